This is an optimization exercise on Yosys and OpenROAD, whose aim is small area, a short achievable clock period and few clock cycles, not a production implementation. At most, simulation tests tie the RTL to the original design; equivalence was not proved. Runs are listed by start time; runs that overlapped did not see each other's results, and the first one shown may already differ from the original design. The series may have gaps, and a smaller design here may also do less where the tests do not look. Function not checked in runs 7 to 13, 17, 18, 22 to 24, 27, 29 to 31, 39 to 41, 45, 59 and 60: the RTL went through the layout flow alone.

File: run.sh
#!/bin/bash
# synth_recipe.tcl (not shown) runs the flow's synth.tcl, then flattens the netlist and writes it again
# the make line also repeats each setting of config.mk as NAME=value (left out here)
make -C /OpenROAD-flow-scripts/flow DESIGN_CONFIG=/design/flow/config.mk WORK_HOME=/design/flow/orfs CLKGATE_MAP_FILE= SYNTH_SCRIPT=/design/flow/synth_recipe.tcl finish
File: config.mk
export PLATFORM = sky130hd
export DESIGN_NAME = cpu_lite_top
export DESIGN_NICKNAME = cpu_lite_top
export VERILOG_FILES = /design/flow/design.v
export SDC_FILE = /design/flow/constraint.sdc
export NUM_CORES = 8
export LEC_CHECK = 0
export CAP_MARGIN = 20
export CORE_MARGIN = 2
export CORE_UTILIZATION = 25
export PLACE_DENSITY = 0.35
export SLEW_MARGIN = 20
File: constraint.sdc
create_clock -name core_clock -period 14.0 [get_ports {clk_i}]
set_input_delay 2.8000 -clock core_clock [delete_from_list [all_inputs] [get_ports {clk_i}]]
set_output_delay 2.8000 -clock core_clock [all_outputs]
set_load 0.01 [all_outputs]
File: design.v
`default_nettype none
package isa_pkg;
    typedef logic [32-1:0]       word_t;
    typedef logic [5-1:0] reg_addr_t;
    typedef logic [31:0]            instr_t;
    typedef enum logic [6:0] {
        OP     = 7'b0110011,   
        OP_IMM = 7'b0010011    
    } opcode_t;
    typedef enum logic [2:0] {
        ALU_ADD,
        ALU_SUB,
        ALU_AND,
        ALU_OR,
        ALU_XOR,
        ALU_SLL,
        ALU_SLT
    } alu_op_t;
    localparam logic [2:0] F3_ADD_SUB = 3'b000;
    localparam logic [2:0] F3_SLL     = 3'b001;
    localparam logic [2:0] F3_SLT     = 3'b010;
    localparam logic [2:0] F3_XOR     = 3'b100;
    localparam logic [2:0] F3_OR      = 3'b110;
    localparam logic [2:0] F3_AND     = 3'b111;
    localparam logic [6:0] F7_BASE    = 7'b0000000;
    localparam logic [6:0] F7_ALT     = 7'b0100000;   
endpackage
`default_nettype wire
`default_nettype none
package host_pkg;
    typedef logic [7:0]              byte_t;
    typedef logic [1:0]              byte_sel_t;    
    typedef logic [4-1:0] imem_addr_t;
    typedef enum logic [1:0] {
        IDLE,      
        LOADING,   
        RUN        
    } load_state_t;
endpackage
`default_nettype wire
`default_nettype none
module instr_store (
    input  logic                  clk_i,
    input  logic                  reset,
    input  logic                  host_valid_i,
    input  host_pkg::byte_t                 host_byte_i,
    input  host_pkg::imem_addr_t            fetch_addr_i,
    output isa_pkg::instr_t                fetch_instr_o,
    output logic [4:0] instr_count_o,
    output logic                  run_o
);
    isa_pkg::instr_t                mem [16];
    host_pkg::load_state_t           state_q;
    logic [1:0]            phase_q;     
    logic [4:0] count_q;     
    logic [23:0]           asm_q;       
    logic                  end_seen;
    logic                  data_stb;
    logic                  word_done;
    logic                  has_room;
    assign end_seen  = host_valid_i && (state_q == host_pkg::LOADING) &&
                       (phase_q == 2'd0) && (host_byte_i == 8'hFF);
    assign data_stb  = host_valid_i && (state_q == host_pkg::LOADING) && !end_seen;
    assign word_done = data_stb && (phase_q == 2'd3);
    assign has_room  = (count_q < 16);   
    always_ff @(posedge clk_i or posedge reset) begin
        if (reset) begin
            state_q <= host_pkg::IDLE;
            phase_q <= '0;
            count_q <= '0;
        end else begin
            case (state_q)
                host_pkg::IDLE: begin
                    if (host_valid_i && (host_byte_i == 8'hFE)) begin
                        state_q <= host_pkg::LOADING;
                        phase_q <= '0;
                        count_q <= '0;
                    end
                end
                host_pkg::LOADING: begin
                    if (end_seen) begin
                        state_q <= host_pkg::RUN;
                    end else if (data_stb) begin
                        phase_q <= phase_q + 2'd1;   
                        if (word_done && has_room) begin
                            count_q <= count_q + 1'b1;
                        end
                    end
                end
                default: state_q <= state_q;   
            endcase
        end
    end
    always_ff @(posedge clk_i) begin
        if (data_stb) begin
            asm_q <= {host_byte_i, asm_q[23:8]};
        end
        if (word_done && has_room) begin
            mem[count_q[4-1:0]] <= {host_byte_i, asm_q};
        end
    end
    assign fetch_instr_o = mem[fetch_addr_i];
    assign instr_count_o = count_q;
    assign run_o         = (state_q == host_pkg::RUN);
endmodule
`default_nettype wire
`default_nettype none
module exec_core (
    input  logic                  clk_i,
    input  logic                  reset,
    input  logic                  run_i,
    input  logic [4:0] instr_count_i,
    input  isa_pkg::instr_t                instr_i,
    output host_pkg::imem_addr_t            fetch_addr_o,
    output isa_pkg::reg_addr_t             rs1_addr_o,
    output isa_pkg::reg_addr_t             rs2_addr_o,
    input  isa_pkg::word_t                 rs1_data_i,
    input  isa_pkg::word_t                 rs2_data_i,
    output isa_pkg::word_t                 operand_a_o,
    output isa_pkg::word_t                 operand_b_o,
    output isa_pkg::alu_op_t               alu_op_o,
    input  isa_pkg::word_t                 result_i,
    output logic                  wr_en_o,
    output isa_pkg::reg_addr_t             wr_addr_o,
    output isa_pkg::word_t                 wr_data_o,
    output logic                  done_o
);
    logic [4:0]   pc_q;
    logic [4+1:0] pc_inc;      
    logic                    active;      
    logic                    supported;
    logic                    is_imm;
    logic                    done_q;
    isa_pkg::opcode_t                 opcode;
    logic [2:0]              funct3;
    logic [6:0]              funct7;
    isa_pkg::word_t                   imm_sext;
    assign opcode   = isa_pkg::opcode_t'(instr_i[6:0]);
    assign funct3   = instr_i[14:12];
    assign funct7   = instr_i[31:25];
    assign imm_sext = {{(32-12){instr_i[31]}}, instr_i[31:20]};
    assign active = run_i && (pc_q < instr_count_i);
    assign pc_inc = pc_q + 1'b1;
    always_comb begin
        alu_op_o  = isa_pkg::ALU_ADD;
        supported = 1'b0;
        is_imm    = 1'b0;
        case (opcode)
            isa_pkg::OP: begin
                supported = 1'b1;
                case ({funct7, funct3})
                    {isa_pkg::F7_BASE, isa_pkg::F3_ADD_SUB}: alu_op_o = isa_pkg::ALU_ADD;
                    {isa_pkg::F7_ALT,  isa_pkg::F3_ADD_SUB}: alu_op_o = isa_pkg::ALU_SUB;
                    {isa_pkg::F7_BASE, isa_pkg::F3_AND}:     alu_op_o = isa_pkg::ALU_AND;
                    {isa_pkg::F7_BASE, isa_pkg::F3_OR}:      alu_op_o = isa_pkg::ALU_OR;
                    {isa_pkg::F7_BASE, isa_pkg::F3_XOR}:     alu_op_o = isa_pkg::ALU_XOR;
                    {isa_pkg::F7_BASE, isa_pkg::F3_SLL}:     alu_op_o = isa_pkg::ALU_SLL;
                    {isa_pkg::F7_BASE, isa_pkg::F3_SLT}:     alu_op_o = isa_pkg::ALU_SLT;
                    default:               supported = 1'b0;
                endcase
            end
            isa_pkg::OP_IMM: begin
                supported = 1'b1;
                is_imm    = 1'b1;
                case (funct3)
                    isa_pkg::F3_ADD_SUB: alu_op_o = isa_pkg::ALU_ADD;   
                    isa_pkg::F3_AND:     alu_op_o = isa_pkg::ALU_AND;
                    isa_pkg::F3_OR:      alu_op_o = isa_pkg::ALU_OR;
                    default:    supported = 1'b0;
                endcase
            end
            default: supported = 1'b0;   
        endcase
    end
    always_ff @(posedge clk_i or posedge reset) begin
        if (reset) begin
            pc_q   <= '0;
            done_q <= 1'b0;
        end else begin
            if (active) begin
                pc_q <= pc_inc[4:0];
            end
            if (run_i && (pc_inc >= instr_count_i)) begin
                done_q <= 1'b1;
            end
        end
    end
    assign fetch_addr_o = pc_q[4-1:0];
    assign rs1_addr_o   = instr_i[19:15];
    assign rs2_addr_o   = instr_i[24:20];
    assign operand_a_o  = rs1_data_i;
    assign operand_b_o  = is_imm ? imm_sext : rs2_data_i;
    assign wr_addr_o    = instr_i[11:7];
    assign wr_en_o      = active && supported && (wr_addr_o != '0);
    assign wr_data_o    = result_i;
    assign done_o       = done_q;
endmodule
`default_nettype wire
`default_nettype none
module alu (
    input  isa_pkg::word_t   operand_a_i,
    input  isa_pkg::word_t   operand_b_i,
    input  isa_pkg::alu_op_t alu_op_i,
    output isa_pkg::word_t   result_o
);
    always_comb begin
        case (alu_op_i)
            isa_pkg::ALU_ADD: result_o = operand_a_i + operand_b_i;
            isa_pkg::ALU_SUB: result_o = operand_a_i - operand_b_i;
            isa_pkg::ALU_AND: result_o = operand_a_i & operand_b_i;
            isa_pkg::ALU_OR:  result_o = operand_a_i | operand_b_i;
            isa_pkg::ALU_XOR: result_o = operand_a_i ^ operand_b_i;
            isa_pkg::ALU_SLL: result_o = operand_a_i << operand_b_i[4:0];   
            isa_pkg::ALU_SLT: begin
                if ($signed(operand_a_i) < $signed(operand_b_i)) begin
                    result_o = isa_pkg::word_t'(1);
                end else begin
                    result_o = '0;
                end
            end
            default: result_o = '0;
        endcase
    end
endmodule
`default_nettype wire
`default_nettype none
module reg_file (
    input  logic      clk_i,
    input  logic      reset,
    input  isa_pkg::reg_addr_t rs1_addr_i,
    input  isa_pkg::reg_addr_t rs2_addr_i,
    output isa_pkg::word_t     rs1_data_o,
    output isa_pkg::word_t     rs2_data_o,
    input  logic      wr_en_i,
    input  isa_pkg::reg_addr_t wr_addr_i,
    input  isa_pkg::word_t     wr_data_i,
    input  isa_pkg::reg_addr_t reg_sel_i,
    input  host_pkg::byte_sel_t byte_sel_i,
    output host_pkg::byte_t     value_o,
    output logic      is_positive_o
);
    isa_pkg::word_t regs [32];
    isa_pkg::word_t sel_word;   
    always_ff @(posedge clk_i or posedge reset) begin
        if (reset) begin
            for (int i = 0; i < 32; i++) begin
                regs[i] <= '0;
            end
        end else if (wr_en_i && (wr_addr_i != '0)) begin
            regs[wr_addr_i] <= wr_data_i;   
        end
    end
    assign rs1_data_o = regs[rs1_addr_i];
    assign rs2_data_o = regs[rs2_addr_i];
    assign sel_word      = regs[reg_sel_i];
    assign value_o       = sel_word[{byte_sel_i, 3'b000} +: 8];
    assign is_positive_o = ~sel_word[32-1];
endmodule
`default_nettype wire
`default_nettype none
module cpu_lite_top (
    input  logic      clk_i,
    input  logic      reset,
    input  logic      host_valid_i,
    input  host_pkg::byte_t     host_byte_i,
    input  isa_pkg::reg_addr_t reg_sel_i,
    input  host_pkg::byte_sel_t byte_sel_i,
    output host_pkg::byte_t     value_o,
    output logic      is_positive_o,
    output logic      done_o
);
    logic                  run;
    logic [4:0] instr_count;
    host_pkg::imem_addr_t            fetch_addr;
    isa_pkg::instr_t                fetch_instr;
    isa_pkg::reg_addr_t             rs1_addr;
    isa_pkg::reg_addr_t             rs2_addr;
    isa_pkg::word_t                 rs1_data;
    isa_pkg::word_t                 rs2_data;
    isa_pkg::word_t                 operand_a;
    isa_pkg::word_t                 operand_b;
    isa_pkg::alu_op_t               alu_op;
    isa_pkg::word_t                 alu_result;
    logic                  wr_en;
    isa_pkg::reg_addr_t             wr_addr;
    isa_pkg::word_t                 wr_data;
    instr_store u_instr_store (
        .clk_i         (clk_i),
        .reset         (reset),
        .host_valid_i  (host_valid_i),
        .host_byte_i   (host_byte_i),
        .fetch_addr_i  (fetch_addr),
        .fetch_instr_o (fetch_instr),
        .instr_count_o (instr_count),
        .run_o         (run)
    );
    exec_core u_exec_core (
        .clk_i         (clk_i),
        .reset         (reset),
        .run_i         (run),
        .instr_count_i (instr_count),
        .instr_i       (fetch_instr),
        .fetch_addr_o  (fetch_addr),
        .rs1_addr_o    (rs1_addr),
        .rs2_addr_o    (rs2_addr),
        .rs1_data_i    (rs1_data),
        .rs2_data_i    (rs2_data),
        .operand_a_o   (operand_a),
        .operand_b_o   (operand_b),
        .alu_op_o      (alu_op),
        .result_i      (alu_result),
        .wr_en_o       (wr_en),
        .wr_addr_o     (wr_addr),
        .wr_data_o     (wr_data),
        .done_o        (done_o)
    );
    alu u_alu (
        .operand_a_i (operand_a),
        .operand_b_i (operand_b),
        .alu_op_i    (alu_op),
        .result_o    (alu_result)
    );
    reg_file u_reg_file (
        .clk_i         (clk_i),
        .reset         (reset),
        .rs1_addr_i    (rs1_addr),
        .rs2_addr_i    (rs2_addr),
        .rs1_data_o    (rs1_data),
        .rs2_data_o    (rs2_data),
        .wr_en_i       (wr_en),
        .wr_addr_i     (wr_addr),
        .wr_data_i     (wr_data),
        .reg_sel_i     (reg_sel_i),
        .byte_sel_i    (byte_sel_i),
        .value_o       (value_o),
        .is_positive_o (is_positive_o)
    );
endmodule
`default_nettype wire
==> results of run 1 <==
sequential cells by signal, summed over array words and instances, names as in the netlist:
signal,count
u_exec_core.pc_q,5
u_instr_store.state_q,2
u_reg_file.regs,1024
u_instr_store.phase_q,2
u_instr_store.asm_q,24
u_instr_store.mem,512
u_instr_store.count_q,5
u_exec_core.done_q,1
cell usage after synthesis, types with 72 or more instances:
master,count,area share (%)
sky130_fd_sc_hd__nand2_1,454,2.0
sky130_fd_sc_hd__o21ai_0,232,1.3
sky130_fd_sc_hd__a21oi_1,864,5.0
sky130_fd_sc_hd__a221oi_1,248,2.5
sky130_fd_sc_hd__nor2_1,1001,4.3
sky130_fd_sc_hd__clkbuf_1,622,2.7
sky130_fd_sc_hd__a31oi_1,107,0.77
sky130_fd_sc_hd__inv_1,134,0.58
sky130_fd_sc_hd__edfxtp_1,536,19
sky130_fd_sc_hd__dfrtp_1,1039,30
sky130_fd_sc_hd__a22o_1,270,2.7
sky130_fd_sc_hd__buf_2,82,0.47
sky130_fd_sc_hd__mux2_2,292,3.8
sky130_fd_sc_hd__a22oi_1,545,4.7
sky130_fd_sc_hd__nand3_1,184,1.1
sky130_fd_sc_hd__nand4_1,177,1.3
sky130_fd_sc_hd__ha_1,118,1.7
sky130_fd_sc_hd__nor3_1,137,0.79
sky130_fd_sc_hd__mux4_2,134,3.5
sky130_fd_sc_hd__mux2i_1,121,1.4
sky130_fd_sc_hd__o22ai_1,72,0.52
critical path, delay by kind of cell, from the launching register on:
family,cells,cell delay [ns]
fa+ha+maj,1,0.54
buf+inv,4,1.48
xor+xnor,1,0.11
flops,1,0.98
compound gates,12,4.91
simple gates,8,2.81
mux,2,0.71
cell type report:
cell class	instances	area [um2]
diodes	73	183
fillers	35494	242000
multi-input cells	5966	42200
inverters	138	522
flip-flops and latches	1575	42100
well taps	4557	5700
clock buffers	274	5480
clock inverters	89	1050
repair buffers	512	4260
per-stage QoR:
step           setup slack, ns  TNS (ns)  cell area, um2  hold WS (ns)
6_report                  2.18         0          102000         0.436
5_1_grt                   2.04         0          101000         0.444
4_1_cts                   2.25         0          101000         0.428
3_5_place_dp              2.30         0           94700         0.419
3_3_place_gp              2.19         0           94600         0.415
2_1_floorplan            -3.12  -3245.57           86500         0.466
worst paths after layout:
path / depth (start not counted) / slack [ns] / end / start
min reg2reg: 0 / 0.44 / u_reg_file.regs[0][21] / u_reg_file.regs[0][21]
max reg2reg: 28 / 2.18 / u_reg_file.regs[7][29] / u_exec_core.pc_q[1]
max: 28 / 2.18 / u_reg_file.regs[7][29] / u_exec_core.pc_q[1]
min: 0 / 0.44 / u_reg_file.regs[0][21] / u_reg_file.regs[0][21]
max in group asynchronous: 5 / 9.08 / u_exec_core.pc_q[0] / reset
min in group asynchronous: 3 / 2.50 / u_reg_file.regs[9][24] / reset
cell usage in the layout (no fill, tap or decap), drive strengths merged, types with 40 or more instances in the layout:
| master | n |
|---|---|
| nor2 | 1002 |
| o32ai | 45 |
| nor3 | 138 |
| inv | 146 |
| nand3 | 185 |
| nand4 | 177 |
| a22oi | 545 |
| a21oi | 867 |
| a31oi | 107 |
| a222oi | 57 |
| dfrtp | 1039 |
| mux4 | 134 |
| a22o | 270 |
| nand2 | 454 |
| ha | 118 |
| edfxtp | 536 |
| mux2i | 123 |
| a211oi | 62 |
| and2 | 40 |
| clkbuf | 274 |
| buf | 485 |
| clkinv | 58 |
| a32oi | 62 |
| and3 | 58 |
| o22ai | 72 |
| diode | 73 |
| mux2 | 292 |
| o21ai | 249 |
| a221oi | 250 |
metal layers:
layer / routed length, um / vias up / share of wire, %
met5: 384 / - / 0.057
met4: 59300 / 52 / 8.8
met3: 82100 / 2772 / 12
met2: 268000 / 8464 / 40
met1: 261000 / 45703 / 39
li1: - / 32719 / -
cell families after synthesis:
kind of cell / share of synthesized area, %
adders and majority gates: 1.75
muxes: 8.73
buffers and inverters: 4.36
xor gates and xnor gates: 0.274
AOI/OAI and AO/OA: 24.1
DFF: 48.7
and+or+nand+nor: 12.1
==> run summary, run 1 <==
- Sinks on the clock net: 1575
- Number of setup violations in the final report: 0
- Critical path fanouts, max: 66
- Resized cells post-CTS: 0
- Die X: 592 um
- Data arrival time of the critical path: 12.58 ns
- Final HPWL DP: 447000 um
- Clock transition at the registers of the reported paths: 0.06 ns
- Measured slew at the worst slew-check pin: 1.39 ns
- Netlist Area Pre-Place: 86500 um2
- Insertion delay to the later sink of the worst-skew pair: 0.97 ns
- Drt via density: 6.80
- Slowest Stage Delay on Critical Path: 1.02 ns
- Warning count from the yosys run: 5
- RSZ-0062 raised after global routing: false
- Initial antenna violation count: 79
- # H-tree levels: 4
- Utilization of the core after routing: 29.6%
- IO Port Bufs: 27
- Final Wtd Congestion: 1.08
- Fin. max-slew vios: 0
- Cts-stage hold buffer count: 0
- Site Rows: 215
- Critical path startpoint category: flip-flop
- Routed wirelength normalized by instance count: 50.9 um
- Global Route met1 Usage: 46.5%
- Via count: 89710
- Relative area change from synthesis to final layout: 17.4%
- Worst setup EP type: flip-flop
- CTS tree: done
- Routed wire length: 671000 um
- Via count of the first global-routing pass: 81403
- Number of nets in the finished design: 8529
- DR DRC count: 0
- Leading register cell type out of synthesis: sky130_fd_sc_hd__dfrtp_1
- Async set or reset register ratio after synthesis: 66.0%
- Slowest stage cell, crit path: sky130_fd_sc_hd__nor4b_1
- Vertical die dimension: 592 um
- Number of buffers created by CTS: 198
- Maximum Capacitance Violations: 0
- Total GRT Usage: 37.2%
- Relative slew slack: 6.80%
- Global-route wire length before repair: 862000 um
- Total congestion overflow: 0
- DRT iter0 DRCs: 16680
- Final Cycle Share: 84.4%
- Grt peak-use layer: met2
- Placeable core region: 344000 um2
- Clock tree root driver cell: sky130_fd_sc_hd__clkbuf_16
- Average cell area after synthesis: 10.2 um2
- Setup clock skew after layout: 0.108 ns
- Initial core utilization: 25.2%
- Placed Instances: 12743
- Number of hold violations in the final report: 0
- Antenna-violating nets left: 0
- Count of mapped cells out of synthesis: 8469
- Status: timing/DRC/antenna clean
- Top-Level Pins: 28
- Met2 global-route usage: 51.8%
- Critical setup path kind: reg -> reg
- Met3 usage: 15.0%
- Worst min path class: reg -> reg
- CP required: 14.76 ns
- Area enclosed by the die boundary: 351000 um2
- Buffers from clock root to sink, at most: 4
- Layout cell share with drive strength beyond 1: 17.8%
- Part of the Yosys area used for sequential elements: 48.7%
- Number of distinct library cell variants in the gate-level netlist after synthesis: 92
- EDFF count, synth: 536
- Final critical-path required period: 11.82 ns
- Largest net degree at the start of global routing: 151
- Count of non-filler cells in the finished layout: 13184
- Synth Register Bits: 1575
- Setup repair bufs after CTS: 0
- Fmax: 84.6 MHz
- First-pass detailed-route iteration total: 10
Testbench counts, summed over its fixed seeds: cycles 14,006.
Power of run 1 is not shown: the default activity estimate is doubtful for this run.
==> inputs of run 2 (changes only) <==
==> design.v (replaced) <==
`default_nettype none
module alu (
    input  wire [31:0] instr_i,    
    input  wire [31:0] a_i,        
    input  wire [31:0] b_i,        
    output logic [31:0] result_o,
    output logic       writes_o    
);
    wire [6:0] op  = instr_i[6:0];
    wire [2:0] f3  = instr_i[14:12];
    wire [6:0] f7  = instr_i[31:25];
    wire [4:0] rd  = instr_i[11:7];
    wire is_r = (op == 7'b0110011);
    wire is_i = (op == 7'b0010011);
    wire f7z  = (f7 == 7'b0000000);
    wire f7s  = (f7 == 7'b0100000);
    logic r_ok, i_ok;
    always_comb begin
        case (f3)
            3'b000:  r_ok = f7z | f7s;
            3'b001, 3'b010, 3'b100, 3'b110, 3'b111: r_ok = f7z;
            default: r_ok = 1'b0;
        endcase
        i_ok = (f3 == 3'b000) | (f3 == 3'b110) | (f3 == 3'b111);
    end
    assign writes_o = ((is_r & r_ok) | (is_i & i_ok)) & (rd != 5'd0);
    wire [31:0] opb    = is_i ? {{20{instr_i[31]}}, instr_i[31:20]} : b_i;
    wire        do_sub = ~is_i & (instr_i[30] | (f3 == 3'b010));
    wire [31:0] sum    = a_i + (do_sub ? ~opb : opb) + {31'd0, do_sub};
    wire        lt     = (a_i[31] ^ opb[31]) ? a_i[31] : sum[31];
    always_comb begin
        case (f3)
            3'b000:  result_o = sum;
            3'b111:  result_o = a_i & opb;
            3'b110:  result_o = a_i | opb;
            3'b100:  result_o = a_i ^ opb;
            3'b001:  result_o = a_i << opb[4:0];
            default: result_o = {31'd0, lt};
        endcase
    end
endmodule
`default_nettype wire
`default_nettype none
module reg_file (
    input  wire        clk_i,
    input  wire        reset,
    input  wire [4:0]  addr_i,     
    output logic [31:0] rdata_o,   
    input  wire        wr_en_i,
    input  wire [3:0]  wr_idx_i,
    input  wire [4:0]  wr_tag_i,
    input  wire [31:0] wr_data_i
);
    logic [15:0] valid_q;
    logic [4:0]  tag_q  [16];
    logic [31:0] data_q [16];
    logic [15:0] match;
    always_comb begin
        rdata_o = '0;
        for (int i = 0; i < 16; i++) begin
            match[i] = valid_q[i] & (tag_q[i] == addr_i);
            rdata_o  = rdata_o | (data_q[i] & {32{match[i]}});
        end
    end
    always_ff @(posedge clk_i or posedge reset) begin
        if (reset) begin
            valid_q <= '0;
        end else if (wr_en_i) begin
            for (int i = 0; i < 16; i++) begin
                if (wr_idx_i == i[3:0]) valid_q[i] <= 1'b1;
                else if (match[i])      valid_q[i] <= 1'b0;
            end
        end
    end
    always_ff @(posedge clk_i) begin
        for (int i = 0; i < 16; i++) begin
            if (wr_en_i && (wr_idx_i == i[3:0])) begin
                tag_q[i]  <= wr_tag_i;
                data_q[i] <= wr_data_i;
            end
        end
    end
endmodule
`default_nettype wire
`default_nettype none
module cpu_lite_top (
    input  wire        clk_i,
    input  wire        reset,
    input  wire        host_valid_i,
    input  wire [7:0]  host_byte_i,
    input  wire [4:0]  reg_sel_i,
    input  wire [1:0]  byte_sel_i,
    output wire [7:0]  value_o,
    output wire        is_positive_o,
    output wire        done_o
);
    logic        loading_q;    
    logic        done_q;
    logic [1:0]  phase_q;      
    logic [4:0]  count_q;      
    logic        exec_q;       
    logic [31:0] instr_q;      
    logic [31:0] a_q;          
    logic [31:0] b_q;          
    wire start_seen = host_valid_i & ~loading_q & ~done_q & (host_byte_i == 8'hFE);
    wire end_seen   = host_valid_i & loading_q & (phase_q == 2'd0) & (host_byte_i == 8'hFF);
    wire data_stb   = host_valid_i & loading_q & ~end_seen;
    always_ff @(posedge clk_i or posedge reset) begin
        if (reset) begin
            loading_q <= 1'b0;
            done_q    <= 1'b0;
            phase_q   <= 2'd0;
            count_q   <= 5'd0;
            exec_q    <= 1'b0;
        end else begin
            if (start_seen) loading_q <= 1'b1;
            if (end_seen) begin
                loading_q <= 1'b0;
                done_q    <= 1'b1;
            end
            if (data_stb) phase_q <= phase_q + 2'd1;
            exec_q <= data_stb & (phase_q == 2'd3) & ~count_q[4];
            if (exec_q) count_q <= count_q + 5'd1;
        end
    end
    logic [31:0] rdata;
    logic [31:0] result;
    logic        writes;
    always_ff @(posedge clk_i) begin
        if (data_stb) instr_q <= {host_byte_i, instr_q[31:8]};
        if (data_stb && (phase_q == 2'd2)) a_q <= rdata;
        b_q <= rdata;
    end
    wire [4:0] rs1      = {host_byte_i[3:0], instr_q[31]};
    wire [4:0] rs2      = {host_byte_i[0], instr_q[31:28]};
    wire [4:0] int_addr = exec_q ? instr_q[11:7] : (phase_q[0] ? rs2 : rs1);
    wire [4:0] addr     = loading_q ? int_addr : reg_sel_i;
    alu u_alu (
        .instr_i  (instr_q),
        .a_i      (a_q),
        .b_i      (b_q),
        .result_o (result),
        .writes_o (writes)
    );
    reg_file u_reg_file (
        .clk_i     (clk_i),
        .reset     (reset),
        .addr_i    (addr),
        .rdata_o   (rdata),
        .wr_en_i   (exec_q & writes),
        .wr_idx_i  (count_q[3:0]),
        .wr_tag_i  (instr_q[11:7]),
        .wr_data_i (result)
    );
    assign value_o       = rdata[{byte_sel_i, 3'b000} +: 8];
    assign is_positive_o = ~rdata[31];
    assign done_o        = done_q;
endmodule
`default_nettype wire
==> run summary, run 2 <==
- Sequential Area: 21000 um2 (-50%)
- Critical path startpoint category: primary input
- Number of hold violations in the final report: 0 (unchanged)
- Warning count from the yosys run: 5 (unchanged)
- Fmax: 94.5 MHz (+12%)
- Die X: 372 um (-37%)
- Number of buffers created by CTS: 82 (-59%)
- Count of non-filler cells in the finished layout: 4510 (-66%)
- Flip-flop count of the largest register, all copies and words added: 512 (-50%)
- Share of the synthesized area in the top cell type: 58.1% (+28 points)
- Cell depth of the worst hold path: 0 (unchanged)
- Buffers from clock root to sink, at most: 3 (-1)
- Design area: 39400 um2 (-61%)
- Synthesized-area fraction occupied by ao, oa, aoi and oai cells: 14.0% (-10 points)
- Status: timing/DRC/antenna clean
- Setup slack at placement: 3.40 ns (+1.10 ns)
- Insertion delay to the later sink of the worst-skew pair: 0.68 ns (-0.29 ns)
- Final critical-path required period: 10.58 ns (-1.24 ns)
- Largest register by flop count: u_reg_file.data_q
- Final Wtd Congestion: 0.875 (-19%)
- Routed wire length: 129000 um (-81%)
- Clock tree root driver cell: sky130_fd_sc_hd__clkbuf_16
- Antenna-violating nets left: 0 (unchanged)
- Drt via density: 5.03 (-26%)
- Async set or reset register ratio after synthesis: 3.64% (-62 points)
- # H-tree levels: 3 (-1)
- # fillers: 13663 (-62%)
- Vertical die dimension: 372 um (-37%)
- DR DRC count: 0 (unchanged)
- Placeable core region: 135000 um2 (-61%)
- Site Rows: 135 (-37%)
- Maximum Capacitance Violations: 0 (unchanged)
- Worst min path class: reg -> reg
- Part of the Yosys area used for sequential elements: 61.9% (+13 points)
- DRT iter0 DRCs: 1741 (-90%)
- Data arrival time of the critical path: 7.78 ns (-4.80 ns)
- Setup repair bufs after CTS: 0 (unchanged)
- Resized cells post-CTS: 0 (unchanged)
- Via count of the first global-routing pass: 23215 (-71%)
- Total congestion overflow: 0 (unchanged)
- Synth Register Bits: 714 (-55%)
- Final Hold Slack: 0.417 ns (-0.0184 ns)
- Total negative slack: 0 ns (unchanged)
- EDFF count, synth: 656 (+22%)
- Number of nets in the finished design: 2779 (-67%)
- RSZ-0062 raised after global routing: false
- Initial antenna violation count: 1 (-99%)
- Sinks on the clock net: 714 (-55%)
- Utilization of the core after routing: 29.2% (-0.37 points)
- Top cells by area, synth: sky130_fd_sc_hd__edfxtp_1 58%, sky130_fd_sc_hd__xor2_1 3.8%, sky130_fd_sc_hd__ha_1 3.8%
- IO Port Bufs: 27 (unchanged)
- Share of cell area taken by muxes after synthesis: 3.48% (-5.2 points)
- Post-synthesis share of cell area spent on xor and xnor gates: 6.58% (+6.3 points)
- Netlist Area Pre-Place: 33900 um2 (-61%)
- Final HPWL DP: 82400 um (-82%)
- Post-detailed-placement cell area: 36800 um2 (-61%)
- Relative area change from synthesis to final layout: 16.3%
- Critical path fanouts, max: 19 (-71%)
- Count of mapped cells out of synthesis: 2596 (-69%)
- Top-Level Pins: 28 (unchanged)
- Main combinational cell family by area after synthesis: compound AO/OA/AOI/OAI gates
- Measured slew at the worst slew-check pin: 1.12 ns (-0.274 ns)
- Most instantiated library cell after synthesis: sky130_fd_sc_hd__edfxtp_1
- Cell accounting for the most synthesized area: sky130_fd_sc_hd__edfxtp_1
- Average cell area after synthesis: 13.1 um2 (+28%)
- Final Cycle Share: 75.6% (-8.8 points)
- Largest net degree at the start of global routing: 42 (-72%)
- Total area of multi-input combinational cells: 12000 um2 (-72%)
- Slowest Stage Delay on Critical Path: 0.51 ns (-0.51 ns)
- CTS tree: done
- Final worst-path setup slack: 3.42 ns (+1.24 ns)
## run 2: changes by cell type in the layout (fill, tap and decap cells not counted), moves of 138 or more
cell	delta
sky130_fd_sc_hd__mux2_2	-281
sky130_fd_sc_hd__xor2_1	+138
sky130_fd_sc_hd__dfrtp_1	-1009
sky130_fd_sc_hd__a22oi_1	-421
sky130_fd_sc_hd__nand2_1	-271
sky130_fd_sc_hd__a221oi_1	-212
sky130_fd_sc_hd__a21oi_1	-723
sky130_fd_sc_hd__a22o_1	-223
sky130_fd_sc_hd__buf_4	-354
sky130_fd_sc_hd__o21ai_0	-149
sky130_fd_sc_hd__nor2_1	-828
## run 2: final cells by class
class / count / area share [%]
Sequential cell: 714 / 53.2
Timing Repair Buffer: 131 / 2.70
Clock inverter: 56 / 1.32
Clock buffer: 97 / 5.43
Inverter: 127 / 1.22
Multi-Input combinational cell: 1602 / 30.4
Tap cell: 1781 / 5.65
Antenna cell: 2 / 0.0127
## run 2: per-layer routing
| layer | GRT usage, % | up-vias | part of all wire, % |
|---|---|---|---|
| met5 | 0 | - | 0 |
| met4 | 4.22 | 0 | 1.7 |
| met3 | 2.07 | 122 | 3.5 |
| met2 | 31.5 | 527 | 49 |
| met1 | 25.1 | 11936 | 46 |
| li1 | - | 10086 | - |
## run 2: path summary, 6_finish.rpt
check | startpoint | slack (ns) | endpoint
max | host_byte_i[1] | 3.42 | value_o[6]
min | instr_q[19] | 0.42 | instr_q[11]
max reg2reg | instr_q[2] | 7.42 | u_reg_file.data_q[10][31]
min reg2reg | instr_q[19] | 0.42 | instr_q[11]
max in group asynchronous | reset | 10.90 | u_reg_file.valid_q[7]
min in group asynchronous | reset | 2.58 | loading_q
## run 2: cell families after synthesis
family / Yosys count
AOI/OAI and AO/OA: 664
xor gates and xnor gates: 255
adders and majority gates: 103
buffers and inverters: 280
DFF: 714
muxes: 106
and+or+nand+nor: 474
Testbench counts for the RTL of run 2, summed over its fixed seeds: cycles 11,399.
Power of run 2 is not shown: the default activity estimate is doubtful for this run.
==> inputs of run 3 (changes only) <==
--- a/config.mk
+++ b/config.mk
@@ -5,8 +5,10 @@
 export SDC_FILE = /design/flow/constraint.sdc
 export NUM_CORES = 8
 export LEC_CHECK = 0
+export ABC_CLOCK_PERIOD_IN_PS = 6000
 export CAP_MARGIN = 20
 export CORE_MARGIN = 2
 export CORE_UTILIZATION = 25
 export PLACE_DENSITY = 0.35
+export SETUP_SLACK_MARGIN = 5
 export SLEW_MARGIN = 20
==> run summary, run 3 <==
- Initial core utilization: 25.1%
- Async set or reset register ratio after synthesis: 3.64% (unchanged)
- Buffers from clock root to sink, at most: 3 (unchanged)
- Area enclosed by the die boundary: 139000 um2
- Top cells by area, synth: sky130_fd_sc_hd__edfxtp_1 58%, sky130_fd_sc_hd__xor2_1 3.8%, sky130_fd_sc_hd__ha_1 3.8%
- Cts-stage hold buffer count: 0
- Netlist Area Pre-Place: 33900 um2 (unchanged)
- # H-tree levels: 3 (unchanged)
- Most instantiated library cell after synthesis: sky130_fd_sc_hd__edfxtp_1
- Number of buffers and inverters on the critical path: 40
- Number of nets in the finished design: 2977 (+7.1%)
- Post-synth top cells: 656 x sky130_fd_sc_hd__edfxtp_1, 174 x sky130_fd_sc_hd__nand2_1, 147 x sky130_fd_sc_hd__xor2_1
- RSZ-0062 raised after global routing: true
- First-pass detailed-route iteration total: 8
- Status: timing/DRC/antenna clean
- Most common cell after layout, fill and taps aside: sky130_fd_sc_hd__edfxtp_1
- Top-Level Pins: 28 (unchanged)
- Routed wire length: 140000 um (+8.4%)
- Relative area change from synthesis to final layout: 24.3%
- Final Wtd Congestion: 0.875 (unchanged)
- Average cell area after synthesis: 13.1 um2 (unchanged)
- Initial antenna violation count: 2 (+1)
- Worst min path class: reg -> reg
- Routed wirelength normalized by instance count: 29.7 um
- Placed Instances: 4355
- Slowest stage cell, crit path: sky130_fd_sc_hd__or3_4
- Layout cell share with drive strength beyond 1: 19.8%
- Count of mapped cells out of synthesis: 2596 (unchanged)
- Setup clock skew after layout: 0.0232 ns
- Share of the synthesized area in the top cell type: 58.1% (unchanged)
- Site Rows: 135 (unchanged)
- Final Cycle Share: 63.9% (-12 points)
- Critical setup path kind: in -> reg
- Delay-heaviest family, CP: buffers and inverters
- Fmax: 112 MHz (+18%)
- Cell accounting for the most synthesized area: sky130_fd_sc_hd__edfxtp_1
- Synth Register Bits: 714 (unchanged)
- CP required: 14.43 ns
- Largest register by flop count: u_reg_file.data_q
- Worst setup EP type: flip-flop
- Flip-flop count of the largest register, all copies and words added: 512 (unchanged)
- EDFF count, synth: 656 (unchanged)
- Slowest Stage Delay on Critical Path: 0.39 ns (-0.12 ns)
- Clock transition at the registers of the reported paths: 0.06 ns
- Maximum Capacitance Violations: 0 (unchanged)
- Antenna-violating nets left: 0 (unchanged)
- Vertical die dimension: 372 um (unchanged)
- # fillers: 13500 (-1.2%)
- Number of distinct library cell variants in the gate-level netlist after synthesis: 89
- Total GRT Usage: 20.0%
- Part of the Yosys area used for sequential elements: 61.9% (unchanged)
- CTS tree: done
- Fin. max-slew vios: 0
- Largest net degree at the start of global routing: 42 (unchanged)
- Critical path fanouts, max: 4 (-15)
- Insertion delay to the later sink of the worst-skew pair: 0.68 ns (about the same)
- Via count: 23723
- Via count of the first global-routing pass: 23953 (+3.2%)
- Clock tree root driver cell: sky130_fd_sc_hd__clkbuf_16
- Final HPWL DP: 82400 um (unchanged)
- Number of buffers created by CTS: 82 (unchanged)
- Final critical-path required period: 8.94 ns (-1.64 ns)
- Sinks on the clock net: 714 (unchanged)
- Critical path startpoint category: primary input
- Total congestion overflow: 0 (unchanged)
- DR DRC count: 0 (unchanged)
- Number of setup violations in the final report: 0
- Number of hold violations in the final report: 0 (unchanged)
- Die X: 372 um (unchanged)
- Warning count from the yosys run: 5 (unchanged)
- Total negative slack: 0 ns (unchanged)
- Measured slew at the worst slew-check pin: 1.11 ns (-0.0107 ns)
- Data arrival time of the critical path: 9.37 ns (+1.59 ns)
- Placeable core region: 135000 um2 (unchanged)
- Global-route wire length before repair: 195000 um
- Top library cells by usage in the layout, fill and taps aside: 656 x sky130_fd_sc_hd__edfxtp_1, 234 x sky130_fd_sc_hd__buf_4, 174 x sky130_fd_sc_hd__nand2_1
- Drt via density: 5.04 (+0.26%)
- Count of non-filler cells in the finished layout: 4707 (+4.4%)
- Relative slew slack: 25.0%
- Library cell appearing most often on the critical path: sky130_fd_sc_hd__buf_4
- DRT iter0 DRCs: 1996 (+15%)
- IO Port Bufs: 27 (unchanged)
- Leading register cell type out of synthesis: sky130_fd_sc_hd__edfxtp_1
==> run 3: stage by stage <==
stage / worst slack, ns / instance area, um2 / hold WS (ns) / util, %
after global routing: 4.93 / 42200 / 0.424 / 31.2
final: 5.06 / 42200 / 0.418 / 31.2
after global placement: 3.36 / 36800 / 0.402 / 27.2
after floorplan: 5.78 / 33900 / 0.400 / -
after detailed placement: 3.40 / 36800 / 0.405 / 27.2
after CTS: 5.00 / 41600 / 0.418 / 30.8
==> run 3: area by class of cell <==
class	instances	area, um2	share of cell area [%]
clock inverter	56	522	1.24
tap	1781	2230	5.28
inverter	127	488	1.16
clock buffer	97	2140	5.07
antenna	1	2.50	0.00593
sequential	714	21000	49.8
multi-input combinational	1603	12400	29.5
timing repair buffer	328	3370	7.98
==> run 3: cell families after synthesis <==
group                      after synthesis  synth area share, %
DFF                                    714                 61.9
AOI/OAI and AO/OA                      664                 14.0
and+or+nand+nor                        474                 6.72
buffers and inverters                  280                 3.53
xor gates and xnor gates               255                 6.58
muxes                                  106                 3.48
adders and majority gates              103                 3.82
==> run 3: per-layer routing <==
metal | vias to the layer above | global-route usage (%) | part of all wire [%]
met2 | 615 | 34.5 | 50
met1 | 12467 | 27.0 | 45
met5 | - | 0 | 0
met4 | 0 | 4.36 | 1.8
li1 | 10507 | - | -
met3 | 134 | 2.02 | 3.8
==> run 3: path summary, 6_finish.rpt <==
kind | slack, ns | depth (start not counted) | from | to
max in group asynchronous | 10.89 | 2 | reset | u_reg_file.valid_q[7]
min | 0.42 | 0 | instr_q[19] | instr_q[11]
max | 5.06 | 49 | host_byte_i[1] | a_q[25]
max reg2reg | 5.90 | 46 | loading_q | a_q[25]
min in group asynchronous | 2.58 | 2 | reset | done_q
min reg2reg | 0.42 | 0 | instr_q[19] | instr_q[11]
==> run 3: timing repair <==
item | in CTS | in global routing
endpoints found under the setup margin | 9 | 10
gates cloned | 14 | 0
pin swaps | 66 | 31
setup buffers | 141 | 43
gates resized for setup | 180 | 54
Power of run 3 is not shown: the default activity estimate is doubtful for this run.
==> inputs of run 4 (changes only) <==
--- a/config.mk
+++ b/config.mk
@@ -5,7 +5,6 @@
 export SDC_FILE = /design/flow/constraint.sdc
 export NUM_CORES = 8
 export LEC_CHECK = 0
-export ABC_CLOCK_PERIOD_IN_PS = 6000
 export CAP_MARGIN = 20
 export CORE_MARGIN = 2
 export CORE_UTILIZATION = 25
==> run summary, run 4 <==
- Largest register by flop count: u_reg_file.data_q
- Total GRT Usage: 20.0% (unchanged)
- Placed Instances: 4355 (unchanged)
- Simple logic cell fraction of the synthesized area: 6.72% (unchanged)
- Grt peak-use layer: met2
- Final critical-path required period: 8.94 ns (unchanged)
- Most instantiated library cell after synthesis: sky130_fd_sc_hd__edfxtp_1
- DR DRC count: 0 (unchanged)
- Clock transition at the registers of the reported paths: 0.06 ns (about the same)
- Final Hold Slack: 0.418 ns (unchanged)
- First-pass detailed-route iteration total: 8 (unchanged)
- Post-synthesis share of cell area spent on xor and xnor gates: 6.58% (unchanged)
- Final Wtd Congestion: 0.875 (unchanged)
- Critical hold path startpoint: instr_q[19]
- # H-tree levels: 3 (unchanged)
- Share of the synthesized area in the top cell type: 58.1% (unchanged)
- Synthesized-area fraction occupied by ao, oa, aoi and oai cells: 14.0% (unchanged)
- Met3 usage: 2.02% (unchanged)
- Die X: 372 um (unchanged)
- Reg2reg end: a_q[25]
- Critical setup path kind: in -> reg
- Count of mapped cells out of synthesis: 2596 (unchanged)
- Cts-stage hold buffer count: 0 (unchanged)
- Top-Level Pins: 28 (unchanged)
- Routed wirelength normalized by instance count: 29.7 um (unchanged)
- Initial core utilization: 25.1% (unchanged)
- Worst-case register-to-register setup slack: 5.90 ns (about the same)
- Number of hold violations in the final report: 0 (unchanged)
- Maximum Capacitance Violations: 0 (unchanged)
- Leading register cell type out of synthesis: sky130_fd_sc_hd__edfxtp_1
- Netlist Area Pre-Place: 33900 um2 (unchanged)
- Global Route met1 Usage: 27.0% (unchanged)
- Initial antenna violation count: 2 (unchanged)
- Total negative slack: 0 ns (unchanged)
- Fmax: 112 MHz (unchanged)
- Synth Register Bits: 714 (unchanged)
- Vertical die dimension: 372 um (unchanged)
- Final HPWL DP: 82400 um (unchanged)
- Site Rows: 135 (unchanged)
- Layout cell share with drive strength beyond 1: 19.8% (unchanged)
- Post-synth top cells: 656 x sky130_fd_sc_hd__edfxtp_1, 174 x sky130_fd_sc_hd__nand2_1, 147 x sky130_fd_sc_hd__xor2_1
- Critical path startpoint category: primary input
- Number of buffers created by CTS: 82 (unchanged)
- Count of non-filler cells in the finished layout: 4707 (unchanged)
- Most common cell after layout, fill and taps aside: sky130_fd_sc_hd__edfxtp_1
- Average cell area after synthesis: 13.1 um2 (unchanged)
- CTS tree: done
- Number of nets in the finished design: 2977 (unchanged)
- Largest net degree at the start of global routing: 42 (unchanged)
- Slowest stage cell, crit path: sky130_fd_sc_hd__or3_4
- Worst reg2reg path depth: 46 (unchanged)
- Buffers from clock root to sink, at most: 3 (unchanged)
- RSZ-0062 raised after global routing: true
- Share of cell area taken by muxes after synthesis: 3.48% (unchanged)
- Insertion delay to the later sink of the worst-skew pair: 0.68 ns (about the same)
- Adder and majority cell fraction of the synthesized area: 3.82% (unchanged)
- Top cells by area, synth: sky130_fd_sc_hd__edfxtp_1 58%, sky130_fd_sc_hd__xor2_1 3.8%, sky130_fd_sc_hd__ha_1 3.8%
- Relative area change from synthesis to final layout: 24.3% (unchanged)
- Library cell appearing most often on the critical path: sky130_fd_sc_hd__buf_4
- Total congestion overflow: 0 (unchanged)
- Antenna-violating nets left: 0 (unchanged)
- Status: timing/DRC/antenna clean
- Placeable core region: 135000 um2 (unchanged)
- Via count of the first global-routing pass: 23953 (unchanged)
- Data arrival time of the critical path: 9.37 ns (about the same)
- Last element of the critical path: a_q[25]
- Via count: 23723 (unchanged)
- Main combinational cell family by area after synthesis: compound AO/OA/AOI/OAI gates
- Flip-flop count of the largest register, all copies and words added: 512 (unchanged)
- Clock tree root driver cell: sky130_fd_sc_hd__clkbuf_16
- Part of the Yosys area used for sequential elements: 61.9% (unchanged)
-- run 4: cell counts after synthesis --
Identical to the previous run, type by type.
-- run 4: critical path: cells and delay by family --
kind | cells | cell delay (ns)
muxes | 1 | 0.06
AOI/OAI and AO/OA | 4 | 0.59
and+or+nand+nor | 4 | 0.98
buffers and inverters | 40 | 4.93
-- run 4: how the worst min path moves through the flow --
stage | cells past startpoint | to
final | 0 | instr_q[11]
after global routing | 0 | instr_q[7]
after CTS | 0 | instr_q[11]
after detailed placement | 0 | instr_q[11]
after global placement | 0 | instr_q[11]
after floorplan | 0 | instr_q[10]
-- run 4: timing repair --
item	4_1_cts	5_1_grt
endpoints found under the hold margin	0	0
endpoints found under the setup margin	9	10
resized for setup	180	54
cloned	14	0
setup buffers	141	43
pin swaps	66	31
-- run 4: cell type report --
type | count | area [um2]
Clock buffer | 97 | 2140
Sequential cell | 714 | 21000
Tap cell | 1781 | 2230
Antenna cell | 1 | 2.50
Fill cell | 13500 | 93000
Clock inverter | 56 | 522
Timing Repair Buffer | 328 | 3370
Multi-Input combinational cell | 1603 | 12400
Inverter | 127 | 488
-- run 4: metal layers --
metal / vias up / part of all wire (%)
met3: 134 / 3.8
met1: 12467 / 45
met4: 0 / 1.8
met2: 615 / 50
li1: 10507 / -
met5: - / 0
-- run 4: metrics by stage --
stage / instance area [um2] / setup slack (ns)
4_1_cts: 41600 / 5.00
6_report: 42200 / 5.06
5_1_grt: 42200 / 4.93
3_3_place_gp: 36800 / 3.36
3_5_place_dp: 36800 / 3.40
2_1_floorplan: 33900 / 5.78
-- run 4: kinds of logic after synthesis --
group,after synthesis
buffers and inverters,280
AND/OR/NAND/NOR,474
flip-flops,714
XOR/XNOR,255
AO/OA/AOI/OAI,664
multiplexers,106
adder cells (fa/ha/maj),103
Power of run 4 is not shown: the default activity estimate is doubtful for this run.
==> inputs of run 5 (changes only) <==
==> flow/run.sh (new file) <==
#!/bin/bash
set -euo pipefail
bash standard.sh SETUP_SLACK_MARGIN=7 finish > standard_make.log 2>&1
==> standard.sh (new file) <==
#!/bin/bash
# synth_recipe.tcl (not shown) runs the flow's synth.tcl, then flattens the netlist and writes it again
# the make line also repeats each setting of config.mk as NAME=value (left out here)
make -C /OpenROAD-flow-scripts/flow DESIGN_CONFIG=/design/flow/config.mk WORK_HOME=/design/flow/orfs CLKGATE_MAP_FILE= SYNTH_SCRIPT=/design/flow/synth_recipe.tcl "${@:-finish}"
removed: run.sh
==> run summary, run 5 <==
- Most common cell after layout, fill and taps aside: sky130_fd_sc_hd__edfxtp_1
- Number of buffers created by CTS: 82 (unchanged)
- Maximum Capacitance Violations: 0 (unchanged)
- Part of the Yosys area used for sequential elements: 61.9% (unchanged)
- Largest register by flop count: u_reg_file.data_q
- Total congestion overflow: 0 (unchanged)
- Resized cells post-CTS: 253 (+41%)
- CTS tree: done
- Setup repair bufs after CTS: 123 (-13%)
- Number of hold violations in the final report: 0 (unchanged)
- Via count of the first global-routing pass: 23843 (-0.46%)
- Placeable core region: 135000 um2 (unchanged)
- # fillers: 13524 (+0.18%)
- Critical setup path kind: in -> out
- Post-synth top cells: 656 x sky130_fd_sc_hd__edfxtp_1, 174 x sky130_fd_sc_hd__nand2_1, 147 x sky130_fd_sc_hd__xor2_1
- Total negative slack: 0 ns (unchanged)
- Synth Register Bits: 714 (unchanged)
- Netlist Area Pre-Place: 33900 um2 (unchanged)
- Via count: 23794 (+0.30%)
- RSZ-0062 raised after global routing: true
- # H-tree levels: 3 (unchanged)
- Relative area change from synthesis to final layout: 24.8%
- Final worst-path setup slack: 5.26 ns (+0.203 ns)
- Final HPWL DP: 80000 um (-2.8%)
- Data arrival time of the critical path: 5.94 ns (-3.43 ns)
- Final Hold Slack: 0.419 ns (+0.00117 ns)
- Sequential Area: 21000 um2 (unchanged)
- Placed Instances: 4356 (+0.023%)
- Initial core utilization: 25.1% (unchanged)
- Clock tree root driver cell: sky130_fd_sc_hd__clkbuf_16
- Leading register cell type out of synthesis: sky130_fd_sc_hd__edfxtp_1
- Insertion delay to the later sink of the worst-skew pair: 0.67 ns (about the same)
- Post-detailed-placement cell area: 36800 um2 (+0.22%)
- Flip-flop count of the largest register, all copies and words added: 512 (unchanged)
- Initial antenna violation count: 0 (-2)
- Routed wirelength normalized by instance count: 29.7 um (+0.27%)
- Cts-stage hold buffer count: 0 (unchanged)
- Top cells by area, synth: sky130_fd_sc_hd__edfxtp_1 58%, sky130_fd_sc_hd__xor2_1 3.8%, sky130_fd_sc_hd__ha_1 3.8%
- Setup slack at placement: 3.30 ns (-0.0995 ns)
- Vertical die dimension: 372 um (unchanged)
- Design area: 42300 um2 (+0.40%)
- Routed wire length: 139000 um
- Status: timing/DRC/antenna clean
- Drt via density: 5.08
- Cell accounting for the most synthesized area: sky130_fd_sc_hd__edfxtp_1
- Die X: 372 um (unchanged)
- Buffers from clock root to sink, at most: 3 (unchanged)
- Total GRT Usage: 19.8% (-0.19 points)
- Count of mapped cells out of synthesis: 2596 (unchanged)
- Most instantiated library cell after synthesis: sky130_fd_sc_hd__edfxtp_1
- Final critical-path required period: 8.74 ns (-0.203 ns)
- Critical hold path startpoint: instr_q[16]
- Top library cells by usage in the layout, fill and taps aside: 656 x sky130_fd_sc_hd__edfxtp_1, 180 x sky130_fd_sc_hd__buf_4, 174 x sky130_fd_sc_hd__nand2_1
- Critical path startpoint category: primary input
- Clock transition at the registers of the reported paths: 0.06 ns (about the same)
- Number of nets in the finished design: 2952 (-0.84%)
- DR DRC count: 0 (unchanged)
- Layout cell share with drive strength beyond 1: 20.2% (+0.33 points)
- Site Rows: 135 (unchanged)
- First-pass detailed-route iteration total: 5 (-3)
- Relative slew slack: 34.7%
- Largest net degree at the start of global routing: 39 (-7.1%)
- Share of the synthesized area in the top cell type: 58.1% (unchanged)
- Antenna-violating nets left: 0 (unchanged)
- Total area of multi-input combinational cells: 12700 um2 (+1.8%)
- Count of non-filler cells in the finished layout: 4680 (-0.57%)
- Fmax: 114 MHz (+2.3%)
- Async set or reset register ratio after synthesis: 3.64%
- Final Wtd Congestion: 0.905 (+3.4%)
- Top-Level Pins: 28 (unchanged)
- Average cell area after synthesis: 13.1 um2 (unchanged)
==> run 5: final timing paths <==
kind	slack, ns	cells past startpoint	endpoint
worst max-delay path	5.26	15	value_o[1]
worst min-delay path	0.42	0	instr_q[8]
worst max register to register	7.48	15	u_reg_file.data_q[6][31]
worst min register to register	0.42	0	instr_q[8]
max in group asynchronous	11.04	3	u_reg_file.valid_q[4]
min in group asynchronous	2.60	3	u_reg_file.valid_q[3]
==> run 5: cell families (layout without fill, tap and decap cells) <==
group	Yosys count	after routing	synth area share, %
buffers and inverters	280	581	3.53
AO/OA/AOI/OAI	664	664	14.0
other	0	2	0
XOR/XNOR	255	255	6.58
AND/OR/NAND/NOR	474	474	6.72
flip-flops	714	714	61.9
adder cells (fa/ha/maj)	103	103	3.82
multiplexers	106	106	3.48
==> run 5: critical path: stages <==
cell and delay, ns:
sky130_fd_sc_hd__buf_8 0.10, sky130_fd_sc_hd__mux2i_4 0.18, sky130_fd_sc_hd__buf_8 0.19, sky130_fd_sc_hd__o221a_4 0.26, sky130_fd_sc_hd__buf_6 0.13, sky130_fd_sc_hd__xnor2_4 0.12, sky130_fd_sc_hd__nor4_4 0.07, sky130_fd_sc_hd__and2_4 0.16
sky130_fd_sc_hd__buf_12 0.14, sky130_fd_sc_hd__buf_12 0.14, sky130_fd_sc_hd__a222oi_1 0.35, sky130_fd_sc_hd__nand4_1 0.16, sky130_fd_sc_hd__a211o_4 0.38, sky130_fd_sc_hd__mux4_2 0.55, sky130_fd_sc_hd__buf_6 0.16
==> run 5: cell type report <==
cell class / instances / share of cell area (%)
flip-flops and latches: 714 / 49.6
clock buffers: 108 / 5.20
well taps: 1781 / 5.26
clock inverters: 42 / 0.801
inverters: 127 / 1.19
multi-input cells: 1602 / 29.9
repair buffers: 304 / 8.07
diodes: 2 / 0.0118
==> run 5: per-layer routing <==
layer / up-vias / GRT usage, % / part of all wire [%]
met5: - / 0 / 0
met4: 0 / 5.05 / 2.3
met3: 165 / 2.12 / 3.9
met2: 645 / 34.2 / 49
met1: 12526 / 26.4 / 44
li1: 10458 / - / -
Power of run 5 is not shown: the default activity estimate is doubtful for this run.
==> inputs of run 6 (changes only) <==
==> flow/run.sh (replaced) <==
#!/bin/bash
set -euo pipefail
bash standard.sh SETUP_SLACK_MARGIN=8.5 finish > standard_make.log 2>&1
==> run summary, run 6 <==
- Buffers from clock root to sink, at most: 3 (unchanged)
- Drt via density: 5.10 (+0.38%)
- Routed wirelength normalized by instance count: 30.1 um (+1.3%)
- Count of mapped cells out of synthesis: 2596 (unchanged)
- Delay-heaviest family, CP: compound AO/OA/AOI/OAI gates
- Layout cell share with drive strength beyond 1: 20.6% (+0.46 points)
- Status: timing/DRC/antenna clean
- Reg2reg end: u_reg_file.data_q[13][31]
- Total length of routed met2 wires: 69900 um (+1.6%)
- Top routing layer used: met4
- Last element of the critical path: value_o[1]
- Maximum Capacitance Violations: 0 (unchanged)
- Die X: 372 um (unchanged)
- Worst-case register-to-register setup slack: 8.67 ns (+1.19 ns)
- Final HPWL DP: 80000 um (unchanged)
- Routed wire length: 141000 um (+1.6%)
- Clock tree root driver cell: sky130_fd_sc_hd__clkbuf_16
- Slowest stage cell, crit path: sky130_fd_sc_hd__mux4_2
- Setup slack at placement: 3.30 ns (unchanged)
- RSZ-0062 raised after global routing: true
- First-pass detailed-route iteration total: 6 (+1)
- Via count of the first global-routing pass: 23969 (+0.53%)
- Site Rows: 135 (unchanged)
- Most instantiated library cell after synthesis: sky130_fd_sc_hd__edfxtp_1
- Flip-flop count of the largest register, all copies and words added: 512 (unchanged)
- Total congestion overflow: 0 (unchanged)
- Cts-stage hold buffer count: 0 (unchanged)
- Final Wtd Congestion: 0.905 (unchanged)
- Relative area change from synthesis to final layout: 25.5%
- Top library cells by usage in the layout, fill and taps aside: 656 x sky130_fd_sc_hd__edfxtp_1, 188 x sky130_fd_sc_hd__buf_4, 174 x sky130_fd_sc_hd__nand2_1
- DR DRC count: 0 (unchanged)
- Initial antenna violation count: 0 (unchanged)
- Placed Instances: 4356 (unchanged)
- Critical setup path kind: in -> out
- Initial core utilization: 25.1% (unchanged)
- Critical path startpoint category: primary input
- Relative slew slack: 35.1% (+0.42 points)
- Clock transition at the registers of the reported paths: 0.06 ns (about the same)
- R2R Path Start: instr_q[2]
- Final worst-path setup slack: 5.23 ns (-0.0328 ns)
- Grt peak-use layer: met2
- Data arrival time of the critical path: 5.97 ns (+0.03 ns)
- Part of the Yosys area used for sequential elements: 61.9% (unchanged)
- Most common cell after layout, fill and taps aside: sky130_fd_sc_hd__edfxtp_1
- Number of hold violations in the final report: 0 (unchanged)
- Critical path depth: 15 (unchanged)
- Final critical-path required period: 8.77 ns (+0.0328 ns)
- Worst reg2reg path depth: 20 (+5)
- # H-tree levels: 3 (unchanged)
- Fmax: 114 MHz (-0.37%)
- Post-synth top cells: 656 x sky130_fd_sc_hd__edfxtp_1, 174 x sky130_fd_sc_hd__nand2_1, 147 x sky130_fd_sc_hd__xor2_1
- Vertical die dimension: 372 um (unchanged)
- Cell breakdown of the critical path: buf_8, mux2i_4, buf_8, o221a_4, buf_4, buf_6, a22oi_2, and3_4, buf_16, a22o_1, a221oi_2, nand3_1, a211o_4, mux4_2, buf_6
- Insertion delay to the later sink of the worst-skew pair: 0.67 ns (about the same)
- Share of the synthesized area in the top cell type: 58.1% (unchanged)
- Number of buffers created by CTS: 82 (unchanged)
- Count of non-filler cells in the finished layout: 4693 (+0.28%)
- Async set or reset register ratio after synthesis: 3.64% (unchanged)
- Total negative slack: 0 ns (unchanged)
- Largest register by flop count: u_reg_file.data_q
- Largest net degree at the start of global routing: 39 (unchanged)
- Met1 WL: 61700 um (-0.20%)
- Total GRT Usage: 20.0% (+0.19 points)
- Top cells by area, synth: sky130_fd_sc_hd__edfxtp_1 58%, sky130_fd_sc_hd__xor2_1 3.8%, sky130_fd_sc_hd__ha_1 3.8%
- Antenna-violating nets left: 0 (unchanged)
- Average cell area after synthesis: 13.1 um2 (unchanged)
- Global Route met1 Usage: 26.5% (+0.057 points)
- Placeable core region: 135000 um2 (unchanged)
- Cell accounting for the most synthesized area: sky130_fd_sc_hd__edfxtp_1
- Met2 global-route usage: 34.6% (+0.36 points)
- Number of nets in the finished design: 2965 (+0.44%)
## run 6: cell count changes in the layout (fill, tap and decap cells not counted), moves of 3 or more
cell / before / now
sky130_fd_sc_hd__o21ai_4: 1 / 6
sky130_fd_sc_hd__a22oi_2: 15 / 12
sky130_fd_sc_hd__a22oi_1: 109 / 112
sky130_fd_sc_hd__o21ai_0: 70 / 67
sky130_fd_sc_hd__o21ai_2: 8 / 5
sky130_fd_sc_hd__buf_4: 180 / 188
sky130_fd_sc_hd__buf_12: 46 / 49
## run 6: logic make-up (layout without fill, tap and decap cells)
group           after synthesis  count (layout)  synth area share, %
buf+inv                     280             593                 3.53
mux                         106             106                 3.48
flops                       714             714                 61.9
xor+xnor                    255             255                 6.58
simple gates                474             475                 6.72
fa+ha+maj                   103             103                 3.82
other cells                   0               2                    0
compound gates              664             664                 14.0
## run 6: worst min path at each step
stage,startpoint,endpoint,slack [ns],depth (start not counted)
detailed placement,instr_q[16],instr_q[8],0.41,0
global placement,instr_q[16],instr_q[8],0.40,0
CTS,instr_q[16],instr_q[8],0.42,0
global route,instr_q[16],instr_q[8],0.44,0
floorplan,instr_q[18],instr_q[10],0.40,0
finish,instr_q[16],instr_q[8],0.42,0
## run 6: timing repair
action | in CTS | in global routing
setup buffers | 132 | 35
pin swaps | 95 | 39
endpoints found under the setup margin | 433 | 201
resized for setup | 270 | 67
cloned | 14 | 4
## run 6: area by class of cell
| class | count | area, um2 |
|---|---|---|
| clock inverter | 42 | 339 |
| antenna | 2 | 5.00 |
| inverter | 127 | 518 |
| timing repair inverter | 1 | 8.76 |
| fill | 13513 | 92600 |
| multi-input combinational | 1603 | 12700 |
| clock buffer | 108 | 2200 |
| timing repair buffer | 315 | 3550 |
| tap | 1781 | 2230 |
| sequential | 714 | 21000 |
## run 6: metrics by stage
stage / cell area, um2 / hold WS (ns)
after detailed placement: 36800 / 0.408
after global routing: 42600 / 0.436
final: 42600 / 0.419
after global placement: 36800 / 0.401
after floorplan: 34100 / 0.400
after CTS: 41900 / 0.422
Power of run 6 is not shown: the default activity estimate is doubtful for this run.
==> inputs of run 7 (changes only) <==
==> design.v (replaced) <==
`default_nettype none
module alu (
    input  wire [31:0] instr_i,    
    input  wire [31:0] a_i,        
    input  wire [31:0] b_i,        
    output logic [31:0] result_o,
    output logic       writes_o    
);
    wire [6:0] op  = instr_i[6:0];
    wire [2:0] f3  = instr_i[14:12];
    wire [6:0] f7  = instr_i[31:25];
    wire [4:0] rd  = instr_i[11:7];
    wire is_r = (op == 7'b0110011);
    wire is_i = (op == 7'b0010011);
    wire f7z  = (f7 == 7'b0000000);
    wire f7s  = (f7 == 7'b0100000);
    logic r_ok, i_ok;
    always_comb begin
        case (f3)
            3'b000:  r_ok = f7z | f7s;
            3'b001, 3'b010, 3'b100, 3'b110, 3'b111: r_ok = f7z;
            default: r_ok = 1'b0;
        endcase
        i_ok = (f3 == 3'b000) | (f3 == 3'b110) | (f3 == 3'b111);
    end
    assign writes_o = ((is_r & r_ok) | (is_i & i_ok)) & (rd != 5'd0);
    wire        do_sub = ~is_i & (instr_i[30] | (f3 == 3'b010));
    wire [31:0] bx     = b_i ^ {32{do_sub}};
    wire [31:0] p = a_i ^ bx;
    wire [31:0] g = a_i & bx;
    logic [31:0] gg, pp;
    always_comb begin
        gg = g;
        pp = p;
        gg[0] = g[0] | (p[0] & do_sub);
        for (int l = 1; l < 32; l = l * 2) begin
            for (int i = 2 * l - 1; i < 32; i = i + 2 * l) begin
                gg[i] = gg[i] | (pp[i] & gg[i - l]);
                pp[i] = pp[i] & pp[i - l];
            end
        end
        for (int l = 8; l >= 1; l = l / 2) begin
            for (int i = 3 * l - 1; i < 32; i = i + 2 * l) begin
                gg[i] = gg[i] | (pp[i] & gg[i - l]);
                pp[i] = pp[i] & pp[i - l];
            end
        end
    end
    wire [31:0] carry = {gg[30:0], do_sub};
    wire        lt    = (a_i[31] ^ b_i[31]) ? a_i[31] : (p[31] ^ carry[31]);
    wire [31:0] lg  = f3[1] ? (f3[0] ? g : (p | g)) : p;
    wire [31:0] arw = lg ^ (carry & {32{f3 == 3'b000}});
    always_comb begin
        case (f3)
            3'b001:  result_o = a_i << b_i[4:0];
            3'b010:  result_o = {31'd0, lt};
            default: result_o = arw;
        endcase
    end
endmodule
`default_nettype wire
`default_nettype none
module reg_file (
    input  wire        clk_i,
    input  wire        reset,
    input  wire [4:0]  addr_i,     
    output logic [31:0] rdata_o,   
    input  wire        wr_en_i,    
    input  wire        inv_en_i,   
    input  wire [3:0]  idx_i,
    input  wire [4:0]  wr_tag_i,
    input  wire [31:0] wr_data_i
);
    logic [15:0] valid_q;
    logic [4:0]  tag_q  [16];
    logic [31:0] data_q [16];
    logic [15:0] match;
    logic [15:0] sel;
    always_comb begin
        rdata_o = '0;
        for (int i = 0; i < 16; i++) begin
            sel[i]   = (idx_i == i[3:0]);
            match[i] = valid_q[i] & (tag_q[i] == addr_i);
            rdata_o  = rdata_o | (data_q[i] & {32{match[i]}});
        end
    end
    always_ff @(posedge clk_i or posedge reset) begin
        if (reset) begin
            valid_q <= '0;
        end else begin
            for (int i = 0; i < 16; i++) begin
                if (wr_en_i && sel[i])                 valid_q[i] <= 1'b1;
                else if (inv_en_i && !sel[i] && match[i]) valid_q[i] <= 1'b0;
            end
        end
    end
    always_ff @(posedge clk_i) begin
        for (int i = 0; i < 16; i++) begin
            if (wr_en_i && sel[i]) begin
                tag_q[i]  <= wr_tag_i;
                data_q[i] <= wr_data_i;
            end
        end
    end
endmodule
`default_nettype wire
`default_nettype none
module cpu_lite_top (
    input  wire        clk_i,
    input  wire        reset,
    input  wire        host_valid_i,
    input  wire [7:0]  host_byte_i,
    input  wire [4:0]  reg_sel_i,
    input  wire [1:0]  byte_sel_i,
    output wire [7:0]  value_o,
    output wire        is_positive_o,
    output wire        done_o
);
    logic        loading_q;    
    logic        done_q;
    logic [1:0]  phase_q;      
    logic [4:0]  count_q;      
    logic        kept_q;       
    logic        wrote_q;      
    logic [23:0] bytes_q;      
    logic [31:0] a_q;          
    wire start_seen = host_valid_i & ~loading_q & ~done_q & (host_byte_i == 8'hFE);
    wire end_seen   = host_valid_i & loading_q & (phase_q == 2'd0) & (host_byte_i == 8'hFF);
    wire data_stb   = host_valid_i & loading_q & ~end_seen;
    wire last_byte  = data_stb & (phase_q == 2'd3);
    wire kept       = ~count_q[4];
    wire [31:0] instr     = {host_byte_i, bytes_q};
    wire        is_imm    = (bytes_q[6:0] == 7'b0010011);
    logic [31:0] rdata;
    logic [31:0] result;
    logic        writes;
    wire wr_en = last_byte & kept & writes;
    always_ff @(posedge clk_i or posedge reset) begin
        if (reset) begin
            loading_q <= 1'b0;
            done_q    <= 1'b0;
            phase_q   <= 2'd0;
            count_q   <= 5'd0;
            kept_q    <= 1'b0;
            wrote_q   <= 1'b0;
        end else begin
            if (start_seen) loading_q <= 1'b1;
            if (end_seen) begin
                loading_q <= 1'b0;
                done_q    <= 1'b1;
            end
            if (data_stb) phase_q <= phase_q + 2'd1;
            if (kept_q) count_q <= count_q + 5'd1;
            kept_q  <= last_byte & kept;
            wrote_q <= wr_en;
        end
    end
    always_ff @(posedge clk_i) begin
        if (data_stb && (phase_q != 2'd3)) bytes_q <= {host_byte_i, bytes_q[23:8]};
        if (data_stb && (phase_q == 2'd2)) a_q <= rdata;
    end
    wire sel_host = ~loading_q;
    wire sel_rd   = loading_q & wrote_q;
    wire sel_rs1  = loading_q & (phase_q == 2'd2);
    wire sel_rs2  = loading_q & (phase_q == 2'd3) & ~is_imm;
    wire [4:0] addr;
    assign addr[0] = (sel_host & reg_sel_i[0]) | (sel_rd & bytes_q[7]) |
                     (sel_rs1 & bytes_q[23]) | (sel_rs2 & bytes_q[20]);
    assign addr[1] = (sel_host & reg_sel_i[1]) | (sel_rd & bytes_q[8]) |
                     (sel_rs1 & host_byte_i[0]) | (sel_rs2 & bytes_q[21]);
    assign addr[2] = (sel_host & reg_sel_i[2]) | (sel_rd & bytes_q[9]) |
                     (sel_rs1 & host_byte_i[1]) | (sel_rs2 & bytes_q[22]);
    assign addr[3] = (sel_host & reg_sel_i[3]) | (sel_rd & bytes_q[10]) |
                     (sel_rs1 & host_byte_i[2]) | (sel_rs2 & bytes_q[23]);
    assign addr[4] = (sel_host & reg_sel_i[4]) | (sel_rd & bytes_q[11]) |
                     (sel_rs1 & host_byte_i[3]) | (sel_rs2 & host_byte_i[0]);
    wire [31:0] imm = {{20{host_byte_i[7]}}, host_byte_i, bytes_q[23:20]};
    wire [31:0] opb = rdata | (imm & {32{is_imm}});
    alu u_alu (
        .instr_i  (instr),
        .a_i      (a_q),
        .b_i      (opb),
        .result_o (result),
        .writes_o (writes)
    );
    reg_file u_reg_file (
        .clk_i     (clk_i),
        .reset     (reset),
        .addr_i    (addr),
        .rdata_o   (rdata),
        .wr_en_i   (wr_en),
        .inv_en_i  (wrote_q),
        .idx_i     (count_q[3:0]),
        .wr_tag_i  (instr[11:7]),
        .wr_data_i (result)
    );
    assign value_o       = rdata[{byte_sel_i, 3'b000} +: 8];
    assign is_positive_o = ~rdata[31];
    assign done_o        = done_q;
endmodule
`default_nettype wire
==> run.sh (new file) <==
#!/bin/bash
# synth_recipe.tcl (not shown) runs the flow's synth.tcl, then flattens the netlist and writes it again
# the make line also repeats each setting of config.mk as NAME=value (left out here)
make -C /OpenROAD-flow-scripts/flow DESIGN_CONFIG=/design/flow/config.mk WORK_HOME=/design/flow/orfs CLKGATE_MAP_FILE= SYNTH_SCRIPT=/design/flow/synth_recipe.tcl finish
removed: flow/run.sh
removed: standard.sh
==> run summary, run 7 <==
- Global-route wire length before repair: 187000 um
- Total congestion overflow: 0 (unchanged)
- Final worst-path setup slack: 5.02 ns (-0.213 ns)
- Average cell area after synthesis: 13.3 um2 (+1.8%)
- Setup slack at placement: 2.26 ns (-1.04 ns)
- Cell breakdown of the critical path: clkbuf_4, a22oi_2, buf_4, a21o_4, and3_1, or4_4, buf_4, or4_1, o2111ai_1, or4_4, mux4_2, dlygate4sd2_1
- Maximum Capacitance Violations: 0 (unchanged)
- Routed wire length: 136000 um (-3.8%)
- Initial antenna violation count: 9 (+9)
- Status: timing/DRC/antenna clean
- IO Port Bufs: 27
- DRT iter0 DRCs: 2526
- Drt via density: 5.37 (+5.3%)
- Final critical-path required period: 8.98 ns (+0.213 ns)
- Flip-flop count of the largest register, all copies and words added: 512 (unchanged)
- Slowest stage cell, crit path: sky130_fd_sc_hd__or4_4
- Most instantiated library cell after synthesis: sky130_fd_sc_hd__edfxtp_1
- Layout cell share with drive strength beyond 1: 20.8% (+0.23 points)
- Worst setup EP type: output pin
- Top routing layer used: met5
- Design area: 38700 um2 (-9.0%)
- Cts-stage hold buffer count: 0 (unchanged)
- Critical setup path kind: in -> out
- First-pass detailed-route iteration total: 6 (unchanged)
- Fmax: 111 MHz (-2.4%)
- Top cells by area, synth: sky130_fd_sc_hd__edfxtp_1 62%, sky130_fd_sc_hd__ha_1 2.8%, sky130_fd_sc_hd__a22oi_1 2.7%
- Insertion delay to the later sink of the worst-skew pair: 0.69 ns (+0.02 ns)
- Post-synth top cells: 648 x sky130_fd_sc_hd__edfxtp_1, 152 x sky130_fd_sc_hd__a21oi_1, 111 x sky130_fd_sc_hd__a22oi_1, 111 x sky130_fd_sc_hd__inv_1, 105 x sky130_fd_sc_hd__and3_1
- Total length of routed met2 wires: 61000 um (-13%)
- Site Rows: 129 (-4.4%)
- Total GRT Usage: 21.0% (+1.0 points)
- # fillers: 12394 (-8.3%)
- Via count of the first global-routing pass: 22360 (-6.7%)
- Relative slew slack: 27.3% (-7.8 points)
- Die X: 358 um (-3.9%)
- Top library cells by usage in the layout, fill and taps aside: 648 x sky130_fd_sc_hd__edfxtp_1, 179 x sky130_fd_sc_hd__buf_4, 141 x sky130_fd_sc_hd__a21oi_1
- Async set or reset register ratio after synthesis: 4.00% (+0.36 points)
- Initial core utilization: 25.2% (+0.13 points)
- Count of non-filler cells in the finished layout: 4258 (-9.3%)
- Critical path startpoint category: primary input
- Final Hold Slack: 0.417 ns (-0.00207 ns)
- Vertical die dimension: 358 um (-3.9%)
- Largest net degree at the start of global routing: 57 (+46%)
- Final HPWL DP: 79700 um (-0.39%)
- Routed wirelength normalized by instance count: 31.9 um (+6.0%)
- Buffers from clock root to sink, at most: 3 (unchanged)
- Count of mapped cells out of synthesis: 2351 (-9.4%)
- Number of hold violations in the final report: 0 (unchanged)
- RSZ-0062 raised after global routing: true
- Number of nets in the finished design: 2644 (-11%)
- Share of the synthesized area in the top cell type: 62.2% (+4.1 points)
- Data arrival time of the critical path: 6.18 ns (+0.21 ns)
- Number of buffers created by CTS: 81 (-1.2%)
- Antenna-violating nets left: 0 (unchanged)
- Relative area change from synthesis to final layout: 23.9%
- Leading register cell type out of synthesis: sky130_fd_sc_hd__edfxtp_1
- Largest register by flop count: u_reg_file.data_q
- Clock tree root driver cell: sky130_fd_sc_hd__clkbuf_16
- Final Wtd Congestion: 0.855 (-5.5%)
- Part of the Yosys area used for sequential elements: 64.4% (+2.5 points)
- Total negative slack: 0 ns (unchanged)
- Placed Instances: 3973 (-8.8%)
- Delay-heaviest family, CP: simple AND/OR/NAND/NOR gates
- Placeable core region: 124000 um2 (-8.3%)
- Most common cell after layout, fill and taps aside: sky130_fd_sc_hd__edfxtp_1
- DR DRC count: 0 (unchanged)
- Met1 WL: 64000 um (+3.7%)
- Cell accounting for the most synthesized area: sky130_fd_sc_hd__edfxtp_1
- Post-detailed-placement cell area: 33900 um2 (-8.1%)
- Clock transition at the registers of the reported paths: 0.05 ns (about the same)
- # H-tree levels: 3 (unchanged)
run 7: cell count changes after synthesis, moves of 28 or more:
cell / delta
sky130_fd_sc_hd__a221oi_1: +33
sky130_fd_sc_hd__buf_2: -34
sky130_fd_sc_hd__nand4_1: +28
sky130_fd_sc_hd__dfxtp_1: -32
sky130_fd_sc_hd__xnor2_1: -86
sky130_fd_sc_hd__ha_1: -31
sky130_fd_sc_hd__and3_1: +98
sky130_fd_sc_hd__a222oi_1: -40
sky130_fd_sc_hd__nand2_1: -75
sky130_fd_sc_hd__xor2_1: -139
run 7: cells by family after synthesis:
kind of cell	count (synthesis)	share of synthesized area, %
AOI/OAI and AO/OA	642	14.5
and+or+nand+nor	579	10.3
buffers and inverters	249	3.25
xor gates and xnor gates	30	0.840
adders and majority gates	71	2.84
DFF	675	64.4
muxes	105	3.83
run 7: cell type report:
type	count	area [um2]	share of cell area (%)
Clock inverter	45	549	1.42
Clock buffer	102	2150	5.54
Multi-Input combinational cell	1432	11000	28.3
Antenna cell	2	5.00	0.0129
Inverter	112	420	1.08
Tap cell	1637	2050	5.29
Timing Repair Buffer	253	2480	6.40
Sequential cell	675	20100	52.0
run 7: routing by layer:
metal,track usage (%),up-vias
met4,4.74,4
met1,30.7,12165
met5,1.04,-
met2,32.7,795
met3,3.19,134
li1,-,9785
run 7: path summary, 6_finish.rpt:
kind                           startpoint                      end  slack [ns]  cells past startpoint
setup / recovery           host_byte_i[1]               value_o[4]        5.02                     12
hold / removal                bytes_q[19]              bytes_q[11]        0.42                      0
setup reg to reg               bytes_q[7]  u_reg_file.data_q[6][0]        6.19                     35
hold reg to reg               bytes_q[19]              bytes_q[11]        0.42                      0
max in group asynchronous           reset                loading_q       11.14                      3
min in group asynchronous           reset    u_reg_file.valid_q[5]        2.54                      3
run 7: what timing repair did:
action / 4_1_cts / 5_1_grt
setup buffers: 108 / 14
resized for setup: 204 / 37
setup endpoints to repair: 489 / 168
pin swaps: 49 / 20
cloned: 12 / 1
Power of run 7 is not shown: the default activity estimate is doubtful for this run.
==> inputs of run 8 (changes only) <==
--- a/design.v
+++ b/design.v
@@ -1,19 +1,18 @@
 `default_nettype none
 module alu (
-    input  wire [31:0] instr_i,    
+    input  wire        is_r_i,     
+    input  wire        is_i_i,     
+    input  wire [2:0]  f3_i,
+    input  wire [6:0]  f7_i,
+    input  wire [4:0]  rd_i,
     input  wire [31:0] a_i,        
     input  wire [31:0] b_i,        
     output logic [31:0] result_o,
     output logic       writes_o    
 );
-    wire [6:0] op  = instr_i[6:0];
-    wire [2:0] f3  = instr_i[14:12];
-    wire [6:0] f7  = instr_i[31:25];
-    wire [4:0] rd  = instr_i[11:7];
-    wire is_r = (op == 7'b0110011);
-    wire is_i = (op == 7'b0010011);
-    wire f7z  = (f7 == 7'b0000000);
-    wire f7s  = (f7 == 7'b0100000);
+    wire [2:0] f3  = f3_i;
+    wire f7z  = (f7_i == 7'b0000000);
+    wire f7s  = (f7_i == 7'b0100000);
     logic r_ok, i_ok;
     always_comb begin
         case (f3)
@@ -23,8 +22,8 @@
         endcase
         i_ok = (f3 == 3'b000) | (f3 == 3'b110) | (f3 == 3'b111);
     end
-    assign writes_o = ((is_r & r_ok) | (is_i & i_ok)) & (rd != 5'd0);
-    wire        do_sub = ~is_i & (instr_i[30] | (f3 == 3'b010));
+    assign writes_o = ((is_r_i & r_ok) | (is_i_i & i_ok)) & (rd_i != 5'd0);
+    wire        do_sub = ~is_i_i & (f7_i[5] | (f3 == 3'b010));
     wire [31:0] bx     = b_i ^ {32{do_sub}};
     wire [31:0] p = a_i ^ bx;
     wire [31:0] g = a_i & bx;
@@ -122,15 +121,18 @@
     logic [4:0]  count_q;      
     logic        kept_q;       
     logic        wrote_q;      
-    logic [23:0] bytes_q;      
+    logic        is_r_q;       
+    logic        is_i_q;       
+    logic        rd0_q;        
+    logic [7:0]  b1_q;         
+    logic [3:0]  b2_q;         
     logic [31:0] a_q;          
     wire start_seen = host_valid_i & ~loading_q & ~done_q & (host_byte_i == 8'hFE);
     wire end_seen   = host_valid_i & loading_q & (phase_q == 2'd0) & (host_byte_i == 8'hFF);
     wire data_stb   = host_valid_i & loading_q & ~end_seen;
     wire last_byte  = data_stb & (phase_q == 2'd3);
     wire kept       = ~count_q[4];
-    wire [31:0] instr     = {host_byte_i, bytes_q};
-    wire        is_imm    = (bytes_q[6:0] == 7'b0010011);
+    wire [4:0] rd = {b1_q[3:0], rd0_q};
     logic [31:0] rdata;
     logic [31:0] result;
     logic        writes;
@@ -156,28 +158,38 @@
         end
     end
     always_ff @(posedge clk_i) begin
-        if (data_stb && (phase_q != 2'd3)) bytes_q <= {host_byte_i, bytes_q[23:8]};
+        if (data_stb && (phase_q == 2'd0)) begin
+            is_r_q <= (host_byte_i[6:0] == 7'b0110011);
+            is_i_q <= (host_byte_i[6:0] == 7'b0010011);
+            rd0_q  <= host_byte_i[7];
+        end
+        if (data_stb && (phase_q == 2'd1)) b1_q <= host_byte_i;
+        if (data_stb && (phase_q == 2'd2)) b2_q <= host_byte_i[7:4];
         if (data_stb && (phase_q == 2'd2)) a_q <= rdata;
     end
     wire sel_host = ~loading_q;
     wire sel_rd   = loading_q & wrote_q;
     wire sel_rs1  = loading_q & (phase_q == 2'd2);
-    wire sel_rs2  = loading_q & (phase_q == 2'd3) & ~is_imm;
+    wire sel_rs2  = loading_q & (phase_q == 2'd3) & ~is_i_q;
     wire [4:0] addr;
-    assign addr[0] = (sel_host & reg_sel_i[0]) | (sel_rd & bytes_q[7]) |
-                     (sel_rs1 & bytes_q[23]) | (sel_rs2 & bytes_q[20]);
-    assign addr[1] = (sel_host & reg_sel_i[1]) | (sel_rd & bytes_q[8]) |
-                     (sel_rs1 & host_byte_i[0]) | (sel_rs2 & bytes_q[21]);
-    assign addr[2] = (sel_host & reg_sel_i[2]) | (sel_rd & bytes_q[9]) |
-                     (sel_rs1 & host_byte_i[1]) | (sel_rs2 & bytes_q[22]);
-    assign addr[3] = (sel_host & reg_sel_i[3]) | (sel_rd & bytes_q[10]) |
-                     (sel_rs1 & host_byte_i[2]) | (sel_rs2 & bytes_q[23]);
-    assign addr[4] = (sel_host & reg_sel_i[4]) | (sel_rd & bytes_q[11]) |
+    assign addr[0] = (sel_host & reg_sel_i[0]) | (sel_rd & rd[0]) |
+                     (sel_rs1 & b1_q[7]) | (sel_rs2 & b2_q[0]);
+    assign addr[1] = (sel_host & reg_sel_i[1]) | (sel_rd & rd[1]) |
+                     (sel_rs1 & host_byte_i[0]) | (sel_rs2 & b2_q[1]);
+    assign addr[2] = (sel_host & reg_sel_i[2]) | (sel_rd & rd[2]) |
+                     (sel_rs1 & host_byte_i[1]) | (sel_rs2 & b2_q[2]);
+    assign addr[3] = (sel_host & reg_sel_i[3]) | (sel_rd & rd[3]) |
+                     (sel_rs1 & host_byte_i[2]) | (sel_rs2 & b2_q[3]);
+    assign addr[4] = (sel_host & reg_sel_i[4]) | (sel_rd & rd[4]) |
                      (sel_rs1 & host_byte_i[3]) | (sel_rs2 & host_byte_i[0]);
-    wire [31:0] imm = {{20{host_byte_i[7]}}, host_byte_i, bytes_q[23:20]};
-    wire [31:0] opb = rdata | (imm & {32{is_imm}});
+    wire [31:0] imm = {{20{host_byte_i[7]}}, host_byte_i, b2_q};
+    wire [31:0] opb = rdata | (imm & {32{is_i_q}});
     alu u_alu (
-        .instr_i  (instr),
+        .is_r_i   (is_r_q),
+        .is_i_i   (is_i_q),
+        .f3_i     (b1_q[6:4]),
+        .f7_i     (host_byte_i[7:1]),
+        .rd_i     (rd),
         .a_i      (a_q),
         .b_i      (opb),
         .result_o (result),
@@ -191,10 +203,12 @@
         .wr_en_i   (wr_en),
         .inv_en_i  (wrote_q),
         .idx_i     (count_q[3:0]),
-        .wr_tag_i  (instr[11:7]),
+        .wr_tag_i  (rd),
         .wr_data_i (result)
     );
-    assign value_o       = rdata[{byte_sel_i, 3'b000} +: 8];
+    wire [3:0] bsel = 4'b0001 << byte_sel_i;
+    assign value_o = (rdata[7:0] & {8{bsel[0]}}) | (rdata[15:8] & {8{bsel[1]}}) |
+                     (rdata[23:16] & {8{bsel[2]}}) | (rdata[31:24] & {8{bsel[3]}});
     assign is_positive_o = ~rdata[31];
     assign done_o        = done_q;
 endmodule
==> run summary, run 8 <==
- DR DRC count: 0 (unchanged)
- Async set or reset register ratio after synthesis: 4.05% (+0.054 points)
- Worst setup EP type: output pin
- Largest register by flop count: u_reg_file.data_q
- Count of mapped cells out of synthesis: 2307 (-1.9%)
- Cell breakdown of the critical path: buf_2, a22o_1, a221oi_4, buf_6, buf_8, xnor2_1, nor4_2, buf_4, and3_4, buf_12, buf_12, a22o_1, a221oi_2, nand3_2, nor2_4, buf_12, mux4_2, inv_2, buf_6
- Relative area change from synthesis to final layout: 24.4%
- Non-clock buffering overhead: 7.54% (+1.1 points)
- Critical setup path kind: in -> out
- Top library cells by usage in the layout, fill and taps aside: 639 x sky130_fd_sc_hd__edfxtp_1, 185 x sky130_fd_sc_hd__buf_4, 124 x sky130_fd_sc_hd__nand3_1
- Post-synth top cells: 639 x sky130_fd_sc_hd__edfxtp_1, 131 x sky130_fd_sc_hd__nand3_1, 124 x sky130_fd_sc_hd__inv_1
- Part of the Yosys area used for sequential elements: 64.3% (about the same)
- Flip-flop count of the largest register, all copies and words added: 512 (unchanged)
- Number of nets in the finished design: 2640 (-0.15%)
- Global-route wire length before repair: 174000 um (-6.9%)
- Final worst-path setup slack: 5.01 ns (-0.00615 ns)
- Data arrival time of the critical path: 6.19 ns (about the same)
- Sequential Area: 19900 um2 (-1.3%)
- Via count of the first global-routing pass: 21477 (-3.9%)
- Invs w/o clock: 127 (+13%)
- Proportion of cell area spent on the clock network: 6.29% (-0.67 points)
- Cts-stage hold buffer count: 0 (unchanged)
- Vertical die dimension: 355 um (-0.64%)
- Sequential share of cell area: 51.7% (-0.26 points)
- Antenna-violating nets left: 0 (unchanged)
- First-pass detailed-route iteration total: 5 (-1)
- Layout sequential cell count: 666 (-1.3%)
- Top cells by area, synth: sky130_fd_sc_hd__edfxtp_1 62%, sky130_fd_sc_hd__a22oi_1 2.9%, sky130_fd_sc_hd__ha_1 2.9%
- Fmax: 111 MHz (about the same)
- Clock Buffer Count: 93 (-8.8%)
- Die X: 355 um (-0.64%)
- Site Rows: 128 (-0.78%)
- Share of the synthesized area in the top cell type: 62.1% (-0.064 points)
- Initial antenna violation count: 1 (-8)
- Final HPWL DP: 76200 um (-4.4%)
- Leading register cell type out of synthesis: sky130_fd_sc_hd__edfxtp_1
- Clock transition at the registers of the reported paths: 0.06 ns (about the same)
- Critical path startpoint category: primary input
- Average cell area after synthesis: 13.4 um2 (+0.59%)
- Delay-heaviest family, CP: buffers and inverters
- Initial core utilization: 25.3% (+0.034 points)
- Total GRT Usage: 19.5% (-1.5 points)
- Maximum Capacitance Violations: 0 (unchanged)
- Total number of multi-input combinational cells: 1389 (-3.0%)
- Total negative slack: 0 ns (unchanged)
- Number of buffers created by CTS: 78 (-3.7%)
- Buffers from clock root to sink, at most: 3 (unchanged)
- Largest net degree at the start of global routing: 58 (+1.8%)
- Status: timing/DRC/antenna clean
- Buffer count excluding the clock tree in the final layout: 288 (+14%)
- Slowest stage cell, crit path: sky130_fd_sc_hd__mux4_2
- Number of antenna repair diodes: 3 (+1)
- Total congestion overflow: 0 (unchanged)
- Insertion delay to the later sink of the worst-skew pair: 0.68 ns (about the same)
- Final critical-path required period: 8.99 ns (+0.00615 ns)
- Biggest area consumer among cell classes: registers
- Drt via density: 5.10 (-5.1%)
- Layout cell share with drive strength beyond 1: 22.9% (+2.0 points)
- Relative slew slack: 29.3% (+2.1 points)
- Cell accounting for the most synthesized area: sky130_fd_sc_hd__edfxtp_1
- Multi-input combinational area share: 27.9% (-0.38 points)
- DRT iter0 DRCs: 1938 (-23%)
- Clock tree root driver cell: sky130_fd_sc_hd__clkbuf_16
- Number of setup violations in the final report: 0
- # H-tree levels: 3 (unchanged)
- Routed wirelength normalized by instance count: 29.7 um (-7.1%)
- Tap cell count: 1625 (-0.73%)
- RSZ-0062 raised after global routing: true
- Most common cell after layout, fill and taps aside: sky130_fd_sc_hd__edfxtp_1
- IO Port Bufs: 27 (unchanged)
- Placeable core region: 122000 um2 (-1.4%)
-- run 8: cell count changes after synthesis, moves of 36 or more --
cell	previous run	this run
sky130_fd_sc_hd__a21oi_1	152	100
sky130_fd_sc_hd__and3_1	105	26
sky130_fd_sc_hd__mux2i_1	78	41
sky130_fd_sc_hd__nand3_1	24	131
sky130_fd_sc_hd__nand4_1	76	12
sky130_fd_sc_hd__nor2_1	87	123
sky130_fd_sc_hd__xnor2_1	22	76
-- run 8: kinds of logic after synthesis --
logic type | after synthesis | share of synthesized area (%)
buf+inv | 253 | 3.45
simple gates | 542 | 9.22
flops | 666 | 64.3
mux | 74 | 2.98
fa+ha+maj | 72 | 2.92
xor+xnor | 101 | 2.87
compound gates | 599 | 14.2
-- run 8: final timing paths --
path,startpoint,to,slack [ns],depth (start not counted)
worst max-delay path,host_byte_i[3],value_o[1],5.01,19
worst min-delay path,count_q[4],count_q[4],0.48,1
worst max register to register,wrote_q,u_reg_file.data_q[12][0],6.42,31
worst min register to register,count_q[4],count_q[4],0.48,1
max in group asynchronous,reset,u_reg_file.valid_q[5],11.10,3
min in group asynchronous,reset,loading_q,2.56,3
-- run 8: timing repair --
action	CTS	global route
pin swaps	71	52
resized for setup	256	55
setup endpoints to repair	441	265
setup buffers	124	37
cloned	3	2
-- run 8: worst register-to-register path, delay by kind of cell, from the launching register on --
kind                     cells  cell delay, ns
AO/OA/AOI/OAI               16            3.73
XOR/XNOR                     1            0.26
adder cells (fa/ha/maj)      1            0.35
buffers and inverters        8            1.32
flip-flops                   1            1.01
AND/OR/NAND/NOR              5            0.75
-- run 8: layer usage --
layer	share of wire (%)	track usage, %	up-vias
met2	49	32.9	640
met3	4.1	2.23	131
met5	0	0	-
met1	45	26.7	11398
met4	1.9	4.92	0
li1	-	-	9440
-- run 8: stage by stage --
step                instances  hold slack, ns  cell area, um2  util [%]
CTS                      4197           0.475           37800      31.0
floorplan                2307           0.438           30900         -
global route             4236           0.504           38400      31.4
finish                   4239           0.475           38400      31.4
global placement         3929           0.468           33400      27.3
detailed placement       3929           0.467           33400      27.3
Power of run 8 is not shown: the default activity estimate is doubtful for this run.
==> inputs of run 9 (changes only) <==
--- a/config.mk
+++ b/config.mk
@@ -7,7 +7,8 @@
 export LEC_CHECK = 0
 export CAP_MARGIN = 20
 export CORE_MARGIN = 2
-export CORE_UTILIZATION = 25
-export PLACE_DENSITY = 0.35
+export CORE_UTILIZATION = 50
+export CTS_BUF_LIST = sky130_fd_sc_hd__clkbuf_8
+export PLACE_DENSITY = 0.6
 export SETUP_SLACK_MARGIN = 5
 export SLEW_MARGIN = 20
==> run summary, run 9 <==
- Cell accounting for the most synthesized area: sky130_fd_sc_hd__edfxtp_1
- Buffers from clock root to sink, at most: 3 (unchanged)
- DR DRC count: 0 (unchanged)
- First-pass detailed-route iteration total: 6 (+1)
- Clock transition at the registers of the reported paths: 0.06 ns (about the same)
- Part of the Yosys area used for sequential elements: 64.3% (unchanged)
- Capture endpoint of the worst hold path: done_q
- DRT iter0 DRCs: 2969 (+53%)
- Design area: 37500 um2 (-2.5%)
- Number of setup violations in the final report: 0 (unchanged)
- Worst reg2reg path depth: 30 (-3.2%)
- Drt via density: 6.52 (+28%)
- Critical hold path startpoint: done_q
- Layout cell share with drive strength beyond 1: 24.8% (+1.9 points)
- Total GRT Usage: 33.7% (+14 points)
- Status: timing/DRC/antenna clean
- Via count of the first global-routing pass: 21580 (+0.48%)
- IO Port Bufs: 27 (unchanged)
- Largest register by flop count: u_reg_file.data_q
- Top library cells by usage in the layout, fill and taps aside: 639 x sky130_fd_sc_hd__edfxtp_1, 179 x sky130_fd_sc_hd__buf_4, 152 x sky130_fd_sc_hd__inv_1
- # H-tree levels: 3 (unchanged)
- Post-synthesis share of cell area spent on xor and xnor gates: 2.87% (unchanged)
- Leading register cell type out of synthesis: sky130_fd_sc_hd__edfxtp_1
- Placeable core region: 61400 um2 (-50%)
- Number of buffers created by CTS: 105 (+35%)
- Relative slew slack: 27.7% (-1.6 points)
- Final HPWL DP: 63500 um (-17%)
- Initial antenna violation count: 3 (+2)
- Simple logic cell fraction of the synthesized area: 9.22% (unchanged)
- Die X: 253 um (-29%)
- Adder and majority cell fraction of the synthesized area: 2.92% (unchanged)
- Total congestion overflow: 0 (unchanged)
- Routed wirelength normalized by instance count: 31.4 um (+6.0%)
- Insertion delay to the later sink of the worst-skew pair: 0.75 ns (+0.07 ns)
- Resized cells post-CTS: 291 (+14%)
- Clock tree root driver cell: sky130_fd_sc_hd__clkbuf_8
- Site Rows: 91 (-29%)
- Final critical-path required period: 8.93 ns (-0.0547 ns)
- Worst-case register-to-register setup slack: 6.40 ns (-0.02 ns)
- Flip-flop count of the largest register, all copies and words added: 512 (unchanged)
- Post-synth top cells: 639 x sky130_fd_sc_hd__edfxtp_1, 131 x sky130_fd_sc_hd__nand3_1, 124 x sky130_fd_sc_hd__inv_1
- Utilization of the core after routing: 61.0% (+30 points)
- Worst setup EP type: output pin
- Top cells by area, synth: sky130_fd_sc_hd__edfxtp_1 62%, sky130_fd_sc_hd__a22oi_1 2.9%, sky130_fd_sc_hd__ha_1 2.9%
- RSZ-0062 raised after global routing: true
- Data arrival time of the critical path: 6.13 ns (-0.06 ns)
- R2R Path Start: phase_q[1]
- Average cell area after synthesis: 13.4 um2 (unchanged)
- Critical path startpoint category: primary input
- Cts-stage hold buffer count: 0 (unchanged)
- Most common cell after layout, fill and taps aside: sky130_fd_sc_hd__edfxtp_1
- Antenna-violating nets left: 0 (unchanged)
- Placed Instances: 3070 (-22%)
- Number of nets in the finished design: 2668 (+1.1%)
- Final worst-path setup slack: 5.07 ns (+0.0547 ns)
- Count of mapped cells out of synthesis: 2307 (unchanged)
- Share of the synthesized area in the top cell type: 62.1% (unchanged)
- Warning count from the yosys run: 5
- Global-route wire length before repair: 153000 um (-12%)
- Async set or reset register ratio after synthesis: 4.05% (unchanged)
- Synthesized-area fraction occupied by ao, oa, aoi and oai cells: 14.2% (unchanged)
- Main combinational cell family by area after synthesis: compound AO/OA/AOI/OAI gates
- Final Hold Slack: 0.535 ns (+0.0594 ns)
- Vertical die dimension: 253 um (-29%)
- Reg2reg end: u_reg_file.data_q[10][16]
- Maximum Capacitance Violations: 0 (unchanged)
- Setup repair bufs after CTS: 131 (+5.6%)
- Post-detailed-placement cell area: 32200 um2 (-3.7%)
- Fmax: 112 MHz (+0.61%)
- Critical setup path kind: in -> out
- Count of non-filler cells in the finished layout: 3451 (-19%)
run 9: cell counts after synthesis:
No cell type changed its count.
run 9: final cells by class:
cell class	instances	area (um2)
Fill cell	4746	23900
Clock inverter	82	450
Antenna cell	1	2.50
Clock buffer	107	1470
Tap cell	790	988
Sequential cell	666	19900
Multi-Input combinational cell	1389	11000
Inverter	127	482
Timing Repair Buffer	289	3170
run 9: how the worst max path moves through the flow:
stage                   start  cells past startpoint                      end
3_3_place_gp   host_byte_i[1]                     25  u_reg_file.data_q[6][0]
2_1_floorplan  host_byte_i[3]                     27  u_reg_file.data_q[0][0]
5_1_grt        host_byte_i[3]                     19               value_o[3]
3_5_place_dp   host_byte_i[1]                     25  u_reg_file.data_q[2][0]
4_1_cts          reg_sel_i[0]                     18               value_o[7]
6_report       host_byte_i[3]                     18               value_o[5]
run 9: worst max-delay path, cell delays in order:
cell and delay [ns]:
sky130_fd_sc_hd__buf_8 0.11, sky130_fd_sc_hd__a22o_1 0.22, sky130_fd_sc_hd__a221oi_4 0.31, sky130_fd_sc_hd__buf_4 0.16
sky130_fd_sc_hd__buf_12 0.14, sky130_fd_sc_hd__buf_4 0.13, sky130_fd_sc_hd__xnor2_2 0.08, sky130_fd_sc_hd__nor4_4 0.32
sky130_fd_sc_hd__and2_4 0.34, sky130_fd_sc_hd__buf_12 0.18, sky130_fd_sc_hd__a22o_1 0.16, sky130_fd_sc_hd__a221oi_2 0.04
sky130_fd_sc_hd__nand3_1 0.15, sky130_fd_sc_hd__nor3_4 0.07, sky130_fd_sc_hd__buf_12 0.14, sky130_fd_sc_hd__mux4_2 0.55
sky130_fd_sc_hd__inv_2 0.07, sky130_fd_sc_hd__buf_2 0.12
run 9: routing by layer:
layer | global-route usage [%] | routed length, um
met1 | 47.4 | 43500
met2 | 52.6 | 49700
met3 | 5.16 | 10500
met4 | 14.2 | 4800
met5 | 0 | 0
Power of run 9 is not shown: the default activity estimate is doubtful for this run.
==> inputs of run 10 (changes only) <==
--- a/config.mk
+++ b/config.mk
@@ -9,6 +9,8 @@
 export CORE_MARGIN = 2
 export CORE_UTILIZATION = 50
 export CTS_BUF_LIST = sky130_fd_sc_hd__clkbuf_8
+export CTS_CLUSTER_DIAMETER = 70
+export CTS_CLUSTER_SIZE = 18
 export PLACE_DENSITY = 0.6
 export SETUP_SLACK_MARGIN = 5
 export SLEW_MARGIN = 20
==> run summary, run 10 <==
- Cell breakdown of the critical path: buf_2, a22o_1, a221oi_4, buf_12, xnor2_2, nor4_4, buf_4, and3_4, buf_12, buf_16, a22o_1, a221oi_1, nand3_1, nor2_4, mux4_2, inv_1, clkdlybuf4s15_2
- R2R Path Start: loading_q
- Post-synth top cells: 639 x sky130_fd_sc_hd__edfxtp_1, 131 x sky130_fd_sc_hd__nand3_1, 124 x sky130_fd_sc_hd__inv_1
- Number of buffers and inverters on the critical path: 7 (-1)
- Post-detailed-placement cell area: 32200 um2 (unchanged)
- Warning count from the yosys run: 5 (unchanged)
- Clock transition at the registers of the reported paths: 0.10 ns (+0.04 ns)
- Count of mapped cells out of synthesis: 2307 (unchanged)
- Top library cells by usage in the layout, fill and taps aside: 639 x sky130_fd_sc_hd__edfxtp_1, 150 x sky130_fd_sc_hd__buf_4, 129 x sky130_fd_sc_hd__inv_1
- Number of buffers created by CTS: 48 (-54%)
- Via count of the first global-routing pass: 20612 (-4.5%)
- Critical setup path kind: in -> out
- Buffers from clock root to sink, at most: 3 (unchanged)
- Part of the Yosys area used for sequential elements: 64.3% (unchanged)
- # H-tree levels: 2 (-1)
- Slowest stage cell, crit path: sky130_fd_sc_hd__mux4_2
- Total congestion overflow: 0 (unchanged)
- Insertion delay to the later sink of the worst-skew pair: 0.73 ns (-0.02 ns)
- Largest register by flop count: u_reg_file.data_q
- Number of nets in the finished design: 2569 (-3.7%)
- Worst-case register-to-register setup slack: 6.41 ns (about the same)
- First-pass detailed-route iteration total: 7 (+1)
- Top cells by area, synth: sky130_fd_sc_hd__edfxtp_1 62%, sky130_fd_sc_hd__a22oi_1 2.9%, sky130_fd_sc_hd__ha_1 2.9%
- Measured slew at the worst slew-check pin: 1.13 ns
- Cts-stage hold buffer count: 0 (unchanged)
- Utilization of the core after routing: 58.7% (-2.3 points)
- Placeable core region: 61400 um2 (unchanged)
- Data arrival time of the critical path: 6.14 ns (about the same)
- Synth Register Bits: 666
- Average cell area after synthesis: 13.4 um2 (unchanged)
- Final critical-path required period: 8.94 ns (+0.00987 ns)
- Fmax: 112 MHz (-0.11%)
- Reg2reg end: u_reg_file.data_q[11][16]
- Flip-flop count of the largest register, all copies and words added: 512 (unchanged)
- Critical path startpoint category: primary input
- Routed wirelength normalized by instance count: 32.2 um (+2.6%)
- IO Port Bufs: 27 (unchanged)
- DR DRC count: 0 (unchanged)
- Capture endpoint of the worst hold path: done_q
- Worst setup EP type: output pin
- Relative area change from synthesis to final layout: 16.7%
- Design area: 36000 um2 (-3.8%)
- Site Rows: 91 (unchanged)
- Worst reg2reg path depth: 27 (-10%)
- Cell accounting for the most synthesized area: sky130_fd_sc_hd__edfxtp_1
- Drt via density: 6.61 (+1.4%)
- Global-route wire length before repair: 146000 um (-4.5%)
- Initial antenna violation count: 5 (+2)
- Antenna-violating nets left: 0 (unchanged)
- Vertical die dimension: 253 um (unchanged)
- Clock tree root driver cell: sky130_fd_sc_hd__clkbuf_8
- Relative slew slack: 24.6% (-3.1 points)
- Slowest Stage Delay on Critical Path: 0.53 ns (-0.02 ns)
- Total GRT Usage: 32.1% (-1.6 points)
- Final Hold Slack: 0.544 ns (+0.00877 ns)
- DRT iter0 DRCs: 2836 (-4.5%)
- Maximum Capacitance Violations: 0 (unchanged)
- Number of setup violations in the final report: 0 (unchanged)
- Critical hold path startpoint: done_q
- Status: timing/DRC/antenna clean
- Final HPWL DP: 63500 um (unchanged)
- Layout cell share with drive strength beyond 1: 21.7% (-3.1 points)
- Die X: 253 um (unchanged)
- RSZ-0062 raised after global routing: false
- Delay-heaviest family, CP: buffers and inverters
- Number of hold violations in the final report: 0
- Async set or reset register ratio after synthesis: 4.05% (unchanged)
- Most common cell after layout, fill and taps aside: sky130_fd_sc_hd__edfxtp_1
- Leading register cell type out of synthesis: sky130_fd_sc_hd__edfxtp_1
- Top-Level Pins: 28
- Share of the synthesized area in the top cell type: 62.1% (unchanged)
[run 10: cell count changes in the layout (fill, tap and decap cells not counted), sizes merged]
cell,change
clkinvlp,-1
inv,-24
dlymetal6s2s,+2
dlygate4sd2,-1
buf,-56
clkbuf,-46
clkinv,-30
bufinv,-1
[run 10: timing repair]
action / 4_1_cts / 5_1_grt
setup endpoints to repair: 388 / 209
gates resized for setup: 164 / 170
pin swaps: 41 / 50
cloned: 4 / 14
setup buffers: 67 / 64
[run 10: how the worst max path moves through the flow]
stage | startpoint | to | cells after the start
4_1_cts | reg_sel_i[3] | value_o[5] | 16
2_1_floorplan | host_byte_i[3] | u_reg_file.data_q[0][0] | 27
6_report | host_byte_i[0] | value_o[6] | 17
3_5_place_dp | host_byte_i[1] | u_reg_file.data_q[2][0] | 25
3_3_place_gp | host_byte_i[1] | u_reg_file.data_q[6][0] | 25
5_1_grt | host_byte_i[0] | u_reg_file.data_q[11][13] | 28
[run 10: area by class of cell]
| type | count | area (um2) |
|---|---|---|
| timing repair buffer | 247 | 2710 |
| antenna | 1 | 2.50 |
| fill | 4845 | 25300 |
| inverter | 127 | 479 |
| clock inverter | 26 | 231 |
| sequential | 666 | 19900 |
| tap | 790 | 988 |
| multi-input combinational | 1389 | 11100 |
| clock buffer | 48 | 661 |
[run 10: stage by stage]
stage,worst slack [ns],std cells
floorplan,5.38,2307
global placement,2.83,3070
detailed placement,2.63,3070
CTS,4.58,3215
global route,4.98,3294
finish,5.06,3294
[run 10: routing by layer]
metal	vias up	GRT usage [%]	share of wire (%)
met5	-	0	0.026
met3	195	4.64	10
li1	9273	-	-
met2	1323	50.9	46
met4	4	10.8	3.6
met1	10982	45.6	40
[run 10: cells by family after synthesis]
kind of cell	synth area share, %
buf+inv	3.45
xor+xnor	2.87
flops	64.3
simple gates	9.22
mux	2.98
fa+ha+maj	2.92
compound gates	14.2
Power of run 10 is not shown: the default activity estimate is doubtful for this run.
==> inputs of run 11 (changes only) <==
--- a/config.mk
+++ b/config.mk
@@ -9,8 +9,8 @@
 export CORE_MARGIN = 2
 export CORE_UTILIZATION = 50
 export CTS_BUF_LIST = sky130_fd_sc_hd__clkbuf_8
-export CTS_CLUSTER_DIAMETER = 70
-export CTS_CLUSTER_SIZE = 18
+export CTS_CLUSTER_DIAMETER = 60
+export CTS_CLUSTER_SIZE = 16
 export PLACE_DENSITY = 0.6
 export SETUP_SLACK_MARGIN = 5
 export SLEW_MARGIN = 20
==> run summary, run 11 <==
- Number of nets in the finished design: 2569 (unchanged)
- Setup clock skew after layout: 0.0552 ns
- Total GRT Usage: 32.1% (about the same)
- Cell depth of the worst hold path: 1
- Average cell area after synthesis: 13.4 um2 (unchanged)
- Die X: 253 um (unchanged)
- RSZ-0062 raised after global routing: true
- Worst-case register-to-register setup slack: 6.50 ns (+0.09 ns)
- Placeable core region: 61400 um2 (unchanged)
- Worst reg2reg path depth: 27 (unchanged)
- Count of mapped cells out of synthesis: 2307 (unchanged)
- Critical path depth: 17 (unchanged)
- DR DRC count: 0 (unchanged)
- Critical setup path kind: in -> out
- Most common cell after layout, fill and taps aside: sky130_fd_sc_hd__edfxtp_1
- Status: timing/DRC/antenna clean
- IO Port Bufs: 27 (unchanged)
- Number of buffers and inverters on the critical path: 7 (unchanged)
- # H-tree levels: 2 (unchanged)
- Critical path fanouts, max: 13
- R2R Path Start: phase_q[1]
- Global-route wire length before repair: 146000 um (+0.11%)
- Antenna-violating nets left: 0 (unchanged)
- Capture endpoint of the worst hold path: done_q
- Delay-heaviest family, CP: buffers and inverters
- Critical hold path startpoint: done_q
- Post-synth top cells: 639 x sky130_fd_sc_hd__edfxtp_1, 131 x sky130_fd_sc_hd__nand3_1, 124 x sky130_fd_sc_hd__inv_1
- Worst min path class: reg -> reg
- Top library cells by usage in the layout, fill and taps aside: 639 x sky130_fd_sc_hd__edfxtp_1, 158 x sky130_fd_sc_hd__buf_4, 130 x sky130_fd_sc_hd__inv_1
- Maximum Capacitance Violations: 0 (unchanged)
- Layout cell share with drive strength beyond 1: 21.0% (-0.73 points)
- Routed wirelength normalized by instance count: 31.8 um (-1.4%)
- Initial antenna violation count: 3 (-2)
- Part of the Yosys area used for sequential elements: 64.3% (unchanged)
- Number of hold violations in the final report: 0 (unchanged)
- Cell accounting for the most synthesized area: sky130_fd_sc_hd__edfxtp_1
- Drt via density: 6.56 (-0.77%)
- Relative slew slack: 27.1% (+2.5 points)
- Relative area change from synthesis to final layout: 16.2%
- Vertical die dimension: 253 um (unchanged)
- Async set or reset register ratio after synthesis: 4.05% (unchanged)
- Data arrival time of the critical path: 6.19 ns (+0.05 ns)
- First-pass detailed-route iteration total: 7 (unchanged)
- Synth Register Bits: 666 (unchanged)
- Leading register cell type out of synthesis: sky130_fd_sc_hd__edfxtp_1
- Clock tree root driver cell: sky130_fd_sc_hd__clkbuf_8
- Critical path startpoint category: primary input
- Number of buffers created by CTS: 53 (+10%)
- Cell breakdown of the critical path: buf_2, a22o_1, a221oi_4, buf_12, buf_12, buf_4, xor2_1, and2_2, and2_4, buf_8, a22o_1, a221oi_1, nand3_1, nor2_4, mux4_2, inv_1, dlygate4sd2_1
- Number of setup violations in the final report: 0 (unchanged)
- Site Rows: 91 (unchanged)
- Total congestion overflow: 0 (unchanged)
- Timing startpoint of the critical path: host_byte_i[0]
- Largest register by flop count: u_reg_file.data_q
- Via count of the first global-routing pass: 20666 (+0.26%)
- Final critical-path required period: 8.99 ns (+0.0495 ns)
- DRT iter0 DRCs: 3008 (+6.1%)
- Clock transition at the registers of the reported paths: 0.09 ns (about the same)
- Top-Level Pins: 28 (unchanged)
- Slowest Stage Delay on Critical Path: 0.54 ns (about the same)
- Worst setup EP type: output pin
- Fmax: 111 MHz (-0.55%)
- Flip-flop count of the largest register, all copies and words added: 512 (unchanged)
- Reg2reg end: u_reg_file.data_q[11][15]
- Share of the synthesized area in the top cell type: 62.1% (unchanged)
- Buffers from clock root to sink, at most: 3 (unchanged)
- Final HPWL DP: 63500 um (unchanged)
- Insertion delay to the later sink of the worst-skew pair: 0.71 ns (-0.02 ns)
- Cts-stage hold buffer count: 0 (unchanged)
- Measured slew at the worst slew-check pin: 1.09 ns (-0.0370 ns)
- Last element of the critical path: value_o[6]
==> run 11: stage by stage <==
stage | hold slack (ns) | util [%] | area [um2] | setup slack, ns | cells
final | 0.546 | 58.5 | 35900 | 5.01 | 3297
after global routing | 0.570 | 58.5 | 35900 | 4.92 | 3295
after CTS | 0.550 | 56.1 | 34400 | 4.58 | 3220
after detailed placement | 0.533 | 52.4 | 32200 | 2.63 | 3070
after global placement | 0.515 | 52.4 | 32200 | 2.83 | 3070
after floorplan | 0.438 | - | 30900 | 5.38 | 2307
==> run 11: repair_timing <==
| item | 4_1_cts | 5_1_grt |
|---|---|---|
| pin swaps | 42 | 51 |
| setup endpoints to repair | 409 | 237 |
| resized for setup | 163 | 146 |
| setup buffers | 67 | 68 |
| gates cloned | 3 | 6 |
==> run 11: area by class of cell <==
class	instances	area (um2)
Sequential cell	666	19900
Fill cell	4894	25500
Multi-Input combinational cell	1388	10900
Clock inverter	26	278
Clock buffer	54	743
Antenna cell	3	7.51
Timing Repair Buffer	243	2590
Tap cell	790	988
Inverter	127	479
==> run 11: logic make-up (layout without fill, tap and decap cells) <==
group	after synthesis	count (layout)	share of synthesized area, %
compound gates	599	599	14.2
xor+xnor	101	101	2.87
fa+ha+maj	72	72	2.92
buf+inv	253	450	3.45
flops	666	666	64.3
mux	74	74	2.98
other cells	0	3	0
simple gates	542	542	9.22
==> run 11: worst register-to-register path: cells and delay by family (launching register included) <==
kind | cells | cell delay [ns]
AOI/OAI and AO/OA | 8 | 2.36
xor gates and xnor gates | 2 | 0.32
adders and majority gates | 2 | 0.58
buffers and inverters | 8 | 1.55
DFF | 1 | 0.40
muxes | 1 | 0.43
and+or+nand+nor | 6 | 1.51
==> run 11: per-layer routing <==
metal  vias up  GRT usage (%)  wire (um)
li1       9242              -          -
met1     10899           45.9      42500
met2      1263           50.5      48300
met3       224           4.64      10200
met4         0           11.0       3910
met5         -              0          0
Power of run 11 is not shown: the default activity estimate is doubtful for this run.
==> inputs of run 12 (changes only) <==
--- a/design.v
+++ b/design.v
@@ -93,13 +93,38 @@
             end
         end
     end
+    for (genvar i = 0; i < 16; i++) begin : g_entry
+        for (genvar j = 0; j < 5; j++) begin : g_tag
+            rf_bit u_bit (
+                .clk_i  (clk_i),
+                .hold_i (valid_q[i]),
+                .we_i   (wr_en_i & sel[i]),
+                .d_i    (wr_tag_i[j]),
+                .q_o    (tag_q[i][j])
+            );
+        end
+        for (genvar j = 0; j < 32; j++) begin : g_data
+            rf_bit u_bit (
+                .clk_i  (clk_i),
+                .hold_i (valid_q[i]),
+                .we_i   (wr_en_i & sel[i]),
+                .d_i    (wr_data_i[j]),
+                .q_o    (data_q[i][j])
+            );
+        end
+    end
+endmodule
+`default_nettype wire
+`default_nettype none
+module rf_bit (
+    input  wire  clk_i,
+    input  wire  hold_i,
+    input  wire  we_i,
+    input  wire  d_i,
+    output logic q_o
+);
     always_ff @(posedge clk_i) begin
-        for (int i = 0; i < 16; i++) begin
-            if (wr_en_i && sel[i]) begin
-                tag_q[i]  <= wr_tag_i;
-                data_q[i] <= wr_data_i;
-            end
-        end
+        q_o <= (q_o & hold_i) | (d_i & we_i);
     end
 endmodule
 `default_nettype wire
@@ -207,9 +232,22 @@
         .wr_data_i (result)
     );
     wire [3:0] bsel = 4'b0001 << byte_sel_i;
-    assign value_o = (rdata[7:0] & {8{bsel[0]}}) | (rdata[15:8] & {8{bsel[1]}}) |
-                     (rdata[23:16] & {8{bsel[2]}}) | (rdata[31:24] & {8{bsel[3]}});
+    byte_pick u_byte_pick (
+        .word_i  (rdata),
+        .sel_i   (bsel),
+        .byte_o  (value_o)
+    );
     assign is_positive_o = ~rdata[31];
     assign done_o        = done_q;
 endmodule
 `default_nettype wire
+`default_nettype none
+module byte_pick (
+    input  wire [31:0] word_i,
+    input  wire [3:0]  sel_i,
+    output wire [7:0]  byte_o
+);
+    assign byte_o = (word_i[7:0] & {8{sel_i[0]}}) | (word_i[15:8] & {8{sel_i[1]}}) |
+                    (word_i[23:16] & {8{sel_i[2]}}) | (word_i[31:24] & {8{sel_i[3]}});
+endmodule
+`default_nettype wire
--- a/config.mk
+++ b/config.mk
@@ -9,8 +9,7 @@
 export CORE_MARGIN = 2
 export CORE_UTILIZATION = 50
 export CTS_BUF_LIST = sky130_fd_sc_hd__clkbuf_8
-export CTS_CLUSTER_DIAMETER = 60
-export CTS_CLUSTER_SIZE = 16
 export PLACE_DENSITY = 0.6
 export SETUP_SLACK_MARGIN = 5
 export SLEW_MARGIN = 20
+export SYNTH_HIERARCHICAL = 1
==> run summary, run 12 <==
- Cell breakdown of the critical path: clkdlybuf4s50_1, nor2_1, a21oi_2, buf_12, buf_4, xor2_1, nor3_1, and3_2, buf_12, a22o_1, a221oi_1, nand4_1, buf_4, a22oi_2, nand2_2, dlygate4sd2_1
- Average cell area after synthesis: 10.9 um2 (-19%)
- Drt via density: 6.98 (+6.4%)
- Initial antenna violation count: 2 (-1)
- Number of hold violations in the final report: 0 (unchanged)
- Post-detailed-placement cell area: 30700 um2 (-4.5%)
- Count of mapped cells out of synthesis: 2694 (+17%)
- RSZ-0062 raised after global routing: true
- DR DRC count: 0 (unchanged)
- Die X: 246 um (-2.4%)
- Final HPWL DP: 64700 um (+1.9%)
- Insertion delay to the later sink of the worst-skew pair: 0.73 ns (+0.02 ns)
- Post-synth top cells: 700 x sky130_fd_sc_hd__a22o_1, 592 x sky130_fd_sc_hd__dfxtp_1, 128 x sky130_fd_sc_hd__nand2_1
- Sequential Area: 14000 um2 (-30%)
- Data arrival time of the critical path: 6.20 ns (about the same)
- First-pass detailed-route iteration total: 8 (+1)
- Top library cells by usage in the layout, fill and taps aside: 700 x sky130_fd_sc_hd__a22o_1, 592 x sky130_fd_sc_hd__dfxtp_1, 174 x sky130_fd_sc_hd__buf_4
- Leading register cell type out of synthesis: sky130_fd_sc_hd__dfxtp_1
- Critical hold path startpoint: u_reg_file.g_entry[7].g_data[28].u_bit.q_o
- Cell accounting for the most synthesized area: sky130_fd_sc_hd__dfxtp_1
- Async set or reset register ratio after synthesis: 4.05% (unchanged)
- Count of non-filler cells in the finished layout: 3772 (+14%)
- Measured slew at the worst slew-check pin: 1.21 ns (+0.113 ns)
- # H-tree levels: 3 (+1)
- Global-route wire length before repair: 173000 um (+18%)
- Worst setup EP type: output pin
- Routed wirelength normalized by instance count: 32.2 um (+1.2%)
- Via count of the first global-routing pass: 25534 (+24%)
- Most instantiated library cell after synthesis: sky130_fd_sc_hd__a22o_1
- Number of antenna repair diodes: 0 (-3)
- Buffers from clock root to sink, at most: 3 (unchanged)
- Critical path startpoint category: primary input
- Part of the Yosys area used for sequential elements: 47.4% (-17 points)
- Critical setup path kind: in -> out
- IO Port Bufs: 27 (unchanged)
- Relative slew slack: 19.5% (-7.6 points)
- Cell depth of the worst hold path: 1 (unchanged)
- Antenna-violating nets left: 0 (unchanged)
- Worst reg2reg path depth: 28 (+3.7%)
- Relative area change from synthesis to final layout: 19.7%
- Status: timing/DRC/antenna clean
- Worst-case register-to-register setup slack: 6.59 ns (+0.09 ns)
- Clock transition at the registers of the reported paths: 0.06 ns (-0.03 ns)
- Cts-stage hold buffer count: 0 (unchanged)
- Share of the synthesized area in the top cell type: 40.3% (-22 points)
- Reg2reg end: u_reg_file.g_entry[7].g_data[19].u_bit.q_o
- Placeable core region: 57900 um2 (-5.6%)
- Clock tree root driver cell: sky130_fd_sc_hd__clkbuf_8
- Flip-flop count of the largest register, all copies and words added: 512 (unchanged)
- Number of buffers created by CTS: 107 (+100%)
- Layout cell share with drive strength beyond 1: 19.6% (-1.4 points)
- # fillers: 4880 (-0.29%)
- Vertical die dimension: 246 um (-2.4%)
- Critical path fanouts, max: 31 (+18)
- Final critical-path required period: 9.00 ns (+0.00266 ns)
- Design area: 35200 um2 (-2.0%)
- Timing startpoint of the critical path: reg_sel_i[4]
- Site Rows: 88 (-3.3%)
- Top-Level Pins: 28 (unchanged)
- Synth Register Bits: 666 (unchanged)
- Last element of the critical path: value_o[1]
- Placed Instances: 3441 (+12%)
- Setup clock skew after layout: 0.0200 ns (-0.0353 ns)
- Total congestion overflow: 0 (unchanged)
- Maximum Capacitance Violations: 0 (unchanged)
- Final worst-path setup slack: 5.00 ns (-0.00266 ns)
- Number of nets in the finished design: 3007 (+17%)
- Largest register by flop count: u_reg_file.g_entry.g_data.u_bit.q_o
- Slowest Stage Delay on Critical Path: 0.47 ns (-0.07 ns)
- Fmax: 111 MHz (about the same)
- Most common cell after layout, fill and taps aside: sky130_fd_sc_hd__a22o_1
## run 12: cell families after synthesis
| logic type | after synthesis | synth area share (%) |
|---|---|---|
| AO/OA/AOI/OAI | 1139 | 31.9 |
| XOR/XNOR | 132 | 3.93 |
| adder cells (fa/ha/maj) | 69 | 2.94 |
| buffers and inverters | 216 | 3.60 |
| flip-flops | 666 | 47.4 |
| multiplexers | 67 | 3.23 |
| AND/OR/NAND/NOR | 405 | 7.00 |
## run 12: cell type report
class / instances / area share (%)
multi-input cells: 1821 / 43.8
flip-flops and latches: 666 / 39.7
repair buffers: 236 / 6.44
clock buffers: 133 / 5.21
well taps: 765 / 2.72
clock inverters: 63 / 1.21
inverters: 88 / 0.939
## run 12: stage by stage
step | hold WS, ns | utilization, %
final | 0.484 | 60.7
after CTS | 0.486 | 59.0
after global routing | 0.493 | 60.7
after floorplan | 0.442 | -
after detailed placement | 0.469 | 53.1
after global placement | 0.461 | 53.1
## run 12: routing by layer
metal,global-route usage [%],share of wire [%],up-vias
met1,49.5,40,13208
met3,9.60,10,351
met2,60.7,45,1601
met4,19.7,5.1,4
met5,0,0.038,-
li1,-,-,11153
## run 12: per-module statistics from Yosys (local to each module, per instance)
module	flip-flops and latches	area, um2
alu	0	5020
byte_pick	0	170
cpu_lite_top	58	2350
reg_file	16	4800
rf_bit	1	28.8
## run 12: timing repair
action / CTS / global route
pin swaps: 49 / 35
endpoints found under the hold margin: 0 / 0
setup buffers: 71 / 50
resized for setup: 119 / 77
gates cloned: 9 / 5
endpoints found under the setup margin: 347 / 136
## run 12: worst max-delay path: cells and delay by family
| kind | cells | cell delay (ns) |
|---|---|---|
| and+or+nand+nor | 5 | 0.62 |
| buffers and inverters | 6 | 1.52 |
| AOI/OAI and AO/OA | 4 | 1.07 |
| xor gates and xnor gates | 1 | 0.14 |
Power of run 12 is not shown: the default activity estimate is doubtful for this run.
==> inputs of run 13 (changes only) <==
--- a/design.v
+++ b/design.v
@@ -3,7 +3,8 @@
     input  wire        is_r_i,     
     input  wire        is_i_i,     
     input  wire [2:0]  f3_i,
-    input  wire [6:0]  f7_i,
+    input  wire        f7z_i,      
+    input  wire        f7s_i,      
     input  wire [4:0]  rd_i,
     input  wire [31:0] a_i,        
     input  wire [31:0] b_i,        
@@ -11,8 +12,8 @@
     output logic       writes_o    
 );
     wire [2:0] f3  = f3_i;
-    wire f7z  = (f7_i == 7'b0000000);
-    wire f7s  = (f7_i == 7'b0100000);
+    wire f7z  = f7z_i;
+    wire f7s  = f7s_i;
     logic r_ok, i_ok;
     always_comb begin
         case (f3)
@@ -23,7 +24,7 @@
         i_ok = (f3 == 3'b000) | (f3 == 3'b110) | (f3 == 3'b111);
     end
     assign writes_o = ((is_r_i & r_ok) | (is_i_i & i_ok)) & (rd_i != 5'd0);
-    wire        do_sub = ~is_i_i & (f7_i[5] | (f3 == 3'b010));
+    wire        do_sub = ~is_i_i & (f7s | (f3 == 3'b010));
     wire [31:0] bx     = b_i ^ {32{do_sub}};
     wire [31:0] p = a_i ^ bx;
     wire [31:0] g = a_i & bx;
@@ -64,8 +65,9 @@
     input  wire        reset,
     input  wire [4:0]  addr_i,     
     output logic [31:0] rdata_o,   
+    output logic [15:0] match_o,   
     input  wire        wr_en_i,    
-    input  wire        inv_en_i,   
+    input  wire [15:0] drop_i,     
     input  wire [3:0]  idx_i,
     input  wire [4:0]  wr_tag_i,
     input  wire [31:0] wr_data_i
@@ -83,13 +85,14 @@
             rdata_o  = rdata_o | (data_q[i] & {32{match[i]}});
         end
     end
+    assign match_o = match;
     always_ff @(posedge clk_i or posedge reset) begin
         if (reset) begin
             valid_q <= '0;
         end else begin
             for (int i = 0; i < 16; i++) begin
                 if (wr_en_i && sel[i])                 valid_q[i] <= 1'b1;
-                else if (inv_en_i && !sel[i] && match[i]) valid_q[i] <= 1'b0;
+                else if (wr_en_i && drop_i[i])          valid_q[i] <= 1'b0;
             end
         end
     end
@@ -144,14 +147,15 @@
     logic        done_q;
     logic [1:0]  phase_q;      
     logic [4:0]  count_q;      
-    logic        kept_q;       
-    logic        wrote_q;      
+    logic        exec_q;       
     logic        is_r_q;       
     logic        is_i_q;       
     logic        rd0_q;        
     logic [7:0]  b1_q;         
     logic [3:0]  b2_q;         
+    logic [7:0]  b3_q;         
     logic [31:0] a_q;          
+    logic [15:0] drop_q;       
     wire start_seen = host_valid_i & ~loading_q & ~done_q & (host_byte_i == 8'hFE);
     wire end_seen   = host_valid_i & loading_q & (phase_q == 2'd0) & (host_byte_i == 8'hFF);
     wire data_stb   = host_valid_i & loading_q & ~end_seen;
@@ -159,17 +163,17 @@
     wire kept       = ~count_q[4];
     wire [4:0] rd = {b1_q[3:0], rd0_q};
     logic [31:0] rdata;
+    logic [15:0] match;
     logic [31:0] result;
     logic        writes;
-    wire wr_en = last_byte & kept & writes;
+    wire wr_en = exec_q & writes;
     always_ff @(posedge clk_i or posedge reset) begin
         if (reset) begin
             loading_q <= 1'b0;
             done_q    <= 1'b0;
             phase_q   <= 2'd0;
             count_q   <= 5'd0;
-            kept_q    <= 1'b0;
-            wrote_q   <= 1'b0;
+            exec_q    <= 1'b0;
         end else begin
             if (start_seen) loading_q <= 1'b1;
             if (end_seen) begin
@@ -177,43 +181,58 @@
                 done_q    <= 1'b1;
             end
             if (data_stb) phase_q <= phase_q + 2'd1;
-            if (kept_q) count_q <= count_q + 5'd1;
-            kept_q  <= last_byte & kept;
-            wrote_q <= wr_en;
+            if (exec_q) count_q <= count_q + 5'd1;
+            exec_q <= last_byte & kept;
         end
     end
     always_ff @(posedge clk_i) begin
-        if (data_stb && (phase_q == 2'd0)) begin
-            is_r_q <= (host_byte_i[6:0] == 7'b0110011);
-            is_i_q <= (host_byte_i[6:0] == 7'b0010011);
-            rd0_q  <= host_byte_i[7];
-        end
-        if (data_stb && (phase_q == 2'd1)) b1_q <= host_byte_i;
-        if (data_stb && (phase_q == 2'd2)) b2_q <= host_byte_i[7:4];
-        if (data_stb && (phase_q == 2'd2)) a_q <= rdata;
+        b3_q   <= host_byte_i;
+        drop_q <= match;
+    end
+    wire ld0 = data_stb & (phase_q == 2'd0);
+    wire ld1 = data_stb & (phase_q == 2'd1);
+    wire ld2 = data_stb & (phase_q == 2'd2);
+    wire [2:0] b0_d = {host_byte_i[7], host_byte_i[6:0] == 7'b0010011,
+                       host_byte_i[6:0] == 7'b0110011};
+    logic [2:0] b0_q;
+    assign is_r_q = b0_q[0];
+    assign is_i_q = b0_q[1];
+    assign rd0_q  = b0_q[2];
+    for (genvar j = 0; j < 3; j++) begin : g_b0
+        rf_bit u_bit (.clk_i (clk_i), .hold_i (~ld0), .we_i (ld0), .d_i (b0_d[j]), .q_o (b0_q[j]));
+    end
+    for (genvar j = 0; j < 8; j++) begin : g_b1
+        rf_bit u_bit (.clk_i (clk_i), .hold_i (~ld1), .we_i (ld1), .d_i (host_byte_i[j]),
+                      .q_o (b1_q[j]));
+    end
+    for (genvar j = 0; j < 4; j++) begin : g_b2
+        rf_bit u_bit (.clk_i (clk_i), .hold_i (~ld2), .we_i (ld2), .d_i (host_byte_i[4 + j]),
+                      .q_o (b2_q[j]));
+    end
+    for (genvar j = 0; j < 32; j++) begin : g_a
+        rf_bit u_bit (.clk_i (clk_i), .hold_i (~ld2), .we_i (ld2), .d_i (rdata[j]), .q_o (a_q[j]));
     end
     wire sel_host = ~loading_q;
-    wire sel_rd   = loading_q & wrote_q;
     wire sel_rs1  = loading_q & (phase_q == 2'd2);
-    wire sel_rs2  = loading_q & (phase_q == 2'd3) & ~is_i_q;
+    wire sel_rd   = loading_q & (phase_q == 2'd3);
+    wire sel_rs2  = loading_q & exec_q & ~is_i_q;
+    wire [4:0] rs2 = {b3_q[0], b2_q};
+    wire [4:0] from_regs = ({5{sel_rd}} & rd) | ({5{sel_rs2}} & rs2) |
+                           {4'd0, sel_rs1 & b1_q[7]};
     wire [4:0] addr;
-    assign addr[0] = (sel_host & reg_sel_i[0]) | (sel_rd & rd[0]) |
-                     (sel_rs1 & b1_q[7]) | (sel_rs2 & b2_q[0]);
-    assign addr[1] = (sel_host & reg_sel_i[1]) | (sel_rd & rd[1]) |
-                     (sel_rs1 & host_byte_i[0]) | (sel_rs2 & b2_q[1]);
-    assign addr[2] = (sel_host & reg_sel_i[2]) | (sel_rd & rd[2]) |
-                     (sel_rs1 & host_byte_i[1]) | (sel_rs2 & b2_q[2]);
-    assign addr[3] = (sel_host & reg_sel_i[3]) | (sel_rd & rd[3]) |
-                     (sel_rs1 & host_byte_i[2]) | (sel_rs2 & b2_q[3]);
-    assign addr[4] = (sel_host & reg_sel_i[4]) | (sel_rd & rd[4]) |
-                     (sel_rs1 & host_byte_i[3]) | (sel_rs2 & host_byte_i[0]);
-    wire [31:0] imm = {{20{host_byte_i[7]}}, host_byte_i, b2_q};
+    assign addr[0] = (sel_host & reg_sel_i[0]) | from_regs[0];
+    for (genvar k = 1; k < 5; k++) begin : g_addr
+        assign addr[k] = (sel_host & reg_sel_i[k]) | (sel_rs1 & host_byte_i[k - 1]) |
+                         from_regs[k];
+    end
+    wire [31:0] imm = {{20{b3_q[7]}}, b3_q, b2_q};
     wire [31:0] opb = rdata | (imm & {32{is_i_q}});
     alu u_alu (
         .is_r_i   (is_r_q),
         .is_i_i   (is_i_q),
         .f3_i     (b1_q[6:4]),
-        .f7_i     (host_byte_i[7:1]),
+        .f7z_i    (b3_q[7:1] == 7'b0000000),
+        .f7s_i    (b3_q[7:1] == 7'b0100000),
         .rd_i     (rd),
         .a_i      (a_q),
         .b_i      (opb),
@@ -225,8 +244,9 @@
         .reset     (reset),
         .addr_i    (addr),
         .rdata_o   (rdata),
+        .match_o   (match),
         .wr_en_i   (wr_en),
-        .inv_en_i  (wrote_q),
+        .drop_i    (drop_q),
         .idx_i     (count_q[3:0]),
         .wr_tag_i  (rd),
         .wr_data_i (result)
--- a/config.mk
+++ b/config.mk
@@ -9,6 +9,8 @@
 export CORE_MARGIN = 2
 export CORE_UTILIZATION = 50
 export CTS_BUF_LIST = sky130_fd_sc_hd__clkbuf_8
+export CTS_CLUSTER_DIAMETER = 60
+export CTS_CLUSTER_SIZE = 16
 export PLACE_DENSITY = 0.6
 export SETUP_SLACK_MARGIN = 5
 export SLEW_MARGIN = 20
==> run summary, run 13 <==
- Number of buffers and inverters on the critical path: 5 (-1)
- Insertion delay to the later sink of the worst-skew pair: 0.74 ns (about the same)
- Worst-case register-to-register setup slack: 6.42 ns (-0.17 ns)
- Routed wire length on met3: 11200 um (-12%)
- Drt via density: 7.02 (+0.67%)
- Part of the Yosys area used for sequential elements: 46.9% (-0.58 points)
- Total number of multi-input combinational cells: 1875 (+3.0%)
- Clock tree root driver cell: sky130_fd_sc_hd__clkbuf_8
- Biggest area consumer among cell classes: multi-input gates
- Final worst-path setup slack: 4.87 ns (-0.135 ns)
- Cell depth of the worst hold path: 2 (+1)
- DR DRC count: 0 (unchanged)
- Invs w/o clock: 90 (+2.3%)
- Via count of the first global-routing pass: 24904 (-2.5%)
- Largest register by flop count: u_reg_file.g_entry.g_data.u_bit.q_o
- Critical path depth: 15 (-1)
- Sequential Area: 13900 um2 (about the same)
- Status: timing/DRC/antenna clean
- Critical setup path kind: in -> out
- Delay-heaviest family, CP: buffers and inverters
- Layout cell share with drive strength beyond 1: 14.7% (-4.9 points)
- Initial antenna violation count: 1 (-1)
- Vertical die dimension: 248 um (+0.55%)
- Placeable core region: 58900 um2 (+1.7%)
- RSZ-0062 raised after global routing: true
- Die X: 248 um (+0.55%)
- Number of hold violations in the final report: 0 (unchanged)
- Tap cell count: 773 (+1.0%)
- Count of mapped cells out of synthesis: 2768 (+2.7%)
- Worst setup EP type: output pin
- Critical hold path startpoint: drop_q[10]
- Critical path startpoint category: primary input
- Cell breakdown of the critical path: dlygate4sd2_1, a222oi_1, a21oi_2, buf_12, xor2_2, nor4_4, and3_4, buf_12, buf_16, a22o_1, a221oi_1, nand4_1, a22oi_2, nand2_1, clkdlybuf4s50_1
- Synth Register Bits: 689 (+3.5%)
- Final critical-path required period: 9.13 ns (+0.135 ns)
- Sequential share of cell area: 41.2% (+1.5 points)
- Number of nets in the finished design: 3009 (+0.067%)
- Worst reg2reg path depth: 30 (+7.1%)
- Buffers from clock root to sink, at most: 3 (unchanged)
- # H-tree levels: 2 (-1)
- Share of the synthesized area in the top cell type: 44.7% (+4.3 points)
- Data arrival time of the critical path: 6.33 ns (+0.13 ns)
- Flip-flop count of the largest register, all copies and words added: 512 (unchanged)
- Setup clock skew after layout: 0.0722 ns (+0.0522 ns)
- Most common cell after layout, fill and taps aside: sky130_fd_sc_hd__a22o_1
- Design area: 33800 um2 (-3.8%)
- Relative slew slack: 19.2% (-0.29 points)
- Top-Level Pins: 28 (unchanged)
- Antenna-violating nets left: 0 (unchanged)
- Clock Buffer Count: 57 (-57%)
- Total congestion overflow: 0 (unchanged)
- Routed wirelength normalized by instance count: 31.4 um (-2.6%)
- Final HPWL DP: 65700 um (+1.5%)
- Non-clock buffering overhead: 6.09% (-0.35 points)
- Relative area change from synthesis to final layout: 13.9%
- Site Rows: 89 (+1.1%)
- Slowest Stage Delay on Critical Path: 0.54 ns (+0.07 ns)
- Met1 WL: 47500 um (-1.6%)
- Buffer count excluding the clock tree in the final layout: 212 (-10%)
- # fillers: 5019 (+2.8%)
- IO Port Bufs: 27 (unchanged)
- Post-synth top cells: 714 x sky130_fd_sc_hd__a22o_1, 663 x sky130_fd_sc_hd__dfxtp_1, 138 x sky130_fd_sc_hd__nand2_1
- Number of antenna repair diodes: 2 (+2)
- Leading register cell type out of synthesis: sky130_fd_sc_hd__dfxtp_1
- Placed Instances: 3533 (+2.7%)
- Average cell area after synthesis: 10.7 um2 (-1.6%)
- Top routing layer used: met4
- Most instantiated library cell after synthesis: sky130_fd_sc_hd__a22o_1
- Number of buffers created by CTS: 54 (-50%)
- Multi-input combinational area share: 45.9% (+2.1 points)
- First-pass detailed-route iteration total: 6 (-2)
[run 13: cell types whose count changed in the layout (fill, tap and decap cells not counted), moves of 18 or more]
cell	change
sky130_fd_sc_hd__a22oi_1	+83
sky130_fd_sc_hd__clkbuf_8	-76
sky130_fd_sc_hd__dfxtp_1	+68
sky130_fd_sc_hd__edfxtp_1	-47
sky130_fd_sc_hd__inv_1	-33
sky130_fd_sc_hd__xnor2_1	+33
sky130_fd_sc_hd__xor2_1	-33
sky130_fd_sc_hd__buf_4	-24
sky130_fd_sc_hd__a221oi_1	-22
sky130_fd_sc_hd__mux2i_1	+21
sky130_fd_sc_hd__nand4_1	+18
[run 13: repair_timing]
action / CTS / global route
cloned: 8 / 0
pin swaps: 46 / 11
setup buffers: 77 / 20
endpoints found under the setup margin: 249 / 62
resized for setup: 117 / 22
[run 13: worst max-delay path by stage]
stage	startpoint	endpoint	slack (ns)
final	host_byte_i[0]	value_o[2]	4.87
after CTS	host_byte_i[0]	value_o[2]	4.98
after global routing	host_byte_i[0]	value_o[2]	4.85
after detailed placement	host_byte_i[3]	u_reg_file.g_entry[9].g_data[30].u_bit.q_o	3.53
after floorplan	host_byte_i[1]	u_reg_file.g_entry[0].g_data[0].u_bit.q_o	5.12
after global placement	host_byte_i[3]	u_reg_file.g_entry[4].g_data[22].u_bit.q_o	3.67
[run 13: cell families after synthesis]
kind of cell	synth area share, %
flip-flops	46.9
buffers and inverters	3.48
multiplexers	2.99
AND/OR/NAND/NOR	7.83
AO/OA/AOI/OAI	32.0
adder cells (fa/ha/maj)	2.94
XOR/XNOR	3.86
[run 13: modules after synthesis (local to each module, per instance)]
module | flip-flops and latches | area [um2] | cells
cpu_lite_top | 34 | 1440 | 142
byte_pick | 0 | 170 | 28
alu | 0 | 4970 | 737
rf_bit | 1 | 28.8 | 2
reg_file | 16 | 4740 | 583
[run 13: routing by layer]
layer,vias to the layer above,GRT usage (%)
met1,13233,48.4
met3,277,8.50
met2,1441,59.1
met4,0,16.9
met5,-,0
li1,11177,-
Power of run 13 is not shown: the default activity estimate is doubtful for this run.
==> inputs of run 14 (changes only) <==
--- a/design.v
+++ b/design.v
@@ -3,8 +3,7 @@
     input  wire        is_r_i,     
     input  wire        is_i_i,     
     input  wire [2:0]  f3_i,
-    input  wire        f7z_i,      
-    input  wire        f7s_i,      
+    input  wire [6:0]  f7_i,
     input  wire [4:0]  rd_i,
     input  wire [31:0] a_i,        
     input  wire [31:0] b_i,        
@@ -12,8 +11,8 @@
     output logic       writes_o    
 );
     wire [2:0] f3  = f3_i;
-    wire f7z  = f7z_i;
-    wire f7s  = f7s_i;
+    wire f7z  = (f7_i == 7'b0000000);
+    wire f7s  = (f7_i == 7'b0100000);
     logic r_ok, i_ok;
     always_comb begin
         case (f3)
@@ -24,7 +23,7 @@
         i_ok = (f3 == 3'b000) | (f3 == 3'b110) | (f3 == 3'b111);
     end
     assign writes_o = ((is_r_i & r_ok) | (is_i_i & i_ok)) & (rd_i != 5'd0);
-    wire        do_sub = ~is_i_i & (f7s | (f3 == 3'b010));
+    wire        do_sub = ~is_i_i & (f7_i[5] | (f3 == 3'b010));
     wire [31:0] bx     = b_i ^ {32{do_sub}};
     wire [31:0] p = a_i ^ bx;
     wire [31:0] g = a_i & bx;
@@ -65,9 +64,8 @@
     input  wire        reset,
     input  wire [4:0]  addr_i,     
     output logic [31:0] rdata_o,   
-    output logic [15:0] match_o,   
     input  wire        wr_en_i,    
-    input  wire [15:0] drop_i,     
+    input  wire        inv_en_i,   
     input  wire [3:0]  idx_i,
     input  wire [4:0]  wr_tag_i,
     input  wire [31:0] wr_data_i
@@ -85,14 +83,13 @@
             rdata_o  = rdata_o | (data_q[i] & {32{match[i]}});
         end
     end
-    assign match_o = match;
     always_ff @(posedge clk_i or posedge reset) begin
         if (reset) begin
             valid_q <= '0;
         end else begin
             for (int i = 0; i < 16; i++) begin
                 if (wr_en_i && sel[i])                 valid_q[i] <= 1'b1;
-                else if (wr_en_i && drop_i[i])          valid_q[i] <= 1'b0;
+                else if (inv_en_i && !sel[i] && match[i]) valid_q[i] <= 1'b0;
             end
         end
     end
@@ -147,15 +144,14 @@
     logic        done_q;
     logic [1:0]  phase_q;      
     logic [4:0]  count_q;      
-    logic        exec_q;       
+    logic        kept_q;       
+    logic        wrote_q;      
     logic        is_r_q;       
     logic        is_i_q;       
     logic        rd0_q;        
     logic [7:0]  b1_q;         
     logic [3:0]  b2_q;         
-    logic [7:0]  b3_q;         
     logic [31:0] a_q;          
-    logic [15:0] drop_q;       
     wire start_seen = host_valid_i & ~loading_q & ~done_q & (host_byte_i == 8'hFE);
     wire end_seen   = host_valid_i & loading_q & (phase_q == 2'd0) & (host_byte_i == 8'hFF);
     wire data_stb   = host_valid_i & loading_q & ~end_seen;
@@ -163,17 +159,17 @@
     wire kept       = ~count_q[4];
     wire [4:0] rd = {b1_q[3:0], rd0_q};
     logic [31:0] rdata;
-    logic [15:0] match;
     logic [31:0] result;
     logic        writes;
-    wire wr_en = exec_q & writes;
+    wire wr_en = last_byte & kept & writes;
     always_ff @(posedge clk_i or posedge reset) begin
         if (reset) begin
             loading_q <= 1'b0;
             done_q    <= 1'b0;
             phase_q   <= 2'd0;
             count_q   <= 5'd0;
-            exec_q    <= 1'b0;
+            kept_q    <= 1'b0;
+            wrote_q   <= 1'b0;
         end else begin
             if (start_seen) loading_q <= 1'b1;
             if (end_seen) begin
@@ -181,13 +177,10 @@
                 done_q    <= 1'b1;
             end
             if (data_stb) phase_q <= phase_q + 2'd1;
-            if (exec_q) count_q <= count_q + 5'd1;
-            exec_q <= last_byte & kept;
-        end
-    end
-    always_ff @(posedge clk_i) begin
-        b3_q   <= host_byte_i;
-        drop_q <= match;
+            if (kept_q) count_q <= count_q + 5'd1;
+            kept_q  <= last_byte & kept;
+            wrote_q <= wr_en;
+        end
     end
     wire ld0 = data_stb & (phase_q == 2'd0);
     wire ld1 = data_stb & (phase_q == 2'd1);
@@ -213,26 +206,27 @@
         rf_bit u_bit (.clk_i (clk_i), .hold_i (~ld2), .we_i (ld2), .d_i (rdata[j]), .q_o (a_q[j]));
     end
     wire sel_host = ~loading_q;
+    wire sel_rd   = loading_q & wrote_q;
     wire sel_rs1  = loading_q & (phase_q == 2'd2);
-    wire sel_rd   = loading_q & (phase_q == 2'd3);
-    wire sel_rs2  = loading_q & exec_q & ~is_i_q;
-    wire [4:0] rs2 = {b3_q[0], b2_q};
-    wire [4:0] from_regs = ({5{sel_rd}} & rd) | ({5{sel_rs2}} & rs2) |
-                           {4'd0, sel_rs1 & b1_q[7]};
+    wire sel_rs2  = loading_q & (phase_q == 2'd3) & ~is_i_q;
     wire [4:0] addr;
-    assign addr[0] = (sel_host & reg_sel_i[0]) | from_regs[0];
-    for (genvar k = 1; k < 5; k++) begin : g_addr
-        assign addr[k] = (sel_host & reg_sel_i[k]) | (sel_rs1 & host_byte_i[k - 1]) |
-                         from_regs[k];
-    end
-    wire [31:0] imm = {{20{b3_q[7]}}, b3_q, b2_q};
+    assign addr[0] = (sel_host & reg_sel_i[0]) | (sel_rd & rd[0]) |
+                     (sel_rs1 & b1_q[7]) | (sel_rs2 & b2_q[0]);
+    assign addr[1] = (sel_host & reg_sel_i[1]) | (sel_rd & rd[1]) |
+                     (sel_rs1 & host_byte_i[0]) | (sel_rs2 & b2_q[1]);
+    assign addr[2] = (sel_host & reg_sel_i[2]) | (sel_rd & rd[2]) |
+                     (sel_rs1 & host_byte_i[1]) | (sel_rs2 & b2_q[2]);
+    assign addr[3] = (sel_host & reg_sel_i[3]) | (sel_rd & rd[3]) |
+                     (sel_rs1 & host_byte_i[2]) | (sel_rs2 & b2_q[3]);
+    assign addr[4] = (sel_host & reg_sel_i[4]) | (sel_rd & rd[4]) |
+                     (sel_rs1 & host_byte_i[3]) | (sel_rs2 & host_byte_i[0]);
+    wire [31:0] imm = {{20{host_byte_i[7]}}, host_byte_i, b2_q};
     wire [31:0] opb = rdata | (imm & {32{is_i_q}});
     alu u_alu (
         .is_r_i   (is_r_q),
         .is_i_i   (is_i_q),
         .f3_i     (b1_q[6:4]),
-        .f7z_i    (b3_q[7:1] == 7'b0000000),
-        .f7s_i    (b3_q[7:1] == 7'b0100000),
+        .f7_i     (host_byte_i[7:1]),
         .rd_i     (rd),
         .a_i      (a_q),
         .b_i      (opb),
@@ -244,9 +238,8 @@
         .reset     (reset),
         .addr_i    (addr),
         .rdata_o   (rdata),
-        .match_o   (match),
         .wr_en_i   (wr_en),
-        .drop_i    (drop_q),
+        .inv_en_i  (wrote_q),
         .idx_i     (count_q[3:0]),
         .wr_tag_i  (rd),
         .wr_data_i (result)
==> flow/run.sh (new file) <==
#!/bin/bash
# Standard layout, with fast buffers on the ports.
set -euo pipefail
bash standard.sh "BUFFER_PORTS_ARGS=-buffer_cell sky130_fd_sc_hd__buf_4" finish > standard_make.log 2>&1
==> standard.sh (new file) <==
#!/bin/bash
# synth_recipe.tcl (not shown) runs the flow's synth.tcl, then flattens the netlist and writes it again
# the make line also repeats each setting of config.mk as NAME=value (left out here)
make -C /OpenROAD-flow-scripts/flow DESIGN_CONFIG=/design/flow/config.mk WORK_HOME=/design/flow/orfs CLKGATE_MAP_FILE= SYNTH_SCRIPT=/design/flow/synth_recipe.tcl "${@:-finish}"
removed: run.sh
==> run summary, run 14 <==
- Synth Register Bits: 666 (-3.3%)
- Simple logic cell fraction of the synthesized area: 7.05% (-0.78 points)
- Adder and majority cell fraction of the synthesized area: 2.94% (+0.0031 points)
- Most common cell after layout, fill and taps aside: sky130_fd_sc_hd__a22o_1
- Initial antenna violation count: 1 (unchanged)
- Status: timing/DRC/antenna clean
- Share of cell area taken by muxes after synthesis: 3.23% (+0.24 points)
- Via count of the first global-routing pass: 24549 (-1.4%)
- Placed Instances: 3484 (-1.4%)
- First-pass detailed-route iteration total: 6 (unchanged)
- Timing startpoint of the critical path: host_byte_i[1]
- IO Port Bufs: 27 (unchanged)
- Insertion delay to the later sink of the worst-skew pair: 0.73 ns (about the same)
- Post-synthesis share of cell area spent on xor and xnor gates: 3.94% (+0.079 points)
- Top library cells by usage in the layout, fill and taps aside: 747 x sky130_fd_sc_hd__a22o_1, 637 x sky130_fd_sc_hd__dfxtp_1, 131 x sky130_fd_sc_hd__nand2_1
- Number of buffers created by CTS: 50 (-7.4%)
- Most instantiated library cell after synthesis: sky130_fd_sc_hd__a22o_1
- Leading register cell type out of synthesis: sky130_fd_sc_hd__dfxtp_1
- Post-synth top cells: 747 x sky130_fd_sc_hd__a22o_1, 639 x sky130_fd_sc_hd__dfxtp_1, 132 x sky130_fd_sc_hd__nand2_1
- RSZ-0062 raised after global routing: true
- Relative slew slack: 18.2% (-1.1 points)
- Synthesized-area fraction occupied by ao, oa, aoi and oai cells: 33.3% (+1.3 points)
- Total number of multi-input combinational cells: 1864 (-0.59%)
- Layout cell share with drive strength beyond 1: 12.6% (-2.1 points)
- Top routing layer used: met4
- Last element of the critical path: value_o[4]
- Number of hold violations in the final report: 0 (unchanged)
- Initial core utilization: 50.8%
- Design area: 32000 um2 (-5.5%)
- Drt via density: 7.13 (+1.6%)
- Worst setup EP type: output pin
- Global Route met1 Usage: 49.3% (+0.85 points)
- Final worst-path setup slack: 5.09 ns (+0.217 ns)
- Average cell area after synthesis: 10.7 um2 (-0.35%)
- Met2 global-route usage: 58.3% (-0.79 points)
- Delay-heaviest family, CP: simple AND/OR/NAND/NOR gates
- Placeable core region: 57800 um2 (-1.9%)
- Sequential Area: 13500 um2 (-3.3%)
- Multi-input combinational area share: 47.6% (+1.7 points)
- Cell breakdown of the critical path: buf_4, a222oi_1, a21oi_2, buf_4, xor2_1, nor3_1, and3_2, buf_6, a22oi_1, and4_1, nand4_1, buf_12, a22oi_1, nand2_1, buf_4
- Met3 usage: 6.90% (-1.6 points)
- Final HPWL DP: 66300 um (+0.87%)
- Data arrival time of the critical path: 6.11 ns (-0.22 ns)
- Slowest Stage Delay on Critical Path: 0.54 ns (about the same)
- # fillers: 5089 (+1.4%)
- Non-clock buffering overhead: 3.58% (-2.5 points)
- Count of mapped cells out of synthesis: 2743 (-0.90%)
- Worst-case register-to-register setup slack: 6.35 ns (-0.07 ns)
- Flip-flop count of the largest register, all copies and words added: 512 (unchanged)
- Cell depth of the worst hold path: 1 (-1)
- Routed wirelength normalized by instance count: 31.5 um (+0.62%)
- Top-Level Pins: 28 (unchanged)
- Biggest area consumer among cell classes: multi-input gates
- Buffers from clock root to sink, at most: 3 (unchanged)
- Grt peak-use layer: met2
- Total congestion overflow: 0 (unchanged)
- Largest register by flop count: u_reg_file.g_entry.g_data.u_bit.q_o
- Final critical-path required period: 8.91 ns (-0.217 ns)
- Critical path startpoint category: primary input
- Critical setup path kind: in -> out
- Sequential share of cell area: 42.2% (+0.98 points)
- Number of buffers and inverters on the critical path: 5 (unchanged)
- Number of nets in the finished design: 2897 (-3.7%)
- Routed wire length on met3: 10200 um (-9.1%)
- Main combinational cell family by area after synthesis: compound AO/OA/AOI/OAI gates
- # H-tree levels: 2 (unchanged)
- Share of the synthesized area in the top cell type: 43.6% (-1.1 points)
- Invs w/o clock: 85 (-5.6%)
- Part of the Yosys area used for sequential elements: 45.9% (-0.96 points)
- Tap cell count: 765 (-1.0%)
- Met1 WL: 47700 um (+0.32%)
## run 14: worst register-to-register path: stages (launching register included)
cell	delay, ns
sky130_fd_sc_hd__dfxtp_1	1.06
sky130_fd_sc_hd__a222oi_1	0.31
sky130_fd_sc_hd__a21oi_2	0.20
sky130_fd_sc_hd__buf_4	0.34
sky130_fd_sc_hd__xor2_1	0.36
sky130_fd_sc_hd__nor3_2	0.08
sky130_fd_sc_hd__buf_4	0.17
sky130_fd_sc_hd__and3_1	0.19
sky130_fd_sc_hd__buf_6	0.23
sky130_fd_sc_hd__a22o_1	0.25
sky130_fd_sc_hd__a221oi_2	0.24
sky130_fd_sc_hd__nand4_1	0.22
sky130_fd_sc_hd__buf_4	0.21
sky130_fd_sc_hd__a21o_2	0.36
sky130_fd_sc_hd__xnor2_1	0.28
sky130_fd_sc_hd__inv_1	0.06
sky130_fd_sc_hd__ha_1	0.32
sky130_fd_sc_hd__a211oi_1	0.33
sky130_fd_sc_hd__nor3_1	0.11
sky130_fd_sc_hd__o21ai_1	0.53
sky130_fd_sc_hd__a21oi_1	0.23
sky130_fd_sc_hd__o21ai_0	0.26
sky130_fd_sc_hd__xnor2_1	0.15
sky130_fd_sc_hd__o21ai_2	0.84
sky130_fd_sc_hd__a22o_1	0.28
## run 14: modules after synthesis (local to each module, per instance)
module        flip-flops and latches  area [um2]  times used  cells
alu                                0        5020           1    736
cpu_lite_top                      11         960           1    112
byte_pick                          0         170           1     28
rf_bit                             1        28.8         639      2
reg_file                          16        4800           1    589
## run 14: logic make-up (layout without fill, tap and decap cells)
kind of cell / after synthesis / after routing
simple gates: 407 / 408
fa+ha+maj: 69 / 69
flops: 666 / 666
other cells: 0 / 3
buf+inv: 214 / 300
compound gates: 1188 / 1188
mux: 67 / 67
xor+xnor: 132 / 132
## run 14: what timing repair did
item	in CTS	in global routing
pin swaps	10	15
hold buffers	0	0
resized for setup	27	18
setup buffers	18	20
gates cloned	1	0
setup endpoints to repair	196	196
Testbench counts for the RTL of run 14, summed over its fixed seeds: cycles 11,399.
Power of run 14 is not shown: the default activity estimate is doubtful for this run.
==> inputs of run 15 (changes only) <==
==> run.sh (new file) <==
#!/bin/bash
# synth_recipe.tcl (not shown) runs the flow's synth.tcl, then flattens the netlist and writes it again
# the make line also repeats each setting of config.mk as NAME=value (left out here)
make -C /OpenROAD-flow-scripts/flow DESIGN_CONFIG=/design/flow/config.mk WORK_HOME=/design/flow/orfs CLKGATE_MAP_FILE= SYNTH_SCRIPT=/design/flow/synth_recipe.tcl finish
removed: flow/run.sh
removed: standard.sh
==> run summary, run 15 <==
- Status: timing/DRC/antenna clean
- Delay-heaviest family, CP: compound AO/OA/AOI/OAI gates
- Async set or reset register ratio after synthesis: 4.05%
- Total area of multi-input combinational cells: 15700 um2
- Clock tree root driver cell: sky130_fd_sc_hd__clkbuf_8
- Multi-input combinational area share: 46.8% (-0.77 points)
- First-pass detailed-route iteration total: 6 (unchanged)
- Worst min path class: reg -> reg
- Final critical-path required period: 8.92 ns (+0.00681 ns)
- # H-tree levels: 2 (unchanged)
- Layout cell share with drive strength beyond 1: 16.2% (+3.6 points)
- RSZ-0062 raised after global routing: false
- Cell depth of the worst hold path: 1 (unchanged)
- Timing startpoint of the critical path: host_byte_i[3]
- Sequential share of cell area: 40.1% (-2.1 points)
- Count of mapped cells out of synthesis: 2743 (unchanged)
- Data arrival time of the critical path: 6.12 ns (about the same)
- Largest register by flop count: u_reg_file.g_entry.g_data.u_bit.q_o
- Proportion of cell area spent on the clock network: 3.20%
- Buffers from clock root to sink, at most: 3 (unchanged)
- Post-synth top cells: 747 x sky130_fd_sc_hd__a22o_1, 639 x sky130_fd_sc_hd__dfxtp_1, 132 x sky130_fd_sc_hd__nand2_1
- CP required: 11.20 ns
- Top library cells by usage in the layout, fill and taps aside: 747 x sky130_fd_sc_hd__a22o_1, 637 x sky130_fd_sc_hd__dfxtp_1, 134 x sky130_fd_sc_hd__buf_4
- Insertion delay to the later sink of the worst-skew pair: 0.74 ns (about the same)
- Met3 usage: 9.05% (+2.2 points)
- Total congestion overflow: 0 (unchanged)
- Largest net degree at the start of global routing: 69
- IO Port Bufs: 27 (unchanged)
- Sequential Area: 13500 um2 (unchanged)
- Worst setup EP type: output pin
- Tap cell count: 765 (unchanged)
- Number of antenna repair diodes: 3
- Part of the Yosys area used for sequential elements: 45.9% (unchanged)
- Number of nets in the finished design: 2963 (+2.3%)
- Met2 global-route usage: 61.2% (+2.9 points)
- Final HPWL DP: 66900 um (+1.0%)
- Critical path startpoint category: primary input
- Initial antenna violation count: 3 (+2)
- Routed wirelength normalized by instance count: 33.0 um (+4.7%)
- Worst-case register-to-register setup slack: 6.36 ns (about the same)
- Non-clock buffering overhead: 6.08% (+2.5 points)
- Most instantiated library cell after synthesis: sky130_fd_sc_hd__a22o_1
- Flip-flop count of the largest register, all copies and words added: 512 (unchanged)
- Cell breakdown of the critical path: dlygate4sd2_1, a222oi_1, a21oi_2, buf_8, xor2_1, nor4_2, and3_2, buf_12, a22o_1, a221oi_1, nand4_1, buf_4, a22oi_2, nand2_1, dlygate4sd2_1
- Synth Register Bits: 666 (unchanged)
- Share of the synthesized area in the top cell type: 43.6% (unchanged)
- Slowest Stage Delay on Critical Path: 0.36 ns (-0.18 ns)
- Most common cell after layout, fill and taps aside: sky130_fd_sc_hd__a22o_1
- Grt peak-use layer: met2
- Global Route met1 Usage: 49.9% (+0.65 points)
- Number of buffers and inverters on the critical path: 5 (unchanged)
- Drt via density: 7.19 (+0.77%)
- Capture endpoint of the worst hold path: u_reg_file.g_entry[12].g_data[1].u_bit.q_o
- Relative slew slack: 16.7% (-1.5 points)
- Top-Level Pins: 28 (unchanged)
- Via count: 26374
- # fillers: 4959 (-2.6%)
- Critical setup path kind: in -> out
- Via count of the first global-routing pass: 25268 (+2.9%)
- Biggest area consumer among cell classes: multi-input gates
- Leading register cell type out of synthesis: sky130_fd_sc_hd__dfxtp_1
- Top cells by area, synth: sky130_fd_sc_hd__dfxtp_1 44%, sky130_fd_sc_hd__a22o_1 22%, sky130_fd_sc_hd__a221oi_1 3.2%
- Number of hold violations in the final report: 0 (unchanged)
- Total number of multi-input combinational cells: 1868 (+0.21%)
- Invs w/o clock: 85 (unchanged)
- Placeable core region: 57800 um2 (unchanged)
- Average cell area after synthesis: 10.7 um2 (unchanged)
- Initial core utilization: 50.8% (unchanged)
- Design area: 33600 um2 (+5.2%)
- Number of buffers created by CTS: 55 (+10%)
- DRT iter0 DRCs: 3130
run 15: cell counts after synthesis:
No cell type changed its count.
run 15: worst max path at each step:
stage          cells after the start                                     endpoint
3_3_place_gp                      24   u_reg_file.g_entry[4].g_data[25].u_bit.q_o
2_1_floorplan                     27  u_reg_file.g_entry[10].g_data[31].u_bit.q_o
3_5_place_dp                      24   u_reg_file.g_entry[5].g_data[15].u_bit.q_o
4_1_cts                           16                                   value_o[5]
6_report                          15                                   value_o[6]
5_1_grt                           24   u_reg_file.g_entry[5].g_data[18].u_bit.q_o
run 15: Yosys stat by module (local to each module, per instance):
module | area (um2) | times used | cells inside
alu | 5020 | 1 | 736
byte_pick | 170 | 1 | 28
cpu_lite_top | 960 | 1 | 112
reg_file | 4800 | 1 | 589
rf_bit | 28.8 | 639 | 2
run 15: metal layers:
layer | routed length, um | part of all wire, % | up-vias
li1 | - | - | 11115
met1 | 47500 | 39 | 13237
met2 | 54200 | 45 | 1628
met3 | 13100 | 11 | 394
met4 | 6370 | 5.3 | 0
met5 | 0 | 0 | -
run 15: logic make-up (layout without fill, tap and decap cells):
family,count (synthesis),after routing,share of synthesized area (%)
AO/OA/AOI/OAI,1188,1188,33.3
flip-flops,666,666,45.9
AND/OR/NAND/NOR,407,412,7.05
buffers and inverters,214,367,3.61
XOR/XNOR,132,132,3.94
adder cells (fa/ha/maj),69,69,2.94
multiplexers,67,67,3.23
other,0,3,0
run 15: per-stage QoR:
stage / cells / util (%) / hold slack, ns / setup WS, ns
CTS: 3652 / 57.3 / 0.488 / 4.84
finish: 3669 / 58.2 / 0.493 / 5.08
floorplan: 2743 / - / 0.448 / 5.27
global placement: 3485 / 53.0 / 0.462 / 3.23
global route: 3668 / 58.2 / 0.505 / 4.99
detailed placement: 3485 / 53.1 / 0.464 / 3.20
run 15: what timing repair did:
action / 4_1_cts / 5_1_grt
cloned: 6 / 3
setup endpoints to repair: 361 / 154
pin swaps: 43 / 34
resized for setup: 108 / 68
setup buffers: 79 / 11
hold buffers: 0 / 0
endpoints found under the hold margin: 0 / 0
Power of run 15 is not shown: the default activity estimate is doubtful for this run.
==> inputs of run 16 (changes only) <==
==> flow/run.sh (new file) <==
#!/bin/bash
# Standard layout, with fast buffers on the ports and timing repair aiming further.
set -euo pipefail
bash standard.sh "BUFFER_PORTS_ARGS=-buffer_cell sky130_fd_sc_hd__buf_4" SETUP_SLACK_MARGIN=6 finish > standard_make.log 2>&1
==> standard.sh (new file) <==
#!/bin/bash
# synth_recipe.tcl (not shown) runs the flow's synth.tcl, then flattens the netlist and writes it again
# the make line also repeats each setting of config.mk as NAME=value (left out here)
make -C /OpenROAD-flow-scripts/flow DESIGN_CONFIG=/design/flow/config.mk WORK_HOME=/design/flow/orfs CLKGATE_MAP_FILE= SYNTH_SCRIPT=/design/flow/synth_recipe.tcl "${@:-finish}"
removed: run.sh
==> run summary, run 16 <==
- Status: timing/DRC/antenna clean
- Critical setup path kind: in -> out
- Final worst-path setup slack: 5.28 ns (+0.200 ns)
- Leading register cell type out of synthesis: sky130_fd_sc_hd__dfxtp_1
- Most instantiated library cell after synthesis: sky130_fd_sc_hd__a22o_1
- Measured slew at the worst slew-check pin: 1.28 ns
- Final HPWL DP: 67300 um (+0.49%)
- Utilization of the core after routing: 60.9% (+2.7 points)
- Cell depth of the worst hold path: 1 (unchanged)
- Design area: 35200 um2 (+4.6%)
- Tap cell count: 765 (unchanged)
- Setup clock skew after layout: 0.0573 ns
- Count of non-filler cells in the finished layout: 3727 (+1.6%)
- Critical path startpoint category: primary input
- Flip-flop count of the largest register, all copies and words added: 512 (unchanged)
- Total number of multi-input combinational cells: 1872 (+0.21%)
- Cell accounting for the most synthesized area: sky130_fd_sc_hd__dfxtp_1
- Sequential share of cell area: 38.4% (-1.8 points)
- # H-tree levels: 2 (unchanged)
- Average cell area after synthesis: 10.7 um2 (unchanged)
- Sinks on the clock net: 666
- Part of the Yosys area used for sequential elements: 45.9% (unchanged)
- Buffers from clock root to sink, at most: 3 (unchanged)
- Number of setup violations in the final report: 0
- Insertion delay to the later sink of the worst-skew pair: 0.72 ns (-0.02 ns)
- Placed Instances: 3482 (-0.086%)
- IO Port Bufs: 27 (unchanged)
- Final critical-path required period: 8.72 ns (-0.200 ns)
- Global-route wire length before repair: 173000 um
- Top cells by area, synth: sky130_fd_sc_hd__dfxtp_1 44%, sky130_fd_sc_hd__a22o_1 22%, sky130_fd_sc_hd__a221oi_1 3.2%
- Async set or reset register ratio after synthesis: 4.05% (unchanged)
- Initial antenna violation count: 3 (unchanged)
- Proportion of cell area spent on the clock network: 2.61% (-0.59 points)
- Placeable core region: 57800 um2 (unchanged)
- Largest net degree at the start of global routing: 52 (-25%)
- Layout cell share with drive strength beyond 1: 21.8% (+5.6 points)
- Capture endpoint of the worst hold path: u_reg_file.g_entry[12].g_data[1].u_bit.q_o
- Most common cell after layout, fill and taps aside: sky130_fd_sc_hd__a22o_1
- Total congestion overflow: 0 (unchanged)
- Synth Register Bits: 666 (unchanged)
- CTS tree: done
- Top-Level Pins: 28 (unchanged)
- Biggest area consumer among cell classes: multi-input gates
- EDFF count, synth: 0
- Worst min path class: reg -> reg
- Non-clock buffering overhead: 7.95% (+1.9 points)
- Largest register by flop count: u_reg_file.g_entry.g_data.u_bit.q_o
- Relative slew slack: 14.4% (-2.2 points)
- Invs w/o clock: 85 (unchanged)
- Multi-input combinational area share: 47.4% (+0.65 points)
- Relative area change from synthesis to final layout: 19.9%
- Drt via density: 7.20 (+0.15%)
- DRT iter0 DRCs: 3379 (+8.0%)
- Warning count from the yosys run: 12
- Sequential Area: 13500 um2 (unchanged)
- Initial core utilization: 50.8% (unchanged)
- CP required: 11.20 ns (about the same)
- Via count of the first global-routing pass: 24990 (-1.1%)
- Share of the synthesized area in the top cell type: 43.6% (unchanged)
- First-pass detailed-route iteration total: 6 (unchanged)
- Number of nets in the finished design: 3026 (+2.1%)
- Number of antenna repair diodes: 2 (-1)
- Routed wirelength normalized by instance count: 33.7 um (+2.1%)
- Top library cells by usage in the layout, fill and taps aside: 747 x sky130_fd_sc_hd__a22o_1, 637 x sky130_fd_sc_hd__dfxtp_1, 179 x sky130_fd_sc_hd__buf_4
- Number of hold violations in the final report: 0 (unchanged)
- RSZ-0062 raised after global routing: true
- Setup slack at placement: 3.78 ns (+0.573 ns)
- Clock tree root driver cell: sky130_fd_sc_hd__clkbuf_8
- Worst setup EP type: output pin
- Post-synth top cells: 747 x sky130_fd_sc_hd__a22o_1, 639 x sky130_fd_sc_hd__dfxtp_1, 132 x sky130_fd_sc_hd__nand2_1
- Count of mapped cells out of synthesis: 2743 (unchanged)
[run 16: routing by layer]
layer	track usage (%)	vias to the layer above	share of wire, %
li1	-	11225	-
met1	51.5	13586	40
met2	61.3	1680	44
met3	6.94	337	11
met4	16.1	4	5.0
met5	0	-	0.028
[run 16: worst max path at each step]
stage | startpoint | slack, ns | end
detailed placement | host_byte_i[0] | 3.78 | u_reg_file.g_entry[15].g_data[15].u_bit.q_o
floorplan | host_byte_i[0] | 6.01 | u_reg_file.g_entry[10].g_data[31].u_bit.q_o
global placement | host_byte_i[0] | 3.90 | u_reg_file.g_entry[12].g_data[15].u_bit.q_o
finish | host_byte_i[0] | 5.28 | value_o[7]
global route | host_byte_i[0] | 5.30 | value_o[5]
CTS | host_byte_i[2] | 5.46 | value_o[1]
[run 16: kinds of logic after synthesis]
logic type	share of synthesized area, %
and+or+nand+nor	7.05
adders and majority gates	2.94
AOI/OAI and AO/OA	33.3
DFF	45.9
xor gates and xnor gates	3.94
buffers and inverters	3.61
muxes	3.23
[run 16: critical path, cell delays in order]
cell,delay [ns]
sky130_fd_sc_hd__buf_8,0.10
sky130_fd_sc_hd__a222oi_1,0.39
sky130_fd_sc_hd__a21oi_2,0.19
sky130_fd_sc_hd__buf_12,0.21
sky130_fd_sc_hd__xor2_4,0.20
sky130_fd_sc_hd__nor3_4,0.11
sky130_fd_sc_hd__and3_4,0.27
sky130_fd_sc_hd__buf_4,0.17
sky130_fd_sc_hd__a22o_1,0.22
sky130_fd_sc_hd__a221oi_2,0.29
sky130_fd_sc_hd__nand4_1,0.30
sky130_fd_sc_hd__a22oi_2,0.26
sky130_fd_sc_hd__nand2_1,0.17
sky130_fd_sc_hd__buf_4,0.18
[run 16: repair_timing]
action	CTS	global route
resized for setup	146	209
hold buffers	0	0
setup endpoints to repair	402	419
setup buffers	95	48
gates cloned	6	20
pin swaps	58	103
Power of run 16 is not shown: the default activity estimate is doubtful for this run.
==> inputs of run 17 (changes only) <==
--- a/design.v
+++ b/design.v
@@ -3,7 +3,8 @@
     input  wire        is_r_i,     
     input  wire        is_i_i,     
     input  wire [2:0]  f3_i,
-    input  wire [6:0]  f7_i,
+    input  wire        f7z_i,      
+    input  wire        f7s_i,      
     input  wire [4:0]  rd_i,
     input  wire [31:0] a_i,        
     input  wire [31:0] b_i,        
@@ -11,8 +12,8 @@
     output logic       writes_o    
 );
     wire [2:0] f3  = f3_i;
-    wire f7z  = (f7_i == 7'b0000000);
-    wire f7s  = (f7_i == 7'b0100000);
+    wire f7z  = f7z_i;
+    wire f7s  = f7s_i;
     logic r_ok, i_ok;
     always_comb begin
         case (f3)
@@ -23,7 +24,7 @@
         i_ok = (f3 == 3'b000) | (f3 == 3'b110) | (f3 == 3'b111);
     end
     assign writes_o = ((is_r_i & r_ok) | (is_i_i & i_ok)) & (rd_i != 5'd0);
-    wire        do_sub = ~is_i_i & (f7_i[5] | (f3 == 3'b010));
+    wire        do_sub = ~is_i_i & (f7s | (f3 == 3'b010));
     wire [31:0] bx     = b_i ^ {32{do_sub}};
     wire [31:0] p = a_i ^ bx;
     wire [31:0] g = a_i & bx;
@@ -64,8 +65,9 @@
     input  wire        reset,
     input  wire [4:0]  addr_i,     
     output logic [31:0] rdata_o,   
+    output logic [15:0] match_o,   
     input  wire        wr_en_i,    
-    input  wire        inv_en_i,   
+    input  wire [15:0] drop_i,     
     input  wire [3:0]  idx_i,
     input  wire [4:0]  wr_tag_i,
     input  wire [31:0] wr_data_i
@@ -83,13 +85,14 @@
             rdata_o  = rdata_o | (data_q[i] & {32{match[i]}});
         end
     end
+    assign match_o = match;
     always_ff @(posedge clk_i or posedge reset) begin
         if (reset) begin
             valid_q <= '0;
         end else begin
             for (int i = 0; i < 16; i++) begin
                 if (wr_en_i && sel[i])                 valid_q[i] <= 1'b1;
-                else if (inv_en_i && !sel[i] && match[i]) valid_q[i] <= 1'b0;
+                else if (wr_en_i && drop_i[i])          valid_q[i] <= 1'b0;
             end
         end
     end
@@ -144,14 +147,15 @@
     logic        done_q;
     logic [1:0]  phase_q;      
     logic [4:0]  count_q;      
-    logic        kept_q;       
-    logic        wrote_q;      
+    logic        exec_q;       
     logic        is_r_q;       
     logic        is_i_q;       
     logic        rd0_q;        
     logic [7:0]  b1_q;         
     logic [3:0]  b2_q;         
+    logic [7:0]  b3_q;         
     logic [31:0] a_q;          
+    logic [15:0] drop_q;       
     wire start_seen = host_valid_i & ~loading_q & ~done_q & (host_byte_i == 8'hFE);
     wire end_seen   = host_valid_i & loading_q & (phase_q == 2'd0) & (host_byte_i == 8'hFF);
     wire data_stb   = host_valid_i & loading_q & ~end_seen;
@@ -159,17 +163,17 @@
     wire kept       = ~count_q[4];
     wire [4:0] rd = {b1_q[3:0], rd0_q};
     logic [31:0] rdata;
+    logic [15:0] match;
     logic [31:0] result;
     logic        writes;
-    wire wr_en = last_byte & kept & writes;
+    wire wr_en = exec_q & writes;
     always_ff @(posedge clk_i or posedge reset) begin
         if (reset) begin
             loading_q <= 1'b0;
             done_q    <= 1'b0;
             phase_q   <= 2'd0;
             count_q   <= 5'd0;
-            kept_q    <= 1'b0;
-            wrote_q   <= 1'b0;
+            exec_q    <= 1'b0;
         end else begin
             if (start_seen) loading_q <= 1'b1;
             if (end_seen) begin
@@ -177,10 +181,13 @@
                 done_q    <= 1'b1;
             end
             if (data_stb) phase_q <= phase_q + 2'd1;
-            if (kept_q) count_q <= count_q + 5'd1;
-            kept_q  <= last_byte & kept;
-            wrote_q <= wr_en;
-        end
+            if (exec_q) count_q <= count_q + 5'd1;
+            exec_q <= last_byte & kept;
+        end
+    end
+    always_ff @(posedge clk_i) begin
+        b3_q   <= host_byte_i;
+        drop_q <= match;
     end
     wire ld0 = data_stb & (phase_q == 2'd0);
     wire ld1 = data_stb & (phase_q == 2'd1);
@@ -206,27 +213,32 @@
         rf_bit u_bit (.clk_i (clk_i), .hold_i (~ld2), .we_i (ld2), .d_i (rdata[j]), .q_o (a_q[j]));
     end
     wire sel_host = ~loading_q;
-    wire sel_rd   = loading_q & wrote_q;
     wire sel_rs1  = loading_q & (phase_q == 2'd2);
-    wire sel_rs2  = loading_q & (phase_q == 2'd3) & ~is_i_q;
+    wire sel_rd   = loading_q & (phase_q == 2'd3);
+    wire sel_rs2  = loading_q & exec_q & ~is_i_q;
+    wire [4:0] rs2 = {b3_q[0], b2_q};
+    wire [4:0] from_regs = ({5{sel_rd}} & rd) | ({5{sel_rs2}} & rs2) |
+                           {4'd0, sel_rs1 & b1_q[7]};
     wire [4:0] addr;
-    assign addr[0] = (sel_host & reg_sel_i[0]) | (sel_rd & rd[0]) |
-                     (sel_rs1 & b1_q[7]) | (sel_rs2 & b2_q[0]);
-    assign addr[1] = (sel_host & reg_sel_i[1]) | (sel_rd & rd[1]) |
-                     (sel_rs1 & host_byte_i[0]) | (sel_rs2 & b2_q[1]);
-    assign addr[2] = (sel_host & reg_sel_i[2]) | (sel_rd & rd[2]) |
-                     (sel_rs1 & host_byte_i[1]) | (sel_rs2 & b2_q[2]);
-    assign addr[3] = (sel_host & reg_sel_i[3]) | (sel_rd & rd[3]) |
-                     (sel_rs1 & host_byte_i[2]) | (sel_rs2 & b2_q[3]);
-    assign addr[4] = (sel_host & reg_sel_i[4]) | (sel_rd & rd[4]) |
-                     (sel_rs1 & host_byte_i[3]) | (sel_rs2 & host_byte_i[0]);
-    wire [31:0] imm = {{20{host_byte_i[7]}}, host_byte_i, b2_q};
+    assign addr[0] = (sel_host & reg_sel_i[0]) | from_regs[0];
+    for (genvar k = 1; k < 5; k++) begin : g_addr
+        addr_bit u_addr (
+            .host_i  (sel_host),
+            .sel_i   (reg_sel_i[k]),
+            .rs1_i   (sel_rs1),
+            .byte_i  (host_byte_i[k - 1]),
+            .regs_i  (from_regs[k]),
+            .addr_o  (addr[k])
+        );
+    end
+    wire [31:0] imm = {{20{b3_q[7]}}, b3_q, b2_q};
     wire [31:0] opb = rdata | (imm & {32{is_i_q}});
     alu u_alu (
         .is_r_i   (is_r_q),
         .is_i_i   (is_i_q),
         .f3_i     (b1_q[6:4]),
-        .f7_i     (host_byte_i[7:1]),
+        .f7z_i    (b3_q[7:1] == 7'b0000000),
+        .f7s_i    (b3_q[7:1] == 7'b0100000),
         .rd_i     (rd),
         .a_i      (a_q),
         .b_i      (opb),
@@ -238,8 +250,9 @@
         .reset     (reset),
         .addr_i    (addr),
         .rdata_o   (rdata),
+        .match_o   (match),
         .wr_en_i   (wr_en),
-        .inv_en_i  (wrote_q),
+        .drop_i    (drop_q),
         .idx_i     (count_q[3:0]),
         .wr_tag_i  (rd),
         .wr_data_i (result)
@@ -264,3 +277,15 @@
                     (word_i[23:16] & {8{sel_i[2]}}) | (word_i[31:24] & {8{sel_i[3]}});
 endmodule
 `default_nettype wire
+`default_nettype none
+module addr_bit (
+    input  wire host_i,
+    input  wire sel_i,
+    input  wire rs1_i,
+    input  wire byte_i,
+    input  wire regs_i,
+    output wire addr_o
+);
+    assign addr_o = (host_i & sel_i) | (rs1_i & byte_i) | regs_i;
+endmodule
+`default_nettype wire
==> run summary, run 17 <==
- Adder and majority cell fraction of the synthesized area: 2.91% (-0.037 points)
- Top-Level Pins: 28 (unchanged)
- Measured slew at the worst slew-check pin: 1.11 ns (-0.174 ns)
- Sequential share of cell area: 39.9% (+1.6 points)
- Design area: 34900 um2 (-0.76%)
- Invs w/o clock: 91 (+7.1%)
- Post-synth top cells: 716 x sky130_fd_sc_hd__a22o_1, 663 x sky130_fd_sc_hd__dfxtp_1, 129 x sky130_fd_sc_hd__a22oi_1
- Slowest stage cell, crit path: sky130_fd_sc_hd__a22oi_2
- Share of the synthesized area in the top cell type: 44.7% (+1.1 points)
- CP required: 11.20 ns (about the same)
- Number of antenna repair diodes: 1 (-1)
- Top routing layer used: met4
- Leading register cell type out of synthesis: sky130_fd_sc_hd__dfxtp_1
- Number of setup violations in the final report: 0 (unchanged)
- Worst setup EP type: output pin
- Warning count from the yosys run: 12 (unchanged)
- Critical path startpoint category: primary input
- Flip-flop count of the largest register, all copies and words added: 512 (unchanged)
- Most instantiated library cell after synthesis: sky130_fd_sc_hd__a22o_1
- Routed wire length on met3: 12800 um (-3.6%)
- Cts-stage hold buffer count: 0 (unchanged)
- Synth Register Bits: 689 (+3.5%)
- Library cell appearing most often on the critical path: sky130_fd_sc_hd__buf_4
- Grt peak-use layer: met2
- Average cell area after synthesis: 10.8 um2 (+0.61%)
- Share of cell area taken by muxes after synthesis: 3.19% (-0.041 points)
- Resized cells post-CTS: 163 (+12%)
- Critical setup path kind: in -> out
- Worst min path class: reg -> reg
- EDFF count, synth: 0 (unchanged)
- Cell breakdown of the critical path: buf_4, a221o_1, buf_12, buf_4, xnor2_1, nand4_1, nor3_4, buf_12, a22o_1, a221oi_2, nand4_1, buf_4, a22oi_2, nand2_1, buf_4
- Buffers from clock root to sink, at most: 3 (unchanged)
- Multi-input combinational area share: 46.1% (-1.3 points)
- Tap cell count: 773 (+1.0%)
- DRT iter0 DRCs: 3004 (-11%)
- Layout cell share with drive strength beyond 1: 18.6% (-3.2 points)
- Number of buffers and inverters on the critical path: 6 (+2)
- Cell accounting for the most synthesized area: sky130_fd_sc_hd__dfxtp_1
- Sinks on the clock net: 689 (+3.5%)
- Slowest Stage Delay on Critical Path: 0.37 ns (-0.02 ns)
- Global-route wire length before repair: 178000 um (+2.8%)
- Largest register by flop count: u_reg_file.g_entry.g_data.u_bit.q_o
- CTS tree: done
- Count of mapped cells out of synthesis: 2761 (+0.66%)
- Non-clock buffering overhead: 7.36% (-0.60 points)
- IO Port Bufs: 27 (unchanged)
- Global Route met1 Usage: 52.2% (+0.67 points)
- Async set or reset register ratio after synthesis: 3.77% (-0.28 points)
- Setup repair bufs after CTS: 90 (-5.3%)
- Utilization of the core after routing: 59.3% (-1.6 points)
- Clock tree root driver cell: sky130_fd_sc_hd__clkbuf_8
- First-pass detailed-route iteration total: 6 (unchanged)
- Total number of multi-input combinational cells: 1873 (+0.053%)
- Total congestion overflow: 0 (unchanged)
- Setup clock skew after layout: 0.0304 ns (-0.0269 ns)
- Number of nets in the finished design: 3028 (+0.066%)
- Relative slew slack: 26.0% (+12 points)
- Main combinational cell family by area after synthesis: compound AO/OA/AOI/OAI gates
- Delay-heaviest family, CP: compound AO/OA/AOI/OAI gates
- Part of the Yosys area used for sequential elements: 46.9% (+0.95 points)
- Status: timing/DRC/antenna clean
- RSZ-0062 raised after global routing: true
- Largest net degree at the start of global routing: 60 (+15%)
- Final HPWL DP: 66000 um (-1.8%)
- Post-synthesis share of cell area spent on xor and xnor gates: 3.71% (-0.23 points)
- Placeable core region: 58900 um2 (+1.9%)
- Drt via density: 7.11 (-1.2%)
- Simple logic cell fraction of the synthesized area: 7.74% (+0.69 points)
- Sequential Area: 13900 um2 (+3.4%)
- Via count of the first global-routing pass: 25412 (+1.7%)
- Top cells by area, synth: sky130_fd_sc_hd__dfxtp_1 45%, sky130_fd_sc_hd__a22o_1 21%, sky130_fd_sc_hd__a22oi_1 3.3%
## run 17: cell count changes in the layout (fill, tap and decap cells not counted), moves of 12 or more
cell | before | now
sky130_fd_sc_hd__nand4_1 | 43 | 58
sky130_fd_sc_hd__a22o_1 | 747 | 716
sky130_fd_sc_hd__xor2_1 | 57 | 19
sky130_fd_sc_hd__a21oi_1 | 40 | 55
sky130_fd_sc_hd__buf_4 | 179 | 162
sky130_fd_sc_hd__o2111ai_1 | 16 | 2
sky130_fd_sc_hd__dfxtp_1 | 637 | 661
sky130_fd_sc_hd__buf_6 | 30 | 15
sky130_fd_sc_hd__a221oi_2 | 43 | 26
sky130_fd_sc_hd__a22oi_1 | 36 | 112
sky130_fd_sc_hd__a221oi_1 | 59 | 47
sky130_fd_sc_hd__xnor2_1 | 36 | 69
## run 17: logic make-up after synthesis
family          after synthesis
compound gates             1162
xor+xnor                    126
fa+ha+maj                    69
buf+inv                     208
flops                       689
mux                          75
simple gates                432
## run 17: worst paths after layout
| check | startpoint | end | slack (ns) | cells past startpoint |
|---|---|---|---|---|
| min reg2reg | drop_q[14] | u_reg_file.valid_q[14] | 0.49 | 2 |
| min | drop_q[14] | u_reg_file.valid_q[14] | 0.49 | 2 |
| max reg2reg | g_b1[2].u_bit.q_o | u_reg_file.g_entry[1].g_data[24].u_bit.q_o | 6.90 | 28 |
| max in group asynchronous | reset | u_reg_file.valid_q[15] | 11.27 | 2 |
| max | host_byte_i[0] | value_o[1] | 5.51 | 15 |
| min in group asynchronous | reset | count_q[1] | 2.14 | 2 |
## run 17: through the flow
stage          worst slack (ns)  std cells  hold WS, ns
3_5_place_dp               4.17       3520        0.465
2_1_floorplan              6.01       2761        0.437
4_1_cts                    5.58       3703        0.489
6_report                   5.51       3736        0.485
3_3_place_gp               4.22       3520        0.458
5_1_grt                    5.46       3736        0.492
## run 17: Yosys stat by module (local to each module, per instance)
module,flops+latches,cells,copies in the design
rf_bit,1,2,639
addr_bit,0,1,4
reg_file,16,583,1
byte_pick,0,28,1
alu,0,731,1
cpu_lite_top,34,137,1
Power of run 17 is not shown: the default activity estimate is doubtful for this run.
==> inputs of run 18 (changes only) <==
==> flow/run.sh (replaced) <==
#!/bin/bash
# Standard layout, with fast buffers on the ports.
set -euo pipefail
bash standard.sh "BUFFER_PORTS_ARGS=-buffer_cell sky130_fd_sc_hd__buf_4" finish > standard_make.log 2>&1
==> run summary, run 18 <==
- Clock tree root driver cell: sky130_fd_sc_hd__clkbuf_8
- CP required: 11.20 ns (about the same)
- Async set or reset register ratio after synthesis: 3.77% (unchanged)
- Cell accounting for the most synthesized area: sky130_fd_sc_hd__dfxtp_1
- Library cell appearing most often on the critical path: sky130_fd_sc_hd__buf_4
- Status: timing/DRC/antenna clean
- Sinks on the clock net: 689 (unchanged)
- Flip-flop count of the largest register, all copies and words added: 512 (unchanged)
- Cell breakdown of the critical path: buf_4, a221o_1, buf_4, xnor2_1, nand4_1, nor3_4, buf_4, a22o_1, a221oi_1, nand4_1, a22oi_2, nand2_1, buf_4
- Critical setup path kind: in -> out
- Slowest Stage Delay on Critical Path: 0.52 ns (+0.15 ns)
- Number of nets in the finished design: 2906 (-4.0%)
- Initial core utilization: 50.4%
- Number of setup violations in the final report: 0 (unchanged)
- Final Hold Slack: 0.473 ns (-0.0117 ns)
- Relative slew slack: 20.3% (-5.8 points)
- Largest net degree at the start of global routing: 71 (+18%)
- Warning count from the yosys run: 12 (unchanged)
- Routed wirelength normalized by instance count: 31.3 um
- Most instantiated library cell after synthesis: sky130_fd_sc_hd__a22o_1
- Maximum Capacitance Violations: 0
- Layout cell share with drive strength beyond 1: 11.0% (-7.6 points)
- Part of the Yosys area used for sequential elements: 46.9% (unchanged)
- Drt via density: 7.03 (-1.1%)
- Global-route wire length before repair: 166000 um (-6.6%)
- Via count: 25434
- EDFF count, synth: 0 (unchanged)
- Data arrival time of the critical path: 6.13 ns
- Average cell area after synthesis: 10.8 um2 (unchanged)
- Slowest stage cell, crit path: sky130_fd_sc_hd__nand4_1
- Count of mapped cells out of synthesis: 2761 (unchanged)
- Global Route met1 Usage: 48.2% (-4.0 points)
- Critical path fanouts, max: 32
- RSZ-0062 raised after global routing: false
- Setup clock skew after layout: 0.0385 ns (+0.00812 ns)
- Leading register cell type out of synthesis: sky130_fd_sc_hd__dfxtp_1
- Most common cell after layout, fill and taps aside: sky130_fd_sc_hd__a22o_1
- Buffers from clock root to sink, at most: 3 (unchanged)
- Netlist Area Pre-Place: 29700 um2
- Worst setup EP type: output pin
- Final HPWL DP: 66300 um (+0.44%)
- Post-synth top cells: 716 x sky130_fd_sc_hd__a22o_1, 663 x sky130_fd_sc_hd__dfxtp_1, 129 x sky130_fd_sc_hd__a22oi_1
- DR DRC count: 0
- Top-Level Pins: 28 (unchanged)
- Share of the synthesized area in the top cell type: 44.7% (unchanged)
- First-pass detailed-route iteration total: 8 (+2)
- Top routing layer used: met5
- Number of hold violations in the final report: 0
- Number of distinct library cell variants in the gate-level netlist after synthesis: 89
- Cts-stage hold buffer count: 0 (unchanged)
- DRT iter0 DRCs: 2859 (-4.8%)
- Number of buffers and inverters on the critical path: 4 (-2)
- Delay-heaviest family, CP: compound AO/OA/AOI/OAI gates
- Routed wire length on met3: 11200 um (-13%)
- Critical path startpoint category: primary input
- Total congestion overflow: 0 (unchanged)
- Via count of the first global-routing pass: 24632 (-3.1%)
- Die X: 248 um
- Design area: 32200 um2 (-7.7%)
- Placeable core region: 58900 um2 (unchanged)
- Final Wtd Congestion: 0.919
- Largest register by flop count: u_reg_file.g_entry.g_data.u_bit.q_o
- IO Port Bufs: 27 (unchanged)
- Measured slew at the worst slew-check pin: 1.19 ns (+0.0848 ns)
- Grt peak-use layer: met2
- Worst min path class: reg -> reg
- CTS tree: done
- Top cells by area, synth: sky130_fd_sc_hd__dfxtp_1 45%, sky130_fd_sc_hd__a22o_1 21%, sky130_fd_sc_hd__a22oi_1 3.3%
- Relative area change from synthesis to final layout: 8.47%
- Synth Register Bits: 689 (unchanged)
- Utilization of the core after routing: 54.7% (-4.5 points)
run 18: layout make-up:
| type | count | area, um2 | area share (%) |
|---|---|---|---|
| multi-input combinational | 1864 | 15100 | 46.8 |
| sequential | 689 | 13900 | 43.3 |
| tap | 773 | 967 | 3.00 |
| timing repair buffer | 120 | 925 | 2.87 |
| clock buffer | 57 | 785 | 2.43 |
| inverter | 91 | 342 | 1.06 |
| clock inverter | 21 | 163 | 0.505 |
| antenna | 2 | 5.00 | 0.0155 |
run 18: stage by stage:
step | setup slack, ns | instances
5_1_grt | 5.01 | 3616
6_report | 5.07 | 3617
3_5_place_dp | 3.97 | 3528
3_3_place_gp | 4.11 | 3527
4_1_cts | 5.01 | 3610
2_1_floorplan | 5.56 | 2761
run 18: repair_timing:
action | CTS | global route
setup buffers | 4 | 5
setup endpoints to repair | 90 | 150
resized for setup | 6 | 13
pin swaps | 2 | 4
run 18: path summary, 6_finish.rpt:
path                       slack (ns)                                    endpoint               from  depth (start not counted)
hold / removal                   0.47                       u_reg_file.valid_q[1]          drop_q[1]                          2
hold reg to reg                  0.47                       u_reg_file.valid_q[1]          drop_q[1]                          2
max in group asynchronous       11.26                       u_reg_file.valid_q[6]              reset                          2
min in group asynchronous        2.13                                  count_q[2]              reset                          2
setup / recovery                 5.07                                  value_o[1]     host_byte_i[1]                         13
setup reg to reg                 6.10  u_reg_file.g_entry[1].g_data[23].u_bit.q_o  g_b0[2].u_bit.q_o                         24
run 18: Yosys stat by module, one instance, submodules excluded:
module        cells  area (um2)  copies in the design
byte_pick        28         170                     1
addr_bit          1        10.0                     4
cpu_lite_top    137        1410                     1
alu             731        4970                     1
rf_bit            2        28.8                   639
reg_file        583        4740                     1
run 18: cell families after synthesis:
logic type	Yosys count	synth area share, %
simple gates	432	7.74
xor+xnor	126	3.71
compound gates	1162	32.1
buf+inv	208	3.46
mux	75	3.19
flops	689	46.9
fa+ha+maj	69	2.91
Power of run 18 is not shown: the default activity estimate is doubtful for this run.
==> inputs of run 19 (changes only) <==
==> design.v: back to that of run 14 <==
--- a/config.mk
+++ b/config.mk
@@ -7,11 +7,11 @@
 export LEC_CHECK = 0
 export CAP_MARGIN = 20
 export CORE_MARGIN = 2
-export CORE_UTILIZATION = 50
+export CORE_UTILIZATION = 65
 export CTS_BUF_LIST = sky130_fd_sc_hd__clkbuf_8
 export CTS_CLUSTER_DIAMETER = 60
 export CTS_CLUSTER_SIZE = 16
-export PLACE_DENSITY = 0.6
+export PLACE_DENSITY = 0.75
 export SETUP_SLACK_MARGIN = 5
 export SLEW_MARGIN = 20
 export SYNTH_HIERARCHICAL = 1
==> run summary, run 19 <==
- Total congestion overflow: 0 (unchanged)
- Number of antenna repair diodes: 0 (-2)
- Reg2reg end: u_reg_file.g_entry[5].g_data[0].u_bit.q_o
- Async set or reset register ratio after synthesis: 4.05% (+0.28 points)
- First-pass detailed-route iteration total: 6 (-2)
- Cell depth of the worst hold path: 1 (-1)
- Leading register cell type out of synthesis: sky130_fd_sc_hd__dfxtp_1
- Setup clock skew after layout: 0.0518 ns (+0.0132 ns)
- Post-synth top cells: 747 x sky130_fd_sc_hd__a22o_1, 639 x sky130_fd_sc_hd__dfxtp_1, 132 x sky130_fd_sc_hd__nand2_1
- Library cell appearing most often on the critical path: sky130_fd_sc_hd__buf_4
- Last element of the critical path: value_o[2]
- Worst setup EP type: output pin
- Warning count from the yosys run: 12 (unchanged)
- Number of setup violations in the final report: 0 (unchanged)
- Maximum Capacitance Violations: 0 (unchanged)
- Relative slew slack: 17.4% (-2.9 points)
- Global-route wire length before repair: 161000 um (-3.3%)
- Capture endpoint of the worst hold path: u_reg_file.g_entry[5].g_data[13].u_bit.q_o
- Number of distinct library cell variants in the gate-level netlist after synthesis: 88 (-1.1%)
- Timing startpoint of the critical path: host_byte_i[3]
- Worst-case register-to-register setup slack: 6.33 ns (+0.23 ns)
- Count of mapped cells out of synthesis: 2743 (-0.65%)
- Largest register by flop count: u_reg_file.g_entry.g_data.u_bit.q_o
- Slowest stage cell, crit path: sky130_fd_sc_hd__nor4_1
- Top cells by area, synth: sky130_fd_sc_hd__dfxtp_1 44%, sky130_fd_sc_hd__a22o_1 22%, sky130_fd_sc_hd__a221oi_1 3.2%
- Cell breakdown of the critical path: buf_4, a222oi_1, a21oi_2, buf_4, xor2_1, nor4_1, and3_1, buf_6, a22o_1, a221oi_1, nand4_1, buf_4, a22oi_1, nand2_1, buf_4
- Die X: 216 um (-13%)
- Layout cell share with drive strength beyond 1: 12.3% (+1.3 points)
- Sinks on the clock net: 666 (-3.3%)
- Clock tree root driver cell: sky130_fd_sc_hd__clkbuf_8
- Drt via density: 7.70 (+9.5%)
- Number of nets in the finished design: 2898 (-0.28%)
- Cts-stage hold buffer count: 0 (unchanged)
- Via count of the first global-routing pass: 25636 (+4.1%)
- Critical setup path kind: in -> out
- Top-Level Pins: 28 (unchanged)
- Netlist Area Pre-Place: 29300 um2 (-1.3%)
- Synth Register Bits: 666 (-3.3%)
- DR DRC count: 0 (unchanged)
- CP required: 11.20 ns (about the same)
- Routed wirelength normalized by instance count: 31.5 um (+0.65%)
- # H-tree levels: 2
- Via count: 26352 (+3.6%)
- EDFF count, synth: 0 (unchanged)
- Flip-flop count of the largest register, all copies and words added: 512 (unchanged)
- Critical hold path startpoint: u_reg_file.g_entry[5].g_data[13].u_bit.q_o
- Relative area change from synthesis to final layout: 8.10%
- Final Wtd Congestion: 0.998 (+8.7%)
- Cell accounting for the most synthesized area: sky130_fd_sc_hd__dfxtp_1
- Critical path fanouts, max: 32 (unchanged)
- IO Port Bufs: 27 (unchanged)
- Status: timing/DRC/antenna clean
- R2R Path Start: g_b0[2].u_bit.q_o
- Share of the synthesized area in the top cell type: 43.6% (-1.1 points)
- Clock transition at the registers of the reported paths: 0.09 ns
- Part of the Yosys area used for sequential elements: 45.9% (-0.95 points)
- Slowest Stage Delay on Critical Path: 0.46 ns (-0.06 ns)
- Most instantiated library cell after synthesis: sky130_fd_sc_hd__a22o_1
- DRT iter0 DRCs: 3588 (+25%)
- Measured slew at the worst slew-check pin: 1.24 ns (+0.0445 ns)
- Largest net degree at the start of global routing: 45 (-37%)
- Final HPWL DP: 62800 um (-5.4%)
- CTS tree: done
- Average cell area after synthesis: 10.7 um2 (-0.61%)
- Critical path startpoint category: primary input
- Initial core utilization: 66.1% (+16 points)
- Worst min path class: reg -> reg
- Number of hold violations in the final report: 0 (unchanged)
- RSZ-0062 raised after global routing: false
- Data arrival time of the critical path: 6.17 ns (+0.04 ns)
- Worst reg2reg path depth: 23 (-4.2%)
run 19: layout make-up:
cell class	count	area [um2]	area share (%)
clock buffer	53	729	2.30
inverter	85	319	1.01
sequential	666	13500	42.5
timing repair buffer	142	1100	3.47
clock inverter	21	213	0.671
multi-input combinational	1864	15100	47.7
tap	592	741	2.34
run 19: cells by family (layout without fill, tap and decap cells):
group	count (synthesis)	in the layout	share of synthesized area (%)
xor+xnor	132	132	3.94
mux	67	67	3.23
fa+ha+maj	69	69	2.94
compound gates	1188	1188	33.3
buf+inv	214	301	3.61
flops	666	666	45.9
simple gates	407	408	7.05
run 19: metal layers:
layer  share of wire, %  wire length (um)  vias to the layer above  track usage (%)
met2                 44             47100                     2076             69.1
met5                  0                 0                        -                0
met4                5.6              6010                        0             25.2
met3                 13             14500                      451             11.5
li1                   -                 -                    10973                -
met1                 37             40100                    12852             58.4
run 19: metrics by stage:
step,std cells,util [%],area [um2],hold WS (ns),worst slack (ns)
finish,3423,71.4,31700,0.491,5.03
global route,3423,71.4,31700,0.506,4.98
CTS,3399,70.8,31500,0.490,4.90
detailed placement,3311,68.3,30400,0.466,4.07
global placement,3311,68.3,30300,0.464,4.18
floorplan,2743,-,29300,0.448,5.27
run 19: Yosys stat by module, one instance, submodules excluded:
module	flip-flops and latches	cells inside	cell area, um2
byte_pick	0	28	170
alu	0	736	5020
rf_bit	1	2	28.8
reg_file	16	589	4800
cpu_lite_top	11	112	960
run 19: critical path, delay by kind of cell:
family / cells / cell delay, ns
simple gates: 4 / 1.11
xor+xnor: 1 / 0.22
buf+inv: 5 / 1.10
compound gates: 5 / 0.91
run 19: timing repair:
item,CTS,global route
gates resized for setup,14,15
pin swaps,8,17
hold endpoints to repair,0,0
setup buffers,14,23
gates cloned,0,1
endpoints found under the setup margin,134,223
Testbench counts for the RTL of run 19, summed over its fixed seeds: cycles 11,399.
Power of run 19 is not shown: the default activity estimate is doubtful for this run.
==> inputs of run 20 (changes only) <==
--- a/config.mk
+++ b/config.mk
@@ -7,11 +7,11 @@
 export LEC_CHECK = 0
 export CAP_MARGIN = 20
 export CORE_MARGIN = 2
-export CORE_UTILIZATION = 65
+export CORE_UTILIZATION = 50
 export CTS_BUF_LIST = sky130_fd_sc_hd__clkbuf_8
 export CTS_CLUSTER_DIAMETER = 60
 export CTS_CLUSTER_SIZE = 16
-export PLACE_DENSITY = 0.75
-export SETUP_SLACK_MARGIN = 5
+export PLACE_DENSITY = 0.6
+export SETUP_SLACK_MARGIN = 4.5
 export SLEW_MARGIN = 20
 export SYNTH_HIERARCHICAL = 1
==> run summary, run 20 <==
- Final worst-path setup slack: 4.61 ns (-0.413 ns)
- Cts-stage hold buffer count: 0 (unchanged)
- Via count of the first global-routing pass: 24435 (-4.7%)
- Capture endpoint of the worst hold path: u_reg_file.g_entry[4].g_data[28].u_bit.q_o
- Worst setup EP type: output pin
- Initial core utilization: 50.8% (-15 points)
- Share of the synthesized area in the top cell type: 43.6% (unchanged)
- Clock transition at the registers of the reported paths: 0.09 ns (about the same)
- Relative slew slack: 17.1% (-0.36 points)
- Async set or reset register ratio after synthesis: 4.05% (unchanged)
- Top-Level Pins: 28 (unchanged)
- Setup slack at placement: 3.74 ns (-0.322 ns)
- Top routing layer used: met4
- Number of distinct library cell variants in the gate-level netlist after synthesis: 88 (unchanged)
- Critical hold path startpoint: u_reg_file.g_entry[4].g_data[28].u_bit.q_o
- Part of the Yosys area used for sequential elements: 45.9% (unchanged)
- Data arrival time of the critical path: 6.59 ns (+0.42 ns)
- Simple logic cell fraction of the synthesized area: 7.05% (unchanged)
- Routed wirelength normalized by instance count: 31.7 um (+0.68%)
- Drt via density: 7.15 (-7.1%)
- Global-route wire length before repair: 165000 um (+2.9%)
- Critical path startpoint category: primary input
- EDFF count, synth: 0 (unchanged)
- Utilization of the core after routing: 54.5% (-17 points)
- First-pass detailed-route iteration total: 8 (+2)
- Relative area change from synthesis to final layout: 7.39%
- Last element of the critical path: value_o[1]
- Design area: 31500 um2 (-0.66%)
- Final Hold Slack: 0.493 ns (+0.00146 ns)
- Number of hold violations in the final report: 0 (unchanged)
- Via count: 25456 (-3.4%)
- Flip-flop count of the largest register, all copies and words added: 512 (unchanged)
- Worst-case register-to-register setup slack: 6.04 ns (-0.29 ns)
- Count of non-filler cells in the finished layout: 3559 (+4.0%)
- RSZ-0062 raised after global routing: false
- Global Route met1 Usage: 49.2% (-9.2 points)
- Sinks on the clock net: 666 (unchanged)
- Average cell area after synthesis: 10.7 um2 (unchanged)
- Number of setup violations in the final report: 0 (unchanged)
- Placed Instances: 3484 (+5.2%)
- Main combinational cell family by area after synthesis: compound AO/OA/AOI/OAI gates
- Largest register by flop count: u_reg_file.g_entry.g_data.u_bit.q_o
- Post-detailed-placement cell area: 30600 um2 (+0.82%)
- Critical path fanouts, max: 31 (-3.1%)
- Largest net degree at the start of global routing: 70 (+56%)
- Worst min path class: reg -> reg
- Setup clock skew after layout: 0.0600 ns (+0.00823 ns)
- DRT iter0 DRCs: 3044 (-15%)
- Met2 global-route usage: 58.0% (-11 points)
- Routed wire length on met3: 10300 um (-29%)
- # H-tree levels: 2 (unchanged)
- Met3 usage: 6.62% (-4.9 points)
- Netlist Area Pre-Place: 29300 um2 (unchanged)
- Measured slew at the worst slew-check pin: 1.24 ns (+0.00546 ns)
- Grt peak-use layer: met2
- Maximum Capacitance Violations: 0 (unchanged)
- Final Wtd Congestion: 0.996 (-0.25%)
- Sequential Area: 13500 um2 (unchanged)
- Clock tree root driver cell: sky130_fd_sc_hd__clkbuf_8
- Timing startpoint of the critical path: host_byte_i[0]
- Cell accounting for the most synthesized area: sky130_fd_sc_hd__dfxtp_1
- Adder and majority cell fraction of the synthesized area: 2.94% (unchanged)
- CP required: 11.20 ns (about the same)
- Post-synth top cells: 747 x sky130_fd_sc_hd__a22o_1, 639 x sky130_fd_sc_hd__dfxtp_1, 132 x sky130_fd_sc_hd__nand2_1
- Total area of multi-input combinational cells: 15100 um2 (-0.25%)
- Status: timing/DRC/antenna clean
- Critical setup path kind: in -> out
- Most instantiated library cell after synthesis: sky130_fd_sc_hd__a22o_1
- DR DRC count: 0 (unchanged)
- Number of nets in the finished design: 2860 (-1.3%)
- CTS tree: done
==> run 20: cell types whose count changed in the layout (fill, tap and decap cells not counted), moves of 3 or more <==
cell | before | now
sky130_fd_sc_hd__a22oi_1 | 49 | 55
sky130_fd_sc_hd__a22oi_2 | 8 | 2
sky130_fd_sc_hd__and3_1 | 9 | 4
sky130_fd_sc_hd__and3_2 | 5 | 11
sky130_fd_sc_hd__buf_4 | 135 | 107
sky130_fd_sc_hd__buf_6 | 6 | 0
sky130_fd_sc_hd__inv_1 | 91 | 94
sky130_fd_sc_hd__o21ai_1 | 11 | 14
sky130_fd_sc_hd__o21ai_2 | 8 | 5
==> run 20: timing repair <==
item,in CTS,in global routing
gates resized for setup,4,4
setup endpoints to repair,32,49
setup buffers,0,2
pin swaps,0,0
==> run 20: final cells by class <==
cell class                      instances  share of cell area [%]
Antenna cell                            1                 0.00794
Inverter                               85                    1.01
Clock buffer                           53                    2.32
Timing Repair Buffer                  107                    2.55
Sequential cell                       666                    42.8
Clock inverter                         19                   0.381
Tap cell                              765                    3.04
Multi-Input combinational cell       1863                    47.9
==> run 20: worst max-delay path: stages <==
cell and delay, ns:
sky130_fd_sc_hd__buf_4 0.14, sky130_fd_sc_hd__a222oi_1 0.38, sky130_fd_sc_hd__a21oi_2 0.10, sky130_fd_sc_hd__buf_4 0.25, sky130_fd_sc_hd__xor2_1 0.19, sky130_fd_sc_hd__nor3_1 0.51, sky130_fd_sc_hd__and3_2 0.28, sky130_fd_sc_hd__buf_4 0.50
sky130_fd_sc_hd__a22oi_1 0.20, sky130_fd_sc_hd__nand4_1 0.15, sky130_fd_sc_hd__or3_1 0.42, sky130_fd_sc_hd__a22oi_1 0.24, sky130_fd_sc_hd__nand2_1 0.21, sky130_fd_sc_hd__buf_4 0.15
==> run 20: Yosys stat by module, one instance, submodules excluded <==
module	area, um2	flops+latches	cells
alu	5020	0	736
byte_pick	170	0	28
reg_file	4800	16	589
rf_bit	28.8	1	2
cpu_lite_top	960	11	112
Power of run 20 is not shown: the default activity estimate is doubtful for this run.
==> inputs of run 21 (changes only) <==
==> flow/run.sh (replaced) <==
#!/bin/bash
# Standard layout, with fast buffers on the ports and timing repair aiming further.
set -euo pipefail
bash standard.sh "BUFFER_PORTS_ARGS=-buffer_cell sky130_fd_sc_hd__buf_4" SETUP_SLACK_MARGIN=6 finish > standard_make.log 2>&1
--- a/config.mk
+++ b/config.mk
@@ -12,6 +12,7 @@
 export CTS_CLUSTER_DIAMETER = 60
 export CTS_CLUSTER_SIZE = 16
 export PLACE_DENSITY = 0.6
-export SETUP_SLACK_MARGIN = 4.5
+export SETUP_SLACK_MARGIN = 5
 export SLEW_MARGIN = 20
 export SYNTH_HIERARCHICAL = 1
+export TNS_END_PERCENT = 5
==> run summary, run 21 <==
- IO Port Bufs: 27
- Total negative slack: 0 ns
- Drt via density: 7.20 (+0.64%)
- Slowest stage cell, crit path: sky130_fd_sc_hd__nor3_4
- Via count of the first global-routing pass: 24948 (+2.1%)
- Placed Instances: 3491 (+0.20%)
- Library cell appearing most often on the critical path: sky130_fd_sc_hd__buf_12
- Sinks on the clock net: 666 (unchanged)
- Slowest Stage Delay on Critical Path: 0.46 ns (-0.05 ns)
- Most instantiated library cell after synthesis: sky130_fd_sc_hd__a22o_1
- Critical setup path kind: in -> out
- Post-detailed-placement cell area: 30600 um2 (+0.10%)
- DRT iter0 DRCs: 3359 (+10%)
- Flip-flop count of the largest register, all copies and words added: 512 (unchanged)
- Largest register by flop count: u_reg_file.g_entry.g_data.u_bit.q_o
- Critical path startpoint category: primary input
- Setup clock skew after layout: 0.0832 ns (+0.0232 ns)
- Largest net degree at the start of global routing: 66 (-5.7%)
- Async set or reset register ratio after synthesis: 4.05% (unchanged)
- Clock transition at the registers of the reported paths: 0.08 ns (about the same)
- Leading register cell type out of synthesis: sky130_fd_sc_hd__dfxtp_1
- CP required: 11.20 ns (about the same)
- Area enclosed by the die boundary: 60600 um2
- Buffers from clock root to sink, at most: 3
- Share of the synthesized area in the top cell type: 43.6% (unchanged)
- Clock tree root driver cell: sky130_fd_sc_hd__clkbuf_8
- Worst setup EP type: output pin
- Number of buffers and inverters on the critical path: 5 (+1)
- Global-route wire length before repair: 173000 um (+5.0%)
- Top library cells by usage in the layout, fill and taps aside: 747 x sky130_fd_sc_hd__a22o_1, 637 x sky130_fd_sc_hd__dfxtp_1, 165 x sky130_fd_sc_hd__buf_4
- RSZ-0062 raised after global routing: true
- Measured slew at the worst slew-check pin: 1.26 ns (+0.0165 ns)
- Top-Level Pins: 28 (unchanged)
- # H-tree levels: 2 (unchanged)
- Cell accounting for the most synthesized area: sky130_fd_sc_hd__dfxtp_1
- Number of nets in the finished design: 2972 (+3.9%)
- Maximum Capacitance Violations: 0 (unchanged)
- Design area: 33700 um2 (+7.1%)
- Relative area change from synthesis to final layout: 15.0%
- Initial core utilization: 50.8% (unchanged)
- Site Rows: 88
- Cts-stage hold buffer count: 0 (unchanged)
- First-pass detailed-route iteration total: 6 (-2)
- Via count: 26462 (+4.0%)
- Setup repair bufs after CTS: 69 (+69)
- Setup slack at placement: 3.75 ns (+0.00329 ns)
- Cell breakdown of the critical path: buf_12, a222oi_1, a21oi_2, clkbuf_16, xor2_4, nor3_4, and3_4, buf_12, a22o_1, a221oi_2, nand4_1, buf_12, a22oi_1, nand2_1, buf_4
- Part of the Yosys area used for sequential elements: 45.9% (unchanged)
- Fmax: 115 MHz
- Data arrival time of the critical path: 5.86 ns (-0.73 ns)
- Number of distinct library cell variants in the gate-level netlist after synthesis: 88 (unchanged)
- EDFF count, synth: 0 (unchanged)
- Status: timing/DRC/antenna clean
- Routed wirelength normalized by instance count: 33.4 um (+5.5%)
- Post-synth top cells: 747 x sky130_fd_sc_hd__a22o_1, 639 x sky130_fd_sc_hd__dfxtp_1, 132 x sky130_fd_sc_hd__nand2_1
- Fin. max-slew vios: 0
- Resized cells post-CTS: 126 (+122)
- Average cell area after synthesis: 10.7 um2 (unchanged)
- Worst min path class: reg -> reg
- Final worst-path setup slack: 5.34 ns (+0.726 ns)
- DR DRC count: 0 (unchanged)
- Relative slew slack: 16.0% (-1.1 points)
- Number of hold violations in the final report: 0 (unchanged)
- Count of non-filler cells in the finished layout: 3676 (+3.3%)
- Final Wtd Congestion: 0.963 (-3.3%)
- Total congestion overflow: 0
- Critical path fanouts, max: 10 (-68%)
- Number of setup violations in the final report: 0 (unchanged)
- Netlist Area Pre-Place: 29300 um2 (unchanged)
- CTS tree: done
- Delay-heaviest family, CP: simple AND/OR/NAND/NOR gates
-- run 21: per-module statistics from Yosys (local to each module, per instance) --
module | flops+latches | area [um2] | copies in the design | cells inside
cpu_lite_top | 11 | 960 | 1 | 112
reg_file | 16 | 4800 | 1 | 589
alu | 0 | 5020 | 1 | 736
byte_pick | 0 | 170 | 1 | 28
rf_bit | 1 | 28.8 | 639 | 2
-- run 21: final cells by class --
class / count / area [um2] / share of cell area, %
multi-input combinational: 1868 / 15800 / 46.9
sequential: 666 / 13500 / 40.0
timing repair buffer: 209 / 2130 / 6.32
tap: 765 / 957 / 2.84
clock buffer: 58 / 798 / 2.37
inverter: 85 / 319 / 0.945
clock inverter: 24 / 236 / 0.701
antenna: 1 / 2.50 / 0.00741
-- run 21: kinds of logic (layout without fill, tap and decap cells) --
family	after synthesis	count (layout)	share of synthesized area (%)
compound gates	1188	1189	33.3
fa+ha+maj	69	69	2.94
simple gates	407	411	7.05
xor+xnor	132	132	3.94
other cells	0	1	0
mux	67	67	3.23
buf+inv	214	376	3.61
flops	666	666	45.9
-- run 21: routing by layer --
metal,up-vias,global-route usage (%),routed length (um)
li1,11118,-,-
met1,13399,51.5,49700
met2,1581,60.3,53800
met3,364,7.42,12600
met4,0,18.9,6740
met5,-,0,0
-- run 21: stage by stage --
stage               hold WS [ns]  utilization (%)
floorplan                  0.448                -
global placement           0.461             53.0
detailed placement         0.464             53.0
CTS                        0.489             57.1
global route               0.506             58.4
finish                     0.490             58.4
-- run 21: final timing paths --
check	start	end	slack [ns]	cells after the start
max	host_byte_i[2]	value_o[4]	5.34	15
min	u_reg_file.g_entry[10].g_data[1].u_bit.q_o	u_reg_file.g_entry[10].g_data[1].u_bit.q_o	0.49	1
max reg2reg	wrote_q	u_reg_file.g_entry[3].g_data[0].u_bit.q_o	6.65	27
min reg2reg	u_reg_file.g_entry[10].g_data[1].u_bit.q_o	u_reg_file.g_entry[10].g_data[1].u_bit.q_o	0.49	1
max in group asynchronous	reset	u_reg_file.valid_q[5]	11.20	2
min in group asynchronous	reset	count_q[0]	2.10	2
Power of run 21 is not shown: the default activity estimate is doubtful for this run.
==> inputs of run 22 (changes only) <==
--- a/design.v
+++ b/design.v
@@ -3,35 +3,81 @@
     input  wire        is_r_i,     
     input  wire        is_i_i,     
     input  wire [2:0]  f3_i,
-    input  wire [6:0]  f7_i,
+    input  wire        f7z_i,      
+    input  wire        f7s_i,      
     input  wire [4:0]  rd_i,
     input  wire [31:0] a_i,        
     input  wire [31:0] b_i,        
     output logic [31:0] result_o,
     output logic       writes_o    
 );
-    wire [2:0] f3  = f3_i;
-    wire f7z  = (f7_i == 7'b0000000);
-    wire f7s  = (f7_i == 7'b0100000);
+    wire [2:0] f3 = f3_i;
     logic r_ok, i_ok;
     always_comb begin
         case (f3)
-            3'b000:  r_ok = f7z | f7s;
-            3'b001, 3'b010, 3'b100, 3'b110, 3'b111: r_ok = f7z;
+            3'b000:  r_ok = f7z_i | f7s_i;
+            3'b001, 3'b010, 3'b100, 3'b110, 3'b111: r_ok = f7z_i;
             default: r_ok = 1'b0;
         endcase
         i_ok = (f3 == 3'b000) | (f3 == 3'b110) | (f3 == 3'b111);
     end
     assign writes_o = ((is_r_i & r_ok) | (is_i_i & i_ok)) & (rd_i != 5'd0);
-    wire        do_sub = ~is_i_i & (f7_i[5] | (f3 == 3'b010));
-    wire [31:0] bx     = b_i ^ {32{do_sub}};
-    wire [31:0] p = a_i ^ bx;
-    wire [31:0] g = a_i & bx;
+    wire do_sub = ~is_i_i & (f7s_i | (f3 == 3'b010));
+    wire arith  = (f3 == 3'b000);
+    wire use_p  = (f3 == 3'b000) | (f3 == 3'b100) | (f3 == 3'b110);
+    wire use_g  = f3[1] & f3[2];
+    wire do_sll = (f3 == 3'b001);
+    wire is_slt = (f3 == 3'b010);
+    logic [31:0] p, g, carry, shn;
+    for (genvar i = 0; i < 32; i++) begin : g_pg
+        alu_pg u_pg (.a_i (a_i[i]), .b_i (b_i[i]), .sub_i (do_sub), .p_o (p[i]), .g_o (g[i]));
+    end
+    alu_carry u_carry (.p_i (p), .g_i (g), .cin_i (do_sub), .c_o (carry));
+    logic [31:0] st [6];
+    assign st[0] = a_i;
+    for (genvar k = 0; k < 5; k++) begin : g_st
+        for (genvar i = 0; i < 32; i++) begin : g_bit
+            if (i >= (1 << k)) begin : g_mux
+                sh_mux u_mux (.a_i (st[k][i]), .b_i (st[k][i - (1 << k)]), .s_i (b_i[k]),
+                              .y_o (st[k + 1][i]));
+            end else if (k % 2 == 0) begin : g_fill_t
+                sh_fill_t u_fill (.a_i (st[k][i]), .s_i (b_i[k]), .y_o (st[k + 1][i]));
+            end else begin : g_fill_n
+                sh_fill_n u_fill (.a_i (st[k][i]), .s_i (b_i[k]), .y_o (st[k + 1][i]));
+            end
+        end
+    end
+    assign shn = st[5];
+    wire lt = (a_i[31] ^ b_i[31]) ? a_i[31] : (p[31] ^ carry[31]);
+    for (genvar i = 0; i < 32; i++) begin : g_res
+        alu_res u_res (.p_i (p[i]), .g_i (g[i]), .c_i (carry[i]), .shn_i (shn[i]),
+                       .set_i (i == 0 ? (is_slt & lt) : 1'b0),
+                       .use_p_i (use_p), .use_g_i (use_g), .arith_i (arith), .sll_i (do_sll),
+                       .r_o (result_o[i]));
+    end
+endmodule
+module alu_pg (
+    input  wire  a_i,
+    input  wire  b_i,
+    input  wire  sub_i,
+    output wire  p_o,
+    output wire  g_o
+);
+    wire bx = b_i ^ sub_i;
+    assign p_o = a_i ^ bx;
+    assign g_o = a_i & bx;
+endmodule
+module alu_carry (
+    input  wire [31:0] p_i,
+    input  wire [31:0] g_i,
+    input  wire        cin_i,
+    output logic [31:0] c_o
+);
     logic [31:0] gg, pp;
     always_comb begin
-        gg = g;
-        pp = p;
-        gg[0] = g[0] | (p[0] & do_sub);
+        gg = g_i;
+        pp = p_i;
+        gg[0] = g_i[0] | (p_i[0] & cin_i);
         for (int l = 1; l < 32; l = l * 2) begin
             for (int i = 2 * l - 1; i < 32; i = i + 2 * l) begin
                 gg[i] = gg[i] | (pp[i] & gg[i - l]);
@@ -44,18 +90,45 @@
                 pp[i] = pp[i] & pp[i - l];
             end
         end
+        c_o = {gg[30:0], 1'b0} | {31'd0, cin_i};
     end
-    wire [31:0] carry = {gg[30:0], do_sub};
-    wire        lt    = (a_i[31] ^ b_i[31]) ? a_i[31] : (p[31] ^ carry[31]);
-    wire [31:0] lg  = f3[1] ? (f3[0] ? g : (p | g)) : p;
-    wire [31:0] arw = lg ^ (carry & {32{f3 == 3'b000}});
-    always_comb begin
-        case (f3)
-            3'b001:  result_o = a_i << b_i[4:0];
-            3'b010:  result_o = {31'd0, lt};
-            default: result_o = arw;
-        endcase
-    end
+endmodule
+module sh_mux (
+    input  wire a_i,
+    input  wire b_i,
+    input  wire s_i,
+    output wire y_o
+);
+    assign y_o = ~(s_i ? b_i : a_i);
+endmodule
+module sh_fill_t (
+    input  wire a_i,
+    input  wire s_i,
+    output wire y_o
+);
+    assign y_o = ~(a_i & ~s_i);
+endmodule
+module sh_fill_n (
+    input  wire a_i,
+    input  wire s_i,
+    output wire y_o
+);
+    assign y_o = ~(a_i | s_i);
+endmodule
+module alu_res (
+    input  wire p_i,
+    input  wire g_i,
+    input  wire c_i,
+    input  wire shn_i,
+    input  wire set_i,
+    input  wire use_p_i,
+    input  wire use_g_i,
+    input  wire arith_i,
+    input  wire sll_i,
+    output wire r_o
+);
+    wire lg = (p_i & use_p_i) | (g_i & use_g_i);
+    assign r_o = (sll_i ? ~shn_i : (lg ^ (c_i & arith_i))) | set_i;
 endmodule
 `default_nettype wire
 `default_nettype none
@@ -226,7 +299,8 @@
         .is_r_i   (is_r_q),
         .is_i_i   (is_i_q),
         .f3_i     (b1_q[6:4]),
-        .f7_i     (host_byte_i[7:1]),
+        .f7z_i    (host_byte_i[7:1] == 7'b0000000),
+        .f7s_i    (host_byte_i[7:1] == 7'b0100000),
         .rd_i     (rd),
         .a_i      (a_q),
         .b_i      (opb),
==> flow/run.sh (replaced) <==
#!/bin/bash
# Standard layout, with fast buffers on the ports.
set -euo pipefail
bash standard.sh "BUFFER_PORTS_ARGS=-buffer_cell sky130_fd_sc_hd__buf_4" finish > standard_make.log 2>&1
--- a/config.mk
+++ b/config.mk
@@ -15,4 +15,3 @@
 export SETUP_SLACK_MARGIN = 5
 export SLEW_MARGIN = 20
 export SYNTH_HIERARCHICAL = 1
-export TNS_END_PERCENT = 5
==> run summary, run 22 <==
- Status: timing/DRC/antenna clean
- Slowest stage cell, crit path: sky130_fd_sc_hd__and3_4
- CP required: 11.20 ns (about the same)
- First-pass detailed-route iteration total: 6 (unchanged)
- Async set or reset register ratio after synthesis: 4.05% (unchanged)
- Capture endpoint of the worst hold path: u_reg_file.g_entry[15].g_data[24].u_bit.q_o
- Top-Level Pins: 28 (unchanged)
- Fmax: 112 MHz (-2.9%)
- Multi-input combinational area share: 46.8% (-0.079 points)
- Delay-heaviest family, CP: simple AND/OR/NAND/NOR gates
- Critical path startpoint category: primary input
- Post-synthesis share of cell area spent on xor and xnor gates: 4.62% (+0.68 points)
- Sinks on the clock net: 666 (unchanged)
- Worst setup EP type: output pin
- Flip-flop count of the largest register, all copies and words added: 512 (unchanged)
- Buffers from clock root to sink, at most: 3 (unchanged)
- Final Hold Slack: 0.492 ns (+0.00208 ns)
- Drt via density: 7.02 (-2.5%)
- IO Port Bufs: 27 (unchanged)
- Area enclosed by the die boundary: 58800 um2 (-3.0%)
- Part of the Yosys area used for sequential elements: 47.3% (+1.4 points)
- Placed Instances: 3354 (-3.9%)
- Share of the synthesized area in the top cell type: 45.0% (+1.4 points)
- Simple logic cell fraction of the synthesized area: 5.66% (-1.4 points)
- Critical setup path kind: in -> out
- Total area of multi-input combinational cells: 14800 um2 (-6.6%)
- DRT iter0 DRCs: 3013 (-10%)
- RSZ-0062 raised after global routing: false
- Routed wirelength normalized by instance count: 31.0 um (-7.3%)
- Leading register cell type out of synthesis: sky130_fd_sc_hd__dfxtp_1
- Sequential Area: 13500 um2 (about the same)
- Critical hold path startpoint: u_reg_file.g_entry[15].g_data[24].u_bit.q_o
- Adder and majority cell fraction of the synthesized area: 1.67% (-1.3 points)
- Worst-case register-to-register setup slack: 6.36 ns (-0.29 ns)
- Main combinational cell family by area after synthesis: compound AO/OA/AOI/OAI gates
- Cell depth of the worst hold path: 1 (unchanged)
- Cts-stage hold buffer count: 0 (unchanged)
- Synthesized-area fraction occupied by ao, oa, aoi and oai cells: 33.5% (+0.14 points)
- Clock transition at the registers of the reported paths: 0.09 ns (about the same)
- Cell breakdown of the critical path: buf_4, a222oi_1, a21oi_2, buf_4, xor2_1, nor2_1, and3_4, a22oi_1, and4_1, nand4_1, buf_4, a22oi_2, nand2_1, buf_4
- Top library cells by usage in the layout, fill and taps aside: 746 x sky130_fd_sc_hd__a22o_1, 639 x sky130_fd_sc_hd__dfxtp_1, 134 x sky130_fd_sc_hd__buf_4
- Average cell area after synthesis: 11.2 um2 (+4.6%)
- Total number of multi-input combinational cells: 1778 (-4.8%)
- Number of setup violations in the final report: 0 (unchanged)
- Number of antenna repair diodes: 1 (unchanged)
- Worst min path class: reg -> reg
- Resized cells post-CTS: 8 (-94%)
- Reg2reg end: u_reg_file.g_entry[10].g_data[0].u_bit.q_o
- Buffer count excluding the clock tree in the final layout: 150 (-28%)
- Relative slew slack: 26.7% (+11 points)
- Number of nets in the finished design: 2752 (-7.4%)
- Slowest Stage Delay on Critical Path: 0.62 ns (+0.16 ns)
- Utilization of the core after routing: 56.1% (-2.3 points)
- Sequential share of cell area: 42.7% (+2.7 points)
- Global-route wire length before repair: 157000 um (-9.5%)
- Cell accounting for the most synthesized area: sky130_fd_sc_hd__dfxtp_1
- Library cell appearing most often on the critical path: sky130_fd_sc_hd__buf_4
- Number of distinct library cell variants in the gate-level netlist after synthesis: 72 (-18%)
- Setup repair bufs after CTS: 26 (-62%)
- Largest register by flop count: u_reg_file.g_entry.g_data.u_bit.q_o
- Count of non-filler cells in the finished layout: 3479 (-5.4%)
- Clock Buffer Count: 57 (-1.7%)
- Total congestion overflow: 0 (unchanged)
- Netlist Area Pre-Place: 28500 um2 (-3.0%)
- # H-tree levels: 2 (unchanged)
- Total negative slack: 0 ns (unchanged)
- Worst reg2reg path depth: 28 (+3.7%)
- Critical path fanouts, max: 16 (+6)
- Post-detailed-placement cell area: 30000 um2 (-2.1%)
- Number of hold violations in the final report: 0 (unchanged)
- DR DRC count: 0 (unchanged)
## run 22: cell types whose count changed after synthesis, moves of 21 or more
cell,change
sky130_fd_sc_hd__a22oi_2,+32
sky130_fd_sc_hd__clkbuf_1,-29
sky130_fd_sc_hd__ha_1,-32
sky130_fd_sc_hd__inv_1,-35
sky130_fd_sc_hd__mux2i_1,+92
sky130_fd_sc_hd__mux4_2,-21
sky130_fd_sc_hd__nand2_1,-64
sky130_fd_sc_hd__nor2_1,-27
sky130_fd_sc_hd__o21ai_0,-55
sky130_fd_sc_hd__o21ai_1,+22
sky130_fd_sc_hd__xor2_1,+24
## run 22: per-module statistics from Yosys, one instance, submodules excluded, excerpt
module	cells	area [um2]
reg_file	589	4800
alu_carry	98	608
byte_pick	28	170
alu	22	128
rf_bit	2	28.8
alu_pg	2	21.3
## run 22: cells by family after synthesis
| logic type | after synthesis |
|---|---|
| compound gates | 1128 |
| flops | 666 |
| simple gates | 297 |
| xor+xnor | 150 |
| buf+inv | 132 |
| mux | 131 |
| fa+ha+maj | 38 |
| other cells | 1 |
## run 22: worst max path at each step
| stage | slack, ns | cells after the start | to | start |
|---|---|---|---|---|
| final | 5.08 | 14 | value_o[4] | host_byte_i[2] |
| after global routing | 4.99 | 15 | value_o[4] | host_byte_i[1] |
| after CTS | 4.82 | 14 | value_o[4] | host_byte_i[0] |
| after detailed placement | 3.98 | 26 | u_reg_file.g_entry[6].g_data[0].u_bit.q_o | host_byte_i[0] |
| after global placement | 4.09 | 26 | u_reg_file.g_entry[12].g_data[0].u_bit.q_o | host_byte_i[0] |
| after floorplan | 5.03 | 18 | u_reg_file.g_entry[0].g_data[0].u_bit.q_o | host_byte_i[3] |
## run 22: routing by layer
metal	share of wire (%)	routed length, um	vias to the layer above	track usage, %
met1	41	44500	12354	46.8
met4	3.8	4130	0	12.8
met2	45	48800	1338	56.7
li1	-	-	10454	-
met3	9.7	10500	265	7.54
met5	0	0	-	0
Power of run 22 is not shown: the default activity estimate is doubtful for this run.
==> inputs of run 23 (changes only) <==
--- a/config.mk
+++ b/config.mk
@@ -15,3 +15,4 @@
 export SETUP_SLACK_MARGIN = 5
 export SLEW_MARGIN = 20
 export SYNTH_HIERARCHICAL = 1
+export TNS_END_PERCENT = 5
==> run summary, run 23 <==
- Top-Level Pins: 28 (unchanged)
- Placed Instances: 3354 (unchanged)
- Clock transition at the registers of the reported paths: 0.09 ns (about the same)
- Average cell area after synthesis: 11.2 um2 (unchanged)
- Post-detailed-placement cell area: 30000 um2 (unchanged)
- DRT iter0 DRCs: 3087 (+2.5%)
- Critical path startpoint category: primary input
- Total negative slack: 0 ns (unchanged)
- Async set or reset register ratio after synthesis: 4.05% (unchanged)
- Via count of the first global-routing pass: 23335
- Number of nets in the finished design: 2747 (-0.18%)
- CP required: 11.20 ns (about the same)
- Largest register by flop count: u_reg_file.g_entry.g_data.u_bit.q_o
- Simple logic cell fraction of the synthesized area: 5.66% (unchanged)
- Setup slack at placement: 3.98 ns
- Routed wirelength normalized by instance count: 31.0 um (about the same)
- Post-synthesis share of cell area spent on xor and xnor gates: 4.62% (unchanged)
- Leading register cell type out of synthesis: sky130_fd_sc_hd__dfxtp_1
- Number of distinct library cell variants in the gate-level netlist after synthesis: 72 (unchanged)
- Cell depth of the worst hold path: 1 (unchanged)
- Data arrival time of the critical path: 6.20 ns
- Maximum Capacitance Violations: 0
- Critical path fanouts, max: 16 (unchanged)
- Part of the Yosys area used for sequential elements: 47.3% (unchanged)
- Worst setup EP type: output pin
- Count of mapped cells out of synthesis: 2543
- Main combinational cell family by area after synthesis: compound AO/OA/AOI/OAI gates
- Routed wire length: 108000 um
- Worst min path class: reg -> reg
- Final Wtd Congestion: 0.882
- First-pass detailed-route iteration total: 8 (+2)
- Global-route wire length before repair: 157000 um (-0.27%)
- Top library cells by usage in the layout, fill and taps aside: 746 x sky130_fd_sc_hd__a22o_1, 639 x sky130_fd_sc_hd__dfxtp_1, 134 x sky130_fd_sc_hd__buf_4
- Warning count from the yosys run: 15
- Fmax: 111 MHz (-0.88%)
- Adder and majority cell fraction of the synthesized area: 1.67% (unchanged)
- Final Hold Slack: 0.491 ns (-0.000499 ns)
- Buffers from clock root to sink, at most: 3 (unchanged)
- Antenna-violating nets left: 0
- # H-tree levels: 2 (unchanged)
- Drt via density: 7.02 (about the same)
- Relative slew slack: 27.1% (+0.46 points)
- RSZ-0062 raised after global routing: true
- Critical setup path kind: in -> out
- Insertion delay to the later sink of the worst-skew pair: 0.71 ns
- IO Port Bufs: 27 (unchanged)
- DR DRC count: 0 (unchanged)
- Measured slew at the worst slew-check pin: 1.09 ns
- Worst reg2reg path depth: 26 (-7.1%)
- Site Rows: 87
- Share of the synthesized area in the top cell type: 45.0% (unchanged)
- Cell accounting for the most synthesized area: sky130_fd_sc_hd__dfxtp_1
- Final Cycle Share: 64.3%
- Total congestion overflow: 0 (unchanged)
- Number of hold violations in the final report: 0 (unchanged)
- Cts-stage hold buffer count: 0 (unchanged)
- Number of buffers created by CTS: 51
- Flip-flop count of the largest register, all copies and words added: 512 (unchanged)
- Largest net degree at the start of global routing: 65
- Netlist Area Pre-Place: 28500 um2 (unchanged)
- Layout cell share with drive strength beyond 1: 13.2%
- CTS tree: done
- Status: timing/DRC/antenna clean
- Synthesized-area fraction occupied by ao, oa, aoi and oai cells: 33.5% (unchanged)
- Final worst-path setup slack: 5.00 ns
- Count of non-filler cells in the finished layout: 3474 (-0.14%)
- Utilization of the core after routing: 55.9% (-0.20 points)
- Area enclosed by the die boundary: 58800 um2 (unchanged)
- Number of setup violations in the final report: 0 (unchanged)
- Sinks on the clock net: 666 (unchanged)
- Clock tree root driver cell: sky130_fd_sc_hd__clkbuf_8
-- run 23: cell counts after synthesis --
Identical to the previous run, type by type.
-- run 23: what timing repair did --
item,4_1_cts,5_1_grt
setup endpoints to repair,40,55
setup buffers,11,28
gates cloned,0,2
hold endpoints to repair,0,0
resized for setup,7,29
pin swaps,6,18
-- run 23: worst max-delay path: stages --
cell and delay [ns]:
sky130_fd_sc_hd__buf_4 0.14, sky130_fd_sc_hd__a222oi_1 0.44, sky130_fd_sc_hd__a21oi_2 0.10, sky130_fd_sc_hd__buf_4 0.26
sky130_fd_sc_hd__xor2_2 0.23, sky130_fd_sc_hd__nor3_2 0.54, sky130_fd_sc_hd__and3_4 0.59, sky130_fd_sc_hd__a22oi_1 0.13
sky130_fd_sc_hd__and4_1 0.24, sky130_fd_sc_hd__nand4_1 0.08, sky130_fd_sc_hd__buf_4 0.18, sky130_fd_sc_hd__a22oi_2 0.15
sky130_fd_sc_hd__nand2_1 0.16, sky130_fd_sc_hd__buf_4 0.14
-- run 23: cell type report --
class | count | area (um2)
Fill cell | 4957 | 24800
Antenna cell | 1 | 2.50
Clock inverter | 21 | 179
Clock buffer | 57 | 785
Timing Repair Buffer | 146 | 1170
Multi-Input combinational cell | 1777 | 14700
Sequential cell | 666 | 13500
Tap cell | 756 | 946
Inverter | 50 | 188
-- run 23: routing by layer --
layer,wire length (um),track usage [%]
met2,48900,56.5
met4,3610,12.9
met5,79,0
met1,45100,46.5
met3,9910,7.82
-- run 23: worst paths after layout --
path	from	to	slack, ns
worst max-delay path	host_byte_i[0]	value_o[4]	5.00
worst min-delay path	u_reg_file.g_entry[15].g_data[24].u_bit.q_o	u_reg_file.g_entry[15].g_data[24].u_bit.q_o	0.49
worst max register to register	g_b0[1].u_bit.q_o	u_reg_file.g_entry[9].g_data[0].u_bit.q_o	6.40
worst min register to register	u_reg_file.g_entry[15].g_data[24].u_bit.q_o	u_reg_file.g_entry[15].g_data[24].u_bit.q_o	0.49
max in group asynchronous	reset	u_reg_file.valid_q[11]	11.13
min in group asynchronous	reset	wrote_q	2.11
Power of run 23 is not shown: the default activity estimate is doubtful for this run.
==> inputs of run 24 (changes only) <==
==> flow/run.sh (replaced) <==
#!/bin/bash
# Standard layout, with fast buffers on the ports.
set -euo pipefail
bash standard.sh "BUFFER_PORTS_ARGS=-buffer_cell sky130_fd_sc_hd__buf_4" SETUP_SLACK_MARGIN=5.5 finish > standard_make.log 2>&1
==> run summary, run 24 <==
- IO Port Bufs: 27 (unchanged)
- # fillers: 4812 (-2.9%)
- Met2 global-route usage: 55.6% (-0.90 points)
- Number of setup violations in the final report: 0 (unchanged)
- Capture endpoint of the worst hold path: u_reg_file.g_entry[3].g_data[28].u_bit.q_o
- Site Rows: 87 (unchanged)
- RSZ-0062 raised after global routing: true
- Layout cell share with drive strength beyond 1: 17.0% (+3.8 points)
- Total negative slack: 0 ns (unchanged)
- Share of the synthesized area in the top cell type: 45.0% (unchanged)
- Number of buffers created by CTS: 54 (+5.9%)
- DR DRC count: 0 (unchanged)
- Final HPWL DP: 60400 um
- Final Cycle Share: 62.5% (-1.7 points)
- Part of the Yosys area used for sequential elements: 47.3% (unchanged)
- Timing startpoint of the critical path: host_byte_i[2]
- Worst reg2reg path depth: 30 (+15%)
- Sequential Area: 13500 um2 (unchanged)
- Data arrival time of the critical path: 5.96 ns (-0.24 ns)
- Cell depth of the worst hold path: 1 (unchanged)
- Grt peak-use layer: met2
- Insertion delay to the later sink of the worst-skew pair: 0.71 ns (about the same)
- Global Route met1 Usage: 47.5% (+1.0 points)
- Maximum Capacitance Violations: 0 (unchanged)
- Worst setup EP type: output pin
- Placed Instances: 3348 (-0.18%)
- Clock transition at the registers of the reported paths: 0.09 ns (about the same)
- Average cell area after synthesis: 11.2 um2 (unchanged)
- Number of nets in the finished design: 2790 (+1.6%)
- Slowest Stage Delay on Critical Path: 0.46 ns (-0.13 ns)
- Count of mapped cells out of synthesis: 2543 (unchanged)
- Sinks on the clock net: 666 (unchanged)
- Top-Level Pins: 28 (unchanged)
- Routed wirelength normalized by instance count: 30.9 um (-0.27%)
- First-pass detailed-route iteration total: 6 (-2)
- CP required: 11.20 ns (about the same)
- Critical setup path kind: in -> out
- Critical path fanouts, max: 23 (+7)
- Flip-flop count of the largest register, all copies and words added: 512 (unchanged)
- Cell breakdown of the critical path: buf_4, a222oi_1, a21oi_2, buf_12, xor2_2, nor4_2, buf_4, and3_4, buf_12, a22oi_1, nand4_1, or3_4, a22oi_2, nand2_1, buf_4
- DRT iter0 DRCs: 2395 (-22%)
- Total congestion overflow: 0 (unchanged)
- Async set or reset register ratio after synthesis: 4.05% (unchanged)
- Measured slew at the worst slew-check pin: 1.18 ns (+0.0850 ns)
- Number of hold violations in the final report: 0 (unchanged)
- Critical path startpoint category: primary input
- Buffers from clock root to sink, at most: 3 (unchanged)
- Status: timing/DRC/antenna clean
- Worst min path class: reg -> reg
- Total area of multi-input combinational cells: 15300 um2 (+3.8%)
- Leading register cell type out of synthesis: sky130_fd_sc_hd__dfxtp_1
- Global-route wire length before repair: 158000 um (+1.0%)
- Via count of the first global-routing pass: 23412 (+0.33%)
- Slowest stage cell, crit path: sky130_fd_sc_hd__a222oi_1
- Largest net degree at the start of global routing: 65 (unchanged)
- Critical hold path startpoint: u_reg_file.g_entry[3].g_data[28].u_bit.q_o
- Number of distinct library cell variants in the gate-level netlist after synthesis: 72 (unchanged)
- Warning count from the yosys run: 15 (unchanged)
- Final Wtd Congestion: 0.876 (-0.65%)
- Drt via density: 6.93 (-1.3%)
- Cell accounting for the most synthesized area: sky130_fd_sc_hd__dfxtp_1
- Fmax: 114 MHz (+2.8%)
- Reg2reg end: u_reg_file.g_entry[8].g_data[0].u_bit.q_o
- Library cell appearing most often on the critical path: sky130_fd_sc_hd__buf_4
- Antenna-violating nets left: 0 (unchanged)
- Top library cells by usage in the layout, fill and taps aside: 746 x sky130_fd_sc_hd__a22o_1, 639 x sky130_fd_sc_hd__dfxtp_1, 154 x sky130_fd_sc_hd__buf_4
- R2R Path Start: wrote_q
- Top cells by area, synth: sky130_fd_sc_hd__dfxtp_1 45%, sky130_fd_sc_hd__a22o_1 23%, sky130_fd_sc_hd__mux2i_1 4.5%
- Netlist Area Pre-Place: 28500 um2 (unchanged)
- Last element of the critical path: value_o[1]
- CTS tree: done
-- run 24: final cells by class --
cell class                 count  share of cell area, %
timing repair buffer         178                   4.94
sequential                   666                   41.4
multi-input combinational   1785                   46.9
tap                          756                   2.91
clock buffer                  58                   2.45
antenna                        1                0.00769
inverter                      50                  0.577
clock inverter                27                  0.734
-- run 24: repair_timing --
item	in CTS	in global routing
setup endpoints to repair	281	117
setup buffers	72	5
pin swaps	53	12
cloned	6	4
gates resized for setup	119	30
-- run 24: critical path, delay by kind of cell --
kind / cells / cell delay, ns
simple gates: 5 / 0.99
xor+xnor: 1 / 0.19
compound gates: 4 / 1.08
buf+inv: 5 / 0.85
-- run 24: through the flow --
stage / hold WS (ns) / cell area, um2 / setup WS [ns] / util [%]
3_5_place_dp: 0.466 / 30000 / 3.87 / 53.2
6_report: 0.491 / 32500 / 5.24 / 57.8
5_1_grt: 0.504 / 32500 / 5.23 / 57.8
3_3_place_gp: 0.462 / 29900 / 3.96 / 53.2
2_1_floorplan: 0.448 / 28600 / 5.50 / -
4_1_cts: 0.491 / 32300 / 5.41 / 57.4
-- run 24: per-layer routing --
| layer | part of all wire [%] | vias up |
|---|---|---|
| met5 | 0.0083 | - |
| met4 | 4.5 | 2 |
| met3 | 9.1 | 259 |
| met2 | 45 | 1219 |
| met1 | 42 | 12353 |
| li1 | - | 10561 |
-- run 24: cells by family (layout without fill, tap and decap cells) --
group	after synthesis	count (layout)	share of synthesized area, %
muxes	131	131	4.63
buffers and inverters	132	313	2.61
other	1	32	0.0132
AOI/OAI and AO/OA	1128	1132	33.5
and+or+nand+nor	297	303	5.66
xor gates and xnor gates	150	150	4.62
DFF	666	666	47.3
adders and majority gates	38	38	1.67
-- run 24: modules after synthesis, one instance, submodules excluded --
module        cells  copies in the design
rf_bit            2                   639
alu_carry        98                     1
cpu_lite_top    112                     1
alu_pg            2                    32
sh_fill_n         1                    10
alu              22                     1
reg_file        589                     1
alu_res           6                    32
sh_fill_t         1                    21
sh_mux            1                   129
byte_pick        28                     1
Power of run 24 is not shown: the default activity estimate is doubtful for this run.
==> inputs of run 25 (changes only) <==
--- a/design.v
+++ b/design.v
@@ -49,9 +49,11 @@
     end
     assign shn = st[5];
     wire lt = (a_i[31] ^ b_i[31]) ? a_i[31] : (p[31] ^ carry[31]);
-    for (genvar i = 0; i < 32; i++) begin : g_res
+    alu_res0 u_res0 (.p_i (p[0]), .g_i (g[0]), .c_i (carry[0]), .shn_i (shn[0]),
+                     .set_i (is_slt & lt), .use_p_i (use_p), .use_g_i (use_g),
+                     .arith_i (arith), .sll_i (do_sll), .r_o (result_o[0]));
+    for (genvar i = 1; i < 32; i++) begin : g_res
         alu_res u_res (.p_i (p[i]), .g_i (g[i]), .c_i (carry[i]), .shn_i (shn[i]),
-                       .set_i (i == 0 ? (is_slt & lt) : 1'b0),
                        .use_p_i (use_p), .use_g_i (use_g), .arith_i (arith), .sll_i (do_sll),
                        .r_o (result_o[i]));
     end
@@ -119,6 +121,20 @@
     input  wire p_i,
     input  wire g_i,
     input  wire c_i,
+    input  wire shn_i,
+    input  wire use_p_i,
+    input  wire use_g_i,
+    input  wire arith_i,
+    input  wire sll_i,
+    output wire r_o
+);
+    wire lg = (p_i & use_p_i) | (g_i & use_g_i);
+    assign r_o = sll_i ? ~shn_i : (lg ^ (c_i & arith_i));
+endmodule
+module alu_res0 (
+    input  wire p_i,
+    input  wire g_i,
+    input  wire c_i,
     input  wire shn_i,
     input  wire set_i,
     input  wire use_p_i,
==> flow/run.sh (replaced) <==
#!/bin/bash
# Standard layout, with fast buffers on the ports.
set -euo pipefail
bash standard.sh "BUFFER_PORTS_ARGS=-buffer_cell sky130_fd_sc_hd__buf_4" finish > standard_make.log 2>&1
--- a/config.mk
+++ b/config.mk
@@ -5,7 +5,7 @@
 export SDC_FILE = /design/flow/constraint.sdc
 export NUM_CORES = 8
 export LEC_CHECK = 0
-export CAP_MARGIN = 20
+export CAP_MARGIN = 5
 export CORE_MARGIN = 2
 export CORE_UTILIZATION = 50
 export CTS_BUF_LIST = sky130_fd_sc_hd__clkbuf_8
@@ -13,6 +13,5 @@
 export CTS_CLUSTER_SIZE = 16
 export PLACE_DENSITY = 0.6
 export SETUP_SLACK_MARGIN = 5
-export SLEW_MARGIN = 20
+export SLEW_MARGIN = 5
 export SYNTH_HIERARCHICAL = 1
-export TNS_END_PERCENT = 5
==> run summary, run 25 <==
- Met1 WL: 45600 um (+0.35%)
- CP required: 11.20 ns (about the same)
- Met3 usage: 7.12%
- Post-synthesis share of cell area spent on xor and xnor gates: 3.65% (-0.96 points)
- Routed wire length: 108000 um
- Top cells by area, synth: sky130_fd_sc_hd__dfxtp_1 45%, sky130_fd_sc_hd__a22o_1 23%, sky130_fd_sc_hd__mux2i_1 4.5%
- Clock transition at the registers of the reported paths: 0.09 ns (about the same)
- Average cell area after synthesis: 11.4 um2 (+1.5%)
- Data arrival time of the critical path: 6.15 ns (+0.19 ns)
- DRT iter0 DRCs: 2885 (+20%)
- Share of the synthesized area in the top cell type: 44.8% (-0.12 points)
- Netlist Area Pre-Place: 28500 um2 (+0.26%)
- Number of buffers created by CTS: 53 (-1.9%)
- DR DRC count: 0 (unchanged)
- Count of mapped cells out of synthesis: 2511 (-1.3%)
- Critical hold path startpoint: count_q[4]
- Number of buffers and inverters on the critical path: 6 (+1)
- Worst setup EP type: output pin
- Top library cells by usage in the layout, fill and taps aside: 746 x sky130_fd_sc_hd__a22o_1, 639 x sky130_fd_sc_hd__dfxtp_1, 143 x sky130_fd_sc_hd__buf_4
- Routed wirelength normalized by instance count: 31.6 um (+2.3%)
- Total congestion overflow: 0 (unchanged)
- Met2 global-route usage: 54.4% (-1.2 points)
- Warning count from the yosys run: 15 (unchanged)
- Drt via density: 7.16 (+3.3%)
- IO Port Bufs: 27 (unchanged)
- Number of distinct library cell variants in the gate-level netlist after synthesis: 71 (-1.4%)
- Resized cells post-CTS: 22 (-82%)
- Number of hold violations in the final report: 0 (unchanged)
- Number of setup violations in the final report: 0 (unchanged)
- Site Rows: 87 (unchanged)
- Top-Level Pins: 28 (unchanged)
- Routed wire length on met3: 9570 um (-3.2%)
- Critical path startpoint category: primary input
- Synthesized-area fraction occupied by ao, oa, aoi and oai cells: 34.5% (+1.0 points)
- Async set or reset register ratio after synthesis: 4.05% (unchanged)
- Library cell appearing most often on the critical path: sky130_fd_sc_hd__buf_4
- Grt peak-use layer: met2
- Global-route wire length before repair: 156000 um (-1.2%)
- Via count of the first global-routing pass: 23271 (-0.60%)
- Largest net degree at the start of global routing: 66 (+1.5%)
- Total negative slack: 0 ns (unchanged)
- Final Cycle Share: 63.9% (+1.4 points)
- Global Route met1 Usage: 47.7% (+0.15 points)
- Number of nets in the finished design: 2698 (-3.3%)
- First-pass detailed-route iteration total: 6 (unchanged)
- Share of cell area taken by muxes after synthesis: 4.62% (-0.012 points)
- Timing startpoint of the critical path: host_byte_i[0]
- Status: timing/DRC/antenna clean
- Antenna-violating nets left: 0 (unchanged)
- Slowest stage cell, crit path: sky130_fd_sc_hd__a222oi_1
- Critical path fanouts, max: 16 (-30%)
- Insertion delay to the later sink of the worst-skew pair: 0.70 ns (about the same)
- Main combinational cell family by area after synthesis: compound AO/OA/AOI/OAI gates
- Maximum Capacitance Violations: 0 (unchanged)
- Flip-flop count of the largest register, all copies and words added: 512 (unchanged)
- Simple logic cell fraction of the synthesized area: 6.19% (+0.53 points)
- Final Wtd Congestion: 0.899 (+2.6%)
- Worst min path class: reg -> reg
- Total length of routed met2 wires: 48700 um (+0.36%)
- Top routing layer used: met5
- Layout cell share with drive strength beyond 1: 15.2% (-1.8 points)
- Slowest Stage Delay on Critical Path: 0.42 ns (-0.04 ns)
- Leading register cell type out of synthesis: sky130_fd_sc_hd__dfxtp_1
- Setup repair bufs after CTS: 20 (-72%)
- RSZ-0062 raised after global routing: true
- CTS tree: done
- Critical setup path kind: in -> out
- Delay-heaviest family, CP: compound AO/OA/AOI/OAI gates
- Adder and majority cell fraction of the synthesized area: 1.66% (-0.0043 points)
- Fmax: 112 MHz (-2.1%)
- Part of the Yosys area used for sequential elements: 47.2% (-0.12 points)
## run 25: path summary, 6_finish.rpt
| kind | end | slack, ns | cells past startpoint |
|---|---|---|---|
| setup / recovery | value_o[3] | 5.05 | 16 |
| hold / removal | count_q[4] | 0.49 | 1 |
| setup reg to reg | u_reg_file.g_entry[2].g_data[0].u_bit.q_o | 6.21 | 28 |
| hold reg to reg | count_q[4] | 0.49 | 1 |
| max in group asynchronous | u_reg_file.valid_q[5] | 11.04 | 2 |
| min in group asynchronous | count_q[3] | 2.12 | 2 |
## run 25: area by class of cell
class	count	area (um2)	share of cell area [%]
inverter	19	71.3	0.226
timing repair buffer	155	1220	3.85
tap	756	946	2.99
clock inverter	21	225	0.713
sequential	666	13500	42.7
multi-input combinational	1748	14900	47.0
clock buffer	58	798	2.53
antenna	1	2.50	0.00792
## run 25: stage by stage
step / hold slack, ns / setup WS, ns / std cells / util (%) / cell area, um2
floorplan: 0.448 / 5.10 / 2511 / - / 28500
global placement: 0.460 / 3.95 / 3296 / 53.2 / 30000
detailed placement: 0.469 / 3.82 / 3296 / 53.2 / 30000
CTS: 0.495 / 4.98 / 3396 / 55.4 / 31300
global route: 0.505 / 4.98 / 3424 / 56.0 / 31600
finish: 0.487 / 5.05 / 3424 / 56.0 / 31600
## run 25: Yosys stat by module (local to each module, per instance), a selection
module / times used / flip-flops and latches
reg_file: 1 / 16
cpu_lite_top: 1 / 11
alu_carry: 1 / 0
byte_pick: 1 / 0
alu: 1 / 0
alu_res: 31 / 0
alu_res0: 1 / 0
rf_bit: 639 / 1
sh_mux: 129 / 0
sh_fill_t: 21 / 0
sh_fill_n: 10 / 0
## run 25: cells by family (layout without fill, tap and decap cells)
kind of cell             Yosys count  count (layout)
AO/OA/AOI/OAI                   1128            1130
AND/OR/NAND/NOR                  328             330
adder cells (fa/ha/maj)           38              38
XOR/XNOR                         119             119
other                              0               1
flip-flops                       666             666
multiplexers                     131             131
buffers and inverters            101             253
Testbench counts for the RTL of run 25, summed over its fixed seeds: cycles 11,399.
Power of run 25 is not shown: the default activity estimate is doubtful for this run.
==> inputs of run 26 (changes only) <==
==> flow/run.sh (replaced) <==
#!/bin/bash
# Standard layout, with fast buffers on the ports, and non-critical gates downsized after
# global routing.
set -euo pipefail
bash standard.sh "BUFFER_PORTS_ARGS=-buffer_cell sky130_fd_sc_hd__buf_4" RECOVER_POWER=100 finish > standard_make.log 2>&1
--- a/config.mk
+++ b/config.mk
@@ -5,7 +5,7 @@
 export SDC_FILE = /design/flow/constraint.sdc
 export NUM_CORES = 8
 export LEC_CHECK = 0
-export CAP_MARGIN = 5
+export CAP_MARGIN = 20
 export CORE_MARGIN = 2
 export CORE_UTILIZATION = 50
 export CTS_BUF_LIST = sky130_fd_sc_hd__clkbuf_8
@@ -13,5 +13,5 @@
 export CTS_CLUSTER_SIZE = 16
 export PLACE_DENSITY = 0.6
 export SETUP_SLACK_MARGIN = 5
-export SLEW_MARGIN = 5
+export SLEW_MARGIN = 20
 export SYNTH_HIERARCHICAL = 1
==> run summary, run 26 <==
- Simple logic cell fraction of the synthesized area: 6.19% (unchanged)
- Warning count from the yosys run: 15 (unchanged)
- Tap cell count: 756 (unchanged)
- Setup repair bufs after CTS: 20 (unchanged)
- Total congestion overflow: 0 (unchanged)
- Critical setup path kind: in -> reg
- Placed Instances: 3296 (unchanged)
- Critical path fanouts, max: 32 (+16)
- Top cells by area, synth: sky130_fd_sc_hd__dfxtp_1 45%, sky130_fd_sc_hd__a22o_1 23%, sky130_fd_sc_hd__mux2i_1 4.5%
- Sequential Area: 13500 um2 (about the same)
- Fin. max-slew vios: 546
- CP required: 14.63 ns (+3.43 ns)
- Count of mapped cells out of synthesis: 2511 (unchanged)
- Final Wtd Congestion: 0.899 (unchanged)
- Routed wire length: 108000 um (+0.10%)
- Netlist Area Pre-Place: 28500 um2 (unchanged)
- Top-Level Pins: 28 (unchanged)
- Count of non-filler cells in the finished layout: 3428 (+0.12%)
- Routed wirelength normalized by instance count: 31.6 um (about the same)
- Proportion of cell area spent on the clock network: 3.28% (+0.045 points)
- Post-synthesis share of cell area spent on xor and xnor gates: 3.65% (unchanged)
- Data arrival time of the critical path: 11.86 ns (+5.71 ns)
- Layout Check Fail Reasons: capacitance limit, slew limit
- Total number of multi-input combinational cells: 1748 (unchanged)
- Share of the synthesized area in the top cell type: 44.8% (unchanged)
- Delay-heaviest family, CP: compound AO/OA/AOI/OAI gates
- Biggest area consumer among cell classes: multi-input gates
- Synthesized-area fraction occupied by ao, oa, aoi and oai cells: 34.5% (unchanged)
- Average cell area after synthesis: 11.4 um2 (unchanged)
- CTS tree: done
- Last element of the critical path: u_reg_file.g_entry[11].g_data[30].u_bit.q_o
- Total length of routed met2 wires: 47900 um (-1.7%)
- DRT iter0 DRCs: 2780 (-3.6%)
- Critical path depth: 23 (+7)
- Invs w/o clock: 19 (unchanged)
- Sequential share of cell area: 43.3% (+0.59 points)
- Site Rows: 87 (unchanged)
- IO Port Bufs: 27 (unchanged)
- Part of the Yosys area used for sequential elements: 47.2% (unchanged)
- First-pass detailed-route iteration total: 6 (unchanged)
- Number of buffers and inverters on the critical path: 4 (-2)
- Number of distinct library cell variants in the gate-level netlist after synthesis: 71 (unchanged)
- Non-clock buffering overhead: 3.27% (-0.59 points)
- Clock transition at the registers of the reported paths: 0.10 ns (about the same)
- Met2 global-route usage: 54.4% (unchanged)
- Largest net degree at the start of global routing: 66 (unchanged)
- Layout cell share with drive strength beyond 1: 11.6% (-3.5 points)
- Global-route wire length before repair: 156000 um (unchanged)
- Routed wire length on met3: 9970 um (+4.3%)
- Drt via density: 7.17 (+0.18%)
- Global Route met1 Usage: 47.7% (unchanged)
- Antenna-violating nets left: 0 (unchanged)
- Library cell appearing most often on the critical path: sky130_fd_sc_hd__clkbuf_1
- Number of nets in the finished design: 2702 (+0.15%)
- Status: failed layout checks
- Main combinational cell family by area after synthesis: compound AO/OA/AOI/OAI gates
- Utilization of the core after routing: 55.3% (-0.76 points)
- Flip-flop count of the largest register, all copies and words added: 512 (unchanged)
- Grt peak-use layer: met2
- Slowest stage cell, crit path: sky130_fd_sc_hd__and3_1
- DR DRC count: 0 (unchanged)
- Resized cells post-CTS: 22 (unchanged)
- RSZ-0062 raised after global routing: true
- Maximum Capacitance Violations: 17 (+17)
- Number of antenna repair diodes: 1 (unchanged)
- Reg2reg end: u_reg_file.g_entry[11].g_data[30].u_bit.q_o
- Slowest Stage Delay on Critical Path: 1.84 ns (+1.42 ns)
- Worst min path class: reg -> reg
- Top library cells by usage in the layout, fill and taps aside: 746 x sky130_fd_sc_hd__a22o_1, 638 x sky130_fd_sc_hd__dfxtp_1, 129 x sky130_fd_sc_hd__mux2i_1
- Clock Buffer Count: 58 (unchanged)
- Top routing layer used: met4
[run 26: cell counts after synthesis]
Identical to the previous run, type by type.
[run 26: per-module statistics from Yosys, one instance, submodules excluded]
| module | times used | cells | flip-flops and latches | area [um2] |
|---|---|---|---|---|
| alu | 1 | 21 | 0 | 124 |
| alu_carry | 1 | 98 | 0 | 608 |
| alu_pg | 32 | 2 | 0 | 21.3 |
| alu_res | 31 | 5 | 0 | 41.3 |
| alu_res0 | 1 | 6 | 0 | 38.8 |
| byte_pick | 1 | 28 | 0 | 170 |
| cpu_lite_top | 1 | 112 | 11 | 978 |
| reg_file | 1 | 589 | 16 | 4800 |
| rf_bit | 639 | 2 | 1 | 28.8 |
| sh_fill_n | 10 | 1 | 0 | 3.75 |
| sh_fill_t | 21 | 1 | 0 | 6.26 |
| sh_mux | 129 | 1 | 0 | 10.0 |
[run 26: worst min-delay path by stage]
stage / startpoint / to / slack [ns]
CTS: u_reg_file.g_entry[8].g_data[28].u_bit.q_o / u_reg_file.g_entry[8].g_data[28].u_bit.q_o / 0.49
detailed placement: u_reg_file.g_entry[8].g_data[28].u_bit.q_o / u_reg_file.g_entry[8].g_data[28].u_bit.q_o / 0.47
floorplan: u_reg_file.g_entry[12].g_data[1].u_bit.q_o / u_reg_file.g_entry[12].g_data[1].u_bit.q_o / 0.45
finish: count_q[4] / count_q[4] / 0.49
global route: u_reg_file.g_entry[3].g_data[28].u_bit.q_o / u_reg_file.g_entry[3].g_data[28].u_bit.q_o / 0.50
global placement: u_reg_file.g_entry[13].g_data[18].u_bit.q_o / u_reg_file.g_entry[13].g_data[18].u_bit.q_o / 0.46
[run 26: stage by stage]
stage          cell area, um2  hold WS [ns]  worst slack, ns
2_1_floorplan           28500         0.448             5.10
3_3_place_gp            30000         0.460             3.95
3_5_place_dp            30000         0.469             3.82
4_1_cts                 31300         0.495             4.98
5_1_grt                 31200         0.505             2.50
6_report                31200         0.487             2.77
Power of run 26 is not shown: the default activity estimate is doubtful for this run.
==> inputs of run 27 (changes only) <==
--- a/design.v
+++ b/design.v
@@ -164,11 +164,12 @@
     logic [31:0] data_q [16];
     logic [15:0] match;
     logic [15:0] sel;
+    logic [15:0] keep;
     always_comb begin
         rdata_o = '0;
         for (int i = 0; i < 16; i++) begin
             sel[i]   = (idx_i == i[3:0]);
-            match[i] = valid_q[i] & (tag_q[i] == addr_i);
+            match[i] = (tag_q[i] == addr_i);
             rdata_o  = rdata_o | (data_q[i] & {32{match[i]}});
         end
     end
@@ -182,11 +183,14 @@
             end
         end
     end
+    always_comb begin
+        for (int i = 0; i < 16; i++) keep[i] = valid_q[i] & ~(inv_en_i & ~sel[i] & match[i]);
+    end
     for (genvar i = 0; i < 16; i++) begin : g_entry
         for (genvar j = 0; j < 5; j++) begin : g_tag
             rf_bit u_bit (
                 .clk_i  (clk_i),
-                .hold_i (valid_q[i]),
+                .hold_i (keep[i]),
                 .we_i   (wr_en_i & sel[i]),
                 .d_i    (wr_tag_i[j]),
                 .q_o    (tag_q[i][j])
@@ -195,7 +199,7 @@
         for (genvar j = 0; j < 32; j++) begin : g_data
             rf_bit u_bit (
                 .clk_i  (clk_i),
-                .hold_i (valid_q[i]),
+                .hold_i (keep[i]),
                 .we_i   (wr_en_i & sel[i]),
                 .d_i    (wr_data_i[j]),
                 .q_o    (data_q[i][j])
==> flow/run.sh (replaced) <==
#!/bin/bash
# Standard layout, with fast buffers on the ports.
set -euo pipefail
bash standard.sh "BUFFER_PORTS_ARGS=-buffer_cell sky130_fd_sc_hd__buf_4" finish > standard_make.log 2>&1
==> run summary, run 27 <==
- Status: timing/DRC/antenna clean
- Average cell area after synthesis: 11.2 um2 (-1.3%)
- DRT iter0 DRCs: 2325 (-16%)
- Clock transition at the registers of the reported paths: 0.09 ns (about the same)
- Synthesized-area fraction occupied by ao, oa, aoi and oai cells: 33.3% (-1.2 points)
- Total number of multi-input combinational cells: 1813 (+3.7%)
- Biggest area consumer among cell classes: multi-input gates
- RSZ-0062 raised after global routing: false
- Maximum Capacitance Violations: 0 (-17)
- Tap cell count: 765 (+1.2%)
- Site Rows: 88 (+1.1%)
- Total congestion overflow: 0 (unchanged)
- Cell breakdown of the critical path: buf_4, a222oi_1, a21oi_2, buf_4, xnor2_1, nand3_1, nor2_4, buf_4, a2111oi_2, and3_1, nand4_1, a22oi_1, nand2_1, buf_4
- DR DRC count: 0 (unchanged)
- Main combinational cell family by area after synthesis: compound AO/OA/AOI/OAI gates
- Worst min path class: reg -> reg
- Buffer count excluding the clock tree in the final layout: 156
- Top cells by area, synth: sky130_fd_sc_hd__dfxtp_1 44%, sky130_fd_sc_hd__a22o_1 20%, sky130_fd_sc_hd__mux2i_1 4.5%
- Clock Buffer Count: 56 (-3.4%)
- Critical setup path kind: in -> out
- Routed wirelength normalized by instance count: 30.2 um (-4.4%)
- Slowest stage cell, crit path: sky130_fd_sc_hd__a2111oi_2
- Proportion of cell area spent on the clock network: 2.92% (-0.37 points)
- CP required: 11.20 ns (-3.43 ns)
- Invs w/o clock: 18 (-1)
- Grt peak-use layer: met2
- First-pass detailed-route iteration total: 8 (+2)
- Library cell appearing most often on the critical path: sky130_fd_sc_hd__buf_4
- Global-route wire length before repair: 155000 um (-0.66%)
- Part of the Yosys area used for sequential elements: 46.7% (-0.56 points)
- Netlist Area Pre-Place: 28900 um2 (+1.2%)
- Number of buffers and inverters on the critical path: 4 (unchanged)
- Sequential Area: 13500 um2 (-0.16%)
- Critical path fanouts, max: 32 (unchanged)
- # fillers: 5028
- Number of setup violations in the final report: 0
- IO Port Bufs: 27 (unchanged)
- Fin. max-slew vios: 0 (-100%)
- Critical hold path startpoint: u_reg_file.g_entry[11].g_data[4].u_bit.q_o
- Warning count from the yosys run: 15 (unchanged)
- Post-synthesis share of cell area spent on xor and xnor gates: 3.69% (+0.034 points)
- Reg2reg end: u_reg_file.g_entry[13].g_data[0].u_bit.q_o
- Data arrival time of the critical path: 6.11 ns (-5.75 ns)
- Leading register cell type out of synthesis: sky130_fd_sc_hd__dfxtp_1
- Largest net degree at the start of global routing: 81 (+23%)
- Top routing layer used: met4
- Die X: 244 um
- Number of distinct library cell variants in the gate-level netlist after synthesis: 76 (+7.0%)
- Slowest Stage Delay on Critical Path: 0.49 ns (-1.35 ns)
- Flip-flop count of the largest register, all copies and words added: 512 (unchanged)
- Number of antenna repair diodes: 1 (unchanged)
- Simple logic cell fraction of the synthesized area: 8.26% (+2.1 points)
- Routed wire length on met3: 9040 um (-9.4%)
- Top library cells by usage in the layout, fill and taps aside: 670 x sky130_fd_sc_hd__a22o_1, 639 x sky130_fd_sc_hd__dfxtp_1, 150 x sky130_fd_sc_hd__a22oi_1, 150 x sky130_fd_sc_hd__buf_4, 129 x sky130_fd_sc_hd__mux2i_1
- Sequential share of cell area: 42.4% (-0.89 points)
- Routed wire length: 105000 um (-2.7%)
- Multi-input combinational area share: 47.7%
- Final worst-path setup slack: 5.09 ns (+2.32 ns)
- Largest register by flop count: u_reg_file.g_entry.g_data.u_bit.q_o
- Delay-heaviest family, CP: compound AO/OA/AOI/OAI gates
- Global Route met1 Usage: 45.0% (-2.7 points)
- Layout cell share with drive strength beyond 1: 14.8% (+3.1 points)
- Top-Level Pins: 28 (unchanged)
- Number of nets in the finished design: 2761 (+2.2%)
- Antenna-violating nets left: 0 (unchanged)
- Final Wtd Congestion: 0.884 (-1.7%)
- Setup slack at placement: 3.63 ns (-0.196 ns)
- CTS tree: done
- Total length of routed met2 wires: 48200 um (+0.71%)
- Met2 global-route usage: 55.3% (+0.81 points)
- # H-tree levels: 2
## run 27: cell types whose count changed in the layout (fill, tap and decap cells not counted), sizes merged, moves of 11 or more
cell	change
a2111oi	+20
a22o	-76
a221oi	-72
and2	+13
buf	+58
a22oi	+103
or2	+16
a21o	-17
and3	+66
xor2	-47
clkbuf	-63
o2111ai	-17
xnor2	+47
a32oi	+11
## run 27: what timing repair did
| action | CTS | global route |
|---|---|---|
| pin swaps | 5 | 9 |
| hold buffers | 0 | 0 |
| resized for setup | 11 | 7 |
| setup buffers | 10 | 25 |
| setup endpoints to repair | 120 | 73 |
| cloned | 0 | 1 |
## run 27: how the worst max path moves through the flow
stage | from | to | slack, ns | depth (start not counted)
3_3_place_gp | host_byte_i[1] | u_reg_file.g_entry[11].g_data[0].u_bit.q_o | 3.76 | 26
2_1_floorplan | host_byte_i[3] | u_reg_file.g_entry[0].g_data[0].u_bit.q_o | 5.12 | 26
6_report | host_byte_i[0] | value_o[7] | 5.09 | 14
4_1_cts | host_byte_i[2] | value_o[0] | 5.00 | 14
3_5_place_dp | host_byte_i[1] | u_reg_file.g_entry[5].g_data[0].u_bit.q_o | 3.63 | 26
5_1_grt | host_byte_i[1] | value_o[2] | 5.00 | 14
## run 27: Yosys stat by module (local to each module, per instance)
module / flip-flops and latches / cells
alu_carry: 0 / 98
sh_mux: 0 / 1
sh_fill_n: 0 / 1
alu_res: 0 / 5
alu_pg: 0 / 2
cpu_lite_top: 11 / 112
byte_pick: 0 / 28
alu: 0 / 21
alu_res0: 0 / 6
rf_bit: 1 / 2
reg_file: 16 / 653
sh_fill_t: 0 / 1
## run 27: stage by stage
stage          hold slack, ns  utilization [%]  area [um2]  std cells
2_1_floorplan           0.447                -       28900       2575
3_3_place_gp            0.458             53.0       30400       3376
3_5_place_dp            0.462             53.0       30400       3378
4_1_cts                 0.487             54.9       31500       3460
5_1_grt                 0.500             55.4       31800       3491
6_report                0.482             55.4       31800       3491
Power of run 27 is not shown: the default activity estimate is doubtful for this run.
==> inputs of run 28 (changes only) <==
--- a/design.v
+++ b/design.v
@@ -164,12 +164,11 @@
     logic [31:0] data_q [16];
     logic [15:0] match;
     logic [15:0] sel;
-    logic [15:0] keep;
     always_comb begin
         rdata_o = '0;
         for (int i = 0; i < 16; i++) begin
             sel[i]   = (idx_i == i[3:0]);
-            match[i] = (tag_q[i] == addr_i);
+            match[i] = valid_q[i] & (tag_q[i] == addr_i);
             rdata_o  = rdata_o | (data_q[i] & {32{match[i]}});
         end
     end
@@ -183,14 +182,11 @@
             end
         end
     end
-    always_comb begin
-        for (int i = 0; i < 16; i++) keep[i] = valid_q[i] & ~(inv_en_i & ~sel[i] & match[i]);
-    end
     for (genvar i = 0; i < 16; i++) begin : g_entry
         for (genvar j = 0; j < 5; j++) begin : g_tag
             rf_bit u_bit (
                 .clk_i  (clk_i),
-                .hold_i (keep[i]),
+                .hold_i (valid_q[i]),
                 .we_i   (wr_en_i & sel[i]),
                 .d_i    (wr_tag_i[j]),
                 .q_o    (tag_q[i][j])
@@ -199,7 +195,7 @@
         for (genvar j = 0; j < 32; j++) begin : g_data
             rf_bit u_bit (
                 .clk_i  (clk_i),
-                .hold_i (keep[i]),
+                .hold_i (valid_q[i]),
                 .we_i   (wr_en_i & sel[i]),
                 .d_i    (wr_data_i[j]),
                 .q_o    (data_q[i][j])
==> run summary, run 28 <==
- Worst setup EP type: output pin
- Worst min path class: reg -> reg
- Final worst-path setup slack: 5.03 ns (-0.0602 ns)
- Number of distinct library cell variants in the gate-level netlist after synthesis: 71 (-6.6%)
- First-pass detailed-route iteration total: 7 (-1)
- DRT iter0 DRCs: 2842 (+22%)
- Netlist Area Pre-Place: 28500 um2 (-1.2%)
- Final Hold Slack: 0.487 ns (+0.00514 ns)
- Number of setup violations in the final report: 0 (unchanged)
- Maximum Capacitance Violations: 0 (unchanged)
- Leading register cell type out of synthesis: sky130_fd_sc_hd__dfxtp_1
- # H-tree levels: 2 (unchanged)
- RSZ-0062 raised after global routing: true
- Vertical die dimension: 243 um
- Cell breakdown of the critical path: buf_4, a222oi_1, a21oi_2, buf_4, xor2_2, nor3_4, buf_12, and3_4, a22o_1, a221oi_1, nand4_1, buf_4, a22oi_2, nand2_1, buf_4
- Routed wire length: 108000 um (+2.5%)
- Routed wirelength normalized by instance count: 31.5 um (+4.4%)
- Critical setup path kind: in -> out
- Antenna-violating nets left: 0 (unchanged)
- Average cell area after synthesis: 11.4 um2 (+1.3%)
- Post-detailed-placement cell area: 30000 um2 (-1.5%)
- Global-route wire length before repair: 156000 um (+0.67%)
- CTS tree: done
- Most instantiated library cell after synthesis: sky130_fd_sc_hd__a22o_1
- Top-Level Pins: 28 (unchanged)
- Part of the Yosys area used for sequential elements: 47.2% (+0.56 points)
- Total congestion overflow: 0 (unchanged)
- Slowest stage cell, crit path: sky130_fd_sc_hd__a222oi_1
- Initial core utilization: 50.6%
- Post-synth top cells: 746 x sky130_fd_sc_hd__a22o_1, 639 x sky130_fd_sc_hd__dfxtp_1, 129 x sky130_fd_sc_hd__mux2i_1
- Delay-heaviest family, CP: compound AO/OA/AOI/OAI gates
- Total GRT Usage: 35.2%
- Count of non-filler cells in the finished layout: 3428 (-1.8%)
- CP required: 11.20 ns (about the same)
- Flip-flop count of the largest register, all copies and words added: 512 (unchanged)
- Fin. max-slew vios: 0 (unchanged)
- Cts-stage hold buffer count: 0 (unchanged)
- Warning count from the yosys run: 15 (unchanged)
- DR DRC count: 0 (unchanged)
- Number of buffers and inverters on the critical path: 5 (+1)
- Number of nets in the finished design: 2702 (-2.1%)
- Layout cell share with drive strength beyond 1: 15.3% (+0.56 points)
- Top cells by area, synth: sky130_fd_sc_hd__dfxtp_1 45%, sky130_fd_sc_hd__a22o_1 23%, sky130_fd_sc_hd__mux2i_1 4.5%
- Placed Instances: 3296 (-2.4%)
- Design area: 31600 um2 (-0.55%)
- Utilization of the core after routing: 56.1% (+0.65 points)
- Cell accounting for the most synthesized area: sky130_fd_sc_hd__dfxtp_1
- Top library cells by usage in the layout, fill and taps aside: 746 x sky130_fd_sc_hd__a22o_1, 638 x sky130_fd_sc_hd__dfxtp_1, 146 x sky130_fd_sc_hd__buf_4
- Final Wtd Congestion: 0.899 (+1.7%)
- Drt via density: 7.11
- Relative slew slack: 24.5%
- Die X: 243 um (-0.59%)
- Library cell appearing most often on the critical path: sky130_fd_sc_hd__buf_4
- Placeable core region: 56400 um2
- # fillers: 5007 (-0.42%)
- Critical path fanouts, max: 16 (-50%)
- Via count of the first global-routing pass: 23271
- Synth Register Bits: 666
- Fmax: 111 MHz
- Status: timing/DRC/antenna clean
- Site Rows: 87 (-1.1%)
- Insertion delay to the later sink of the worst-skew pair: 0.70 ns
- Clock transition at the registers of the reported paths: 0.09 ns (about the same)
- Measured slew at the worst slew-check pin: 1.13 ns
- Count of mapped cells out of synthesis: 2511
- Largest net degree at the start of global routing: 66 (-19%)
- Largest register by flop count: u_reg_file.g_entry.g_data.u_bit.q_o
- IO Port Bufs: 27 (unchanged)
- Data arrival time of the critical path: 6.17 ns (+0.06 ns)
- Setup slack at placement: 3.82 ns (+0.196 ns)
- Slowest Stage Delay on Critical Path: 0.41 ns (-0.08 ns)
==> run 28: kinds of logic after synthesis <==
logic type	Yosys count	share of synthesized area, %
adders and majority gates	38	1.66
muxes	131	4.62
AOI/OAI and AO/OA	1128	34.5
xor gates and xnor gates	119	3.65
and+or+nand+nor	328	6.19
buffers and inverters	101	2.19
DFF	666	47.2
==> run 28: routing by layer <==
metal,part of all wire [%],routed length [um],track usage [%],vias to the layer above
li1,-,-,-,10505
met1,42,45400,47.7,12312
met2,44,48100,54.4,1294
met3,9.2,9900,7.12,268
met4,4.4,4720,15.0,2
met5,0.016,17,0,-
==> run 28: area by class of cell <==
type / instances / area [um2] / area share (%)
inverters: 19 / 71.3 / 0.226
diodes: 1 / 2.50 / 0.00792
well taps: 756 / 946 / 2.99
clock inverters: 21 / 225 / 0.713
multi-input cells: 1748 / 14800 / 46.9
clock buffers: 58 / 798 / 2.53
flip-flops and latches: 666 / 13500 / 42.7
repair buffers: 159 / 1250 / 3.95
==> run 28: worst paths after layout <==
path,cells after the start,slack (ns),from,to
min in group asynchronous,2,2.12,reset,count_q[3]
hold / removal,1,0.49,count_q[4],count_q[4]
setup reg to reg,29,6.26,g_b0[1].u_bit.q_o,u_reg_file.g_entry[5].g_data[0].u_bit.q_o
setup / recovery,15,5.03,host_byte_i[0],value_o[2]
max in group asynchronous,2,11.05,reset,u_reg_file.valid_q[5]
hold reg to reg,1,0.49,count_q[4],count_q[4]
==> run 28: Yosys stat by module (local to each module, per instance) <==
module        times used  cells inside  flops+latches
alu                    1            21              0
alu_carry              1            98              0
alu_pg                32             2              0
alu_res               31             5              0
alu_res0               1             6              0
byte_pick              1            28              0
cpu_lite_top           1           112             11
reg_file               1           589             16
rf_bit               639             2              1
sh_fill_n             10             1              0
sh_fill_t             21             1              0
sh_mux               129             1              0
==> run 28: timing repair <==
item | in CTS | in global routing
gates resized for setup | 22 | 21
pin swaps | 14 | 21
gates cloned | 1 | 3
endpoints found under the setup margin | 56 | 69
setup buffers | 20 | 25
Testbench counts for the RTL of run 28, summed over its fixed seeds: cycles 11,399.
Power of run 28 is not shown: the default activity estimate is doubtful for this run.
==> inputs of run 29 (changes only) <==
--- a/design.v
+++ b/design.v
@@ -153,8 +153,9 @@
     input  wire        reset,
     input  wire [4:0]  addr_i,     
     output logic [31:0] rdata_o,   
+    output logic [15:0] match_o,   
     input  wire        wr_en_i,    
-    input  wire        inv_en_i,   
+    input  wire [15:0] drop_i,     
     input  wire [3:0]  idx_i,
     input  wire [4:0]  wr_tag_i,
     input  wire [31:0] wr_data_i
@@ -172,13 +173,14 @@
             rdata_o  = rdata_o | (data_q[i] & {32{match[i]}});
         end
     end
+    assign match_o = match;
     always_ff @(posedge clk_i or posedge reset) begin
         if (reset) begin
             valid_q <= '0;
         end else begin
             for (int i = 0; i < 16; i++) begin
                 if (wr_en_i && sel[i])                 valid_q[i] <= 1'b1;
-                else if (inv_en_i && !sel[i] && match[i]) valid_q[i] <= 1'b0;
+                else if (wr_en_i && drop_i[i])          valid_q[i] <= 1'b0;
             end
         end
     end
@@ -233,14 +235,15 @@
     logic        done_q;
     logic [1:0]  phase_q;      
     logic [4:0]  count_q;      
-    logic        kept_q;       
-    logic        wrote_q;      
+    logic        exec_q;       
     logic        is_r_q;       
     logic        is_i_q;       
     logic        rd0_q;        
     logic [7:0]  b1_q;         
     logic [3:0]  b2_q;         
+    logic [7:0]  b3_q;         
     logic [31:0] a_q;          
+    logic [15:0] drop_q;       
     wire start_seen = host_valid_i & ~loading_q & ~done_q & (host_byte_i == 8'hFE);
     wire end_seen   = host_valid_i & loading_q & (phase_q == 2'd0) & (host_byte_i == 8'hFF);
     wire data_stb   = host_valid_i & loading_q & ~end_seen;
@@ -248,17 +251,17 @@
     wire kept       = ~count_q[4];
     wire [4:0] rd = {b1_q[3:0], rd0_q};
     logic [31:0] rdata;
+    logic [15:0] match;
     logic [31:0] result;
     logic        writes;
-    wire wr_en = last_byte & kept & writes;
+    wire wr_en = exec_q & writes;
     always_ff @(posedge clk_i or posedge reset) begin
         if (reset) begin
             loading_q <= 1'b0;
             done_q    <= 1'b0;
             phase_q   <= 2'd0;
             count_q   <= 5'd0;
-            kept_q    <= 1'b0;
-            wrote_q   <= 1'b0;
+            exec_q    <= 1'b0;
         end else begin
             if (start_seen) loading_q <= 1'b1;
             if (end_seen) begin
@@ -266,11 +269,14 @@
                 done_q    <= 1'b1;
             end
             if (data_stb) phase_q <= phase_q + 2'd1;
-            if (kept_q) count_q <= count_q + 5'd1;
-            kept_q  <= last_byte & kept;
-            wrote_q <= wr_en;
+            if (exec_q) count_q <= count_q + 5'd1;
+            exec_q <= last_byte & kept;
         end
     end
+    always_ff @(posedge clk_i) begin
+        b3_q   <= host_byte_i;
+        drop_q <= match;
+    end
     wire ld0 = data_stb & (phase_q == 2'd0);
     wire ld1 = data_stb & (phase_q == 2'd1);
     wire ld2 = data_stb & (phase_q == 2'd2);
@@ -295,28 +301,32 @@
         rf_bit u_bit (.clk_i (clk_i), .hold_i (~ld2), .we_i (ld2), .d_i (rdata[j]), .q_o (a_q[j]));
     end
     wire sel_host = ~loading_q;
-    wire sel_rd   = loading_q & wrote_q;
     wire sel_rs1  = loading_q & (phase_q == 2'd2);
-    wire sel_rs2  = loading_q & (phase_q == 2'd3) & ~is_i_q;
+    wire sel_rd   = loading_q & (phase_q == 2'd3);
+    wire sel_rs2  = loading_q & exec_q & ~is_i_q;
+    wire [4:0] rs2 = {b3_q[0], b2_q};
+    wire [4:0] from_regs = ({5{sel_rd}} & rd) | ({5{sel_rs2}} & rs2) |
+                           {4'd0, sel_rs1 & b1_q[7]};
     wire [4:0] addr;
-    assign addr[0] = (sel_host & reg_sel_i[0]) | (sel_rd & rd[0]) |
-                     (sel_rs1 & b1_q[7]) | (sel_rs2 & b2_q[0]);
-    assign addr[1] = (sel_host & reg_sel_i[1]) | (sel_rd & rd[1]) |
-                     (sel_rs1 & host_byte_i[0]) | (sel_rs2 & b2_q[1]);
-    assign addr[2] = (sel_host & reg_sel_i[2]) | (sel_rd & rd[2]) |
-                     (sel_rs1 & host_byte_i[1]) | (sel_rs2 & b2_q[2]);
-    assign addr[3] = (sel_host & reg_sel_i[3]) | (sel_rd & rd[3]) |
-                     (sel_rs1 & host_byte_i[2]) | (sel_rs2 & b2_q[3]);
-    assign addr[4] = (sel_host & reg_sel_i[4]) | (sel_rd & rd[4]) |
-                     (sel_rs1 & host_byte_i[3]) | (sel_rs2 & host_byte_i[0]);
-    wire [31:0] imm = {{20{host_byte_i[7]}}, host_byte_i, b2_q};
+    assign addr[0] = (sel_host & reg_sel_i[0]) | from_regs[0];
+    for (genvar k = 1; k < 5; k++) begin : g_addr
+        addr_bit u_addr (
+            .host_i  (sel_host),
+            .sel_i   (reg_sel_i[k]),
+            .rs1_i   (sel_rs1),
+            .byte_i  (host_byte_i[k - 1]),
+            .regs_i  (from_regs[k]),
+            .addr_o  (addr[k])
+        );
+    end
+    wire [31:0] imm = {{20{b3_q[7]}}, b3_q, b2_q};
     wire [31:0] opb = rdata | (imm & {32{is_i_q}});
     alu u_alu (
         .is_r_i   (is_r_q),
         .is_i_i   (is_i_q),
         .f3_i     (b1_q[6:4]),
-        .f7z_i    (host_byte_i[7:1] == 7'b0000000),
-        .f7s_i    (host_byte_i[7:1] == 7'b0100000),
+        .f7z_i    (b3_q[7:1] == 7'b0000000),
+        .f7s_i    (b3_q[7:1] == 7'b0100000),
         .rd_i     (rd),
         .a_i      (a_q),
         .b_i      (opb),
@@ -328,8 +338,9 @@
         .reset     (reset),
         .addr_i    (addr),
         .rdata_o   (rdata),
+        .match_o   (match),
         .wr_en_i   (wr_en),
-        .inv_en_i  (wrote_q),
+        .drop_i    (drop_q),
         .idx_i     (count_q[3:0]),
         .wr_tag_i  (rd),
         .wr_data_i (result)
@@ -354,3 +365,15 @@
                     (word_i[23:16] & {8{sel_i[2]}}) | (word_i[31:24] & {8{sel_i[3]}});
 endmodule
 `default_nettype wire
+`default_nettype none
+module addr_bit (
+    input  wire host_i,
+    input  wire sel_i,
+    input  wire rs1_i,
+    input  wire byte_i,
+    input  wire regs_i,
+    output wire addr_o
+);
+    assign addr_o = (host_i & sel_i) | (rs1_i & byte_i) | regs_i;
+endmodule
+`default_nettype wire
==> flow/run.sh (replaced) <==
#!/bin/bash
# Standard layout, with fast buffers on the ports.
set -euo pipefail
bash standard.sh "BUFFER_PORTS_ARGS=-buffer_cell sky130_fd_sc_hd__buf_4" SETUP_SLACK_MARGIN=6 finish > standard_make.log 2>&1
--- a/config.mk
+++ b/config.mk
@@ -15,3 +15,4 @@
 export SETUP_SLACK_MARGIN = 5
 export SLEW_MARGIN = 20
 export SYNTH_HIERARCHICAL = 1
+export TNS_END_PERCENT = 5
==> run summary, run 29 <==
- Status: timing/DRC/antenna clean
- Warning count from the yosys run: 15 (unchanged)
- IO Port Bufs: 27 (unchanged)
- Cell depth of the worst hold path: 2 (+1)
- Last element of the critical path: value_o[0]
- Routed wirelength normalized by instance count: 32.3 um (+2.4%)
- Timing startpoint of the critical path: host_byte_i[3]
- CTS tree: done
- Clock transition at the registers of the reported paths: 0.09 ns (about the same)
- Critical path depth: 15 (unchanged)
- Cell breakdown of the critical path: buf_4, a221o_1, buf_12, buf_8, xnor2_2, nand4_1, nor3_4, buf_12, clkbuf_16, a22oi_2, nand4_1, or3_4, a22oi_2, nand2_2, buf_4
- Total congestion overflow: 0 (unchanged)
- Count of mapped cells out of synthesis: 2534 (+0.92%)
- Netlist Area Pre-Place: 28900 um2 (+1.4%)
- Measured slew at the worst slew-check pin: 1.07 ns (-0.0663 ns)
- Average cell area after synthesis: 11.4 um2 (+0.52%)
- Critical setup path kind: in -> out
- Largest register by flop count: u_reg_file.g_entry.g_data.u_bit.q_o
- Maximum Capacitance Violations: 0 (unchanged)
- Cts-stage hold buffer count: 0 (unchanged)
- First-pass detailed-route iteration total: 6 (-1)
- Leading register cell type out of synthesis: sky130_fd_sc_hd__dfxtp_1
- Fin. max-slew vios: 0 (unchanged)
- Final Wtd Congestion: 0.900 (+0.10%)
- Slowest Stage Delay on Critical Path: 0.42 ns (about the same)
- Drt via density: 7.13 (+0.28%)
- Reg2reg end: u_reg_file.g_entry[8].g_data[0].u_bit.q_o
- Routed wire length: 114000 um (+5.3%)
- Insertion delay to the later sink of the worst-skew pair: 0.75 ns (+0.05 ns)
- Data arrival time of the critical path: 5.69 ns (-0.48 ns)
- Capture endpoint of the worst hold path: u_reg_file.valid_q[8]
- RSZ-0062 raised after global routing: true
- Critical path fanouts, max: 16 (unchanged)
- Antenna-violating nets left: 0 (unchanged)
- Total GRT Usage: 36.9% (+1.7 points)
- Die X: 245 um (+0.71%)
- Placeable core region: 57500 um2 (+1.9%)
- Vertical die dimension: 245 um (+0.71%)
- Worst setup EP type: output pin
- Flip-flop count of the largest register, all copies and words added: 512 (unchanged)
- # H-tree levels: 2 (unchanged)
- Part of the Yosys area used for sequential elements: 48.1% (+0.90 points)
- DR DRC count: 0 (unchanged)
- DRT iter0 DRCs: 3180 (+12%)
- Initial core utilization: 50.3% (-0.24 points)
- Critical hold path startpoint: drop_q[8]
- Number of setup violations in the final report: 0 (unchanged)
- Most instantiated library cell after synthesis: sky130_fd_sc_hd__a22o_1
- Fmax: 118 MHz (+5.6%)
- Synth Register Bits: 689 (+3.5%)
- Site Rows: 88 (+1.1%)
- Worst reg2reg path depth: 32 (+10%)
- Cell accounting for the most synthesized area: sky130_fd_sc_hd__dfxtp_1
- Final HPWL DP: 62500 um
- Top library cells by usage in the layout, fill and taps aside: 714 x sky130_fd_sc_hd__a22o_1, 663 x sky130_fd_sc_hd__dfxtp_1, 176 x sky130_fd_sc_hd__buf_4
- Via count of the first global-routing pass: 24498 (+5.3%)
- Largest net degree at the start of global routing: 70 (+6.1%)
- Post-synth top cells: 714 x sky130_fd_sc_hd__a22o_1, 663 x sky130_fd_sc_hd__dfxtp_1, 129 x sky130_fd_sc_hd__mux2i_1
- Layout cell share with drive strength beyond 1: 18.3% (+3.0 points)
- Number of nets in the finished design: 2787 (+3.1%)
- Delay-heaviest family, CP: simple AND/OR/NAND/NOR gates
- R2R Path Start: g_b0[1].u_bit.q_o
- Sinks on the clock net: 689
- Relative slew slack: 28.7% (+4.3 points)
- Worst-case register-to-register setup slack: 6.52 ns (+0.26 ns)
- Worst min path class: reg -> reg
- Top cells by area, synth: sky130_fd_sc_hd__dfxtp_1 46%, sky130_fd_sc_hd__a22o_1 22%, sky130_fd_sc_hd__mux2i_1 4.5%
- Global-route wire length before repair: 165000 um (+5.6%)
- Top-Level Pins: 28 (unchanged)
- CP required: 11.20 ns (about the same)
- Number of buffers and inverters on the critical path: 6 (+1)
[run 29: cell types whose count changed after synthesis, sizes merged, moves of 17 or more]
| cell | previous run | this run |
|---|---|---|
| dfxtp | 639 | 663 |
| xor2 | 111 | 76 |
| a22o | 746 | 714 |
| nand4 | 44 | 61 |
| o2111ai | 17 | 0 |
| a22oi | 84 | 155 |
| a221oi | 137 | 100 |
| xnor2 | 8 | 43 |
[run 29: repair_timing]
action / CTS / global route
setup buffers: 72 / 12
gates cloned: 9 / 3
resized for setup: 89 / 28
pin swaps: 44 / 15
setup endpoints to repair: 309 / 152
[run 29: logic make-up after synthesis]
kind of cell	count (synthesis)	synth area share, %
simple gates	354	6.81
xor+xnor	119	3.60
buf+inv	95	2.08
mux	131	4.55
compound gates	1108	33.2
flops	689	48.1
fa+ha+maj	38	1.64
[run 29: metal layers]
| metal | part of all wire (%) | up-vias | GRT usage (%) |
|---|---|---|---|
| li1 | - | 10651 | - |
| met1 | 41 | 12798 | 49.7 |
| met2 | 44 | 1425 | 56.6 |
| met3 | 10 | 266 | 7.76 |
| met4 | 4.8 | 0 | 17.1 |
| met5 | 0 | - | 0 |
[run 29: worst min-delay path, stage by stage, from the launching register on]
cell and delay [ns]:
sky130_fd_sc_hd__dfxtp_1 0.31, sky130_fd_sc_hd__nand2_1 0.05, sky130_fd_sc_hd__a21o_1 0.10
[run 29: cell type report]
class,instances,area (um2)
clock buffer,57,785
sequential,689,13900
inverter,23,86.3
tap,765,957
antenna,3,7.51
clock inverter,25,283
fill,4936,24400
timing repair buffer,205,1830
multi-input combinational,1758,15200
[run 29: through the flow]
step                instance area [um2]  std cells  utilization [%]  setup WS [ns]  hold slack (ns)
floorplan                         29000       2534                -           5.89            0.437
global placement                  30500       3337             53.0           4.40            0.459
detailed placement                30500       3341             53.1           4.27            0.464
CTS                               32700       3504             56.9           5.61            0.486
global route                      33100       3523             57.6           5.49            0.504
finish                            33100       3525             57.6           5.51            0.485
Power of run 29 is not shown: the default activity estimate is doubtful for this run.
==> inputs of run 30 (changes only) <==
==> flow/run.sh (replaced) <==
#!/bin/bash
# Standard layout, with fast buffers on the ports.
set -euo pipefail
bash standard.sh "BUFFER_PORTS_ARGS=-buffer_cell sky130_fd_sc_hd__buf_4" SETUP_SLACK_MARGIN=5.5 finish > standard_make.log 2>&1
==> run summary, run 30 <==
- Largest register by flop count: u_reg_file.g_entry.g_data.u_bit.q_o
- Post-detailed-placement cell area: 30500 um2 (about the same)
- Routed wire length: 111000 um (-2.8%)
- CP required: 11.20 ns (about the same)
- Setup slack at placement: 3.83 ns (-0.431 ns)
- Final HPWL DP: 63500 um (+1.6%)
- Maximum Capacitance Violations: 0 (unchanged)
- Netlist Area Pre-Place: 28900 um2 (unchanged)
- Critical path fanouts, max: 16 (unchanged)
- Largest net degree at the start of global routing: 66 (-5.7%)
- Number of setup violations in the final report: 0 (unchanged)
- First-pass detailed-route iteration total: 6 (unchanged)
- DRT iter0 DRCs: 2785 (-12%)
- RSZ-0062 raised after global routing: true
- Routed wirelength normalized by instance count: 31.6 um (-2.1%)
- Placeable core region: 57500 um2 (unchanged)
- Die X: 245 um (unchanged)
- Vertical die dimension: 245 um (unchanged)
- Count of mapped cells out of synthesis: 2534 (unchanged)
- Cts-stage hold buffer count: 0 (unchanged)
- Final worst-path setup slack: 5.44 ns (-0.0682 ns)
- Synth Register Bits: 689 (unchanged)
- Worst min path class: reg -> reg
- Utilization of the core after routing: 56.8% (-0.77 points)
- CTS tree: done
- Reg2reg end: u_reg_file.g_entry[0].g_data[0].u_bit.q_o
- Warning count from the yosys run: 15 (unchanged)
- Final Wtd Congestion: 0.914 (+1.5%)
- Total congestion overflow: 0 (unchanged)
- Antenna-violating nets left: 0 (unchanged)
- Timing startpoint of the critical path: host_byte_i[2]
- Global-route wire length before repair: 160000 um (-3.2%)
- Placed Instances: 3344 (+0.090%)
- Critical setup path kind: in -> out
- Leading register cell type out of synthesis: sky130_fd_sc_hd__dfxtp_1
- Total GRT Usage: 35.7% (-1.2 points)
- Design area: 32600 um2 (-1.3%)
- Count of non-filler cells in the finished layout: 3500 (-0.71%)
- Initial core utilization: 50.3% (unchanged)
- Top-Level Pins: 28 (unchanged)
- DR DRC count: 0 (unchanged)
- Insertion delay to the later sink of the worst-skew pair: 0.73 ns (-0.02 ns)
- Final Hold Slack: 0.481 ns (-0.00477 ns)
- IO Port Bufs: 27 (unchanged)
- Worst reg2reg path depth: 29 (-9.4%)
- Last element of the critical path: value_o[3]
- Critical hold path startpoint: drop_q[1]
- Resized cells post-CTS: 39 (-56%)
- Part of the Yosys area used for sequential elements: 48.1% (unchanged)
- Flip-flop count of the largest register, all copies and words added: 512 (unchanged)
- Sinks on the clock net: 689 (unchanged)
- Via count of the first global-routing pass: 23636 (-3.5%)
- Relative slew slack: 24.9% (-3.8 points)
- Worst-case register-to-register setup slack: 6.39 ns (-0.13 ns)
- Top cells by area, synth: sky130_fd_sc_hd__dfxtp_1 46%, sky130_fd_sc_hd__a22o_1 22%, sky130_fd_sc_hd__mux2i_1 4.5%
- # H-tree levels: 2 (unchanged)
- Data arrival time of the critical path: 5.76 ns (+0.07 ns)
- Status: timing/DRC/antenna clean
- Measured slew at the worst slew-check pin: 1.13 ns (+0.0591 ns)
- Cell depth of the worst hold path: 2 (unchanged)
- Worst setup EP type: output pin
- Drt via density: 7.04 (-1.3%)
- Cell accounting for the most synthesized area: sky130_fd_sc_hd__dfxtp_1
- Clock transition at the registers of the reported paths: 0.10 ns (about the same)
- Site Rows: 88 (unchanged)
- Top library cells by usage in the layout, fill and taps aside: 714 x sky130_fd_sc_hd__a22o_1, 663 x sky130_fd_sc_hd__dfxtp_1, 161 x sky130_fd_sc_hd__buf_4
- R2R Path Start: g_b0[1].u_bit.q_o
- Number of hold violations in the final report: 0
- Setup repair bufs after CTS: 49 (-32%)
- Most instantiated library cell after synthesis: sky130_fd_sc_hd__a22o_1
- Post-synth top cells: 714 x sky130_fd_sc_hd__a22o_1, 663 x sky130_fd_sc_hd__dfxtp_1, 129 x sky130_fd_sc_hd__mux2i_1
==> run 30: cell count changes in the layout (fill, tap and decap cells not counted), sizes merged <==
cell,change
bufinv,-2
inv,-3
clkbuf,-1
diode,-1
and3,+1
clkinv,+4
buf,-19
and2,-1
o21ai,-1
bufbuf,-1
clkinvlp,+1
a21o,-2
==> run 30: routing by layer <==
| layer | vias up | track usage (%) | wire length (um) |
|---|---|---|---|
| met4 | 2 | 18.1 | 5680 |
| met2 | 1249 | 55.0 | 48800 |
| met1 | 12545 | 48.5 | 46900 |
| li1 | 10597 | - | - |
| met3 | 240 | 5.72 | 9270 |
| met5 | - | 0 | 13 |
==> run 30: worst max-delay path: stages <==
cell and delay [ns]:
sky130_fd_sc_hd__buf_4 0.14, sky130_fd_sc_hd__a221o_1 0.33, sky130_fd_sc_hd__buf_8 0.19, sky130_fd_sc_hd__xor2_2 0.27, sky130_fd_sc_hd__nor2_2 0.14, sky130_fd_sc_hd__and2_4 0.28, sky130_fd_sc_hd__a22oi_1 0.24, sky130_fd_sc_hd__nand4_1 0.27
sky130_fd_sc_hd__or3_4 0.44, sky130_fd_sc_hd__a22oi_1 0.29, sky130_fd_sc_hd__nand2_1 0.15, sky130_fd_sc_hd__buf_4 0.17
==> run 30: layout make-up <==
type / instances / area (um2) / share of cell area (%)
timing repair buffer: 182 / 1520 / 4.65
antenna: 2 / 5.00 / 0.0153
sequential: 689 / 13900 / 42.7
tap: 765 / 957 / 2.93
clock buffer: 59 / 812 / 2.49
inverter: 23 / 86.3 / 0.264
multi-input combinational: 1755 / 15100 / 46.2
clock inverter: 25 / 241 / 0.740
==> run 30: logic make-up after synthesis <==
logic type | synth area share (%)
AO/OA/AOI/OAI | 33.2
adder cells (fa/ha/maj) | 1.64
multiplexers | 4.55
flip-flops | 48.1
XOR/XNOR | 3.60
AND/OR/NAND/NOR | 6.81
buffers and inverters | 2.08
Power of run 30 is not shown: the default activity estimate is doubtful for this run.
==> inputs of run 31 (changes only) <==
--- a/design.v
+++ b/design.v
@@ -165,11 +165,12 @@
     logic [31:0] data_q [16];
     logic [15:0] match;
     logic [15:0] sel;
+    logic [15:0] keep;
     always_comb begin
         rdata_o = '0;
         for (int i = 0; i < 16; i++) begin
             sel[i]   = (idx_i == i[3:0]);
-            match[i] = valid_q[i] & (tag_q[i] == addr_i);
+            match[i] = (tag_q[i] == addr_i);
             rdata_o  = rdata_o | (data_q[i] & {32{match[i]}});
         end
     end
@@ -184,11 +185,14 @@
             end
         end
     end
+    always_comb begin
+        for (int i = 0; i < 16; i++) keep[i] = valid_q[i] & ~(wr_en_i & drop_i[i]);
+    end
     for (genvar i = 0; i < 16; i++) begin : g_entry
         for (genvar j = 0; j < 5; j++) begin : g_tag
             rf_bit u_bit (
                 .clk_i  (clk_i),
-                .hold_i (valid_q[i]),
+                .hold_i (keep[i]),
                 .we_i   (wr_en_i & sel[i]),
                 .d_i    (wr_tag_i[j]),
                 .q_o    (tag_q[i][j])
@@ -197,7 +201,7 @@
         for (genvar j = 0; j < 32; j++) begin : g_data
             rf_bit u_bit (
                 .clk_i  (clk_i),
-                .hold_i (valid_q[i]),
+                .hold_i (keep[i]),
                 .we_i   (wr_en_i & sel[i]),
                 .d_i    (wr_data_i[j]),
                 .q_o    (data_q[i][j])
==> run summary, run 31 <==
- Cell accounting for the most synthesized area: sky130_fd_sc_hd__dfxtp_1
- Number of hold violations in the final report: 0 (unchanged)
- IO Port Bufs: 27 (unchanged)
- Routed wire length on met3: 8180 um (-12%)
- CP required: 11.20 ns (about the same)
- Met1 WL: 46400 um (-0.86%)
- Vertical die dimension: 244 um (-0.29%)
- Warning count from the yosys run: 15 (unchanged)
- Number of setup violations in the final report: 0 (unchanged)
- Fmax: 117 MHz
- Critical setup path kind: in -> out
- DRT iter0 DRCs: 2406 (-14%)
- Maximum Capacitance Violations: 0 (unchanged)
- Most instantiated library cell after synthesis: sky130_fd_sc_hd__a22o_1
- CTS tree: done
- Antenna-violating nets left: 0 (unchanged)
- Number of antenna repair diodes: 0 (-2)
- Top library cells by usage in the layout, fill and taps aside: 788 x sky130_fd_sc_hd__a22o_1, 663 x sky130_fd_sc_hd__dfxtp_1, 161 x sky130_fd_sc_hd__buf_4
- Design area: 33600 um2 (+3.1%)
- Timing startpoint of the critical path: host_byte_i[3]
- Final Wtd Congestion: 0.921 (+0.76%)
- Slowest stage cell, crit path: sky130_fd_sc_hd__nor4_2
- Reg2reg end: u_reg_file.g_entry[13].g_data[0].u_bit.q_o
- Total GRT Usage: 33.2% (-2.5 points)
- Top-Level Pins: 28 (unchanged)
- Critical hold path startpoint: u_reg_file.g_entry[6].g_data[21].u_bit.q_o
- Last element of the critical path: value_o[0]
- Drt via density: 6.98 (-0.80%)
- Status: timing/DRC/antenna clean
- Cts-stage hold buffer count: 0 (unchanged)
- Critical path fanouts, max: 16 (unchanged)
- Placeable core region: 56600 um2 (-1.5%)
- Worst setup EP type: output pin
- Measured slew at the worst slew-check pin: 1.16 ns (+0.0383 ns)
- Site Rows: 87 (-1.1%)
- Count of mapped cells out of synthesis: 2518 (-0.63%)
- DR DRC count: 0 (unchanged)
- Worst min path class: reg -> reg
- Global-route wire length before repair: 151000 um (-5.3%)
- Final HPWL DP: 60000 um (-5.5%)
- Post-detailed-placement cell area: 30700 um2 (+0.51%)
- Data arrival time of the critical path: 5.72 ns (-0.04 ns)
- Total congestion overflow: 0 (unchanged)
- R2R Path Start: g_b0[1].u_bit.q_o
- First-pass detailed-route iteration total: 5 (-1)
- Cell breakdown of the critical path: buf_4, a221o_1, buf_12, xnor2_1, nand3_1, nor3_4, buf_12, clkbuf_16, a22o_1, nor4_2, nand4_1, buf_6, a22oi_2, nand2_1, buf_4
- Largest register by flop count: u_reg_file.g_entry.g_data.u_bit.q_o
- Routed wirelength normalized by instance count: 30.3 um (-4.2%)
- Final worst-path setup slack: 5.48 ns (+0.0351 ns)
- # H-tree levels: 2 (unchanged)
- Leading register cell type out of synthesis: sky130_fd_sc_hd__dfxtp_1
- Final Hold Slack: 0.491 ns (+0.0101 ns)
- Relative slew slack: 22.4% (-2.6 points)
- Slowest Stage Delay on Critical Path: 0.39 ns (-0.05 ns)
- Via count of the first global-routing pass: 23367 (-1.1%)
- Sequential Area: 13900 um2 (-0.14%)
- Post-synth top cells: 797 x sky130_fd_sc_hd__a22o_1, 663 x sky130_fd_sc_hd__dfxtp_1, 129 x sky130_fd_sc_hd__mux2i_1
- Top cells by area, synth: sky130_fd_sc_hd__dfxtp_1 46%, sky130_fd_sc_hd__a22o_1 24%, sky130_fd_sc_hd__mux2i_1 4.5%
- Worst reg2reg path depth: 32 (+10%)
- Flip-flop count of the largest register, all copies and words added: 512 (unchanged)
- Netlist Area Pre-Place: 28800 um2 (-0.58%)
- Insertion delay to the later sink of the worst-skew pair: 0.73 ns (about the same)
- Worst-case register-to-register setup slack: 6.52 ns (+0.13 ns)
- Part of the Yosys area used for sequential elements: 48.4% (+0.28 points)
- Clock transition at the registers of the reported paths: 0.09 ns (about the same)
- Top routing layer used: met4
- Largest net degree at the start of global routing: 65 (-1.5%)
- Sinks on the clock net: 689 (unchanged)
- Total length of routed met2 wires: 48000 um (-1.6%)
- Via count: 24435
- Die X: 244 um (-0.29%)
[run 31: area by class of cell]
| type | count | area share [%] |
|---|---|---|
| timing repair buffer | 212 | 6.32 |
| clock inverter | 23 | 0.573 |
| tap | 756 | 2.81 |
| multi-input combinational | 1739 | 46.3 |
| clock buffer | 58 | 2.37 |
| sequential | 689 | 41.4 |
| inverter | 23 | 0.257 |
[run 31: metrics by stage]
stage | utilization, % | std cells
after global placement | 54.2 | 3321
after floorplan | - | 2518
after detailed placement | 54.2 | 3322
final | 59.4 | 3500
after CTS | 56.8 | 3431
after global routing | 59.4 | 3500
[run 31: cells by family after synthesis]
| logic type | synth area share, % |
|---|---|
| AOI/OAI and AO/OA | 33.7 |
| DFF | 48.4 |
| and+or+nand+nor | 6.46 |
| muxes | 4.58 |
| xor gates and xnor gates | 3.62 |
| buffers and inverters | 1.55 |
| adders and majority gates | 1.65 |
[run 31: worst min path at each step]
stage                                                 end  slack [ns]  cells after the start
2_1_floorplan                                  count_q[4]        0.44                      1
3_3_place_gp   u_reg_file.g_entry[7].g_data[13].u_bit.q_o        0.47                      1
3_5_place_dp    u_reg_file.g_entry[8].g_data[5].u_bit.q_o        0.47                      1
4_1_cts         u_reg_file.g_entry[2].g_data[5].u_bit.q_o        0.49                      1
5_1_grt        u_reg_file.g_entry[2].g_data[17].u_bit.q_o        0.50                      1
6_report       u_reg_file.g_entry[6].g_data[21].u_bit.q_o        0.49                      1
[run 31: routing by layer]
metal  up-vias  GRT usage (%)
met1     12548           46.3
met2      1130           52.5
met4         0           11.3
li1      10554              -
met3       203           4.97
met5         -              0
[run 31: what timing repair did]
action / CTS / global route
cloned: 0 / 12
setup buffers: 28 / 54
pin swaps: 24 / 61
resized for setup: 48 / 120
setup endpoints to repair: 170 / 81
[run 31: critical path: cells and delay by family]
kind / cells / cell delay (ns)
AOI/OAI and AO/OA: 3 / 0.85
xor gates and xnor gates: 1 / 0.14
buffers and inverters: 6 / 0.96
and+or+nand+nor: 5 / 0.93
Power of run 31 is not shown: the default activity estimate is doubtful for this run.
==> inputs of run 32 (changes only) <==
--- a/design.v
+++ b/design.v
@@ -152,7 +152,8 @@
     input  wire        clk_i,
     input  wire        reset,
     input  wire [4:0]  addr_i,     
-    output logic [31:0] rdata_o,   
+    output logic [31:0] lo_o,      
+    output logic [31:0] hi_o,      
     output logic [15:0] match_o,   
     input  wire        wr_en_i,    
     input  wire [15:0] drop_i,     
@@ -165,13 +166,14 @@
     logic [31:0] data_q [16];
     logic [15:0] match;
     logic [15:0] sel;
-    logic [15:0] keep;
     always_comb begin
-        rdata_o = '0;
+        lo_o = '0;
+        hi_o = '0;
         for (int i = 0; i < 16; i++) begin
             sel[i]   = (idx_i == i[3:0]);
-            match[i] = (tag_q[i] == addr_i);
-            rdata_o  = rdata_o | (data_q[i] & {32{match[i]}});
+            match[i] = valid_q[i] & (tag_q[i] == addr_i);
+            if (i < 8) lo_o = lo_o | (data_q[i] & {32{match[i]}});
+            else       hi_o = hi_o | (data_q[i] & {32{match[i]}});
         end
     end
     assign match_o = match;
@@ -185,14 +187,11 @@
             end
         end
     end
-    always_comb begin
-        for (int i = 0; i < 16; i++) keep[i] = valid_q[i] & ~(wr_en_i & drop_i[i]);
-    end
     for (genvar i = 0; i < 16; i++) begin : g_entry
         for (genvar j = 0; j < 5; j++) begin : g_tag
             rf_bit u_bit (
                 .clk_i  (clk_i),
-                .hold_i (keep[i]),
+                .hold_i (valid_q[i]),
                 .we_i   (wr_en_i & sel[i]),
                 .d_i    (wr_tag_i[j]),
                 .q_o    (tag_q[i][j])
@@ -201,7 +200,7 @@
         for (genvar j = 0; j < 32; j++) begin : g_data
             rf_bit u_bit (
                 .clk_i  (clk_i),
-                .hold_i (keep[i]),
+                .hold_i (valid_q[i]),
                 .we_i   (wr_en_i & sel[i]),
                 .d_i    (wr_data_i[j]),
                 .q_o    (data_q[i][j])
@@ -255,6 +254,7 @@
     wire kept       = ~count_q[4];
     wire [4:0] rd = {b1_q[3:0], rd0_q};
     logic [31:0] rdata;
+    logic [31:0] rd_lo, rd_hi;    
     logic [15:0] match;
     logic [31:0] result;
     logic        writes;
@@ -341,7 +341,8 @@
         .clk_i     (clk_i),
         .reset     (reset),
         .addr_i    (addr),
-        .rdata_o   (rdata),
+        .lo_o      (rd_lo),
+        .hi_o      (rd_hi),
         .match_o   (match),
         .wr_en_i   (wr_en),
         .drop_i    (drop_q),
@@ -351,22 +352,26 @@
     );
     wire [3:0] bsel = 4'b0001 << byte_sel_i;
     byte_pick u_byte_pick (
-        .word_i  (rdata),
+        .lo_i    (rd_lo),
+        .hi_i    (rd_hi),
         .sel_i   (bsel),
         .byte_o  (value_o)
     );
+    assign rdata         = rd_lo | rd_hi;
     assign is_positive_o = ~rdata[31];
     assign done_o        = done_q;
 endmodule
 `default_nettype wire
 `default_nettype none
 module byte_pick (
-    input  wire [31:0] word_i,
+    input  wire [31:0] lo_i,
+    input  wire [31:0] hi_i,
     input  wire [3:0]  sel_i,
     output wire [7:0]  byte_o
 );
-    assign byte_o = (word_i[7:0] & {8{sel_i[0]}}) | (word_i[15:8] & {8{sel_i[1]}}) |
-                    (word_i[23:16] & {8{sel_i[2]}}) | (word_i[31:24] & {8{sel_i[3]}});
+    wire [31:0] w = lo_i | hi_i;
+    assign byte_o = (w[7:0] & {8{sel_i[0]}}) | (w[15:8] & {8{sel_i[1]}}) |
+                    (w[23:16] & {8{sel_i[2]}}) | (w[31:24] & {8{sel_i[3]}});
 endmodule
 `default_nettype wire
 `default_nettype none
==> flow/run.sh (replaced) <==
#!/bin/bash
# Standard layout, with fast buffers on the ports.
set -euo pipefail
bash standard.sh "BUFFER_PORTS_ARGS=-buffer_cell sky130_fd_sc_hd__buf_4" SETUP_SLACK_MARGIN=6 finish > standard_make.log 2>&1
==> run summary, run 32 <==
- Status: timing/DRC/antenna clean
- Vertical die dimension: 246 um (+0.92%)
- Grt peak-use layer: met2
- IO Port Bufs: 27 (unchanged)
- Total GRT Usage: 32.8% (-0.44 points)
- Top cells by area, synth: sky130_fd_sc_hd__dfxtp_1 45%, sky130_fd_sc_hd__a22o_1 19%, sky130_fd_sc_hd__a22oi_1 5.3%
- Routed wire length on met3: 8250 um (+0.88%)
- Measured slew at the worst slew-check pin: 1.19 ns (+0.0228 ns)
- Maximum Capacitance Violations: 0 (unchanged)
- Fmax: 120 MHz (+2.5%)
- Count of mapped cells out of synthesis: 2581 (+2.5%)
- Final Hold Slack: 0.487 ns (-0.00399 ns)
- Top routing layer used: met4
- Warning count from the yosys run: 15 (unchanged)
- DRT iter0 DRCs: 2443 (+1.5%)
- First-pass detailed-route iteration total: 5 (unchanged)
- Global Route met1 Usage: 45.2% (-1.1 points)
- Largest register by flop count: u_reg_file.g_entry.g_data.u_bit.q_o
- Worst min path class: reg -> reg
- Simple logic cell fraction of the synthesized area: 7.13% (+0.67 points)
- Sinks on the clock net: 689 (unchanged)
- Final worst-path setup slack: 5.68 ns (+0.206 ns)
- Cts-stage hold buffer count: 0 (unchanged)
- Relative slew slack: 20.7% (-1.7 points)
- Number of setup violations in the final report: 0 (unchanged)
- Clock transition at the registers of the reported paths: 0.07 ns (-0.02 ns)
- Cell breakdown of the critical path: buf_4, a221o_1, buf_12, xor2_2, nor4_2, and3_4, clkbuf_16, a22oi_1, nand4_1, buf_4, o21ai_2, nand4_1, buf_4
- Antenna-violating nets left: 0 (unchanged)
- Slowest Stage Delay on Critical Path: 0.35 ns (-0.04 ns)
- Critical path fanouts, max: 16 (unchanged)
- Utilization of the core after routing: 57.2% (-2.2 points)
- Drt via density: 6.91 (-1.1%)
- Most instantiated library cell after synthesis: sky130_fd_sc_hd__dfxtp_1
- Flip-flop count of the largest register, all copies and words added: 512 (unchanged)
- Placed Instances: 3372 (+1.5%)
- Cell depth of the worst hold path: 1 (unchanged)
- Global-route wire length before repair: 151000 um (-0.35%)
- Async set or reset register ratio after synthesis: 3.77%
- Largest net degree at the start of global routing: 68 (+4.6%)
- Met3 usage: 5.35% (+0.38 points)
- Final Wtd Congestion: 0.880 (-4.4%)
- DR DRC count: 0 (unchanged)
- Number of distinct library cell variants in the gate-level netlist after synthesis: 74
- Met2 global-route usage: 51.9% (-0.65 points)
- Design area: 33100 um2 (-1.6%)
- CP required: 11.20 ns (about the same)
- Part of the Yosys area used for sequential elements: 47.5% (-0.90 points)
- Met1 WL: 44700 um (-3.8%)
- Share of cell area taken by muxes after synthesis: 4.49% (-0.085 points)
- Via count: 24234 (-0.82%)
- Post-detailed-placement cell area: 30600 um2 (about the same)
- Relative area change from synthesis to final layout: 12.9%
- Worst reg2reg path depth: 29 (-9.4%)
- Main combinational cell family by area after synthesis: compound AO/OA/AOI/OAI gates
- Data arrival time of the critical path: 5.52 ns (-0.20 ns)
- Site Rows: 88 (+1.1%)
- Placeable core region: 57800 um2 (+2.1%)
- Post-synth top cells: 663 x sky130_fd_sc_hd__dfxtp_1, 641 x sky130_fd_sc_hd__a22o_1, 207 x sky130_fd_sc_hd__a22oi_1
- Routed wirelength normalized by instance count: 29.3 um (-3.2%)
- Final HPWL DP: 58500 um (-2.5%)
- Netlist Area Pre-Place: 29300 um2 (+1.9%)
- Setup repair bufs after CTS: 31 (+11%)
- Resized cells post-CTS: 95 (+98%)
- Die X: 246 um (+0.92%)
- Via count of the first global-routing pass: 23443 (+0.33%)
- # H-tree levels: 2 (unchanged)
- Top library cells by usage in the layout, fill and taps aside: 663 x sky130_fd_sc_hd__dfxtp_1, 641 x sky130_fd_sc_hd__a22o_1, 196 x sky130_fd_sc_hd__a22oi_1
- Critical setup path kind: in -> out
- Post-synthesis share of cell area spent on xor and xnor gates: 3.56% (-0.067 points)
- Total length of routed met2 wires: 46400 um (-3.3%)
- Total congestion overflow: 0 (unchanged)
## run 32: changes by cell type after synthesis, moves of 15 or more
cell and change:
sky130_fd_sc_hd__o21ai_0 +32, sky130_fd_sc_hd__clkbuf_1 -20, sky130_fd_sc_hd__a21o_1 +17, sky130_fd_sc_hd__xnor2_1 -22, sky130_fd_sc_hd__a22o_1 -156, sky130_fd_sc_hd__a22oi_1 +121
sky130_fd_sc_hd__xor2_1 +22, sky130_fd_sc_hd__a221oi_1 -31, sky130_fd_sc_hd__nor4_1 -26, sky130_fd_sc_hd__a22oi_2 +46, sky130_fd_sc_hd__a21boi_0 -16, sky130_fd_sc_hd__nand4_1 +49
sky130_fd_sc_hd__nand3_1 -15
## run 32: critical path: cells and delay by family
family	cells	cell delay, ns
xor+xnor	1	0.20
simple gates	4	1.03
buf+inv	5	0.92
compound gates	3	0.51
## run 32: cells by family after synthesis
| logic type | after synthesis |
|---|---|
| buffers and inverters | 99 |
| AND/OR/NAND/NOR | 374 |
| XOR/XNOR | 119 |
| flip-flops | 689 |
| multiplexers | 131 |
| AO/OA/AOI/OAI | 1131 |
| adder cells (fa/ha/maj) | 38 |
## run 32: path summary, 6_finish.rpt
kind                                                                 start                                          to  slack [ns]
worst max-delay path                                        host_byte_i[0]                                  value_o[6]        5.68
worst min-delay path            u_reg_file.g_entry[4].g_data[16].u_bit.q_o  u_reg_file.g_entry[4].g_data[16].u_bit.q_o        0.49
worst max register to register                           g_b0[1].u_bit.q_o   u_reg_file.g_entry[8].g_data[0].u_bit.q_o        6.67
worst min register to register  u_reg_file.g_entry[4].g_data[16].u_bit.q_o  u_reg_file.g_entry[4].g_data[16].u_bit.q_o        0.49
max in group asynchronous                                            reset                      u_reg_file.valid_q[14]       11.16
min in group asynchronous                                            reset                                  count_q[3]        2.25
## run 32: layout make-up
class	instances	area share, %
Multi-Input combinational cell	1800	46.8
Clock buffer	61	2.54
Tap cell	765	2.89
Clock inverter	19	0.450
Antenna cell	2	0.0151
Inverter	22	0.250
Timing Repair Buffer	151	4.93
Sequential cell	689	42.1
Testbench counts for the RTL of run 32, summed over its fixed seeds: cycles 11,399.
Power of run 32 is not shown: the default activity estimate is doubtful for this run.
==> inputs of run 33 (changes only) <==
==> flow/run.sh (replaced) <==
#!/bin/bash
# Standard layout, with fast buffers on the ports.
set -euo pipefail
bash standard.sh "BUFFER_PORTS_ARGS=-buffer_cell sky130_fd_sc_hd__buf_4" SETUP_SLACK_MARGIN=6.5 finish > standard_make.log 2>&1
==> run summary, run 33 <==
- Status: timing/DRC/antenna clean
- Via count: 24575 (+1.4%)
- Largest net degree at the start of global routing: 69 (+1.5%)
- Setup repair bufs after CTS: 37 (+19%)
- Insertion delay to the later sink of the worst-skew pair: 0.71 ns
- Vertical die dimension: 246 um (unchanged)
- RSZ-0062 raised after global routing: true
- Utilization of the core after routing: 57.6% (+0.40 points)
- Sinks on the clock net: 689 (unchanged)
- Maximum Capacitance Violations: 0 (unchanged)
- Post-detailed-placement cell area: 30600 um2 (unchanged)
- Netlist Area Pre-Place: 29300 um2 (unchanged)
- Cts-stage hold buffer count: 0 (unchanged)
- Critical path fanouts, max: 16 (unchanged)
- Design area: 33300 um2 (+0.71%)
- CP required: 11.20 ns (about the same)
- Count of non-filler cells in the finished layout: 3526
- Largest register by flop count: u_reg_file.g_entry.g_data.u_bit.q_o
- Number of buffers and inverters on the critical path: 5 (unchanged)
- Measured slew at the worst slew-check pin: 1.15 ns (-0.0381 ns)
- Number of setup violations in the final report: 0 (unchanged)
- Clock tree root driver cell: sky130_fd_sc_hd__clkbuf_8
- Site Rows: 88 (unchanged)
- Top cells by area, synth: sky130_fd_sc_hd__dfxtp_1 45%, sky130_fd_sc_hd__a22o_1 19%, sky130_fd_sc_hd__a22oi_1 5.3%
- First-pass detailed-route iteration total: 5 (unchanged)
- Worst min path class: reg -> reg
- Routed wirelength normalized by instance count: 29.7 um (+1.2%)
- Slowest Stage Delay on Critical Path: 0.41 ns (+0.06 ns)
- Clock transition at the registers of the reported paths: 0.07 ns (about the same)
- Antenna-violating nets left: 0 (unchanged)
- Post-synth top cells: 663 x sky130_fd_sc_hd__dfxtp_1, 641 x sky130_fd_sc_hd__a22o_1, 207 x sky130_fd_sc_hd__a22oi_1
- DRT iter0 DRCs: 2481 (+1.6%)
- Relative area change from synthesis to final layout: 13.7%
- Final worst-path setup slack: 5.68 ns (+0.00308 ns)
- Number of hold violations in the final report: 0
- Library cell appearing most often on the critical path: sky130_fd_sc_hd__buf_4
- Part of the Yosys area used for sequential elements: 47.5% (unchanged)
- Top library cells by usage in the layout, fill and taps aside: 663 x sky130_fd_sc_hd__dfxtp_1, 641 x sky130_fd_sc_hd__a22o_1, 196 x sky130_fd_sc_hd__a22oi_1
- Drt via density: 6.97 (+0.92%)
- Count of mapped cells out of synthesis: 2581 (unchanged)
- Via count of the first global-routing pass: 23547 (+0.44%)
- Cell breakdown of the critical path: buf_4, a221o_1, buf_12, xor2_4, nor4_4, buf_4, and3_4, buf_12, a22o_1, or3_4, o21ai_4, nand4_1, buf_4
- Critical setup path kind: in -> out
- Resized cells post-CTS: 102 (+7.4%)
- Data arrival time of the critical path: 5.52 ns (about the same)
- Die X: 246 um (unchanged)
- Delay-heaviest family, CP: buffers and inverters
- Final Wtd Congestion: 0.880 (unchanged)
- Flip-flop count of the largest register, all copies and words added: 512 (unchanged)
- Placed Instances: 3372 (unchanged)
- IO Port Bufs: 27 (unchanged)
- # fillers: 4992
- Total congestion overflow: 0 (unchanged)
- Relative slew slack: 23.1% (+2.4 points)
- # H-tree levels: 2 (unchanged)
- Most instantiated library cell after synthesis: sky130_fd_sc_hd__dfxtp_1
- Warning count from the yosys run: 15 (unchanged)
- Final HPWL DP: 58500 um (unchanged)
- Fmax: 120 MHz (about the same)
- Number of nets in the finished design: 2789
- DR DRC count: 0 (unchanged)
- Async set or reset register ratio after synthesis: 3.77% (unchanged)
- Total GRT Usage: 33.1% (+0.31 points)
- Slowest stage cell, crit path: sky130_fd_sc_hd__or3_4
- Number of distinct library cell variants in the gate-level netlist after synthesis: 74 (unchanged)
- Setup slack at placement: 4.52 ns
- Final Hold Slack: 0.487 ns (+0.000234 ns)
- Global-route wire length before repair: 152000 um (+0.85%)
- Most common cell after layout, fill and taps aside: sky130_fd_sc_hd__dfxtp_1
- Placeable core region: 57800 um2 (unchanged)
- Synth Register Bits: 689
-- run 33: cell count changes in the layout (fill, tap and decap cells not counted), moves of 2 or more --
cell and change:
sky130_fd_sc_hd__a21o_2 +3, sky130_fd_sc_hd__a21oi_1 -3, sky130_fd_sc_hd__a21oi_4 +3, sky130_fd_sc_hd__buf_4 +9, sky130_fd_sc_hd__buf_6 +2, sky130_fd_sc_hd__o21ai_2 +2
sky130_fd_sc_hd__or2_2 -4, sky130_fd_sc_hd__or2_4 +4
-- run 33: area by class of cell --
| class | count | share of cell area, % |
|---|---|---|
| antenna | 2 | 0.0150 |
| clock buffer | 61 | 2.52 |
| clock inverter | 19 | 0.447 |
| inverter | 22 | 0.248 |
| multi-input combinational | 1804 | 46.8 |
| sequential | 689 | 41.8 |
| tap | 765 | 2.87 |
| timing repair buffer | 164 | 5.30 |
-- run 33: logic make-up after synthesis --
kind of cell / count (synthesis) / share of synthesized area, %
AO/OA/AOI/OAI: 1131 / 33.2
buffers and inverters: 99 / 2.46
adder cells (fa/ha/maj): 38 / 1.62
multiplexers: 131 / 4.49
AND/OR/NAND/NOR: 374 / 7.13
XOR/XNOR: 119 / 3.56
flip-flops: 689 / 47.5
-- run 33: worst paths after layout --
kind / from / to / slack [ns] / cells after the start
max: host_byte_i[0] / value_o[0] / 5.68 / 13
max in group asynchronous: reset / u_reg_file.valid_q[14] / 11.15 / 2
max reg2reg: g_b0[1].u_bit.q_o / u_reg_file.g_entry[8].g_data[0].u_bit.q_o / 6.66 / 28
min in group asynchronous: reset / count_q[3] / 2.25 / 2
min reg2reg: u_reg_file.g_entry[4].g_data[16].u_bit.q_o / u_reg_file.g_entry[4].g_data[16].u_bit.q_o / 0.49 / 1
min: u_reg_file.g_entry[4].g_data[16].u_bit.q_o / u_reg_file.g_entry[4].g_data[16].u_bit.q_o / 0.49 / 1
-- run 33: routing by layer --
metal	vias to the layer above	routed length [um]	GRT usage, %
met1	12475	44700	45.7
met3	200	8980	5.51
met2	1220	47300	52.3
met5	-	0	0
met4	0	3640	11.4
li1	10680	-	-
Power of run 33 is not shown: the default activity estimate is doubtful for this run.
==> inputs of run 34 (changes only) <==
==> flow/run.sh (replaced) <==
#!/bin/bash
# Standard layout, with fast buffers on the ports.
set -euo pipefail
bash standard.sh "BUFFER_PORTS_ARGS=-buffer_cell sky130_fd_sc_hd__buf_4" SETUP_SLACK_MARGIN=5.5 finish > standard_make.log 2>&1
==> run summary, run 34 <==
- Clock transition at the registers of the reported paths: 0.11 ns (+0.04 ns)
- Async set or reset register ratio after synthesis: 3.77% (unchanged)
- Count of mapped cells out of synthesis: 2581 (unchanged)
- Number of nets in the finished design: 2726 (-2.3%)
- Flip-flop count of the largest register, all copies and words added: 512 (unchanged)
- Delay-heaviest family, CP: compound AO/OA/AOI/OAI gates
- # H-tree levels: 2 (unchanged)
- Measured slew at the worst slew-check pin: 1.18 ns (+0.0265 ns)
- Relative area change from synthesis to final layout: 9.07%
- Reg2reg end: u_reg_file.g_entry[9].g_data[0].u_bit.q_o
- Status: timing/DRC/antenna clean
- DRT iter0 DRCs: 2043 (-18%)
- Part of the Yosys area used for sequential elements: 47.5% (unchanged)
- Library cell appearing most often on the critical path: sky130_fd_sc_hd__buf_4
- Number of buffers and inverters on the critical path: 4 (-1)
- Top cells by area, synth: sky130_fd_sc_hd__dfxtp_1 45%, sky130_fd_sc_hd__a22o_1 19%, sky130_fd_sc_hd__a22oi_1 5.3%
- # fillers: 5043 (+1.0%)
- Fmax: 117 MHz (-2.7%)
- Global-route wire length before repair: 147000 um (-3.5%)
- Maximum Capacitance Violations: 0 (unchanged)
- Largest net degree at the start of global routing: 65 (-5.8%)
- Sinks on the clock net: 689 (unchanged)
- Via count of the first global-routing pass: 22905 (-2.7%)
- Most common cell after layout, fill and taps aside: sky130_fd_sc_hd__dfxtp_1
- Post-synth top cells: 663 x sky130_fd_sc_hd__dfxtp_1, 641 x sky130_fd_sc_hd__a22o_1, 207 x sky130_fd_sc_hd__a22oi_1
- Number of antenna repair diodes: 5 (+3)
- Sequential share of cell area: 43.6% (+1.8 points)
- Total GRT Usage: 31.6% (-1.5 points)
- Total number of multi-input combinational cells: 1796 (-0.44%)
- Data arrival time of the critical path: 5.75 ns (+0.23 ns)
- Tap cell count: 765 (unchanged)
- Clock tree root driver cell: sky130_fd_sc_hd__clkbuf_8
- RSZ-0062 raised after global routing: true
- Top library cells by usage in the layout, fill and taps aside: 663 x sky130_fd_sc_hd__dfxtp_1, 641 x sky130_fd_sc_hd__a22o_1, 207 x sky130_fd_sc_hd__a22oi_1
- Slowest stage cell, crit path: sky130_fd_sc_hd__o21ai_1
- Warning count from the yosys run: 15 (unchanged)
- R2R Path Start: g_b0[1].u_bit.q_o
- Critical setup path kind: in -> out
- Last element of the critical path: value_o[1]
- Insertion delay to the later sink of the worst-skew pair: 0.73 ns (+0.02 ns)
- Final Wtd Congestion: 0.868 (-1.4%)
- Critical path depth: 12 (-1)
- Number of hold violations in the final report: 0 (unchanged)
- Final critical-path required period: 8.55 ns
- Via count: 23851 (-2.9%)
- Relative slew slack: 21.5% (-1.7 points)
- Critical path fanouts, max: 32 (+16)
- Netlist Area Pre-Place: 29300 um2 (unchanged)
- Number of setup violations in the final report: 0 (unchanged)
- IO Port Bufs: 27 (unchanged)
- Multi-input combinational area share: 46.9% (+0.16 points)
- DR DRC count: 0 (unchanged)
- Routed wirelength normalized by instance count: 28.4 um (-4.5%)
- Antenna-violating nets left: 0 (unchanged)
- Most instantiated library cell after synthesis: sky130_fd_sc_hd__dfxtp_1
- Final HPWL DP: 58500 um (about the same)
- Slowest Stage Delay on Critical Path: 0.36 ns (-0.05 ns)
- Worst min path class: reg -> reg
- Vertical die dimension: 246 um (unchanged)
- Layout sequential cell count: 689 (unchanged)
- Site Rows: 88 (unchanged)
- Placeable core region: 57800 um2 (unchanged)
- Drt via density: 6.87 (-1.4%)
- Buffer count excluding the clock tree in the final layout: 108 (-34%)
- Cts-stage hold buffer count: 0 (unchanged)
- Non-clock buffering overhead: 2.74% (-2.6 points)
- Worst-case register-to-register setup slack: 6.43 ns (-0.23 ns)
- Die X: 246 um (unchanged)
- Total congestion overflow: 0 (unchanged)
- CP required: 11.20 ns (about the same)
- Cell breakdown of the critical path: buf_4, a221o_1, buf_4, xor2_1, nor4_2, and3_1, buf_6, a22oi_1, nand4_1, o21ai_1, nand4_1, buf_4
## run 34: cell counts after synthesis
No cell type changed its count.
## run 34: through the flow
stage,hold slack [ns],worst slack [ns],cells,area [um2],utilization [%]
finish,0.482,5.45,3471,32000,55.3
CTS,0.488,5.51,3459,31900,55.1
detailed placement,0.468,4.23,3372,30700,53.1
global placement,0.458,3.98,3371,30600,53.0
global route,0.505,5.47,3468,32000,55.3
floorplan,0.429,5.52,2581,29300,-
## run 34: cell families after synthesis
family                     Yosys count  synth area share (%)
xor gates and xnor gates           119                  3.56
and+or+nand+nor                    374                  7.13
buffers and inverters               99                  2.46
adders and majority gates           38                  1.62
muxes                              131                  4.49
AOI/OAI and AO/OA                 1131                  33.2
DFF                                689                  47.5
## run 34: worst min-delay path, stage by stage, from the launching register on
cell and delay, ns:
sky130_fd_sc_hd__dfxtp_1 0.31, sky130_fd_sc_hd__nand2_1 0.05, sky130_fd_sc_hd__a21o_1 0.11
## run 34: how the worst min path moves through the flow
stage                     depth (start not counted)                                 startpoint                                         to
after floorplan                                   1                                 count_q[4]                                     exec_q
after global placement                            2                                  drop_q[6]                      u_reg_file.valid_q[6]
after detailed placement                          2                                 drop_q[13]                     u_reg_file.valid_q[13]
after CTS                                         2                                  drop_q[3]                      u_reg_file.valid_q[3]
after global routing                              1  u_reg_file.g_entry[7].g_data[2].u_bit.q_o  u_reg_file.g_entry[7].g_data[2].u_bit.q_o
final                                             2                                  drop_q[3]                      u_reg_file.valid_q[3]
## run 34: per-layer routing
layer | vias to the layer above | routed length (um) | track usage (%) | share of wire [%]
met1 | 12202 | 44900 | 45.1 | 46
met5 | - | 0 | 0 | 0
met3 | 168 | 6140 | 3.34 | 6.2
met4 | 0 | 3010 | 10.9 | 3.1
met2 | 928 | 44300 | 49.6 | 45
li1 | 10553 | - | - | -
## run 34: what timing repair did
action | 4_1_cts | 5_1_grt
setup buffers | 1 | 3
resized for setup | 29 | 7
endpoints found under the setup margin | 105 | 72
cloned | 0 | 3
pin swaps | 1 | 8
Power of run 34 is not shown: the default activity estimate is doubtful for this run.
==> inputs of run 35 (changes only) <==
--- a/design.v
+++ b/design.v
@@ -5,23 +5,11 @@
     input  wire [2:0]  f3_i,
     input  wire        f7z_i,      
     input  wire        f7s_i,      
-    input  wire [4:0]  rd_i,
     input  wire [31:0] a_i,        
     input  wire [31:0] b_i,        
-    output logic [31:0] result_o,
-    output logic       writes_o    
+    output logic [31:0] result_o
 );
     wire [2:0] f3 = f3_i;
-    logic r_ok, i_ok;
-    always_comb begin
-        case (f3)
-            3'b000:  r_ok = f7z_i | f7s_i;
-            3'b001, 3'b010, 3'b100, 3'b110, 3'b111: r_ok = f7z_i;
-            default: r_ok = 1'b0;
-        endcase
-        i_ok = (f3 == 3'b000) | (f3 == 3'b110) | (f3 == 3'b111);
-    end
-    assign writes_o = ((is_r_i & r_ok) | (is_i_i & i_ok)) & (rd_i != 5'd0);
     wire do_sub = ~is_i_i & (f7s_i | (f3 == 3'b010));
     wire arith  = (f3 == 3'b000);
     wire use_p  = (f3 == 3'b000) | (f3 == 3'b100) | (f3 == 3'b110);
@@ -166,12 +154,15 @@
     logic [31:0] data_q [16];
     logic [15:0] match;
     logic [15:0] sel;
+    logic [15:0] keep;
+    for (genvar i = 0; i < 16; i++) begin : g_match
+        tag_eq u_eq (.tag_i (tag_q[i]), .addr_i (addr_i), .eq_o (match[i]));
+    end
     always_comb begin
         lo_o = '0;
         hi_o = '0;
         for (int i = 0; i < 16; i++) begin
             sel[i]   = (idx_i == i[3:0]);
-            match[i] = valid_q[i] & (tag_q[i] == addr_i);
             if (i < 8) lo_o = lo_o | (data_q[i] & {32{match[i]}});
             else       hi_o = hi_o | (data_q[i] & {32{match[i]}});
         end
@@ -187,11 +178,14 @@
             end
         end
     end
+    always_comb begin
+        for (int i = 0; i < 16; i++) keep[i] = valid_q[i] & ~(wr_en_i & drop_i[i]);
+    end
     for (genvar i = 0; i < 16; i++) begin : g_entry
         for (genvar j = 0; j < 5; j++) begin : g_tag
             rf_bit u_bit (
                 .clk_i  (clk_i),
-                .hold_i (valid_q[i]),
+                .hold_i (keep[i]),
                 .we_i   (wr_en_i & sel[i]),
                 .d_i    (wr_tag_i[j]),
                 .q_o    (tag_q[i][j])
@@ -200,7 +194,7 @@
         for (genvar j = 0; j < 32; j++) begin : g_data
             rf_bit u_bit (
                 .clk_i  (clk_i),
-                .hold_i (valid_q[i]),
+                .hold_i (keep[i]),
                 .we_i   (wr_en_i & sel[i]),
                 .d_i    (wr_data_i[j]),
                 .q_o    (data_q[i][j])
@@ -223,6 +217,15 @@
 endmodule
 `default_nettype wire
 `default_nettype none
+module tag_eq (
+    input  wire [4:0] tag_i,
+    input  wire [4:0] addr_i,
+    output wire       eq_o
+);
+    assign eq_o = (tag_i == addr_i);
+endmodule
+`default_nettype wire
+`default_nettype none
 module cpu_lite_top (
     input  wire        clk_i,
     input  wire        reset,
@@ -238,7 +241,8 @@
     logic        done_q;
     logic [1:0]  phase_q;      
     logic [4:0]  count_q;      
-    logic        exec_q;       
+    logic        kept_q;       
+    logic        wr_q;         
     logic        is_r_q;       
     logic        is_i_q;       
     logic        rd0_q;        
@@ -257,15 +261,27 @@
     logic [31:0] rd_lo, rd_hi;    
     logic [15:0] match;
     logic [31:0] result;
-    logic        writes;
-    wire wr_en = exec_q & writes;
+    logic f3_ok_r, f3_ok_i;
+    wire  f7z = (host_byte_i[7:1] == 7'b0000000);
+    wire  f7s = (host_byte_i[7:1] == 7'b0100000);
+    always_comb begin
+        case (b1_q[6:4])
+            3'b000:  f3_ok_r = f7z | f7s;
+            3'b001, 3'b010, 3'b100, 3'b110, 3'b111: f3_ok_r = f7z;
+            default: f3_ok_r = 1'b0;
+        endcase
+        f3_ok_i = (b1_q[6:4] == 3'b000) | (b1_q[6:4] == 3'b110) | (b1_q[6:4] == 3'b111);
+    end
+    wire writes = ((is_r_q & f3_ok_r) | (is_i_q & f3_ok_i)) & (rd != 5'd0);
+    wire wr_en = wr_q;
     always_ff @(posedge clk_i or posedge reset) begin
         if (reset) begin
             loading_q <= 1'b0;
             done_q    <= 1'b0;
             phase_q   <= 2'd0;
             count_q   <= 5'd0;
-            exec_q    <= 1'b0;
+            kept_q    <= 1'b0;
+            wr_q      <= 1'b0;
         end else begin
             if (start_seen) loading_q <= 1'b1;
             if (end_seen) begin
@@ -273,8 +289,9 @@
                 done_q    <= 1'b1;
             end
             if (data_stb) phase_q <= phase_q + 2'd1;
-            if (exec_q) count_q <= count_q + 5'd1;
-            exec_q <= last_byte & kept;
+            if (kept_q) count_q <= count_q + 5'd1;
+            kept_q <= last_byte & kept;
+            wr_q   <= last_byte & kept & writes;
         end
     end
     always_ff @(posedge clk_i) begin
@@ -307,7 +324,7 @@
     wire sel_host = ~loading_q;
     wire sel_rs1  = loading_q & (phase_q == 2'd2);
     wire sel_rd   = loading_q & (phase_q == 2'd3);
-    wire sel_rs2  = loading_q & exec_q & ~is_i_q;
+    wire sel_rs2  = loading_q & wr_q & ~is_i_q;
     wire [4:0] rs2 = {b3_q[0], b2_q};
     wire [4:0] from_regs = ({5{sel_rd}} & rd) | ({5{sel_rs2}} & rs2) |
                            {4'd0, sel_rs1 & b1_q[7]};
@@ -331,11 +348,9 @@
         .f3_i     (b1_q[6:4]),
         .f7z_i    (b3_q[7:1] == 7'b0000000),
         .f7s_i    (b3_q[7:1] == 7'b0100000),
-        .rd_i     (rd),
         .a_i      (a_q),
         .b_i      (opb),
-        .result_o (result),
-        .writes_o (writes)
+        .result_o (result)
     );
     reg_file u_reg_file (
         .clk_i     (clk_i),
==> run summary, run 35 <==
- Final Wtd Congestion: 0.851 (-2.0%)
- Die X: 244 um (-1.0%)
- Worst min path class: reg -> reg
- Initial core utilization: 50.7%
- Final HPWL DP: 61300 um (+4.8%)
- Vertical die dimension: 244 um (-1.0%)
- Critical path startpoint category: primary input
- Count of mapped cells out of synthesis: 2555 (-1.0%)
- Placeable core region: 56600 um2 (-2.1%)
- Largest net degree at the start of global routing: 75 (+15%)
- Critical path fanouts, max: 33 (+3.1%)
- Total GRT Usage: 33.4% (+1.8 points)
- Critical setup path kind: in -> out
- Insertion delay to the later sink of the worst-skew pair: 0.71 ns (-0.02 ns)
- Via count: 24279 (+1.8%)
- Global-route wire length before repair: 151000 um (+3.2%)
- Final critical-path required period: 8.59 ns (+0.0382 ns)
- Area enclosed by the die boundary: 59300 um2
- Status: timing/DRC/antenna clean
- Number of hold violations in the final report: 0 (unchanged)
- Worst setup EP type: output pin
- IO Port Bufs: 27 (unchanged)
- Fin. max-slew vios: 0
- Via count of the first global-routing pass: 23282 (+1.6%)
- Flip-flop count of the largest register, all copies and words added: 512 (unchanged)
- DRT iter0 DRCs: 2525 (+24%)
- First-pass detailed-route iteration total: 6
- # H-tree levels: 2 (unchanged)
- Setup clock skew after layout: 0.0294 ns
- Initial antenna violation count: 1
- Most common cell after layout, fill and taps aside: sky130_fd_sc_hd__dfxtp_1
- Clock transition at the registers of the reported paths: 0.08 ns (-0.03 ns)
- Slowest stage cell, crit path: sky130_fd_sc_hd__o21ai_0
- Final Cycle Share: 61.3%
- Number of buffers and inverters on the critical path: 3 (-1)
- Utilization of the core after routing: 56.4% (+1.1 points)
- Measured slew at the worst slew-check pin: 0.982 ns (-0.193 ns)
- Number of nets in the finished design: 2733 (+0.26%)
- DR DRC count: 0 (unchanged)
- Relative area change from synthesis to final layout: 11.1%
- Routed wire length: 102000 um
- Warning count from the yosys run: 17 (+2)
- Fmax: 116 MHz (-0.44%)
- Number of buffers created by CTS: 54
- Cell breakdown of the critical path: buf_4, a221o_2, xnor2_1, nand3_1, nor3_4, buf_4, a22oi_1, nand4_1, o21ai_0, nand4_1, buf_4
- Sinks on the clock net: 690 (+0.15%)
- Netlist Area Pre-Place: 28700 um2 (-2.1%)
- Routed wirelength normalized by instance count: 29.6 um (+4.5%)
- CTS tree: done
- Data arrival time of the critical path: 5.79 ns (+0.04 ns)
- Relative slew slack: 34.4% (+13 points)
- Buffers from clock root to sink, at most: 3
- RSZ-0062 raised after global routing: true
- Delay-heaviest family, CP: compound AO/OA/AOI/OAI gates
- Total congestion overflow: 0 (unchanged)
- Drt via density: 7.03 (+2.3%)
- Layout cell share with drive strength beyond 1: 13.8%
- Number of setup violations in the final report: 0 (unchanged)
- Antenna-violating nets left: 0 (unchanged)
- Total negative slack: 0 ns
- Average cell area after synthesis: 11.2 um2
- Top library cells by usage in the layout, fill and taps aside: 663 x sky130_fd_sc_hd__dfxtp_1, 639 x sky130_fd_sc_hd__a22o_1, 260 x sky130_fd_sc_hd__a22oi_1
- Library cell appearing most often on the critical path: sky130_fd_sc_hd__buf_4
- Maximum Capacitance Violations: 0 (unchanged)
- Slowest Stage Delay on Critical Path: 0.64 ns (+0.28 ns)
- Site Rows: 87 (-1.1%)
- Largest register by flop count: u_reg_file.g_entry.g_data.u_bit.q_o
- CP required: 11.20 ns (about the same)
- Top-Level Pins: 28
- Clock tree root driver cell: sky130_fd_sc_hd__clkbuf_8
## run 35: layout make-up
| type | instances | area, um2 |
|---|---|---|
| antenna | 1 | 2.50 |
| multi-input combinational | 1786 | 15000 |
| fill | 4861 | 24700 |
| timing repair buffer | 124 | 951 |
| inverter | 22 | 82.6 |
| tap | 756 | 946 |
| sequential | 690 | 13900 |
| clock inverter | 13 | 144 |
| clock buffer | 63 | 867 |
## run 35: path summary, 6_finish.rpt
check	start	endpoint	slack [ns]	cells after the start
max	host_byte_i[3]	value_o[5]	5.41	11
min	u_reg_file.g_entry[3].g_data[20].u_bit.q_o	u_reg_file.g_entry[3].g_data[20].u_bit.q_o	0.49	1
max reg2reg	wr_q	u_reg_file.g_entry[4].g_data[31].u_bit.q_o	6.61	24
min reg2reg	u_reg_file.g_entry[3].g_data[20].u_bit.q_o	u_reg_file.g_entry[3].g_data[20].u_bit.q_o	0.49	1
max in group asynchronous	reset	u_reg_file.valid_q[1]	11.34	2
min in group asynchronous	reset	count_q[0]	2.14	2
## run 35: metrics by stage
stage,setup slack (ns),cells,hold slack (ns),area [um2]
2_1_floorplan,5.50,2555,0.439,28700
3_3_place_gp,4.40,3371,0.466,30800
3_5_place_dp,4.27,3372,0.470,30800
4_1_cts,5.29,3448,0.493,31800
5_1_grt,5.42,3455,0.503,31900
6_report,5.41,3455,0.491,31900
## run 35: what timing repair did
action	in CTS	in global routing
setup endpoints to repair	100	196
hold buffers	0	0
setup buffers	0	2
resized for setup	6	15
endpoints found under the hold margin	0	0
## run 35: per-layer routing
metal	vias to the layer above	global-route usage, %	part of all wire (%)
met5	-	0	0
met4	0	15.7	5.1
met3	228	6.10	8.9
met2	1272	50.6	43
met1	12250	46.1	43
li1	10529	-	-
Testbench counts for the RTL of run 35, summed over its fixed seeds: cycles 11,399.
Power of run 35 is not shown: the default activity estimate is doubtful for this run.
==> inputs of run 36 (changes only) <==
==> flow/run.sh (replaced) <==
#!/bin/bash
# Standard layout, with fast buffers on the ports.
set -euo pipefail
bash standard.sh "BUFFER_PORTS_ARGS=-buffer_cell sky130_fd_sc_hd__buf_4" SETUP_SLACK_MARGIN=6.5 finish > standard_make.log 2>&1
==> run summary, run 36 <==
- Initial antenna violation count: 1 (unchanged)
- Warning count from the yosys run: 17 (unchanged)
- CTS tree: done
- Cts-stage hold buffer count: 0 (unchanged)
- Clock tree root driver cell: sky130_fd_sc_hd__clkbuf_8
- Measured slew at the worst slew-check pin: 1.13 ns (+0.148 ns)
- Largest net degree at the start of global routing: 64 (-15%)
- Fmax: 123 MHz (+5.2%)
- Cell breakdown of the critical path: buf_4, a221o_4, clkbuf_16, xor2_4, nor3_4, buf_6, clkbuf_16, a22oi_2, nand4_1, o21ai_2, nand4_1, buf_4
- Relative slew slack: 24.7% (-9.7 points)
- Most common cell after layout, fill and taps aside: sky130_fd_sc_hd__dfxtp_1
- Sinks on the clock net: 690 (unchanged)
- DR DRC count: 0 (unchanged)
- Antenna-violating nets left: 0 (unchanged)
- Delay-heaviest family, CP: compound AO/OA/AOI/OAI gates
- Number of setup violations in the final report: 0 (unchanged)
- Placeable core region: 56600 um2 (unchanged)
- Worst min path class: reg -> reg
- Slowest Stage Delay on Critical Path: 0.44 ns (-0.20 ns)
- Netlist Area Pre-Place: 28700 um2 (unchanged)
- Relative area change from synthesis to final layout: 15.7%
- Slowest stage cell, crit path: sky130_fd_sc_hd__a221o_4
- Insertion delay to the later sink of the worst-skew pair: 0.72 ns (about the same)
- Top-Level Pins: 28 (unchanged)
- Die X: 244 um (unchanged)
- Routed wire length: 102000 um (-0.24%)
- DRT iter0 DRCs: 2448 (-3.0%)
- IO Port Bufs: 27 (unchanged)
- First-pass detailed-route iteration total: 6 (unchanged)
- Drt via density: 6.94 (-1.2%)
- Flip-flop count of the largest register, all copies and words added: 512 (unchanged)
- Buffers from clock root to sink, at most: 3 (unchanged)
- Setup clock skew after layout: 0.0453 ns (+0.0159 ns)
- Count of mapped cells out of synthesis: 2555 (unchanged)
- Vertical die dimension: 244 um (unchanged)
- Average cell area after synthesis: 11.2 um2 (unchanged)
- Data arrival time of the critical path: 5.36 ns (-0.43 ns)
- Critical path fanouts, max: 8 (-76%)
- Number of buffers created by CTS: 52 (-3.7%)
- Routed wirelength normalized by instance count: 29.3 um (-1.2%)
- Layout cell share with drive strength beyond 1: 17.4% (+3.5 points)
- Top library cells by usage in the layout, fill and taps aside: 663 x sky130_fd_sc_hd__dfxtp_1, 639 x sky130_fd_sc_hd__a22o_1, 232 x sky130_fd_sc_hd__a22oi_1
- Via count: 24200 (-0.33%)
- Number of hold violations in the final report: 0 (unchanged)
- Clock transition at the registers of the reported paths: 0.10 ns (+0.02 ns)
- Global-route wire length before repair: 150000 um (-1.1%)
- RSZ-0062 raised after global routing: true
- Final critical-path required period: 8.16 ns (-0.425 ns)
- Final Wtd Congestion: 0.892 (+4.8%)
- Final Cycle Share: 58.3% (-3.0 points)
- # fillers: 4842 (-0.39%)
- Initial core utilization: 50.7% (unchanged)
- Critical path startpoint category: primary input
- Maximum Capacitance Violations: 0 (unchanged)
- Area enclosed by the die boundary: 59300 um2 (unchanged)
- Final HPWL DP: 61200 um (-0.14%)
- Fin. max-slew vios: 0 (unchanged)
- Number of buffers and inverters on the critical path: 5 (+2)
- Via count of the first global-routing pass: 23254 (-0.12%)
- Critical setup path kind: in -> out
- Total congestion overflow: 0 (unchanged)
- Worst setup EP type: output pin
- # H-tree levels: 2 (unchanged)
- Number of nets in the finished design: 2763 (+1.1%)
- Status: timing/DRC/antenna clean
- Site Rows: 87 (unchanged)
- Largest register by flop count: u_reg_file.g_entry.g_data.u_bit.q_o
- Total GRT Usage: 32.9% (-0.47 points)
- CP required: 11.20 ns (about the same)
- Total negative slack: 0 ns (unchanged)
==> run 36: metrics by stage <==
stage	hold WS, ns	utilization (%)	cell area, um2	setup WS [ns]	cells
finish	0.490	58.7	33200	5.84	3487
global route	0.504	58.7	33200	5.85	3487
CTS	0.496	57.8	32700	5.93	3467
detailed placement	0.471	54.5	30800	4.84	3359
global placement	0.467	54.4	30800	4.94	3357
floorplan	0.439	-	28800	6.19	2555
==> run 36: area by class of cell <==
cell class / count / area (um2) / share of cell area, %
Clock buffer: 58 / 798 / 2.40
Multi-Input combinational cell: 1793 / 15700 / 47.4
Antenna cell: 1 / 2.50 / 0.00754
Tap cell: 756 / 946 / 2.85
Timing Repair Buffer: 149 / 1540 / 4.63
Inverter: 22 / 82.6 / 0.249
Clock inverter: 18 / 160 / 0.482
Sequential cell: 690 / 13900 / 42.0
==> run 36: path summary, 6_finish.rpt <==
check | startpoint | end | slack [ns] | depth (start not counted)
max reg2reg | wr_q | u_reg_file.g_entry[0].g_data[0].u_bit.q_o | 6.69 | 25
min in group asynchronous | reset | phase_q[1] | 2.17 | 2
max | reg_sel_i[2] | value_o[5] | 5.84 | 12
max in group asynchronous | reset | u_reg_file.valid_q[8] | 11.32 | 2
min | u_reg_file.g_entry[11].g_data[19].u_bit.q_o | u_reg_file.g_entry[11].g_data[19].u_bit.q_o | 0.49 | 1
min reg2reg | u_reg_file.g_entry[11].g_data[19].u_bit.q_o | u_reg_file.g_entry[11].g_data[19].u_bit.q_o | 0.49 | 1
==> run 36: layer usage <==
layer | track usage, % | wire length (um)
met5 | 0 | 0
met4 | 16.2 | 5080
met3 | 4.27 | 7140
met2 | 51.6 | 46000
met1 | 44.9 | 43900
==> run 36: timing repair <==
action	in CTS	in global routing
gates cloned	3	7
gates resized for setup	132	39
setup endpoints to repair	355	341
pin swaps	41	24
setup buffers	29	8
Power of run 36 is not shown: the default activity estimate is doubtful for this run.
==> inputs of run 37 (changes only) <==
==> flow/run.sh (replaced) <==
#!/bin/bash
# Standard layout, with fast buffers on the ports.
set -euo pipefail
bash standard.sh "BUFFER_PORTS_ARGS=-buffer_cell sky130_fd_sc_hd__buf_4" SETUP_SLACK_MARGIN=7 finish > standard_make.log 2>&1
==> run summary, run 37 <==
- Status: timing/DRC/antenna clean
- Met2 global-route usage: 51.7% (+0.15 points)
- Area enclosed by the die boundary: 59300 um2 (unchanged)
- Number of buffers created by CTS: 52 (unchanged)
- Relative area change from synthesis to final layout: 16.9%
- Maximum Capacitance Violations: 0 (unchanged)
- Worst setup EP type: output pin
- Met1 WL: 43800 um (-0.23%)
- Grt peak-use layer: met2
- Initial core utilization: 50.7% (unchanged)
- Final critical-path required period: 8.15 ns (-0.0143 ns)
- Sequential Area: 13900 um2 (unchanged)
- Total congestion overflow: 0 (unchanged)
- Sinks on the clock net: 690 (unchanged)
- # fillers: 4806 (-0.74%)
- Relative slew slack: 23.8% (-0.88 points)
- CP required: 11.20 ns (about the same)
- Top routing layer used: met4
- Netlist Area Pre-Place: 28700 um2 (unchanged)
- Placed Instances: 3359 (unchanged)
- Number of hold violations in the final report: 0 (unchanged)
- Clock tree root driver cell: sky130_fd_sc_hd__clkbuf_8
- Vertical die dimension: 244 um (unchanged)
- Fmax: 123 MHz (+0.18%)
- Final Wtd Congestion: 0.892 (unchanged)
- Global-route wire length before repair: 151000 um (+0.72%)
- Drt via density: 6.92 (-0.30%)
- Buffers from clock root to sink, at most: 3 (unchanged)
- Number of setup violations in the final report: 0 (unchanged)
- Total negative slack: 0 ns (unchanged)
- Slowest Stage Delay on Critical Path: 0.45 ns (about the same)
- Placeable core region: 56600 um2 (unchanged)
- Site Rows: 87 (unchanged)
- RSZ-0062 raised after global routing: true
- Critical path fanouts, max: 33 (+25)
- Delay-heaviest family, CP: compound AO/OA/AOI/OAI gates
- First-pass detailed-route iteration total: 6 (unchanged)
- Final Cycle Share: 58.2% (-0.10 points)
- Clock transition at the registers of the reported paths: 0.10 ns (about the same)
- Top library cells by usage in the layout, fill and taps aside: 663 x sky130_fd_sc_hd__dfxtp_1, 639 x sky130_fd_sc_hd__a22o_1, 222 x sky130_fd_sc_hd__a22oi_1
- Count of non-filler cells in the finished layout: 3505 (+0.52%)
- Cell breakdown of the critical path: buf_12, a221o_4, clkbuf_16, xor2_4, nor3_4, buf_12, a22oi_1, nand4_1, o21ai_2, nand4_1, buf_4
- Number of buffers and inverters on the critical path: 4 (-1)
- Top-Level Pins: 28 (unchanged)
- DRT iter0 DRCs: 2607 (+6.5%)
- Routed wire length on met3: 7730 um (+8.2%)
- # H-tree levels: 2 (unchanged)
- Initial antenna violation count: 1 (unchanged)
- Count of mapped cells out of synthesis: 2555 (unchanged)
- Average cell area after synthesis: 11.2 um2 (unchanged)
- Layout cell share with drive strength beyond 1: 18.9% (+1.5 points)
- DR DRC count: 0 (unchanged)
- Total area of multi-input combinational cells: 15900 um2 (+0.96%)
- Number of nets in the finished design: 2781 (+0.65%)
- Final HPWL DP: 61200 um (unchanged)
- Critical setup path kind: in -> out
- Fin. max-slew vios: 0 (unchanged)
- Setup clock skew after layout: 0.0437 ns (-0.00169 ns)
- Warning count from the yosys run: 17 (unchanged)
- Global Route met1 Usage: 45.2% (+0.32 points)
- Routed wire length: 103000 um (+0.92%)
- Total GRT Usage: 33.2% (+0.27 points)
- Critical path startpoint category: primary input
- Slowest stage cell, crit path: sky130_fd_sc_hd__a221o_4
- Most common cell after layout, fill and taps aside: sky130_fd_sc_hd__dfxtp_1
- Met3 usage: 4.63% (+0.35 points)
- Routed wirelength normalized by instance count: 29.4 um (+0.41%)
- CTS tree: done
- Insertion delay to the later sink of the worst-skew pair: 0.72 ns (about the same)
- Antenna-violating nets left: 0 (unchanged)
- Measured slew at the worst slew-check pin: 1.14 ns (+0.0132 ns)
- Largest register by flop count: u_reg_file.g_entry.g_data.u_bit.q_o
- Largest net degree at the start of global routing: 64 (unchanged)
- Via count of the first global-routing pass: 23361 (+0.46%)
- Flip-flop count of the largest register, all copies and words added: 512 (unchanged)
- Data arrival time of the critical path: 5.35 ns (about the same)
- Total length of routed met2 wires: 46500 um (+0.96%)
- IO Port Bufs: 27 (unchanged)
- Via count: 24253 (+0.22%)
- Die X: 244 um (unchanged)
- Worst min path class: reg -> reg
-- run 37: cell count changes in the layout (fill, tap and decap cells not counted), sizes merged --
cell and delta:
buf +15, clkbuf +3
-- run 37: path summary, 6_finish.rpt --
path / from / end / slack, ns / depth (start not counted)
setup / recovery: host_byte_i[1] / value_o[7] / 5.85 / 11
hold / removal: u_reg_file.g_entry[11].g_data[19].u_bit.q_o / u_reg_file.g_entry[11].g_data[19].u_bit.q_o / 0.49 / 1
setup reg to reg: wr_q / u_reg_file.g_entry[7].g_data[11].u_bit.q_o / 6.76 / 25
hold reg to reg: u_reg_file.g_entry[11].g_data[19].u_bit.q_o / u_reg_file.g_entry[11].g_data[19].u_bit.q_o / 0.49 / 1
max in group asynchronous: reset / u_reg_file.valid_q[8] / 11.35 / 2
min in group asynchronous: reset / phase_q[1] / 2.16 / 2
-- run 37: area by class of cell --
| cell class | count | area share [%] |
|---|---|---|
| Antenna cell | 1 | 0.00746 |
| Tap cell | 756 | 2.82 |
| Clock inverter | 18 | 0.477 |
| Timing Repair Buffer | 167 | 5.17 |
| Inverter | 22 | 0.246 |
| Sequential cell | 690 | 41.6 |
| Clock buffer | 58 | 2.38 |
| Multi-Input combinational cell | 1793 | 47.3 |
-- run 37: metrics by stage --
stage	worst slack [ns]	hold slack (ns)	utilization, %	cell area, um2
2_1_floorplan	6.19	0.439	-	28800
3_3_place_gp	4.94	0.467	54.4	30800
3_5_place_dp	4.84	0.471	54.5	30800
4_1_cts	5.93	0.496	58.0	32800
5_1_grt	5.85	0.504	59.3	33500
6_report	5.85	0.491	59.3	33500
-- run 37: what timing repair did --
| item | CTS | global route |
|---|---|---|
| setup endpoints to repair | 472 | 457 |
| pin swaps | 50 | 42 |
| resized for setup | 138 | 69 |
| gates cloned | 6 | 7 |
| setup buffers | 38 | 14 |
| hold buffers | 0 | 0 |
Power of run 37 is not shown: the default activity estimate is doubtful for this run.
==> inputs of run 38 (changes only) <==
==> flow/run.sh (replaced) <==
#!/bin/bash
# Standard layout, with fast buffers on the ports.
set -euo pipefail
bash standard.sh "BUFFER_PORTS_ARGS=-buffer_cell sky130_fd_sc_hd__buf_4" SETUP_SLACK_MARGIN=6 finish > standard_make.log 2>&1
==> run summary, run 38 <==
- Total congestion overflow: 0 (unchanged)
- Post-detailed-placement cell area: 30800 um2 (-0.11%)
- RSZ-0062 raised after global routing: true
- Critical path startpoint category: primary input
- Site Rows: 87 (unchanged)
- Buffers from clock root to sink, at most: 3 (unchanged)
- Final HPWL DP: 60900 um (-0.63%)
- Count of non-filler cells in the finished layout: 3469 (-1.0%)
- Initial antenna violation count: 2 (+1)
- IO Port Bufs: 27 (unchanged)
- Sinks on the clock net: 690 (unchanged)
- Global-route wire length before repair: 151000 um (about the same)
- CTS tree: done
- Worst reg2reg path depth: 24 (-4.0%)
- Critical hold path startpoint: count_q[4]
- Final Wtd Congestion: 0.859 (-3.7%)
- Data arrival time of the critical path: 5.36 ns (about the same)
- Flip-flop count of the largest register, all copies and words added: 512 (unchanged)
- # H-tree levels: 2 (unchanged)
- CP required: 11.20 ns (about the same)
- Initial core utilization: 50.7% (unchanged)
- Measured slew at the worst slew-check pin: 1.33 ns (+0.183 ns)
- Insertion delay to the later sink of the worst-skew pair: 0.71 ns (about the same)
- Drt via density: 6.98 (+0.81%)
- Count of mapped cells out of synthesis: 2555 (unchanged)
- Maximum Capacitance Violations: 0 (unchanged)
- Number of nets in the finished design: 2747 (-1.2%)
- Routed wirelength normalized by instance count: 29.7 um (+1.0%)
- Fin. max-slew vios: 0 (unchanged)
- First-pass detailed-route iteration total: 6 (unchanged)
- Reg2reg end: u_reg_file.g_entry[8].g_data[29].u_bit.q_o
- Top library cells by usage in the layout, fill and taps aside: 663 x sky130_fd_sc_hd__dfxtp_1, 639 x sky130_fd_sc_hd__a22o_1, 252 x sky130_fd_sc_hd__a22oi_1
- Status: timing/DRC/antenna clean
- Largest register by flop count: u_reg_file.g_entry.g_data.u_bit.q_o
- Clock tree root driver cell: sky130_fd_sc_hd__clkbuf_8
- Utilization of the core after routing: 57.8% (-1.5 points)
- Via count: 24199 (-0.22%)
- Capture endpoint of the worst hold path: count_q[4]
- Top-Level Pins: 28 (unchanged)
- Total GRT Usage: 33.2% (-0.044 points)
- DR DRC count: 0 (unchanged)
- Final Hold Slack: 0.491 ns (+0.000169 ns)
- Vertical die dimension: 244 um (unchanged)
- Placeable core region: 56600 um2 (unchanged)
- Relative slew slack: 11.4% (-12 points)
- Netlist Area Pre-Place: 28700 um2 (unchanged)
- Worst setup EP type: output pin
- Setup clock skew after layout: 0.0562 ns (+0.0126 ns)
- Routed wire length: 103000 um (about the same)
- Average cell area after synthesis: 11.2 um2 (unchanged)
- Final critical-path required period: 8.16 ns (+0.0124 ns)
- Largest net degree at the start of global routing: 64 (unchanged)
- Critical path fanouts, max: 16 (-52%)
- Worst-case register-to-register setup slack: 6.82 ns (+0.06 ns)
- DRT iter0 DRCs: 2637 (+1.2%)
- Total negative slack: 0 ns (unchanged)
- Number of hold violations in the final report: 0 (unchanged)
- Number of buffers created by CTS: 53 (+1.9%)
- Sequential Area: 13900 um2 (unchanged)
- Layout cell share with drive strength beyond 1: 15.9% (-3.0 points)
- Die X: 244 um (unchanged)
- Via count of the first global-routing pass: 23482 (+0.52%)
- Warning count from the yosys run: 17 (unchanged)
- Final worst-path setup slack: 5.84 ns (-0.0124 ns)
- Antenna-violating nets left: 0 (unchanged)
- Number of setup violations in the final report: 0 (unchanged)
- Critical setup path kind: in -> out
- R2R Path Start: g_b0[1].u_bit.q_o
- Clock transition at the registers of the reported paths: 0.10 ns (about the same)
- Worst min path class: reg -> reg
- Setup slack at placement: 4.87 ns (+0.0302 ns)
- Relative area change from synthesis to final layout: 13.9%
- Total area of multi-input combinational cells: 15400 um2 (-3.2%)
- Design area: 32700 um2 (-2.5%)
- Fmax: 123 MHz (-0.15%)
- Cell depth of the worst hold path: 1 (unchanged)
- Area enclosed by the die boundary: 59300 um2 (unchanged)
- # fillers: 4866 (+1.2%)
- Cts-stage hold buffer count: 0 (unchanged)
- Most common cell after layout, fill and taps aside: sky130_fd_sc_hd__dfxtp_1
- Final Cycle Share: 58.3% (+0.089 points)
- Placed Instances: 3363 (+0.12%)
-- run 38: critical path, cell delays in order --
cell	delay [ns]
sky130_fd_sc_hd__buf_4	0.16
sky130_fd_sc_hd__a221o_4	0.47
sky130_fd_sc_hd__xnor2_2	0.17
sky130_fd_sc_hd__nand3_2	0.10
sky130_fd_sc_hd__nor3_4	0.05
sky130_fd_sc_hd__buf_12	0.15
sky130_fd_sc_hd__clkbuf_16	0.20
sky130_fd_sc_hd__a22oi_1	0.19
sky130_fd_sc_hd__nand4_1	0.31
sky130_fd_sc_hd__o21ai_2	0.30
sky130_fd_sc_hd__nand4_1	0.21
sky130_fd_sc_hd__buf_4	0.21
-- run 38: worst max path at each step --
stage,from,end,slack [ns]
global placement,reg_sel_i[0],u_reg_file.g_entry[13].g_data[0].u_bit.q_o,5.04
detailed placement,reg_sel_i[0],u_reg_file.g_entry[2].g_data[31].u_bit.q_o,4.87
global route,reg_sel_i[2],value_o[3],5.82
floorplan,reg_sel_i[4],u_reg_file.g_entry[8].g_data[31].u_bit.q_o,6.13
CTS,host_byte_i[1],value_o[5],5.81
finish,host_byte_i[0],value_o[4],5.84
-- run 38: layout make-up --
cell class | count | area share, %
Sequential cell | 690 | 42.7
Multi-Input combinational cell | 1789 | 47.0
Clock buffer | 57 | 2.40
Timing Repair Buffer | 136 | 4.28
Clock inverter | 18 | 0.528
Tap cell | 756 | 2.89
Inverter | 22 | 0.253
Antenna cell | 1 | 0.00765
-- run 38: routing by layer --
layer  wire (um)  GRT usage, %  part of all wire [%]  vias to the layer above
li1            -             -                     -                    10564
met1       44400          45.6                    43                    12217
met2       46000          51.8                    45                     1196
met3        7830          4.81                   7.6                      220
met4        4860          14.9                   4.7                        2
met5          12             0                 0.012                        -
-- run 38: timing repair --
item	4_1_cts	5_1_grt
endpoints found under the hold margin	0	0
setup endpoints to repair	41	153
gates resized for setup	75	55
cloned	1	6
pin swaps	8	32
setup buffers	9	11
Power of run 38 is not shown: the default activity estimate is doubtful for this run.
==> inputs of run 39 (changes only) <==
--- a/design.v
+++ b/design.v
@@ -149,7 +149,7 @@
     input  wire [4:0]  wr_tag_i,
     input  wire [31:0] wr_data_i
 );
-    logic [15:0] valid_q;
+    logic [15:0] valid;
     logic [4:0]  tag_q  [16];
     logic [31:0] data_q [16];
     logic [15:0] match;
@@ -168,18 +168,11 @@
         end
     end
     assign match_o = match;
-    always_ff @(posedge clk_i or posedge reset) begin
-        if (reset) begin
-            valid_q <= '0;
-        end else begin
-            for (int i = 0; i < 16; i++) begin
-                if (wr_en_i && sel[i])                 valid_q[i] <= 1'b1;
-                else if (wr_en_i && drop_i[i])          valid_q[i] <= 1'b0;
-            end
-        end
-    end
     always_comb begin
-        for (int i = 0; i < 16; i++) keep[i] = valid_q[i] & ~(wr_en_i & drop_i[i]);
+        for (int i = 0; i < 16; i++) begin
+            valid[i] = |tag_q[i];
+            keep[i]  = valid[i] & ~reset & ~(wr_en_i & drop_i[i]);
+        end
     end
     for (genvar i = 0; i < 16; i++) begin : g_entry
         for (genvar j = 0; j < 5; j++) begin : g_tag
==> run summary, run 39 <==
- First-pass detailed-route iteration total: 6 (unchanged)
- CP required: 11.20 ns (about the same)
- Critical path startpoint category: primary input
- CTS tree: done
- Fin. max-slew vios: 0 (unchanged)
- Routed wirelength normalized by instance count: 29.1 um (-1.9%)
- Measured slew at the worst slew-check pin: 1.15 ns (-0.181 ns)
- # H-tree levels: 2 (unchanged)
- Slowest Stage Delay on Critical Path: 0.45 ns (-0.02 ns)
- Final worst-path setup slack: 5.78 ns (-0.0568 ns)
- Total congestion overflow: 0 (unchanged)
- Critical setup path kind: in -> out
- Drt via density: 7.02 (+0.70%)
- Initial core utilization: 50.6% (-0.16 points)
- Cell breakdown of the critical path: buf_6, a221o_4, buf_16, xor2_2, nor3_4, buf_8, a22oi_1, nand4_1, o21ai_1, nand4_1, buf_4
- Placed Instances: 3363 (unchanged)
- Via count of the first global-routing pass: 23502 (+0.085%)
- Buffers from clock root to sink, at most: 3 (unchanged)
- Count of mapped cells out of synthesis: 2552 (-0.12%)
- Insertion delay to the later sink of the worst-skew pair: 0.73 ns (+0.02 ns)
- Setup slack at placement: 4.82 ns (-0.0517 ns)
- Maximum Capacitance Violations: 0 (unchanged)
- Setup clock skew after layout: 0.0555 ns (-0.000724 ns)
- Site Rows: 87 (unchanged)
- Warning count from the yosys run: 17 (unchanged)
- Routed wire length: 102000 um (-1.2%)
- Critical path fanouts, max: 33 (+17)
- Via count: 24550 (+1.5%)
- Final Cycle Share: 58.7% (+0.41 points)
- Clock transition at the registers of the reported paths: 0.08 ns (-0.02 ns)
- Sinks on the clock net: 674 (-2.3%)
- Total negative slack: 0 ns (unchanged)
- Placeable core region: 56400 um2 (-0.38%)
- Layout cell share with drive strength beyond 1: 16.7% (+0.85 points)
- Area enclosed by the die boundary: 58900 um2 (-0.69%)
- Slowest stage cell, crit path: sky130_fd_sc_hd__a221o_4
- Vertical die dimension: 243 um (-0.35%)
- Number of buffers created by CTS: 54 (+1.9%)
- Antenna-violating nets left: 0 (unchanged)
- Worst setup EP type: output pin
- Relative area change from synthesis to final layout: 15.0%
- Netlist Area Pre-Place: 28500 um2 (-0.70%)
- Final Wtd Congestion: 0.949 (+11%)
- DR DRC count: 0 (unchanged)
- Top-Level Pins: 28 (unchanged)
- Top library cells by usage in the layout, fill and taps aside: 663 x sky130_fd_sc_hd__dfxtp_1, 639 x sky130_fd_sc_hd__a22o_1, 253 x sky130_fd_sc_hd__a22oi_1
- Library cell appearing most often on the critical path: sky130_fd_sc_hd__nand4_1
- Clock tree root driver cell: sky130_fd_sc_hd__clkbuf_8
- Number of buffers and inverters on the critical path: 4 (unchanged)
- Flip-flop count of the largest register, all copies and words added: 512 (unchanged)
- Final critical-path required period: 8.22 ns (+0.0568 ns)
- Worst min path class: reg -> reg
- Average cell area after synthesis: 11.2 um2 (-0.59%)
- Die X: 243 um (-0.35%)
- Final Hold Slack: 0.487 ns (-0.00371 ns)
- Largest register by flop count: u_reg_file.g_entry.g_data.u_bit.q_o
- Fmax: 122 MHz (-0.69%)
- Initial antenna violation count: 2 (unchanged)
- Number of hold violations in the final report: 0 (unchanged)
- Number of setup violations in the final report: 0 (unchanged)
- RSZ-0062 raised after global routing: true
- DRT iter0 DRCs: 2733 (+3.6%)
- Relative slew slack: 23.5% (+12 points)
- Total GRT Usage: 33.6% (+0.42 points)
- IO Port Bufs: 27 (unchanged)
- Most common cell after layout, fill and taps aside: sky130_fd_sc_hd__dfxtp_1
- Largest net degree at the start of global routing: 69 (+7.8%)
- Status: timing/DRC/antenna clean
- Delay-heaviest family, CP: compound AO/OA/AOI/OAI gates
- Data arrival time of the critical path: 5.42 ns (+0.06 ns)
- Number of nets in the finished design: 2771 (+0.87%)
- Cts-stage hold buffer count: 0 (unchanged)
- Final HPWL DP: 60000 um (-1.4%)
- Global-route wire length before repair: 152000 um (+0.73%)
- Count of non-filler cells in the finished layout: 3495 (+0.75%)
## run 39: what timing repair did
| item | 4_1_cts | 5_1_grt |
|---|---|---|
| pin swaps | 37 | 18 |
| gates resized for setup | 129 | 5 |
| setup endpoints to repair | 116 | 150 |
| setup buffers | 40 | 3 |
| cloned | 5 | 0 |
## run 39: worst paths after layout
| check | slack (ns) | endpoint | cells past startpoint | from |
|---|---|---|---|---|
| worst max-delay path | 5.78 | value_o[1] | 11 | reg_sel_i[3] |
| worst min-delay path | 0.49 | u_reg_file.g_entry[10].g_data[17].u_bit.q_o | 1 | u_reg_file.g_entry[10].g_data[17].u_bit.q_o |
| worst max register to register | 6.59 | u_reg_file.g_entry[10].g_data[27].u_bit.q_o | 26 | wr_q |
| worst min register to register | 0.49 | u_reg_file.g_entry[10].g_data[17].u_bit.q_o | 1 | u_reg_file.g_entry[10].g_data[17].u_bit.q_o |
| max in group asynchronous | 11.24 | wr_q | 2 | reset |
| min in group asynchronous | 2.36 | count_q[3] | 2 | reset |
## run 39: metal layers
layer  vias up  GRT usage, %  part of all wire, %
met3       185          6.70                  9.0
met2      1187          51.6                   44
met5         -             0                0.011
met1     12524          47.2                   44
met4         2          11.2                  3.0
li1      10652             -                    -
## run 39: cell type report
cell class | instances | area, um2
antenna | 3 | 7.51
clock buffer | 57 | 785
clock inverter | 19 | 201
fill | 4831 | 23600
inverter | 23 | 86.3
multi-input combinational | 1799 | 15500
sequential | 674 | 13500
tap | 756 | 946
timing repair buffer | 164 | 1700
## run 39: metrics by stage
stage | area, um2 | util [%]
global placement | 30500 | 54.2
global route | 32800 | 58.1
CTS | 32600 | 57.9
finish | 32800 | 58.1
detailed placement | 30500 | 54.2
floorplan | 28600 | -
Power of run 39 is not shown: the default activity estimate is doubtful for this run.
==> inputs of run 40 (changes only) <==
--- a/design.v
+++ b/design.v
@@ -139,7 +139,7 @@
 module reg_file (
     input  wire        clk_i,
     input  wire        reset,
-    input  wire [4:0]  addr_i,     
+    input  wire [4:0]  addr_n_i,   
     output logic [31:0] lo_o,      
     output logic [31:0] hi_o,      
     output logic [15:0] match_o,   
@@ -149,14 +149,14 @@
     input  wire [4:0]  wr_tag_i,
     input  wire [31:0] wr_data_i
 );
-    logic [15:0] valid;
+    logic [15:0] valid_q;
     logic [4:0]  tag_q  [16];
     logic [31:0] data_q [16];
     logic [15:0] match;
     logic [15:0] sel;
     logic [15:0] keep;
     for (genvar i = 0; i < 16; i++) begin : g_match
-        tag_eq u_eq (.tag_i (tag_q[i]), .addr_i (addr_i), .eq_o (match[i]));
+        tag_eq u_eq (.tag_i (tag_q[i]), .addr_n_i (addr_n_i), .eq_o (match[i]));
     end
     always_comb begin
         lo_o = '0;
@@ -168,12 +168,19 @@
         end
     end
     assign match_o = match;
-    always_comb begin
-        for (int i = 0; i < 16; i++) begin
-            valid[i] = |tag_q[i];
-            keep[i]  = valid[i] & ~reset & ~(wr_en_i & drop_i[i]);
+    always_ff @(posedge clk_i or posedge reset) begin
+        if (reset) begin
+            valid_q <= '0;
+        end else begin
+            for (int i = 0; i < 16; i++) begin
+                if (wr_en_i && sel[i])                 valid_q[i] <= 1'b1;
+                else if (wr_en_i && drop_i[i])          valid_q[i] <= 1'b0;
+            end
         end
     end
+    always_comb begin
+        for (int i = 0; i < 16; i++) keep[i] = valid_q[i] & ~(wr_en_i & drop_i[i]);
+    end
     for (genvar i = 0; i < 16; i++) begin : g_entry
         for (genvar j = 0; j < 5; j++) begin : g_tag
             rf_bit u_bit (
@@ -212,10 +219,10 @@
 `default_nettype none
 module tag_eq (
     input  wire [4:0] tag_i,
-    input  wire [4:0] addr_i,
+    input  wire [4:0] addr_n_i,
     output wire       eq_o
 );
-    assign eq_o = (tag_i == addr_i);
+    assign eq_o = (tag_i == ~addr_n_i);
 endmodule
 `default_nettype wire
 `default_nettype none
@@ -321,8 +328,8 @@
     wire [4:0] rs2 = {b3_q[0], b2_q};
     wire [4:0] from_regs = ({5{sel_rd}} & rd) | ({5{sel_rs2}} & rs2) |
                            {4'd0, sel_rs1 & b1_q[7]};
-    wire [4:0] addr;
-    assign addr[0] = (sel_host & reg_sel_i[0]) | from_regs[0];
+    wire [4:0] addr_n;    
+    assign addr_n[0] = ~((sel_host & reg_sel_i[0]) | from_regs[0]);
     for (genvar k = 1; k < 5; k++) begin : g_addr
         addr_bit u_addr (
             .host_i  (sel_host),
@@ -330,7 +337,7 @@
             .rs1_i   (sel_rs1),
             .byte_i  (host_byte_i[k - 1]),
             .regs_i  (from_regs[k]),
-            .addr_o  (addr[k])
+            .addr_n_o (addr_n[k])
         );
     end
     wire [31:0] imm = {{20{b3_q[7]}}, b3_q, b2_q};
@@ -348,7 +355,7 @@
     reg_file u_reg_file (
         .clk_i     (clk_i),
         .reset     (reset),
-        .addr_i    (addr),
+        .addr_n_i  (addr_n),
         .lo_o      (rd_lo),
         .hi_o      (rd_hi),
         .match_o   (match),
@@ -389,8 +396,8 @@
     input  wire rs1_i,
     input  wire byte_i,
     input  wire regs_i,
-    output wire addr_o
+    output wire addr_n_o
 );
-    assign addr_o = (host_i & sel_i) | (rs1_i & byte_i) | regs_i;
+    assign addr_n_o = ~((host_i & sel_i) | (rs1_i & byte_i) | regs_i);
 endmodule
 `default_nettype wire
==> run summary, run 40 <==
- Status: timing/DRC/antenna clean
- Worst min path class: reg -> reg
- DRT iter0 DRCs: 2745 (+0.44%)
- Worst reg2reg path depth: 30 (+15%)
- Clock tree root driver cell: sky130_fd_sc_hd__clkbuf_8
- Final Wtd Congestion: 0.869 (-8.5%)
- Library cell appearing most often on the critical path: sky130_fd_sc_hd__buf_4
- Flip-flop count of the largest register, all copies and words added: 512 (unchanged)
- Count of mapped cells out of synthesis: 2555 (+0.12%)
- Vertical die dimension: 244 um (+0.38%)
- Routed wire length: 113000 um (+11%)
- Warning count from the yosys run: 17 (unchanged)
- Netlist Area Pre-Place: 28700 um2 (+0.78%)
- Total GRT Usage: 35.8% (+2.2 points)
- Total area of multi-input combinational cells: 15300 um2 (-1.6%)
- Largest net degree at the start of global routing: 70 (+1.4%)
- Relative slew slack: 20.5% (-3.1 points)
- Initial antenna violation count: 4 (+2)
- Slowest Stage Delay on Critical Path: 0.34 ns (-0.11 ns)
- Sequential Area: 13900 um2 (+3.0%)
- Number of buffers and inverters on the critical path: 7 (+3)
- Initial core utilization: 50.7% (+0.20 points)
- Worst setup EP type: output pin
- Top library cells by usage in the layout, fill and taps aside: 663 x sky130_fd_sc_hd__dfxtp_1, 639 x sky130_fd_sc_hd__a22o_1, 249 x sky130_fd_sc_hd__a22oi_1
- Utilization of the core after routing: 58.2% (+0.11 points)
- Number of hold violations in the final report: 0 (unchanged)
- Total congestion overflow: 0 (unchanged)
- Last element of the critical path: value_o[3]
- R2R Path Start: g_b0[1].u_bit.q_o
- Number of buffers created by CTS: 54 (unchanged)
- Site Rows: 87 (unchanged)
- Final Cycle Share: 58.5% (-0.22 points)
- Reg2reg end: u_reg_file.g_entry[12].g_data[0].u_bit.q_o
- Most common cell after layout, fill and taps aside: sky130_fd_sc_hd__dfxtp_1
- Layout cell share with drive strength beyond 1: 16.6% (-0.15 points)
- IO Port Bufs: 27 (unchanged)
- Timing startpoint of the critical path: host_byte_i[1]
- Insertion delay to the later sink of the worst-skew pair: 0.72 ns (about the same)
- CTS tree: done
- Placeable core region: 56600 um2 (+0.39%)
- Measured slew at the worst slew-check pin: 1.19 ns (+0.0451 ns)
- Clock transition at the registers of the reported paths: 0.09 ns (about the same)
- Relative area change from synthesis to final layout: 14.8%
- Fmax: 122 MHz (+0.37%)
- CP required: 11.20 ns (about the same)
- Capture endpoint of the worst hold path: u_reg_file.g_entry[5].g_data[22].u_bit.q_o
- Via count of the first global-routing pass: 23718 (+0.92%)
- Top-Level Pins: 28 (unchanged)
- Met3 usage: 7.93% (+1.2 points)
- Number of nets in the finished design: 2785 (+0.51%)
- RSZ-0062 raised after global routing: true
- Sinks on the clock net: 690 (+2.4%)
- Buffers from clock root to sink, at most: 3 (unchanged)
- Critical path depth: 14 (+3)
- Drt via density: 7.15 (+1.7%)
- Area enclosed by the die boundary: 59400 um2 (+0.76%)
- Final HPWL DP: 62800 um (+4.6%)
- Data arrival time of the critical path: 5.39 ns (-0.03 ns)
- Total negative slack: 0 ns (unchanged)
- Maximum Capacitance Violations: 0 (unchanged)
- Setup clock skew after layout: 0.0410 ns (-0.0145 ns)
- DR DRC count: 0 (unchanged)
- Via count: 25052 (+2.0%)
- Global-route wire length before repair: 160000 um (+5.0%)
- Critical setup path kind: in -> out
- Critical path fanouts, max: 7 (-79%)
- Met2 global-route usage: 53.7% (+2.1 points)
- Average cell area after synthesis: 11.2 um2 (+0.66%)
- Antenna-violating nets left: 0 (unchanged)
- Global Route met1 Usage: 48.6% (+1.4 points)
- First-pass detailed-route iteration total: 5 (-1)
==> run 40: cell count changes in the layout (fill, tap and decap cells not counted), moves of 8 or more <==
cell	before	now
sky130_fd_sc_hd__xor2_2	18	0
sky130_fd_sc_hd__buf_4	119	133
sky130_fd_sc_hd__nor2_1	41	25
sky130_fd_sc_hd__a21boi_4	0	16
sky130_fd_sc_hd__nor2_4	3	16
sky130_fd_sc_hd__a221oi_4	21	9
sky130_fd_sc_hd__nor3_1	48	32
sky130_fd_sc_hd__nor3_2	11	1
sky130_fd_sc_hd__clkbuf_16	0	8
sky130_fd_sc_hd__o21bai_1	2	18
sky130_fd_sc_hd__xor2_1	44	81
sky130_fd_sc_hd__dfrtp_1	10	26
sky130_fd_sc_hd__xnor2_1	52	33
==> run 40: cell type report <==
type | instances | area share, %
Antenna cell | 1 | 0.00759
Clock buffer | 58 | 2.42
Clock inverter | 17 | 0.429
Inverter | 22 | 0.250
Multi-Input combinational cell | 1788 | 46.3
Sequential cell | 690 | 42.3
Tap cell | 756 | 2.87
Timing Repair Buffer | 174 | 5.43
==> run 40: per-layer routing <==
layer	wire length [um]	share of wire, %
met1	46800	41
met2	49100	43
met3	11400	10
met4	5910	5.2
met5	18	0.016
==> run 40: stage by stage <==
step	hold WS [ns]	area, um2	worst slack [ns]	cells
6_report	0.490	33000	5.81	3506
5_1_grt	0.505	33000	5.81	3506
4_1_cts	0.494	32200	5.90	3454
3_5_place_dp	0.471	30800	4.25	3369
3_3_place_gp	0.463	30800	4.39	3365
2_1_floorplan	0.439	28900	5.98	2555
==> run 40: what timing repair did <==
| item | in CTS | in global routing |
|---|---|---|
| setup endpoints to repair | 377 | 115 |
| gates resized for setup | 83 | 39 |
| hold buffers | 0 | 0 |
| hold endpoints to repair | 0 | 0 |
| setup buffers | 10 | 36 |
| pin swaps | 10 | 23 |
| cloned | 0 | 10 |
Power of run 40 is not shown: the default activity estimate is doubtful for this run.
==> inputs of run 41 (changes only) <==
==> flow/run.sh (replaced) <==
#!/bin/bash
# Standard layout, with fast buffers on the ports.
set -euo pipefail
bash standard.sh "BUFFER_PORTS_ARGS=-buffer_cell sky130_fd_sc_hd__buf_4" SETUP_SLACK_MARGIN=6.5 finish > standard_make.log 2>&1
==> run summary, run 41 <==
- Cell breakdown of the critical path: buf_4, a221oi_4, buf_6, clkbuf_16, xnor2_1, nor3_4, buf_4, buf_12, a22oi_2, nand4_1, o21ai_2, nand4_1, buf_4
- Routed wirelength normalized by instance count: 31.2 um
- CP required: 11.20 ns (about the same)
- Status: timing/DRC/antenna clean
- Placeable core region: 56600 um2 (unchanged)
- Insertion delay to the later sink of the worst-skew pair: 0.72 ns (about the same)
- Critical path startpoint category: primary input
- Final Cycle Share: 58.5% (+0.077 points)
- Data arrival time of the critical path: 5.40 ns (about the same)
- Cell depth of the worst hold path: 1
- # H-tree levels: 2
- Fin. max-slew vios: 0
- Slowest stage cell, crit path: sky130_fd_sc_hd__nand4_1
- Setup slack at placement: 4.97 ns (+0.721 ns)
- Die X: 244 um
- Relative area change from synthesis to final layout: 15.7%
- Worst reg2reg path depth: 28 (-6.7%)
- Relative slew slack: 21.4% (+0.95 points)
- Flip-flop count of the largest register, all copies and words added: 512 (unchanged)
- First-pass detailed-route iteration total: 5 (unchanged)
- Average cell area after synthesis: 11.2 um2 (unchanged)
- Routed wire length: 109000 um (-3.4%)
- Number of nets in the finished design: 2788 (+0.11%)
- Final critical-path required period: 8.20 ns
- Setup clock skew after layout: 0.0477 ns (+0.00676 ns)
- Most common cell after layout, fill and taps aside: sky130_fd_sc_hd__dfxtp_1
- Buffers from clock root to sink, at most: 3 (unchanged)
- Largest register by flop count: u_reg_file.g_entry.g_data.u_bit.q_o
- Clock transition at the registers of the reported paths: 0.10 ns (about the same)
- Critical setup path kind: in -> out
- Count of mapped cells out of synthesis: 2555 (unchanged)
- Global Route met1 Usage: 47.2% (-1.5 points)
- Number of hold violations in the final report: 0 (unchanged)
- Cts-stage hold buffer count: 0 (unchanged)
- Met2 global-route usage: 54.0% (+0.31 points)
- Final worst-path setup slack: 5.80 ns (-0.0108 ns)
- Slowest Stage Delay on Critical Path: 0.28 ns (-0.06 ns)
- Worst setup EP type: output pin
- Clock tree root driver cell: sky130_fd_sc_hd__clkbuf_8
- Measured slew at the worst slew-check pin: 1.18 ns (-0.0117 ns)
- Delay-heaviest family, CP: buffers and inverters
- Sequential Area: 13900 um2 (unchanged)
- Netlist Area Pre-Place: 28700 um2 (unchanged)
- Area enclosed by the die boundary: 59400 um2 (unchanged)
- Vertical die dimension: 244 um (unchanged)
- Drt via density: 7.07 (-1.0%)
- Critical path fanouts, max: 15 (+8)
- # fillers: 4804
- Via count: 24837 (-0.86%)
- Maximum Capacitance Violations: 0 (unchanged)
- Total negative slack: 0 ns (unchanged)
- Antenna-violating nets left: 0 (unchanged)
- IO Port Bufs: 27 (unchanged)
- Total area of multi-input combinational cells: 15400 um2 (+0.82%)
- Fmax: 122 MHz (-0.13%)
- Number of buffers created by CTS: 54 (unchanged)
- Top-Level Pins: 28 (unchanged)
- Final HPWL DP: 62400 um (-0.61%)
- Largest net degree at the start of global routing: 69 (-1.4%)
- Initial antenna violation count: 4 (unchanged)
- Critical path depth: 13 (-1)
- Warning count from the yosys run: 17 (unchanged)
- DR DRC count: 0 (unchanged)
- Number of buffers and inverters on the critical path: 6 (-1)
- Site Rows: 87 (unchanged)
- Final Wtd Congestion: 0.881 (+1.4%)
- CTS tree: done
- Global-route wire length before repair: 157000 um (-1.6%)
- DRT iter0 DRCs: 2735 (-0.36%)
- Met3 usage: 5.92% (-2.0 points)
- Via count of the first global-routing pass: 23598 (-0.51%)
- Top library cells by usage in the layout, fill and taps aside: 663 x sky130_fd_sc_hd__dfxtp_1, 639 x sky130_fd_sc_hd__a22o_1, 234 x sky130_fd_sc_hd__a22oi_1
- Total congestion overflow: 0 (unchanged)
- Number of setup violations in the final report: 0
- Library cell appearing most often on the critical path: sky130_fd_sc_hd__buf_4
- Total GRT Usage: 34.8% (-0.96 points)
- RSZ-0062 raised after global routing: true
- Layout cell share with drive strength beyond 1: 17.5% (+0.99 points)
- Sinks on the clock net: 690 (unchanged)
- Initial core utilization: 50.7% (unchanged)
- Worst min path class: reg -> reg
- Grt peak-use layer: met2
-- run 41: timing repair --
item,4_1_cts,5_1_grt
pin swaps,39,52
resized for setup,108,59
gates cloned,5,12
setup buffers,18,26
endpoints found under the setup margin,351,352
-- run 41: final cells by class --
type,count,area share [%]
Inverter,22,0.248
Multi-Input combinational cell,1789,46.3
Sequential cell,690,42.0
Clock buffer,56,2.32
Timing Repair Buffer,176,5.78
Antenna cell,2,0.0151
Clock inverter,20,0.538
Tap cell,756,2.85
-- run 41: per-layer routing --
layer / vias up / part of all wire, %
li1: 10664 / -
met1: 12519 / 41
met2: 1404 / 44
met3: 250 / 9.6
met4: 0 / 5.1
met5: - / 0
-- run 41: through the flow --
stage | std cells | cell area (um2) | util, % | hold WS [ns]
after floorplan | 2555 | 28900 | - | 0.439
after global placement | 3368 | 30900 | 54.5 | 0.461
after detailed placement | 3370 | 30900 | 54.6 | 0.466
after CTS | 3469 | 32500 | 57.5 | 0.484
after global routing | 3510 | 33200 | 58.7 | 0.505
final | 3511 | 33200 | 58.7 | 0.485
-- run 41: path summary, 6_finish.rpt --
check	slack [ns]	end	from
min	0.48	count_q[4]	count_q[4]
max in group asynchronous	11.33	u_reg_file.valid_q[10]	reset
min reg2reg	0.48	count_q[4]	count_q[4]
max	5.80	value_o[5]	reg_sel_i[3]
max reg2reg	6.82	u_reg_file.g_entry[5].g_data[19].u_bit.q_o	g_b0[1].u_bit.q_o
min in group asynchronous	2.12	count_q[2]	reset
-- run 41: worst reg2reg max path: cells and delay by family (launching register included) --
kind	cells	cell delay [ns]
buffers and inverters	6	1.13
DFF	1	1.02
xor gates and xnor gates	2	0.34
AOI/OAI and AO/OA	11	2.94
adders and majority gates	1	0.34
and+or+nand+nor	8	1.34
Power of run 41 is not shown: the default activity estimate is doubtful for this run.
==> inputs of run 42 (changes only) <==
--- a/design.v
+++ b/design.v
@@ -139,7 +139,7 @@
 module reg_file (
     input  wire        clk_i,
     input  wire        reset,
-    input  wire [4:0]  addr_n_i,   
+    input  wire [4:0]  addr_i,     
     output logic [31:0] lo_o,      
     output logic [31:0] hi_o,      
     output logic [15:0] match_o,   
@@ -156,7 +156,7 @@
     logic [15:0] sel;
     logic [15:0] keep;
     for (genvar i = 0; i < 16; i++) begin : g_match
-        tag_eq u_eq (.tag_i (tag_q[i]), .addr_n_i (addr_n_i), .eq_o (match[i]));
+        tag_eq u_eq (.tag_i (tag_q[i]), .addr_i (addr_i), .eq_o (match[i]));
     end
     always_comb begin
         lo_o = '0;
@@ -219,10 +219,10 @@
 `default_nettype none
 module tag_eq (
     input  wire [4:0] tag_i,
-    input  wire [4:0] addr_n_i,
+    input  wire [4:0] addr_i,
     output wire       eq_o
 );
-    assign eq_o = (tag_i == ~addr_n_i);
+    assign eq_o = (tag_i == addr_i);
 endmodule
 `default_nettype wire
 `default_nettype none
@@ -247,7 +247,7 @@
     logic        is_i_q;       
     logic        rd0_q;        
     logic [7:0]  b1_q;         
-    logic [3:0]  b2_q;         
+    logic [7:0]  b2_q;         
     logic [7:0]  b3_q;         
     logic [31:0] a_q;          
     logic [15:0] drop_q;       
@@ -295,8 +295,8 @@
         end
     end
     always_ff @(posedge clk_i) begin
-        b3_q   <= host_byte_i;
-        drop_q <= match;
+        b3_q <= host_byte_i;
+        a_q  <= rdata;
     end
     wire ld0 = data_stb & (phase_q == 2'd0);
     wire ld1 = data_stb & (phase_q == 2'd1);
@@ -314,33 +314,23 @@
         rf_bit u_bit (.clk_i (clk_i), .hold_i (~ld1), .we_i (ld1), .d_i (host_byte_i[j]),
                       .q_o (b1_q[j]));
     end
-    for (genvar j = 0; j < 4; j++) begin : g_b2
-        rf_bit u_bit (.clk_i (clk_i), .hold_i (~ld2), .we_i (ld2), .d_i (host_byte_i[4 + j]),
+    for (genvar j = 0; j < 8; j++) begin : g_b2
+        rf_bit u_bit (.clk_i (clk_i), .hold_i (~ld2), .we_i (ld2), .d_i (host_byte_i[j]),
                       .q_o (b2_q[j]));
     end
-    for (genvar j = 0; j < 32; j++) begin : g_a
-        rf_bit u_bit (.clk_i (clk_i), .hold_i (~ld2), .we_i (ld2), .d_i (rdata[j]), .q_o (a_q[j]));
+    for (genvar j = 0; j < 16; j++) begin : g_drop
+        rf_bit u_bit (.clk_i (clk_i), .hold_i (~ld2), .we_i (ld2), .d_i (match[j]),
+                      .q_o (drop_q[j]));
     end
     wire sel_host = ~loading_q;
-    wire sel_rs1  = loading_q & (phase_q == 2'd2);
-    wire sel_rd   = loading_q & (phase_q == 2'd3);
+    wire sel_rd   = loading_q & (phase_q == 2'd2);
+    wire sel_rs1  = loading_q & (phase_q == 2'd3);
     wire sel_rs2  = loading_q & wr_q & ~is_i_q;
-    wire [4:0] rs2 = {b3_q[0], b2_q};
-    wire [4:0] from_regs = ({5{sel_rd}} & rd) | ({5{sel_rs2}} & rs2) |
-                           {4'd0, sel_rs1 & b1_q[7]};
-    wire [4:0] addr_n;    
-    assign addr_n[0] = ~((sel_host & reg_sel_i[0]) | from_regs[0]);
-    for (genvar k = 1; k < 5; k++) begin : g_addr
-        addr_bit u_addr (
-            .host_i  (sel_host),
-            .sel_i   (reg_sel_i[k]),
-            .rs1_i   (sel_rs1),
-            .byte_i  (host_byte_i[k - 1]),
-            .regs_i  (from_regs[k]),
-            .addr_n_o (addr_n[k])
-        );
-    end
-    wire [31:0] imm = {{20{b3_q[7]}}, b3_q, b2_q};
+    wire [4:0] rs1 = {b2_q[3:0], b1_q[7]};
+    wire [4:0] rs2 = {b3_q[0], b2_q[7:4]};
+    wire [4:0] from_regs = ({5{sel_rd}} & rd) | ({5{sel_rs1}} & rs1) | ({5{sel_rs2}} & rs2);
+    wire [4:0] addr = ({5{sel_host}} & reg_sel_i) | from_regs;
+    wire [31:0] imm = {{20{b3_q[7]}}, b3_q, b2_q[7:4]};
     wire [31:0] opb = rdata | (imm & {32{is_i_q}});
     alu u_alu (
         .is_r_i   (is_r_q),
@@ -355,7 +345,7 @@
     reg_file u_reg_file (
         .clk_i     (clk_i),
         .reset     (reset),
-        .addr_n_i  (addr_n),
+        .addr_i    (addr),
         .lo_o      (rd_lo),
         .hi_o      (rd_hi),
         .match_o   (match),
@@ -389,15 +379,3 @@
                     (w[23:16] & {8{sel_i[2]}}) | (w[31:24] & {8{sel_i[3]}});
 endmodule
 `default_nettype wire
-`default_nettype none
-module addr_bit (
-    input  wire host_i,
-    input  wire sel_i,
-    input  wire rs1_i,
-    input  wire byte_i,
-    input  wire regs_i,
-    output wire addr_n_o
-);
-    assign addr_n_o = ~((host_i & sel_i) | (rs1_i & byte_i) | regs_i);
-endmodule
-`default_nettype wire
==> run summary, run 42 <==
- Routed wirelength normalized by instance count: 30.8 um (-0.98%)
- Insertion delay to the later sink of the worst-skew pair: 0.71 ns (about the same)
- Library cell appearing most often on the critical path: sky130_fd_sc_hd__buf_4
- Cts-stage hold buffer count: 0 (unchanged)
- Die X: 243 um (-0.12%)
- CTS tree: done
- Final critical-path required period: 8.21 ns (+0.0160 ns)
- Initial core utilization: 50.7% (about the same)
- Critical setup path kind: in -> out
- Clock tree root driver cell: sky130_fd_sc_hd__clkbuf_8
- Critical path fanouts, max: 10 (-5)
- Maximum Capacitance Violations: 0 (unchanged)
- Total GRT Usage: 34.2% (-0.64 points)
- CP required: 11.20 ns (about the same)
- Number of hold violations in the final report: 0 (unchanged)
- Antenna-violating nets left: 0 (unchanged)
- Largest net degree at the start of global routing: 64 (-7.2%)
- DR DRC count: 0 (unchanged)
- Data arrival time of the critical path: 5.41 ns (about the same)
- Vertical die dimension: 243 um (-0.12%)
- Via count: 24721 (-0.47%)
- Number of buffers created by CTS: 53 (-1.9%)
- Final worst-path setup slack: 5.79 ns (-0.0160 ns)
- Number of buffers and inverters on the critical path: 7 (+1)
- Average cell area after synthesis: 11.2 um2 (about the same)
- Setup clock skew after layout: 0.0334 ns (-0.0143 ns)
- Top library cells by usage in the layout, fill and taps aside: 667 x sky130_fd_sc_hd__dfxtp_1, 627 x sky130_fd_sc_hd__a22o_1, 230 x sky130_fd_sc_hd__a22oi_1
- Delay-heaviest family, CP: buffers and inverters
- Fin. max-slew vios: 0 (unchanged)
- Global-route wire length before repair: 155000 um (-1.6%)
- Measured slew at the worst slew-check pin: 1.33 ns (+0.153 ns)
- Cell breakdown of the critical path: buf_4, nor2_2, a21oi_4, buf_12, buf_4, xor2_2, nor3_4, buf_6, clkbuf_16, buf_12, a22oi_2, nand4_1, o21ai_2, nand4_1, buf_4
- Final HPWL DP: 64300 um (+3.0%)
- Largest register by flop count: u_reg_file.g_entry.g_data.u_bit.q_o
- Flip-flop count of the largest register, all copies and words added: 512 (unchanged)
- Top-Level Pins: 28 (unchanged)
- Critical path startpoint category: primary input
- Site Rows: 87 (unchanged)
- Warning count from the yosys run: 17 (unchanged)
- Placeable core region: 56500 um2 (-0.19%)
- Slowest Stage Delay on Critical Path: 0.27 ns (about the same)
- First-pass detailed-route iteration total: 8 (+3)
- IO Port Bufs: 27 (unchanged)
- # fillers: 4631 (-3.6%)
- RSZ-0062 raised after global routing: true
- Setup repair bufs after CTS: 28 (+10)
- Clock transition at the registers of the reported paths: 0.10 ns (about the same)
- Setup slack at placement: 4.74 ns (-0.230 ns)
- Via count of the first global-routing pass: 23762 (+0.69%)
- Final Wtd Congestion: 0.878 (-0.27%)
- Relative area change from synthesis to final layout: 16.6%
- Relative slew slack: 11.0% (-10 points)
- DRT iter0 DRCs: 2739 (+0.15%)
- Count of mapped cells out of synthesis: 2550 (-0.20%)
- Number of nets in the finished design: 2796 (+0.29%)
- Resized cells post-CTS: 75 (-31%)
- Final Cycle Share: 58.7% (+0.11 points)
- Slowest stage cell, crit path: sky130_fd_sc_hd__nand4_1
- Drt via density: 7.02 (-0.72%)
- # H-tree levels: 2 (unchanged)
- Sinks on the clock net: 694 (+0.58%)
- Worst setup EP type: output pin
- Final Hold Slack: 0.487 ns (+0.00260 ns)
- Buffers from clock root to sink, at most: 3 (unchanged)
- Worst min path class: reg -> reg
- Layout cell share with drive strength beyond 1: 18.7% (+1.1 points)
- Routed wire length: 109000 um (-0.73%)
- Most common cell after layout, fill and taps aside: sky130_fd_sc_hd__dfxtp_1
- Netlist Area Pre-Place: 28700 um2 (-0.24%)
- Area enclosed by the die boundary: 59200 um2 (-0.23%)
- Fmax: 122 MHz (-0.20%)
- Number of setup violations in the final report: 0 (unchanged)
- Status: timing/DRC/antenna clean
- Total negative slack: 0 ns (unchanged)
- Initial antenna violation count: 2 (-2)
- Total congestion overflow: 0 (unchanged)
## run 42: layout make-up
cell class	instances	area, um2	share of cell area (%)
repair buffers	191	2070	6.19
clock buffers	56	771	2.31
inverters	21	78.8	0.236
flip-flops and latches	694	14000	42.0
diodes	2	5.00	0.0150
clock inverters	20	154	0.461
well taps	756	946	2.83
multi-input cells	1780	15400	46.0
## run 42: worst register-to-register path, delay by kind of cell, from the launching register on
family,cells,cell delay (ns)
adder cells (fa/ha/maj),1,0.34
flip-flops,1,1.00
XOR/XNOR,3,0.49
buffers and inverters,7,1.23
AND/OR/NAND/NOR,5,1.03
AO/OA/AOI/OAI,14,3.05
## run 42: through the flow
| stage | utilization, % | instances | cell area (um2) |
|---|---|---|---|
| 2_1_floorplan | - | 2550 | 28800 |
| 3_3_place_gp | 54.4 | 3355 | 30700 |
| 3_5_place_dp | 54.7 | 3361 | 30900 |
| 4_1_cts | 57.4 | 3466 | 32400 |
| 5_1_grt | 59.1 | 3520 | 33400 |
| 6_report | 59.1 | 3520 | 33400 |
## run 42: path summary, 6_finish.rpt
check                           cells after the start                                         end  slack [ns]              start
worst min-delay path                                1                           g_b0[0].u_bit.q_o        0.49  g_b0[0].u_bit.q_o
worst min register to register                      1                           g_b0[0].u_bit.q_o        0.49  g_b0[0].u_bit.q_o
min in group asynchronous                           2                                  phase_q[0]        2.15              reset
worst max register to register                     30  u_reg_file.g_entry[13].g_data[0].u_bit.q_o        6.74  g_b0[1].u_bit.q_o
max in group asynchronous                           2                      u_reg_file.valid_q[13]       11.32              reset
worst max-delay path                               15                                  value_o[7]        5.79       reg_sel_i[3]
## run 42: metal layers
layer  up-vias  global-route usage (%)  part of all wire, %
met5         -                       0                0.012
met4         2                    17.0                  5.2
met3       265                    5.75                  8.7
met2      1300                    53.9                   45
met1     12523                    45.3                   41
li1      10631                       -                    -
Testbench counts for the RTL of run 42, summed over its fixed seeds: cycles 11,399.
Power of run 42 is not shown: the default activity estimate is doubtful for this run.
==> inputs of run 43 (changes only) <==
==> flow/run.sh (replaced) <==
#!/bin/bash
# Standard layout, with fast buffers on the ports.
set -euo pipefail
bash standard.sh "BUFFER_PORTS_ARGS=-buffer_cell sky130_fd_sc_hd__buf_4" SETUP_SLACK_MARGIN=6 finish > standard_make.log 2>&1
==> run summary, run 43 <==
- Top library cells by usage in the layout, fill and taps aside: 667 x sky130_fd_sc_hd__dfxtp_1, 627 x sky130_fd_sc_hd__a22o_1, 252 x sky130_fd_sc_hd__a22oi_1
- Die X: 243 um (unchanged)
- Fmax: 123 MHz (+1.2%)
- CP required: 11.20 ns (about the same)
- Total length of routed met2 wires: 46400 um (-4.0%)
- Met3 usage: 5.85% (+0.099 points)
- Final Wtd Congestion: 0.919 (+4.6%)
- Grt peak-use layer: met2
- Site Rows: 87 (unchanged)
- Insertion delay to the later sink of the worst-skew pair: 0.72 ns (about the same)
- Top-Level Pins: 28 (unchanged)
- Routed wire length on met3: 8980 um (-5.5%)
- IO Port Bufs: 27 (unchanged)
- Number of antenna repair diodes: 0 (-2)
- Most common cell after layout, fill and taps aside: sky130_fd_sc_hd__dfxtp_1
- Final HPWL DP: 64600 um (+0.45%)
- Final critical-path required period: 8.12 ns (-0.0969 ns)
- Routed wire length: 106000 um (-2.4%)
- Placed Instances: 3359 (-0.060%)
- Final worst-path setup slack: 5.88 ns (+0.0969 ns)
- Post-detailed-placement cell area: 30800 um2 (-0.28%)
- Met2 global-route usage: 53.1% (-0.85 points)
- Number of setup violations in the final report: 0 (unchanged)
- Final Hold Slack: 0.488 ns (+0.000778 ns)
- Worst min path class: reg -> reg
- Area enclosed by the die boundary: 59200 um2 (unchanged)
- Number of buffers created by CTS: 53 (unchanged)
- Worst setup EP type: output pin
- Antenna-violating nets left: 0 (unchanged)
- Global-route wire length before repair: 155000 um (+0.19%)
- First-pass detailed-route iteration total: 6 (-2)
- Data arrival time of the critical path: 5.32 ns (-0.09 ns)
- Netlist Area Pre-Place: 28700 um2 (unchanged)
- Global Route met1 Usage: 46.9% (+1.6 points)
- Final Cycle Share: 58.0% (-0.69 points)
- Layout cell share with drive strength beyond 1: 15.0% (-3.7 points)
- CTS tree: done
- Cts-stage hold buffer count: 0 (unchanged)
- Count of non-filler cells in the finished layout: 3459 (-1.7%)
- Measured slew at the worst slew-check pin: 1.15 ns (-0.184 ns)
- Maximum Capacitance Violations: 0 (unchanged)
- Initial antenna violation count: 2 (unchanged)
- Setup slack at placement: 4.68 ns (-0.0583 ns)
- Largest net degree at the start of global routing: 67 (+4.7%)
- # H-tree levels: 2 (unchanged)
- DRT iter0 DRCs: 2570 (-6.2%)
- Flip-flop count of the largest register, all copies and words added: 512 (unchanged)
- Total negative slack: 0 ns (unchanged)
- Routed wirelength normalized by instance count: 30.6 um (-0.69%)
- Utilization of the core after routing: 57.2% (-1.9 points)
- Clock tree root driver cell: sky130_fd_sc_hd__clkbuf_8
- Buffers from clock root to sink, at most: 3 (unchanged)
- Status: timing/DRC/antenna clean
- Total GRT Usage: 34.4% (+0.26 points)
- Placeable core region: 56500 um2 (unchanged)
- Via count of the first global-routing pass: 23402 (-1.5%)
- Initial core utilization: 50.7% (unchanged)
- Count of mapped cells out of synthesis: 2550 (unchanged)
- Clock transition at the registers of the reported paths: 0.10 ns (about the same)
- Number of hold violations in the final report: 0 (unchanged)
- Setup clock skew after layout: 0.0457 ns (+0.0122 ns)
- Top routing layer used: met5
- Relative slew slack: 23.5% (+12 points)
- Drt via density: 7.00 (-0.27%)
- Vertical die dimension: 243 um (unchanged)
- RSZ-0062 raised after global routing: true
- Fin. max-slew vios: 0 (unchanged)
- DR DRC count: 0 (unchanged)
- Relative area change from synthesis to final layout: 12.8%
- Total congestion overflow: 0 (unchanged)
- Design area: 32300 um2 (-3.3%)
- Met1 WL: 45400 um (+0.99%)
- Warning count from the yosys run: 17 (unchanged)
- Largest register by flop count: u_reg_file.g_entry.g_data.u_bit.q_o
- Critical path fanouts, max: 33 (+23)
- Critical setup path kind: in -> out
- Critical path startpoint category: primary input
- Sinks on the clock net: 694 (unchanged)
- Via count: 24226 (-2.0%)
- Number of nets in the finished design: 2740 (-2.0%)
- Average cell area after synthesis: 11.2 um2 (unchanged)
==> run 43: cell count changes in the layout (fill, tap and decap cells not counted), sizes merged <==
| cell | before | now |
|---|---|---|
| diode | 2 | 0 |
| clkinv | 7 | 5 |
| clkbuf | 62 | 57 |
| buf | 185 | 134 |
| a21o | 31 | 30 |
==> run 43: critical path, stage by stage <==
cell,delay (ns)
sky130_fd_sc_hd__buf_4,0.11
sky130_fd_sc_hd__nor2_1,0.17
sky130_fd_sc_hd__a21oi_4,0.08
sky130_fd_sc_hd__buf_4,0.24
sky130_fd_sc_hd__xnor2_1,0.14
sky130_fd_sc_hd__nand3_1,0.14
sky130_fd_sc_hd__nor3_4,0.06
sky130_fd_sc_hd__buf_6,0.20
sky130_fd_sc_hd__a22oi_1,0.24
sky130_fd_sc_hd__nand4_1,0.32
sky130_fd_sc_hd__o21ai_2,0.30
sky130_fd_sc_hd__nand4_1,0.24
sky130_fd_sc_hd__buf_4,0.22
==> run 43: final timing paths <==
path / startpoint / to / slack [ns] / cells after the start
setup / recovery: reg_sel_i[4] / value_o[6] / 5.88 / 13
hold / removal: count_q[4] / count_q[4] / 0.49 / 1
setup reg to reg: g_b0[1].u_bit.q_o / u_reg_file.g_entry[6].g_data[0].u_bit.q_o / 6.65 / 27
hold reg to reg: count_q[4] / count_q[4] / 0.49 / 1
max in group asynchronous: reset / u_reg_file.valid_q[8] / 11.36 / 2
min in group asynchronous: reset / count_q[0] / 2.11 / 2
==> run 43: area by class of cell <==
cell class / count / area (um2)
Clock inverter: 18 / 151
Multi-Input combinational cell: 1779 / 15000
Fill cell: 4839 / 24200
Tap cell: 756 / 946
Sequential cell: 694 / 14000
Inverter: 21 / 78.8
Timing Repair Buffer: 136 / 1320
Clock buffer: 55 / 757
==> run 43: timing repair <==
| action | CTS | global route |
|---|---|---|
| gates cloned | 0 | 4 |
| resized for setup | 61 | 21 |
| endpoints found under the setup margin | 297 | 133 |
| hold endpoints to repair | 0 | 0 |
| setup buffers | 19 | 4 |
| pin swaps | 10 | 8 |
Power of run 43 is not shown: the default activity estimate is doubtful for this run.
==> inputs of run 44 (changes only) <==
--- a/design.v
+++ b/design.v
@@ -149,7 +149,7 @@
     input  wire [4:0]  wr_tag_i,
     input  wire [31:0] wr_data_i
 );
-    logic [15:0] valid_q;
+    logic [15:0] valid;
     logic [4:0]  tag_q  [16];
     logic [31:0] data_q [16];
     logic [15:0] match;
@@ -168,18 +168,11 @@
         end
     end
     assign match_o = match;
-    always_ff @(posedge clk_i or posedge reset) begin
-        if (reset) begin
-            valid_q <= '0;
-        end else begin
-            for (int i = 0; i < 16; i++) begin
-                if (wr_en_i && sel[i])                 valid_q[i] <= 1'b1;
-                else if (wr_en_i && drop_i[i])          valid_q[i] <= 1'b0;
-            end
-        end
-    end
     always_comb begin
-        for (int i = 0; i < 16; i++) keep[i] = valid_q[i] & ~(wr_en_i & drop_i[i]);
+        for (int i = 0; i < 16; i++) begin
+            valid[i] = |tag_q[i];
+            keep[i]  = valid[i] & ~reset & ~(wr_en_i & drop_i[i]);
+        end
     end
     for (genvar i = 0; i < 16; i++) begin : g_entry
         for (genvar j = 0; j < 5; j++) begin : g_tag
==> run summary, run 44 <==
- Worst-case register-to-register setup slack: 6.60 ns (-0.05 ns)
- Total negative slack: 0 ns (unchanged)
- Flip-flop count of the largest register, all copies and words added: 512 (unchanged)
- Maximum Capacitance Violations: 0 (unchanged)
- Count of mapped cells out of synthesis: 2547 (-0.12%)
- Largest net degree at the start of global routing: 64 (-4.5%)
- Number of hold violations in the final report: 0 (unchanged)
- Vertical die dimension: 243 um (-0.35%)
- Warning count from the yosys run: 17 (unchanged)
- R2R Path Start: g_b0[1].u_bit.q_o
- Timing startpoint of the critical path: reg_sel_i[0]
- Fmax: 123 MHz (about the same)
- Sinks on the clock net: 678 (-2.3%)
- Final critical-path required period: 8.12 ns (+0.00548 ns)
- Via count: 24237 (+0.045%)
- Layout cell share with drive strength beyond 1: 14.9% (-0.035 points)
- Cell breakdown of the critical path: buf_4, nor2_1, a21oi_4, buf_4, buf_4, xnor2_1, nand3_1, nor3_4, buf_12, a22oi_1, nand4_1, o21ai_0, nand4_1, buf_4
- DR DRC count: 0 (unchanged)
- Top-Level Pins: 28 (unchanged)
- Routed wirelength normalized by instance count: 29.3 um (-4.4%)
- Drt via density: 6.98 (-0.33%)
- Number of setup violations in the final report: 0 (unchanged)
- Clock transition at the registers of the reported paths: 0.09 ns (about the same)
- Critical setup path kind: in -> out
- Met3 usage: 6.67% (+0.82 points)
- Measured slew at the worst slew-check pin: 1.21 ns (+0.0591 ns)
- Status: timing/DRC/antenna clean
- Library cell appearing most often on the critical path: sky130_fd_sc_hd__buf_4
- Last element of the critical path: value_o[5]
- Number of buffers created by CTS: 53 (unchanged)
- Fin. max-slew vios: 0 (unchanged)
- Number of antenna repair diodes: 0 (unchanged)
- Number of nets in the finished design: 2749 (+0.33%)
- Netlist Area Pre-Place: 28500 um2 (-0.70%)
- Global-route wire length before repair: 152000 um (-1.9%)
- Average cell area after synthesis: 11.2 um2 (-0.59%)
- Final Wtd Congestion: 0.958 (+4.3%)
- Relative area change from synthesis to final layout: 12.4%
- Worst min path class: reg -> reg
- CP required: 11.20 ns (about the same)
- Worst reg2reg path depth: 23 (-15%)
- Critical path fanouts, max: 33 (unchanged)
- First-pass detailed-route iteration total: 6 (unchanged)
- Relative slew slack: 19.4% (-4.1 points)
- Post-detailed-placement cell area: 30500 um2 (-0.95%)
- Slowest stage cell, crit path: sky130_fd_sc_hd__buf_12
- Reg2reg end: u_reg_file.g_entry[2].g_data[22].u_bit.q_o
- IO Port Bufs: 27 (unchanged)
- Antenna-violating nets left: 0 (unchanged)
- Met2 global-route usage: 53.2% (+0.060 points)
- Clock tree root driver cell: sky130_fd_sc_hd__clkbuf_8
- Critical path depth: 14 (+1)
- Grt peak-use layer: met2
- Final Cycle Share: 58.0% (about the same)
- Setup clock skew after layout: 0.0453 ns (-0.000384 ns)
- Area enclosed by the die boundary: 58800 um2 (-0.69%)
- Total GRT Usage: 33.6% (-0.82 points)
- Insertion delay to the later sink of the worst-skew pair: 0.74 ns (+0.02 ns)
- Total congestion overflow: 0 (unchanged)
- Worst setup EP type: output pin
- DRT iter0 DRCs: 2593 (+0.89%)
- Buffers from clock root to sink, at most: 3 (unchanged)
- Data arrival time of the critical path: 5.32 ns (about the same)
- Number of buffers and inverters on the critical path: 5 (+1)
- Critical path startpoint category: primary input
- CTS tree: done
- # H-tree levels: 2 (unchanged)
- Initial core utilization: 50.6% (-0.16 points)
- Global Route met1 Usage: 46.0% (-0.91 points)
- Top library cells by usage in the layout, fill and taps aside: 667 x sky130_fd_sc_hd__dfxtp_1, 627 x sky130_fd_sc_hd__a22o_1, 255 x sky130_fd_sc_hd__a22oi_1
- Cts-stage hold buffer count: 0 (unchanged)
run 44: through the flow:
step	instances	worst slack (ns)	hold WS, ns	utilization (%)
6_report	3472	5.88	0.493	56.8
5_1_grt	3472	5.85	0.503	56.8
4_1_cts	3464	5.91	0.495	56.6
3_5_place_dp	3361	4.80	0.471	54.2
3_3_place_gp	3360	4.94	0.461	54.2
2_1_floorplan	2547	6.00	0.447	-
run 44: layer usage:
| layer | vias up | wire (um) |
|---|---|---|
| met4 | 2 | 3220 |
| met2 | 1150 | 45800 |
| met5 | - | 91 |
| met3 | 241 | 8380 |
| li1 | 10578 | - |
| met1 | 12266 | 44200 |
run 44: worst min-delay path by stage:
stage / slack (ns) / to / cells past startpoint / from
floorplan: 0.45 / g_b0[0].u_bit.q_o / 1 / g_b0[0].u_bit.q_o
global placement: 0.46 / g_b0[0].u_bit.q_o / 1 / g_b0[0].u_bit.q_o
detailed placement: 0.47 / u_reg_file.g_entry[5].g_data[16].u_bit.q_o / 1 / u_reg_file.g_entry[5].g_data[16].u_bit.q_o
CTS: 0.49 / u_reg_file.g_entry[15].g_data[10].u_bit.q_o / 1 / u_reg_file.g_entry[15].g_data[10].u_bit.q_o
global route: 0.50 / u_reg_file.g_entry[10].g_data[10].u_bit.q_o / 1 / u_reg_file.g_entry[10].g_data[10].u_bit.q_o
finish: 0.49 / u_reg_file.g_entry[2].g_data[19].u_bit.q_o / 1 / u_reg_file.g_entry[2].g_data[19].u_bit.q_o
run 44: final cells by class:
class / count / area (um2)
Fill cell: 4892 / 24300
Multi-Input combinational cell: 1788 / 15000
Sequential cell: 678 / 13600
Timing Repair Buffer: 151 / 1330
Tap cell: 756 / 946
Clock buffer: 56 / 771
Clock inverter: 21 / 179
Inverter: 22 / 82.6
run 44: what timing repair did:
action	CTS	global route
setup buffers	26	7
endpoints found under the setup margin	81	75
endpoints found under the hold margin	0	0
pin swaps	6	9
resized for setup	52	13
Testbench counts for the RTL of run 44, summed over its fixed seeds: cycles 11,399.
Power of run 44 is not shown: the default activity estimate is doubtful for this run.
==> inputs of run 45 (changes only) <==
--- a/design.v
+++ b/design.v
@@ -139,7 +139,7 @@
 module reg_file (
     input  wire        clk_i,
     input  wire        reset,
-    input  wire [4:0]  addr_i,     
+    input  wire [4:0]  addr_n_i,   
     output logic [31:0] lo_o,      
     output logic [31:0] hi_o,      
     output logic [15:0] match_o,   
@@ -156,7 +156,7 @@
     logic [15:0] sel;
     logic [15:0] keep;
     for (genvar i = 0; i < 16; i++) begin : g_match
-        tag_eq u_eq (.tag_i (tag_q[i]), .addr_i (addr_i), .eq_o (match[i]));
+        tag_eq u_eq (.tag_i (tag_q[i]), .addr_n_i (addr_n_i), .eq_o (match[i]));
     end
     always_comb begin
         lo_o = '0;
@@ -212,10 +212,10 @@
 `default_nettype none
 module tag_eq (
     input  wire [4:0] tag_i,
-    input  wire [4:0] addr_i,
+    input  wire [4:0] addr_n_i,
     output wire       eq_o
 );
-    assign eq_o = (tag_i == addr_i);
+    assign eq_o = (tag_i == ~addr_n_i);
 endmodule
 `default_nettype wire
 `default_nettype none
@@ -322,7 +322,11 @@
     wire [4:0] rs1 = {b2_q[3:0], b1_q[7]};
     wire [4:0] rs2 = {b3_q[0], b2_q[7:4]};
     wire [4:0] from_regs = ({5{sel_rd}} & rd) | ({5{sel_rs1}} & rs1) | ({5{sel_rs2}} & rs2);
-    wire [4:0] addr = ({5{sel_host}} & reg_sel_i) | from_regs;
+    wire [4:0] addr_n;    
+    for (genvar k = 0; k < 5; k++) begin : g_addr
+        addr_bit u_addr (.host_i (sel_host), .sel_i (reg_sel_i[k]), .regs_i (from_regs[k]),
+                         .addr_n_o (addr_n[k]));
+    end
     wire [31:0] imm = {{20{b3_q[7]}}, b3_q, b2_q[7:4]};
     wire [31:0] opb = rdata | (imm & {32{is_i_q}});
     alu u_alu (
@@ -338,7 +342,7 @@
     reg_file u_reg_file (
         .clk_i     (clk_i),
         .reset     (reset),
-        .addr_i    (addr),
+        .addr_n_i  (addr_n),
         .lo_o      (rd_lo),
         .hi_o      (rd_hi),
         .match_o   (match),
@@ -372,3 +376,13 @@
                     (w[23:16] & {8{sel_i[2]}}) | (w[31:24] & {8{sel_i[3]}});
 endmodule
 `default_nettype wire
+`default_nettype none
+module addr_bit (
+    input  wire host_i,
+    input  wire sel_i,
+    input  wire regs_i,
+    output wire addr_n_o
+);
+    assign addr_n_o = ~((host_i & sel_i) | regs_i);
+endmodule
+`default_nettype wire
==> run summary, run 45 <==
- Average cell area after synthesis: 11.2 um2 (+0.12%)
- Via count of the first global-routing pass: 23418
- Cts-stage hold buffer count: 0 (unchanged)
- Met3 usage: 6.28% (-0.39 points)
- Placeable core region: 56400 um2
- Critical setup path kind: in -> out
- Netlist Area Pre-Place: 28500 um2 (+0.16%)
- Die X: 243 um
- Sinks on the clock net: 678 (unchanged)
- Global-route wire length before repair: 149000 um (-2.1%)
- Number of setup violations in the final report: 0 (unchanged)
- Initial antenna violation count: 1
- Number of hold violations in the final report: 0 (unchanged)
- First-pass detailed-route iteration total: 6 (unchanged)
- CP required: 11.20 ns (about the same)
- Clock transition at the registers of the reported paths: 0.10 ns (about the same)
- Worst min path class: reg -> reg
- Insertion delay to the later sink of the worst-skew pair: 0.72 ns (-0.02 ns)
- DR DRC count: 0 (unchanged)
- Design area: 31900 um2
- Global Route met1 Usage: 46.8% (+0.78 points)
- Routed wire length: 99400 um
- Layout cell share with drive strength beyond 1: 14.4% (-0.59 points)
- IO Port Bufs: 27 (unchanged)
- Delay-heaviest family, CP: simple AND/OR/NAND/NOR gates
- Reg2reg end: u_reg_file.g_entry[8].g_data[0].u_bit.q_o
- Initial core utilization: 50.5% (about the same)
- Relative slew slack: 25.0% (+5.6 points)
- Number of buffers created by CTS: 54 (+1.9%)
- Slowest Stage Delay on Critical Path: 0.46 ns
- Final Hold Slack: 0.487 ns (-0.00619 ns)
- Met2 global-route usage: 50.0% (-3.1 points)
- Fmax: 123 MHz (-0.25%)
- Vertical die dimension: 243 um (about the same)
- Total congestion overflow: 0 (unchanged)
- Worst setup EP type: output pin
- Antenna-violating nets left: 0 (unchanged)
- Worst-case register-to-register setup slack: 6.82 ns (+0.22 ns)
- Total negative slack: 0 ns (unchanged)
- Capture endpoint of the worst hold path: g_b0[0].u_bit.q_o
- R2R Path Start: loading_q
- Final HPWL DP: 60100 um
- Warning count from the yosys run: 17 (unchanged)
- Grt peak-use layer: met2
- Site Rows: 87
- Number of buffers and inverters on the critical path: 4 (-1)
- Critical path startpoint category: primary input
- # H-tree levels: 2 (unchanged)
- RSZ-0062 raised after global routing: true
- Worst reg2reg path depth: 27 (+17%)
- Largest net degree at the start of global routing: 74 (+16%)
- Status: timing/DRC/antenna clean
- Routed wirelength normalized by instance count: 28.7 um (-1.9%)
- Post-detailed-placement cell area: 30500 um2 (about the same)
- Via count: 23938 (-1.2%)
- Setup clock skew after layout: 0.0368 ns (-0.00847 ns)
- Top-Level Pins: 28 (unchanged)
- Final Wtd Congestion: 0.920 (-4.0%)
- Data arrival time of the critical path: 5.34 ns (+0.02 ns)
- Final worst-path setup slack: 5.86 ns (-0.0206 ns)
- Clock tree root driver cell: sky130_fd_sc_hd__clkbuf_8
- Largest register by flop count: u_reg_file.g_entry.g_data.u_bit.q_o
- Most common cell after layout, fill and taps aside: sky130_fd_sc_hd__dfxtp_1
- Cell depth of the worst hold path: 1 (unchanged)
- Setup slack at placement: 4.58 ns (-0.215 ns)
- Flip-flop count of the largest register, all copies and words added: 512 (unchanged)
- Drt via density: 6.92 (-0.86%)
- Area enclosed by the die boundary: 58900 um2 (+0.16%)
- Top library cells by usage in the layout, fill and taps aside: 667 x sky130_fd_sc_hd__dfxtp_1, 627 x sky130_fd_sc_hd__a22o_1, 256 x sky130_fd_sc_hd__a22oi_1
- Critical hold path startpoint: g_b0[0].u_bit.q_o
- DRT iter0 DRCs: 2356 (-9.1%)
- Fin. max-slew vios: 0 (unchanged)
- Number of nets in the finished design: 2733 (-0.58%)
- Measured slew at the worst slew-check pin: 1.12 ns (-0.0832 ns)
- CTS tree: done
- Slowest stage cell, crit path: sky130_fd_sc_hd__nand4_1
- Total GRT Usage: 32.6% (-0.98 points)
- Maximum Capacitance Violations: 0 (unchanged)
- Cell breakdown of the critical path: buf_4, a21oi_4, buf_12, xor2_1, nand3_1, nor3_4, buf_6, a22oi_1, nand4_1, o21ai_0, nand4_1, buf_4
- Count of mapped cells out of synthesis: 2548 (+0.039%)
- Final Cycle Share: 58.2% (+0.15 points)
- Final critical-path required period: 8.14 ns (+0.0206 ns)
- Buffers from clock root to sink, at most: 3 (unchanged)
- Relative area change from synthesis to final layout: 12.0%
- Critical path fanouts, max: 33 (unchanged)
[run 45: changes by cell type in the layout (fill, tap and decap cells not counted), sizes merged, moves of 3 or more]
cell | previous run | this run
buf | 149 | 130
xnor2 | 54 | 38
xor2 | 65 | 81
nor2 | 44 | 39
clkbuf | 58 | 61
inv | 34 | 37
[run 45: layout make-up]
class | count | area (um2)
fillers | 4925 | 24500
clock inverters | 19 | 201
multi-input cells | 1786 | 15100
diodes | 1 | 2.50
repair buffers | 130 | 1140
inverters | 28 | 105
well taps | 756 | 946
clock buffers | 61 | 840
flip-flops and latches | 678 | 13600
[run 45: worst max path at each step]
stage,startpoint,to,slack [ns],cells after the start
detailed placement,reg_sel_i[1],u_reg_file.g_entry[1].g_data[31].u_bit.q_o,4.58,21
CTS,reg_sel_i[4],value_o[2],5.99,12
global route,reg_sel_i[2],value_o[6],5.83,11
finish,reg_sel_i[1],value_o[6],5.86,12
floorplan,reg_sel_i[1],u_reg_file.g_entry[1].g_data[31].u_bit.q_o,6.02,20
global placement,reg_sel_i[1],u_reg_file.g_entry[6].g_data[31].u_bit.q_o,4.82,21
[run 45: per-stage QoR]
step / std cells / utilization [%]
5_1_grt: 3459 / 56.6
3_3_place_gp: 3358 / 54.1
3_5_place_dp: 3358 / 54.1
2_1_floorplan: 2548 / -
4_1_cts: 3449 / 56.4
6_report: 3459 / 56.6
[run 45: what timing repair did]
| item | 4_1_cts | 5_1_grt |
|---|---|---|
| gates resized for setup | 24 | 3 |
| gates cloned | 0 | 2 |
| setup endpoints to repair | 188 | 96 |
| pin swaps | 7 | 2 |
| setup buffers | 11 | 2 |
[run 45: layer usage]
layer  wire length [um]  part of all wire [%]  vias up
met2              44100                    44     1074
met5                  0                     0        -
met4               2210                   2.2        0
met3               8390                   8.4      162
li1                   -                     -    10535
met1              44700                    45    12167
Power of run 45 is not shown: the default activity estimate is doubtful for this run.
==> inputs of run 46 (changes only) <==
--- a/design.v
+++ b/design.v
@@ -139,7 +139,7 @@
 module reg_file (
     input  wire        clk_i,
     input  wire        reset,
-    input  wire [4:0]  addr_n_i,   
+    input  wire [4:0]  addr_i,     
     output logic [31:0] lo_o,      
     output logic [31:0] hi_o,      
     output logic [15:0] match_o,   
@@ -156,7 +156,7 @@
     logic [15:0] sel;
     logic [15:0] keep;
     for (genvar i = 0; i < 16; i++) begin : g_match
-        tag_eq u_eq (.tag_i (tag_q[i]), .addr_n_i (addr_n_i), .eq_o (match[i]));
+        tag_eq u_eq (.tag_i (tag_q[i]), .addr_i (addr_i), .eq_o (match[i]));
     end
     always_comb begin
         lo_o = '0;
@@ -212,10 +212,10 @@
 `default_nettype none
 module tag_eq (
     input  wire [4:0] tag_i,
-    input  wire [4:0] addr_n_i,
+    input  wire [4:0] addr_i,
     output wire       eq_o
 );
-    assign eq_o = (tag_i == ~addr_n_i);
+    assign eq_o = (tag_i == addr_i);
 endmodule
 `default_nettype wire
 `default_nettype none
@@ -322,11 +322,7 @@
     wire [4:0] rs1 = {b2_q[3:0], b1_q[7]};
     wire [4:0] rs2 = {b3_q[0], b2_q[7:4]};
     wire [4:0] from_regs = ({5{sel_rd}} & rd) | ({5{sel_rs1}} & rs1) | ({5{sel_rs2}} & rs2);
-    wire [4:0] addr_n;    
-    for (genvar k = 0; k < 5; k++) begin : g_addr
-        addr_bit u_addr (.host_i (sel_host), .sel_i (reg_sel_i[k]), .regs_i (from_regs[k]),
-                         .addr_n_o (addr_n[k]));
-    end
+    wire [4:0] addr = ({5{sel_host}} & reg_sel_i) | from_regs;
     wire [31:0] imm = {{20{b3_q[7]}}, b3_q, b2_q[7:4]};
     wire [31:0] opb = rdata | (imm & {32{is_i_q}});
     alu u_alu (
@@ -342,7 +338,7 @@
     reg_file u_reg_file (
         .clk_i     (clk_i),
         .reset     (reset),
-        .addr_n_i  (addr_n),
+        .addr_i    (addr),
         .lo_o      (rd_lo),
         .hi_o      (rd_hi),
         .match_o   (match),
@@ -376,13 +372,3 @@
                     (w[23:16] & {8{sel_i[2]}}) | (w[31:24] & {8{sel_i[3]}});
 endmodule
 `default_nettype wire
-`default_nettype none
-module addr_bit (
-    input  wire host_i,
-    input  wire sel_i,
-    input  wire regs_i,
-    output wire addr_n_o
-);
-    assign addr_n_o = ~((host_i & sel_i) | regs_i);
-endmodule
-`default_nettype wire
--- a/config.mk
+++ b/config.mk
@@ -9,8 +9,8 @@
 export CORE_MARGIN = 2
 export CORE_UTILIZATION = 50
 export CTS_BUF_LIST = sky130_fd_sc_hd__clkbuf_8
-export CTS_CLUSTER_DIAMETER = 60
-export CTS_CLUSTER_SIZE = 16
+export CTS_CLUSTER_DIAMETER = 50
+export CTS_CLUSTER_SIZE = 20
 export PLACE_DENSITY = 0.6
 export SETUP_SLACK_MARGIN = 5
 export SLEW_MARGIN = 20
==> run summary, run 46 <==
- Die X: 243 um (about the same)
- Top library cells by usage in the layout, fill and taps aside: 667 x sky130_fd_sc_hd__dfxtp_1, 627 x sky130_fd_sc_hd__a22o_1, 255 x sky130_fd_sc_hd__a22oi_1
- Netlist Area Pre-Place: 28500 um2 (-0.16%)
- First-pass detailed-route iteration total: 5 (-1)
- Cell depth of the worst hold path: 1 (unchanged)
- Measured slew at the worst slew-check pin: 1.19 ns (+0.0620 ns)
- Number of nets in the finished design: 2766 (+1.2%)
- Via count: 24443 (+2.1%)
- Placeable core region: 56300 um2 (-0.19%)
- Number of hold violations in the final report: 0 (unchanged)
- Insertion delay to the later sink of the worst-skew pair: 0.68 ns (-0.04 ns)
- Total congestion overflow: 0 (unchanged)
- Clock transition at the registers of the reported paths: 0.08 ns (-0.02 ns)
- Cell breakdown of the critical path: buf_4, nor2_1, a21oi_4, buf_4, buf_4, xnor2_1, nand3_1, nor3_4, buf_8, a22oi_1, nand4_1, o21ai_0, nand4_1, buf_4
- Worst min path class: reg -> reg
- Largest net degree at the start of global routing: 64 (-14%)
- Drt via density: 6.95 (+0.40%)
- Layout cell share with drive strength beyond 1: 16.5% (+2.2 points)
- Most common cell after layout, fill and taps aside: sky130_fd_sc_hd__dfxtp_1
- Top routing layer used: met4
- Relative area change from synthesis to final layout: 14.6%
- Vertical die dimension: 243 um (about the same)
- Initial antenna violation count: 1 (unchanged)
- Routed wire length: 102000 um (+2.9%)
- Total GRT Usage: 33.8% (+1.2 points)
- Met1 WL: 43400 um (-2.8%)
- Clock tree root driver cell: sky130_fd_sc_hd__clkbuf_8
- Worst reg2reg path depth: 23 (-15%)
- RSZ-0062 raised after global routing: true
- Sinks on the clock net: 678 (unchanged)
- Final critical-path required period: 8.10 ns (-0.0369 ns)
- Critical setup path kind: in -> out
- Reg2reg end: u_reg_file.g_entry[9].g_data[22].u_bit.q_o
- Number of buffers created by CTS: 69 (+28%)
- IO Port Bufs: 27 (unchanged)
- Flip-flop count of the largest register, all copies and words added: 512 (unchanged)
- Number of setup violations in the final report: 0 (unchanged)
- Buffers from clock root to sink, at most: 3 (unchanged)
- Slowest stage cell, crit path: sky130_fd_sc_hd__buf_8
- Area enclosed by the die boundary: 58800 um2 (-0.16%)
- # H-tree levels: 3 (+1)
- Data arrival time of the critical path: 5.30 ns (-0.04 ns)
- CTS tree: done
- Critical hold path startpoint: u_reg_file.g_entry[13].g_data[2].u_bit.q_o
- Cts-stage hold buffer count: 0 (unchanged)
- Final Cycle Share: 57.9% (-0.26 points)
- Final HPWL DP: 60500 um (+0.60%)
- Routed wire length on met3: 9280 um (+11%)
- Largest register by flop count: u_reg_file.g_entry.g_data.u_bit.q_o
- Critical path fanouts, max: 33 (unchanged)
- Initial core utilization: 50.6% (about the same)
- Relative slew slack: 20.8% (-4.2 points)
- Total length of routed met2 wires: 46400 um (+5.2%)
- Slowest Stage Delay on Critical Path: 0.32 ns (-0.14 ns)
- Utilization of the core after routing: 58.0% (+1.4 points)
- Average cell area after synthesis: 11.2 um2 (-0.12%)
- Worst-case register-to-register setup slack: 6.72 ns (-0.10 ns)
- Critical path startpoint category: primary input
- Top-Level Pins: 28 (unchanged)
- R2R Path Start: g_b0[1].u_bit.q_o
- Total area of multi-input combinational cells: 15100 um2 (about the same)
- Worst setup EP type: output pin
- Final Wtd Congestion: 0.958 (+4.1%)
- Setup slack at placement: 4.80 ns (+0.215 ns)
- Status: timing/DRC/antenna clean
- Number of antenna repair diodes: 0 (-1)
- CP required: 11.20 ns (about the same)
- Sequential Area: 13600 um2 (unchanged)
- Capture endpoint of the worst hold path: u_reg_file.g_entry[13].g_data[2].u_bit.q_o
- Via count of the first global-routing pass: 24147 (+3.1%)
- Fin. max-slew vios: 0 (unchanged)
- Library cell appearing most often on the critical path: sky130_fd_sc_hd__buf_4
- Fmax: 123 MHz (+0.46%)
- Warning count from the yosys run: 17 (unchanged)
- Setup clock skew after layout: 0.0326 ns (-0.00421 ns)
- Total negative slack: 0 ns (unchanged)
- Routed wirelength normalized by instance count: 29.0 um (+1.1%)
- Final Hold Slack: 0.491 ns (+0.00456 ns)
- DRT iter0 DRCs: 2397 (+1.7%)
- Maximum Capacitance Violations: 0 (unchanged)
- Final worst-path setup slack: 5.90 ns (+0.0369 ns)
- Count of mapped cells out of synthesis: 2547 (-0.039%)
- DR DRC count: 0 (unchanged)
- Antenna-violating nets left: 0 (unchanged)
- Global-route wire length before repair: 152000 um (+2.5%)
- Site Rows: 87 (unchanged)
- # fillers: 4852 (-1.5%)
run 46: worst max-delay path, delay by kind of cell:
family | cells | cell delay, ns
and+or+nand+nor | 5 | 0.97
xor gates and xnor gates | 1 | 0.14
AOI/OAI and AO/OA | 3 | 0.34
buffers and inverters | 5 | 0.99
run 46: layout make-up:
cell class	count	share of cell area, %
repair buffers	151	4.05
flip-flops and latches	678	41.8
clock buffers	77	3.25
multi-input cells	1789	46.2
well taps	756	2.90
clock inverters	45	1.61
inverters	22	0.253
run 46: routing by layer:
metal  GRT usage [%]  up-vias
met1            45.7    12305
met5               0        -
met3            7.33      221
met4            11.3        0
li1                -    10653
met2            53.5     1264
run 46: worst max path at each step:
stage | from | to | slack [ns] | depth (start not counted)
after floorplan | reg_sel_i[1] | u_reg_file.g_entry[1].g_data[0].u_bit.q_o | 6.00 | 23
after global placement | reg_sel_i[4] | u_reg_file.g_entry[1].g_data[31].u_bit.q_o | 4.94 | 22
after detailed placement | reg_sel_i[2] | u_reg_file.g_entry[12].g_data[31].u_bit.q_o | 4.80 | 21
after CTS | reg_sel_i[0] | value_o[3] | 5.91 | 14
after global routing | reg_sel_i[2] | value_o[6] | 5.83 | 13
final | reg_sel_i[0] | value_o[5] | 5.90 | 14
run 46: through the flow:
stage,instance area [um2],cells
4_1_cts,32500,3509
3_5_place_dp,30500,3361
3_3_place_gp,30500,3360
6_report,32600,3518
2_1_floorplan,28500,2547
5_1_grt,32600,3518
run 46: what timing repair did:
item,CTS,global route
setup endpoints to repair,86,91
pin swaps,5,9
gates cloned,0,1
setup buffers,26,7
gates resized for setup,51,14
Testbench counts for the RTL of run 46, summed over its fixed seeds: cycles 11,399.
Power of run 46 is not shown: the default activity estimate is doubtful for this run.
==> inputs of run 47 (changes only) <==
--- a/config.mk
+++ b/config.mk
@@ -7,11 +7,11 @@
 export LEC_CHECK = 0
 export CAP_MARGIN = 20
 export CORE_MARGIN = 2
-export CORE_UTILIZATION = 50
+export CORE_UTILIZATION = 60
 export CTS_BUF_LIST = sky130_fd_sc_hd__clkbuf_8
-export CTS_CLUSTER_DIAMETER = 50
-export CTS_CLUSTER_SIZE = 20
-export PLACE_DENSITY = 0.6
+export CTS_CLUSTER_DIAMETER = 60
+export CTS_CLUSTER_SIZE = 16
+export PLACE_DENSITY = 0.7
 export SETUP_SLACK_MARGIN = 5
 export SLEW_MARGIN = 20
 export SYNTH_HIERARCHICAL = 1
==> run summary, run 47 <==
- Netlist Area Pre-Place: 28500 um2 (unchanged)
- Fin. max-slew vios: 0 (unchanged)
- Placed Instances: 3208 (-4.6%)
- Number of antenna repair diodes: 0 (unchanged)
- Initial antenna violation count: 2 (+1)
- Clock transition at the registers of the reported paths: 0.10 ns (+0.02 ns)
- CP required: 11.20 ns (about the same)
- Setup clock skew after layout: 0.0280 ns (-0.00462 ns)
- DR DRC count: 0 (unchanged)
- # H-tree levels: 2 (-1)
- First-pass detailed-route iteration total: 19 (+14)
- Number of buffers created by CTS: 52 (-25%)
- # fillers: 3592 (-26%)
- Initial core utilization: 61.0% (+10 points)
- Via count: 25211 (+3.1%)
- Fmax: 123 MHz (-0.50%)
- Largest register by flop count: u_reg_file.g_entry.g_data.u_bit.q_o
- Routed wirelength normalized by instance count: 30.9 um (+6.4%)
- Cell breakdown of the critical path: buf_4, nor2_4, a21oi_4, buf_6, buf_6, xnor2_1, nand3_1, nor3_4, buf_4, clkbuf_16, a22oi_1, nand4_1, o21ai_1, nand4_1, buf_4
- Library cell appearing most often on the critical path: sky130_fd_sc_hd__buf_4
- Count of mapped cells out of synthesis: 2547 (unchanged)
- Number of buffers and inverters on the critical path: 6 (+1)
- Maximum Capacitance Violations: 0 (unchanged)
- Final HPWL DP: 58100 um (-3.8%)
- Count of non-filler cells in the finished layout: 3347 (-4.9%)
- Total negative slack: 0 ns (unchanged)
- DRT iter0 DRCs: 3700 (+54%)
- Final Cycle Share: 58.2% (+0.29 points)
- Buffers from clock root to sink, at most: 3 (unchanged)
- RSZ-0062 raised after global routing: true
- Clock tree root driver cell: sky130_fd_sc_hd__clkbuf_8
- Insertion delay to the later sink of the worst-skew pair: 0.71 ns (+0.03 ns)
- Top-Level Pins: 28 (unchanged)
- Measured slew at the worst slew-check pin: 1.26 ns (+0.0728 ns)
- IO Port Bufs: 27 (unchanged)
- Slowest stage cell, crit path: sky130_fd_sc_hd__nor3_4
- Critical path startpoint category: primary input
- Total congestion overflow: 0 (unchanged)
- Critical path fanouts, max: 16 (-52%)
- Vertical die dimension: 222 um (-8.6%)
- Number of hold violations in the final report: 0 (unchanged)
- Drt via density: 7.53 (+8.4%)
- Via count of the first global-routing pass: 23616 (-2.2%)
- Global-route wire length before repair: 146000 um (-3.9%)
- Relative slew slack: 16.1% (-4.7 points)
- Status: timing/DRC/antenna clean
- CTS tree: done
- Placeable core region: 46700 um2 (-17%)
- Routed wire length: 103000 um (+1.3%)
- Number of setup violations in the final report: 0 (unchanged)
- Worst min path class: reg -> reg
- Average cell area after synthesis: 11.2 um2 (unchanged)
- Final critical-path required period: 8.14 ns (+0.0403 ns)
- Flip-flop count of the largest register, all copies and words added: 512 (unchanged)
- Total GRT Usage: 38.6% (+4.8 points)
- Relative area change from synthesis to final layout: 13.3%
- Delay-heaviest family, CP: buffers and inverters
- Slowest Stage Delay on Critical Path: 0.28 ns (-0.04 ns)
- Most common cell after layout, fill and taps aside: sky130_fd_sc_hd__dfxtp_1
- Final Wtd Congestion: 0.963 (+0.51%)
- Worst setup EP type: output pin
- Critical setup path kind: in -> out
- Top library cells by usage in the layout, fill and taps aside: 667 x sky130_fd_sc_hd__dfxtp_1, 627 x sky130_fd_sc_hd__a22o_1, 249 x sky130_fd_sc_hd__a22oi_1
- Layout cell share with drive strength beyond 1: 16.3% (-0.23 points)
- Largest net degree at the start of global routing: 64 (unchanged)
- Site Rows: 79 (-9.2%)
- Area enclosed by the die boundary: 49200 um2 (-16%)
- Data arrival time of the critical path: 5.34 ns (+0.04 ns)
- Die X: 222 um (-8.6%)
- Number of nets in the finished design: 2777 (+0.40%)
- Warning count from the yosys run: 17 (unchanged)
- Antenna-violating nets left: 0 (unchanged)
- Sinks on the clock net: 678 (unchanged)
==> run 47: changes by cell type in the layout (fill, tap and decap cells not counted), sizes merged <==
cell,before,now
buf,149,170
clkbuf,79,64
clkinv,18,7
inv,38,31
bufinv,6,0
clkinvlp,5,2
a21o,29,28
==> run 47: final timing paths <==
path	startpoint	endpoint	slack, ns	cells past startpoint
worst max-delay path	reg_sel_i[0]	value_o[7]	5.86	15
worst min-delay path	u_reg_file.g_entry[10].g_data[10].u_bit.q_o	u_reg_file.g_entry[10].g_data[10].u_bit.q_o	0.49	1
worst max register to register	g_b0[1].u_bit.q_o	u_reg_file.g_entry[3].g_data[7].u_bit.q_o	6.31	28
worst min register to register	u_reg_file.g_entry[10].g_data[10].u_bit.q_o	u_reg_file.g_entry[10].g_data[10].u_bit.q_o	0.49	1
max in group asynchronous	reset	wr_q	11.22	2
min in group asynchronous	reset	count_q[1]	2.39	2
==> run 47: layer usage <==
metal  global-route usage (%)  routed length (um)  up-vias
li1                         -                   -    10626
met5                        0                  13        -
met4                     14.8                4350        2
met2                     60.2               45900     1696
met3                     7.42               12100      303
met1                     53.0               41100    12584
==> run 47: per-stage QoR <==
step	hold WS, ns	util [%]	setup slack, ns	cell area (um2)
floorplan	0.447	-	6.00	28500
global placement	0.466	64.9	5.05	30300
detailed placement	0.471	64.9	4.86	30300
CTS	0.495	67.6	5.93	31500
global route	0.500	69.1	5.84	32200
finish	0.493	69.1	5.86	32200
==> run 47: timing repair <==
item	4_1_cts	5_1_grt
gates resized for setup	42	67
hold endpoints to repair	0	0
setup buffers	22	32
setup endpoints to repair	122	110
gates cloned	0	9
pin swaps	17	28
hold buffers	0	0
==> run 47: area by class of cell <==
class	instances	area, um2	area share, %
tap	607	759	2.36
multi-input combinational	1788	15100	46.9
timing repair buffer	180	1770	5.49
sequential	678	13600	42.3
clock buffer	54	743	2.31
clock inverter	18	144	0.446
inverter	22	82.6	0.256
Power of run 47 is not shown: the default activity estimate is doubtful for this run.
==> inputs of run 48 (changes only) <==
--- a/config.mk
+++ b/config.mk
@@ -7,12 +7,12 @@
 export LEC_CHECK = 0
 export CAP_MARGIN = 20
 export CORE_MARGIN = 2
-export CORE_UTILIZATION = 60
+export CORE_UTILIZATION = 50
 export CTS_BUF_LIST = sky130_fd_sc_hd__clkbuf_8
 export CTS_CLUSTER_DIAMETER = 60
 export CTS_CLUSTER_SIZE = 16
-export PLACE_DENSITY = 0.7
+export PLACE_DENSITY = 0.6
 export SETUP_SLACK_MARGIN = 5
 export SLEW_MARGIN = 20
 export SYNTH_HIERARCHICAL = 1
-export TNS_END_PERCENT = 5
+export TNS_END_PERCENT = 1
==> run summary, run 48 <==
- CP required: 11.20 ns (about the same)
- Routed wirelength normalized by instance count: 29.3 um (-5.4%)
- Final critical-path required period: 8.11 ns (-0.0329 ns)
- Insertion delay to the later sink of the worst-skew pair: 0.75 ns (+0.04 ns)
- Measured slew at the worst slew-check pin: 1.18 ns (-0.0828 ns)
- DRT iter0 DRCs: 2421 (-35%)
- Reg2reg end: u_reg_file.g_entry[6].g_data[0].u_bit.q_o
- Cell breakdown of the critical path: buf_4, nor2_1, a21oi_4, buf_4, buf_4, xnor2_1, nand3_1, nor3_4, buf_12, a22oi_1, nand4_1, o21ai_0, nand4_1, buf_4
- Buffers from clock root to sink, at most: 3 (unchanged)
- Critical path depth: 14 (-1)
- Number of antenna repair diodes: 0 (unchanged)
- Number of buffers and inverters on the critical path: 5 (-1)
- Routed wire length: 102000 um (-1.9%)
- Die X: 243 um (+9.4%)
- Total congestion overflow: 0 (unchanged)
- Relative area change from synthesis to final layout: 12.4%
- R2R Path Start: g_b0[1].u_bit.q_o
- # fillers: 4890 (+36%)
- Timing startpoint of the critical path: reg_sel_i[0]
- Placeable core region: 56300 um2 (+21%)
- Number of hold violations in the final report: 0 (unchanged)
- Resized cells post-CTS: 45 (+7.1%)
- Netlist Area Pre-Place: 28500 um2 (unchanged)
- Initial antenna violation count: 2 (unchanged)
- Count of mapped cells out of synthesis: 2547 (unchanged)
- Last element of the critical path: value_o[5]
- Number of setup violations in the final report: 0 (unchanged)
- Fmax: 123 MHz (+0.41%)
- RSZ-0062 raised after global routing: true
- Worst setup EP type: output pin
- Data arrival time of the critical path: 5.31 ns (-0.03 ns)
- Utilization of the core after routing: 56.8% (-12 points)
- Clock transition at the registers of the reported paths: 0.10 ns (about the same)
- Flip-flop count of the largest register, all copies and words added: 512 (unchanged)
- Number of nets in the finished design: 2749 (-1.0%)
- Library cell appearing most often on the critical path: sky130_fd_sc_hd__buf_4
- Layout cell share with drive strength beyond 1: 15.0% (-1.3 points)
- Critical setup path kind: in -> out
- Top-Level Pins: 28 (unchanged)
- Largest net degree at the start of global routing: 64 (unchanged)
- Worst min path class: reg -> reg
- Area enclosed by the die boundary: 58800 um2 (+20%)
- Status: timing/DRC/antenna clean
- Final HPWL DP: 60500 um (+4.0%)
- CTS tree: done
- Final Cycle Share: 57.9% (-0.24 points)
- Relative slew slack: 21.6% (+5.5 points)
- Drt via density: 6.96 (-7.7%)
- Slowest stage cell, crit path: sky130_fd_sc_hd__buf_12
- Vertical die dimension: 243 um (+9.4%)
- Total negative slack: 0 ns (unchanged)
- Critical path startpoint category: primary input
- Worst-case register-to-register setup slack: 6.63 ns (+0.32 ns)
- Slowest Stage Delay on Critical Path: 0.28 ns (about the same)
- Initial core utilization: 50.6% (-10 points)
- Delay-heaviest family, CP: simple AND/OR/NAND/NOR gates
- Setup slack at placement: 4.80 ns (-0.0631 ns)
- Antenna-violating nets left: 0 (unchanged)
- Cts-stage hold buffer count: 0 (unchanged)
- Top library cells by usage in the layout, fill and taps aside: 667 x sky130_fd_sc_hd__dfxtp_1, 627 x sky130_fd_sc_hd__a22o_1, 255 x sky130_fd_sc_hd__a22oi_1
- Maximum Capacitance Violations: 0 (unchanged)
- Final worst-path setup slack: 5.89 ns (+0.0329 ns)
- Average cell area after synthesis: 11.2 um2 (unchanged)
- First-pass detailed-route iteration total: 8 (-11)
- Final Wtd Congestion: 0.958 (-0.51%)
- Capture endpoint of the worst hold path: u_reg_file.g_entry[0].g_data[17].u_bit.q_o
- Sinks on the clock net: 678 (unchanged)
- Setup repair bufs after CTS: 24 (+9.1%)
- Clock tree root driver cell: sky130_fd_sc_hd__clkbuf_8
- Site Rows: 87 (+10%)
- Worst reg2reg path depth: 24 (-14%)
## run 48: through the flow
step                      std cells  area (um2)  hold slack (ns)
after floorplan                2547       28500            0.447
after global placement         3360       30500            0.461
after detailed placement       3361       30500            0.471
after CTS                      3462       31800            0.495
after global routing           3472       32000            0.503
final                          3472       32000            0.493
## run 48: routing by layer
metal	track usage [%]	vias to the layer above	wire length, um
li1	-	10584	-
met1	46.1	12190	43800
met2	53.0	1138	45700
met3	6.62	236	8680
met4	10.8	2	3290
met5	1.14	-	91
## run 48: worst reg2reg max path, cell delays in order, from the launching register on
cell,delay [ns]
sky130_fd_sc_hd__dfxtp_1,0.92
sky130_fd_sc_hd__nor2b_1,0.24
sky130_fd_sc_hd__a222oi_1,0.61
sky130_fd_sc_hd__a21oi_4,0.13
sky130_fd_sc_hd__buf_12,0.19
sky130_fd_sc_hd__xor2_1,0.27
sky130_fd_sc_hd__nor3_4,0.07
sky130_fd_sc_hd__clkbuf_8,0.25
sky130_fd_sc_hd__a22oi_1,0.26
sky130_fd_sc_hd__nand4_1,0.33
sky130_fd_sc_hd__or2_2,0.42
sky130_fd_sc_hd__a21o_4,0.37
sky130_fd_sc_hd__xor2_1,0.22
sky130_fd_sc_hd__ha_1,0.39
sky130_fd_sc_hd__nand2_1,0.09
sky130_fd_sc_hd__o21ai_2,0.21
sky130_fd_sc_hd__a21oi_2,0.13
sky130_fd_sc_hd__o41ai_4,0.62
sky130_fd_sc_hd__a41o_1,0.34
sky130_fd_sc_hd__a31o_1,0.25
sky130_fd_sc_hd__xnor2_1,0.16
sky130_fd_sc_hd__a211oi_2,0.10
sky130_fd_sc_hd__a21oi_1,0.18
sky130_fd_sc_hd__o21ai_2,0.24
sky130_fd_sc_hd__a22o_1,0.30
## run 48: layout make-up
class                      count  area (um2)  area share (%)
multi-input combinational   1788       15100            47.1
sequential                   678       13600            42.6
timing repair buffer         151        1320            4.13
tap                          756         946            2.96
clock buffer                  56         771            2.41
clock inverter                21         179           0.559
inverter                      22        82.6           0.258
Power of run 48 is not shown: the default activity estimate is doubtful for this run.
==> inputs of run 49 (changes only) <==
--- a/config.mk
+++ b/config.mk
@@ -15,4 +15,4 @@
 export SETUP_SLACK_MARGIN = 5
 export SLEW_MARGIN = 20
 export SYNTH_HIERARCHICAL = 1
-export TNS_END_PERCENT = 1
+export TNS_END_PERCENT = 20
==> run summary, run 49 <==
- RSZ-0062 raised after global routing: true
- Top library cells by usage in the layout, fill and taps aside: 667 x sky130_fd_sc_hd__dfxtp_1, 627 x sky130_fd_sc_hd__a22o_1, 251 x sky130_fd_sc_hd__a22oi_1
- Antenna-violating nets left: 0 (unchanged)
- Buffers from clock root to sink, at most: 3 (unchanged)
- Routed wirelength normalized by instance count: 30.1 um (+2.9%)
- Most common cell after layout, fill and taps aside: sky130_fd_sc_hd__dfxtp_1
- Worst setup EP type: output pin
- Number of setup violations in the final report: 0 (unchanged)
- Slowest Stage Delay on Critical Path: 0.27 ns (about the same)
- Number of antenna repair diodes: 0 (unchanged)
- Worst min path class: reg -> reg
- Global-route wire length before repair: 153000 um
- Placed Instances: 3361 (unchanged)
- Total area of multi-input combinational cells: 15200 um2 (+0.75%)
- Via count: 24412
- Count of mapped cells out of synthesis: 2547 (unchanged)
- Vertical die dimension: 243 um (unchanged)
- Netlist Area Pre-Place: 28500 um2 (unchanged)
- Relative slew slack: 20.0% (-1.6 points)
- Cell breakdown of the critical path: buf_4, nor2_2, a21oi_4, buf_12, buf_4, xor2_1, nor3_4, buf_12, a22oi_1, nand4_1, o21ai_0, nand4_1, buf_4
- Routed wire length: 105000 um (+3.3%)
- Initial antenna violation count: 2 (unchanged)
- Worst reg2reg path depth: 27 (+13%)
- Total congestion overflow: 0 (unchanged)
- Critical setup path kind: in -> out
- Placeable core region: 56300 um2 (unchanged)
- Largest net degree at the start of global routing: 64 (unchanged)
- Layout cell share with drive strength beyond 1: 16.2% (+1.2 points)
- Sinks on the clock net: 678 (unchanged)
- Relative area change from synthesis to final layout: 14.1%
- Insertion delay to the later sink of the worst-skew pair: 0.74 ns (about the same)
- Setup clock skew after layout: 0.0500 ns
- Total GRT Usage: 33.8%
- First-pass detailed-route iteration total: 6 (-2)
- Final critical-path required period: 8.03 ns (-0.0822 ns)
- Cts-stage hold buffer count: 0 (unchanged)
- Number of buffers created by CTS: 53
- Measured slew at the worst slew-check pin: 1.20 ns (+0.0216 ns)
- Top-Level Pins: 28 (unchanged)
- Clock transition at the registers of the reported paths: 0.09 ns (about the same)
- Timing startpoint of the critical path: reg_sel_i[2]
- Final Cycle Share: 57.4% (-0.59 points)
- Maximum Capacitance Violations: 0 (unchanged)
- Via count of the first global-routing pass: 23903
- Reg2reg end: u_reg_file.g_entry[6].g_data[0].u_bit.q_o
- Data arrival time of the critical path: 5.23 ns (-0.08 ns)
- Worst-case register-to-register setup slack: 6.63 ns (about the same)
- CP required: 11.20 ns (about the same)
- Count of non-filler cells in the finished layout: 3485 (+0.37%)
- IO Port Bufs: 27
- Site Rows: 87 (unchanged)
- Area enclosed by the die boundary: 58800 um2 (unchanged)
- Critical path depth: 13 (-1)
- Total negative slack: 0 ns (unchanged)
- Final HPWL DP: 60500 um (unchanged)
- Library cell appearing most often on the critical path: sky130_fd_sc_hd__buf_4
- Sequential Area: 13600 um2 (unchanged)
- Slowest stage cell, crit path: sky130_fd_sc_hd__xor2_1
- DRT iter0 DRCs: 2622 (+8.3%)
- Drt via density: 7.00 (+0.71%)
- Status: timing/DRC/antenna clean
- Number of hold violations in the final report: 0 (unchanged)
- Final Wtd Congestion: 0.958 (unchanged)
- Last element of the critical path: value_o[5]
- Flip-flop count of the largest register, all copies and words added: 512 (unchanged)
- Fmax: 125 MHz (+1.0%)
- Number of buffers and inverters on the critical path: 5 (unchanged)
- Warning count from the yosys run: 17
- # fillers: 4818 (-1.5%)
- DR DRC count: 0
- R2R Path Start: g_b0[1].u_bit.q_o
- Delay-heaviest family, CP: buffers and inverters
- Clock tree root driver cell: sky130_fd_sc_hd__clkbuf_8
- # H-tree levels: 2
- Average cell area after synthesis: 11.2 um2 (unchanged)
- Fin. max-slew vios: 0
- Largest register by flop count: u_reg_file.g_entry.g_data.u_bit.q_o
- Number of nets in the finished design: 2762 (+0.47%)
- CTS tree: done
- Critical path fanouts, max: 33
- Die X: 243 um (unchanged)
- Initial core utilization: 50.6% (unchanged)
- Critical path startpoint category: primary input
-- run 49: worst min-delay path by stage --
stage | startpoint | endpoint | slack (ns) | cells after the start
6_report | u_reg_file.g_entry[13].g_data[21].u_bit.q_o | u_reg_file.g_entry[13].g_data[21].u_bit.q_o | 0.49 | 1
5_1_grt | u_reg_file.g_entry[10].g_data[10].u_bit.q_o | u_reg_file.g_entry[10].g_data[10].u_bit.q_o | 0.50 | 1
4_1_cts | u_reg_file.g_entry[15].g_data[10].u_bit.q_o | u_reg_file.g_entry[15].g_data[10].u_bit.q_o | 0.49 | 1
3_5_place_dp | u_reg_file.g_entry[5].g_data[16].u_bit.q_o | u_reg_file.g_entry[5].g_data[16].u_bit.q_o | 0.47 | 1
3_3_place_gp | g_b0[0].u_bit.q_o | g_b0[0].u_bit.q_o | 0.46 | 1
2_1_floorplan | g_b0[0].u_bit.q_o | g_b0[0].u_bit.q_o | 0.45 | 1
-- run 49: layout make-up --
cell class                      count  area share (%)
Clock inverter                     21           0.551
Sequential cell                   678            42.0
Timing Repair Buffer              164            5.19
Multi-Input combinational cell   1788            46.7
Clock buffer                       56            2.37
Inverter                           22           0.254
Tap cell                          756            2.91
-- run 49: timing repair --
item	4_1_cts	5_1_grt
setup endpoints to repair	81	75
setup buffers	29	9
pin swaps	11	24
gates cloned	1	7
resized for setup	61	61
-- run 49: routing by layer --
layer  routed length [um]  share of wire, %  vias to the layer above  GRT usage (%)
met5                    9            0.0086                        -              0
met2                47200                45                     1221           53.5
li1                     -                 -                    10600              -
met1                44900                43                    12361           46.4
met3                 9370               8.9                      228           6.79
met4                 3430               3.3                        2           10.8
-- run 49: per-stage QoR --
stage	worst slack [ns]	util, %	hold slack, ns	cell area, um2
floorplan	6.00	-	0.447	28500
finish	5.97	57.7	0.494	32500
global route	5.91	57.7	0.503	32500
global placement	4.94	54.2	0.461	30500
detailed placement	4.80	54.2	0.471	30500
CTS	5.91	56.7	0.495	31900
Power of run 49 is not shown: the default activity estimate is doubtful for this run.
==> inputs of run 50 (changes only) <==
--- a/design.v
+++ b/design.v
@@ -116,8 +116,29 @@
     input  wire sll_i,
     output wire r_o
 );
-    wire lg = (p_i & use_p_i) | (g_i & use_g_i);
-    assign r_o = sll_i ? ~shn_i : (lg ^ (c_i & arith_i));
+    wire lg;
+    alu_lg u_lg (.p_i (p_i), .g_i (g_i), .use_p_i (use_p_i), .use_g_i (use_g_i), .lg_o (lg));
+    alu_fin u_fin (.lg_i (lg), .c_i (c_i), .arith_i (arith_i), .sll_i (sll_i), .shn_i (shn_i),
+                   .r_o (r_o));
+endmodule
+module alu_lg (
+    input  wire p_i,
+    input  wire g_i,
+    input  wire use_p_i,
+    input  wire use_g_i,
+    output wire lg_o
+);
+    assign lg_o = (p_i & use_p_i) | (g_i & use_g_i);
+endmodule
+module alu_fin (
+    input  wire lg_i,
+    input  wire c_i,
+    input  wire arith_i,
+    input  wire sll_i,
+    input  wire shn_i,
+    output wire r_o
+);
+    assign r_o = sll_i ? ~shn_i : (lg_i ^ (c_i & arith_i));
 endmodule
 module alu_res0 (
     input  wire p_i,
@@ -145,7 +166,7 @@
     output logic [15:0] match_o,   
     input  wire        wr_en_i,    
     input  wire [15:0] drop_i,     
-    input  wire [3:0]  idx_i,
+    input  wire [4:0]  count_i,
     input  wire [4:0]  wr_tag_i,
     input  wire [31:0] wr_data_i
 );
@@ -162,7 +183,7 @@
         lo_o = '0;
         hi_o = '0;
         for (int i = 0; i < 16; i++) begin
-            sel[i]   = (idx_i == i[3:0]);
+            sel[i]   = (count_i == 5'(i + 1));
             if (i < 8) lo_o = lo_o | (data_q[i] & {32{match[i]}});
             else       hi_o = hi_o | (data_q[i] & {32{match[i]}});
         end
@@ -234,7 +255,6 @@
     logic        done_q;
     logic [1:0]  phase_q;      
     logic [4:0]  count_q;      
-    logic        kept_q;       
     logic        wr_q;         
     logic        is_r_q;       
     logic        is_i_q;       
@@ -273,7 +293,6 @@
             done_q    <= 1'b0;
             phase_q   <= 2'd0;
             count_q   <= 5'd0;
-            kept_q    <= 1'b0;
             wr_q      <= 1'b0;
         end else begin
             if (start_seen) loading_q <= 1'b1;
@@ -282,9 +301,8 @@
                 done_q    <= 1'b1;
             end
             if (data_stb) phase_q <= phase_q + 2'd1;
-            if (kept_q) count_q <= count_q + 5'd1;
-            kept_q <= last_byte & kept;
-            wr_q   <= last_byte & kept & writes;
+            if (last_byte && kept) count_q <= count_q + 5'd1;
+            wr_q <= last_byte & kept & writes;
         end
     end
     always_ff @(posedge clk_i) begin
@@ -344,7 +362,7 @@
         .match_o   (match),
         .wr_en_i   (wr_en),
         .drop_i    (drop_q),
-        .idx_i     (count_q[3:0]),
+        .count_i   (count_q),
         .wr_tag_i  (rd),
         .wr_data_i (result)
     );
--- a/config.mk
+++ b/config.mk
@@ -15,4 +15,4 @@
 export SETUP_SLACK_MARGIN = 5
 export SLEW_MARGIN = 20
 export SYNTH_HIERARCHICAL = 1
-export TNS_END_PERCENT = 20
+export TNS_END_PERCENT = 5
==> run summary, run 50 <==
- # H-tree levels: 2 (unchanged)
- Clock tree root driver cell: sky130_fd_sc_hd__clkbuf_8
- Final Cycle Share: 58.3% (+0.95 points)
- Clock transition at the registers of the reported paths: 0.09 ns (about the same)
- Sinks on the clock net: 677 (-0.15%)
- Number of setup violations in the final report: 0 (unchanged)
- Initial antenna violation count: 1 (-1)
- Top-Level Pins: 28 (unchanged)
- Insertion delay to the later sink of the worst-skew pair: 0.71 ns (-0.03 ns)
- Met1 WL: 42600 um (-5.2%)
- IO Port Bufs: 27 (unchanged)
- Slowest stage cell, crit path: sky130_fd_sc_hd__nand4_1
- Drt via density: 6.97 (-0.46%)
- # fillers: 4811 (-0.15%)
- Total negative slack: 0 ns (unchanged)
- Count of mapped cells out of synthesis: 2541 (-0.24%)
- Worst reg2reg path depth: 23 (-15%)
- Initial core utilization: 50.8% (+0.24 points)
- First-pass detailed-route iteration total: 8 (+2)
- Top routing layer used: met4
- Routed wirelength normalized by instance count: 28.5 um (-5.3%)
- Total GRT Usage: 33.0% (-0.89 points)
- Layout cell share with drive strength beyond 1: 11.4% (-4.8 points)
- Relative slew slack: 23.0% (+2.9 points)
- Final critical-path required period: 8.16 ns (+0.133 ns)
- Placeable core region: 55400 um2 (-1.5%)
- Die X: 241 um (-0.52%)
- Relative area change from synthesis to final layout: 11.9%
- Flip-flop count of the largest register, all copies and words added: 512 (unchanged)
- Buffers from clock root to sink, at most: 3 (unchanged)
- CP required: 11.20 ns (about the same)
- DRT iter0 DRCs: 2351 (-10%)
- Data arrival time of the critical path: 5.36 ns (+0.13 ns)
- Netlist Area Pre-Place: 28200 um2 (-1.1%)
- Final Wtd Congestion: 0.901 (-6.0%)
- Number of nets in the finished design: 2694 (-2.5%)
- Worst setup EP type: output pin
- CTS tree: done
- Largest net degree at the start of global routing: 65 (+1.6%)
- Critical setup path kind: in -> out
- Number of buffers and inverters on the critical path: 4 (-1)
- Warning count from the yosys run: 17 (unchanged)
- Most common cell after layout, fill and taps aside: sky130_fd_sc_hd__dfxtp_1
- Number of hold violations in the final report: 0 (unchanged)
- Total congestion overflow: 0 (unchanged)
- Area enclosed by the die boundary: 58200 um2 (-1.0%)
- Fmax: 123 MHz (-1.6%)
- DR DRC count: 0 (unchanged)
- RSZ-0062 raised after global routing: true
- Number of buffers created by CTS: 53 (unchanged)
- Average cell area after synthesis: 11.1 um2 (-0.83%)
- Critical path startpoint category: primary input
- Critical path fanouts, max: 33 (unchanged)
- Total length of routed met2 wires: 43300 um (-8.3%)
- Routed wire length on met3: 8450 um (-9.8%)
- Top library cells by usage in the layout, fill and taps aside: 667 x sky130_fd_sc_hd__dfxtp_1, 658 x sky130_fd_sc_hd__a22o_1, 256 x sky130_fd_sc_hd__a22oi_1
- Cts-stage hold buffer count: 0 (unchanged)
- Delay-heaviest family, CP: simple AND/OR/NAND/NOR gates
- Final HPWL DP: 59100 um (-2.3%)
- Status: timing/DRC/antenna clean
- Via count: 23770 (-2.6%)
- Cell depth of the worst hold path: 1 (unchanged)
- Site Rows: 86 (-1.1%)
- Slowest Stage Delay on Critical Path: 0.32 ns (+0.05 ns)
- Vertical die dimension: 241 um (-0.52%)
- Worst min path class: reg -> reg
- Largest register by flop count: u_reg_file.g_entry.g_data.u_bit.q_o
- Fin. max-slew vios: 0 (unchanged)
- Measured slew at the worst slew-check pin: 1.15 ns (-0.0429 ns)
- Setup clock skew after layout: 0.0468 ns (-0.00320 ns)
- Sequential Area: 13600 um2 (-0.18%)
- Via count of the first global-routing pass: 23294 (-2.5%)
- Total area of multi-input combinational cells: 14900 um2 (-1.7%)
- Critical path depth: 13 (unchanged)
- Utilization of the core after routing: 56.9% (-0.82 points)
- Cell breakdown of the critical path: buf_4, nor2_1, a21oi_4, buf_12, xnor2_1, nand3_1, nor3_4, buf_6, a22oi_1, nand4_1, o21ai_2, nand4_1, buf_4
- Global-route wire length before repair: 145000 um (-4.8%)
- Routed wire length: 97200 um (-7.4%)
- Maximum Capacitance Violations: 0 (unchanged)
- Antenna-violating nets left: 0 (unchanged)
## run 50: cell type report
| type | count | share of cell area, % |
|---|---|---|
| sequential | 677 | 43.2 |
| inverter | 20 | 0.238 |
| antenna | 1 | 0.00794 |
| multi-input combinational | 1789 | 47.3 |
| tap | 748 | 2.97 |
| timing repair buffer | 98 | 2.99 |
| clock buffer | 58 | 2.53 |
| clock inverter | 18 | 0.746 |
## run 50: layer usage
layer,vias to the layer above,global-route usage (%)
li1,10425,-
met1,12056,46.1
met2,1104,51.6
met3,185,5.67
met4,0,11.0
met5,-,0
## run 50: path summary, 6_finish.rpt
| kind | start | endpoint | slack, ns |
|---|---|---|---|
| max | reg_sel_i[1] | value_o[3] | 5.84 |
| min | g_b0[0].u_bit.q_o | g_b0[0].u_bit.q_o | 0.49 |
| max reg2reg | g_b1[2].u_bit.q_o | u_reg_file.g_entry[5].g_data[10].u_bit.q_o | 6.98 |
| min reg2reg | g_b0[0].u_bit.q_o | g_b0[0].u_bit.q_o | 0.49 |
| max in group asynchronous | reset | wr_q | 11.30 |
| min in group asynchronous | reset | phase_q[1] | 2.37 |
## run 50: timing repair
item | CTS | global route
pin swaps | 6 | 0
gates cloned | 0 | 2
resized for setup | 42 | 10
setup endpoints to repair | 393 | 393
setup buffers | 13 | 0
## run 50: metrics by stage
stage	cell area, um2	instances	setup slack [ns]	hold slack (ns)
final	31500	3409	5.84	0.491
after global routing	31500	3409	5.76	0.503
after CTS	31400	3404	5.94	0.493
after detailed placement	30100	3315	4.60	0.468
after global placement	30100	3313	4.82	0.466
after floorplan	28200	2541	6.03	0.447
Testbench counts for the RTL of run 50, summed over its fixed seeds: cycles 11,399.
Power of run 50 is not shown: the default activity estimate is doubtful for this run.
==> inputs of run 51 (changes only) <==
==> flow/run.sh (replaced) <==
#!/bin/bash
# Standard layout, with fast buffers on the ports.
set -euo pipefail
bash standard.sh "BUFFER_PORTS_ARGS=-buffer_cell sky130_fd_sc_hd__buf_4" SETUP_SLACK_MARGIN=6.25 finish > standard_make.log 2>&1
==> run summary, run 51 <==
- Sinks on the clock net: 677 (unchanged)
- Most common cell after layout, fill and taps aside: sky130_fd_sc_hd__dfxtp_1
- Slowest Stage Delay on Critical Path: 0.33 ns (about the same)
- Status: timing/DRC/antenna clean
- Final critical-path required period: 8.07 ns (-0.0936 ns)
- Critical setup path kind: in -> out
- Cts-stage hold buffer count: 0 (unchanged)
- Largest net degree at the start of global routing: 65 (unchanged)
- Number of hold violations in the final report: 0 (unchanged)
- Worst-case register-to-register setup slack: 6.69 ns (-0.29 ns)
- R2R Path Start: g_b0[1].u_bit.q_o
- Measured slew at the worst slew-check pin: 1.14 ns (-0.0177 ns)
- Final Wtd Congestion: 0.902 (+0.19%)
- Flip-flop count of the largest register, all copies and words added: 512 (unchanged)
- Clock tree root driver cell: sky130_fd_sc_hd__clkbuf_8
- Worst min path class: reg -> reg
- Top-Level Pins: 28 (unchanged)
- Maximum Capacitance Violations: 0 (unchanged)
- Area enclosed by the die boundary: 58200 um2 (unchanged)
- Initial antenna violation count: 2 (+1)
- Clock transition at the registers of the reported paths: 0.10 ns (about the same)
- First-pass detailed-route iteration total: 8 (unchanged)
- Critical hold path startpoint: u_reg_file.g_entry[3].g_data[10].u_bit.q_o
- Critical path fanouts, max: 8 (-76%)
- Total GRT Usage: 32.9% (-0.057 points)
- Routed wirelength normalized by instance count: 28.7 um (+0.63%)
- Layout cell share with drive strength beyond 1: 12.9% (+1.5 points)
- Top library cells by usage in the layout, fill and taps aside: 667 x sky130_fd_sc_hd__dfxtp_1, 658 x sky130_fd_sc_hd__a22o_1, 248 x sky130_fd_sc_hd__a22oi_1
- Critical path startpoint category: primary input
- Insertion delay to the later sink of the worst-skew pair: 0.71 ns (about the same)
- Capture endpoint of the worst hold path: u_reg_file.g_entry[3].g_data[10].u_bit.q_o
- Number of setup violations in the final report: 0 (unchanged)
- Final Cycle Share: 57.6% (-0.67 points)
- Worst setup EP type: output pin
- Total congestion overflow: 0 (unchanged)
- # H-tree levels: 2 (unchanged)
- CP required: 11.20 ns (about the same)
- RSZ-0062 raised after global routing: true
- Reg2reg end: u_reg_file.g_entry[5].g_data[26].u_bit.q_o
- Cell depth of the worst hold path: 1 (unchanged)
- Number of buffers and inverters on the critical path: 6 (+2)
- Global-route wire length before repair: 145000 um (about the same)
- Via count of the first global-routing pass: 22977 (-1.4%)
- Via count: 23907 (+0.58%)
- Data arrival time of the critical path: 5.27 ns (-0.09 ns)
- Relative slew slack: 24.1% (+1.1 points)
- Vertical die dimension: 241 um (unchanged)
- Warning count from the yosys run: 17 (unchanged)
- Delay-heaviest family, CP: buffers and inverters
- Routed wire length: 98600 um (+1.4%)
- DRT iter0 DRCs: 2490 (+5.9%)
- Number of nets in the finished design: 2719 (+0.93%)
- DR DRC count: 0 (unchanged)
- Number of buffers created by CTS: 52 (-1.9%)
- Initial core utilization: 50.8% (unchanged)
- Cell breakdown of the critical path: buf_6, nor2_4, a21oi_4, buf_12, buf_12, xnor2_4, nand3_2, nor3_4, buf_6, clkbuf_16, a22oi_1, nand4_1, o21ai_1, nand4_1, buf_4
- Buffers from clock root to sink, at most: 3 (unchanged)
- Slowest stage cell, crit path: sky130_fd_sc_hd__nand4_1
- Drt via density: 6.96 (-0.18%)
- Total negative slack: 0 ns (unchanged)
- Placeable core region: 55400 um2 (unchanged)
- Final HPWL DP: 59600 um (+0.86%)
- Fmax: 124 MHz (+1.2%)
- Relative area change from synthesis to final layout: 13.8%
- CTS tree: done
- Largest register by flop count: u_reg_file.g_entry.g_data.u_bit.q_o
- Netlist Area Pre-Place: 28200 um2 (unchanged)
- Count of mapped cells out of synthesis: 2541 (unchanged)
- Worst reg2reg path depth: 24 (+4.3%)
- Fin. max-slew vios: 0 (unchanged)
- Site Rows: 86 (unchanged)
- Setup clock skew after layout: 0.0206 ns (-0.0262 ns)
- Antenna-violating nets left: 0 (unchanged)
- Die X: 241 um (unchanged)
- Average cell area after synthesis: 11.1 um2 (unchanged)
- IO Port Bufs: 27 (unchanged)
[run 51: area by class of cell]
cell class                      instances  area [um2]
Antenna cell                            2        5.00
Clock buffer                           57         785
Clock inverter                         18         163
Fill cell                            4763       23400
Inverter                               20        75.1
Multi-Input combinational cell       1787       15000
Sequential cell                       677       13600
Tap cell                              748         936
Timing Repair Buffer                  126        1430
[run 51: metal layers]
metal	GRT usage, %	wire (um)	up-vias
met5	0	0	-
met4	9.71	2290	0
met3	6.16	8680	165
met2	50.8	43800	1051
met1	46.8	43800	12215
li1	-	-	10476
[run 51: timing repair]
item / in CTS / in global routing
gates cloned: 1 / 5
gates resized for setup: 83 / 28
setup endpoints to repair: 377 / 305
setup buffers: 28 / 6
pin swaps: 23 / 18
hold endpoints to repair: 0 / 0
[run 51: how the worst max path moves through the flow]
stage,from,endpoint,slack (ns),depth (start not counted)
after floorplan,reg_sel_i[1],u_reg_file.g_entry[15].g_data[0].u_bit.q_o,6.25,23
after global placement,reg_sel_i[1],u_reg_file.g_entry[5].g_data[0].u_bit.q_o,5.11,24
after detailed placement,reg_sel_i[1],u_reg_file.g_entry[4].g_data[0].u_bit.q_o,4.95,24
after CTS,reg_sel_i[0],value_o[1],6.03,15
after global routing,reg_sel_i[0],value_o[0],5.88,15
final,reg_sel_i[0],value_o[7],5.93,15
[run 51: per-stage QoR]
stage	cell area (um2)	utilization [%]	std cells	hold WS (ns)	worst slack, ns
after floorplan	28300	-	2541	0.447	6.25
after global placement	30100	54.3	3314	0.466	5.11
after detailed placement	30200	54.4	3317	0.470	4.95
after CTS	31700	57.2	3421	0.495	6.03
after global routing	32000	57.8	3435	0.506	5.88
final	32000	57.8	3435	0.492	5.93
Power of run 51 is not shown: the default activity estimate is doubtful for this run.
==> inputs of run 52 (changes only) <==
--- a/design.v
+++ b/design.v
@@ -16,14 +16,14 @@
     wire use_g  = f3[1] & f3[2];
     wire do_sll = (f3 == 3'b001);
     wire is_slt = (f3 == 3'b010);
-    logic [31:0] p, g, carry, shn;
+    logic [31:0] p, g, carry;
     for (genvar i = 0; i < 32; i++) begin : g_pg
         alu_pg u_pg (.a_i (a_i[i]), .b_i (b_i[i]), .sub_i (do_sub), .p_o (p[i]), .g_o (g[i]));
     end
     alu_carry u_carry (.p_i (p), .g_i (g), .cin_i (do_sub), .c_o (carry));
-    logic [31:0] st [6];
+    logic [31:0] st [5];
     assign st[0] = a_i;
-    for (genvar k = 0; k < 5; k++) begin : g_st
+    for (genvar k = 0; k < 4; k++) begin : g_st
         for (genvar i = 0; i < 32; i++) begin : g_bit
             if (i >= (1 << k)) begin : g_mux
                 sh_mux u_mux (.a_i (st[k][i]), .b_i (st[k][i - (1 << k)]), .s_i (b_i[k]),
@@ -35,15 +35,24 @@
             end
         end
     end
-    assign shn = st[5];
     wire lt = (a_i[31] ^ b_i[31]) ? a_i[31] : (p[31] ^ carry[31]);
-    alu_res0 u_res0 (.p_i (p[0]), .g_i (g[0]), .c_i (carry[0]), .shn_i (shn[0]),
-                     .set_i (is_slt & lt), .use_p_i (use_p), .use_g_i (use_g),
-                     .arith_i (arith), .sll_i (do_sll), .r_o (result_o[0]));
-    for (genvar i = 1; i < 32; i++) begin : g_res
-        alu_res u_res (.p_i (p[i]), .g_i (g[i]), .c_i (carry[i]), .shn_i (shn[i]),
-                       .use_p_i (use_p), .use_g_i (use_g), .arith_i (arith), .sll_i (do_sll),
-                       .r_o (result_o[i]));
+    wire sel_a = do_sll & ~b_i[4];
+    wire sel_b = do_sll & b_i[4];
+    wire sel_v = ~do_sll;
+    logic [31:0] v;
+    for (genvar i = 0; i < 32; i++) begin : g_v
+        alu_v u_v (.p_i (p[i]), .g_i (g[i]), .c_i (carry[i]), .use_p_i (use_p),
+                   .use_g_i (use_g), .arith_i (arith), .v_o (v[i]));
+    end
+    alu_out0 u_out0 (.a_i (st[4][0]), .v_i (v[0]), .set_i (is_slt & lt), .sel_a_i (sel_a),
+                     .sel_v_i (sel_v), .r_o (result_o[0]));
+    for (genvar i = 1; i < 16; i++) begin : g_out_lo
+        alu_out_lo u_out (.a_i (st[4][i]), .v_i (v[i]), .sel_a_i (sel_a), .sel_v_i (sel_v),
+                          .r_o (result_o[i]));
+    end
+    for (genvar i = 16; i < 32; i++) begin : g_out_hi
+        alu_out_hi u_out (.a_i (st[4][i]), .b_i (st[4][i - 16]), .v_i (v[i]), .sel_a_i (sel_a),
+                          .sel_b_i (sel_b), .sel_v_i (sel_v), .r_o (result_o[i]));
     end
 endmodule
 module alu_pg (
@@ -105,21 +114,18 @@
 );
     assign y_o = ~(a_i | s_i);
 endmodule
-module alu_res (
+module alu_v (
     input  wire p_i,
     input  wire g_i,
     input  wire c_i,
-    input  wire shn_i,
     input  wire use_p_i,
     input  wire use_g_i,
     input  wire arith_i,
-    input  wire sll_i,
-    output wire r_o
+    output wire v_o
 );
     wire lg;
     alu_lg u_lg (.p_i (p_i), .g_i (g_i), .use_p_i (use_p_i), .use_g_i (use_g_i), .lg_o (lg));
-    alu_fin u_fin (.lg_i (lg), .c_i (c_i), .arith_i (arith_i), .sll_i (sll_i), .shn_i (shn_i),
-                   .r_o (r_o));
+    assign v_o = lg ^ (c_i & arith_i);
 endmodule
 module alu_lg (
     input  wire p_i,
@@ -130,30 +136,35 @@
 );
     assign lg_o = (p_i & use_p_i) | (g_i & use_g_i);
 endmodule
-module alu_fin (
-    input  wire lg_i,
-    input  wire c_i,
-    input  wire arith_i,
-    input  wire sll_i,
-    input  wire shn_i,
+module alu_out_hi (
+    input  wire a_i,
+    input  wire b_i,
+    input  wire v_i,
+    input  wire sel_a_i,
+    input  wire sel_b_i,
+    input  wire sel_v_i,
     output wire r_o
 );
-    assign r_o = sll_i ? ~shn_i : (lg_i ^ (c_i & arith_i));
+    assign r_o = (a_i & sel_a_i) | (b_i & sel_b_i) | (v_i & sel_v_i);
 endmodule
-module alu_res0 (
-    input  wire p_i,
-    input  wire g_i,
-    input  wire c_i,
-    input  wire shn_i,
+module alu_out_lo (
+    input  wire a_i,
+    input  wire v_i,
+    input  wire sel_a_i,
+    input  wire sel_v_i,
+    output wire r_o
+);
+    assign r_o = (a_i & sel_a_i) | (v_i & sel_v_i);
+endmodule
+module alu_out0 (
+    input  wire a_i,
+    input  wire v_i,
     input  wire set_i,
-    input  wire use_p_i,
-    input  wire use_g_i,
-    input  wire arith_i,
-    input  wire sll_i,
+    input  wire sel_a_i,
+    input  wire sel_v_i,
     output wire r_o
 );
-    wire lg = (p_i & use_p_i) | (g_i & use_g_i);
-    assign r_o = (sll_i ? ~shn_i : (lg ^ (c_i & arith_i))) | set_i;
+    assign r_o = (a_i & sel_a_i) | (v_i & sel_v_i) | set_i;
 endmodule
 `default_nettype wire
 `default_nettype none
==> flow/run.sh (replaced) <==
#!/bin/bash
# Standard layout, with fast buffers on the ports.
set -euo pipefail
bash standard.sh "BUFFER_PORTS_ARGS=-buffer_cell sky130_fd_sc_hd__buf_4" SETUP_SLACK_MARGIN=6 finish > standard_make.log 2>&1
==> run summary, run 52 <==
- Status: timing/DRC/antenna clean
- CP required: 11.20 ns (about the same)
- Top-Level Pins: 28 (unchanged)
- Flip-flop count of the largest register, all copies and words added: 512 (unchanged)
- Worst min path class: reg -> reg
- RSZ-0062 raised after global routing: true
- Worst-case register-to-register setup slack: 6.71 ns (+0.02 ns)
- # H-tree levels: 2 (unchanged)
- Most common cell after layout, fill and taps aside: sky130_fd_sc_hd__a22o_1
- Antenna-violating nets left: 0 (unchanged)
- Global-route wire length before repair: 145000 um (about the same)
- Worst setup EP type: output pin
- Grt peak-use layer: met2
- Utilization of the core after routing: 58.9% (+1.1 points)
- Top routing layer used: met4
- Clock tree root driver cell: sky130_fd_sc_hd__clkbuf_8
- IO Port Bufs: 27 (unchanged)
- Routed wire length: 102000 um (+4.0%)
- Critical hold path startpoint: u_reg_file.g_entry[15].g_data[24].u_bit.q_o
- Buffers from clock root to sink, at most: 3 (unchanged)
- Area enclosed by the die boundary: 57400 um2 (-1.4%)
- Via count of the first global-routing pass: 22765 (-0.92%)
- Initial core utilization: 50.5% (-0.35 points)
- Site Rows: 86 (unchanged)
- Worst reg2reg path depth: 29 (+21%)
- Data arrival time of the critical path: 5.24 ns (-0.03 ns)
- Capture endpoint of the worst hold path: u_reg_file.g_entry[15].g_data[24].u_bit.q_o
- Average cell area after synthesis: 11.1 um2 (+0.36%)
- Top library cells by usage in the layout, fill and taps aside: 674 x sky130_fd_sc_hd__a22o_1, 666 x sky130_fd_sc_hd__dfxtp_1, 221 x sky130_fd_sc_hd__a22oi_1
- Relative slew slack: 11.2% (-13 points)
- Critical path startpoint category: primary input
- Layout cell share with drive strength beyond 1: 16.2% (+3.3 points)
- R2R Path Start: wr_q
- Final Wtd Congestion: 0.949 (+5.1%)
- Insertion delay to the later sink of the worst-skew pair: 0.72 ns (about the same)
- Met2 global-route usage: 51.0% (+0.15 points)
- Met1 WL: 44000 um (+0.45%)
- Count of mapped cells out of synthesis: 2495 (-1.8%)
- Total length of routed met2 wires: 45200 um (+3.3%)
- Die X: 240 um (-0.72%)
- Maximum Capacitance Violations: 0 (unchanged)
- Critical setup path kind: in -> out
- Number of antenna repair diodes: 0 (-2)
- Reg2reg end: u_reg_file.g_entry[7].g_data[17].u_bit.q_o
- Timing startpoint of the critical path: reg_sel_i[2]
- Final Cycle Share: 57.4% (-0.20 points)
- Final critical-path required period: 8.04 ns (-0.0285 ns)
- Warning count from the yosys run: 17 (unchanged)
- DR DRC count: 0 (unchanged)
- Last element of the critical path: value_o[4]
- Fin. max-slew vios: 0 (unchanged)
- Netlist Area Pre-Place: 27700 um2 (-1.5%)
- Cts-stage hold buffer count: 0 (unchanged)
- Sinks on the clock net: 677 (unchanged)
- Drt via density: 6.98 (+0.28%)
- Placeable core region: 55000 um2 (-0.78%)
- Resized cells post-CTS: 57 (-31%)
- Measured slew at the worst slew-check pin: 1.33 ns (+0.190 ns)
- Routed wirelength normalized by instance count: 29.9 um (+4.0%)
- Largest register by flop count: u_reg_file.g_entry.g_data.u_bit.q_o
- Routed wire length on met3: 9640 um (+11%)
- DRT iter0 DRCs: 2737 (+9.9%)
- First-pass detailed-route iteration total: 8 (unchanged)
- Relative area change from synthesis to final layout: 16.7%
- Cell depth of the worst hold path: 1 (unchanged)
- Critical path fanouts, max: 13 (+5)
- Initial antenna violation count: 1 (-1)
- Number of setup violations in the final report: 0 (unchanged)
- Final HPWL DP: 58600 um (-1.6%)
- Setup repair bufs after CTS: 21 (-25%)
- Number of hold violations in the final report: 0 (unchanged)
- CTS tree: done
- Vertical die dimension: 240 um (-0.72%)
- Fmax: 124 MHz (+0.35%)
- Global Route met1 Usage: 46.7% (-0.11 points)
- Total negative slack: 0 ns (unchanged)
- Largest net degree at the start of global routing: 38 (-42%)
- Number of nets in the finished design: 2717 (-0.074%)
- Via count: 23961 (+0.23%)
- Setup clock skew after layout: 0.0389 ns (+0.0183 ns)
- Total GRT Usage: 33.5% (+0.61 points)
- Number of buffers created by CTS: 55 (+5.8%)
- Total congestion overflow: 0 (unchanged)
- Clock transition at the registers of the reported paths: 0.08 ns (-0.02 ns)
- Met3 usage: 7.34% (+1.2 points)
-- run 52: cell types whose count changed in the layout (fill, tap and decap cells not counted), moves of 16 or more --
cell                       delta
sky130_fd_sc_hd__buf_4       +26
sky130_fd_sc_hd__a22oi_2     +26
sky130_fd_sc_hd__nand2b_1    -16
sky130_fd_sc_hd__a22oi_1     -27
sky130_fd_sc_hd__mux2i_1     -16
sky130_fd_sc_hd__a222oi_1    +16
sky130_fd_sc_hd__a22o_1      +16
sky130_fd_sc_hd__and3b_1     -31
sky130_fd_sc_hd__xnor2_1     +29
sky130_fd_sc_hd__a21boi_0    -31
sky130_fd_sc_hd__o31a_1      -26
-- run 52: metrics by stage --
stage,setup slack (ns),hold WS (ns),cells,cell area (um2)
after floorplan,6.01,0.447,2495,27800
after global placement,4.61,0.466,3274,29700
after detailed placement,4.52,0.471,3274,29700
after CTS,5.93,0.494,3375,31200
after global routing,5.92,0.505,3433,32400
final,5.96,0.491,3433,32400
-- run 52: critical path, cell delays in order --
cell and delay, ns:
sky130_fd_sc_hd__buf_4 0.09, sky130_fd_sc_hd__nor2_2 0.04, sky130_fd_sc_hd__a21oi_4 0.18, sky130_fd_sc_hd__buf_12 0.19
sky130_fd_sc_hd__buf_6 0.19, sky130_fd_sc_hd__xor2_4 0.18, sky130_fd_sc_hd__nor3_4 0.06, sky130_fd_sc_hd__buf_4 0.14
sky130_fd_sc_hd__buf_12 0.15, sky130_fd_sc_hd__buf_12 0.16, sky130_fd_sc_hd__a22oi_2 0.15, sky130_fd_sc_hd__nand4_1 0.18
sky130_fd_sc_hd__o21ai_4 0.24, sky130_fd_sc_hd__nand4_1 0.24, sky130_fd_sc_hd__buf_4 0.22
-- run 52: area by class of cell --
class	count	area, um2
Fill cell	4662	22600
Inverter	36	135
Tap cell	748	936
Sequential cell	677	13600
Clock inverter	21	268
Timing Repair Buffer	164	1790
Clock buffer	59	812
Multi-Input combinational cell	1728	14800
Testbench counts for the RTL of run 52, summed over its fixed seeds: cycles 11,399.
Power of run 52 is not shown: the default activity estimate is doubtful for this run.
==> inputs of run 53 (changes only) <==
==> flow/run.sh (replaced) <==
#!/bin/bash
# Standard layout, with fast buffers on the ports.
set -euo pipefail
bash standard.sh "BUFFER_PORTS_ARGS=-buffer_cell sky130_fd_sc_hd__buf_4" SETUP_SLACK_MARGIN=5.5 finish > standard_make.log 2>&1
==> run summary, run 53 <==
- Number of setup violations in the final report: 0 (unchanged)
- Die X: 240 um (unchanged)
- Count of mapped cells out of synthesis: 2495 (unchanged)
- Total GRT Usage: 33.6% (+0.046 points)
- Routed wire length: 98700 um (-3.7%)
- Data arrival time of the critical path: 5.71 ns (+0.47 ns)
- Reg2reg end: u_reg_file.g_entry[4].g_data[0].u_bit.q_o
- # H-tree levels: 2 (unchanged)
- CTS tree: done
- Utilization of the core after routing: 56.0% (-2.9 points)
- DR DRC count: 0 (unchanged)
- Placeable core region: 55000 um2 (unchanged)
- Routed wirelength normalized by instance count: 29.4 um (-1.6%)
- Drt via density: 7.00 (+0.35%)
- Total congestion overflow: 0 (unchanged)
- Top-Level Pins: 28 (unchanged)
- Worst-case register-to-register setup slack: 6.46 ns (-0.25 ns)
- Warning count from the yosys run: 17 (unchanged)
- Worst min path class: reg -> reg
- Initial antenna violation count: 2 (+1)
- Measured slew at the worst slew-check pin: 1.17 ns (-0.159 ns)
- Number of buffers created by CTS: 53 (-3.6%)
- Global-route wire length before repair: 146000 um (+0.13%)
- IO Port Bufs: 27 (unchanged)
- Number of hold violations in the final report: 0 (unchanged)
- Insertion delay to the later sink of the worst-skew pair: 0.71 ns (about the same)
- CP required: 11.20 ns (about the same)
- Clock tree root driver cell: sky130_fd_sc_hd__clkbuf_8
- Total negative slack: 0 ns (unchanged)
- Relative slew slack: 22.1% (+11 points)
- # fillers: 4789 (+2.7%)
- Critical setup path kind: in -> out
- Critical path startpoint category: primary input
- Final Wtd Congestion: 0.973 (+2.6%)
- R2R Path Start: g_b0[1].u_bit.q_o
- RSZ-0062 raised after global routing: true
- Timing startpoint of the critical path: reg_sel_i[4]
- Clock transition at the registers of the reported paths: 0.10 ns (+0.02 ns)
- Netlist Area Pre-Place: 27700 um2 (unchanged)
- Area enclosed by the die boundary: 57400 um2 (unchanged)
- Relative area change from synthesis to final layout: 10.9%
- Capture endpoint of the worst hold path: g_b0[0].u_bit.q_o
- Maximum Capacitance Violations: 0 (unchanged)
- Final HPWL DP: 60300 um (+2.9%)
- First-pass detailed-route iteration total: 9 (+1)
- Cts-stage hold buffer count: 0 (unchanged)
- Fin. max-slew vios: 0 (unchanged)
- Most common cell after layout, fill and taps aside: sky130_fd_sc_hd__a22o_1
- Cell depth of the worst hold path: 1 (unchanged)
- Final critical-path required period: 8.51 ns (+0.465 ns)
- Top library cells by usage in the layout, fill and taps aside: 674 x sky130_fd_sc_hd__a22o_1, 667 x sky130_fd_sc_hd__dfxtp_1, 256 x sky130_fd_sc_hd__a22oi_1
- Final Cycle Share: 60.8% (+3.3 points)
- Antenna-violating nets left: 0 (unchanged)
- Worst reg2reg path depth: 24 (-17%)
- Average cell area after synthesis: 11.1 um2 (unchanged)
- Number of nets in the finished design: 2647 (-2.6%)
- Buffers from clock root to sink, at most: 3 (unchanged)
- Via count: 23540 (-1.8%)
- Site Rows: 86 (unchanged)
- Largest net degree at the start of global routing: 38 (unchanged)
- Layout cell share with drive strength beyond 1: 10.8% (-5.4 points)
- Critical hold path startpoint: g_b0[0].u_bit.q_o
- Vertical die dimension: 240 um (unchanged)
- Final Hold Slack: 0.485 ns (-0.00625 ns)
- Via count of the first global-routing pass: 22309 (-2.0%)
- DRT iter0 DRCs: 2533 (-7.5%)
- Critical path fanouts, max: 33 (+20)
- Fmax: 118 MHz (-5.5%)
- Last element of the critical path: value_o[4]
- Setup clock skew after layout: 0.0400 ns (+0.00109 ns)
- Sinks on the clock net: 677 (unchanged)
- Largest register by flop count: u_reg_file.g_entry.g_data.u_bit.q_o
- Flip-flop count of the largest register, all copies and words added: 512 (unchanged)
- Status: timing/DRC/antenna clean
- Worst setup EP type: output pin
- Initial core utilization: 50.5% (unchanged)
[run 53: stage by stage]
step           worst slack (ns)  instance area, um2  cells
2_1_floorplan              5.58               27800   2495
3_3_place_gp               4.58               29700   3276
3_5_place_dp               4.47               29700   3276
4_1_cts                    5.48               30800   3359
5_1_grt                    5.38               30800   3361
6_report                   5.49               30800   3361
[run 53: worst max-delay path, stage by stage]
cell                      delay, ns
sky130_fd_sc_hd__buf_4         0.08
sky130_fd_sc_hd__nor2_1        0.04
sky130_fd_sc_hd__a21oi_2       0.13
sky130_fd_sc_hd__buf_4         0.37
sky130_fd_sc_hd__xnor2_1       0.13
sky130_fd_sc_hd__nand3_1       0.14
sky130_fd_sc_hd__nor3_4        0.05
sky130_fd_sc_hd__buf_4         0.31
sky130_fd_sc_hd__a22oi_1       0.27
sky130_fd_sc_hd__nand4_1       0.41
sky130_fd_sc_hd__o21ai_1       0.40
sky130_fd_sc_hd__nand4_1       0.29
sky130_fd_sc_hd__buf_4         0.25
[run 53: cell type report]
| type | instances | area, um2 | share of cell area [%] |
|---|---|---|---|
| diodes | 1 | 2.50 | 0.00813 |
| clock buffers | 58 | 798 | 2.59 |
| clock inverters | 17 | 163 | 0.529 |
| inverters | 36 | 135 | 0.439 |
| multi-input cells | 1726 | 14400 | 46.7 |
| flip-flops and latches | 677 | 13600 | 44.2 |
| well taps | 748 | 936 | 3.04 |
| repair buffers | 98 | 777 | 2.52 |
[run 53: layer usage]
layer	GRT usage, %	part of all wire [%]	vias to the layer above	wire length, um
met5	0	0.018	-	18
met4	11.7	3.0	2	2980
met3	5.85	8.5	197	8350
met2	50.6	44	1119	43300
met1	48.2	45	12013	44000
li1	-	-	10209	-
[run 53: what timing repair did]
item                                    4_1_cts  5_1_grt
gates resized for setup                       3        8
pin swaps                                     2        0
endpoints found under the setup margin      190      260
setup buffers                                 8        0
endpoints found under the hold margin         0        0
cloned                                        0        1
Power of run 53 is not shown: the default activity estimate is doubtful for this run.
==> inputs of run 54 (changes only) <==
==> flow/run.sh (replaced) <==
#!/bin/bash
# Standard layout, with fast buffers on the ports.
set -euo pipefail
bash standard.sh "BUFFER_PORTS_ARGS=-buffer_cell sky130_fd_sc_hd__buf_4" SETUP_SLACK_MARGIN=5.75 finish > standard_make.log 2>&1
==> run summary, run 54 <==
- Via count: 23473 (-0.28%)
- Number of nets in the finished design: 2653 (+0.23%)
- Top-Level Pins: 28 (unchanged)
- Site Rows: 86 (unchanged)
- Cts-stage hold buffer count: 0 (unchanged)
- Via count of the first global-routing pass: 22806 (+2.2%)
- Sinks on the clock net: 677 (unchanged)
- Measured slew at the worst slew-check pin: 1.19 ns (+0.0253 ns)
- Initial antenna violation count: 2 (unchanged)
- Critical path startpoint category: primary input
- Antenna-violating nets left: 0 (unchanged)
- Number of buffers created by CTS: 52 (-1.9%)
- Flip-flop count of the largest register, all copies and words added: 512 (unchanged)
- Worst min path class: reg -> reg
- Maximum Capacitance Violations: 0 (unchanged)
- Initial core utilization: 50.5% (unchanged)
- Number of setup violations in the final report: 0 (unchanged)
- Netlist Area Pre-Place: 27700 um2 (unchanged)
- Library cell appearing most often on the critical path: sky130_fd_sc_hd__buf_4
- Warning count from the yosys run: 17 (unchanged)
- Status: timing/DRC/antenna clean
- Area enclosed by the die boundary: 57400 um2 (unchanged)
- Data arrival time of the critical path: 5.51 ns (-0.20 ns)
- First-pass detailed-route iteration total: 8 (-1)
- Number of antenna repair diodes: 0 (-1)
- Vertical die dimension: 240 um (unchanged)
- Routed wirelength normalized by instance count: 29.5 um (+0.42%)
- Final Cycle Share: 59.3% (-1.4 points)
- Critical setup path kind: in -> out
- Number of hold violations in the final report: 0 (unchanged)
- # fillers: 4773 (-0.33%)
- Insertion delay to the later sink of the worst-skew pair: 0.72 ns (about the same)
- Largest net degree at the start of global routing: 38 (unchanged)
- # H-tree levels: 2 (unchanged)
- Placeable core region: 55000 um2 (unchanged)
- Relative slew slack: 20.4% (-1.7 points)
- Final critical-path required period: 8.31 ns (-0.201 ns)
- Setup clock skew after layout: 0.0696 ns (+0.0296 ns)
- Slowest Stage Delay on Critical Path: 0.41 ns (about the same)
- Buffers from clock root to sink, at most: 3 (unchanged)
- IO Port Bufs: 27 (unchanged)
- RSZ-0062 raised after global routing: true
- Critical path fanouts, max: 33 (unchanged)
- Fin. max-slew vios: 0 (unchanged)
- Clock transition at the registers of the reported paths: 0.09 ns (about the same)
- Total congestion overflow: 0 (unchanged)
- Top library cells by usage in the layout, fill and taps aside: 674 x sky130_fd_sc_hd__a22o_1, 667 x sky130_fd_sc_hd__dfxtp_1, 256 x sky130_fd_sc_hd__a22oi_1
- Slowest stage cell, crit path: sky130_fd_sc_hd__o21ai_1
- DRT iter0 DRCs: 2563 (+1.2%)
- Fmax: 120 MHz (+2.4%)
- Global-route wire length before repair: 147000 um (+0.80%)
- Count of mapped cells out of synthesis: 2495 (unchanged)
- Average cell area after synthesis: 11.1 um2 (unchanged)
- Die X: 240 um (unchanged)
- Relative area change from synthesis to final layout: 11.4%
- Worst setup EP type: output pin
- Clock tree root driver cell: sky130_fd_sc_hd__clkbuf_8
- Final HPWL DP: 59200 um (-1.8%)
- Final Wtd Congestion: 0.998 (+2.6%)
- CTS tree: done
- Drt via density: 6.97 (-0.43%)
- Total GRT Usage: 33.8% (+0.23 points)
- Total negative slack: 0 ns (unchanged)
- Number of buffers and inverters on the critical path: 4 (unchanged)
- Layout cell share with drive strength beyond 1: 11.1% (+0.32 points)
- Routed wire length: 99200 um (+0.57%)
- CP required: 11.20 ns (about the same)
- Cell breakdown of the critical path: buf_4, nor2_1, a21oi_2, buf_4, xnor2_1, nand3_1, nor3_4, buf_4, a22oi_1, nand4_1, o21ai_1, nand4_1, buf_4
- DR DRC count: 0 (unchanged)
- Largest register by flop count: u_reg_file.g_entry.g_data.u_bit.q_o
- Delay-heaviest family, CP: buffers and inverters
- Most common cell after layout, fill and taps aside: sky130_fd_sc_hd__a22o_1
[run 54: final timing paths]
kind	endpoint	startpoint	cells past startpoint	slack (ns)
setup reg to reg	u_reg_file.g_entry[10].g_data[27].u_bit.q_o	g_b0[1].u_bit.q_o	25	6.54
min in group asynchronous	count_q[3]	reset	2	2.36
max in group asynchronous	wr_q	reset	2	11.30
setup / recovery	value_o[3]	reg_sel_i[0]	13	5.69
hold reg to reg	u_reg_file.g_entry[9].g_data[15].u_bit.q_o	u_reg_file.g_entry[9].g_data[15].u_bit.q_o	1	0.49
hold / removal	u_reg_file.g_entry[9].g_data[15].u_bit.q_o	u_reg_file.g_entry[9].g_data[15].u_bit.q_o	1	0.49
[run 54: layout make-up]
class,count,area (um2),area share [%]
Sequential cell,677,13600,44.0
Inverter,36,135,0.437
Timing Repair Buffer,105,862,2.79
Multi-Input combinational cell,1726,14400,46.5
Clock buffer,55,757,2.45
Tap cell,748,936,3.03
Clock inverter,19,253,0.817
[run 54: through the flow]
step	setup slack (ns)	hold slack, ns	cell area, um2	instances	utilization, %
detailed placement	4.64	0.471	29700	3278	54.0
global route	5.68	0.503	30900	3366	56.2
global placement	4.79	0.466	29700	3278	54.0
floorplan	5.81	0.447	27800	2495	-
CTS	5.71	0.495	30800	3356	56.0
finish	5.69	0.492	30900	3366	56.2
[run 54: timing repair]
| action | CTS | global route |
|---|---|---|
| pin swaps | 1 | 7 |
| hold endpoints to repair | 0 | 0 |
| cloned | 0 | 1 |
| setup buffers | 4 | 7 |
| setup endpoints to repair | 256 | 264 |
| resized for setup | 18 | 14 |
[run 54: layer usage]
metal	track usage (%)	share of wire, %	vias up
met2	52.9	44	1204
met5	0	0	-
met3	5.99	8.8	206
li1	-	-	10221
met4	12.4	3.3	0
met1	46.6	44	11842
Power of run 54 is not shown: the default activity estimate is doubtful for this run.
==> inputs of run 55 (changes only) <==
--- a/config.mk
+++ b/config.mk
@@ -11,6 +11,7 @@
 export CTS_BUF_LIST = sky130_fd_sc_hd__clkbuf_8
 export CTS_CLUSTER_DIAMETER = 60
 export CTS_CLUSTER_SIZE = 16
+export GPL_ROUTABILITY_DRIVEN = 0
 export PLACE_DENSITY = 0.6
 export SETUP_SLACK_MARGIN = 5
 export SLEW_MARGIN = 20
==> run summary, run 55 <==
- Status: timing/DRC/antenna clean
- Via count of the first global-routing pass: 22519 (-1.3%)
- CTS tree: done
- Via count: 23326 (-0.63%)
- Flip-flop count of the largest register, all copies and words added: 512 (unchanged)
- Number of buffers and inverters on the critical path: 4 (unchanged)
- Largest net degree at the start of global routing: 38 (unchanged)
- Count of mapped cells out of synthesis: 2495 (unchanged)
- Final worst-path setup slack: 5.76 ns (+0.0666 ns)
- CP required: 11.20 ns (about the same)
- Number of buffers created by CTS: 54 (+3.8%)
- Final Cycle Share: 58.9% (-0.48 points)
- Top routing layer used: met4
- Utilization of the core after routing: 56.3% (+0.059 points)
- First-pass detailed-route iteration total: 9 (+1)
- Area enclosed by the die boundary: 57400 um2 (unchanged)
- # H-tree levels: 2 (unchanged)
- Drt via density: 6.93 (-0.69%)
- Worst-case register-to-register setup slack: 6.58 ns (+0.04 ns)
- Placeable core region: 55000 um2 (unchanged)
- Number of hold violations in the final report: 0 (unchanged)
- Number of setup violations in the final report: 0 (unchanged)
- Setup slack at placement: 4.89 ns (+0.258 ns)
- Warning count from the yosys run: 17 (unchanged)
- Data arrival time of the critical path: 5.44 ns (-0.07 ns)
- Measured slew at the worst slew-check pin: 1.16 ns (-0.0319 ns)
- Routed wire length: 98100 um (-1.2%)
- RSZ-0062 raised after global routing: true
- Global Route met1 Usage: 45.8% (-0.77 points)
- Library cell appearing most often on the critical path: sky130_fd_sc_hd__buf_4
- Routed wire length on met3: 8550 um (-1.9%)
- Total congestion overflow: 0 (unchanged)
- Met2 global-route usage: 52.7% (-0.21 points)
- Maximum Capacitance Violations: 0 (unchanged)
- DR DRC count: 0 (unchanged)
- Critical setup path kind: in -> out
- Total negative slack: 0 ns (unchanged)
- Antenna-violating nets left: 0 (unchanged)
- Capture endpoint of the worst hold path: u_reg_file.g_entry[9].g_data[29].u_bit.q_o
- Clock tree root driver cell: sky130_fd_sc_hd__clkbuf_8
- Critical hold path startpoint: u_reg_file.g_entry[9].g_data[29].u_bit.q_o
- Reg2reg end: u_reg_file.g_entry[0].g_data[25].u_bit.q_o
- Relative slew slack: 22.6% (+2.1 points)
- Buffers from clock root to sink, at most: 3 (unchanged)
- Global-route wire length before repair: 145000 um (-1.1%)
- Fmax: 121 MHz (+0.81%)
- Fin. max-slew vios: 0 (unchanged)
- Average cell area after synthesis: 11.1 um2 (unchanged)
- Met3 usage: 6.37% (+0.38 points)
- Number of nets in the finished design: 2651 (-0.075%)
- Setup clock skew after layout: 0.0392 ns (-0.0304 ns)
- IO Port Bufs: 27 (unchanged)
- Slowest stage cell, crit path: sky130_fd_sc_hd__nand4_1
- Top-Level Pins: 28 (unchanged)
- Final HPWL DP: 58900 um (-0.56%)
- Final Hold Slack: 0.492 ns (-0.0000990 ns)
- Critical path startpoint category: primary input
- Initial antenna violation count: 3 (+1)
- Final critical-path required period: 8.24 ns (-0.0666 ns)
- Vertical die dimension: 240 um (unchanged)
- Cts-stage hold buffer count: 0 (unchanged)
- Delay-heaviest family, CP: buffers and inverters
- Worst setup EP type: output pin
- Total GRT Usage: 33.5% (-0.29 points)
- Largest register by flop count: u_reg_file.g_entry.g_data.u_bit.q_o
- Grt peak-use layer: met2
- Netlist Area Pre-Place: 27700 um2 (unchanged)
- Sinks on the clock net: 677 (unchanged)
- Met1 WL: 42300 um (-2.0%)
- Top library cells by usage in the layout, fill and taps aside: 674 x sky130_fd_sc_hd__a22o_1, 667 x sky130_fd_sc_hd__dfxtp_1, 256 x sky130_fd_sc_hd__a22oi_1
- DRT iter0 DRCs: 2382 (-7.1%)
run 55: cell count changes in the layout (fill, tap and decap cells not counted), moves of 2 or more:
| cell | change |
|---|---|
| sky130_fd_sc_hd__clkbuf_8 | +4 |
| sky130_fd_sc_hd__buf_4 | -6 |
| sky130_fd_sc_hd__o21ai_1 | -3 |
| sky130_fd_sc_hd__o21ai_2 | +2 |
| sky130_fd_sc_hd__buf_6 | +4 |
| sky130_fd_sc_hd__diode_2 | +3 |
| sky130_fd_sc_hd__inv_1 | -3 |
| sky130_fd_sc_hd__clkinv_2 | -2 |
| sky130_fd_sc_hd__clkinvlp_4 | +3 |
| sky130_fd_sc_hd__clkinv_4 | +2 |
run 55: metrics by stage:
stage | instance area [um2] | std cells
floorplan | 27800 | 2495
global placement | 29700 | 3279
detailed placement | 29700 | 3281
CTS | 30800 | 3359
global route | 30900 | 3366
finish | 31000 | 3368
run 55: cell type report:
class | instances | area (um2)
diodes | 3 | 7.51
flip-flops and latches | 677 | 13600
clock inverters | 18 | 249
well taps | 748 | 936
multi-input cells | 1726 | 14400
fillers | 4705 | 24000
inverters | 36 | 135
clock buffers | 59 | 812
repair buffers | 101 | 820
run 55: repair_timing:
action | CTS | global route
setup buffers | 1 | 5
gates cloned | 0 | 1
pin swaps | 1 | 5
endpoints found under the setup margin | 56 | 328
gates resized for setup | 11 | 27
run 55: worst max-delay path by stage:
stage | depth (start not counted) | slack, ns | start | endpoint
final | 13 | 5.76 | reg_sel_i[4] | value_o[1]
after global routing | 26 | 5.69 | reg_sel_i[1] | u_reg_file.g_entry[8].g_data[25].u_bit.q_o
after CTS | 25 | 5.66 | reg_sel_i[4] | u_reg_file.g_entry[12].g_data[22].u_bit.q_o
after detailed placement | 25 | 4.89 | reg_sel_i[0] | u_reg_file.g_entry[12].g_data[22].u_bit.q_o
after global placement | 25 | 5.09 | reg_sel_i[1] | u_reg_file.g_entry[6].g_data[22].u_bit.q_o
after floorplan | 23 | 5.81 | reg_sel_i[1] | u_reg_file.g_entry[0].g_data[31].u_bit.q_o
Power of run 55 is not shown: the default activity estimate is doubtful for this run.
==> inputs of run 56 (changes only) <==
--- a/config.mk
+++ b/config.mk
@@ -7,12 +7,11 @@
 export LEC_CHECK = 0
 export CAP_MARGIN = 20
 export CORE_MARGIN = 2
-export CORE_UTILIZATION = 50
+export CORE_UTILIZATION = 40
 export CTS_BUF_LIST = sky130_fd_sc_hd__clkbuf_8
 export CTS_CLUSTER_DIAMETER = 60
 export CTS_CLUSTER_SIZE = 16
-export GPL_ROUTABILITY_DRIVEN = 0
-export PLACE_DENSITY = 0.6
+export PLACE_DENSITY = 0.5
 export SETUP_SLACK_MARGIN = 5
 export SLEW_MARGIN = 20
 export SYNTH_HIERARCHICAL = 1
==> run summary, run 56 <==
- Status: timing/DRC/antenna clean
- DR DRC count: 0 (unchanged)
- Via count of the first global-routing pass: 23176 (+2.9%)
- Measured slew at the worst slew-check pin: 1.15 ns (-0.00860 ns)
- Largest register by flop count: u_reg_file.g_entry.g_data.u_bit.q_o
- Fmax: 122 MHz (+0.85%)
- Invs w/o clock: 36 (unchanged)
- Initial core utilization: 40.5%
- Site Rows: 96
- Sequential share of cell area: 43.3% (-0.64 points)
- Top library cells by usage in the layout, fill and taps aside: 674 x sky130_fd_sc_hd__a22o_1, 667 x sky130_fd_sc_hd__dfxtp_1, 256 x sky130_fd_sc_hd__a22oi_1
- CP required: 11.20 ns (about the same)
- Layout cell share with drive strength beyond 1: 11.9%
- Routed wire length: 107000 um (+9.5%)
- Utilization of the core after routing: 45.8% (-10 points)
- Buffers from clock root to sink, at most: 3 (unchanged)
- Worst min path class: reg -> reg
- Number of antenna repair diodes: 4 (+1)
- Number of setup violations in the final report: 0 (unchanged)
- Initial antenna violation count: 2 (-1)
- Top-Level Pins: 28 (unchanged)
- Final critical-path required period: 8.17 ns (-0.0692 ns)
- Clock tree root driver cell: sky130_fd_sc_hd__clkbuf_8
- Routed wire length on met3: 6530 um (-24%)
- Critical setup path kind: in -> out
- RSZ-0062 raised after global routing: true
- Total length of routed met2 wires: 48400 um
- Setup clock skew after layout: 0.0440 ns (+0.00486 ns)
- Total GRT Usage: 29.5% (-4.0 points)
- Insertion delay to the later sink of the worst-skew pair: 0.75 ns
- Area enclosed by the die boundary: 71500 um2 (+25%)
- Relative area change from synthesis to final layout: 13.2%
- Critical path startpoint category: primary input
- Placeable core region: 68600 um2 (+25%)
- Buffer count excluding the clock tree in the final layout: 107 (+5.9%)
- Top routing layer used: met4
- Largest net degree at the start of global routing: 38 (unchanged)
- Number of nets in the finished design: 2662 (+0.41%)
- Grt peak-use layer: met2
- Met2 global-route usage: 46.7% (-5.9 points)
- Most common cell after layout, fill and taps aside: sky130_fd_sc_hd__a22o_1
- Total number of multi-input combinational cells: 1727 (+0.058%)
- Data arrival time of the critical path: 5.37 ns (-0.07 ns)
- Die X: 267 um
- Worst setup EP type: output pin
- First-pass detailed-route iteration total: 6 (-3)
- Final Wtd Congestion: 0.921
- Relative slew slack: 23.0% (+0.41 points)
- Proportion of cell area spent on the clock network: 3.90% (+0.48 points)
- Biggest area consumer among cell classes: multi-input gates
- Netlist Area Pre-Place: 27700 um2 (unchanged)
- IO Port Bufs: 27 (unchanged)
- Total area of multi-input combinational cells: 14400 um2 (about the same)
- Total congestion overflow: 0 (unchanged)
- Fin. max-slew vios: 0 (unchanged)
- Cts-stage hold buffer count: 0 (unchanged)
- Average cell area after synthesis: 11.1 um2 (unchanged)
- Maximum Capacitance Violations: 0 (unchanged)
- Global Route met1 Usage: 41.3% (-4.5 points)
- Sequential Area: 13600 um2 (unchanged)
- Final HPWL DP: 64000 um (+8.6%)
- Clock Buffer Count: 62 (+5.1%)
- DRT iter0 DRCs: 2333 (-2.1%)
- Sinks on the clock net: 677 (unchanged)
- Met1 WL: 49100 um (+16%)
- Total negative slack: 0 ns (unchanged)
- Met3 usage: 3.64% (-2.7 points)
- Tap cell count: 931 (+24%)
- Global-route wire length before repair: 157000 um (+8.3%)
- Final Cycle Share: 58.4% (-0.49 points)
- Layout sequential cell count: 677 (unchanged)
- Number of buffers created by CTS: 58 (+7.4%)
- Non-clock buffering overhead: 2.82% (+0.18 points)
- Vertical die dimension: 267 um (+12%)
- Number of hold violations in the final report: 0 (unchanged)
- Via count: 23399 (+0.31%)
- Drt via density: 6.54 (-5.5%)
- Clock transition at the registers of the reported paths: 0.08 ns
- Flip-flop count of the largest register, all copies and words added: 512 (unchanged)
- # fillers: 6473 (+38%)
- CTS tree: done
- # H-tree levels: 2 (unchanged)
- Critical path fanouts, max: 33
- Warning count from the yosys run: 17 (unchanged)
- Count of mapped cells out of synthesis: 2495 (unchanged)
- Multi-input combinational area share: 45.8% (-0.70 points)
- Antenna-violating nets left: 0 (unchanged)
- Routed wirelength normalized by instance count: 30.0 um
[run 56: per-stage QoR]
step / instance area [um2] / hold WS (ns) / instances / worst slack [ns]
2_1_floorplan: 27800 / 0.447 / 2495 / 5.81
3_3_place_gp: 29900 / 0.465 / 3465 / 4.80
3_5_place_dp: 30000 / 0.471 / 3467 / 4.71
4_1_cts: 31300 / 0.494 / 3566 / 5.63
5_1_grt: 31400 / 0.509 / 3575 / 5.72
6_report: 31400 / 0.490 / 3577 / 5.83
[run 56: timing repair]
action,in CTS,in global routing
gates cloned,0,2
pin swaps,4,6
setup buffers,4,5
resized for setup,13,26
setup endpoints to repair,200,231
[run 56: worst paths after layout]
check                                                            from                                          to  slack [ns]  depth (start not counted)
setup reg to reg                                                 wr_q  u_reg_file.g_entry[5].g_data[31].u_bit.q_o        6.58                         26
min in group asynchronous                                       reset                                  count_q[3]        2.32                          2
max in group asynchronous                                       reset                                        wr_q       11.36                          2
hold reg to reg            u_reg_file.g_entry[5].g_data[31].u_bit.q_o  u_reg_file.g_entry[5].g_data[31].u_bit.q_o        0.49                          1
setup / recovery                                         reg_sel_i[3]                                  value_o[4]        5.83                         12
hold / removal             u_reg_file.g_entry[5].g_data[31].u_bit.q_o  u_reg_file.g_entry[5].g_data[31].u_bit.q_o        0.49                          1
[run 56: worst max-delay path, stage by stage]
cell and delay, ns:
sky130_fd_sc_hd__buf_4 0.08, sky130_fd_sc_hd__nor2_1 0.04, sky130_fd_sc_hd__a21oi_2 0.12, sky130_fd_sc_hd__buf_4 0.34, sky130_fd_sc_hd__xor2_1 0.27, sky130_fd_sc_hd__nor3_4 0.05
sky130_fd_sc_hd__buf_6 0.22, sky130_fd_sc_hd__a22oi_1 0.30, sky130_fd_sc_hd__nand4_1 0.34, sky130_fd_sc_hd__o21ai_1 0.32, sky130_fd_sc_hd__nand4_1 0.22, sky130_fd_sc_hd__buf_4 0.21
Power of run 56 is not shown: the default activity estimate is doubtful for this run.
==> inputs of run 57 (changes only) <==
--- a/config.mk
+++ b/config.mk
@@ -7,11 +7,11 @@
 export LEC_CHECK = 0
 export CAP_MARGIN = 20
 export CORE_MARGIN = 2
-export CORE_UTILIZATION = 40
-export CTS_BUF_LIST = sky130_fd_sc_hd__clkbuf_8
-export CTS_CLUSTER_DIAMETER = 60
-export CTS_CLUSTER_SIZE = 16
-export PLACE_DENSITY = 0.5
+export CORE_UTILIZATION = 50
+export CTS_BUF_LIST = sky130_fd_sc_hd__clkbuf_16
+export CTS_CLUSTER_DIAMETER = 80
+export CTS_CLUSTER_SIZE = 30
+export PLACE_DENSITY = 0.6
 export SETUP_SLACK_MARGIN = 5
 export SLEW_MARGIN = 20
 export SYNTH_HIERARCHICAL = 1
==> run summary, run 57 <==
- Number of buffers created by CTS: 35 (-40%)
- Setup slack at placement: 4.64 ns (-0.0740 ns)
- Drt via density: 6.99 (+6.8%)
- Slowest Stage Delay on Critical Path: 0.51 ns (+0.17 ns)
- Placeable core region: 55000 um2 (-20%)
- # H-tree levels: 2 (unchanged)
- Largest register by flop count: u_reg_file.g_entry.g_data.u_bit.q_o
- Layout cell share with drive strength beyond 1: 10.5% (-1.4 points)
- Final critical-path required period: 8.29 ns (+0.120 ns)
- Final Wtd Congestion: 0.998 (+8.3%)
- Global-route wire length before repair: 146000 um (-6.9%)
- Netlist Area Pre-Place: 27700 um2 (unchanged)
- # fillers: 4731 (-27%)
- Via count: 23422 (+0.098%)
- Worst reg2reg path depth: 23 (-12%)
- Final HPWL DP: 59200 um (-7.4%)
- Sinks on the clock net: 677 (unchanged)
- Initial antenna violation count: 2 (unchanged)
- Vertical die dimension: 240 um (-10%)
- Cell depth of the worst hold path: 1 (unchanged)
- Relative area change from synthesis to final layout: 12.0%
- Most common cell after layout, fill and taps aside: sky130_fd_sc_hd__a22o_1
- Total congestion overflow: 0 (unchanged)
- Status: timing/DRC/antenna clean
- Buffers from clock root to sink, at most: 3 (unchanged)
- Delay-heaviest family, CP: buffers and inverters
- Top library cells by usage in the layout, fill and taps aside: 674 x sky130_fd_sc_hd__a22o_1, 667 x sky130_fd_sc_hd__dfxtp_1, 256 x sky130_fd_sc_hd__a22oi_1
- Area enclosed by the die boundary: 57400 um2 (-20%)
- First-pass detailed-route iteration total: 7 (+1)
- RSZ-0062 raised after global routing: true
- Site Rows: 86 (-10%)
- Measured slew at the worst slew-check pin: 1.20 ns (+0.0492 ns)
- Total GRT Usage: 33.7% (+4.2 points)
- Flip-flop count of the largest register, all copies and words added: 512 (unchanged)
- Fin. max-slew vios: 0 (unchanged)
- Final Cycle Share: 59.2% (+0.86 points)
- Routed wirelength normalized by instance count: 29.5 um (-1.7%)
- Number of hold violations in the final report: 0 (unchanged)
- Routed wire length: 98900 um (-7.9%)
- Number of setup violations in the final report: 0 (unchanged)
- Initial core utilization: 50.5% (+10 points)
- Utilization of the core after routing: 56.5% (+11 points)
- Post-detailed-placement cell area: 29700 um2 (-0.98%)
- Total negative slack: 0 ns (unchanged)
- Fmax: 121 MHz (-1.5%)
- Reg2reg end: u_reg_file.g_entry[10].g_data[27].u_bit.q_o
- IO Port Bufs: 27 (unchanged)
- Count of mapped cells out of synthesis: 2495 (unchanged)
- Warning count from the yosys run: 17 (unchanged)
- Die X: 240 um (-10%)
- Clock transition at the registers of the reported paths: 0.09 ns (about the same)
- Worst-case register-to-register setup slack: 6.47 ns (-0.11 ns)
- Average cell area after synthesis: 11.1 um2 (unchanged)
- DRT iter0 DRCs: 2445 (+4.8%)
- Final worst-path setup slack: 5.71 ns (-0.120 ns)
- DR DRC count: 0 (unchanged)
- Top-Level Pins: 28 (unchanged)
- Setup clock skew after layout: 0.0539 ns (+0.00984 ns)
- Library cell appearing most often on the critical path: sky130_fd_sc_hd__buf_4
- Cell breakdown of the critical path: buf_4, nor2_1, a21oi_2, buf_4, xnor2_1, nand3_1, nor3_4, buf_4, a22oi_1, nand4_1, o21ai_0, nand4_1, buf_4
- Design area: 31100 um2 (-1.1%)
- Insertion delay to the later sink of the worst-skew pair: 0.60 ns (-0.15 ns)
- Number of antenna repair diodes: 0 (-4)
- Slowest stage cell, crit path: sky130_fd_sc_hd__o21ai_0
- Data arrival time of the critical path: 5.49 ns (+0.12 ns)
- Critical setup path kind: in -> out
- R2R Path Start: g_b0[1].u_bit.q_o
- Clock tree root driver cell: sky130_fd_sc_hd__clkbuf_16
- Maximum Capacitance Violations: 0 (unchanged)
- Worst setup EP type: output pin
- Cts-stage hold buffer count: 0 (unchanged)
- CTS tree: done
- CP required: 11.20 ns (about the same)
- Largest net degree at the start of global routing: 38 (unchanged)
- Antenna-violating nets left: 0 (unchanged)
- Number of buffers and inverters on the critical path: 4 (unchanged)
- Critical path fanouts, max: 33 (unchanged)
- Relative slew slack: 19.9% (-3.1 points)
- Critical path startpoint category: primary input
- Capture endpoint of the worst hold path: u_reg_file.g_entry[9].g_data[15].u_bit.q_o
- Critical hold path startpoint: u_reg_file.g_entry[9].g_data[15].u_bit.q_o
- Worst min path class: reg -> reg
- Number of nets in the finished design: 2637 (-0.94%)
- Via count of the first global-routing pass: 22763 (-1.8%)
[run 57: worst max-delay path by stage]
stage	slack, ns	startpoint	endpoint	depth (start not counted)
floorplan	5.81	reg_sel_i[1]	u_reg_file.g_entry[0].g_data[31].u_bit.q_o	23
global placement	4.79	reg_sel_i[2]	u_reg_file.g_entry[5].g_data[27].u_bit.q_o	23
detailed placement	4.64	reg_sel_i[2]	u_reg_file.g_entry[10].g_data[27].u_bit.q_o	23
CTS	5.70	reg_sel_i[3]	value_o[4]	12
global route	5.69	reg_sel_i[4]	value_o[7]	13
finish	5.71	reg_sel_i[4]	value_o[4]	13
[run 57: cell type report]
| class | instances | area [um2] | area share (%) |
|---|---|---|---|
| multi-input combinational | 1728 | 14400 | 46.3 |
| sequential | 677 | 13600 | 43.8 |
| tap | 748 | 936 | 3.01 |
| clock buffer | 36 | 901 | 2.90 |
| timing repair buffer | 104 | 877 | 2.82 |
| clock inverter | 22 | 239 | 0.769 |
| inverter | 36 | 135 | 0.435 |
[run 57: metrics by stage]
stage,std cells,hold WS (ns)
after floorplan,2495,0.447
after global placement,3278,0.466
after detailed placement,3278,0.471
after CTS,3340,0.495
after global routing,3351,0.504
final,3351,0.491
[run 57: routing by layer]
metal	up-vias	routed length (um)	track usage (%)
met3	205	8110	5.45
met1	11867	43000	46.5
met5	-	0	0
met4	0	3600	13.1
li1	10223	-	-
met2	1127	44200	52.7
[run 57: what timing repair did]
item / 4_1_cts / 5_1_grt
setup endpoints to repair: 276 / 259
pin swaps: 1 / 6
resized for setup: 16 / 20
setup buffers: 4 / 6
cloned: 0 / 3
Power of run 57 is not shown: the default activity estimate is doubtful for this run.
==> inputs of run 58 (changes only) <==
--- a/config.mk
+++ b/config.mk
@@ -8,9 +8,9 @@
 export CAP_MARGIN = 20
 export CORE_MARGIN = 2
 export CORE_UTILIZATION = 50
-export CTS_BUF_LIST = sky130_fd_sc_hd__clkbuf_16
-export CTS_CLUSTER_DIAMETER = 80
-export CTS_CLUSTER_SIZE = 30
+export CTS_BUF_LIST = sky130_fd_sc_hd__clkbuf_8
+export CTS_CLUSTER_DIAMETER = 60
+export CTS_CLUSTER_SIZE = 18
 export PLACE_DENSITY = 0.6
 export SETUP_SLACK_MARGIN = 5
 export SLEW_MARGIN = 20
==> run summary, run 58 <==
- Total GRT Usage: 33.8% (+0.15 points)
- Buffers from clock root to sink, at most: 3 (unchanged)
- Site Rows: 86 (unchanged)
- Total negative slack: 0 ns (unchanged)
- Cell depth of the worst hold path: 1 (unchanged)
- Final HPWL DP: 59200 um (unchanged)
- Layout sequential cell count: 677 (unchanged)
- Average cell area after synthesis: 11.1 um2 (unchanged)
- Placeable core region: 55000 um2 (unchanged)
- # fillers: 4756 (+0.53%)
- Critical setup path kind: in -> out
- Last element of the critical path: value_o[3]
- Routed wirelength normalized by instance count: 29.4 um (-0.44%)
- Capture endpoint of the worst hold path: u_reg_file.g_entry[9].g_data[15].u_bit.q_o
- DRT iter0 DRCs: 2397 (-2.0%)
- Clock tree root driver cell: sky130_fd_sc_hd__clkbuf_8
- Via count: 23399 (-0.098%)
- Netlist Area Pre-Place: 27700 um2 (unchanged)
- Sequential Area: 13600 um2 (unchanged)
- Total congestion overflow: 0 (unchanged)
- CP required: 11.20 ns (about the same)
- Antenna-violating nets left: 0 (unchanged)
- Relative slew slack: 20.4% (+0.54 points)
- CTS tree: done
- Delay-heaviest family, CP: buffers and inverters
- Vertical die dimension: 240 um (unchanged)
- Critical path depth: 13 (unchanged)
- Initial antenna violation count: 4 (+2)
- Largest register by flop count: u_reg_file.g_entry.g_data.u_bit.q_o
- Slowest Stage Delay on Critical Path: 0.42 ns (-0.09 ns)
- Number of nets in the finished design: 2651 (+0.53%)
- Invs w/o clock: 36 (unchanged)
- Area enclosed by the die boundary: 57400 um2 (unchanged)
- Layout cell share with drive strength beyond 1: 11.2% (+0.68 points)
- Top library cells by usage in the layout, fill and taps aside: 674 x sky130_fd_sc_hd__a22o_1, 667 x sky130_fd_sc_hd__dfxtp_1, 256 x sky130_fd_sc_hd__a22oi_1
- Number of antenna repair diodes: 2 (+2)
- Routed wire length: 99100 um (+0.21%)
- First-pass detailed-route iteration total: 8 (+1)
- Setup clock skew after layout: 0.0640 ns (+0.0101 ns)
- Drt via density: 6.94 (-0.75%)
- Timing startpoint of the critical path: reg_sel_i[0]
- Total area of multi-input combinational cells: 14400 um2 (about the same)
- Sinks on the clock net: 677 (unchanged)
- Sequential share of cell area: 44.0% (+0.23 points)
- Slowest stage cell, crit path: sky130_fd_sc_hd__o21ai_1
- Initial core utilization: 50.5% (unchanged)
- Most common cell after layout, fill and taps aside: sky130_fd_sc_hd__a22o_1
- Maximum Capacitance Violations: 0 (unchanged)
- Final critical-path required period: 8.32 ns (+0.0269 ns)
- R2R Path Start: g_b0[1].u_bit.q_o
- Number of setup violations in the final report: 0 (unchanged)
- Number of buffers and inverters on the critical path: 4 (unchanged)
- Via count of the first global-routing pass: 22874 (+0.49%)
- Status: timing/DRC/antenna clean
- IO Port Bufs: 27 (unchanged)
- Number of buffers created by CTS: 50 (+43%)
- Resized cells post-CTS: 18 (+2)
- Library cell appearing most often on the critical path: sky130_fd_sc_hd__buf_4
- Cts-stage hold buffer count: 0 (unchanged)
- Final Wtd Congestion: 0.998 (unchanged)
- Largest net degree at the start of global routing: 38 (unchanged)
- Cell breakdown of the critical path: buf_4, nor2_1, a21oi_2, buf_4, xnor2_1, nand3_1, nor3_4, buf_4, a22oi_1, nand4_1, o21ai_1, nand4_1, buf_4
- Fin. max-slew vios: 0 (unchanged)
- Global-route wire length before repair: 147000 um (+0.48%)
- Proportion of cell area spent on the clock network: 3.23% (-0.44 points)
- Critical hold path startpoint: u_reg_file.g_entry[9].g_data[15].u_bit.q_o
- # H-tree levels: 2 (unchanged)
- Reg2reg end: u_reg_file.g_entry[4].g_data[27].u_bit.q_o
- Worst reg2reg path depth: 25 (+8.7%)
- Biggest area consumer among cell classes: multi-input gates
- Top-Level Pins: 28 (unchanged)
==> run 58: layer usage <==
metal	GRT usage [%]	vias to the layer above	routed length, um
met5	0	-	0
met4	12.7	0	3140
met3	5.72	188	8510
met2	53.0	1111	44400
met1	46.7	11859	43000
li1	-	10241	-
==> run 58: worst reg2reg max path, stage by stage (launching register included) <==
cell                       delay (ns)
sky130_fd_sc_hd__dfxtp_1         1.01
sky130_fd_sc_hd__nor2b_1         0.28
sky130_fd_sc_hd__a222oi_1        0.42
sky130_fd_sc_hd__a21oi_2         0.10
sky130_fd_sc_hd__buf_4           0.27
sky130_fd_sc_hd__xnor2_1         0.23
sky130_fd_sc_hd__nand3_1         0.14
sky130_fd_sc_hd__nor3_4          0.19
sky130_fd_sc_hd__buf_4           0.48
sky130_fd_sc_hd__a22oi_1         0.19
sky130_fd_sc_hd__nand4_1         0.15
sky130_fd_sc_hd__or2_2           0.17
sky130_fd_sc_hd__a21o_4          0.42
sky130_fd_sc_hd__xor2_1          0.15
sky130_fd_sc_hd__ha_1            0.37
sky130_fd_sc_hd__nand2_1         0.08
sky130_fd_sc_hd__o21ai_2         0.17
sky130_fd_sc_hd__a21oi_2         0.13
sky130_fd_sc_hd__o41ai_4         0.61
sky130_fd_sc_hd__a31oi_1         0.27
sky130_fd_sc_hd__a31oi_1         0.22
sky130_fd_sc_hd__nand2_1         0.08
sky130_fd_sc_hd__xnor2_1         0.18
sky130_fd_sc_hd__a222oi_1        0.53
sky130_fd_sc_hd__inv_2           0.27
sky130_fd_sc_hd__a22o_1          0.26
==> run 58: metrics by stage <==
step           cells  cell area, um2  hold WS (ns)  setup slack, ns  utilization, %
2_1_floorplan   2495           27800         0.447             5.81               -
3_5_place_dp    3278           29700         0.471             4.64            54.0
3_3_place_gp    3278           29700         0.466             4.79            54.0
6_report        3373           30900         0.493             5.68            56.2
5_1_grt         3372           30900         0.506             5.68            56.2
4_1_cts         3361           30800         0.496             5.70            56.0
Power of run 58 is not shown: the default activity estimate is doubtful for this run.
==> inputs of run 59 (changes only) <==
--- a/design.v
+++ b/design.v
@@ -72,22 +72,22 @@
     input  wire        cin_i,
     output logic [31:0] c_o
 );
-    logic [31:0] gg, pp;
+    logic [31:0] gg, pp, gn, pn;
     always_comb begin
         gg = g_i;
         pp = p_i;
         gg[0] = g_i[0] | (p_i[0] & cin_i);
-        for (int l = 1; l < 32; l = l * 2) begin
-            for (int i = 2 * l - 1; i < 32; i = i + 2 * l) begin
-                gg[i] = gg[i] | (pp[i] & gg[i - l]);
-                pp[i] = pp[i] & pp[i - l];
-            end
-        end
-        for (int l = 8; l >= 1; l = l / 2) begin
-            for (int i = 3 * l - 1; i < 32; i = i + 2 * l) begin
-                gg[i] = gg[i] | (pp[i] & gg[i - l]);
-                pp[i] = pp[i] & pp[i - l];
+        for (int l = 0; l < 5; l++) begin
+            gn = gg;
+            pn = pp;
+            for (int i = 0; i < 32; i++) begin
+                if ((i >> l) % 2 == 1) begin
+                    gn[i] = gg[i] | (pp[i] & gg[((i >> l) << l) - 1]);
+                    pn[i] = pp[i] & pp[((i >> l) << l) - 1];
+                end
             end
+            gg = gn;
+            pp = pn;
         end
         c_o = {gg[30:0], 1'b0} | {31'd0, cin_i};
     end
==> flow/run.sh (replaced) <==
#!/bin/bash
# Standard layout, with fast buffers on the ports.
set -euo pipefail
bash standard.sh "BUFFER_PORTS_ARGS=-buffer_cell sky130_fd_sc_hd__buf_4" SETUP_SLACK_MARGIN=6 finish > standard_make.log 2>&1
--- a/config.mk
+++ b/config.mk
@@ -10,7 +10,7 @@
 export CORE_UTILIZATION = 50
 export CTS_BUF_LIST = sky130_fd_sc_hd__clkbuf_8
 export CTS_CLUSTER_DIAMETER = 60
-export CTS_CLUSTER_SIZE = 18
+export CTS_CLUSTER_SIZE = 16
 export PLACE_DENSITY = 0.6
 export SETUP_SLACK_MARGIN = 5
 export SLEW_MARGIN = 20
==> run summary, run 59 <==
- Status: timing/DRC/antenna clean
- Number of buffers and inverters on the critical path: 5 (+1)
- Worst reg2reg path depth: 27 (+8.0%)
- Total area of multi-input combinational cells: 14500 um2 (+0.98%)
- Cts-stage hold buffer count: 0 (unchanged)
- Critical path startpoint category: primary input
- Worst min path class: reg -> reg
- Critical hold path startpoint: u_reg_file.g_entry[5].g_data[8].u_bit.q_o
- Relative area change from synthesis to final layout: 12.6%
- DRT iter0 DRCs: 2628 (+9.6%)
- Data arrival time of the critical path: 8.75 ns
- Number of nets in the finished design: 2659 (+0.30%)
- Sinks on the clock net: 677 (unchanged)
- Clock tree root driver cell: sky130_fd_sc_hd__clkbuf_8
- Most common cell after layout, fill and taps aside: sky130_fd_sc_hd__a22o_1
- Global-route wire length before repair: 145000 um (-1.6%)
- Flip-flop count of the largest register, all copies and words added: 512
- Final worst-path setup slack: 5.85 ns (+0.164 ns)
- Cell depth of the worst hold path: 1 (unchanged)
- Measured slew at the worst slew-check pin: 1.18 ns
- Warning count from the yosys run: 17
- Top-Level Pins: 28 (unchanged)
- Total GRT Usage: 33.2% (-0.58 points)
- Final HPWL DP: 57800 um (-2.5%)
- Setup clock skew after layout: 0.0382 ns (-0.0258 ns)
- R2R Path Start: wr_q
- Clock transition at the registers of the reported paths: 0.10 ns
- Capture endpoint of the worst hold path: u_reg_file.g_entry[5].g_data[8].u_bit.q_o
- Delay-heaviest family, CP: compound AO/OA/AOI/OAI gates
- Layout cell share with drive strength beyond 1: 12.6% (+1.4 points)
- Largest net degree at the start of global routing: 38 (unchanged)
- Library cell appearing most often on the critical path: sky130_fd_sc_hd__buf_4
- Top library cells by usage in the layout, fill and taps aside: 673 x sky130_fd_sc_hd__a22o_1, 667 x sky130_fd_sc_hd__dfxtp_1, 256 x sky130_fd_sc_hd__a22oi_1
- Via count of the first global-routing pass: 22688 (-0.81%)
- Largest register by flop count: u_reg_file.g_entry.g_data.u_bit.q_o
- Count of mapped cells out of synthesis: 2484
- Average cell area after synthesis: 11.2 um2 (+0.47%)
- CTS tree: done
- Worst setup EP type: flip-flop
- Fmax: 123 MHz
- Insertion delay to the later sink of the worst-skew pair: 0.72 ns
- Routed wire length: 97800 um (-1.3%)
- Critical setup path kind: in -> reg
- Worst-case register-to-register setup slack: 6.62 ns
- Slowest Stage Delay on Critical Path: 0.50 ns (+0.08 ns)
- Sequential Area: 13600 um2 (unchanged)
- Initial antenna violation count: 3 (-1)
- Maximum Capacitance Violations: 0 (unchanged)
- Area enclosed by the die boundary: 57400 um2 (about the same)
- Slowest stage cell, crit path: sky130_fd_sc_hd__a222oi_1
- Final Cycle Share: 58.2%
- RSZ-0062 raised after global routing: true
- Routed wirelength normalized by instance count: 29.0 um (-1.3%)
- Relative slew slack: 21.5% (+1.1 points)
- Final critical-path required period: 8.15 ns (-0.164 ns)
- # fillers: 4775 (+0.40%)
- Buffers from clock root to sink, at most: 3 (unchanged)
- First-pass detailed-route iteration total: 12 (+4)
- Number of setup violations in the final report: 0 (unchanged)
- Number of hold violations in the final report: 0
- IO Port Bufs: 27 (unchanged)
- Vertical die dimension: 240 um (about the same)
- Placeable core region: 55000 um2 (unchanged)
- Site Rows: 86 (unchanged)
- Total negative slack: 0 ns (unchanged)
- Reg2reg end: u_reg_file.g_entry[13].g_data[31].u_bit.q_o
- Via count: 23407 (+0.034%)
- Antenna-violating nets left: 0 (unchanged)
- Utilization of the core after routing: 56.9% (+0.62 points)
- Number of buffers created by CTS: 54 (+8.0%)
- Drt via density: 6.94 (about the same)
- Setup slack at placement: 4.45 ns (-0.183 ns)
- DR DRC count: 0
- Netlist Area Pre-Place: 27800 um2 (about the same)
- Total congestion overflow: 0 (unchanged)
- # H-tree levels: 2 (unchanged)
- Die X: 240 um
- Critical path fanouts, max: 33
- CP required: 14.60 ns (+3.40 ns)
- Final Wtd Congestion: 0.917 (-8.1%)
- Fin. max-slew vios: 0 (unchanged)
- Initial core utilization: 50.5% (about the same)
## run 59: worst max-delay path by stage
stage / startpoint / end / slack [ns] / cells after the start
final: reg_sel_i[3] / u_reg_file.g_entry[13].g_data[31].u_bit.q_o / 5.85 / 26
after global placement: reg_sel_i[4] / u_reg_file.g_entry[4].g_data[19].u_bit.q_o / 4.53 / 25
after detailed placement: reg_sel_i[4] / u_reg_file.g_entry[10].g_data[19].u_bit.q_o / 4.45 / 25
after CTS: reg_sel_i[3] / value_o[0] / 5.95 / 13
after floorplan: reg_sel_i[1] / u_reg_file.g_entry[0].g_data[0].u_bit.q_o / 6.01 / 23
after global routing: reg_sel_i[3] / u_reg_file.g_entry[12].g_data[28].u_bit.q_o / 5.75 / 26
## run 59: stage by stage
stage | std cells | hold WS (ns) | cell area (um2)
2_1_floorplan | 2484 | 0.447 | 27800
3_3_place_gp | 3263 | 0.466 | 29700
3_5_place_dp | 3263 | 0.468 | 29700
4_1_cts | 3368 | 0.495 | 31200
5_1_grt | 3374 | 0.505 | 31300
6_report | 3374 | 0.490 | 31300
## run 59: cell type report
cell class	count	area share, %
Multi-Input combinational cell	1720	46.4
Sequential cell	677	43.5
Timing Repair Buffer	118	3.42
Tap cell	748	2.99
Clock buffer	56	2.47
Clock inverter	21	0.764
Inverter	33	0.396
Antenna cell	1	0.00801
## run 59: metal layers
layer	vias up	wire length [um]	track usage, %	share of wire (%)
met2	1093	43900	52.2	45
li1	10213	-	-	-
met3	160	8140	6.14	8.3
met5	-	0	0	0
met4	0	2330	9.92	2.4
met1	11941	43400	46.5	44
## run 59: what timing repair did
item	CTS	global route
pin swaps	11	4
gates resized for setup	67	3
setup buffers	28	2
gates cloned	0	2
setup endpoints to repair	409	282
Power of run 59 is not shown: the default activity estimate is doubtful for this run.
==> inputs of run 60 (changes only) <==
==> flow/run.sh (replaced) <==
#!/bin/bash
# Standard layout, with fast buffers on the ports.
set -euo pipefail
bash standard.sh "BUFFER_PORTS_ARGS=-buffer_cell sky130_fd_sc_hd__buf_4" SETUP_SLACK_MARGIN=5.75 finish > standard_make.log 2>&1
==> run summary, run 60 <==
- Largest register by flop count: u_reg_file.g_entry.g_data.u_bit.q_o
- Largest net degree at the start of global routing: 38 (unchanged)
- Routed wire length: 97200 um (-0.60%)
- Final Cycle Share: 59.6% (+1.4 points)
- CP required: 11.20 ns (-3.40 ns)
- Post-detailed-placement cell area: 29700 um2 (about the same)
- DRT iter0 DRCs: 2335 (-11%)
- Die X: 240 um (unchanged)
- Worst setup EP type: output pin
- Worst min path class: reg -> reg
- Total congestion overflow: 0 (unchanged)
- Final critical-path required period: 8.34 ns (+0.192 ns)
- Final Wtd Congestion: 0.895 (-2.4%)
- Critical setup path kind: in -> out
- Number of hold violations in the final report: 0 (unchanged)
- Reg2reg end: u_reg_file.g_entry[4].g_data[26].u_bit.q_o
- Capture endpoint of the worst hold path: u_reg_file.g_entry[6].g_data[6].u_bit.q_o
- Cell depth of the worst hold path: 1 (unchanged)
- Status: timing/DRC/antenna clean
- Average cell area after synthesis: 11.2 um2 (unchanged)
- Relative area change from synthesis to final layout: 11.3%
- Data arrival time of the critical path: 5.54 ns (-3.21 ns)
- Fmax: 120 MHz (-2.3%)
- Relative slew slack: 23.8% (+2.2 points)
- Number of setup violations in the final report: 0 (unchanged)
- Site Rows: 86 (unchanged)
- Initial core utilization: 50.5% (unchanged)
- IO Port Bufs: 27 (unchanged)
- CTS tree: done
- Final worst-path setup slack: 5.66 ns (-0.192 ns)
- Timing startpoint of the critical path: reg_sel_i[1]
- Utilization of the core after routing: 56.2% (-0.68 points)
- Total GRT Usage: 33.5% (+0.24 points)
- Final HPWL DP: 57800 um (about the same)
- Netlist Area Pre-Place: 27800 um2 (unchanged)
- Initial antenna violation count: 2 (-1)
- Count of mapped cells out of synthesis: 2484 (unchanged)
- Placeable core region: 55000 um2 (unchanged)
- Most common cell after layout, fill and taps aside: sky130_fd_sc_hd__a22o_1
- Critical path startpoint category: primary input
- Setup clock skew after layout: 0.0275 ns (-0.0107 ns)
- Top library cells by usage in the layout, fill and taps aside: 673 x sky130_fd_sc_hd__a22o_1, 667 x sky130_fd_sc_hd__dfxtp_1, 256 x sky130_fd_sc_hd__a22oi_1
- Sinks on the clock net: 677 (unchanged)
- Number of nets in the finished design: 2640 (-0.71%)
- Critical path fanouts, max: 33 (unchanged)
- Number of buffers created by CTS: 53 (-1.9%)
- Final Hold Slack: 0.493 ns (+0.00273 ns)
- Maximum Capacitance Violations: 0 (unchanged)
- Insertion delay to the later sink of the worst-skew pair: 0.71 ns (about the same)
- Warning count from the yosys run: 17 (unchanged)
- Vertical die dimension: 240 um (unchanged)
- Placed Instances: 3264 (+0.031%)
- Layout cell share with drive strength beyond 1: 11.3% (-1.2 points)
- Clock tree root driver cell: sky130_fd_sc_hd__clkbuf_8
- Flip-flop count of the largest register, all copies and words added: 512 (unchanged)
- R2R Path Start: wr_q
- Design area: 30900 um2 (-1.2%)
- DR DRC count: 0 (unchanged)
- Area enclosed by the die boundary: 57400 um2 (unchanged)
- Antenna-violating nets left: 0 (unchanged)
- Routed wirelength normalized by instance count: 29.0 um (about the same)
- Buffers from clock root to sink, at most: 3 (unchanged)
- Cts-stage hold buffer count: 0 (unchanged)
- Measured slew at the worst slew-check pin: 1.14 ns (-0.0337 ns)
- Clock transition at the registers of the reported paths: 0.09 ns (about the same)
- Via count: 23031 (-1.6%)
- # H-tree levels: 2 (unchanged)
- First-pass detailed-route iteration total: 8 (-4)
- Fin. max-slew vios: 0 (unchanged)
- Critical hold path startpoint: u_reg_file.g_entry[6].g_data[6].u_bit.q_o
- Top-Level Pins: 28 (unchanged)
- Worst-case register-to-register setup slack: 6.51 ns (-0.11 ns)
- Worst reg2reg path depth: 25 (-7.4%)
- Via count of the first global-routing pass: 22428 (-1.1%)
- Drt via density: 6.87 (-0.99%)
- Global-route wire length before repair: 145000 um (+0.33%)
- Total negative slack: 0 ns (unchanged)
- RSZ-0062 raised after global routing: true
- Setup slack at placement: 4.64 ns (+0.188 ns)
- Count of non-filler cells in the finished layout: 3353 (-0.62%)
==> run 60: final cells by class <==
class | count | area (um2)
flip-flops and latches | 677 | 13600
multi-input cells | 1718 | 14400
fillers | 4746 | 24100
well taps | 748 | 936
clock inverters | 17 | 183
clock buffers | 55 | 757
repair buffers | 102 | 863
diodes | 3 | 7.51
inverters | 33 | 124
==> run 60: worst max-delay path by stage <==
| stage | endpoint | cells after the start | slack [ns] |
|---|---|---|---|
| after floorplan | u_reg_file.g_entry[0].g_data[0].u_bit.q_o | 22 | 5.84 |
| after CTS | value_o[1] | 12 | 5.67 |
| final | value_o[3] | 14 | 5.66 |
| after global placement | u_reg_file.g_entry[8].g_data[30].u_bit.q_o | 25 | 4.68 |
| after global routing | value_o[3] | 14 | 5.60 |
| after detailed placement | u_reg_file.g_entry[0].g_data[31].u_bit.q_o | 25 | 4.64 |
==> run 60: layer usage <==
| metal | share of wire (%) | track usage (%) |
|---|---|---|
| met4 | 3.1 | 11.8 |
| met5 | 0 | 0 |
| met1 | 44 | 47.4 |
| met3 | 8.2 | 5.02 |
| met2 | 44 | 51.9 |
==> run 60: critical path: stages <==
cell and delay (ns):
sky130_fd_sc_hd__buf_4 0.11, sky130_fd_sc_hd__nor2_1 0.17, sky130_fd_sc_hd__a21oi_4 0.06, sky130_fd_sc_hd__buf_12 0.19, sky130_fd_sc_hd__buf_12 0.14, sky130_fd_sc_hd__xnor2_1 0.13
sky130_fd_sc_hd__nand3_1 0.13, sky130_fd_sc_hd__nor3_4 0.19, sky130_fd_sc_hd__buf_4 0.48, sky130_fd_sc_hd__a22oi_1 0.20, sky130_fd_sc_hd__nand4_1 0.29, sky130_fd_sc_hd__o21ai_0 0.18
sky130_fd_sc_hd__nand4_1 0.27, sky130_fd_sc_hd__buf_4 0.17
==> run 60: timing repair <==
action                                  CTS  global route
pin swaps                                 4             2
setup buffers                            12             2
resized for setup                        16            10
endpoints found under the setup margin  305           331
Power of run 60 is not shown: the default activity estimate is doubtful for this run.

## separate check: timing with driven ports
The results above use ideal ports. As a check the final layouts listed here were re-extracted and re-timed, cells and wires unchanged.
Step 1, drivers: a clkbuf_16 drives clk_i and a buf_2 each remaining input, both assumed.
Step 2 also shifts input and output timing later by t, the mid clock arrival at the registers, as if the neighbouring blocks saw the same clock.
a / b / c = no drivers / after step 1 / after step 2; a / b = the first two.
| run | shift t [ns] | setup slack, ns | worst hold slack (ns) | clock arrival spread, ns |
|---|---|---|---|---|
| run 1 | 1.014 | 2.180 / 2.180 / 2.180 | 0.436 / 0.436 / 0.436 | 0.111 / 0.111 |
| run 2 | 0.742 | 3.418 / 3.394 / 3.394 | 0.417 / 0.417 / 0.417 | 0.021 / 0.021 |
| run 3 | 0.744 | 5.059 / 5.023 / 4.340 | 0.418 / 0.418 / 0.418 | 0.023 / 0.023 |
| run 4 | 0.744 | 5.059 / 5.023 / 4.340 | 0.418 / 0.418 / 0.418 | 0.023 / 0.023 |
| run 5 | 0.738 | 5.263 / 5.224 / 5.224 | 0.419 / 0.419 / 0.419 | 0.023 / 0.024 |
| run 6 | 0.736 | 5.230 / 5.191 / 5.191 | 0.419 / 0.419 / 0.419 | 0.022 / 0.022 |
| run 7 | 0.736 | 5.017 / 4.993 / 4.382 | 0.417 / 0.417 / 0.417 | 0.037 / 0.037 |
| run 8 | 0.742 | 5.010 / 4.973 / 4.538 | 0.475 / 0.475 / 0.475 | 0.036 / 0.035 |
| run 9 | 0.786 | 5.065 / 5.025 / 4.504 | 0.535 / 0.535 / 0.535 | 0.052 / 0.052 |
| run 10 | 0.746 | 5.055 / 5.030 / 4.484 | 0.544 / 0.544 / 0.544 | 0.081 / 0.082 |
| run 11 | 0.742 | 5.006 / 4.981 / 4.584 | 0.546 / 0.546 / 0.546 | 0.055 / 0.055 |
| run 12 | 0.782 | 5.003 / 4.979 / 4.610 | 0.484 / 0.484 / 0.484 | 0.020 / 0.020 |
| run 13 | 0.763 | 4.869 / 4.852 / 4.414 | 0.483 / 0.483 / 0.483 | 0.072 / 0.072 |
| run 14 | 0.760 | 5.085 / 5.064 / 4.578 | 0.491 / 0.491 / 0.491 | 0.055 / 0.055 |
| run 15 | 0.768 | 5.078 / 5.062 / 4.427 | 0.493 / 0.493 / 0.493 | 0.063 / 0.063 |
| run 16 | 0.746 | 5.278 / 5.237 / 5.092 | 0.491 / 0.491 / 0.491 | 0.058 / 0.059 |
| run 17 | 0.756 | 5.510 / 5.487 / 5.285 | 0.485 / 0.485 / 0.485 | 0.030 / 0.030 |
| run 18 | 0.749 | 5.072 / 5.049 / 4.577 | 0.473 / 0.473 / 0.473 | 0.039 / 0.038 |
| run 19 | 0.760 | 5.027 / 5.005 / 4.547 | 0.491 / 0.491 / 0.491 | 0.052 / 0.052 |
| run 20 | 0.754 | 4.614 / 4.588 / 4.173 | 0.493 / 0.493 / 0.493 | 0.060 / 0.060 |
| run 21 | 0.799 | 5.339 / 5.293 / 4.778 | 0.490 / 0.490 / 0.490 | 0.083 / 0.083 |
| run 22 | 0.753 | 5.081 / 5.056 / 4.585 | 0.492 / 0.492 / 0.492 | 0.039 / 0.038 |
| run 23 | 0.756 | 5.001 / 4.981 / 4.474 | 0.491 / 0.491 / 0.491 | 0.035 / 0.035 |
| run 24 | 0.748 | 5.243 / 5.222 / 4.875 | 0.491 / 0.491 / 0.491 | 0.045 / 0.045 |
| run 25 | 0.740 | 5.052 / 5.032 / 4.574 | 0.487 / 0.487 / 0.487 | 0.032 / 0.032 |
| run 26 | 0.740 | 2.769 / 2.769 / 2.056 | 0.487 / 0.487 / 0.487 | 0.037 / 0.037 |
| run 27 | 0.752 | 5.091 / 5.070 / 4.657 | 0.482 / 0.482 / 0.482 | 0.044 / 0.045 |
| run 28 | 0.740 | 5.031 / 5.011 / 4.611 | 0.487 / 0.487 / 0.487 | 0.028 / 0.028 |
| run 29 | 0.776 | 5.509 / 5.483 / 5.024 | 0.485 / 0.485 / 0.485 | 0.064 / 0.065 |
| run 30 | 0.758 | 5.441 / 5.416 / 4.883 | 0.481 / 0.481 / 0.481 | 0.057 / 0.057 |
| run 31 | 0.756 | 5.476 / 5.442 / 4.976 | 0.491 / 0.491 / 0.491 | 0.058 / 0.058 |
| run 32 | 0.745 | 5.682 / 5.660 / 5.178 | 0.487 / 0.487 / 0.487 | 0.034 / 0.034 |
| run 33 | 0.748 | 5.685 / 5.664 / 5.266 | 0.487 / 0.487 / 0.487 | 0.033 / 0.033 |
| run 34 | 0.749 | 5.453 / 5.432 / 4.998 | 0.482 / 0.482 / 0.482 | 0.064 / 0.064 |
| run 35 | 0.752 | 5.414 / 5.392 / 4.977 | 0.491 / 0.491 / 0.491 | 0.030 / 0.029 |
| run 36 | 0.763 | 5.839 / 5.793 / 5.478 | 0.490 / 0.490 / 0.490 | 0.045 / 0.046 |
| run 37 | 0.760 | 5.853 / 5.807 / 5.576 | 0.491 / 0.491 / 0.491 | 0.045 / 0.045 |
| run 38 | 0.749 | 5.841 / 5.806 / 5.380 | 0.491 / 0.491 / 0.491 | 0.057 / 0.056 |
| run 39 | 0.764 | 5.784 / 5.750 / 5.191 | 0.487 / 0.487 / 0.487 | 0.056 / 0.056 |
| run 40 | 0.754 | 5.815 / 5.787 / 5.531 | 0.490 / 0.490 / 0.490 | 0.041 / 0.041 |
| run 41 | 0.758 | 5.804 / 5.781 / 5.420 | 0.485 / 0.485 / 0.485 | 0.048 / 0.048 |
| run 42 | 0.746 | 5.788 / 5.754 / 5.619 | 0.487 / 0.487 / 0.487 | 0.034 / 0.034 |
| run 43 | 0.752 | 5.885 / 5.855 / 5.486 | 0.488 / 0.488 / 0.488 | 0.045 / 0.045 |
| run 44 | 0.776 | 5.879 / 5.855 / 5.357 | 0.493 / 0.493 / 0.493 | 0.045 / 0.045 |
| run 45 | 0.754 | 5.859 / 5.832 / 5.523 | 0.487 / 0.487 / 0.487 | 0.037 / 0.037 |
| run 46 | 0.720 | 5.895 / 5.870 / 5.560 | 0.491 / 0.491 / 0.491 | 0.032 / 0.033 |
| run 47 | 0.756 | 5.855 / 5.830 / 5.155 | 0.493 / 0.493 / 0.493 | 0.029 / 0.028 |
| run 48 | 0.780 | 5.888 / 5.864 / 5.363 | 0.493 / 0.493 / 0.493 | 0.048 / 0.047 |
| run 49 | 0.777 | 5.970 / 5.948 / 5.425 | 0.494 / 0.494 / 0.494 | 0.050 / 0.050 |
| run 50 | 0.746 | 5.837 / 5.814 / 5.469 | 0.491 / 0.491 / 0.491 | 0.047 / 0.047 |
| run 51 | 0.752 | 5.931 / 5.899 / 5.365 | 0.492 / 0.492 / 0.492 | 0.021 / 0.021 |
| run 52 | 0.758 | 5.959 / 5.930 / 5.277 | 0.491 / 0.491 / 0.491 | 0.039 / 0.040 |
| run 53 | 0.749 | 5.494 / 5.468 / 5.052 | 0.485 / 0.485 / 0.485 | 0.040 / 0.040 |
| run 54 | 0.742 | 5.694 / 5.659 / 5.252 | 0.492 / 0.492 / 0.492 | 0.070 / 0.070 |
| run 55 | 0.766 | 5.761 / 5.730 / 5.128 | 0.492 / 0.492 / 0.492 | 0.040 / 0.039 |
| run 56 | 0.788 | 5.830 / 5.797 / 5.198 | 0.490 / 0.490 / 0.490 | 0.045 / 0.045 |
| run 57 | 0.637 | 5.710 / 5.673 / 5.304 | 0.491 / 0.491 / 0.491 | 0.054 / 0.054 |
| run 58 | 0.755 | 5.683 / 5.650 / 5.229 | 0.493 / 0.493 / 0.493 | 0.064 / 0.064 |
| run 59 | 0.756 | 5.847 / 5.827 / 5.126 | 0.490 / 0.490 / 0.490 | 0.038 / 0.039 |
| run 60 | 0.752 | 5.655 / 5.627 / 5.099 | 0.493 / 0.493 / 0.493 | 0.027 / 0.027 |
For run 59, which loses most, drivers alone change the setup slack by -0.020 ns; drivers and shift together by -0.721 ns.
